This is an optimization exercise on Yosys and OpenROAD, whose aim is small area, a short achievable clock period and few clock cycles per item, not a production implementation.
Where RTL was checked, it was by simulation tests only, not by an equivalence proof against the original.
The runs stand in the order in which they began. Some may have run side by side, so a run need not build on the results above it, and the first need not be the original design.
The series may have gaps, and a smaller design here may also do less where the tests do not look.
Function not checked in runs 3 to 10, 13, 14, 20 and 21: the RTL went through the layout flow alone.
Power and IR drop assume default switching activity.

[flow/run.sh]
#!/bin/bash
# synth_recipe.tcl (not shown) runs the flow's synth.tcl, then flattens the netlist and writes it again
# the make line also repeats each setting of config.mk as NAME=value (left out here)
make -C /OpenROAD-flow-scripts/flow DESIGN_CONFIG=/design/flow/config.mk WORK_HOME=/design/flow/orfs CLKGATE_MAP_FILE= SYNTH_SCRIPT=/design/flow/synth_recipe.tcl finish
[flow/config.mk]
export PLATFORM = sky130hd
export DESIGN_NAME = signed_integer_to_radix_digits_core
export DESIGN_NICKNAME = signed_integer_to_radix_digits_core
export VERILOG_FILES = /design/flow/design.v
export SDC_FILE = /design/flow/constraint.sdc
export NUM_CORES = 4
export LEC_CHECK = 0
export CAP_MARGIN = 20
export CORE_MARGIN = 2
export CORE_UTILIZATION = 40
export SLEW_MARGIN = 20
[flow/design.v]
`default_nettype none
package sird_pkg;
  localparam int VALUE_W       = 32;
  localparam int SYM_W         = 8;
  localparam int LEN_W         = 5;
  localparam int DIGIT_W       = 4;
  localparam int MAX_SYMBOLS   = 16;
  localparam int SYMTAB_W      = MAX_SYMBOLS * SYM_W;
  localparam int MAX_DIGITS    = 32;
  localparam int CNT_W         = 6;
  localparam int IDX_W         = 5;
  localparam int BITS_PER_STEP = 8;
  localparam int DIV_STEPS     = VALUE_W / BITS_PER_STEP;
  localparam int QUEUE_DEPTH   = 2;
  localparam logic [SYM_W-1:0] CHAR_MINUS = 8'h2D;
  localparam logic [SYM_W-1:0] CHAR_PLUS  = 8'h2B;
  localparam logic [1:0] REG_BASE_LENGTH  = 2'd0;
  localparam logic [1:0] REG_SYMBOLS_LOW  = 2'd1;
  localparam logic [1:0] REG_SYMBOLS_HIGH = 2'd2;
  typedef struct packed {
    logic               neg;
    logic [VALUE_W-1:0] mag;
  } item_t;
  typedef enum logic [1:0] {
    BK_IDLE,
    BK_DIV,
    BK_SIGN,
    BK_EMIT
  } back_state_t;
endpackage
`default_nettype wire
`default_nettype none
import sird_pkg::*;
module sird_front (
  input  wire logic                          in_tvalid,
  output logic                               in_tready,
  input  wire logic [sird_pkg::VALUE_W-1:0]  in_tdata,      
  input  wire logic [sird_pkg::LEN_W-1:0]    base_length,
  input  wire logic [sird_pkg::SYMTAB_W-1:0] symbols,
  input  wire logic                          q_full,
  output logic                               q_push,
  output sird_pkg::item_t                    q_item
);
  logic [SYM_W-1:0] sym [MAX_SYMBOLS];
  logic             base_ok;
  always_comb begin
    for (int i = 0; i < MAX_SYMBOLS; i++) begin
      sym[i] = symbols[i*SYM_W +: SYM_W];
    end
  end
  always_comb begin
    base_ok = (base_length >= LEN_W'(2)) && (base_length <= LEN_W'(MAX_SYMBOLS));
    for (int i = 0; i < MAX_SYMBOLS; i++) begin
      if (LEN_W'(i) < base_length) begin
        if (sym[i] == CHAR_PLUS || sym[i] == CHAR_MINUS) begin
          base_ok = 1'b0;
        end
        for (int j = i + 1; j < MAX_SYMBOLS; j++) begin
          if (LEN_W'(j) < base_length && sym[j] == sym[i]) begin
            base_ok = 1'b0;
          end
        end
      end
    end
  end
  assign in_tready  = !q_full;
  assign q_push     = in_tvalid && !q_full && base_ok;
  assign q_item.neg = in_tdata[VALUE_W-1];
  assign q_item.mag = in_tdata[VALUE_W-1] ? (VALUE_W'(0) - in_tdata) : in_tdata;
endmodule
`default_nettype wire
`default_nettype none
import sird_pkg::*;
module sird_queue (
  input  wire logic            clk,
  input  wire logic            rst_n,
  input  wire logic            push,
  input  wire sird_pkg::item_t push_item,
  output logic                 full,
  output logic                 pop_valid,
  input  wire logic            pop,
  output sird_pkg::item_t      pop_item
);
  localparam int PTR_W = $clog2(QUEUE_DEPTH);
  localparam int CQ_W  = $clog2(QUEUE_DEPTH + 1);
  logic [VALUE_W:0] mem_r [QUEUE_DEPTH];
  logic [PTR_W-1:0] wr_ptr_r, wr_ptr_nxt;
  logic [PTR_W-1:0] rd_ptr_r, rd_ptr_nxt;
  logic [CQ_W-1:0]  count_r, count_nxt;
  logic             do_push, do_pop;
  assign full      = (count_r == CQ_W'(QUEUE_DEPTH));
  assign pop_valid = (count_r != '0);
  assign pop_item  = mem_r[rd_ptr_r];
  assign do_push   = push && !full;
  assign do_pop    = pop && pop_valid;
  always_comb begin
    wr_ptr_nxt = do_push ? PTR_W'(wr_ptr_r + 1'b1) : wr_ptr_r;
    rd_ptr_nxt = do_pop  ? PTR_W'(rd_ptr_r + 1'b1) : rd_ptr_r;
    count_nxt  = count_r;
    if (do_push && !do_pop) begin
      count_nxt = CQ_W'(count_r + 1'b1);
    end else if (do_pop && !do_push) begin
      count_nxt = CQ_W'(count_r - 1'b1);
    end
  end
  always_ff @(posedge clk) begin
    if (!rst_n) begin
      wr_ptr_r <= '0;
      rd_ptr_r <= '0;
      count_r  <= '0;
    end else begin
      wr_ptr_r <= wr_ptr_nxt;
      rd_ptr_r <= rd_ptr_nxt;
      count_r  <= count_nxt;
    end
  end
  always_ff @(posedge clk) begin
    if (do_push) begin
      mem_r[wr_ptr_r] <= push_item;
    end
  end
endmodule
`default_nettype wire
`default_nettype none
import sird_pkg::*;
module sird_back (
  input  wire logic                          clk,
  input  wire logic                          rst_n,
  input  wire logic [sird_pkg::LEN_W-1:0]    radix,
  input  wire logic [sird_pkg::SYMTAB_W-1:0] symbols,
  input  wire logic                          q_valid,
  input  wire sird_pkg::item_t               q_item,
  output logic                               q_pop,
  output logic                               out_tvalid,
  input  wire logic                          out_tready,
  output logic [sird_pkg::SYM_W-1:0]         out_tdata,    
  output logic                               out_tlast
);
  localparam int STEP_W = $clog2(DIV_STEPS);
  localparam logic [STEP_W-1:0] STEP_LAST = STEP_W'(DIV_STEPS - 1);
  sird_pkg::back_state_t state_r;
  sird_pkg::back_state_t state_nxt;
  logic [VALUE_W-1:0] mag_r, mag_nxt;
  logic [DIGIT_W-1:0] rem_r, rem_nxt;
  logic [STEP_W-1:0]  step_r, step_nxt;
  logic [CNT_W-1:0]   cnt_r, cnt_nxt;
  logic               neg_r, neg_nxt;
  logic               out_valid_r, out_valid_nxt;
  logic [SYM_W-1:0]   out_sym_r, out_sym_nxt;
  logic               out_last_r, out_last_nxt;
  logic [DIGIT_W-1:0] stack_r [MAX_DIGITS];
  logic [VALUE_W-1:0]       div_quot;
  logic [DIGIT_W-1:0]       div_rem;
  logic [BITS_PER_STEP-1:0] qbits;
  logic                     push_digit;
  logic                     load_ok;
  logic [IDX_W-1:0]         emit_idx;
  logic [DIGIT_W-1:0]       emit_digit;
  logic [SYM_W-1:0]         emit_sym;
  always_comb begin
    logic [DIGIT_W:0] t;
    logic [DIGIT_W-1:0] r;
    r     = rem_r;
    qbits = '0;
    for (int k = BITS_PER_STEP - 1; k >= 0; k--) begin
      t = {r, mag_r[VALUE_W - BITS_PER_STEP + k]};
      if (t >= radix) begin
        qbits[k] = 1'b1;
        r = DIGIT_W'(t - radix);
      end else begin
        r = t[DIGIT_W-1:0];
      end
    end
    div_rem  = r;
    div_quot = {mag_r[VALUE_W-BITS_PER_STEP-1:0], qbits};
  end
  assign load_ok    = !out_valid_r || out_tready;
  assign emit_idx   = IDX_W'(cnt_r - 1'b1);
  assign emit_digit = stack_r[emit_idx];
  assign emit_sym   = symbols[{emit_digit, 3'b000} +: SYM_W];
  always_comb begin
    state_nxt     = state_r;
    mag_nxt       = mag_r;
    rem_nxt       = rem_r;
    step_nxt      = step_r;
    cnt_nxt       = cnt_r;
    neg_nxt       = neg_r;
    out_valid_nxt = out_valid_r && !out_tready;
    out_sym_nxt   = out_sym_r;
    out_last_nxt  = out_last_r;
    q_pop         = 1'b0;
    push_digit    = 1'b0;
    case (state_r)
      BK_IDLE: begin
        if (q_valid) begin
          q_pop     = 1'b1;
          mag_nxt   = q_item.mag;
          neg_nxt   = q_item.neg;
          cnt_nxt   = '0;
          rem_nxt   = '0;
          step_nxt  = '0;
          state_nxt = BK_DIV;
        end
      end
      BK_DIV: begin
        mag_nxt  = div_quot;
        rem_nxt  = div_rem;
        step_nxt = STEP_W'(step_r + 1'b1);
        if (step_r == STEP_LAST) begin
          push_digit = 1'b1;
          cnt_nxt    = CNT_W'(cnt_r + 1'b1);
          rem_nxt    = '0;
          if (div_quot == '0 || cnt_r == CNT_W'(MAX_DIGITS - 1)) begin
            state_nxt = neg_r ? BK_SIGN : BK_EMIT;
          end
        end
      end
      BK_SIGN: begin
        if (load_ok) begin
          out_valid_nxt = 1'b1;
          out_sym_nxt   = CHAR_MINUS;
          out_last_nxt  = 1'b0;
          state_nxt     = BK_EMIT;
        end
      end
      BK_EMIT: begin
        if (load_ok) begin
          out_valid_nxt = 1'b1;
          out_sym_nxt   = emit_sym;
          out_last_nxt  = (cnt_r == CNT_W'(1));
          cnt_nxt       = CNT_W'(cnt_r - 1'b1);
          if (cnt_r == CNT_W'(1)) begin
            state_nxt = BK_IDLE;
          end
        end
      end
      default: begin
        state_nxt = BK_IDLE;
      end
    endcase
  end
  always_ff @(posedge clk) begin
    if (!rst_n) begin
      state_r     <= BK_IDLE;
      cnt_r       <= '0;
      step_r      <= '0;
      out_valid_r <= 1'b0;
    end else begin
      state_r     <= state_nxt;
      cnt_r       <= cnt_nxt;
      step_r      <= step_nxt;
      out_valid_r <= out_valid_nxt;
    end
  end
  always_ff @(posedge clk) begin
    mag_r      <= mag_nxt;
    rem_r      <= rem_nxt;
    neg_r      <= neg_nxt;
    out_sym_r  <= out_sym_nxt;
    out_last_r <= out_last_nxt;
    if (push_digit) begin
      stack_r[cnt_r[IDX_W-1:0]] <= div_rem;
    end
  end
  assign out_tvalid = out_valid_r;
  assign out_tdata  = out_sym_r;
  assign out_tlast  = out_last_r;
endmodule
`default_nettype wire
`default_nettype none
import sird_pkg::*;
module signed_integer_to_radix_digits_core (
  input  wire logic        clk,
  input  wire logic        rst_n,
  input  wire logic        in_tvalid,
  output logic             in_tready,
  input  wire logic [31:0] in_tdata,      
  output logic             out_tvalid,
  input  wire logic        out_tready,
  output logic [7:0]       out_tdata,     
  output logic             out_tlast,
  input  wire logic        cfg_psel,
  input  wire logic        cfg_penable,
  input  wire logic        cfg_pwrite,
  input  wire logic [4:0]  cfg_paddr,
  input  wire logic [63:0] cfg_pwdata,
  output logic [63:0]      cfg_prdata,
  output logic             cfg_pready
);
  logic [LEN_W-1:0]    base_length_r;
  logic [63:0]         symbols_low_r;
  logic [63:0]         symbols_high_r;
  logic [SYMTAB_W-1:0] symbols;
  logic [1:0]          reg_idx;
  logic                cfg_wr;
  logic  q_full, q_push, q_valid, q_pop;
  sird_pkg::item_t q_in_item;
  sird_pkg::item_t q_out_item;
  assign cfg_pready = 1'b1;
  assign reg_idx    = cfg_paddr[4:3];
  assign cfg_wr     = cfg_psel && cfg_penable && cfg_pwrite && cfg_pready;
  assign symbols    = {symbols_high_r, symbols_low_r};
  always_ff @(posedge clk) begin
    if (!rst_n) begin
      base_length_r  <= '0;
      symbols_low_r  <= '0;
      symbols_high_r <= '0;
    end else if (cfg_wr) begin
      case (reg_idx)
        REG_BASE_LENGTH:  base_length_r  <= cfg_pwdata[LEN_W-1:0];
        REG_SYMBOLS_LOW:  symbols_low_r  <= cfg_pwdata;
        REG_SYMBOLS_HIGH: symbols_high_r <= cfg_pwdata;
        default: ;
      endcase
    end
  end
  always_comb begin
    case (reg_idx)
      REG_BASE_LENGTH:  cfg_prdata = {{(64-LEN_W){1'b0}}, base_length_r};
      REG_SYMBOLS_LOW:  cfg_prdata = symbols_low_r;
      REG_SYMBOLS_HIGH: cfg_prdata = symbols_high_r;
      default:          cfg_prdata = '0;
    endcase
  end
  sird_front u_front (
    .in_tvalid   (in_tvalid),
    .in_tready   (in_tready),
    .in_tdata    (in_tdata),
    .base_length (base_length_r),
    .symbols     (symbols),
    .q_full      (q_full),
    .q_push      (q_push),
    .q_item      (q_in_item)
  );
  sird_queue u_queue (
    .clk       (clk),
    .rst_n     (rst_n),
    .push      (q_push),
    .push_item (q_in_item),
    .full      (q_full),
    .pop_valid (q_valid),
    .pop       (q_pop),
    .pop_item  (q_out_item)
  );
  sird_back u_back (
    .clk        (clk),
    .rst_n      (rst_n),
    .radix      (base_length_r),
    .symbols    (symbols),
    .q_valid    (q_valid),
    .q_item     (q_out_item),
    .q_pop      (q_pop),
    .out_tvalid (out_tvalid),
    .out_tready (out_tready),
    .out_tdata  (out_tdata),
    .out_tlast  (out_tlast)
  );
endmodule
`default_nettype wire
[flow/constraint.sdc]
create_clock -name core_clock -period 12.0 [get_ports {clk}]
set_input_delay 2.4000 -clock core_clock [delete_from_list [all_inputs] [get_ports {clk}]]
set_output_delay 2.4000 -clock core_clock [all_outputs]
set_load 0.01 [all_outputs]
==> out/metrics.yaml, run 1 <==
drt:
  detailroute.wirelength.met2_mm: 53.7
  wirelength_met1_mm: 46.1
  drcViolationCount: 0
  max_layer_used: "met4"
  detailroute.wirelength.met3_mm: 11.9
  drt_wl_total_mm: 119
  num_vias: 27400
  postRouteAntennaNets: 0
  drt_iter0_markers: 3191
  vias_per_cell: 6.03
  post_drt_wl_per_cell_um: 26.2
  drtPass1Iterations: 10
logic_synthesis:
  number_of_synthesized_flops_with_an_enable_pin: 240
  syn-cell-area_um2: 31400
  cell_with_the_most_instances_after_synthesis: "xnor2_1"
  syn_inst: 3421
  sequential_cell_area_fraction_in_the_yosys_report: 0.325
  synthDominantAreaCellType: "edfxtp_1"
  avgSynthCellArea_um2: 9.18
  synth.top_cells.by_count: "723 x xnor2_1, 340 x nand2_1, 305 x xor2_1"
  yosys-top-cells-area: "edfxtp_1 23%, xnor2_1 20%, dfxtp_1 9.5%"
  yosys.area.top_type_share: 0.230
  unique_cell_type_count_in_the_yosys_netlist: 67
  ys_ff_latch: 389
  yosysWarningCount: 5
  async_flop_share: 0
  synth_flop_cell: "edfxtp_1"
sta:
  worst_pin_slew_ps: 1150
  post-route-min-period_ps: 11350
  setup_violations: 0
  post-route-period-util: 0.946
  final.setup_skew_ps: 38.2
  totalNegativeSetupSlack_ps: 0
  max-slew-margin-rel: 0.223
  final_hold_viols: 0
  fmaxAchievable_mhz: 88.1
  max_slew_violation_total_from_the_final_report: 0
  fin_ws_ps: 649
final_layout:
  areaGrowthSynthToFinish_pct: 15.4
  multi_input_comb_area_um2: 19800
  finalCoreUtilization: 0.467
  num-fill-cells: 7417
  nets: 3638
  seqCellArea_um2: 10200
  drive_above_1_share: 0.106
clock_tree:
  clkLatencyLatePin_ps: 630
  path_clk_slew_ps: 60
  cts_root_buffer: "clkbuf_16"
  clock_sink_count: 389
  htreeDepth: 2
  cts_made_buffers: 43
  clk_path_buf_depth: 3
  tritoncts: "built"
setup_path:
  r2r.worst_path.cells: 54
  critical_path.startpoint_type: "register"
  worst_setup_path_end_kind: "register"
  critical_path.max_fanout: 16
  cp.arrival_ps: 11710
  path_common_cell: "ha_1"
  ff2ff_setup_slack_ps: 650
  cpPeakStageDelay_ps: 390
  timing.critical_path.required_ps: 12360
  critical_path.slowest_cell: "mux2_2"
  critical_path_class: "reg -> reg"
  worstReg2RegStart: "base_length_r[1]$_SDFFE_PN0P_"
  r2r-end: "u_back.stack_r[11][2]$_DFFE_PP_"
  critPathLaunch: "base_length_r[1]$_SDFFE_PN0P_"
floorplanning:
  number_of_rows_created_at_floorplan: 102
  core_region_area_um2: 77600
  ioPinCount: 184
  chipHeight_um: 284
  initial_core_util: 0.405
  dieArea_um2: 80700
  die_x_um: 284
placement:
  gpl.final_weighted_congestion: 0.985
  port_buf_inserts: 179
  post-dp-hpwl_mm: 72.9
  detailedPlace.worstSlack_ps: -446
global_routing:
  first_global_vias: 26400
  grt_pass1_wl_mm: 175
  grt_start_max_net_pins: 81
  grt_usage: 0.285
  globalRoute.totalOverflow: 0
  grt_antenna_before_repair: 2
run:
  maxCapViolations: 0
min_path:
  hold-path-cell-count: 2
  hold_start: "symbols_high_r[59]$_SDFFE_PN0P_"
  class_of_the_tightest_hold_or_removal_check: "reg -> reg"
  whs_endpoint: "symbols_high_r[59]$_SDFFE_PN0P_"
outcome:
  run_status: "no timing/DRC/antenna violations"
metal layers:
metal | up-vias | GRT usage
li1 | 12000 | -
met1 | 13300 | 0.361
met2 | 1620 | 0.454
met3 | 493 | 0.0606
met4 | 0 | 0.156
met5 | - | 0
repair_timing:
item / 4_1_cts / 5_1_grt
setup buffers: 8 / 15
resized for setup: 13 / 24
hold buffers: 0 / 0
setup endpoints to repair: 132 / 135
pin swaps: 3 / 8
gates cloned: 4 / 1
critical path: cells and delay by family (launching register included):
kind / cells / cell delay, ps
AOI/OAI and AO/OA: 25 / 3860
adders and majority gates: 8 / 2500
buffers and inverters: 5 / 740
DFF: 1 / 350
muxes: 7 / 2200
and+or+nand+nor: 9 / 1390
metrics by stage:
step	std cells	area [µm²]	hold WS [ps]
6_report	4545	36200	453
5_1_grt	4544	36200	468
4_1_cts	4528	36000	455
3_5_place_dp	4436	34300	447
3_3_place_gp	4436	34300	442
2_1_floorplan	3421	31500	436
kinds of logic after synthesis:
logic type / count (synthesis) / synth area share
AOI/OAI and AO/OA: 444 / 0.0886
and+or+nand+nor: 903 / 0.146
buffers and inverters: 410 / 0.0547
adders and majority gates: 61 / 0.0262
other: 1 / 0.000119
muxes: 185 / 0.0725
DFF: 389 / 0.325
xor gates and xnor gates: 1028 / 0.287
how the worst max path moves through the flow:
stage                                                 end  cells past startpoint
after floorplan            u_back.stack_r[0][1]$_DFFE_PP_                     61
after global placement     u_back.stack_r[5][2]$_DFFE_PP_                     55
after detailed placement   u_back.stack_r[5][2]$_DFFE_PP_                     55
after CTS                  u_back.stack_r[8][3]$_DFFE_PP_                     55
after global routing      u_back.stack_r[11][2]$_DFFE_PP_                     61
final                     u_back.stack_r[11][2]$_DFFE_PP_                     54
cell type report:
class                           instances  share of cell area
Antenna cell                            1           0.0000691
Clock buffer                           53              0.0319
Clock inverter                         27             0.00853
Inverter                               36             0.00390
Multi-Input combinational cell       2627               0.546
Sequential cell                       389               0.281
Tap cell                             1040              0.0359
Timing Repair Buffer                  372              0.0921
placed cells by master (no fill, tap or decap), types with 10 or more instances in the layout:
cell,count
or3_1,12
edfxtp_1,240
inv_1,32
mux4_2,32
mux2_2,19
clkdlybuf4s50_1,178
a22oi_1,16
xor2_1,305
a22o_1,59
nand2_1,340
a21o_1,12
o21ai_0,78
xnor2_1,723
nor4_1,107
o31ai_1,13
nor2_1,64
a21oi_1,150
buf_4,185
clkinv_2,11
a31oi_1,39
mux2i_1,127
nand4_1,175
nor4b_1,10
nand3_1,36
nor2b_1,21
ha_1,51
clkbuf_16,43
dfxtp_1,145
nor3_1,70
nand2b_1,14
state kept, by name (all words and copies together) (netlist names), named ones only:
signal,count
u_back.mag_r,32
u_back.out_sym_r,8
u_back.state_r,2
u_back.cnt_r,6
base_length_r,5
u_back.stack_r,128
u_back.step_r,2
u_back.out_valid_r,1
u_queue.wr_ptr_r,1
u_back.rem_r,4
u_queue.rd_ptr_r,1
symbols_low_r,64
u_queue.count_r,2
u_back.out_last_r,1
u_back.neg_r,1
symbols_high_r,64
u_queue.mem_r,66
Testbench counts, summed over its fixed seeds: cycles 85,092, items 2,048.
Power of run 1 is left out: the tool's default activity adds up to more than one toggle a clock period on the data nets, which glitch-free logic cannot reach.
==> inputs of run 2 (changes only) <==
==> flow/design.v (replaced) <==
`default_nettype none
package sird_pkg;
  localparam int VALUE_W = 32;
  localparam int SYM_W   = 8;
  localparam int LEN_W   = 5;
  localparam int NCELL   = 14;    
  localparam int KSTEP   = 2;     
  localparam logic [SYM_W-1:0] CHAR_MINUS = 8'h2D;
  localparam logic [SYM_W-1:0] CHAR_PLUS  = 8'h2B;
endpackage
`default_nettype wire
`default_nettype none
import sird_pkg::*;
module signed_integer_to_radix_digits_core (
  input  wire logic        clk,
  input  wire logic        rst_n,
  input  wire logic        in_tvalid,
  output logic             in_tready,
  input  wire logic [31:0] in_tdata,      
  output logic             out_tvalid,
  input  wire logic        out_tready,
  output logic [7:0]       out_tdata,     
  output logic             out_tlast,
  input  wire logic        cfg_psel,
  input  wire logic        cfg_penable,
  input  wire logic        cfg_pwrite,
  input  wire logic [4:0]  cfg_paddr,
  input  wire logic [63:0] cfg_pwdata,
  output logic [63:0]      cfg_prdata,
  output logic             cfg_pready
);
  localparam int CW = NCELL * 4;
  logic [LEN_W-1:0] base_length_r;
  logic [63:0]      symbols_low_r;
  logic [63:0]      symbols_high_r;
  logic [127:0]     symbols;
  logic             cfg_wr;
  logic [2:0]       rsel_r;
  assign cfg_pready = 1'b1;
  assign cfg_wr     = cfg_psel && cfg_penable && cfg_pwrite;
  assign symbols    = {symbols_high_r, symbols_low_r};
  always_ff @(posedge clk) begin
    if (!rst_n) begin
      base_length_r  <= '0;
      symbols_low_r  <= '0;
      symbols_high_r <= '0;
    end else if (cfg_wr) begin
      case (cfg_paddr[4:3])
        2'd0: base_length_r  <= cfg_pwdata[LEN_W-1:0];
        2'd1: symbols_low_r  <= cfg_pwdata;
        2'd2: symbols_high_r <= cfg_pwdata;
        default: ;
      endcase
    end
  end
  always_ff @(posedge clk) begin
    rsel_r[0] <= (cfg_paddr[4:3] == 2'd0);
    rsel_r[1] <= (cfg_paddr[4:3] == 2'd1);
    rsel_r[2] <= (cfg_paddr[4:3] == 2'd2);
  end
  assign cfg_prdata = ({64{rsel_r[0]}} & {59'd0, base_length_r})
                    | ({64{rsel_r[1]}} & symbols_low_r)
                    | ({64{rsel_r[2]}} & symbols_high_r);
  logic       cf_m2, cf_m3, cf_m4, cf_odd, cf_ok;
  logic [3:0] cf_nr, cf_h, cf_hp;
  always_ff @(posedge clk) begin
    logic [4:0] rr;
    rr = (base_length_r == 5'd2 || base_length_r == 5'd4) ? 5'd16 :
         (base_length_r == 5'd3) ? 5'd9 : base_length_r;
    cf_m2  <= (base_length_r == 5'd2);
    cf_m3  <= (base_length_r == 5'd3);
    cf_m4  <= (base_length_r == 5'd4);
    cf_odd <= rr[0];
    cf_nr  <= 4'(5'd16 - rr);
    cf_h   <= 4'((rr + 5'd1) >> 1);
    cf_hp  <= 4'((rr - 5'd1) >> 1);
    cf_ok  <= (base_length_r >= 5'd2) && (base_length_r <= 5'd16);
  end
  logic        chk_busy, chk_bad;
  logic [3:0]  chk_idx;
  logic [15:0] lenmask;
  logic [3:0]  sym_sel;
  logic [7:0]  sym_val;
  logic        chk_hit;
  logic        table_ok;
  logic [3:0]  e_digit;
  always_comb begin
    for (int j = 0; j < 16; j++) lenmask[j] = (5'(j) < base_length_r);
  end
  assign sym_sel = chk_busy ? chk_idx : e_digit;
  assign sym_val = symbols[{sym_sel, 3'b000} +: 8];
  always_comb begin
    chk_hit = (sym_val == CHAR_PLUS) || (sym_val == CHAR_MINUS);
    for (int j = 1; j < 16; j++) begin
      if (lenmask[j] && (4'(j) > chk_idx) && (symbols[8*j +: 8] == sym_val)) chk_hit = 1'b1;
    end
    chk_hit = chk_hit && lenmask[chk_idx];
  end
  always_ff @(posedge clk) begin
    if (!rst_n) begin
      chk_busy <= 1'b0;
      chk_bad  <= 1'b0;
      chk_idx  <= '0;
    end else if (cfg_wr) begin
      chk_busy <= 1'b1;
      chk_bad  <= 1'b0;
      chk_idx  <= '0;
    end else if (chk_busy) begin
      if (chk_hit) chk_bad <= 1'b1;
      chk_idx <= chk_idx + 4'd1;
      if (chk_idx == 4'd15 || !lenmask[chk_idx + 4'd1]) chk_busy <= 1'b0;
    end
  end
  assign table_ok = cf_ok && !chk_bad;
  function automatic logic [CW-1:0] dd_step(input logic [CW-1:0] c, input logic b,
                                             input logic [3:0] h, input logic [3:0] hp,
                                             input logic odd, input logic [3:0] nr);
    logic [NCELL-1:0] g, p, gg, pp, gn, pn;
    logic [NCELL:0]   cy;
    logic [3:0]       v, t;
    logic [CW-1:0]    r;
    for (int i = 0; i < NCELL; i++) begin
      v    = c[4*i +: 4];
      g[i] = (v >= h);
      p[i] = odd && (v == hp);
    end
    gg = g;
    pp = p;
    for (int d = 1; d < NCELL; d = d * 2) begin
      gn = gg;
      pn = pp;
      for (int i = d; i < NCELL; i++) begin
        gn[i] = gg[i] | (pp[i] & gg[i-d]);
        pn[i] = pp[i] & pp[i-d];
      end
      gg = gn;
      pp = pn;
    end
    cy[0] = b;
    for (int i = 0; i < NCELL; i++) cy[i+1] = gg[i] | (pp[i] & b);
    for (int i = 0; i < NCELL; i++) begin
      v = c[4*i +: 4];
      t = {v[2:0], cy[i]};
      r[4*i +: 4] = cy[i+1] ? 4'(t + nr) : t;
    end
    dd_step = r;
  endfunction
  logic        in_v;
  logic [31:0] in_d;
  logic        m_load;
  assign in_tready = !in_v;
  always_ff @(posedge clk) begin
    if (!rst_n || cfg_wr) begin
      in_v <= 1'b0;
    end else if (in_tvalid && !in_v) begin
      in_v <= 1'b1;
    end else if (m_load) begin
      in_v <= 1'b0;
    end
  end
  always_ff @(posedge clk) begin
    if (in_tvalid && !in_v) in_d <= in_tdata;
  end
  logic          m_busy, m_started, m_neg;
  logic [31:0]   m_r;
  logic [5:0]    m_cnt;
  logic          res_v, res_neg;
  logic [CW-1:0] cells;
  logic [CW-1:0] cells_nxt;
  logic          skip, can_step, last_step, copy;
  assign skip      = m_busy && !m_started && (m_r[31:24] == 8'd0) && (m_cnt > 6'd8);
  assign can_step  = m_busy && !skip && (!res_v || copy);
  assign last_step = can_step && (m_cnt == 6'(KSTEP));
  assign m_load    = in_v && (!m_busy || last_step);
  always_comb begin
    cells_nxt = m_started ? cells : '0;
    for (int k = 0; k < KSTEP; k++) begin
      cells_nxt = dd_step(cells_nxt, m_r[31-k], cf_h, cf_hp, cf_odd, cf_nr);
    end
  end
  always_ff @(posedge clk) begin
    if (!rst_n || cfg_wr) begin
      m_busy <= 1'b0;
      res_v  <= 1'b0;
    end else begin
      if (m_load)         m_busy <= 1'b1;
      else if (last_step) m_busy <= 1'b0;
      if (last_step)      res_v  <= 1'b1;
      else if (copy)      res_v  <= 1'b0;
    end
  end
  always_ff @(posedge clk) begin
    if (m_load) begin
      m_r       <= in_d[31] ? (32'd0 - in_d) : in_d;
      m_cnt     <= 6'd32;
      m_started <= 1'b0;
      m_neg     <= in_d[31];
    end else if (skip) begin
      m_r   <= {m_r[23:0], 8'd0};
      m_cnt <= m_cnt - 6'd8;
    end else if (can_step) begin
      m_r       <= m_r << KSTEP;
      m_cnt     <= m_cnt - 6'(KSTEP);
      m_started <= 1'b1;
    end
    if (can_step) cells <= cells_nxt;
    if (last_step) res_neg <= m_neg;
  end
  logic          e_v, e_sign;
  logic [CW-1:0] e_cells;
  logic [3:0]    e_i;
  logic [1:0]    e_j;
  logic [3:0]    e_val;
  logic          e_lastpos, e_fin, out_load;
  logic [1:0]    jmax;
  logic [3:0]    i0;
  logic [1:0]    j0;
  logic [3:0]    topv;
  logic          out_v;
  logic [7:0]    out_d;
  logic          out_l;
  assign out_load  = !out_v || out_tready;
  assign e_lastpos = (e_i == 4'd0) && (e_j == 2'd0);
  assign e_fin     = e_v && out_load && !e_sign && e_lastpos;
  assign copy      = res_v && !chk_busy && (!e_v || e_fin);
  assign jmax      = cf_m2 ? 2'd3 : ((cf_m3 || cf_m4) ? 2'd1 : 2'd0);
  always_comb begin
    i0   = '0;
    topv = cells[3:0];
    for (int i = 1; i < NCELL; i++) begin
      if (cells[4*i +: 4] != 4'd0) begin
        i0   = 4'(i);
        topv = cells[4*i +: 4];
      end
    end
    if (cf_m2)      j0 = topv[3] ? 2'd3 : topv[2] ? 2'd2 : topv[1] ? 2'd1 : 2'd0;
    else if (cf_m4) j0 = (topv[3:2] != 2'd0) ? 2'd1 : 2'd0;
    else if (cf_m3) j0 = (topv >= 4'd3) ? 2'd1 : 2'd0;
    else            j0 = 2'd0;
  end
  always_comb begin
    logic [1:0] q3;
    e_val = e_cells[{e_i, 2'b00} +: 4];
    q3    = (e_val >= 4'd6) ? 2'd2 : (e_val >= 4'd3) ? 2'd1 : 2'd0;
    if (cf_m2)      e_digit = {3'd0, e_val[e_j]};
    else if (cf_m4) e_digit = e_j[0] ? {2'd0, e_val[3:2]} : {2'd0, e_val[1:0]};
    else if (cf_m3) e_digit = e_j[0] ? {2'd0, q3} : 4'(e_val - 4'(3 * q3));
    else            e_digit = e_val;
  end
  always_ff @(posedge clk) begin
    if (!rst_n || cfg_wr) begin
      e_v <= 1'b0;
    end else if (copy && table_ok) begin
      e_v <= 1'b1;
    end else if (e_fin) begin
      e_v <= 1'b0;
    end
  end
  always_ff @(posedge clk) begin
    if (copy) begin
      e_cells <= cells;
      e_i     <= i0;
      e_j     <= j0;
      e_sign  <= res_neg;
    end else if (e_v && out_load) begin
      if (e_sign) begin
        e_sign <= 1'b0;
      end else if (e_j == 2'd0) begin
        e_i <= e_i - 4'd1;
        e_j <= jmax;
      end else begin
        e_j <= e_j - 2'd1;
      end
    end
  end
  always_ff @(posedge clk) begin
    if (!rst_n) begin
      out_v <= 1'b0;
    end else if (out_load) begin
      out_v <= e_v;
    end
  end
  always_ff @(posedge clk) begin
    if (e_v && out_load) begin
      out_d <= e_sign ? CHAR_MINUS : sym_val;
      out_l <= !e_sign && e_lastpos;
    end
  end
  assign out_tvalid = out_v;
  assign out_tdata  = out_d;
  assign out_tlast  = out_l;
endmodule
`default_nettype wire
==> run 2 against run 1 <==
Net effect:
- critical path depth shrank 21
- critical endpoint is now cells[55]$_DFFE_PP_
- still clean
- critical path type unchanged
- largest cell class unchanged
- flip-flop and latch count fell by 27
- cell count fell by 4.0%
==> out/metrics.yaml, run 2 <==
logic_synthesis:
  ys_ff_latch: 362  # -6.9%
  combinational_family_with_the_most_area_after_synthesis: "compound AO/OA/AOI/OAI gates"
  yosys-top-cells-area: "edfxtp_1 20%, dfxtp_1 12%, ha_1 9.8%"
  number_of_synthesized_flops_with_an_enable_pin: 194  # -19%
  syn-cell-area_um2: 29000  # -7.6%
  xor_xnor_fraction_of_synth_area: 0.101  # -0.186
  avgSynthCellArea_um2: 8.85  # -3.6%
  yosys.area_share.simple: 0.170  # +0.0231
  synthDominantAreaCellType: "edfxtp_1"
  cell_with_the_most_instances_after_synthesis: "nand2_1"
  async_flop_share: 0  # unchanged
  yosysWarningCount: 1  # -4
  synth.top_cells.by_count: "478 x nand2_1, 232 x xnor2_1, 227 x ha_1"
  synth_fa_ha_area_frac: 0.119  # +0.0928
  yosys.area.top_type_share: 0.201  # -0.0286
  syn_inst: 3277  # -4.2%
  unique_cell_type_count_in_the_yosys_netlist: 108  # +61%
  sequential_cell_area_fraction_in_the_yosys_report: 0.317  # -0.00766
  synth_compound_gate_area_share: 0.207  # +0.118
  synth_flop_cell: "edfxtp_1"
  synthMuxAreaShare: 0.0411  # -0.0315
clock_tree:
  post_cts.repair.setup_buffers: 0  # -8
  cts_hold_buffers: 0  # unchanged
  htreeDepth: 2  # unchanged
  cts-resized-gates: 0  # -13
  clk_path_buf_depth: 3  # unchanged
  clock_sink_count: 362  # -6.9%
  cts_root_buffer: "clkbuf_16"
  path_clk_slew_ps: 60  # about the same
  clkLatencyLatePin_ps: 600  # -30 ps
  cts_made_buffers: 43  # unchanged
  tritoncts: "built"
drt:
  postRouteAntennaNets: 0  # unchanged
  num_vias: 24800  # -9.5%
  drcViolationCount: 0  # unchanged
  vias_per_cell: 5.69  # -5.7%
  drt_wl_total_mm: 89.8  # -25%
  post_drt_wl_per_cell_um: 20.6  # -21%
  drt_iter0_markers: 2321  # -27%
  drtPass1Iterations: 6  # -4
setup_path:
  critical_path.slowest_cell: "dfxtp_2"
  cpPeakStageDelay_ps: 840  # +450 ps
  path_depth: 33  # -39%
  cp_top_delay_family: "compound AO/OA/AOI/OAI gates"
  path_common_cell: "inv_1"
  critical_path.startpoint_type: "register"
  worst_setup_path_end_kind: "register"
  critical_path.max_fanout: 55  # +39
  worstReg2RegStart: "m_started$_SDFFE_PP0P_"
  r2r-end: "cells[55]$_DFFE_PP_"
  ff2ff_setup_slack_ps: 2790  # +2140 ps
  cp.arrival_ps: 9530  # -2180 ps
  path_buf_inv: 6  # +1
  critPathLaunch: "m_started$_SDFFE_PP0P_"
  r2r.worst_path.cells: 33  # -39%
  critical_path_class: "reg -> reg"
  timing.critical_path.required_ps: 12320  # -40 ps
  timing.critical_path.to: "cells[55]$_DFFE_PP_"
sta:
  rsz0062_at_grt: "no"
  setup_violations: 0  # unchanged
  totalNegativeSetupSlack_ps: 0  # unchanged
  final.setup_skew_ps: 37.5  # -0.751 ps
  final_hold_viols: 0  # unchanged
  max_slew_violation_total_from_the_final_report: 0  # unchanged
  worst_pin_slew_ps: 1010  # -138 ps
  post-route-period-util: 0.768  # -0.178
  post-route-min-period_ps: 9210  # -2140 ps
  max-slew-margin-rel: 0.318  # +0.0947
  fmaxAchievable_mhz: 109  # +23%
final_layout:
  multi_input_comb_area_um2: 18600  # -6.1%
  num-fill-cells: 7015  # -5.4%
  drive_above_1_share: 0.0633  # -0.0428
  areaGrowthSynthToFinish_pct: 14.1
  instances_no_fill: 4362  # -4.0%
  nets: 3743  # +2.9%
  final_cell_mix: "478 x nand2_1, 232 x xnor2_1, 227 x ha_1"
  mostFrequentLayoutCell: "nand2_1"
  seqCellArea_um2: 9200  # -9.7%
min_path:
  class_of_the_tightest_hold_or_removal_check: "reg -> reg"
global_routing:
  grt_start_max_net_pins: 79  # -2.5%
  grt_antenna_before_repair: 3  # +1
  grt_pass1_wl_mm: 140  # -20%
  globalRoute.totalOverflow: 0  # unchanged
  first_global_vias: 23900  # -9.4%
  grt_usage: 0.235  # -0.0500
floorplanning:
  dieArea_um2: 74700  # -7.5%
  initial_core_util: 0.405  # about the same
  chipHeight_um: 273  # -3.8%
  core_region_area_um2: 71600  # -7.7%
  die_x_um: 273  # -3.8%
  ioPinCount: 184  # unchanged
  number_of_rows_created_at_floorplan: 98  # -3.9%
outcome:
  run_status: "no timing/DRC/antenna violations"
placement:
  port_buf_inserts: 179  # unchanged
  place.detailed.instances: 4284  # -3.4%
  post-dp-hpwl_mm: 63.7  # -13%
  gpl.final_weighted_congestion: 0.959  # -2.6%
power:
  total_leakage_power_nw: 12.6
  p_total_mw: 4.52
  ir_worst_vdd_mv: 0.0916
  power.density_cell_area_nw_per_um2: 137
run:
  maxCapViolations: 0  # unchanged
run 2: cell count changes after synthesis, sizes merged, moves of 71 or more:
cell and change:
xnor2 -490, nand2 +139, buf -186, inv +111
ha +174, mux2i -71, nand4 -146, xor2 -209
a21boi +148, nor2 +97
run 2: report_power, final:
| part | internal [mW] | switching [mW] | total [mW] |
|---|---|---|---|
| Sequential | 1.45 | 0.120 | 1.57 |
| Combinational | 0.641 | 0.957 | 1.60 |
| Clock | 0.784 | 0.566 | 1.35 |
| Total | 2.87 | 1.64 | 4.52 |
run 2: worst register-to-register path: cells and delay by family, from the launching register on:
| family | cells | cell delay (ps) |
|---|---|---|
| compound gates | 15 | 3550 |
| xor+xnor | 1 | 200 |
| fa+ha+maj | 5 | 1460 |
| buf+inv | 6 | 1350 |
| flops | 1 | 840 |
| simple gates | 6 | 1550 |
run 2: kinds of logic (layout without fill, tap and decap cells):
logic type | Yosys count | in the layout
AO/OA/AOI/OAI | 859 | 859
XOR/XNOR | 331 | 331
adder cells (fa/ha/maj) | 259 | 259
buffers and inverters | 321 | 454
flip-flops | 362 | 362
multiplexers | 103 | 103
other | 1 | 3
AND/OR/NAND/NOR | 1041 | 1041
run 2: final cells by class:
type                            count  share of cell area
Inverter                          150              0.0170
Clock buffer                       49              0.0341
Multi-Input combinational cell   2595               0.561
Tap cell                          950              0.0359
Clock inverter                     28             0.00866
Sequential cell                   362               0.278
Antenna cell                        1           0.0000756
Timing Repair Buffer              227              0.0650
run 2: metrics by stage:
| step | cell area [µm²] | hold slack, ps | utilization | worst slack [ps] |
|---|---|---|---|---|
| after floorplan | 29000 | 400 | - | 2630 |
| after global placement | 31700 | 409 | 0.442 | 2940 |
| after detailed placement | 31700 | 405 | 0.442 | 2930 |
| after CTS | 33100 | 419 | 0.462 | 2890 |
| after global routing | 33100 | 442 | 0.462 | 2120 |
| final | 33100 | 418 | 0.462 | 2790 |
run 2: how the worst min path moves through the flow:
stage | cells past startpoint | endpoint | slack [ps] | startpoint
after floorplan | 0 | res_neg$_DFFE_PP_ | 400 | m_neg$_DFFE_PP_
after global placement | 0 | res_neg$_DFFE_PP_ | 410 | m_neg$_DFFE_PP_
after detailed placement | 0 | res_neg$_DFFE_PP_ | 410 | m_neg$_DFFE_PP_
after CTS | 0 | res_neg$_DFFE_PP_ | 420 | m_neg$_DFFE_PP_
after global routing | 0 | res_neg$_DFFE_PP_ | 440 | m_neg$_DFFE_PP_
final | 0 | res_neg$_DFFE_PP_ | 420 | m_neg$_DFFE_PP_
run 2: layer usage:
layer | GRT usage | share of wire | wire length [µm]
met5 | 0 | 0.00024 | 22
met4 | 0.0777 | 0.029 | 2640
met3 | 0.0307 | 0.061 | 5460
met2 | 0.380 | 0.46 | 41600
met1 | 0.324 | 0.45 | 40100
Testbench counts for the RTL of run 2, summed over its fixed seeds: cycles 29,408, items 2,048.
==> inputs of run 3 (changes only) <==
==> flow/design.v (replaced) <==
`default_nettype none
package sird_pkg;
  localparam int VALUE_W = 32;
  localparam int SYM_W   = 8;
  localparam int LEN_W   = 5;
  localparam int NCELL   = 14;    
  localparam int KSTEP   = 2;     
  localparam logic [SYM_W-1:0] CHAR_MINUS = 8'h2D;
  localparam logic [SYM_W-1:0] CHAR_PLUS  = 8'h2B;
endpackage
`default_nettype wire
`default_nettype none
import sird_pkg::*;
module sird_front (
  input  wire logic              clk,
  input  wire logic              rst_n,
  input  wire logic              cfg_wr,
  input  wire logic [LEN_W-1:0]  base_length,
  input  wire logic [127:0]      symbols,
  input  wire logic [SYM_W-1:0]  sym_val,       
  output logic                   chk_busy,
  output logic [3:0]             chk_idx,
  output logic                   chk_done,
  output logic                   chk_bad
);
  logic [15:0]      lenmask;
  logic             p_v;
  logic [SYM_W-1:0] p_sym;
  logic [3:0]       p_idx;
  logic             hit;
  always_comb begin
    for (int j = 0; j < 16; j++) lenmask[j] = (5'(j) < base_length);
  end
  always_comb begin
    hit = (p_sym == CHAR_PLUS) || (p_sym == CHAR_MINUS);
    for (int j = 1; j < 16; j++) begin
      if (lenmask[j] && (4'(j) > p_idx) && (symbols[8*j +: 8] == p_sym)) hit = 1'b1;
    end
  end
  always_ff @(posedge clk) begin
    if (!rst_n) begin
      chk_busy <= 1'b0;
      chk_bad  <= 1'b0;
      chk_idx  <= '0;
      p_v      <= 1'b0;
    end else if (cfg_wr) begin
      chk_busy <= 1'b1;
      chk_bad  <= 1'b0;
      chk_idx  <= '0;
      p_v      <= 1'b0;
    end else begin
      if (p_v && hit) chk_bad <= 1'b1;
      p_v <= chk_busy && lenmask[chk_idx];
      if (chk_busy) begin
        chk_idx <= chk_idx + 4'd1;
        if (chk_idx == 4'd15 || !lenmask[chk_idx + 4'd1]) chk_busy <= 1'b0;
      end
    end
  end
  always_ff @(posedge clk) begin
    if (chk_busy) begin
      p_sym <= sym_val;
      p_idx <= chk_idx;
    end
  end
  assign chk_done = !chk_busy && !p_v;
endmodule
`default_nettype wire
`default_nettype none
import sird_pkg::*;
module sird_queue (
  input  wire logic                 clk,
  input  wire logic                 flush,        
  input  wire logic                 in_v,
  input  wire logic [31:0]          in_d,
  input  wire logic [2:0]           cf_off,
  input  wire logic [3:0]           cf_k0,        
  input  wire logic [3:0]           cf_k1,        
  input  wire logic                 cf_odd,
  input  wire logic                 copy,         
  output logic                      m_load,
  output logic                      res_v,
  output logic                      res_neg,
  output logic [NCELL*4-1:0]        cells
);
  localparam int CW = NCELL * 4;
  function automatic logic [CW-1:0] dd_step(input logic [CW-1:0] c, input logic b,
                                             input logic [3:0] k0, input logic [3:0] k1,
                                             input logic odd);
    logic [NCELL-1:0] g, p, gg, pp, gn, pn;
    logic [NCELL:0]   cy;
    logic [3:0]       u, a0, a1, s0, s1;
    logic [CW-1:0]    r;
    for (int i = 0; i < NCELL; i++) begin
      u    = c[4*i +: 4];
      g[i] = u[3];
      p[i] = odd && (u == 4'd7);
    end
    gg = g;
    pp = p;
    for (int d = 1; d < NCELL; d = d * 2) begin
      gn = gg;
      pn = pp;
      for (int i = d; i < NCELL; i++) begin
        gn[i] = gg[i] | (pp[i] & gg[i-d]);
        pn[i] = pp[i] & pp[i-d];
      end
      gg = gn;
      pp = pn;
    end
    cy[0] = b;
    for (int i = 0; i < NCELL; i++) cy[i+1] = gg[i] | (pp[i] & b);
    for (int i = 0; i < NCELL; i++) begin
      u  = c[4*i +: 4];
      a0 = {u[2:0], 1'b0};
      a1 = {u[2:0], 1'b1};
      s0 = a0 + (g[i] ? k1 : k0);
      s1 = a1 + ((g[i] || p[i]) ? k1 : k0);
      r[4*i +: 4] = cy[i] ? s1 : s0;
    end
    dd_step = r;
  endfunction
  logic          m_busy, m_started, m_neg;
  logic [31:0]   m_r;
  logic [5:0]    m_cnt;
  logic          skip, can_step, last_step;
  logic [CW-1:0] cells_run, cells_first, cells_nxt;
  assign skip      = m_busy && !m_started && (m_r[31:24] == 8'd0) && (m_cnt > 6'd8);
  assign can_step  = m_busy && !skip && (!res_v || copy);
  assign last_step = can_step && (m_cnt == 6'(KSTEP));
  assign m_load    = in_v && (!m_busy || last_step);
  always_comb begin
    cells_run = cells;
    for (int k = 0; k < KSTEP; k++) begin
      cells_run = dd_step(cells_run, m_r[31-k], cf_k0, cf_k1, cf_odd);
    end
    for (int i = 0; i < NCELL; i++) cells_first[4*i +: 4] = {1'b0, cf_off};
    cells_first[3:0] = 4'({1'b0, cf_off} + 4'(m_r[31 -: KSTEP]));
    cells_nxt = m_started ? cells_run : cells_first;
  end
  always_ff @(posedge clk) begin
    if (flush) begin
      m_busy <= 1'b0;
      res_v  <= 1'b0;
    end else begin
      if (m_load)         m_busy <= 1'b1;
      else if (last_step) m_busy <= 1'b0;
      if (last_step)      res_v  <= 1'b1;
      else if (copy)      res_v  <= 1'b0;
    end
  end
  always_ff @(posedge clk) begin
    if (m_load) begin
      m_r       <= in_d[31] ? (32'd0 - in_d) : in_d;
      m_cnt     <= 6'd32;
      m_started <= 1'b0;
      m_neg     <= in_d[31];
    end else if (skip) begin
      m_r   <= {m_r[23:0], 8'd0};
      m_cnt <= m_cnt - 6'd8;
    end else if (can_step) begin
      m_r       <= m_r << KSTEP;
      m_cnt     <= m_cnt - 6'(KSTEP);
      m_started <= 1'b1;
    end
    if (can_step)  cells   <= cells_nxt;
    if (last_step) res_neg <= m_neg;
  end
endmodule
`default_nettype wire
`default_nettype none
import sird_pkg::*;
module sird_back (
  input  wire logic                 clk,
  input  wire logic                 flush,
  input  wire logic                 rst_n,
  input  wire logic                 cf_m2,
  input  wire logic                 cf_m3,
  input  wire logic                 cf_m4,
  input  wire logic [2:0]           cf_off,
  input  wire logic [127:0]         symbols,
  input  wire logic                 res_v,
  input  wire logic                 res_neg,
  input  wire logic [NCELL*4-1:0]   cells,
  input  wire logic                 chk_done,
  input  wire logic                 table_ok,
  input  wire logic                 chk_busy,
  input  wire logic [3:0]           chk_idx,
  output logic                      copy,
  output logic [SYM_W-1:0]          sym_val,
  output logic                      out_tvalid,
  input  wire logic                 out_tready,
  output logic [SYM_W-1:0]          out_tdata,
  output logic                      out_tlast
);
  localparam int CW = NCELL * 4;
  logic          e_v, e_sign;
  logic [CW-1:0] e_cells;
  logic [3:0]    e_i;
  logic [1:0]    e_j;
  logic [3:0]    e_val, e_digit;
  logic          e_lastpos, e_fin;
  logic [1:0]    jmax;
  logic [3:0]    i0, topv;
  logic [1:0]    j0;
  logic          d_v, d_sign, d_last;
  logic [3:0]    d_r;
  logic          f_adv, out_load;
  logic          out_v, out_l;
  logic [7:0]    out_d;
  logic [3:0]    sym_sel;
  assign out_load  = !out_v || out_tready;
  assign f_adv     = !d_v || out_load;
  assign e_lastpos = (e_i == 4'd0) && (e_j == 2'd0);
  assign e_fin     = e_v && f_adv && !e_sign && e_lastpos;
  assign copy      = res_v && chk_done && (!e_v || e_fin);
  assign jmax      = cf_m2 ? 2'd3 : ((cf_m3 || cf_m4) ? 2'd1 : 2'd0);
  always_comb begin
    logic [3:0] u;
    i0 = '0;
    u  = cells[3:0];
    for (int i = 1; i < NCELL; i++) begin
      if (cells[4*i +: 4] != {1'b0, cf_off}) begin
        i0 = 4'(i);
        u  = cells[4*i +: 4];
      end
    end
    topv = u - {1'b0, cf_off};
    if (cf_m2)      j0 = topv[3] ? 2'd3 : topv[2] ? 2'd2 : topv[1] ? 2'd1 : 2'd0;
    else if (cf_m4) j0 = (topv[3:2] != 2'd0) ? 2'd1 : 2'd0;
    else if (cf_m3) j0 = (topv >= 4'd3) ? 2'd1 : 2'd0;
    else            j0 = 2'd0;
  end
  always_comb begin
    logic [1:0] q3;
    e_val = e_cells[{e_i, 2'b00} +: 4] - {1'b0, cf_off};
    q3    = (e_val >= 4'd6) ? 2'd2 : (e_val >= 4'd3) ? 2'd1 : 2'd0;
    if (cf_m2)      e_digit = {3'd0, e_val[e_j]};
    else if (cf_m4) e_digit = e_j[0] ? {2'd0, e_val[3:2]} : {2'd0, e_val[1:0]};
    else if (cf_m3) e_digit = e_j[0] ? {2'd0, q3} : 4'(e_val - 4'(3 * q3));
    else            e_digit = e_val;
  end
  always_ff @(posedge clk) begin
    if (flush) begin
      e_v <= 1'b0;
      d_v <= 1'b0;
    end else begin
      if (copy && table_ok) e_v <= 1'b1;
      else if (e_fin)       e_v <= 1'b0;
      if (f_adv)            d_v <= e_v;
    end
  end
  always_ff @(posedge clk) begin
    if (copy) begin
      e_cells <= cells;
      e_i     <= i0;
      e_j     <= j0;
      e_sign  <= res_neg;
    end else if (e_v && f_adv) begin
      if (e_sign) begin
        e_sign <= 1'b0;
      end else if (e_j == 2'd0) begin
        e_i <= e_i - 4'd1;
        e_j <= jmax;
      end else begin
        e_j <= e_j - 2'd1;
      end
    end
  end
  always_ff @(posedge clk) begin
    if (e_v && f_adv) begin
      d_r    <= e_digit;
      d_sign <= e_sign;
      d_last <= !e_sign && e_lastpos;
    end
  end
  assign sym_sel = chk_busy ? chk_idx : d_r;
  assign sym_val = symbols[{sym_sel, 3'b000} +: 8];
  always_ff @(posedge clk) begin
    if (!rst_n) begin
      out_v <= 1'b0;
    end else if (out_load) begin
      out_v <= d_v;
    end
  end
  always_ff @(posedge clk) begin
    if (d_v && out_load) begin
      out_d <= d_sign ? CHAR_MINUS : sym_val;
      out_l <= d_last;
    end
  end
  assign out_tvalid = out_v;
  assign out_tdata  = out_d;
  assign out_tlast  = out_l;
endmodule
`default_nettype wire
`default_nettype none
import sird_pkg::*;
module signed_integer_to_radix_digits_core (
  input  wire logic        clk,
  input  wire logic        rst_n,
  input  wire logic        in_tvalid,
  output logic             in_tready,
  input  wire logic [31:0] in_tdata,      
  output logic             out_tvalid,
  input  wire logic        out_tready,
  output logic [7:0]       out_tdata,     
  output logic             out_tlast,
  input  wire logic        cfg_psel,
  input  wire logic        cfg_penable,
  input  wire logic        cfg_pwrite,
  input  wire logic [4:0]  cfg_paddr,
  input  wire logic [63:0] cfg_pwdata,
  output logic [63:0]      cfg_prdata,
  output logic             cfg_pready
);
  logic [LEN_W-1:0] base_length_r;
  logic [63:0]      symbols_low_r;
  logic [63:0]      symbols_high_r;
  logic [127:0]     symbols;
  logic             cfg_wr;
  logic             flush;
  logic [2:0]       rsel_r;
  assign cfg_pready = 1'b1;
  assign cfg_wr     = cfg_psel && cfg_penable && cfg_pwrite;
  assign flush      = !rst_n || cfg_wr;
  assign symbols    = {symbols_high_r, symbols_low_r};
  always_ff @(posedge clk) begin
    if (!rst_n) begin
      base_length_r  <= '0;
      symbols_low_r  <= '0;
      symbols_high_r <= '0;
    end else if (cfg_wr) begin
      case (cfg_paddr[4:3])
        2'd0: base_length_r  <= cfg_pwdata[LEN_W-1:0];
        2'd1: symbols_low_r  <= cfg_pwdata;
        2'd2: symbols_high_r <= cfg_pwdata;
        default: ;
      endcase
    end
  end
  always_ff @(posedge clk) begin
    rsel_r[0] <= (cfg_paddr[4:3] == 2'd0);
    rsel_r[1] <= (cfg_paddr[4:3] == 2'd1);
    rsel_r[2] <= (cfg_paddr[4:3] == 2'd2);
  end
  assign cfg_prdata = ({64{rsel_r[0]}} & {59'd0, base_length_r})
                    | ({64{rsel_r[1]}} & symbols_low_r)
                    | ({64{rsel_r[2]}} & symbols_high_r);
  logic       cf_m2, cf_m3, cf_m4, cf_odd, cf_ok;
  logic [2:0] cf_off;
  logic [3:0] cf_k0, cf_k1;
  always_ff @(posedge clk) begin
    logic [4:0] rr;
    logic [4:0] off;
    rr = (base_length_r == 5'd2 || base_length_r == 5'd4) ? 5'd16 :
         (base_length_r == 5'd3) ? 5'd9 : base_length_r;
    off = 5'd8 - ((rr + 5'd1) >> 1);
    cf_m2  <= (base_length_r == 5'd2);
    cf_m3  <= (base_length_r == 5'd3);
    cf_m4  <= (base_length_r == 5'd4);
    cf_odd <= rr[0];
    cf_off <= off[2:0];
    cf_k0  <= 4'(5'd0 - off);
    cf_k1  <= 4'(5'd0 - off - rr);
    cf_ok  <= (base_length_r >= 5'd2) && (base_length_r <= 5'd16);
  end
  logic        in_v;
  logic [31:0] in_d;
  logic        m_load;
  assign in_tready = !in_v;
  always_ff @(posedge clk) begin
    if (flush) begin
      in_v <= 1'b0;
    end else if (in_tvalid && !in_v) begin
      in_v <= 1'b1;
    end else if (m_load) begin
      in_v <= 1'b0;
    end
  end
  always_ff @(posedge clk) begin
    if (in_tvalid && !in_v) in_d <= in_tdata;
  end
  logic                chk_busy, chk_done, chk_bad;
  logic [3:0]          chk_idx;
  logic [SYM_W-1:0]    sym_val;
  logic                copy, res_v, res_neg;
  logic [NCELL*4-1:0]  cells;
  sird_front u_check (
    .clk         (clk),
    .rst_n       (rst_n),
    .cfg_wr      (cfg_wr),
    .base_length (base_length_r),
    .symbols     (symbols),
    .sym_val     (sym_val),
    .chk_busy    (chk_busy),
    .chk_idx     (chk_idx),
    .chk_done    (chk_done),
    .chk_bad     (chk_bad)
  );
  sird_queue u_conv (
    .clk     (clk),
    .flush   (flush),
    .in_v    (in_v),
    .in_d    (in_d),
    .cf_off  (cf_off),
    .cf_k0   (cf_k0),
    .cf_k1   (cf_k1),
    .cf_odd  (cf_odd),
    .copy    (copy),
    .m_load  (m_load),
    .res_v   (res_v),
    .res_neg (res_neg),
    .cells   (cells)
  );
  sird_back u_emit (
    .clk        (clk),
    .flush      (flush),
    .rst_n      (rst_n),
    .cf_m2      (cf_m2),
    .cf_m3      (cf_m3),
    .cf_m4      (cf_m4),
    .cf_off     (cf_off),
    .symbols    (symbols),
    .res_v      (res_v),
    .res_neg    (res_neg),
    .cells      (cells),
    .chk_done   (chk_done),
    .table_ok   (cf_ok && !chk_bad),
    .chk_busy   (chk_busy),
    .chk_idx    (chk_idx),
    .copy       (copy),
    .sym_val    (sym_val),
    .out_tvalid (out_tvalid),
    .out_tready (out_tready),
    .out_tdata  (out_tdata),
    .out_tlast  (out_tlast)
  );
endmodule
`default_nettype wire
--- a/flow/config.mk
+++ b/flow/config.mk
@@ -8,4 +8,5 @@
 export CAP_MARGIN = 20
 export CORE_MARGIN = 2
 export CORE_UTILIZATION = 40
+export SETUP_SLACK_MARGIN = 5
 export SLEW_MARGIN = 20
==> run 3 against run 2 <==
Net effect:
- sequential power grew 3%
- first-iteration DRC count shrank 11%
- still clean
- count of clock-buffer cells in the layout grew 9
- cell count shrank 4.2%
- synthesized cell count shrank 4.6%
- non-clock buffer count is the same
==> out/metrics.yaml, run 3 <==
min_path:
  whs_endpoint: "u_emit.out_l$_DFFE_PP_"
  hold_start: "u_emit.d_last$_DFFE_PP_"
  class_of_the_tightest_hold_or_removal_check: "reg -> reg"
  hold-path-cell-count: 0  # unchanged
placement:
  port_buf_inserts: 179  # unchanged
  postPlaceCellArea_um2: 32300  # +2.0%
  gpl.final_weighted_congestion: 0.922  # -3.9%
  detailedPlace.worstSlack_ps: 4870  # +1940 ps
  post-dp-hpwl_mm: 61.1  # -4.0%
setup_path:
  r2r.worst_path.cells: 17  # -48%
  critical_path_class: "in -> reg"
  ff2ff_setup_slack_ps: 6260  # +3470 ps
  path_common_cell: "nand2_1"
  cp_top_delay_family: "buffers and inverters"
  critical_path.slowest_cell: "buf_4"
  timing.critical_path.required_ps: 12320  # about the same
  worst_setup_path_end_kind: "register"
  critical_path.cell_chain: "clkdlybuf4s50_1 -> nor2b_1 -> and2_1 -> o41ai_1 -> nand2_1 -> nand2_1 -> nand2_1 -> nor2_4 -> buf_4 -> nand4b_1 -> nand2_1 -> nand2_1 -> buf_4 -> clkinv_1 -> o21ai_0"
  critical_path.startpoint_type: "input pin"
  r2r-end: "u_conv.cells[36]$_DFFE_PP_"
  cp.arrival_ps: 6710  # -2820 ps
  path_buf_inv: 4  # -2
  critical_path.max_fanout: 61  # +11%
  cpPeakStageDelay_ps: 650  # -190 ps
  worstReg2RegStart: "cf_odd$_DFF_P_"
global_routing:
  globalRoute.totalOverflow: 0  # unchanged
  grt_start_max_net_pins: 92  # +16%
  grt_antenna_before_repair: 2  # -1
  first_global_vias: 23200  # -2.9%
  grt_usage: 0.231  # -0.00446
  grt_pass1_wl_mm: 140  # +0.47%
final_layout:
  final_instance_area_um2: 33900  # +2.5%
  finalCoreUtilization: 0.458  # -0.00438
  mostFrequentLayoutCell: "nand2_1"
  areaGrowthSynthToFinish_pct: 13.9
  drive_above_1_share: 0.113  # +0.0498
  final_cell_mix: "440 x nand2_1, 212 x edfxtp_1, 178 x clkdlybuf4s50_1"
  nets: 3447  # -7.9%
  num-fill-cells: 7127  # +1.6%
sta:
  rsz0062_at_grt: "no"
  final_hold_viols: 0  # unchanged
  max-slew-margin-rel: 0.266  # -0.0514
  totalNegativeSetupSlack_ps: 0  # unchanged
  fin_ws_ps: 5610  # +2820 ps
  post-route-min-period_ps: 6390  # -2820 ps
  fmaxAchievable_mhz: 157  # +44%
  post-route-period-util: 0.532  # -0.235
  final.setup_skew_ps: 26.9  # -10.6 ps
  setup_violations: 0  # unchanged
  worst_pin_slew_ps: 1100  # +85.6 ps
  max_slew_violation_total_from_the_final_report: 0  # unchanged
power:
  p_clk_frac: 0.368  # +0.069
  power.sequential.fraction: 0.394  # +0.046
  power.switching_mw: 1.26  # -23%
  power.density_cell_area_nw_per_um2: 121  # -12%
  power_switching_share: 0.309  # -0.0543
  ir_worst_vdd_mv: 0.0949  # +3.7%
  intPower_mw: 2.82  # -1.8%
  total_leakage_power_nw: 12.8  # +1.6%
  power.share.combinational: 0.238  # -0.116
clock_tree:
  clock_sink_count: 382  # +5.5%
  cts_made_buffers: 46  # +7.0%
  tritoncts: "built"
  clk_path_buf_depth: 3  # unchanged
  htreeDepth: 2  # unchanged
  post_cts.repair.setup_buffers: 0  # unchanged
  cts-resized-gates: 0  # unchanged
  cts_hold_buffers: 0  # unchanged
  path_clk_slew_ps: 60  # about the same
  cts_root_buffer: "clkbuf_16"
  clkLatencyLatePin_ps: 590  # about the same
logic_synthesis:
  avgSynthCellArea_um2: 9.52  # +7.6%
  yosys-top-cells-area: "edfxtp_1 21%, dfxtp_1 11%, mux2i_1 5.7%"
  async_flop_share: 0  # unchanged
  yosys.area.top_type_share: 0.214  # +0.0130
  syn-cell-area_um2: 29800  # +2.6%
  sequential_cell_area_fraction_in_the_yosys_report: 0.328  # +0.0113
  unique_cell_type_count_in_the_yosys_netlist: 105  # -2.8%
  yosysWarningCount: 4  # +3
  number_of_synthesized_flops_with_an_enable_pin: 212  # +9.3%
  synthDominantAreaCellType: "edfxtp_1"
  cell_with_the_most_instances_after_synthesis: "nand2_1"
  synth.top_cells.by_count: "440 x nand2_1, 212 x edfxtp_1, 199 x clkbuf_1"
  syn_inst: 3126  # -4.6%
  ys_ff_latch: 382  # +5.5%
  synth_flop_cell: "edfxtp_1"
drt:
  drcViolationCount: 0  # unchanged
  drt_wl_total_mm: 90.0  # +0.17%
  drtPass1Iterations: 5  # -1
  post_drt_wl_per_cell_um: 21.5  # +4.6%
  postRouteAntennaNets: 0  # unchanged
  vias_per_cell: 5.75  # +1.1%
  drt_iter0_markers: 2062  # -11%
  num_vias: 24000  # -3.2%
floorplanning:
  chipHeight_um: 277  # +1.3%
  initial_core_util: 0.402  # -0.00311
  core_region_area_um2: 74100  # +3.4%
  ioPinCount: 184  # unchanged
  number_of_rows_created_at_floorplan: 100  # +2.0%
  dieArea_um2: 76600  # +2.6%
  die_x_um: 277  # +1.3%
outcome:
  run_status: "no timing/DRC/antenna violations"
run:
  maxCapViolations: 0  # unchanged
## run 3: cell types whose count changed in the layout (fill, tap and decap cells not counted), moves of 29 or more
cell | previous run | this run
and2_1 | 39 | 10
fa_1 | 29 | 61
ha_1 | 227 | 107
inv_1 | 135 | 93
mux2_2 | 20 | 118
mux2i_1 | 61 | 166
mux4_2 | 9 | 46
nand2_1 | 478 | 440
nand2b_1 | 57 | 16
o21ai_0 | 134 | 105
xnor2_1 | 232 | 152
xor2_1 | 96 | 167
## run 3: worst max path at each step
stage	startpoint	endpoint	cells after the start
after CTS	out_tready	u_conv.m_r[31]$_DFFE_PP_	15
final	out_tready	u_conv.m_r[31]$_DFFE_PP_	15
after global placement	out_tready	u_conv.m_r[31]$_DFFE_PP_	15
after detailed placement	out_tready	u_conv.m_r[31]$_DFFE_PP_	15
after floorplan	out_tready	u_conv.m_r[26]$_DFFE_PP_	13
after global routing	out_tready	u_conv.m_r[29]$_DFFE_PP_	16
## run 3: layout make-up
type | count | area, µm² | share of cell area
inverters | 95 | 357 | 0.0105
multi-input cells | 2419 | 18800 | 0.554
diodes | 1 | 2.50 | 0.0000738
well taps | 969 | 1210 | 0.0358
clock buffers | 58 | 1300 | 0.0384
repair buffers | 227 | 2150 | 0.0633
clock inverters | 27 | 319 | 0.00941
flip-flops and latches | 382 | 9790 | 0.289
## run 3: power groups by stage
stage / registers, mW / logic, mW / clock network [mW]
floorplan: 1.55 / 0.778 / 0
global placement: 1.64 / 0.959 / 0
detailed placement: 1.64 / 0.970 / 0
CTS: 1.61 / 0.976 / 1.53
global route: 1.62 / 1.08 / 1.58
finish: 1.61 / 0.974 / 1.50
## run 3: stage by stage
step                      hold WS, ps  std cells  power [mW]
final                             442       4178        4.09
after global routing              477       4177        4.28
after CTS                         447       4176        4.12
after detailed placement          432       4091        2.61
after global placement            444       4091        2.60
after floorplan                   400       3126        2.33
## run 3: routing by layer
metal / global-route usage / vias to the layer above / share of wire
li1: - / 11400 / -
met1: 0.311 / 11700 / 0.44
met2: 0.378 / 788 / 0.47
met3: 0.0332 / 186 / 0.060
met4: 0.0803 / 2 / 0.033
met5: 0 / - / 0.00016
## run 3: worst reg2reg max path, delay by kind of cell (launching register included)
| kind | cells | cell delay, ps |
|---|---|---|
| flip-flops | 1 | 310 |
| multiplexers | 1 | 150 |
| XOR/XNOR | 1 | 170 |
| buffers and inverters | 1 | 660 |
| AO/OA/AOI/OAI | 7 | 2380 |
| AND/OR/NAND/NOR | 6 | 1610 |
| adder cells (fa/ha/maj) | 1 | 190 |
## run 3: cell families (layout without fill, tap and decap cells)
logic type,count (synthesis),in the layout,share of synthesized area
AOI/OAI and AO/OA,692,692,0.167
muxes,337,337,0.138
DFF,382,382,0.328
adders and majority gates,171,171,0.0870
other,1,2,0.000126
buffers and inverters,325,407,0.0431
and+or+nand+nor,897,897,0.141
xor gates and xnor gates,321,321,0.0953
==> inputs of run 4 (changes only) <==
--- a/flow/config.mk
+++ b/flow/config.mk
@@ -8,5 +8,4 @@
 export CAP_MARGIN = 20
 export CORE_MARGIN = 2
 export CORE_UTILIZATION = 40
-export SETUP_SLACK_MARGIN = 5
 export SLEW_MARGIN = 20
==> run 4 against run 3 <==
Net effect:
- hold slack worse by 16 ps
- synthesized area stayed put
- cell area hardly changed
- sequential power hardly changed
- register-to-register slack worse by 410 ps
==> out/metrics.yaml, run 4 <==
drt:
  drt_wl_total_mm: 90.6  # +0.67%
  drcViolationCount: 0  # unchanged
  post_drt_wl_per_cell_um: 21.7  # +0.60%
  vias_per_cell: 5.81  # +1.1%
  postRouteAntennaNets: 0  # unchanged
  drtPass1Iterations: 5  # unchanged
  drt_iter0_markers: 2173  # +5.4%
  num_vias: 24300  # +1.2%
sta:
  fmaxAchievable_mhz: 156  # -0.47%
  max-slew-margin-rel: 0.309  # +0.0430
  final_hold_viols: 0  # unchanged
  hold-worst-slack_ps: 426  # -15.6 ps
  worst_pin_slew_ps: 1040  # -64.5 ps
  max_slew_violation_total_from_the_final_report: 0  # unchanged
  totalNegativeSetupSlack_ps: 0  # unchanged
  final.setup_skew_ps: 30.9  # +4.01 ps
  setup_violations: 0  # unchanged
  rsz0062_at_grt: "no"
  post-route-period-util: 0.535  # +0.00254
  post-route-min-period_ps: 6420  # +30.4 ps
power:
  power.density_cell_area_nw_per_um2: 121  # about the same
  ir_worst_vdd_mv: 0.0881  # -7.2%
  p_total_mw: 4.09  # about the same
  total_leakage_power_nw: 12.9  # +0.11%
placement:
  gpl.final_weighted_congestion: 0.898  # -2.6%
  post-dp-hpwl_mm: 61.5  # +0.53%
  port_buf_inserts: 179  # unchanged
run:
  maxCapViolations: 0  # unchanged
final_layout:
  drive_above_1_share: 0.115  # +0.00176
  nets: 3449  # +0.058%
  seqCellArea_um2: 9790  # unchanged
  mostFrequentLayoutCell: "nand2_1"
  multi_input_comb_area_um2: 18800  # about the same
  areaGrowthSynthToFinish_pct: 13.9  # about the same
  num-fill-cells: 7153  # +0.36%
  final_cell_mix: "440 x nand2_1, 212 x edfxtp_1, 178 x clkdlybuf4s50_1"
clock_tree:
  clock_sink_count: 382  # unchanged
  cts_root_buffer: "clkbuf_16"
  cts_made_buffers: 46  # unchanged
  clkLatencyLatePin_ps: 600  # about the same
  htreeDepth: 2  # unchanged
  tritoncts: "built"
  clk_path_buf_depth: 3  # unchanged
  path_clk_slew_ps: 60  # about the same
  cts_hold_buffers: 0  # unchanged
  post_cts.repair.setup_buffers: 0  # unchanged
  cts-resized-gates: 0  # unchanged
logic_synthesis:
  ys_ff_latch: 382  # unchanged
  unique_cell_type_count_in_the_yosys_netlist: 105  # unchanged
  synth.top_cells.by_count: "440 x nand2_1, 212 x edfxtp_1, 199 x clkbuf_1"
  yosys-top-cells-area: "edfxtp_1 21%, dfxtp_1 11%, mux2i_1 5.7%"
  yosys.area.top_type_share: 0.214  # unchanged
  synthDominantAreaCellType: "edfxtp_1"
  cell_with_the_most_instances_after_synthesis: "nand2_1"
  syn_inst: 3126  # unchanged
  synth_flop_cell: "edfxtp_1"
  avgSynthCellArea_um2: 9.52  # unchanged
  yosysWarningCount: 4  # unchanged
  async_flop_share: 0  # unchanged
  sequential_cell_area_fraction_in_the_yosys_report: 0.328  # unchanged
  number_of_synthesized_flops_with_an_enable_pin: 212  # unchanged
  syn-cell-area_um2: 29800  # unchanged
min_path:
  class_of_the_tightest_hold_or_removal_check: "reg -> reg"
  whs_endpoint: "u_conv.res_neg$_DFFE_PP_"
  hold_start: "u_conv.m_neg$_DFFE_PP_"
  hold-path-cell-count: 0  # unchanged
setup_path:
  ff2ff_setup_slack_ps: 5850  # -410 ps
  path_buf_inv: 4  # unchanged
  path_common_cell: "nand2_1"
  r2r-end: "u_conv.cells[36]$_DFFE_PP_"
  r2r.worst_path.cells: 17  # unchanged
  critical_path_class: "in -> reg"
  worstReg2RegStart: "cf_odd$_DFF_P_"
  worst_setup_path_end_kind: "register"
  cpPeakStageDelay_ps: 650  # about the same
  critical_path.slowest_cell: "buf_4"
  critical_path.max_fanout: 61  # unchanged
  cp.arrival_ps: 6740  # +30 ps
  timing.critical_path.required_ps: 12320  # about the same
  cp_top_delay_family: "simple AND/OR/NAND/NOR gates"
  critical_path.cell_chain: "clkdlybuf4s50_1 -> nor2b_1 -> and2_1 -> o41ai_1 -> nand2_1 -> nand2_1 -> nand2_1 -> nor2_4 -> buf_4 -> nand4b_1 -> nand2_1 -> nand2_1 -> buf_4 -> clkinv_1 -> o21ai_0"
  critPathLaunch: "out_tready"
  critical_path.startpoint_type: "input pin"
floorplanning:
  initial_core_util: 0.402  # unchanged
  number_of_rows_created_at_floorplan: 100  # unchanged
  ioPinCount: 184  # unchanged
  die_x_um: 277  # unchanged
  dieArea_um2: 76600  # unchanged
  core_region_area_um2: 74100  # unchanged
  chipHeight_um: 277  # unchanged
global_routing:
  global_route.usage.met1: 0.317  # +0.00645
  gr-max-usage-layer: "met2"
  grt_start_max_net_pins: 102  # +11%
  grt_usage: 0.230  # -0.000532
  globalRoute.totalOverflow: 0  # unchanged
  grt_antenna_before_repair: 2  # unchanged
  met3_resource_use_gr: 0.0321  # -0.00110
  first_global_vias: 23500  # +1.3%
  grt_pass1_wl_mm: 140  # -0.21%
  met2_usage: 0.376  # -0.00187
outcome:
  run_status: "no timing/DRC/antenna violations"
## run 4: cell counts after synthesis
No cell type changed its count.
## run 4: worst register-to-register path: stages (launching register included)
cell       delay (ps)
dfxtp_2           840
buf_4             570
a41oi_2           330
mux2_2            380
fa_1              420
xnor2_1           140
nor2_1             90
a21oi_1            70
and4b_1           290
a221oi_1           80
buf_4             210
o21ai_2           580
a2111oi_4         270
o31ai_2           730
a21oi_1           380
and3_1            290
a21oi_1           100
o311ai_0          140
## run 4: area by class of cell
cell class	count	area share
antenna	1	0.0000738
tap	969	0.0358
multi-input combinational	2419	0.554
inverter	95	0.0105
clock buffer	56	0.0362
sequential	382	0.289
clock inverter	30	0.0111
timing repair buffer	229	0.0638
## run 4: stage by stage
stage	cells	worst slack [ps]	cell area (µm²)	util
2_1_floorplan	3126	4610	29800	-
3_3_place_gp	4093	4910	32300	0.436
4_1_cts	4179	5530	33900	0.458
5_1_grt	4180	5180	33900	0.458
6_report	4181	5580	33900	0.458
3_5_place_dp	4093	4910	32300	0.436
## run 4: worst max-delay path by stage
stage	end	slack, ps	cells after the start
after CTS	u_conv.m_r[31]$_DFFE_PP_	5530	15
after global routing	u_conv.m_r[31]$_DFFE_PP_	5180	15
after detailed placement	u_conv.m_r[31]$_DFFE_PP_	4910	15
after floorplan	u_conv.m_r[26]$_DFFE_PP_	4610	13
after global placement	u_conv.m_r[31]$_DFFE_PP_	4910	15
final	u_conv.m_r[31]$_DFFE_PP_	5580	15
## run 4: per-layer routing
layer	vias up	wire length [µm]
met4	2	2170
met2	808	42400
met3	142	5820
met5	-	13
met1	12000	40200
li1	11400	-
## run 4: cell families (layout without fill, tap and decap cells)
| kind of cell | count (synthesis) | after routing | share of synthesized area |
|---|---|---|---|
| xor+xnor | 321 | 321 | 0.0953 |
| buf+inv | 325 | 410 | 0.0431 |
| mux | 337 | 337 | 0.138 |
| other cells | 1 | 2 | 0.000126 |
| fa+ha+maj | 171 | 171 | 0.0870 |
| flops | 382 | 382 | 0.328 |
| compound gates | 692 | 692 | 0.167 |
| simple gates | 897 | 897 | 0.141 |
## run 4: where the power goes
group / switching (mW) / internal [mW] / leakage, nW
Clock: 0.595 / 0.904 / 0.782
Sequential: 0.134 / 1.48 / 3.35
Combinational: 0.547 / 0.431 / 8.73
Total: 1.28 / 2.81 / 12.9
==> inputs of run 5 (changes only) <==
--- a/flow/design.v
+++ b/flow/design.v
@@ -71,14 +71,14 @@
 module sird_queue (
   input  wire logic                 clk,
   input  wire logic                 flush,        
-  input  wire logic                 in_v,
-  input  wire logic [31:0]          in_d,
-  input  wire logic [2:0]           cf_off,
+  input  wire logic                 in_tvalid,
+  output logic                      in_tready,
+  input  wire logic [31:0]          in_tdata,
   input  wire logic [3:0]           cf_k0,        
   input  wire logic [3:0]           cf_k1,        
+  input  wire logic [2:0]           cf_off,
   input  wire logic                 cf_odd,
   input  wire logic                 copy,         
-  output logic                      m_load,
   output logic                      res_v,
   output logic                      res_neg,
   output logic [NCELL*4-1:0]        cells
@@ -89,7 +89,7 @@
                                              input logic odd);
     logic [NCELL-1:0] g, p, gg, pp, gn, pn;
     logic [NCELL:0]   cy;
-    logic [3:0]       u, a0, a1, s0, s1;
+    logic [3:0]       u;
     logic [CW-1:0]    r;
     for (int i = 0; i < NCELL; i++) begin
       u    = c[4*i +: 4];
@@ -111,31 +111,38 @@
     cy[0] = b;
     for (int i = 0; i < NCELL; i++) cy[i+1] = gg[i] | (pp[i] & b);
     for (int i = 0; i < NCELL; i++) begin
-      u  = c[4*i +: 4];
-      a0 = {u[2:0], 1'b0};
-      a1 = {u[2:0], 1'b1};
-      s0 = a0 + (g[i] ? k1 : k0);
-      s1 = a1 + ((g[i] || p[i]) ? k1 : k0);
-      r[4*i +: 4] = cy[i] ? s1 : s0;
+      u = c[4*i +: 4];
+      r[4*i +: 4] = {u[2:0], cy[i]} + (cy[i+1] ? k1 : k0);
     end
     dd_step = r;
   endfunction
   logic          m_busy, m_started, m_neg;
   logic [31:0]   m_r;
   logic [5:0]    m_cnt;
-  logic          skip, can_step, last_step;
+  logic          skip, can_step, last_step, m_load;
+  logic [31:0]   nz;           
+  logic [KSTEP-1:0] abits;     
+  logic          top_zero;
   logic [CW-1:0] cells_run, cells_first, cells_nxt;
-  assign skip      = m_busy && !m_started && (m_r[31:24] == 8'd0) && (m_cnt > 6'd8);
+  always_comb begin
+    nz[0] = 1'b0;
+    for (int i = 1; i < 32; i++) nz[i] = nz[i-1] | m_r[i-1];
+    for (int k = 0; k < KSTEP; k++) abits[KSTEP-1-k] = m_r[31-k] ^ (m_neg & nz[31-k]);
+    top_zero = m_neg ? (nz[24] ? (m_r[31:24] == 8'hFF) : (m_r[31:24] == 8'h00))
+                     : (m_r[31:24] == 8'h00);
+  end
+  assign skip      = m_busy && !m_started && top_zero && (m_cnt > 6'd8);
   assign can_step  = m_busy && !skip && (!res_v || copy);
   assign last_step = can_step && (m_cnt == 6'(KSTEP));
-  assign m_load    = in_v && (!m_busy || last_step);
+  assign in_tready = !m_busy || ((m_cnt == 6'(KSTEP)) && !res_v);
+  assign m_load    = in_tvalid && in_tready;
   always_comb begin
     cells_run = cells;
     for (int k = 0; k < KSTEP; k++) begin
-      cells_run = dd_step(cells_run, m_r[31-k], cf_k0, cf_k1, cf_odd);
+      cells_run = dd_step(cells_run, abits[KSTEP-1-k], cf_k0, cf_k1, cf_odd);
     end
     for (int i = 0; i < NCELL; i++) cells_first[4*i +: 4] = {1'b0, cf_off};
-    cells_first[3:0] = 4'({1'b0, cf_off} + 4'(m_r[31 -: KSTEP]));
+    cells_first[3:0] = 4'({1'b0, cf_off} + 4'(abits));
     cells_nxt = m_started ? cells_run : cells_first;
   end
   always_ff @(posedge clk) begin
@@ -151,10 +158,10 @@
   end
   always_ff @(posedge clk) begin
     if (m_load) begin
-      m_r       <= in_d[31] ? (32'd0 - in_d) : in_d;
+      m_r       <= in_tdata;
       m_cnt     <= 6'd32;
       m_started <= 1'b0;
-      m_neg     <= in_d[31];
+      m_neg     <= in_tdata[31];
     end else if (skip) begin
       m_r   <= {m_r[23:0], 8'd0};
       m_cnt <= m_cnt - 6'd8;
@@ -203,14 +210,17 @@
   logic [1:0]    jmax;
   logic [3:0]    i0, topv;
   logic [1:0]    j0;
-  logic          d_v, d_sign, d_last;
-  logic [3:0]    d_r;
-  logic          f_adv, out_load;
+  logic [1:0]    q_cnt;          
+  logic [5:0]    q0, q1;         
+  logic [5:0]    q_new;
+  logic          f_adv, push, pop, out_load;
   logic          out_v, out_l;
   logic [7:0]    out_d;
   logic [3:0]    sym_sel;
   assign out_load  = !out_v || out_tready;
-  assign f_adv     = !d_v || out_load;
+  assign f_adv     = (q_cnt != 2'd2);
+  assign push      = e_v && f_adv;
+  assign pop       = out_load && (q_cnt != 2'd0);
   assign e_lastpos = (e_i == 4'd0) && (e_j == 2'd0);
   assign e_fin     = e_v && f_adv && !e_sign && e_lastpos;
   assign copy      = res_v && chk_done && (!e_v || e_fin);
@@ -240,23 +250,33 @@
     else if (cf_m3) e_digit = e_j[0] ? {2'd0, q3} : 4'(e_val - 4'(3 * q3));
     else            e_digit = e_val;
   end
+  assign q_new = {e_sign, !e_sign && e_lastpos, e_digit};
   always_ff @(posedge clk) begin
     if (flush) begin
-      e_v <= 1'b0;
-      d_v <= 1'b0;
+      e_v   <= 1'b0;
+      q_cnt <= 2'd0;
     end else begin
       if (copy && table_ok) e_v <= 1'b1;
       else if (e_fin)       e_v <= 1'b0;
-      if (f_adv)            d_v <= e_v;
+      if (push && !pop)      q_cnt <= q_cnt + 2'd1;
+      else if (pop && !push) q_cnt <= q_cnt - 2'd1;
     end
   end
   always_ff @(posedge clk) begin
+    if (pop) begin
+      q0 <= (push && q_cnt == 2'd1) ? q_new : q1;
+    end else if (push && q_cnt == 2'd0) begin
+      q0 <= q_new;
+    end
+    if (push && (q_cnt == 2'd1) && !pop) q1 <= q_new;
+  end
+  always_ff @(posedge clk) begin
     if (copy) begin
       e_cells <= cells;
       e_i     <= i0;
       e_j     <= j0;
       e_sign  <= res_neg;
-    end else if (e_v && f_adv) begin
+    end else if (push) begin
       if (e_sign) begin
         e_sign <= 1'b0;
       end else if (e_j == 2'd0) begin
@@ -267,26 +287,19 @@
       end
     end
   end
-  always_ff @(posedge clk) begin
-    if (e_v && f_adv) begin
-      d_r    <= e_digit;
-      d_sign <= e_sign;
-      d_last <= !e_sign && e_lastpos;
-    end
-  end
-  assign sym_sel = chk_busy ? chk_idx : d_r;
+  assign sym_sel = chk_busy ? chk_idx : q0[3:0];
   assign sym_val = symbols[{sym_sel, 3'b000} +: 8];
   always_ff @(posedge clk) begin
     if (!rst_n) begin
       out_v <= 1'b0;
     end else if (out_load) begin
-      out_v <= d_v;
+      out_v <= (q_cnt != 2'd0);
     end
   end
   always_ff @(posedge clk) begin
-    if (d_v && out_load) begin
-      out_d <= d_sign ? CHAR_MINUS : sym_val;
-      out_l <= d_last;
+    if (pop) begin
+      out_d <= q0[5] ? CHAR_MINUS : sym_val;
+      out_l <= q0[4];
     end
   end
   assign out_tvalid = out_v;
@@ -365,22 +378,6 @@
     cf_k1  <= 4'(5'd0 - off - rr);
     cf_ok  <= (base_length_r >= 5'd2) && (base_length_r <= 5'd16);
   end
-  logic        in_v;
-  logic [31:0] in_d;
-  logic        m_load;
-  assign in_tready = !in_v;
-  always_ff @(posedge clk) begin
-    if (flush) begin
-      in_v <= 1'b0;
-    end else if (in_tvalid && !in_v) begin
-      in_v <= 1'b1;
-    end else if (m_load) begin
-      in_v <= 1'b0;
-    end
-  end
-  always_ff @(posedge clk) begin
-    if (in_tvalid && !in_v) in_d <= in_tdata;
-  end
   logic                chk_busy, chk_done, chk_bad;
   logic [3:0]          chk_idx;
   logic [SYM_W-1:0]    sym_val;
@@ -399,16 +396,16 @@
     .chk_bad     (chk_bad)
   );
   sird_queue u_conv (
-    .clk     (clk),
-    .flush   (flush),
-    .in_v    (in_v),
-    .in_d    (in_d),
-    .cf_off  (cf_off),
+    .clk       (clk),
+    .flush     (flush),
+    .in_tvalid (in_tvalid),
+    .in_tready (in_tready),
+    .in_tdata  (in_tdata),
+    .cf_off    (cf_off),
     .cf_k0   (cf_k0),
     .cf_k1   (cf_k1),
     .cf_odd  (cf_odd),
     .copy    (copy),
-    .m_load  (m_load),
     .res_v   (res_v),
     .res_neg (res_neg),
     .cells   (cells)
==> run 5 against run 4 <==
Net effect:
- total power shrank 12%
- synthesized cell count decreased by 17%
- utilization rose by 0.84 points
- still clean
- worst setup slack lost 2100 ps
- hold slack better by 20 ps
- flip-flop and latch count shrank 26
- largest power group unchanged
- largest cell class unchanged
==> out/metrics.yaml, run 5 <==
outcome:
  run_status: "no timing/DRC/antenna violations"
floorplanning:
  ioPinCount: 184  # unchanged
  die_x_um: 253  # -8.6%
  core_region_area_um2: 61500  # -17%
  initial_core_util: 0.404  # +0.00178
  dieArea_um2: 64000  # -16%
  chipHeight_um: 253  # -8.6%
  number_of_rows_created_at_floorplan: 91  # -9.0%
power:
  power_switching_share: 0.310  # -0.00189
  power.switching_mw: 1.12  # -12%
  power.sequential.fraction: 0.417  # +0.023
  intPower_mw: 2.48  # -12%
  p_total_mw: 3.60  # -12%
  power.density_cell_area_nw_per_um2: 126  # +4.2%
  ir_worst_vdd_mv: 0.114  # +30%
  total_leakage_power_nw: 10.8  # -16%
  power.share.combinational: 0.230  # -0.009
  p_clk_frac: 0.353  # -0.014
sta:
  final_hold_viols: 0  # unchanged
  max_slew_violation_total_from_the_final_report: 0  # unchanged
  fin_ws_ps: 3510  # -2070 ps
  setup_violations: 0  # unchanged
  hold-worst-slack_ps: 446  # +19.7 ps
  final.setup_skew_ps: 25.8  # -5.16 ps
  rsz0062_at_grt: "no"
  post-route-period-util: 0.708  # +0.173
  post-route-min-period_ps: 8490  # +2070 ps
  fmaxAchievable_mhz: 118  # -24%
  totalNegativeSetupSlack_ps: 0  # unchanged
  max-slew-margin-rel: 0.249  # -0.0607
  worst_pin_slew_ps: 1130  # +91.0 ps
logic_synthesis:
  cell_with_the_most_instances_after_synthesis: "nand2_1"
  avgSynthCellArea_um2: 9.52  # about the same
  number_of_synthesized_flops_with_an_enable_pin: 186  # -12%
  synth.top_cells.by_count: "411 x nand2_1, 186 x edfxtp_1, 170 x dfxtp_1"
  syn-cell-area_um2: 24800  # -17%
  async_flop_share: 0  # unchanged
  ys_ff_latch: 356  # -6.8%
  synthDominantAreaCellType: "edfxtp_1"
  yosysWarningCount: 4  # unchanged
  synth_flop_cell: "edfxtp_1"
  syn_inst: 2607  # -17%
  unique_cell_type_count_in_the_yosys_netlist: 86  # -18%
  yosys-top-cells-area: "edfxtp_1 23%, dfxtp_1 14%, nand2_1 6.2%"
  sequential_cell_area_fraction_in_the_yosys_report: 0.362  # +0.0340
  yosys.area.top_type_share: 0.225  # +0.0112
setup_path:
  path_common_cell: "nand4_1"
  cp.arrival_ps: 8810  # +2070 ps
  worstReg2RegStart: "u_conv.m_r[0]$_SDFFCE_PN0P_"
  cpPeakStageDelay_ps: 760  # +110 ps
  worst_setup_path_end_kind: "register"
  critical_path.max_fanout: 7  # -89%
  r2r-end: "u_conv.cells[55]$_SDFFCE_PN0P_"
  r2r.worst_path.cells: 28  # +11
  critical_path.slowest_cell: "nor4_2"
  critical_path_class: "reg -> reg"
  timing.critical_path.required_ps: 12320  # about the same
  ff2ff_setup_slack_ps: 3510  # -2340 ps
  critical_path.startpoint_type: "register"
final_layout:
  mostFrequentLayoutCell: "nand2_1"
  final_cell_mix: "411 x nand2_1, 186 x edfxtp_1, 178 x clkdlybuf4s50_1"
  nets: 2954  # -14%
  final_instance_area_um2: 28700  # -15%
  drive_above_1_share: 0.102  # -0.0132
  insertedDiodeCount: 0  # -1
  finalCoreUtilization: 0.466  # +0.00842
  areaGrowthSynthToFinish_pct: 15.5
  instances_no_fill: 3524  # -16%
global_routing:
  grt_pass1_wl_mm: 122  # -13%
  globalRoute.totalOverflow: 0  # unchanged
  grt_usage: 0.245  # +0.0152
  grt_antenna_before_repair: 2  # unchanged
  first_global_vias: 20500  # -13%
  grt_start_max_net_pins: 99  # -2.9%
drt:
  max_layer_used: "met4"
  detailroute.wirelength.met3_mm: 5.98  # +2.9%
  drt_wl_total_mm: 79.1  # -13%
  drcViolationCount: 0  # unchanged
  post_drt_wl_per_cell_um: 22.5  # +3.6%
  vias_per_cell: 5.83  # +0.30%
  postRouteAntennaNets: 0  # unchanged
  drtPass1Iterations: 7  # +2
  detailroute.wirelength.met2_mm: 36.5  # -14%
  wirelength_met1_mm: 34.7  # -14%
  drt_iter0_markers: 1690  # -22%
  num_vias: 20600  # -15%
clock_tree:
  clkLatencyLatePin_ps: 590  # about the same
  path_clk_slew_ps: 60  # about the same
  tritoncts: "built"
  cts_hold_buffers: 0  # unchanged
  htreeDepth: 2  # unchanged
  post_cts.repair.setup_buffers: 0  # unchanged
  clk_path_buf_depth: 3  # unchanged
  clock_sink_count: 356  # -6.8%
  cts_made_buffers: 40  # -13%
  cts_root_buffer: "clkbuf_16"
  cts-resized-gates: 0  # unchanged
min_path:
  hold_start: "u_emit.q0[4]$_DFFE_PP_"
  hold-path-cell-count: 0  # unchanged
  whs_endpoint: "u_emit.out_l$_DFFE_PP_"
  class_of_the_tightest_hold_or_removal_check: "reg -> reg"
placement:
  postPlaceCellArea_um2: 27300  # -15%
  gpl.final_weighted_congestion: 0.959  # +6.7%
  port_buf_inserts: 179  # unchanged
  detailedPlace.worstSlack_ps: 3700  # -1220 ps
  post-dp-hpwl_mm: 55.6  # -9.5%
  place.detailed.instances: 3451  # -16%
run:
  maxCapViolations: 0  # unchanged
==> run 5: changes by cell type after synthesis, sizes merged, moves of 28 or more <==
cell	previous run	this run
xor2	167	136
clkbuf	199	147
xnor2	154	125
a21oi	143	105
mux2i	171	73
nor2	147	82
inv	94	139
nand2	440	411
fa	61	33
mux2	120	90
==> run 5: worst max path at each step <==
stage                                     end  slack, ps                   startpoint
5_1_grt        u_conv.cells[55]$_SDFFCE_PN0P_       3010  u_conv.m_r[0]$_SDFFCE_PN0P_
3_5_place_dp   u_conv.cells[55]$_SDFFCE_PN0P_       3700  u_conv.m_r[0]$_SDFFCE_PN0P_
2_1_floorplan  u_conv.cells[55]$_SDFFCE_PN0P_       5420      u_conv.m_r[4]$_DFFE_PP_
4_1_cts        u_conv.cells[55]$_SDFFCE_PN0P_       3630  u_conv.m_r[0]$_SDFFCE_PN0P_
3_3_place_gp   u_conv.cells[55]$_SDFFCE_PN0P_       3920  u_conv.m_r[0]$_SDFFCE_PN0P_
6_report       u_conv.cells[55]$_SDFFCE_PN0P_       3510  u_conv.m_r[0]$_SDFFCE_PN0P_
==> run 5: cells by family after synthesis <==
kind of cell	synth area share
xor gates and xnor gates	0.0924
other	0.000151
adders and majority gates	0.0833
buffers and inverters	0.0473
muxes	0.112
and+or+nand+nor	0.147
DFF	0.362
AOI/OAI and AO/OA	0.155
==> run 5: cell type report <==
| class | count | area (µm²) |
|---|---|---|
| Sequential cell | 356 | 8990 |
| Fill cell | 5753 | 32800 |
| Tap cell | 790 | 988 |
| Clock buffer | 57 | 1110 |
| Timing Repair Buffer | 223 | 2120 |
| Inverter | 141 | 529 |
| Clock inverter | 16 | 210 |
| Multi-Input combinational cell | 1941 | 14700 |
==> run 5: worst max-delay path: cells and delay by family, from the launching register on <==
kind | cells | cell delay [ps]
XOR/XNOR | 1 | 360
flip-flops | 1 | 420
multiplexers | 2 | 750
AO/OA/AOI/OAI | 8 | 1770
AND/OR/NAND/NOR | 12 | 3820
buffers and inverters | 2 | 160
adder cells (fa/ha/maj) | 3 | 880
==> run 5: metal layers <==
layer / track usage / vias up
met4: 0.0720 / 0
met5: 0 / -
met3: 0.0433 / 160
met2: 0.393 / 812
met1: 0.338 / 10100
li1: - / 9515
==> run 5: power groups by stage <==
stage | Sequential, mW | Combinational [mW] | Clock [mW]
6_report | 1.50 | 0.826 | 1.27
5_1_grt | 1.51 | 0.905 | 1.34
4_1_cts | 1.50 | 0.822 | 1.29
3_5_place_dp | 1.53 | 0.817 | 0
3_3_place_gp | 1.52 | 0.796 | 0
2_1_floorplan | 1.48 | 0.565 | 0
==> inputs of run 6 (changes only) <==
--- a/flow/config.mk
+++ b/flow/config.mk
@@ -5,6 +5,7 @@
 export SDC_FILE = /design/flow/constraint.sdc
 export NUM_CORES = 4
 export LEC_CHECK = 0
+export ABC_AREA = 1
 export CAP_MARGIN = 20
 export CORE_MARGIN = 2
 export CORE_UTILIZATION = 40
==> run 6 against run 5 <==
Net effect:
- total power is 20% higher
- worst setup slack better by 2300 ps
- synthesized area is 2.5% higher
- critical endpoint unchanged
- highest routed layer is now met5
==> out/metrics.yaml, run 6 <==
final_layout:
  finalCoreUtilization: 0.467  # +0.000934
  final_cell_mix: "624 x nand2_1, 415 x o21ai_0, 392 x inv_1"
  instances_no_fill: 4436  # +26%
  mostFrequentLayoutCell: "nand2_1"
  drive_above_1_share: 0.0610  # -0.0407
  areaGrowthSynthToFinish_pct: 15.6
  num-fill-cells: 6390  # +11%
  nets: 3807  # +29%
power:
  power.switching_mw: 1.61  # +44%
  intPower_mw: 2.70  # +8.9%
  ir_worst_vdd_mv: 0.0946  # -17%
  power_switching_share: 0.374  # +0.0634
  p_clk_frac: 0.325  # -0.028
  power.share.combinational: 0.321  # +0.091
  total_leakage_power_nw: 11.9  # +11%
  power.sequential.fraction: 0.354  # -0.063
  power.density_cell_area_nw_per_um2: 147  # +17%
logic_synthesis:
  synthDominantAreaCellType: "edfxtp_1"
  yosysWarningCount: 4  # unchanged
  avgSynthCellArea_um2: 7.35  # -23%
  ys_ff_latch: 356  # unchanged
  number_of_synthesized_flops_with_an_enable_pin: 186  # unchanged
  unique_cell_type_count_in_the_yosys_netlist: 63  # -27%
  yosys.area.top_type_share: 0.220  # -0.00549
  yosys-top-cells-area: "edfxtp_1 22%, dfxtp_1 13%, nand2_1 9.2%"
  syn_inst: 3459  # +33%
  syn-cell-area_um2: 25400  # +2.5%
  async_flop_share: 0  # unchanged
  cell_with_the_most_instances_after_synthesis: "nand2_1"
  synth.top_cells.by_count: "626 x nand2_1, 415 x o21ai_0, 395 x inv_1"
  synth_flop_cell: "edfxtp_1"
  sequential_cell_area_fraction_in_the_yosys_report: 0.353  # -0.00884
drt:
  num_vias: 24800  # +21%
  drt_wl_total_mm: 93.0  # +18%
  drtPass1Iterations: 6  # -1
  postRouteAntennaNets: 0  # unchanged
  post_drt_wl_per_cell_um: 21.0  # -6.6%
  drcViolationCount: 0  # unchanged
  vias_per_cell: 5.58  # -4.3%
  drt_iter0_markers: 2775  # +64%
setup_path:
  critical_path_class: "reg -> reg"
  critical_path.startpoint_type: "register"
  cp.arrival_ps: 6550  # -2260 ps
  timing.critical_path.required_ps: 12350  # +30 ps
  critical_path.max_fanout: 25  # +18
  cpPeakStageDelay_ps: 1000  # +240 ps
  path_buf_inv: 4  # +2
  cp_top_delay_family: "simple AND/OR/NAND/NOR gates"
  worst_setup_path_end_kind: "register"
  critical_path.cell_chain: "inv_1 -> buf_4 -> o21ai_0 -> ha_1 -> inv_1 -> fa_1 -> nor4_1 -> nand3_1 -> nor2_1 -> nand2_1 -> nor2_1 -> nand3_1 -> nand3_2 -> nand2_1 -> o21ai_1 -> inv_1 -> ha_1 -> nand3_1 -> nand2_1 -> xor2_1 -> nand3_1 -> nand2_1 -> nor2_1"
  critical_path.slowest_cell: "dfxtp_1"
sta:
  setup_violations: 0  # unchanged
  fmaxAchievable_mhz: 161  # +37%
  max_slew_violation_total_from_the_final_report: 0  # unchanged
  final_hold_viols: 0  # unchanged
  totalNegativeSetupSlack_ps: 0  # unchanged
  fin_ws_ps: 5800  # +2290 ps
  hold-worst-slack_ps: 438  # -7.76 ps
  max-slew-margin-rel: 0.253  # +0.00416
  final.setup_skew_ps: 38.2  # +12.4 ps
  rsz0062_at_grt: "no"
  post-route-period-util: 0.517  # -0.191
  post-route-min-period_ps: 6200  # -2290 ps
  worst_pin_slew_ps: 1120  # -7.77 ps
clock_tree:
  tritoncts: "built"
  path_clk_slew_ps: 60  # about the same
  htreeDepth: 2  # unchanged
  cts-resized-gates: 0  # unchanged
  cts_made_buffers: 45  # +13%
  post_cts.repair.setup_buffers: 0  # unchanged
  cts_root_buffer: "clkbuf_16"
  clkLatencyLatePin_ps: 600  # about the same
  clock_sink_count: 356  # unchanged
  clk_path_buf_depth: 3  # unchanged
  cts_hold_buffers: 0  # unchanged
global_routing:
  first_global_vias: 23200  # +13%
  grt_usage: 0.278  # +0.0325
  globalRoute.totalOverflow: 0  # unchanged
  grt_start_max_net_pins: 106  # +7.1%
  grt_pass1_wl_mm: 142  # +17%
  grt_antenna_before_repair: 2  # unchanged
placement:
  gpl.final_weighted_congestion: 0.983  # +2.5%
  detailedPlace.worstSlack_ps: 5940  # +2250 ps
  place.detailed.instances: 4355  # +26%
  post-dp-hpwl_mm: 67.7  # +22%
  port_buf_inserts: 179  # unchanged
run:
  maxCapViolations: 0  # unchanged
floorplanning:
  chipHeight_um: 256  # +1.2%
  die_x_um: 256  # +1.2%
  dieArea_um2: 65600  # +2.5%
  number_of_rows_created_at_floorplan: 92  # +1.1%
  initial_core_util: 0.404  # about the same
  ioPinCount: 184  # unchanged
  core_region_area_um2: 63000  # +2.4%
min_path:
  class_of_the_tightest_hold_or_removal_check: "reg -> reg"
outcome:
  run_status: "no timing/DRC/antenna violations"
-- run 6: cell types whose count changed in the layout (fill, tap and decap cells not counted), sizes merged, moves of 97 or more --
cell	previous run	this run
nor2	82	318
nand3	19	210
o21ai	92	432
inv	142	410
nand2	411	663
a21boi	132	0
a21oi	105	281
xnor2	125	28
-- run 6: kinds of logic after synthesis --
kind of cell               share of synthesized area
other                                       0.000147
DFF                                            0.353
adders and majority gates                     0.0801
AOI/OAI and AO/OA                              0.204
buffers and inverters                         0.0875
and+or+nand+nor                                0.223
xor gates and xnor gates                      0.0496
muxes                                        0.00266
-- run 6: path summary, 6_finish.rpt --
check / start / to / slack [ps] / cells after the start
setup reg to reg: cf_k0[0]$_DFF_P_ / u_conv.cells[55]$_SDFFCE_PN0P_ / 5800 / 23
hold / removal: u_emit.q0[4]$_DFFE_PP_ / u_emit.out_l$_DFFE_PP_ / 440 / 0
hold reg to reg: u_emit.q0[4]$_DFFE_PP_ / u_emit.out_l$_DFFE_PP_ / 440 / 0
setup / recovery: cf_k0[0]$_DFF_P_ / u_conv.cells[55]$_SDFFCE_PN0P_ / 5800 / 23
-- run 6: power groups by stage --
stage	registers, mW	clock network [mW]	logic (mW)
global route	1.54	1.47	1.54
finish	1.53	1.40	1.38
CTS	1.53	1.42	1.36
global placement	1.55	0	1.35
floorplan	1.51	0	0.934
detailed placement	1.55	0	1.36
-- run 6: layout make-up --
type | count | area, µm² | share of cell area
well taps | 846 | 1060 | 0.0360
clock inverters | 15 | 131 | 0.00447
flip-flops and latches | 356 | 8990 | 0.306
diodes | 1 | 2.50 | 0.0000851
inverters | 418 | 1570 | 0.0534
multi-input cells | 2523 | 14200 | 0.484
repair buffers | 212 | 2030 | 0.0692
clock buffers | 65 | 1380 | 0.0468
-- run 6: metal layers --
metal  wire [µm]  part of all wire  global-route usage  vias up
met4        3220             0.035              0.0955        2
met1       39400              0.42               0.378    11500
met5          12           0.00013                   0        -
met2       42400              0.46               0.446     1108
li1            -                 -                   -    11900
met3        8030             0.086              0.0460      188
-- run 6: through the flow --
| step | power (mW) | cell area [µm²] |
|---|---|---|
| 2_1_floorplan | 2.44 | 25400 |
| 3_3_place_gp | 2.90 | 27900 |
| 3_5_place_dp | 2.91 | 27900 |
| 4_1_cts | 4.32 | 29400 |
| 5_1_grt | 4.54 | 29400 |
| 6_report | 4.32 | 29400 |
==> inputs of run 7 (changes only) <==
==> flow/flow/run.sh (new file) <==
#!/bin/bash
set -euo pipefail
bash standard.sh SETUP_SLACK_MARGIN=9 finish > standard_flow.log 2>&1
==> flow/standard.sh (new file) <==
#!/bin/bash
# synth_recipe.tcl (not shown) runs the flow's synth.tcl, then flattens the netlist and writes it again
# the make line also repeats each setting of config.mk as NAME=value (left out here)
make -C /OpenROAD-flow-scripts/flow DESIGN_CONFIG=/design/flow/config.mk WORK_HOME=/design/flow/orfs CLKGATE_MAP_FILE= SYNTH_SCRIPT=/design/flow/synth_recipe.tcl "${@:-finish}"
removed: flow/run.sh
==> run 7 against run 6 <==
Net effect:
- still clean on timing, DRC and antenna
- via count increased by 16%
- flip-flop and latch count unchanged
- synthesized area unchanged
- combinational power increased by 52%
- count of clock-buffer cells in the layout decreased by 1
- register-to-register slack improved by 960 ps
- cell area increased by 32%
- utilization increased by 15 points
- clock power about the same
- first-iteration DRC count increased by 18%
- hold slack got worse by 24 ps
- critical path type unchanged
- largest cell class unchanged
==> out/metrics.yaml, run 7 <==
outcome:
  run_status: "no timing/DRC/antenna violations"
logic_synthesis:
  avgSynthCellArea_um2: 7.35  # unchanged
  synth.top_cells.by_count: "626 x nand2_1, 415 x o21ai_0, 395 x inv_1"
  number_of_synthesized_flops_with_an_enable_pin: 186  # unchanged
  synthMuxAreaShare: 0.00266  # unchanged
  unique_cell_type_count_in_the_yosys_netlist: 63  # unchanged
  sequential_cell_area_fraction_in_the_yosys_report: 0.353  # unchanged
  yosys.area.top_type_share: 0.220  # unchanged
  syn-cell-area_um2: 25400  # unchanged
  cell_with_the_most_instances_after_synthesis: "nand2_1"
  synth_compound_gate_area_share: 0.204  # unchanged
  syn_inst: 3459  # unchanged
  yosysWarningCount: 4  # unchanged
  combinational_family_with_the_most_area_after_synthesis: "simple AND/OR/NAND/NOR gates"
  yosys-top-cells-area: "edfxtp_1 22%, dfxtp_1 13%, nand2_1 9.2%"
  yosys.area_share.simple: 0.223  # unchanged
  synthDominantAreaCellType: "edfxtp_1"
  xor_xnor_fraction_of_synth_area: 0.0496  # unchanged
  synth_flop_cell: "edfxtp_1"
  synth_fa_ha_area_frac: 0.0801  # unchanged
  async_flop_share: 0  # unchanged
  ys_ff_latch: 356  # unchanged
final_layout:
  num-fill-cells: 5359  # -16%
  final_cell_mix: "522 x nand2_1, 341 x inv_1, 267 x buf_4"
  seqCellArea_um2: 9030  # +0.46%
  areaGrowthSynthToFinish_pct: 52.7
  nets: 4235  # +11%
  mostFrequentLayoutCell: "nand2_1"
  multi_input_comb_area_um2: 18900  # +33%
  drive_above_1_share: 0.357  # +0.296
  insertedDiodeCount: 0  # -1
global_routing:
  first_global_vias: 26900  # +16%
  grt_usage: 0.336  # +0.0579
  grt_start_max_net_pins: 67  # -37%
  grt_antenna_before_repair: 2  # unchanged
  globalRoute.totalOverflow: 0  # unchanged
  grt_pass1_wl_mm: 168  # +18%
setup_path:
  critical_path.slowest_cell: "dfxtp_4"
  r2r.worst_path.cells: 30  # +30%
  r2r-end: "u_conv.cells[50]$_DFFE_PP_"
  timing.critical_path.required_ps: 12310  # -40 ps
  ff2ff_setup_slack_ps: 6760  # +960 ps
  worst_setup_path_end_kind: "register"
  worstReg2RegStart: "cf_odd$_DFF_P_"
  critical_path_class: "reg -> reg"
  critical_path.startpoint_type: "register"
  cpPeakStageDelay_ps: 380  # -620 ps
  critical_path.max_fanout: 8  # -68%
  cp.arrival_ps: 5550  # -1000 ps
  critPathLaunch: "cf_odd$_DFF_P_"
power:
  power.density_cell_area_nw_per_um2: 130  # -12%
  p_total_mw: 5.04  # +17%
  total_leakage_power_nw: 15.6  # +31%
  ir_worst_vdd_mv: 0.102  # +8.3%
floorplanning:
  core_region_area_um2: 63000  # unchanged
  dieArea_um2: 65600  # unchanged
  number_of_rows_created_at_floorplan: 92  # unchanged
  initial_core_util: 0.404  # unchanged
  chipHeight_um: 256  # unchanged
  ioPinCount: 184  # unchanged
  die_x_um: 256  # unchanged
clock_tree:
  cts_root_buffer: "clkbuf_16"
  clk_path_buf_depth: 3  # unchanged
  path_clk_slew_ps: 60  # about the same
  htreeDepth: 2  # unchanged
  clock_sink_count: 356  # unchanged
  cts_made_buffers: 45  # unchanged
  cts_hold_buffers: 0  # unchanged
  clkLatencyLatePin_ps: 620  # +20 ps
  tritoncts: "built"
sta:
  fmaxAchievable_mhz: 191  # +18%
  final_hold_viols: 0  # unchanged
  setup_violations: 0  # unchanged
  post-route-min-period_ps: 5240  # -961 ps
  max_slew_violation_total_from_the_final_report: 0  # unchanged
  final.setup_skew_ps: 45.7  # +7.49 ps
  rsz0062_at_grt: "yes"
  max-slew-margin-rel: 0.217  # -0.0362
  worst_pin_slew_ps: 1170  # +48.6 ps
  post-route-period-util: 0.436  # -0.0801
  totalNegativeSetupSlack_ps: 0  # unchanged
drt:
  drtPass1Iterations: 9  # +3
  drt_wl_total_mm: 118  # +26%
  postRouteAntennaNets: 0  # unchanged
  vias_per_cell: 5.93  # +6.2%
  num_vias: 28900  # +16%
  drcViolationCount: 0  # unchanged
  drt_iter0_markers: 3287  # +18%
  post_drt_wl_per_cell_um: 24.2  # +15%
placement:
  gpl.final_weighted_congestion: 0.979  # -0.37%
  port_buf_inserts: 179  # unchanged
  post-dp-hpwl_mm: 67.3  # -0.51%
min_path:
  class_of_the_tightest_hold_or_removal_check: "reg -> reg"
  hold_start: "u_emit.q0[4]$_DFFE_PP_"
  whs_endpoint: "u_emit.out_l$_DFFE_PP_"
  hold-path-cell-count: 0  # unchanged
run:
  maxCapViolations: 0  # unchanged
run 7: cell count changes in the layout (fill, tap and decap cells not counted), sizes merged, moves of 3 or more:
cell and delta:
buf +458, clkdlybuf4s50 -82, nand2 +24, inv +7, clkinv +5, clkinvlp +5, bufbuf +4, nand3 +3
run 7: metrics by stage:
| stage | hold slack (ps) | instances | worst slack, ps | util | cell area (µm²) |
|---|---|---|---|---|---|
| after CTS | 415 | 4754 | 6980 | 0.571 | 36000 |
| final | 415 | 4865 | 6760 | 0.617 | 38800 |
| after floorplan | 400 | 3460 | 7500 | - | 27700 |
| after global placement | 407 | 4349 | 6160 | 0.468 | 29500 |
| after global routing | 427 | 4865 | 6500 | 0.617 | 38800 |
| after detailed placement | 409 | 4349 | 6100 | 0.468 | 29500 |
run 7: area by class of cell:
type / instances / area share
clock buffers: 64 / 0.0338
clock inverters: 18 / 0.00509
inverters: 418 / 0.0448
multi-input cells: 2552 / 0.487
flip-flops and latches: 356 / 0.232
well taps: 846 / 0.0272
repair buffers: 595 / 0.162
repair inverters: 16 / 0.00770
run 7: worst max path at each step:
stage	to	depth (start not counted)
floorplan	u_conv.cells[51]$_SDFFCE_PN0P_	32
finish	u_conv.cells[50]$_DFFE_PP_	30
global placement	u_conv.cells[47]$_SDFFCE_PN0P_	30
CTS	u_conv.cells[43]$_SDFFCE_PN0P_	34
global route	u_conv.cells[39]$_SDFFCE_PN0P_	34
detailed placement	u_conv.cells[34]$_DFFE_PP_	29
run 7: repair_timing:
action	CTS	global route
setup buffers	271	100
setup endpoints to repair	525	456
pin swaps	203	184
cloned	52	11
resized for setup	844	448
run 7: cell families (layout without fill, tap and decap cells):
logic type	count (synthesis)	in the layout
xor gates and xnor gates	144	144
DFF	356	356
muxes	6	6
other	1	2
and+or+nand+nor	1294	1321
buffers and inverters	581	1111
adders and majority gates	143	143
AOI/OAI and AO/OA	934	936
run 7: metal layers:
layer  GRT usage  routed length (µm)  vias up
li1            -                   -    12900
met1       0.426               43800    13700
met2       0.525               51700     1812
met3      0.0868               14000      506
met4       0.175                8190        4
met5           0                  23        -
run 7: critical path: cells and delay by family (launching register included):
kind                       cells  cell delay [ps]
and+or+nand+nor               16             2280
DFF                            1              380
adders and majority gates      4             1140
AOI/OAI and AO/OA              3              350
buffers and inverters          5              410
xor gates and xnor gates       2              350
run 7: where the power goes:
part / switching, mW / internal (mW) / total [mW]
combinational: 1.28 / 0.817 / 2.10
sequential: 0.0898 / 1.43 / 1.52
clock: 0.592 / 0.829 / 1.42
total: 1.96 / 3.07 / 5.04
==> inputs of run 8 (changes only) <==
==> flow/flow/run.sh (replaced) <==
#!/bin/bash
set -euo pipefail
bash standard.sh SETUP_SLACK_MARGIN=7 finish > standard_flow.log 2>&1
==> run 8 against run 7 <==
Net effect:
- sequential power about the same
- clock skew decreased by 5.4 ps
- hold slack improved by 24 ps
- maximum frequency increased by 1.5%
- synthesized area unchanged
- via count decreased by 10%
- synthesized cell count unchanged
- global-route usage decreased by 4.9 points
- die area unchanged
- largest cell class unchanged
- largest power group unchanged
- highest routed layer is now met4
==> out/metrics.yaml, run 8 <==
sta:
  totalNegativeSetupSlack_ps: 0  # unchanged
  worst_pin_slew_ps: 1010  # -160 ps
  final_hold_viols: 0  # unchanged
  setup_violations: 0  # unchanged
  post-route-min-period_ps: 5160  # -78.4 ps
  final.setup_skew_ps: 40.3  # -5.36 ps
  post-route-period-util: 0.430  # -0.00653
  hold-worst-slack_ps: 438  # +23.6 ps
  rsz0062_at_grt: "yes"
  max_slew_violation_total_from_the_final_report: 0  # unchanged
  fmaxAchievable_mhz: 194  # +1.5%
  max-slew-margin-rel: 0.326  # +0.110
power:
  power.share.combinational: 0.367  # -0.050
  intPower_mw: 2.87  # -6.6%
  power_switching_share: 0.379  # -0.0113
  power.density_cell_area_nw_per_um2: 143  # +10%
  power.sequential.fraction: 0.329  # +0.028
  ir_worst_vdd_mv: 0.0963  # -6.0%
  p_clk_frac: 0.304  # +0.022
  total_leakage_power_nw: 13.1  # -16%
  power.switching_mw: 1.75  # -11%
drt:
  post_drt_wl_per_cell_um: 21.2  # -12%
  drt_wl_total_mm: 98.1  # -17%
  drtPass1Iterations: 6  # -3
  drt_iter0_markers: 2987  # -9.1%
  postRouteAntennaNets: 0  # unchanged
  drcViolationCount: 0  # unchanged
  num_vias: 25900  # -10%
  vias_per_cell: 5.61  # -5.5%
setup_path:
  r2r-end: "u_conv.cells[41]$_DFFE_PP_"
  critical_path.slowest_cell: "fa_2"
  timing.critical_path.required_ps: 12310  # about the same
  cp.arrival_ps: 5470  # -80 ps
  critical_path_class: "reg -> reg"
  worstReg2RegStart: "u_conv.m_r[20]$_DFFE_PP_"
  worst_setup_path_end_kind: "register"
  r2r.worst_path.cells: 30  # unchanged
  ff2ff_setup_slack_ps: 6840  # +80 ps
  critical_path.max_fanout: 7  # -1
  cpPeakStageDelay_ps: 520  # +140 ps
  critical_path.startpoint_type: "register"
global_routing:
  first_global_vias: 24000  # -11%
  grt_pass1_wl_mm: 147  # -13%
  grt_usage: 0.287  # -0.0490
  grt_start_max_net_pins: 106  # +58%
  grt_antenna_before_repair: 1  # -1
  globalRoute.totalOverflow: 0  # unchanged
placement:
  port_buf_inserts: 179  # unchanged
  gpl.final_weighted_congestion: 0.983  # +0.37%
  post-dp-hpwl_mm: 67.7  # +0.51%
clock_tree:
  clock_sink_count: 356  # unchanged
  cts_hold_buffers: 0  # unchanged
  path_clk_slew_ps: 60  # about the same
  clk_path_buf_depth: 3  # unchanged
  htreeDepth: 2  # unchanged
  cts_root_buffer: "clkbuf_16"
  clkLatencyLatePin_ps: 610  # about the same
  tritoncts: "built"
  cts_made_buffers: 45  # unchanged
logic_synthesis:
  number_of_synthesized_flops_with_an_enable_pin: 186  # unchanged
  syn-cell-area_um2: 25400  # unchanged
  unique_cell_type_count_in_the_yosys_netlist: 63  # unchanged
  synth_compound_gate_area_share: 0.204  # unchanged
  xor_xnor_fraction_of_synth_area: 0.0496  # unchanged
  synth_flop_cell: "edfxtp_1"
  combinational_family_with_the_most_area_after_synthesis: "simple AND/OR/NAND/NOR gates"
  syn_inst: 3459  # unchanged
  synth_fa_ha_area_frac: 0.0801  # unchanged
  synthMuxAreaShare: 0.00266  # unchanged
  yosysWarningCount: 4  # unchanged
  yosys-top-cells-area: "edfxtp_1 22%, dfxtp_1 13%, nand2_1 9.2%"
  ys_ff_latch: 356  # unchanged
  synth.top_cells.by_count: "626 x nand2_1, 415 x o21ai_0, 395 x inv_1"
  cell_with_the_most_instances_after_synthesis: "nand2_1"
  avgSynthCellArea_um2: 7.35  # unchanged
  synthDominantAreaCellType: "edfxtp_1"
  sequential_cell_area_fraction_in_the_yosys_report: 0.353  # unchanged
  yosys.area_share.simple: 0.223  # unchanged
  yosys.area.top_type_share: 0.220  # unchanged
  async_flop_share: 0  # unchanged
min_path:
  whs_endpoint: "u_emit.out_l$_DFFE_PP_"
  hold-path-cell-count: 0  # unchanged
  hold_start: "u_emit.q0[4]$_DFFE_PP_"
  class_of_the_tightest_hold_or_removal_check: "reg -> reg"
floorplanning:
  initial_core_util: 0.404  # unchanged
  chipHeight_um: 256  # unchanged
  ioPinCount: 184  # unchanged
  number_of_rows_created_at_floorplan: 92  # unchanged
  dieArea_um2: 65600  # unchanged
  core_region_area_um2: 63000  # unchanged
  die_x_um: 256  # unchanged
final_layout:
  insertedDiodeCount: 0  # unchanged
  mostFrequentLayoutCell: "nand2_1"
  drive_above_1_share: 0.174  # -0.183
  num-fill-cells: 6084  # +14%
  nets: 3993  # -5.7%
  areaGrowthSynthToFinish_pct: 27.2
  final_cell_mix: "582 x nand2_1, 372 x inv_1, 371 x o21ai_0"
outcome:
  run_status: "no timing/DRC/antenna violations"
run:
  maxCapViolations: 0  # unchanged
[run 8: repair_timing]
action                                  CTS  global route
gates cloned                              1             1
endpoints found under the setup margin  100            46
gates resized for setup                 181           222
pin swaps                                71           111
setup buffers                            86            97
[run 8: kinds of logic (layout without fill, tap and decap cells)]
logic type                 Yosys count  after routing
AOI/OAI and AO/OA                  934            934
DFF                                356            356
muxes                                6              6
xor gates and xnor gates           144            144
buffers and inverters              581            894
adders and majority gates          143            143
and+or+nand+nor                   1294           1296
other                                1              2
[run 8: worst max-delay path, delay by kind of cell (launching register included)]
kind / cells / cell delay [ps]
AND/OR/NAND/NOR: 18 / 2400
adder cells (fa/ha/maj): 4 / 1280
flip-flops: 1 / 400
buffers and inverters: 4 / 360
AO/OA/AOI/OAI: 3 / 220
XOR/XNOR: 1 / 210
[run 8: routing by layer]
metal | part of all wire | wire length [µm] | track usage
met5 | 0 | 0 | 0
met4 | 0.037 | 3600 | 0.107
met3 | 0.088 | 8620 | 0.0508
met2 | 0.46 | 45100 | 0.460
met1 | 0.42 | 40800 | 0.386
[run 8: metrics by stage]
stage / area [µm²] / power, mW / util / std cells / worst slack, ps
global placement: 27900 / 2.90 / 0.443 / 4355 / 5980
detailed placement: 27900 / 2.91 / 0.443 / 4355 / 5940
floorplan: 25400 / 2.44 / - / 3460 / 7360
global route: 32300 / 4.84 / 0.514 / 4621 / 6530
CTS: 30900 / 4.45 / 0.490 / 4522 / 6960
finish: 32300 / 4.62 / 0.514 / 4621 / 6840
[run 8: power groups by stage]
stage	Clock (mW)	Combinational, mW	Sequential (mW)
after floorplan	0	0.934	1.51
after global placement	0	1.35	1.55
after detailed placement	0	1.36	1.55
after CTS	1.42	1.51	1.52
after global routing	1.47	1.84	1.53
final	1.41	1.69	1.52
[run 8: cell type report]
cell class	count	area, µm²	share of cell area
clock buffers	65	1380	0.0426
clock inverters	15	131	0.00406
inverters	418	1590	0.0491
multi-input cells	2525	15700	0.484
flip-flops and latches	356	9000	0.278
well taps	846	1060	0.0327
repair buffers	396	3510	0.109
[run 8: worst max-delay path by stage]
stage                                   from                        endpoint  slack (ps)  depth (start not counted)
finish              u_conv.m_r[20]$_DFFE_PP_      u_conv.cells[41]$_DFFE_PP_        6840                         30
global route                  cf_odd$_DFF_P_      u_conv.cells[41]$_DFFE_PP_        6530                         31
detailed placement          cf_k0[0]$_DFF_P_  u_conv.cells[55]$_SDFFCE_PN0P_        5940                         24
floorplan           u_conv.m_r[22]$_DFFE_PP_  u_conv.cells[51]$_SDFFCE_PN0P_        7360                         31
global placement              cf_odd$_DFF_P_  u_conv.cells[43]$_SDFFCE_PN0P_        5980                         30
CTS                  u_conv.m_r[2]$_DFFE_PP_  u_conv.cells[43]$_SDFFCE_PN0P_        6960                         32
==> inputs of run 9 (changes only) <==
--- a/flow/design.v
+++ b/flow/design.v
@@ -119,21 +119,30 @@
   logic          m_busy, m_started, m_neg;
   logic [31:0]   m_r;
   logic [5:0]    m_cnt;
-  logic          skip, can_step, last_step, m_load;
-  logic [31:0]   nz;           
+  logic          step, last_step, m_load;
+  logic          sk16, sk8, sk4;
+  logic [31:0]   nzv;          
+  logic [32:0]   nzi;          
+  logic          nz31_r, nz30_r, nz28_r, nz24_r, nz16_r;
   logic [KSTEP-1:0] abits;     
-  logic          top_zero;
+  logic          z16, z8, z4;  
   logic [CW-1:0] cells_run, cells_first, cells_nxt;
   always_comb begin
-    nz[0] = 1'b0;
-    for (int i = 1; i < 32; i++) nz[i] = nz[i-1] | m_r[i-1];
-    for (int k = 0; k < KSTEP; k++) abits[KSTEP-1-k] = m_r[31-k] ^ (m_neg & nz[31-k]);
-    top_zero = m_neg ? (nz[24] ? (m_r[31:24] == 8'hFF) : (m_r[31:24] == 8'h00))
-                     : (m_r[31:24] == 8'h00);
+    nzv[0] = 1'b0;
+    for (int i = 1; i < 32; i++) nzv[i] = nzv[i-1] | m_r[i-1];
+    nzi[0] = 1'b0;
+    for (int i = 1; i < 33; i++) nzi[i] = nzi[i-1] | in_tdata[i-1];
+    abits[KSTEP-1] = m_r[31] ^ (m_neg & nz31_r);
+    abits[KSTEP-2] = m_r[30] ^ (m_neg & nz30_r);
+    z16 = (m_neg && nz16_r) ? (m_r[31:16] == 16'hFFFF) : (m_r[31:16] == 16'h0000);
+    z8  = (m_neg && nz24_r) ? (m_r[31:24] == 8'hFF)    : (m_r[31:24] == 8'h00);
+    z4  = (m_neg && nz28_r) ? (m_r[31:28] == 4'hF)     : (m_r[31:28] == 4'h0);
   end
-  assign skip      = m_busy && !m_started && top_zero && (m_cnt > 6'd8);
-  assign can_step  = m_busy && !skip && (!res_v || copy);
-  assign last_step = can_step && (m_cnt == 6'(KSTEP));
+  assign sk16      = m_busy && !m_started && z16 && (m_cnt > 6'd16);
+  assign sk8       = m_busy && !m_started && !sk16 && z8 && (m_cnt > 6'd8);
+  assign sk4       = m_busy && !m_started && !sk16 && !sk8 && z4 && (m_cnt > 6'd4);
+  assign step      = m_busy && !sk16 && !sk8 && !sk4 && (!res_v || copy);
+  assign last_step = step && (m_cnt == 6'(KSTEP));
   assign in_tready = !m_busy || ((m_cnt == 6'(KSTEP)) && !res_v);
   assign m_load    = in_tvalid && in_tready;
   always_comb begin
@@ -162,15 +171,46 @@
       m_cnt     <= 6'd32;
       m_started <= 1'b0;
       m_neg     <= in_tdata[31];
-    end else if (skip) begin
-      m_r   <= {m_r[23:0], 8'd0};
-      m_cnt <= m_cnt - 6'd8;
-    end else if (can_step) begin
-      m_r       <= m_r << KSTEP;
-      m_cnt     <= m_cnt - 6'(KSTEP);
+      nz31_r    <= nzi[31];
+      nz30_r    <= nzi[30];
+      nz28_r    <= nzi[28];
+      nz24_r    <= nzi[24];
+      nz16_r    <= nzi[16];
+    end else if (sk16) begin
+      m_r    <= {m_r[15:0], 16'd0};
+      m_cnt  <= m_cnt - 6'd16;
+      nz31_r <= nzv[15];
+      nz30_r <= nzv[14];
+      nz28_r <= nzv[12];
+      nz24_r <= nzv[8];
+      nz16_r <= nzv[0];
+    end else if (sk8) begin
+      m_r    <= {m_r[23:0], 8'd0};
+      m_cnt  <= m_cnt - 6'd8;
+      nz31_r <= nzv[23];
+      nz30_r <= nzv[22];
+      nz28_r <= nzv[20];
+      nz24_r <= nzv[16];
+      nz16_r <= nzv[8];
+    end else if (sk4) begin
+      m_r    <= {m_r[27:0], 4'd0};
+      m_cnt  <= m_cnt - 6'd4;
+      nz31_r <= nzv[27];
+      nz30_r <= nzv[26];
+      nz28_r <= nzv[24];
+      nz24_r <= nzv[20];
+      nz16_r <= nzv[12];
+    end else if (step) begin
+      m_r       <= {m_r[29:0], 2'd0};
+      m_cnt     <= m_cnt - 6'd2;
       m_started <= 1'b1;
+      nz31_r    <= nzv[29];
+      nz30_r    <= nzv[28];
+      nz28_r    <= nzv[26];
+      nz24_r    <= nzv[22];
+      nz16_r    <= nzv[14];
     end
-    if (can_step)  cells   <= cells_nxt;
+    if (step)      cells   <= cells_nxt;
     if (last_step) res_neg <= m_neg;
   end
 endmodule
==> run 9 against run 8 <==
Net effect:
- utilization decreased by 1.2 points
- combinational power decreased by 14%
- worst setup slack got worse by 37 ps
- total power decreased by 3.3%
- register-to-register slack got worse by 40 ps
- synthesized area increased by 4.5%
- global-route usage increased by 0.30 points
- flip-flop and latch count increased by 5
- synthesized cell count increased by 4.8%
- non-clock buffer count decreased by 31
==> out/metrics.yaml, run 9 <==
outcome:
  run_status: "no timing/DRC/antenna violations"
clock_tree:
  cts_hold_buffers: 0  # unchanged
  clock_sink_count: 361  # +1.4%
  cts_made_buffers: 44  # -2.2%
  cts_root_buffer: "clkbuf_16"
  clk_path_buf_depth: 3  # unchanged
  clkLatencyLatePin_ps: 600  # about the same
  htreeDepth: 2  # unchanged
  tritoncts: "built"
  path_clk_slew_ps: 60  # about the same
logic_synthesis:
  yosysWarningCount: 4  # unchanged
  ys_ff_latch: 361  # +1.4%
  unique_cell_type_count_in_the_yosys_netlist: 68  # +7.9%
  syn_inst: 3625  # +4.8%
  sequential_cell_area_fraction_in_the_yosys_report: 0.344  # -0.00941
  cell_with_the_most_instances_after_synthesis: "nand2_1"
  yosys-top-cells-area: "edfxtp_1 22%, dfxtp_1 13%, nand2_1 9.0%"
  synthDominantAreaCellType: "edfxtp_1"
  yosys.area.top_type_share: 0.216  # -0.00371
  synth_flop_cell: "edfxtp_1"
  avgSynthCellArea_um2: 7.33  # -0.33%
  async_flop_share: 0  # unchanged
  number_of_synthesized_flops_with_an_enable_pin: 191  # +2.7%
  synth.top_cells.by_count: "638 x nand2_1, 475 x inv_1, 450 x o21ai_0"
  syn-cell-area_um2: 26600  # +4.5%
min_path:
  hold-path-cell-count: 0  # unchanged
  hold_start: "u_emit.q0[4]$_DFFE_PP_"
  whs_endpoint: "u_emit.out_l$_DFFE_PP_"
  class_of_the_tightest_hold_or_removal_check: "reg -> reg"
setup_path:
  ff2ff_setup_slack_ps: 6800  # -40 ps
  r2r-end: "u_conv.cells[54]$_DFFE_PP_"
  worst_setup_path_end_kind: "register"
  critical_path.max_fanout: 7  # unchanged
  worstReg2RegStart: "cf_odd$_DFF_P_"
  critical_path_class: "reg -> reg"
  r2r.worst_path.cells: 32  # +6.7%
  cpPeakStageDelay_ps: 400  # -120 ps
  cp.arrival_ps: 5500  # +30 ps
  timing.critical_path.required_ps: 12300  # about the same
  critical_path.startpoint_type: "register"
  path_common_cell: "nand2_2"
  critical_path.slowest_cell: "fa_2"
sta:
  setup_violations: 0  # unchanged
  final.setup_skew_ps: 61.1  # +20.8 ps
  rsz0062_at_grt: "yes"
  max_slew_violation_total_from_the_final_report: 0  # unchanged
  totalNegativeSetupSlack_ps: 0  # unchanged
  fmaxAchievable_mhz: 192  # -0.71%
  hold-worst-slack_ps: 434  # -4.25 ps
  post-route-min-period_ps: 5200  # +37.0 ps
  final_hold_viols: 0  # unchanged
  max-slew-margin-rel: 0.293  # -0.0336
  worst_pin_slew_ps: 1060  # +51.3 ps
  post-route-period-util: 0.433  # +0.00308
drt:
  drt_wl_total_mm: 103  # +4.8%
  drt_iter0_markers: 3057  # +2.3%
  postRouteAntennaNets: 0  # unchanged
  num_vias: 27500  # +6.0%
  vias_per_cell: 5.77  # +2.9%
  post_drt_wl_per_cell_um: 21.6  # +1.8%
  drtPass1Iterations: 9  # +3
  drcViolationCount: 0  # unchanged
floorplanning:
  dieArea_um2: 68500  # +4.4%
  number_of_rows_created_at_floorplan: 94  # +2.2%
  die_x_um: 262  # +2.2%
  chipHeight_um: 262  # +2.2%
  initial_core_util: 0.404  # about the same
  ioPinCount: 184  # unchanged
  core_region_area_um2: 65700  # +4.4%
final_layout:
  final_cell_mix: "600 x nand2_1, 458 x inv_1, 417 x o21ai_0"
  insertedDiodeCount: 0  # unchanged
  drive_above_1_share: 0.150  # -0.0238
  nets: 4117  # +3.1%
  areaGrowthSynthToFinish_pct: 24.0
  finalCoreUtilization: 0.501  # -0.0125
  mostFrequentLayoutCell: "nand2_1"
  num-fill-cells: 6364  # +4.6%
global_routing:
  globalRoute.totalOverflow: 0  # unchanged
  grt_start_max_net_pins: 103  # -2.8%
  grt_antenna_before_repair: 3  # +2
  grt_usage: 0.290  # +0.00296
  grt_pass1_wl_mm: 153  # +4.1%
  first_global_vias: 25200  # +4.8%
power:
  total_leakage_power_nw: 13.3  # +1.5%
  ir_worst_vdd_mv: 0.116  # +20%
  power.density_cell_area_nw_per_um2: 135  # -5.1%
run:
  maxCapViolations: 0  # unchanged
placement:
  port_buf_inserts: 179  # unchanged
  post-dp-hpwl_mm: 71.5  # +5.7%
  gpl.final_weighted_congestion: 0.995  # +1.2%
-- run 9: changes by cell type after synthesis, sizes merged, moves of 21 or more --
cell    delta
inv       +85
clkbuf    +23
nor2      -27
o221ai    +21
nand3     -30
o21ai     +35
-- run 9: area by class of cell --
| type | count | area (µm²) | area share |
|---|---|---|---|
| inverter | 502 | 1910 | 0.0581 |
| multi-input combinational | 2584 | 16000 | 0.485 |
| tap | 864 | 1080 | 0.0328 |
| clock buffer | 62 | 1330 | 0.0405 |
| sequential | 361 | 9150 | 0.278 |
| timing repair inverter | 2 | 15.0 | 0.000456 |
| clock inverter | 18 | 219 | 0.00664 |
| timing repair buffer | 365 | 3260 | 0.0991 |
-- run 9: how the worst max path moves through the flow --
stage                              start  slack (ps)                        endpoint  cells after the start
after detailed placement  cf_odd$_DFF_P_        5680  u_conv.cells[39]$_SDFFCE_PN0P_                     29
after floorplan           cf_odd$_DFF_P_        7340  u_conv.cells[51]$_SDFFCE_PN0P_                     33
final                     cf_odd$_DFF_P_        6800      u_conv.cells[54]$_DFFE_PP_                     32
after global placement    cf_odd$_DFF_P_        5680  u_conv.cells[51]$_SDFFCE_PN0P_                     28
after CTS                 cf_odd$_DFF_P_        6960  u_conv.cells[51]$_SDFFCE_PN0P_                     31
after global routing      cf_odd$_DFF_P_        6580  u_conv.cells[55]$_SDFFCE_PN0P_                     34
-- run 9: critical path, delay by kind of cell, from the launching register on --
kind,cells,cell delay [ps]
flops,1,390
buf+inv,6,560
simple gates,17,2130
fa+ha+maj,4,1170
xor+xnor,2,370
compound gates,3,240
-- run 9: power breakdown --
group	internal (mW)	switching, mW
Sequential	1.44	0.114
Combinational	0.513	0.952
Clock	0.864	0.578
Total	2.82	1.64
-- run 9: kinds of logic (layout without fill, tap and decap cells) --
family | Yosys count | in the layout | share of synthesized area
and+or+nand+nor | 1269 | 1269 | 0.215
AOI/OAI and AO/OA | 1042 | 1042 | 0.224
buffers and inverters | 681 | 949 | 0.0976
DFF | 361 | 361 | 0.344
adders and majority gates | 149 | 149 | 0.0795
xor gates and xnor gates | 116 | 116 | 0.0382
muxes | 6 | 6 | 0.00250
other | 1 | 2 | 0.000141
-- run 9: layer usage --
metal | GRT usage | up-vias | routed length (µm)
li1 | - | 12900 | -
met1 | 0.389 | 13000 | 42600
met2 | 0.468 | 1338 | 47100
met3 | 0.0449 | 253 | 9220
met4 | 0.112 | 6 | 3930
met5 | 0 | - | 41
-- run 9: through the flow --
stage	cell area [µm²]	total power, mW	std cells	setup slack [ps]
after floorplan	26600	2.39	3626	7340
after global placement	29000	2.83	4526	5680
after detailed placement	29000	2.83	4526	5680
after CTS	31600	4.35	4668	6960
after global routing	33000	4.67	4758	6580
final	33000	4.46	4758	6800
-- run 9: repair_timing --
action | 4_1_cts | 5_1_grt
endpoints found under the hold margin | 0 | 0
endpoints found under the setup margin | 104 | 58
gates cloned | 2 | 0
pin swaps | 49 | 63
setup buffers | 60 | 90
gates resized for setup | 151 | 169
==> inputs of run 10 (changes only) <==
--- a/flow/design.v
+++ b/flow/design.v
@@ -84,18 +84,10 @@
   output logic [NCELL*4-1:0]        cells
 );
   localparam int CW = NCELL * 4;
-  function automatic logic [CW-1:0] dd_step(input logic [CW-1:0] c, input logic b,
-                                             input logic [3:0] k0, input logic [3:0] k1,
-                                             input logic odd);
-    logic [NCELL-1:0] g, p, gg, pp, gn, pn;
+  function automatic logic [NCELL:0] carries(input logic [NCELL-1:0] g, input logic [NCELL-1:0] p,
+                                             input logic b);
+    logic [NCELL-1:0] gg, pp, gn, pn;
     logic [NCELL:0]   cy;
-    logic [3:0]       u;
-    logic [CW-1:0]    r;
-    for (int i = 0; i < NCELL; i++) begin
-      u    = c[4*i +: 4];
-      g[i] = u[3];
-      p[i] = odd && (u == 4'd7);
-    end
     gg = g;
     pp = p;
     for (int d = 1; d < NCELL; d = d * 2) begin
@@ -110,11 +102,35 @@
     end
     cy[0] = b;
     for (int i = 0; i < NCELL; i++) cy[i+1] = gg[i] | (pp[i] & b);
+    carries = cy;
+  endfunction
+  function automatic logic [CW-1:0] dd_step2(input logic [CW-1:0] c, input logic [1:0] b,
+                                              input logic [3:0] k0, input logic [3:0] k1,
+                                              input logic odd);
+    logic [NCELL-1:0] g, p, g2, p2;
+    logic [NCELL:0]   cy, cy2;
+    logic [3:0]       u, w0, w1;
+    logic [CW-1:0]    m, r;
+    for (int i = 0; i < NCELL; i++) begin
+      u    = c[4*i +: 4];
+      g[i] = u[3];
+      p[i] = odd && (u == 4'd7);
+    end
+    cy = carries(g, p, b[1]);
     for (int i = 0; i < NCELL; i++) begin
-      u = c[4*i +: 4];
-      r[4*i +: 4] = {u[2:0], cy[i]} + (cy[i+1] ? k1 : k0);
+      u  = c[4*i +: 4];
+      m[4*i +: 4] = {u[2:0], cy[i]} + (cy[i+1] ? k1 : k0);
+      w0 = {u[2:0], 1'b0} + (g[i] ? k1 : k0);
+      w1 = {u[2:0], 1'b1} + ((g[i] || p[i]) ? k1 : k0);
+      g2[i] = cy[i] ? w1[3] : w0[3];
+      p2[i] = odd && (cy[i] ? (w1 == 4'd7) : (w0 == 4'd7));
     end
-    dd_step = r;
+    cy2 = carries(g2, p2, b[0]);
+    for (int i = 0; i < NCELL; i++) begin
+      u = m[4*i +: 4];
+      r[4*i +: 4] = {u[2:0], cy2[i]} + (cy2[i+1] ? k1 : k0);
+    end
+    dd_step2 = r;
   endfunction
   logic          m_busy, m_started, m_neg;
   logic [31:0]   m_r;
@@ -146,10 +162,7 @@
   assign in_tready = !m_busy || ((m_cnt == 6'(KSTEP)) && !res_v);
   assign m_load    = in_tvalid && in_tready;
   always_comb begin
-    cells_run = cells;
-    for (int k = 0; k < KSTEP; k++) begin
-      cells_run = dd_step(cells_run, abits[KSTEP-1-k], cf_k0, cf_k1, cf_odd);
-    end
+    cells_run = dd_step2(cells, abits, cf_k0, cf_k1, cf_odd);
     for (int i = 0; i < NCELL; i++) cells_first[4*i +: 4] = {1'b0, cf_off};
     cells_first[3:0] = 4'({1'b0, cf_off} + 4'(abits));
     cells_nxt = m_started ? cells_run : cells_first;
==> run 10 against run 9 <==
Net effect:
- utilization shrank 2.6 points
- maximum frequency grew 4.2%
- critical endpoint is now cfg_prdata[34]
- critical path type is now reg -> out
- still clean on timing, DRC and antenna
- largest power group is now combinational logic
- count of clock-buffer cells in the layout grew 6
==> out/metrics.yaml, run 10 <==
setup_path:
  cp.arrival_ps: 2590  # -2910 ps
  cpPeakStageDelay_ps: 720  # +320 ps
  critical_path.startpoint_type: "register"
  timing.critical_path.to: "cfg_prdata[34]"
  path_buf_inv: 2  # -4
  r2r.worst_path.cells: 32  # unchanged
  critical_path.cell_chain: "inv_2 -> o21ai_0 -> clkdlybuf4s50_1"
  cp_top_delay_family: "buffers and inverters"
  critical_path.max_fanout: 43  # +36
  worstReg2RegStart: "cf_k0[1]$_DFF_P_"
  critPathLaunch: "rsel_r[1]$_DFF_P_"
  critical_path.slowest_cell: "inv_2"
  critical_path_class: "reg -> out"
  timing.critical_path.required_ps: 9600  # -2700 ps
  ff2ff_setup_slack_ps: 7200  # +400 ps
  path_depth: 3  # -91%
  worst_setup_path_end_kind: "output pin"
  r2r-end: "u_conv.cells[43]$_SDFFCE_PN0P_"
power:
  ir_worst_vdd_mv: 0.102  # -11%
  power.switching_mw: 1.88  # +14%
  p_clk_frac: 0.300  # -0.023
  power_switching_share: 0.391  # +0.0230
  p_total_mw: 4.80  # +7.6%
  power.sequential.fraction: 0.325  # -0.024
  total_leakage_power_nw: 14.4  # +8.7%
  power.share.combinational: 0.374  # +0.046
  power.density_cell_area_nw_per_um2: 138  # +2.0%
  intPower_mw: 2.92  # +3.7%
sta:
  max-slew-margin-rel: 0.312  # +0.0192
  post-route-min-period_ps: 4990  # -209 ps
  max_slew_violation_total_from_the_final_report: 0  # unchanged
  fmaxAchievable_mhz: 201  # +4.2%
  totalNegativeSetupSlack_ps: 0  # unchanged
  post-route-period-util: 0.416  # -0.0174
  worst_pin_slew_ps: 1030  # -28.5 ps
  rsz0062_at_grt: "yes"
  final.setup_skew_ps: 47.0  # -14.1 ps
  final_hold_viols: 0  # unchanged
  setup_violations: 0  # unchanged
clock_tree:
  clock_sink_count: 361  # unchanged
  cts_made_buffers: 46  # +4.5%
  clkLatencyLatePin_ps: 620  # +20 ps
  htreeDepth: 2  # unchanged
  clk_path_buf_depth: 3  # unchanged
  tritoncts: "built"
  cts_root_buffer: "clkbuf_16"
  path_clk_slew_ps: 60  # about the same
logic_synthesis:
  yosys.area_share.simple: 0.234  # +0.0195
  avgSynthCellArea_um2: 7.18  # -2.0%
  yosys-top-cells-area: "edfxtp_1 19%, dfxtp_1 11%, nand2_1 11%"
  async_flop_share: 0  # unchanged
  yosys.area.top_type_share: 0.194  # -0.0222
  synth.top_cells.by_count: "863 x nand2_1, 524 x o21ai_0, 437 x inv_1"
  synth_compound_gate_area_share: 0.216  # -0.00774
  ys_ff_latch: 361  # unchanged
  syn_inst: 4124  # +14%
  xor_xnor_fraction_of_synth_area: 0.0518  # +0.0135
  yosysWarningCount: 4  # unchanged
  number_of_synthesized_flops_with_an_enable_pin: 191  # unchanged
  synthDominantAreaCellType: "edfxtp_1"
  unique_cell_type_count_in_the_yosys_netlist: 67  # -1.5%
  synthMuxAreaShare: 0.00266  # +0.000166
  sequential_cell_area_fraction_in_the_yosys_report: 0.309  # -0.0353
  synth_flop_cell: "edfxtp_1"
  combinational_family_with_the_most_area_after_synthesis: "simple AND/OR/NAND/NOR gates"
  cell_with_the_most_instances_after_synthesis: "nand2_1"
  syn-cell-area_um2: 29600  # +11%
  synth_fa_ha_area_frac: 0.0958  # +0.0163
drt:
  drtPass1Iterations: 17  # +8
  drcViolationCount: 0  # unchanged
  num_vias: 30000  # +9.4%
  drt_iter0_markers: 3453  # +13%
  drt_wl_total_mm: 112  # +8.8%
  postRouteAntennaNets: 0  # unchanged
  post_drt_wl_per_cell_um: 21.2  # -2.1%
  vias_per_cell: 5.68  # -1.5%
final_layout:
  mostFrequentLayoutCell: "nand2_1"
  drive_above_1_share: 0.102  # -0.0482
  nets: 4585  # +11%
  final_cell_mix: "853 x nand2_1, 503 x o21ai_0, 431 x inv_1"
  areaGrowthSynthToFinish_pct: 17.4
global_routing:
  first_global_vias: 26800  # +6.6%
  grt_start_max_net_pins: 96  # -6.8%
  grt_pass1_wl_mm: 167  # +9.6%
  globalRoute.totalOverflow: 0  # unchanged
  grt_antenna_before_repair: 1  # -2
  grt_usage: 0.282  # -0.00780
floorplanning:
  core_region_area_um2: 73100  # +11%
  initial_core_util: 0.405  # +0.00101
  die_x_um: 276  # +5.5%
  dieArea_um2: 76200  # +11%
  number_of_rows_created_at_floorplan: 99  # +5.3%
  ioPinCount: 184  # unchanged
  chipHeight_um: 276  # +5.5%
min_path:
  hold_start: "u_emit.q0[4]$_DFFE_PP_"
  class_of_the_tightest_hold_or_removal_check: "reg -> reg"
placement:
  port_buf_inserts: 179  # unchanged
  post-dp-hpwl_mm: 76.9  # +7.5%
  gpl.final_weighted_congestion: 0.966  # -2.9%
run:
  maxCapViolations: 0  # unchanged
outcome:
  run_status: "no timing/DRC/antenna violations"
run 10: cell types whose count changed after synthesis, sizes merged, moves of 13 or more:
cell	previous run	this run
inv	494	458
nor2	291	306
ha	116	129
fa	33	61
a21oi	294	333
xor2	96	110
buf	19	51
nand3	180	200
xnor2	20	65
o21ai	467	552
nand2	672	915
run 10: cells by family after synthesis:
kind of cell               after synthesis
buffers and inverters                  688
adders and majority gates              190
xor gates and xnor gates               175
DFF                                    361
and+or+nand+nor                       1565
other                                    1
AOI/OAI and AO/OA                     1137
muxes                                    7
run 10: worst min-delay path by stage:
stage	end	depth (start not counted)
2_1_floorplan	u_emit.out_l$_DFFE_PP_	0
6_report	u_emit.out_l$_DFFE_PP_	0
4_1_cts	u_emit.out_l$_DFFE_PP_	0
5_1_grt	u_emit.out_l$_DFFE_PP_	0
3_5_place_dp	u_emit.out_l$_DFFE_PP_	0
3_3_place_gp	u_emit.out_l$_DFFE_PP_	0
run 10: per-layer routing:
metal / global-route usage / part of all wire / vias to the layer above
li1: - / - / 14300
met1: 0.398 / 0.43 / 14100
met2: 0.440 / 0.44 / 1414
met3: 0.0416 / 0.086 / 221
met4: 0.0935 / 0.035 / 0
met5: 0 / 0 / -
run 10: power groups by stage:
stage,clock network [mW],logic [mW],registers [mW]
3_3_place_gp,0,1.62,1.61
3_5_place_dp,0,1.64,1.61
5_1_grt,1.51,1.99,1.58
2_1_floorplan,0,1.19,1.54
4_1_cts,1.46,1.68,1.58
6_report,1.44,1.80,1.56
run 10: layout make-up:
type                    instances  area, µm²
repair inverters                1       7.51
well taps                     959       1200
clock inverters                18        185
inverters                     470       1780
multi-input cells            3076      17900
diodes                          2       5.00
flip-flops and latches        361       9160
fillers                      7400      38300
repair buffers                331       3100
clock buffers                  68       1380
run 10: metrics by stage:
| stage | hold WS [ps] | cells | area, µm² | setup WS (ps) | util |
|---|---|---|---|---|---|
| after floorplan | 400 | 4125 | 29600 | 7010 | - |
| after global placement | 424 | 5090 | 32000 | 6210 | 0.438 |
| after detailed placement | 422 | 5090 | 32000 | 6150 | 0.438 |
| after CTS | 435 | 5192 | 33900 | 6930 | 0.463 |
| after global routing | 464 | 5286 | 34800 | 6930 | 0.476 |
| final | 432 | 5286 | 34800 | 7010 | 0.476 |
run 10: what timing repair did:
item | 4_1_cts | 5_1_grt
gates resized for setup | 29 | 63
endpoints found under the setup margin | 125 | 62
hold buffers | 0 | 0
setup buffers | 14 | 90
gates cloned | 2 | 2
pin swaps | 1 | 12
==> inputs of run 11 (changes only) <==
--- a/flow/design.v
+++ b/flow/design.v
@@ -78,16 +78,27 @@
   input  wire logic [3:0]           cf_k1,        
   input  wire logic [2:0]           cf_off,
   input  wire logic                 cf_odd,
+  input  wire logic [3:0]           cf_c0,        
+  input  wire logic [3:0]           cf_c1,        
   input  wire logic                 copy,         
   output logic                      res_v,
   output logic                      res_neg,
   output logic [NCELL*4-1:0]        cells
 );
   localparam int CW = NCELL * 4;
-  function automatic logic [NCELL:0] carries(input logic [NCELL-1:0] g, input logic [NCELL-1:0] p,
-                                             input logic b);
-    logic [NCELL-1:0] gg, pp, gn, pn;
+  function automatic logic [CW-1:0] dd_step(input logic [CW-1:0] c, input logic b,
+                                             input logic [3:0] k0, input logic [3:0] k1,
+                                             input logic odd,
+                                             input logic [3:0] c0, input logic [3:0] c1);
+    logic [NCELL-1:0] g, p, gg, pp, gn, pn;
     logic [NCELL:0]   cy;
+    logic [3:0]       u, ke, s0, inc;
+    logic [CW-1:0]    r;
+    for (int i = 0; i < NCELL; i++) begin
+      u    = c[4*i +: 4];
+      g[i] = u[3];
+      p[i] = odd && (u == 4'd7);
+    end
     gg = g;
     pp = p;
     for (int d = 1; d < NCELL; d = d * 2) begin
@@ -102,40 +113,24 @@
     end
     cy[0] = b;
     for (int i = 0; i < NCELL; i++) cy[i+1] = gg[i] | (pp[i] & b);
-    carries = cy;
-  endfunction
-  function automatic logic [CW-1:0] dd_step2(input logic [CW-1:0] c, input logic [1:0] b,
-                                              input logic [3:0] k0, input logic [3:0] k1,
-                                              input logic odd);
-    logic [NCELL-1:0] g, p, g2, p2;
-    logic [NCELL:0]   cy, cy2;
-    logic [3:0]       u, w0, w1;
-    logic [CW-1:0]    m, r;
-    for (int i = 0; i < NCELL; i++) begin
-      u    = c[4*i +: 4];
-      g[i] = u[3];
-      p[i] = odd && (u == 4'd7);
-    end
-    cy = carries(g, p, b[1]);
-    for (int i = 0; i < NCELL; i++) begin
-      u  = c[4*i +: 4];
-      m[4*i +: 4] = {u[2:0], cy[i]} + (cy[i+1] ? k1 : k0);
-      w0 = {u[2:0], 1'b0} + (g[i] ? k1 : k0);
-      w1 = {u[2:0], 1'b1} + ((g[i] || p[i]) ? k1 : k0);
-      g2[i] = cy[i] ? w1[3] : w0[3];
-      p2[i] = odd && (cy[i] ? (w1 == 4'd7) : (w0 == 4'd7));
-    end
-    cy2 = carries(g2, p2, b[0]);
     for (int i = 0; i < NCELL; i++) begin
-      u = m[4*i +: 4];
-      r[4*i +: 4] = {u[2:0], cy2[i]} + (cy2[i+1] ? k1 : k0);
+      u      = c[4*i +: 4];
+      ke     = g[i] ? k1 : k0;
+      s0     = {u[2:0], 1'b0} + ke;
+      inc[0] = s0[0] ^ cy[i];
+      inc[1] = s0[1] ^ (cy[i] & s0[0]);
+      inc[2] = s0[2] ^ (cy[i] & s0[0] & s0[1]);
+      inc[3] = s0[3] ^ (cy[i] & s0[0] & s0[1] & s0[2]);
+      r[4*i +: 4] = p[i] ? (cy[i] ? c1 : c0) : inc;
     end
-    dd_step2 = r;
+    dd_step = r;
   endfunction
   logic          m_busy, m_started, m_neg;
   logic [31:0]   m_r;
   logic [5:0]    m_cnt;
   logic          step, last_step, m_load;
+  logic          m_busy_n, res_v_n;
+  logic [5:0]    m_cnt_n;
   logic          sk16, sk8, sk4;
   logic [31:0]   nzv;          
   logic [32:0]   nzi;          
@@ -159,14 +154,26 @@
   assign sk4       = m_busy && !m_started && !sk16 && !sk8 && z4 && (m_cnt > 6'd4);
   assign step      = m_busy && !sk16 && !sk8 && !sk4 && (!res_v || copy);
   assign last_step = step && (m_cnt == 6'(KSTEP));
-  assign in_tready = !m_busy || ((m_cnt == 6'(KSTEP)) && !res_v);
   assign m_load    = in_tvalid && in_tready;
   always_comb begin
-    cells_run = dd_step2(cells, abits, cf_k0, cf_k1, cf_odd);
+    cells_run = cells;
+    for (int k = 0; k < KSTEP; k++) begin
+      cells_run = dd_step(cells_run, abits[KSTEP-1-k], cf_k0, cf_k1, cf_odd, cf_c0, cf_c1);
+    end
     for (int i = 0; i < NCELL; i++) cells_first[4*i +: 4] = {1'b0, cf_off};
     cells_first[3:0] = 4'({1'b0, cf_off} + 4'(abits));
     cells_nxt = m_started ? cells_run : cells_first;
   end
+  always_comb begin
+    m_busy_n = m_load ? 1'b1 : (last_step ? 1'b0 : m_busy);
+    res_v_n  = last_step ? 1'b1 : (copy ? 1'b0 : res_v);
+    m_cnt_n  = m_load ? 6'd32 : sk16 ? m_cnt - 6'd16 : sk8 ? m_cnt - 6'd8 :
+               sk4 ? m_cnt - 6'd4 : step ? m_cnt - 6'd2 : m_cnt;
+  end
+  always_ff @(posedge clk) begin
+    if (flush) in_tready <= 1'b1;
+    else       in_tready <= !m_busy_n || (m_cnt_n == 6'd2 && !res_v_n);
+  end
   always_ff @(posedge clk) begin
     if (flush) begin
       m_busy <= 1'b0;
@@ -258,7 +265,7 @@
   logic [CW-1:0] e_cells;
   logic [3:0]    e_i;
   logic [1:0]    e_j;
-  logic [3:0]    e_val, e_digit;
+  logic [3:0]    e_digit;
   logic          e_lastpos, e_fin;
   logic [1:0]    jmax;
   logic [3:0]    i0, topv;
@@ -279,29 +286,38 @@
   assign copy      = res_v && chk_done && (!e_v || e_fin);
   assign jmax      = cf_m2 ? 2'd3 : ((cf_m3 || cf_m4) ? 2'd1 : 2'd0);
   always_comb begin
-    logic [3:0] u;
-    i0 = '0;
-    u  = cells[3:0];
+    i0   = '0;
+    topv = cells[3:0];
     for (int i = 1; i < NCELL; i++) begin
       if (cells[4*i +: 4] != {1'b0, cf_off}) begin
-        i0 = 4'(i);
-        u  = cells[4*i +: 4];
+        i0   = 4'(i);
+        topv = cells[4*i +: 4];
       end
     end
-    topv = u - {1'b0, cf_off};
     if (cf_m2)      j0 = topv[3] ? 2'd3 : topv[2] ? 2'd2 : topv[1] ? 2'd1 : 2'd0;
     else if (cf_m4) j0 = (topv[3:2] != 2'd0) ? 2'd1 : 2'd0;
-    else if (cf_m3) j0 = (topv >= 4'd3) ? 2'd1 : 2'd0;
+    else if (cf_m3) j0 = (topv >= 4'd6) ? 2'd1 : 2'd0;
     else            j0 = 2'd0;
   end
   always_comb begin
-    logic [1:0] q3;
-    e_val = e_cells[{e_i, 2'b00} +: 4] - {1'b0, cf_off};
-    q3    = (e_val >= 4'd6) ? 2'd2 : (e_val >= 4'd3) ? 2'd1 : 2'd0;
-    if (cf_m2)      e_digit = {3'd0, e_val[e_j]};
-    else if (cf_m4) e_digit = e_j[0] ? {2'd0, e_val[3:2]} : {2'd0, e_val[1:0]};
-    else if (cf_m3) e_digit = e_j[0] ? {2'd0, q3} : 4'(e_val - 4'(3 * q3));
-    else            e_digit = e_val;
+    logic [3:0] u;
+    logic [1:0] hi3, lo3;
+    u = e_cells[{e_i, 2'b00} +: 4];
+    case (u)
+      4'd3:    begin hi3 = 2'd0; lo3 = 2'd0; end
+      4'd4:    begin hi3 = 2'd0; lo3 = 2'd1; end
+      4'd5:    begin hi3 = 2'd0; lo3 = 2'd2; end
+      4'd6:    begin hi3 = 2'd1; lo3 = 2'd0; end
+      4'd7:    begin hi3 = 2'd1; lo3 = 2'd1; end
+      4'd8:    begin hi3 = 2'd1; lo3 = 2'd2; end
+      4'd9:    begin hi3 = 2'd2; lo3 = 2'd0; end
+      4'd10:   begin hi3 = 2'd2; lo3 = 2'd1; end
+      default: begin hi3 = 2'd2; lo3 = 2'd2; end
+    endcase
+    if (cf_m2)      e_digit = {3'd0, u[e_j]};
+    else if (cf_m4) e_digit = e_j[0] ? {2'd0, u[3:2]} : {2'd0, u[1:0]};
+    else if (cf_m3) e_digit = {2'd0, e_j[0] ? hi3 : lo3};
+    else            e_digit = u - {1'b0, cf_off};
   end
   assign q_new = {e_sign, !e_sign && e_lastpos, e_digit};
   always_ff @(posedge clk) begin
@@ -415,7 +431,7 @@
                     | ({64{rsel_r[2]}} & symbols_high_r);
   logic       cf_m2, cf_m3, cf_m4, cf_odd, cf_ok;
   logic [2:0] cf_off;
-  logic [3:0] cf_k0, cf_k1;
+  logic [3:0] cf_k0, cf_k1, cf_c0, cf_c1;
   always_ff @(posedge clk) begin
     logic [4:0] rr;
     logic [4:0] off;
@@ -429,6 +445,8 @@
     cf_off <= off[2:0];
     cf_k0  <= 4'(5'd0 - off);
     cf_k1  <= 4'(5'd0 - off - rr);
+    cf_c0  <= 4'(5'd14 - off);
+    cf_c1  <= 4'(5'd15 - off - rr);
     cf_ok  <= (base_length_r >= 5'd2) && (base_length_r <= 5'd16);
   end
   logic                chk_busy, chk_done, chk_bad;
@@ -458,6 +476,8 @@
     .cf_k0   (cf_k0),
     .cf_k1   (cf_k1),
     .cf_odd  (cf_odd),
+    .cf_c0   (cf_c0),
+    .cf_c1   (cf_c1),
     .copy    (copy),
     .res_v   (res_v),
     .res_neg (res_neg),
==> run 11 against run 10 <==
Net effect:
- still clean
- routed wire length rose by 4.6%
- sequential power rose by 3%
- maximum frequency rose by 0.28%
- via count rose by 2.3%
- count of clock-buffer cells in the layout fell by 17
- worst setup slack improved by 14 ps
- combinational power rose by 12%
- synthesized area fell by 1.7%
- largest cell class unchanged
==> out/metrics.yaml, run 11 <==
min_path:
  class_of_the_tightest_hold_or_removal_check: "reg -> reg"
final_layout:
  drive_above_1_share: 0.170  # +0.0683
  instances_no_fill: 5307  # +0.40%
  final_cell_mix: "752 x nand2_1, 482 x o21ai_0, 405 x inv_1"
  insertedDiodeCount: 0  # -2
  mostFrequentLayoutCell: "nand2_1"
  areaGrowthSynthToFinish_pct: 26.2
  nets: 4603  # +0.39%
setup_path:
  critical_path.startpoint_type: "register"
  cp.arrival_ps: 5340  # +2750 ps
  timing.critical_path.required_ps: 12370  # +2770 ps
  worst_setup_path_end_kind: "register"
  critical_path.max_fanout: 11  # -74%
  critical_path_class: "reg -> reg"
  path_common_cell: "nand2_4"
  cpPeakStageDelay_ps: 490  # -230 ps
  critical_path.slowest_cell: "edfxtp_1"
drt:
  drt_iter0_markers: 4019  # +16%
  drcViolationCount: 0  # unchanged
  post_drt_wl_per_cell_um: 22.1  # +4.2%
  postRouteAntennaNets: 0  # unchanged
  vias_per_cell: 5.79  # +1.9%
  drt_wl_total_mm: 117  # +4.6%
  num_vias: 30700  # +2.3%
  drtPass1Iterations: 7  # -10
floorplanning:
  ioPinCount: 184  # unchanged
  core_region_area_um2: 71700  # -1.8%
  chipHeight_um: 274  # -0.84%
  dieArea_um2: 74900  # -1.7%
  number_of_rows_created_at_floorplan: 98  # -1.0%
  die_x_um: 274  # -0.84%
  initial_core_util: 0.406  # +0.000603
sta:
  worst_pin_slew_ps: 1130  # +97.8 ps
  totalNegativeSetupSlack_ps: 0  # unchanged
  post-route-min-period_ps: 4970  # -13.7 ps
  post-route-period-util: 0.414  # -0.00114
  rsz0062_at_grt: "yes"
  max-slew-margin-rel: 0.248  # -0.0644
  max_slew_violation_total_from_the_final_report: 0  # unchanged
  fmaxAchievable_mhz: 201  # +0.28%
  final.setup_skew_ps: 29.6  # -17.4 ps
  final_hold_viols: 0  # unchanged
  setup_violations: 0  # unchanged
placement:
  port_buf_inserts: 179  # unchanged
  place.detailed.instances: 4998  # -1.8%
  post-dp-hpwl_mm: 77.3  # +0.50%
  gpl.final_weighted_congestion: 1.02  # +6.0%
clock_tree:
  tritoncts: "built"
  clkLatencyLatePin_ps: 630  # about the same
  cts_root_buffer: "clkbuf_16"
  cts_hold_buffers: 0  # unchanged
  cts_made_buffers: 46  # unchanged
  clock_sink_count: 370  # +2.5%
  path_clk_slew_ps: 60  # about the same
  clk_path_buf_depth: 3  # unchanged
  htreeDepth: 2  # unchanged
power:
  power_switching_share: 0.402  # +0.0103
  total_leakage_power_nw: 15.5  # +7.6%
  power.sequential.fraction: 0.313  # -0.012
  power.density_cell_area_nw_per_um2: 140  # +1.4%
  ir_worst_vdd_mv: 0.104  # +1.8%
  power.switching_mw: 2.07  # +10%
  power.share.combinational: 0.393  # +0.019
  p_clk_frac: 0.294  # -0.006
  intPower_mw: 3.08  # +5.3%
logic_synthesis:
  number_of_synthesized_flops_with_an_enable_pin: 191  # unchanged
  avgSynthCellArea_um2: 7.21  # +0.47%
  synthDominantAreaCellType: "edfxtp_1"
  async_flop_share: 0  # unchanged
  sequential_cell_area_fraction_in_the_yosys_report: 0.320  # +0.0115
  syn-cell-area_um2: 29100  # -1.7%
  yosysWarningCount: 4  # unchanged
  unique_cell_type_count_in_the_yosys_netlist: 68  # +1.5%
  cell_with_the_most_instances_after_synthesis: "nand2_1"
  ys_ff_latch: 370  # +2.5%
  syn_inst: 4035  # -2.2%
  yosys.area.top_type_share: 0.197  # +0.00336
  yosys-top-cells-area: "edfxtp_1 20%, dfxtp_1 12%, nand2_1 11%"
  synth_flop_cell: "edfxtp_1"
  synth.top_cells.by_count: "819 x nand2_1, 496 x o21ai_0, 433 x inv_1"
global_routing:
  grt_usage: 0.298  # +0.0159
  grt_antenna_before_repair: 0  # -1
  grt_pass1_wl_mm: 171  # +2.2%
  first_global_vias: 27500  # +2.3%
  grt_start_max_net_pins: 114  # +19%
  globalRoute.totalOverflow: 0  # unchanged
outcome:
  run_status: "no timing/DRC/antenna violations"
run:
  maxCapViolations: 0  # unchanged
[run 11: through the flow]
stage | total power, mW | util | cell area, µm² | setup WS [ps] | hold slack [ps]
6_report | 5.15 | 0.512 | 36700 | 7030 | 426
5_1_grt | 5.40 | 0.512 | 36700 | 6770 | 457
4_1_cts | 4.95 | 0.484 | 34700 | 6990 | 428
3_5_place_dp | 3.32 | 0.441 | 31600 | 5410 | 414
3_3_place_gp | 3.31 | 0.441 | 31600 | 5400 | 405
2_1_floorplan | 2.75 | - | 29100 | 7060 | 400
[run 11: routing by layer]
| layer | global-route usage | wire (µm) |
|---|---|---|
| met1 | 0.406 | 47300 |
| met3 | 0.0411 | 11500 |
| met4 | 0.138 | 6780 |
| met2 | 0.465 | 51400 |
| met5 | 0 | 0 |
[run 11: worst paths after layout]
check,to,depth (start not counted),slack [ps],startpoint
setup / recovery,u_conv.cells[47]$_SDFFCE_PN0P_,30,7030,u_conv.cells[19]$_SDFFCE_PN0P_
hold / removal,u_emit.out_l$_DFFE_PP_,0,430,u_emit.q0[4]$_DFFE_PP_
setup reg to reg,u_conv.cells[47]$_SDFFCE_PN0P_,30,7030,u_conv.cells[19]$_SDFFCE_PN0P_
hold reg to reg,u_emit.out_l$_DFFE_PP_,0,430,u_emit.q0[4]$_DFFE_PP_
[run 11: what timing repair did]
action                                  4_1_cts  5_1_grt
endpoints found under the setup margin      209       70
setup buffers                               111      111
pin swaps                                    61      142
cloned                                        2        0
resized for setup                           159      239
hold endpoints to repair                      0        0
[run 11: power by group through the flow]
stage	Sequential, mW	Combinational [mW]	Clock [mW]
2_1_floorplan	1.59	1.16	0
6_report	1.61	2.02	1.51
3_5_place_dp	1.66	1.66	0
4_1_cts	1.61	1.81	1.53
5_1_grt	1.62	2.20	1.58
3_3_place_gp	1.66	1.65	0
[run 11: cells by family (layout without fill, tap and decap cells)]
family,after synthesis,in the layout,synth area share
and+or+nand+nor,1614,1614,0.257
buffers and inverters,674,996,0.0892
DFF,370,370,0.320
muxes,6,6,0.00228
xor gates and xnor gates,159,159,0.0478
AOI/OAI and AO/OA,1036,1036,0.200
other,1,1,0.000129
adders and majority gates,175,175,0.0832
[run 11: layout make-up]
type / count / area, µm²
Clock buffer: 51 / 1170
Sequential cell: 370 / 9340
Clock inverter: 34 / 437
Inverter: 463 / 1820
Timing Repair Buffer: 448 / 4070
Fill cell: 6907 / 35000
Multi-Input combinational cell: 2991 / 18700
Tap cell: 950 / 1190
[run 11: worst max-delay path: cells and delay by family, from the launching register on]
kind	cells	cell delay (ps)
buffers and inverters	3	370
AND/OR/NAND/NOR	14	1590
adder cells (fa/ha/maj)	6	1320
AO/OA/AOI/OAI	2	220
flip-flops	1	490
XOR/XNOR	5	700
Testbench counts for the RTL of run 11, summed over its fixed seeds: cycles 28,469, items 2,048.
==> inputs of run 12 (changes only) <==
==> flow/run.sh (new file) <==
#!/bin/bash
# synth_recipe.tcl (not shown) runs the flow's synth.tcl, then flattens the netlist and writes it again
# the make line also repeats each setting of config.mk as NAME=value (left out here)
make -C /OpenROAD-flow-scripts/flow DESIGN_CONFIG=/design/flow/config.mk WORK_HOME=/design/flow/orfs CLKGATE_MAP_FILE= SYNTH_SCRIPT=/design/flow/synth_recipe.tcl finish
removed: flow/flow/run.sh
removed: flow/standard.sh
==> run 12 against run 11 <==
Net effect:
- sequential share of layout area is 2.7 points higher
- clock skew is 12 ps higher
- first-iteration DRC count is 19% lower
- register-to-register slack worse by 1500 ps
- hold slack better by 14 ps
- global-route usage is 0.86 points lower
- critical path type unchanged
- critical endpoint is now u_conv.cells[51]$_SDFFCE_PN0P_
- highest routed layer unchanged
==> out/metrics.yaml, run 12 <==
outcome:
  run_status: "no timing/DRC/antenna violations"
placement:
  post-dp-hpwl_mm: 77.9  # +0.85%
  port_buf_inserts: 179  # unchanged
  gpl.final_weighted_congestion: 1.00  # -2.0%
logic_synthesis:
  syn-cell-area_um2: 29100  # unchanged
  unique_cell_type_count_in_the_yosys_netlist: 68  # unchanged
  yosys.area.top_type_share: 0.197  # unchanged
  sequential_cell_area_fraction_in_the_yosys_report: 0.320  # unchanged
  async_flop_share: 0  # unchanged
  number_of_synthesized_flops_with_an_enable_pin: 191  # unchanged
  yosys-top-cells-area: "edfxtp_1 20%, dfxtp_1 12%, nand2_1 11%"
  synthDominantAreaCellType: "edfxtp_1"
  avgSynthCellArea_um2: 7.21  # unchanged
  synth_flop_cell: "edfxtp_1"
  synth.top_cells.by_count: "819 x nand2_1, 496 x o21ai_0, 433 x inv_1"
  syn_inst: 4035  # unchanged
  cell_with_the_most_instances_after_synthesis: "nand2_1"
  ys_ff_latch: 370  # unchanged
  yosysWarningCount: 4  # unchanged
sta:
  worst_pin_slew_ps: 1120  # -11.5 ps
  post-route-min-period_ps: 6460  # +1490 ps
  final.setup_skew_ps: 41.8  # +12.1 ps
  max_slew_violation_total_from_the_final_report: 0  # unchanged
  totalNegativeSetupSlack_ps: 0  # unchanged
  max-slew-margin-rel: 0.255  # +0.00768
  fmaxAchievable_mhz: 155  # -23%
  setup_violations: 0  # unchanged
  post-route-period-util: 0.538  # +0.124
  rsz0062_at_grt: "no"
  final_hold_viols: 0  # unchanged
clock_tree:
  cts_made_buffers: 45  # -2.2%
  cts_root_buffer: "clkbuf_16"
  tritoncts: "built"
  path_clk_slew_ps: 60  # about the same
  post_cts.repair.setup_buffers: 0  # -100%
  cts-resized-gates: 0  # -100%
  clock_sink_count: 370  # unchanged
  cts_hold_buffers: 0  # unchanged
  htreeDepth: 2  # unchanged
  clk_path_buf_depth: 3  # unchanged
  clkLatencyLatePin_ps: 630  # about the same
run:
  maxCapViolations: 0  # unchanged
setup_path:
  critPathLaunch: "cf_k0[2]$_DFF_P_"
  timing.critical_path.to: "u_conv.cells[51]$_SDFFCE_PN0P_"
  ff2ff_setup_slack_ps: 5540  # -1490 ps
  worstReg2RegStart: "cf_k0[2]$_DFF_P_"
  path_buf_inv: 5  # +2
  critical_path.max_fanout: 12  # +1
  critical_path.slowest_cell: "dfxtp_1"
  critical_path.startpoint_type: "register"
  worst_setup_path_end_kind: "register"
  cpPeakStageDelay_ps: 920  # +430 ps
  r2r-end: "u_conv.cells[51]$_SDFFCE_PN0P_"
  cp_top_delay_family: "simple AND/OR/NAND/NOR gates"
  path_depth: 28  # -6.7%
  r2r.worst_path.cells: 28  # -6.7%
  critical_path_class: "reg -> reg"
  cp.arrival_ps: 6840  # +1500 ps
  timing.critical_path.required_ps: 12380  # about the same
drt:
  drt_iter0_markers: 3258  # -19%
  postRouteAntennaNets: 0  # unchanged
  drcViolationCount: 0  # unchanged
  num_vias: 29100  # -5.2%
  post_drt_wl_per_cell_um: 21.7  # -1.7%
  drtPass1Iterations: 6  # -1
  vias_per_cell: 5.72  # -1.1%
  drt_wl_total_mm: 110  # -5.8%
power:
  total_leakage_power_nw: 14.0  # -9.6%
  power.density_cell_area_nw_per_um2: 144  # +3.0%
  ir_worst_vdd_mv: 0.107  # +2.5%
final_layout:
  finalCoreUtilization: 0.462  # -0.0495
  nets: 4382  # -4.8%
  final_cell_mix: "817 x nand2_1, 496 x o21ai_0, 432 x inv_1"
  areaGrowthSynthToFinish_pct: 14.0
  mostFrequentLayoutCell: "nand2_1"
  drive_above_1_share: 0.0774  # -0.0927
floorplanning:
  ioPinCount: 184  # unchanged
  core_region_area_um2: 71700  # unchanged
  chipHeight_um: 274  # unchanged
  dieArea_um2: 74900  # unchanged
  initial_core_util: 0.406  # unchanged
  number_of_rows_created_at_floorplan: 98  # unchanged
  die_x_um: 274  # unchanged
min_path:
  class_of_the_tightest_hold_or_removal_check: "reg -> reg"
  hold_start: "u_emit.q0[4]$_DFFE_PP_"
global_routing:
  grt_antenna_before_repair: 1  # +1
  grt_pass1_wl_mm: 167  # -2.3%
  grt_start_max_net_pins: 123  # +7.9%
  first_global_vias: 26900  # -2.2%
  grt_usage: 0.289  # -0.00857
  globalRoute.totalOverflow: 0  # unchanged
-- run 12: worst min path at each step --
stage | depth (start not counted) | slack (ps) | end
finish | 0 | 440 | u_emit.out_l$_DFFE_PP_
global route | 0 | 460 | u_emit.out_l$_DFFE_PP_
CTS | 0 | 450 | u_emit.out_l$_DFFE_PP_
detailed placement | 0 | 430 | u_emit.out_l$_DFFE_PP_
global placement | 0 | 410 | u_emit.out_l$_DFFE_PP_
floorplan | 0 | 400 | u_emit.out_l$_DFFE_PP_
-- run 12: cell families (layout without fill, tap and decap cells) --
group,Yosys count,after routing,share of synthesized area
AND/OR/NAND/NOR,1614,1614,0.257
adder cells (fa/ha/maj),175,175,0.0832
AO/OA/AOI/OAI,1036,1036,0.200
other,1,2,0.000129
flip-flops,370,370,0.320
multiplexers,6,6,0.00228
XOR/XNOR,159,159,0.0478
buffers and inverters,674,773,0.0892
-- run 12: layout make-up --
cell class / count / area, µm²
multi-input cells: 2991 / 17200
clock buffers: 60 / 1230
diodes: 1 / 2.50
fillers: 7352 / 38600
flip-flops and latches: 370 / 9320
clock inverters: 22 / 299
well taps: 950 / 1190
repair buffers: 228 / 2160
inverters: 463 / 1740
-- run 12: worst register-to-register path, delay by kind of cell, from the launching register on --
family                   cells  cell delay [ps]
adder cells (fa/ha/maj)      5             1290
buffers and inverters        5              990
XOR/XNOR                     4              580
AO/OA/AOI/OAI                4             1100
flip-flops                   1              920
AND/OR/NAND/NOR             10             1370
-- run 12: power breakdown --
part | internal [mW] | total (mW) | switching (mW) | leakage [nW]
Clock | 0.838 | 1.44 | 0.603 | 0.740
Sequential | 1.50 | 1.63 | 0.136 | 3.25
Combinational | 0.562 | 1.72 | 1.16 | 10.0
Total | 2.90 | 4.79 | 1.89 | 14.0
-- run 12: per-stage QoR --
step / total power [mW] / hold WS [ps] / cell area (µm²) / setup WS [ps] / std cells
after floorplan: 2.75 / 400 / 29100 / 3890 / 4035
after global placement: 3.31 / 406 / 31600 / 5700 / 5002
after detailed placement: 3.32 / 434 / 31600 / 5650 / 5002
after CTS: 4.77 / 448 / 33200 / 5660 / 5084
after global routing: 5.05 / 457 / 33200 / 5220 / 5084
final: 4.79 / 440 / 33200 / 5540 / 5085
-- run 12: per-layer routing --
metal / GRT usage / vias up / part of all wire
met1: 0.387 / 13600 / 0.42
met3: 0.0446 / 256 / 0.090
met4: 0.125 / 0 / 0.047
met5: 0 / - / 0
li1: - / 13800 / -
met2: 0.461 / 1417 / 0.45
==> inputs of run 13 (changes only) <==
--- a/flow/design.v
+++ b/flow/design.v
@@ -71,15 +71,13 @@
 module sird_queue (
   input  wire logic                 clk,
   input  wire logic                 flush,        
-  input  wire logic                 in_tvalid,
-  output logic                      in_tready,
-  input  wire logic [31:0]          in_tdata,
+  input  wire logic                 in_v,         
+  input  wire logic [31:0]          in_d,
+  output logic                      m_load,       
   input  wire logic [3:0]           cf_k0,        
   input  wire logic [3:0]           cf_k1,        
   input  wire logic [2:0]           cf_off,
   input  wire logic                 cf_odd,
-  input  wire logic [3:0]           cf_c0,        
-  input  wire logic [3:0]           cf_c1,        
   input  wire logic                 copy,         
   output logic                      res_v,
   output logic                      res_neg,
@@ -88,11 +86,10 @@
   localparam int CW = NCELL * 4;
   function automatic logic [CW-1:0] dd_step(input logic [CW-1:0] c, input logic b,
                                              input logic [3:0] k0, input logic [3:0] k1,
-                                             input logic odd,
-                                             input logic [3:0] c0, input logic [3:0] c1);
+                                             input logic odd);
     logic [NCELL-1:0] g, p, gg, pp, gn, pn;
     logic [NCELL:0]   cy;
-    logic [3:0]       u, ke, s0, inc;
+    logic [3:0]       u;
     logic [CW-1:0]    r;
     for (int i = 0; i < NCELL; i++) begin
       u    = c[4*i +: 4];
@@ -114,66 +111,44 @@
     cy[0] = b;
     for (int i = 0; i < NCELL; i++) cy[i+1] = gg[i] | (pp[i] & b);
     for (int i = 0; i < NCELL; i++) begin
-      u      = c[4*i +: 4];
-      ke     = g[i] ? k1 : k0;
-      s0     = {u[2:0], 1'b0} + ke;
-      inc[0] = s0[0] ^ cy[i];
-      inc[1] = s0[1] ^ (cy[i] & s0[0]);
-      inc[2] = s0[2] ^ (cy[i] & s0[0] & s0[1]);
-      inc[3] = s0[3] ^ (cy[i] & s0[0] & s0[1] & s0[2]);
-      r[4*i +: 4] = p[i] ? (cy[i] ? c1 : c0) : inc;
+      u = c[4*i +: 4];
+      r[4*i +: 4] = {u[2:0], cy[i]} + (cy[i+1] ? k1 : k0);
     end
     dd_step = r;
   endfunction
   logic          m_busy, m_started, m_neg;
   logic [31:0]   m_r;
   logic [5:0]    m_cnt;
-  logic          step, last_step, m_load;
-  logic          m_busy_n, res_v_n;
-  logic [5:0]    m_cnt_n;
-  logic          sk16, sk8, sk4;
-  logic [31:0]   nzv;          
-  logic [32:0]   nzi;          
-  logic          nz31_r, nz30_r, nz28_r, nz24_r, nz16_r;
-  logic [KSTEP-1:0] abits;     
-  logic          z16, z8, z4;  
+  logic          step, last_step;
+  logic [31:0]   mag, norm;
+  logic [4:0]    sh;
+  logic [KSTEP-1:0] abits;
   logic [CW-1:0] cells_run, cells_first, cells_nxt;
   always_comb begin
-    nzv[0] = 1'b0;
-    for (int i = 1; i < 32; i++) nzv[i] = nzv[i-1] | m_r[i-1];
-    nzi[0] = 1'b0;
-    for (int i = 1; i < 33; i++) nzi[i] = nzi[i-1] | in_tdata[i-1];
-    abits[KSTEP-1] = m_r[31] ^ (m_neg & nz31_r);
-    abits[KSTEP-2] = m_r[30] ^ (m_neg & nz30_r);
-    z16 = (m_neg && nz16_r) ? (m_r[31:16] == 16'hFFFF) : (m_r[31:16] == 16'h0000);
-    z8  = (m_neg && nz24_r) ? (m_r[31:24] == 8'hFF)    : (m_r[31:24] == 8'h00);
-    z4  = (m_neg && nz28_r) ? (m_r[31:28] == 4'hF)     : (m_r[31:28] == 4'h0);
-  end
-  assign sk16      = m_busy && !m_started && z16 && (m_cnt > 6'd16);
-  assign sk8       = m_busy && !m_started && !sk16 && z8 && (m_cnt > 6'd8);
-  assign sk4       = m_busy && !m_started && !sk16 && !sk8 && z4 && (m_cnt > 6'd4);
-  assign step      = m_busy && !sk16 && !sk8 && !sk4 && (!res_v || copy);
+    mag  = in_d[31] ? (32'd0 - in_d) : in_d;
+    norm = mag;
+    sh   = '0;
+    if (norm[31:16] == 16'd0) begin norm = {norm[15:0], 16'd0}; sh[4] = 1'b1; end
+    if (norm[31:24] == 8'd0)  begin norm = {norm[23:0], 8'd0};  sh[3] = 1'b1; end
+    if (norm[31:28] == 4'd0)  begin norm = {norm[27:0], 4'd0};  sh[2] = 1'b1; end
+    if (norm[31:30] == 2'd0 && sh[4:1] != 4'b1111) begin
+      norm = {norm[29:0], 2'd0};
+      sh[1] = 1'b1;
+    end
+  end
+  assign abits     = m_r[31 -: KSTEP];
+  assign step      = m_busy && (!res_v || copy);
   assign last_step = step && (m_cnt == 6'(KSTEP));
-  assign m_load    = in_tvalid && in_tready;
+  assign m_load    = in_v && (!m_busy || last_step);
   always_comb begin
     cells_run = cells;
     for (int k = 0; k < KSTEP; k++) begin
-      cells_run = dd_step(cells_run, abits[KSTEP-1-k], cf_k0, cf_k1, cf_odd, cf_c0, cf_c1);
+      cells_run = dd_step(cells_run, abits[KSTEP-1-k], cf_k0, cf_k1, cf_odd);
     end
     for (int i = 0; i < NCELL; i++) cells_first[4*i +: 4] = {1'b0, cf_off};
     cells_first[3:0] = 4'({1'b0, cf_off} + 4'(abits));
     cells_nxt = m_started ? cells_run : cells_first;
   end
-  always_comb begin
-    m_busy_n = m_load ? 1'b1 : (last_step ? 1'b0 : m_busy);
-    res_v_n  = last_step ? 1'b1 : (copy ? 1'b0 : res_v);
-    m_cnt_n  = m_load ? 6'd32 : sk16 ? m_cnt - 6'd16 : sk8 ? m_cnt - 6'd8 :
-               sk4 ? m_cnt - 6'd4 : step ? m_cnt - 6'd2 : m_cnt;
-  end
-  always_ff @(posedge clk) begin
-    if (flush) in_tready <= 1'b1;
-    else       in_tready <= !m_busy_n || (m_cnt_n == 6'd2 && !res_v_n);
-  end
   always_ff @(posedge clk) begin
     if (flush) begin
       m_busy <= 1'b0;
@@ -187,48 +162,14 @@
   end
   always_ff @(posedge clk) begin
     if (m_load) begin
-      m_r       <= in_tdata;
-      m_cnt     <= 6'd32;
+      m_r       <= norm;
+      m_cnt     <= 6'd32 - {1'b0, sh};
       m_started <= 1'b0;
-      m_neg     <= in_tdata[31];
-      nz31_r    <= nzi[31];
-      nz30_r    <= nzi[30];
-      nz28_r    <= nzi[28];
-      nz24_r    <= nzi[24];
-      nz16_r    <= nzi[16];
-    end else if (sk16) begin
-      m_r    <= {m_r[15:0], 16'd0};
-      m_cnt  <= m_cnt - 6'd16;
-      nz31_r <= nzv[15];
-      nz30_r <= nzv[14];
-      nz28_r <= nzv[12];
-      nz24_r <= nzv[8];
-      nz16_r <= nzv[0];
-    end else if (sk8) begin
-      m_r    <= {m_r[23:0], 8'd0};
-      m_cnt  <= m_cnt - 6'd8;
-      nz31_r <= nzv[23];
-      nz30_r <= nzv[22];
-      nz28_r <= nzv[20];
-      nz24_r <= nzv[16];
-      nz16_r <= nzv[8];
-    end else if (sk4) begin
-      m_r    <= {m_r[27:0], 4'd0};
-      m_cnt  <= m_cnt - 6'd4;
-      nz31_r <= nzv[27];
-      nz30_r <= nzv[26];
-      nz28_r <= nzv[24];
-      nz24_r <= nzv[20];
-      nz16_r <= nzv[12];
+      m_neg     <= in_d[31];
     end else if (step) begin
       m_r       <= {m_r[29:0], 2'd0};
       m_cnt     <= m_cnt - 6'd2;
       m_started <= 1'b1;
-      nz31_r    <= nzv[29];
-      nz30_r    <= nzv[28];
-      nz28_r    <= nzv[26];
-      nz24_r    <= nzv[22];
-      nz16_r    <= nzv[14];
     end
     if (step)      cells   <= cells_nxt;
     if (last_step) res_neg <= m_neg;
@@ -431,7 +372,7 @@
                     | ({64{rsel_r[2]}} & symbols_high_r);
   logic       cf_m2, cf_m3, cf_m4, cf_odd, cf_ok;
   logic [2:0] cf_off;
-  logic [3:0] cf_k0, cf_k1, cf_c0, cf_c1;
+  logic [3:0] cf_k0, cf_k1;
   always_ff @(posedge clk) begin
     logic [4:0] rr;
     logic [4:0] off;
@@ -445,10 +386,24 @@
     cf_off <= off[2:0];
     cf_k0  <= 4'(5'd0 - off);
     cf_k1  <= 4'(5'd0 - off - rr);
-    cf_c0  <= 4'(5'd14 - off);
-    cf_c1  <= 4'(5'd15 - off - rr);
     cf_ok  <= (base_length_r >= 5'd2) && (base_length_r <= 5'd16);
   end
+  logic        in_v;
+  logic [31:0] in_d;
+  logic        m_load;
+  assign in_tready = !in_v;
+  always_ff @(posedge clk) begin
+    if (flush) begin
+      in_v <= 1'b0;
+    end else if (in_tvalid && !in_v) begin
+      in_v <= 1'b1;
+    end else if (m_load) begin
+      in_v <= 1'b0;
+    end
+  end
+  always_ff @(posedge clk) begin
+    if (in_tvalid && !in_v) in_d <= in_tdata;
+  end
   logic                chk_busy, chk_done, chk_bad;
   logic [3:0]          chk_idx;
   logic [SYM_W-1:0]    sym_val;
@@ -469,15 +424,13 @@
   sird_queue u_conv (
     .clk       (clk),
     .flush     (flush),
-    .in_tvalid (in_tvalid),
-    .in_tready (in_tready),
-    .in_tdata  (in_tdata),
+    .in_v      (in_v),
+    .in_d      (in_d),
+    .m_load    (m_load),
     .cf_off    (cf_off),
     .cf_k0   (cf_k0),
     .cf_k1   (cf_k1),
     .cf_odd  (cf_odd),
-    .cf_c0   (cf_c0),
-    .cf_c1   (cf_c1),
     .copy    (copy),
     .res_v   (res_v),
     .res_neg (res_neg),
==> flow/flow/run.sh (new file) <==
#!/bin/bash
set -euo pipefail
bash standard.sh SETUP_SLACK_MARGIN=7 finish > standard_flow.log 2>&1
==> flow/standard.sh (new file) <==
#!/bin/bash
# synth_recipe.tcl (not shown) runs the flow's synth.tcl, then flattens the netlist and writes it again
# the make line also repeats each setting of config.mk as NAME=value (left out here)
make -C /OpenROAD-flow-scripts/flow DESIGN_CONFIG=/design/flow/config.mk WORK_HOME=/design/flow/orfs CLKGATE_MAP_FILE= SYNTH_SCRIPT=/design/flow/synth_recipe.tcl "${@:-finish}"
removed: flow/run.sh
==> run 13 against run 12 <==
Net effect:
- still clean
- cell area grew 3.1%
- sequential power hardly changed
- utilization grew 3.7 points
- clock skew grew 3.2 ps
- maximum frequency up 24%
- total power down 2.6%
- critical path type unchanged
- highest routed layer unchanged
==> out/metrics.yaml, run 13 <==
outcome:
  run_status: "no timing/DRC/antenna violations"
final_layout:
  nets: 4227  # -3.5%
  multi_input_comb_area_um2: 16600  # -3.6%
  instances_no_fill: 4903  # -3.6%
  areaGrowthSynthToFinish_pct: 23.9
  drive_above_1_share: 0.151  # +0.0738
  final_instance_area_um2: 34200  # +3.1%
  mostFrequentLayoutCell: "nand2_1"
  final_cell_mix: "743 x nand2_1, 383 x inv_1, 375 x o21ai_0"
  seqCellArea_um2: 10000  # +7.5%
  num-fill-cells: 6682  # -9.1%
sta:
  final_hold_viols: 0  # unchanged
  fin_ws_ps: 6790  # +1250 ps
  worst_pin_slew_ps: 1070  # -46.6 ps
  setup_violations: 0  # unchanged
  fmaxAchievable_mhz: 192  # +24%
  post-route-min-period_ps: 5210  # -1250 ps
  totalNegativeSetupSlack_ps: 0  # unchanged
  post-route-period-util: 0.434  # -0.104
  max-slew-margin-rel: 0.280  # +0.0245
  rsz0062_at_grt: "yes"
  max_slew_violation_total_from_the_final_report: 0  # unchanged
  final.setup_skew_ps: 45.0  # +3.25 ps
drt:
  drt_wl_total_mm: 100  # -9.3%
  num_vias: 27700  # -4.8%
  postRouteAntennaNets: 0  # unchanged
  drt_iter0_markers: 3130  # -3.9%
  drcViolationCount: 0  # unchanged
  post_drt_wl_per_cell_um: 20.4  # -6.0%
  drtPass1Iterations: 6  # unchanged
  vias_per_cell: 5.65  # -1.3%
clock_tree:
  cts_made_buffers: 46  # +2.2%
  cts_hold_buffers: 0  # unchanged
  cts_root_buffer: "clkbuf_16"
  clk_path_buf_depth: 3  # unchanged
  htreeDepth: 2  # unchanged
  tritoncts: "built"
  path_clk_slew_ps: 60  # about the same
  clock_sink_count: 389  # +5.1%
  clkLatencyLatePin_ps: 630  # about the same
logic_synthesis:
  avgSynthCellArea_um2: 7.35  # +1.9%
  ys_ff_latch: 389  # +5.1%
  synth_flop_cell: "edfxtp_1"
  cell_with_the_most_instances_after_synthesis: "nand2_1"
  async_flop_share: 0  # unchanged
  yosys.area.top_type_share: 0.243  # +0.0456
  synth.top_cells.by_count: "786 x nand2_1, 437 x o21ai_0, 405 x inv_1"
  yosys-top-cells-area: "edfxtp_1 24%, dfxtp_1 12%, nand2_1 11%"
  yosysWarningCount: 4  # unchanged
  sequential_cell_area_fraction_in_the_yosys_report: 0.363  # +0.0429
  number_of_synthesized_flops_with_an_enable_pin: 223  # +17%
  synthDominantAreaCellType: "edfxtp_1"
  syn_inst: 3754  # -7.0%
  unique_cell_type_count_in_the_yosys_netlist: 63  # -7.4%
  syn-cell-area_um2: 27600  # -5.2%
global_routing:
  met2_usage: 0.420  # -0.0405
  gr-max-usage-layer: "met2"
  grt_pass1_wl_mm: 149  # -11%
  globalRoute.totalOverflow: 0  # unchanged
  grt_antenna_before_repair: 3  # +2
  grt_usage: 0.270  # -0.0189
  grt_start_max_net_pins: 136  # +11%
  first_global_vias: 25200  # -6.1%
  met3_resource_use_gr: 0.0404  # -0.00424
  global_route.usage.met1: 0.379  # -0.00787
power:
  total_leakage_power_nw: 13.8  # -1.8%
  ir_worst_vdd_mv: 0.105  # -2.1%
  power.density_cell_area_nw_per_um2: 136  # -5.5%
  p_total_mw: 4.67  # -2.6%
placement:
  port_buf_inserts: 179  # unchanged
  place.detailed.instances: 4668  # -6.7%
  postPlaceCellArea_um2: 30100  # -4.9%
  gpl.final_weighted_congestion: 0.993  # -1.1%
  detailedPlace.worstSlack_ps: 5860  # +209 ps
  post-dp-hpwl_mm: 69.3  # -11%
floorplanning:
  ioPinCount: 184  # unchanged
  die_x_um: 267  # -2.6%
  dieArea_um2: 71100  # -5.1%
  number_of_rows_created_at_floorplan: 96  # -2.0%
  chipHeight_um: 267  # -2.6%
  core_region_area_um2: 68500  # -4.6%
  initial_core_util: 0.403  # -0.00272
setup_path:
  critical_path_class: "reg -> reg"
  path_common_cell: "nand2_4"
  critical_path.max_fanout: 8  # -4
  critical_path.startpoint_type: "register"
  path_buf_inv: 6  # +1
  cp_top_delay_family: "simple AND/OR/NAND/NOR gates"
  cp.arrival_ps: 5560  # -1280 ps
  worst_setup_path_end_kind: "register"
  timing.critical_path.required_ps: 12350  # -30 ps
  cpPeakStageDelay_ps: 470  # -450 ps
  critical_path.slowest_cell: "edfxtp_1"
min_path:
  class_of_the_tightest_hold_or_removal_check: "reg -> reg"
run:
  maxCapViolations: 0  # unchanged
==> run 13: cell types whose count changed in the layout (fill, tap and decap cells not counted), sizes merged, moves of 15 or more <==
cell and change:
or2 -35, ha -38, buf +135, edfxtp +32, inv -32, xor2 +15, o211ai -26, nand3 -45
o221ai -21, o21ai -51, nand2 -29
==> run 13: cell type report <==
type,count,share of cell area
clock buffer,61,0.0376
tap,882,0.0323
inverter,424,0.0469
antenna,1,0.0000732
timing repair buffer,364,0.0980
sequential,389,0.293
clock inverter,25,0.00611
multi-input combinational,2757,0.486
==> run 13: metal layers <==
metal / vias up / share of wire
met5: - / 0
met4: 0 / 0.038
met3: 220 / 0.094
met2: 1324 / 0.44
met1: 13000 / 0.43
li1: 13200 / -
==> run 13: path summary, 6_finish.rpt <==
check / from / end / slack, ps / depth (start not counted)
min reg2reg: u_emit.q0[4]$_DFFE_PP_ / u_emit.out_l$_DFFE_PP_ / 420 / 0
max reg2reg: u_conv.cells[17]$_DFFE_PP_ / u_conv.cells[47]$_SDFFCE_PN0P_ / 6790 / 31
max: u_conv.cells[17]$_DFFE_PP_ / u_conv.cells[47]$_SDFFCE_PN0P_ / 6790 / 31
min: u_emit.q0[4]$_DFFE_PP_ / u_emit.out_l$_DFFE_PP_ / 420 / 0
==> run 13: cell families after synthesis <==
kind of cell,after synthesis,synth area share
AO/OA/AOI/OAI,935,0.189
XOR/XNOR,160,0.0508
adder cells (fa/ha/maj),137,0.0706
buffers and inverters,610,0.0857
flip-flops,389,0.363
multiplexers,7,0.00281
other,1,0.000136
AND/OR/NAND/NOR,1515,0.238
==> run 13: repair_timing <==
action	CTS	global route
setup endpoints to repair	68	47
resized for setup	149	266
pin swaps	70	131
gates cloned	0	3
setup buffers	86	59
hold endpoints to repair	0	0
==> run 13: worst reg2reg max path, delay by kind of cell, from the launching register on <==
family,cells,cell delay [ps]
fa+ha+maj,3,850
simple gates,17,2420
flops,1,470
compound gates,3,310
xor+xnor,2,330
buf+inv,6,600
==> run 13: per-stage QoR <==
stage          utilization  hold slack [ps]
2_1_floorplan            -              400
3_5_place_dp         0.439              407
3_3_place_gp         0.439              406
4_1_cts              0.480              422
6_report             0.500              421
5_1_grt              0.500              432
==> run 13: report_power, final <==
part	internal, mW	total [mW]	switching, mW
Sequential	1.56	1.65	0.0827
Clock	0.800	1.41	0.611
Combinational	0.585	1.61	1.02
==> inputs of run 14 (changes only) <==
--- a/flow/design.v
+++ b/flow/design.v
@@ -71,9 +71,9 @@
 module sird_queue (
   input  wire logic                 clk,
   input  wire logic                 flush,        
-  input  wire logic                 in_v,         
-  input  wire logic [31:0]          in_d,
-  output logic                      m_load,       
+  input  wire logic                 in_tvalid,
+  output logic                      in_tready,
+  input  wire logic [31:0]          in_tdata,
   input  wire logic [3:0]           cf_k0,        
   input  wire logic [3:0]           cf_k1,        
   input  wire logic [2:0]           cf_off,
@@ -119,27 +119,33 @@
   logic          m_busy, m_started, m_neg;
   logic [31:0]   m_r;
   logic [5:0]    m_cnt;
-  logic          step, last_step;
-  logic [31:0]   mag, norm;
-  logic [4:0]    sh;
-  logic [KSTEP-1:0] abits;
+  logic          step, last_step, m_load;
+  logic          m_busy_n, res_v_n;
+  logic [5:0]    m_cnt_n;
+  logic          sk16, sk8, sk4;
+  logic [31:0]   nzv;          
+  logic [32:0]   nzi;          
+  logic          nz31_r, nz30_r, nz28_r, nz24_r, nz16_r;
+  logic [KSTEP-1:0] abits;     
+  logic          z16, z8, z4;  
   logic [CW-1:0] cells_run, cells_first, cells_nxt;
   always_comb begin
-    mag  = in_d[31] ? (32'd0 - in_d) : in_d;
-    norm = mag;
-    sh   = '0;
-    if (norm[31:16] == 16'd0) begin norm = {norm[15:0], 16'd0}; sh[4] = 1'b1; end
-    if (norm[31:24] == 8'd0)  begin norm = {norm[23:0], 8'd0};  sh[3] = 1'b1; end
-    if (norm[31:28] == 4'd0)  begin norm = {norm[27:0], 4'd0};  sh[2] = 1'b1; end
-    if (norm[31:30] == 2'd0 && sh[4:1] != 4'b1111) begin
-      norm = {norm[29:0], 2'd0};
-      sh[1] = 1'b1;
-    end
-  end
-  assign abits     = m_r[31 -: KSTEP];
-  assign step      = m_busy && (!res_v || copy);
+    nzv[0] = 1'b0;
+    for (int i = 1; i < 32; i++) nzv[i] = nzv[i-1] | m_r[i-1];
+    nzi[0] = 1'b0;
+    for (int i = 1; i < 33; i++) nzi[i] = nzi[i-1] | in_tdata[i-1];
+    abits[KSTEP-1] = m_r[31] ^ (m_neg & nz31_r);
+    abits[KSTEP-2] = m_r[30] ^ (m_neg & nz30_r);
+    z16 = (m_neg && nz16_r) ? (m_r[31:16] == 16'hFFFF) : (m_r[31:16] == 16'h0000);
+    z8  = (m_neg && nz24_r) ? (m_r[31:24] == 8'hFF)    : (m_r[31:24] == 8'h00);
+    z4  = (m_neg && nz28_r) ? (m_r[31:28] == 4'hF)     : (m_r[31:28] == 4'h0);
+  end
+  assign sk16      = m_busy && !m_started && z16 && (m_cnt > 6'd16);
+  assign sk8       = m_busy && !m_started && !sk16 && z8 && (m_cnt > 6'd8);
+  assign sk4       = m_busy && !m_started && !sk16 && !sk8 && z4 && (m_cnt > 6'd4);
+  assign step      = m_busy && !sk16 && !sk8 && !sk4 && (!res_v || copy);
   assign last_step = step && (m_cnt == 6'(KSTEP));
-  assign m_load    = in_v && (!m_busy || last_step);
+  assign m_load    = in_tvalid && in_tready;
   always_comb begin
     cells_run = cells;
     for (int k = 0; k < KSTEP; k++) begin
@@ -149,6 +155,16 @@
     cells_first[3:0] = 4'({1'b0, cf_off} + 4'(abits));
     cells_nxt = m_started ? cells_run : cells_first;
   end
+  always_comb begin
+    m_busy_n = m_load ? 1'b1 : (last_step ? 1'b0 : m_busy);
+    res_v_n  = last_step ? 1'b1 : (copy ? 1'b0 : res_v);
+    m_cnt_n  = m_load ? 6'd32 : sk16 ? m_cnt - 6'd16 : sk8 ? m_cnt - 6'd8 :
+               sk4 ? m_cnt - 6'd4 : step ? m_cnt - 6'd2 : m_cnt;
+  end
+  always_ff @(posedge clk) begin
+    if (flush) in_tready <= 1'b1;
+    else       in_tready <= !m_busy_n || (m_cnt_n == 6'd2 && !res_v_n);
+  end
   always_ff @(posedge clk) begin
     if (flush) begin
       m_busy <= 1'b0;
@@ -162,14 +178,48 @@
   end
   always_ff @(posedge clk) begin
     if (m_load) begin
-      m_r       <= norm;
-      m_cnt     <= 6'd32 - {1'b0, sh};
+      m_r       <= in_tdata;
+      m_cnt     <= 6'd32;
       m_started <= 1'b0;
-      m_neg     <= in_d[31];
+      m_neg     <= in_tdata[31];
+      nz31_r    <= nzi[31];
+      nz30_r    <= nzi[30];
+      nz28_r    <= nzi[28];
+      nz24_r    <= nzi[24];
+      nz16_r    <= nzi[16];
+    end else if (sk16) begin
+      m_r    <= {m_r[15:0], 16'd0};
+      m_cnt  <= m_cnt - 6'd16;
+      nz31_r <= nzv[15];
+      nz30_r <= nzv[14];
+      nz28_r <= nzv[12];
+      nz24_r <= nzv[8];
+      nz16_r <= nzv[0];
+    end else if (sk8) begin
+      m_r    <= {m_r[23:0], 8'd0};
+      m_cnt  <= m_cnt - 6'd8;
+      nz31_r <= nzv[23];
+      nz30_r <= nzv[22];
+      nz28_r <= nzv[20];
+      nz24_r <= nzv[16];
+      nz16_r <= nzv[8];
+    end else if (sk4) begin
+      m_r    <= {m_r[27:0], 4'd0};
+      m_cnt  <= m_cnt - 6'd4;
+      nz31_r <= nzv[27];
+      nz30_r <= nzv[26];
+      nz28_r <= nzv[24];
+      nz24_r <= nzv[20];
+      nz16_r <= nzv[12];
     end else if (step) begin
       m_r       <= {m_r[29:0], 2'd0};
       m_cnt     <= m_cnt - 6'd2;
       m_started <= 1'b1;
+      nz31_r    <= nzv[29];
+      nz30_r    <= nzv[28];
+      nz28_r    <= nzv[26];
+      nz24_r    <= nzv[22];
+      nz16_r    <= nzv[14];
     end
     if (step)      cells   <= cells_nxt;
     if (last_step) res_neg <= m_neg;
@@ -343,7 +393,6 @@
   logic [127:0]     symbols;
   logic             cfg_wr;
   logic             flush;
-  logic [2:0]       rsel_r;
   assign cfg_pready = 1'b1;
   assign cfg_wr     = cfg_psel && cfg_penable && cfg_pwrite;
   assign flush      = !rst_n || cfg_wr;
@@ -363,13 +412,13 @@
     end
   end
   always_ff @(posedge clk) begin
-    rsel_r[0] <= (cfg_paddr[4:3] == 2'd0);
-    rsel_r[1] <= (cfg_paddr[4:3] == 2'd1);
-    rsel_r[2] <= (cfg_paddr[4:3] == 2'd2);
-  end
-  assign cfg_prdata = ({64{rsel_r[0]}} & {59'd0, base_length_r})
-                    | ({64{rsel_r[1]}} & symbols_low_r)
-                    | ({64{rsel_r[2]}} & symbols_high_r);
+    case (cfg_paddr[4:3])
+      2'd0:    cfg_prdata <= {59'd0, base_length_r};
+      2'd1:    cfg_prdata <= symbols_low_r;
+      2'd2:    cfg_prdata <= symbols_high_r;
+      default: cfg_prdata <= '0;
+    endcase
+  end
   logic       cf_m2, cf_m3, cf_m4, cf_odd, cf_ok;
   logic [2:0] cf_off;
   logic [3:0] cf_k0, cf_k1;
@@ -388,22 +437,6 @@
     cf_k1  <= 4'(5'd0 - off - rr);
     cf_ok  <= (base_length_r >= 5'd2) && (base_length_r <= 5'd16);
   end
-  logic        in_v;
-  logic [31:0] in_d;
-  logic        m_load;
-  assign in_tready = !in_v;
-  always_ff @(posedge clk) begin
-    if (flush) begin
-      in_v <= 1'b0;
-    end else if (in_tvalid && !in_v) begin
-      in_v <= 1'b1;
-    end else if (m_load) begin
-      in_v <= 1'b0;
-    end
-  end
-  always_ff @(posedge clk) begin
-    if (in_tvalid && !in_v) in_d <= in_tdata;
-  end
   logic                chk_busy, chk_done, chk_bad;
   logic [3:0]          chk_idx;
   logic [SYM_W-1:0]    sym_val;
@@ -424,9 +457,9 @@
   sird_queue u_conv (
     .clk       (clk),
     .flush     (flush),
-    .in_v      (in_v),
-    .in_d      (in_d),
-    .m_load    (m_load),
+    .in_tvalid (in_tvalid),
+    .in_tready (in_tready),
+    .in_tdata  (in_tdata),
     .cf_off    (cf_off),
     .cf_k0   (cf_k0),
     .cf_k1   (cf_k1),
==> run 14 against run 13 <==
Net effect:
- highest routed layer unchanged
- largest power group unchanged
- die area shrank 0.13%
- hold slack better by 12 ps
- cell area barely moved
- global-route usage is 0.67 points higher
- still clean on timing, DRC and antenna
- critical endpoint unchanged
- register-to-register slack improved by 20 ps
- sequential power is 7% higher
- synthesized area down 0.13%
- critical path depth is 3 higher
==> out/metrics.yaml, run 14 <==
logic_synthesis:
  ys_ff_latch: 424  # +9.0%
  yosys.area_share.simple: 0.213  # -0.0249
  xor_xnor_fraction_of_synth_area: 0.0467  # -0.00407
  synth_flop_cell: "dfxtp_1"
  synthDominantAreaCellType: "edfxtp_1"
  avgSynthCellArea_um2: 7.58  # +3.1%
  unique_cell_type_count_in_the_yosys_netlist: 67  # +6.3%
  synth_compound_gate_area_share: 0.197  # +0.00796
  syn_inst: 3636  # -3.1%
  synthMuxAreaShare: 0.00241  # -0.000405
  synth.top_cells.by_count: "670 x nand2_1, 453 x inv_1, 433 x o21ai_0"
  cell_with_the_most_instances_after_synthesis: "nand2_1"
  syn-cell-area_um2: 27600  # -0.13%
  number_of_synthesized_flops_with_an_enable_pin: 191  # -14%
  yosys-top-cells-area: "edfxtp_1 21%, dfxtp_1 17%, nand2_1 9.1%"
  synth_fa_ha_area_frac: 0.0726  # +0.00209
  yosys.area.top_type_share: 0.208  # -0.0346
  sequential_cell_area_fraction_in_the_yosys_report: 0.377  # +0.0143
  async_flop_share: 0  # unchanged
  combinational_family_with_the_most_area_after_synthesis: "simple AND/OR/NAND/NOR gates"
  yosysWarningCount: 4  # unchanged
placement:
  port_buf_inserts: 179  # unchanged
  place.detailed.instances: 4563  # -2.2%
  post-dp-hpwl_mm: 70.9  # +2.2%
  postPlaceCellArea_um2: 30000  # about the same
  gpl.final_weighted_congestion: 0.972  # -2.1%
min_path:
  hold-path-cell-count: 0  # unchanged
  hold_start: "u_emit.q0[4]$_DFFE_PP_"
  whs_endpoint: "u_emit.out_l$_DFFE_PP_"
  class_of_the_tightest_hold_or_removal_check: "reg -> reg"
floorplanning:
  initial_core_util: 0.403  # about the same
  chipHeight_um: 266  # about the same
  ioPinCount: 184  # unchanged
  die_x_um: 266  # about the same
  dieArea_um2: 71000  # -0.13%
  number_of_rows_created_at_floorplan: 96  # unchanged
  core_region_area_um2: 68300  # -0.18%
sta:
  post-route-min-period_ps: 5200  # -18.5 ps
  totalNegativeSetupSlack_ps: 0  # unchanged
  post-route-period-util: 0.433  # -0.00155
  max-slew-margin-rel: 0.280  # +0.000672
  final_hold_viols: 0  # unchanged
  worst_pin_slew_ps: 1080  # +7.39 ps
  fmaxAchievable_mhz: 192  # +0.36%
  setup_violations: 0  # unchanged
  final.setup_skew_ps: 88.9  # +44.0 ps
  rsz0062_at_grt: "yes"
  hold-worst-slack_ps: 434  # +12.4 ps
  max_slew_violation_total_from_the_final_report: 0  # unchanged
global_routing:
  grt_antenna_before_repair: 1  # -2
  globalRoute.totalOverflow: 0  # unchanged
  grt_pass1_wl_mm: 152  # +1.6%
  grt_usage: 0.277  # +0.00675
  first_global_vias: 25100  # -0.40%
  grt_start_max_net_pins: 96  # -29%
setup_path:
  cpPeakStageDelay_ps: 380  # -90 ps
  critical_path.slowest_cell: "dfxtp_4"
  critPathLaunch: "cf_odd$_DFF_P_"
  r2r.worst_path.cells: 34  # +9.7%
  ff2ff_setup_slack_ps: 6800  # +20 ps
  critical_path_class: "reg -> reg"
  cp.arrival_ps: 5560  # about the same
  worstReg2RegStart: "cf_odd$_DFF_P_"
  path_common_cell: "nand2_1"
  timing.critical_path.required_ps: 12370  # +20 ps
  r2r-end: "u_conv.cells[47]$_SDFFCE_PN0P_"
  critical_path.startpoint_type: "register"
  worst_setup_path_end_kind: "register"
  critical_path.max_fanout: 7  # -1
final_layout:
  instances_no_fill: 4808  # -1.9%
  areaGrowthSynthToFinish_pct: 24.1
  num-fill-cells: 6628  # -0.81%
  drive_above_1_share: 0.147  # -0.00453
  nets: 4135  # -2.2%
  mostFrequentLayoutCell: "nand2_1"
  final_cell_mix: "631 x nand2_1, 443 x inv_1, 403 x o21ai_0"
  final_instance_area_um2: 34200  # about the same
  insertedDiodeCount: 0  # -1
power:
  power.density_cell_area_nw_per_um2: 147  # +7.5%
  p_total_mw: 5.01  # +7.5%
  ir_worst_vdd_mv: 0.116  # +11%
  total_leakage_power_nw: 13.8  # +0.44%
drt:
  drt_wl_total_mm: 102  # +1.8%
  vias_per_cell: 5.64  # -0.14%
  num_vias: 27100  # -2.1%
  drtPass1Iterations: 6  # unchanged
  drcViolationCount: 0  # unchanged
  post_drt_wl_per_cell_um: 21.2  # +3.8%
  postRouteAntennaNets: 0  # unchanged
  drt_iter0_markers: 2716  # -13%
clock_tree:
  clkLatencyLatePin_ps: 650  # +20 ps
  cts_made_buffers: 50  # +8.7%
  path_clk_slew_ps: 60  # about the same
  tritoncts: "built"
  clock_sink_count: 424  # +9.0%
  cts_hold_buffers: 0  # unchanged
  clk_path_buf_depth: 3  # unchanged
  cts_root_buffer: "clkbuf_16"
  htreeDepth: 2  # unchanged
run:
  maxCapViolations: 0  # unchanged
outcome:
  run_status: "no timing/DRC/antenna violations"
[run 14: logic make-up (layout without fill, tap and decap cells)]
logic type                 Yosys count  in the layout
muxes                                6              6
and+or+nand+nor                   1302           1302
DFF                                424            424
xor gates and xnor gates           147            147
adders and majority gates          142            142
AOI/OAI and AO/OA                  962            962
buffers and inverters              652            942
other                                1              1
[run 14: worst max-delay path by stage]
stage / cells past startpoint / slack (ps) / to
2_1_floorplan: 12 / 7080 / u_conv.m_r[0]$_SDFFCE_PN0P_
4_1_cts: 34 / 6940 / u_conv.cells[39]$_SDFFCE_PN0P_
3_5_place_dp: 30 / 5760 / u_conv.cells[38]$_DFFE_PP_
6_report: 34 / 6800 / u_conv.cells[47]$_SDFFCE_PN0P_
3_3_place_gp: 33 / 5830 / u_conv.cells[39]$_SDFFCE_PN0P_
5_1_grt: 35 / 6580 / u_conv.cells[47]$_SDFFCE_PN0P_
[run 14: per-layer routing]
layer  up-vias  GRT usage  wire length [µm]
met2      1236      0.446             46100
met5         -          0                 0
met3       233     0.0439              9110
li1      12900          -                 -
met4         0     0.0937              3910
met1     12800      0.378             42600
[run 14: repair_timing]
item,CTS,global route
setup buffers,65,87
setup endpoints to repair,106,153
resized for setup,83,217
pin swaps,31,110
[run 14: metrics by stage]
step,setup slack [ps],util
after floorplan,7080,-
after global placement,5830,0.440
after detailed placement,5760,0.440
after CTS,6940,0.478
after global routing,6580,0.500
final,6800,0.500
[run 14: layout make-up]
type | count | area [µm²] | share of cell area
flip-flops and latches | 424 | 10400 | 0.304
multi-input cells | 2560 | 15800 | 0.461
repair buffers | 368 | 3300 | 0.0964
clock inverters | 24 | 283 | 0.00827
clock buffers | 69 | 1510 | 0.0442
well taps | 882 | 1100 | 0.0323
inverters | 481 | 1830 | 0.0536
[run 14: critical path, delay by kind of cell, from the launching register on]
kind	cells	cell delay [ps]
XOR/XNOR	2	410
buffers and inverters	5	510
AO/OA/AOI/OAI	3	370
flip-flops	1	380
adder cells (fa/ha/maj)	3	840
AND/OR/NAND/NOR	21	2450
[run 14: power by group]
group | internal, mW | switching, mW
Clock | 0.975 | 0.676
Sequential | 1.67 | 0.105
Combinational | 0.550 | 1.04
Total | 3.19 | 1.82
==> inputs of run 15 (changes only) <==
--- a/flow/design.v
+++ b/flow/design.v
@@ -393,6 +393,7 @@
   logic [127:0]     symbols;
   logic             cfg_wr;
   logic             flush;
+  logic [2:0]       rsel_r;
   assign cfg_pready = 1'b1;
   assign cfg_wr     = cfg_psel && cfg_penable && cfg_pwrite;
   assign flush      = !rst_n || cfg_wr;
@@ -412,13 +413,13 @@
     end
   end
   always_ff @(posedge clk) begin
-    case (cfg_paddr[4:3])
-      2'd0:    cfg_prdata <= {59'd0, base_length_r};
-      2'd1:    cfg_prdata <= symbols_low_r;
-      2'd2:    cfg_prdata <= symbols_high_r;
-      default: cfg_prdata <= '0;
-    endcase
+    rsel_r[0] <= (cfg_paddr[4:3] == 2'd0);
+    rsel_r[1] <= (cfg_paddr[4:3] == 2'd1);
+    rsel_r[2] <= (cfg_paddr[4:3] == 2'd2);
   end
+  assign cfg_prdata = ({64{rsel_r[0]}} & {59'd0, base_length_r})
+                    | ({64{rsel_r[1]}} & symbols_low_r)
+                    | ({64{rsel_r[2]}} & symbols_high_r);
   logic       cf_m2, cf_m3, cf_m4, cf_odd, cf_ok;
   logic [2:0] cf_off;
   logic [3:0] cf_k0, cf_k1;
==> run 15 against run 14 <==
Net effect:
- via count down 0.12%
- worst setup slack better by 120 ps
- synthesized area down 5.1%
- still clean on timing, DRC and antenna
- largest power group unchanged
- first-iteration DRC count up 17%
- combinational power down 8%
- critical path type unchanged
==> out/metrics.yaml, run 15 <==
drt:
  postRouteAntennaNets: 0  # unchanged
  drt_wl_total_mm: 99.9  # -1.8%
  vias_per_cell: 5.74  # +1.7%
  drtPass1Iterations: 9  # +3
  num_vias: 27100  # -0.12%
  drt_iter0_markers: 3165  # +17%
  drcViolationCount: 0  # unchanged
  post_drt_wl_per_cell_um: 21.1  # about the same
final_layout:
  final_cell_mix: "594 x nand2_1, 446 x inv_1, 396 x o21ai_0"
  final_instance_area_um2: 32700  # -4.3%
  insertedDiodeCount: 0  # unchanged
  nets: 4081  # -1.3%
  drive_above_1_share: 0.154  # +0.00763
  num-fill-cells: 6276  # -5.3%
  mostFrequentLayoutCell: "nand2_1"
  areaGrowthSynthToFinish_pct: 25.2
  finalCoreUtilization: 0.507  # +0.00631
global_routing:
  grt_usage: 0.283  # +0.00575
  met3_resource_use_gr: 0.0485  # +0.00462
  met2_usage: 0.439  # -0.00618
  grt_antenna_before_repair: 3  # +2
  grt_pass1_wl_mm: 148  # -2.7%
  global_route.usage.met1: 0.393  # +0.0148
  gr-max-usage-layer: "met2"
  globalRoute.totalOverflow: 0  # unchanged
  first_global_vias: 24700  # -1.7%
  grt_start_max_net_pins: 89  # -7.3%
setup_path:
  critical_path.slowest_cell: "fa_1"
  cpPeakStageDelay_ps: 470  # +90 ps
  timing.critical_path.required_ps: 12380  # about the same
  critical_path_class: "reg -> reg"
  critical_path.max_fanout: 8  # +1
  cp.arrival_ps: 5460  # -100 ps
  worst_setup_path_end_kind: "register"
  critical_path.startpoint_type: "register"
  path_buf_inv: 5  # unchanged
  cp_top_delay_family: "simple AND/OR/NAND/NOR gates"
  path_common_cell: "nand2_2"
logic_synthesis:
  sequential_cell_area_fraction_in_the_yosys_report: 0.351  # -0.0263
  synthDominantAreaCellType: "edfxtp_1"
  syn_inst: 3594  # -1.2%
  unique_cell_type_count_in_the_yosys_netlist: 67  # unchanged
  ys_ff_latch: 363  # -14%
  yosysWarningCount: 4  # unchanged
  synth_flop_cell: "edfxtp_1"
  yosys.area.top_type_share: 0.219  # +0.0113
  syn-cell-area_um2: 26100  # -5.1%
  synth.top_cells.by_count: "655 x nand2_1, 468 x inv_1, 437 x o21ai_0"
  number_of_synthesized_flops_with_an_enable_pin: 191  # unchanged
  avgSynthCellArea_um2: 7.27  # -4.0%
  yosys-top-cells-area: "edfxtp_1 22%, dfxtp_1 13%, nand2_1 9.4%"
  async_flop_share: 0  # unchanged
  cell_with_the_most_instances_after_synthesis: "nand2_1"
sta:
  totalNegativeSetupSlack_ps: 0  # unchanged
  fmaxAchievable_mhz: 197  # +2.4%
  max_slew_violation_total_from_the_final_report: 0  # unchanged
  final_hold_viols: 0  # unchanged
  setup_violations: 0  # unchanged
  post-route-min-period_ps: 5070  # -121 ps
  post-route-period-util: 0.423  # -0.0100
  final.setup_skew_ps: 54.5  # -34.5 ps
  max-slew-margin-rel: 0.216  # -0.0649
  rsz0062_at_grt: "yes"
  worst_pin_slew_ps: 1160  # +83.6 ps
power:
  p_total_mw: 4.47  # -11%
  power.density_cell_area_nw_per_um2: 137  # -6.9%
  total_leakage_power_nw: 13.2  # -4.3%
  ir_worst_vdd_mv: 0.0905  # -22%
floorplanning:
  initial_core_util: 0.405  # +0.00161
  core_region_area_um2: 64600  # -5.5%
  die_x_um: 260  # -2.6%
  chipHeight_um: 260  # -2.6%
  number_of_rows_created_at_floorplan: 93  # -3.1%
  ioPinCount: 184  # unchanged
  dieArea_um2: 67400  # -5.1%
outcome:
  run_status: "no timing/DRC/antenna violations"
min_path:
  class_of_the_tightest_hold_or_removal_check: "reg -> reg"
placement:
  postPlaceCellArea_um2: 28600  # -4.8%
  post-dp-hpwl_mm: 68.3  # -3.7%
  gpl.final_weighted_congestion: 0.976  # +0.42%
  port_buf_inserts: 179  # unchanged
clock_tree:
  htreeDepth: 2  # unchanged
  path_clk_slew_ps: 70  # about the same
  clkLatencyLatePin_ps: 620  # -30 ps
  cts_hold_buffers: 0  # unchanged
  tritoncts: "built"
  clock_sink_count: 363  # -14%
  cts_root_buffer: "clkbuf_16"
  clk_path_buf_depth: 3  # unchanged
  cts_made_buffers: 46  # -8.0%
run:
  maxCapViolations: 0  # unchanged
-- run 15: cell count changes in the layout (fill, tap and decap cells not counted), sizes merged, moves of 11 or more --
cell / before / now
dfxtp: 233 / 172
a221oi: 8 / 23
a21oi: 277 / 315
nand3: 180 / 199
xor2: 105 / 80
nor4: 40 / 29
nand2: 716 / 678
o221ai: 32 / 20
o22ai: 85 / 109
-- run 15: per-layer routing --
layer / wire [µm] / vias up
li1: - / 12800
met1: 42300 / 12800
met2: 43800 / 1313
met3: 9680 / 246
met4: 4130 / 2
met5: 11 / -
-- run 15: layout make-up --
class | instances | area [µm²] | area share
Multi-Input combinational cell | 2553 | 15700 | 0.480
Timing Repair Buffer | 369 | 3330 | 0.102
Clock inverter | 24 | 233 | 0.00711
Clock buffer | 62 | 1320 | 0.0402
Sequential cell | 363 | 9190 | 0.281
Timing Repair inverter | 1 | 5.00 | 0.000153
Tap cell | 855 | 1070 | 0.0327
Inverter | 496 | 1890 | 0.0577
-- run 15: metrics by stage --
step | hold WS [ps] | std cells | worst slack [ps]
final | 449 | 4723 | 6930
after detailed placement | 430 | 4485 | 6010
after floorplan | 400 | 3594 | 7070
after CTS | 444 | 4637 | 6980
after global routing | 452 | 4723 | 6670
after global placement | 439 | 4485 | 6040
-- run 15: final timing paths --
check | startpoint | endpoint | slack (ps) | cells past startpoint
max reg2reg | cf_odd$_DFF_P_ | u_conv.cells[51]$_SDFFCE_PN0P_ | 6930 | 31
min | u_emit.q0[4]$_DFFE_PP_ | u_emit.out_l$_DFFE_PP_ | 450 | 0
min reg2reg | u_emit.q0[4]$_DFFE_PP_ | u_emit.out_l$_DFFE_PP_ | 450 | 0
max | cf_odd$_DFF_P_ | u_conv.cells[51]$_SDFFCE_PN0P_ | 6930 | 31
-- run 15: logic make-up after synthesis --
kind of cell,count (synthesis),synth area share
xor+xnor,114,0.0382
other cells,1,0.000143
fa+ha+maj,143,0.0773
simple gates,1266,0.213
flops,363,0.351
compound gates,1026,0.220
mux,3,0.00124
buf+inv,678,0.0987
-- run 15: power breakdown --
group | switching (mW) | total, mW | internal (mW)
combinational | 0.953 | 1.47 | 0.513
sequential | 0.0990 | 1.55 | 1.46
clock | 0.610 | 1.45 | 0.838
-- run 15: repair_timing --
action                                  4_1_cts  5_1_grt
endpoints found under the setup margin       97       44
setup buffers                                65       84
pin swaps                                    29      153
resized for setup                            89      286
cloned                                        1        2
Testbench counts for the RTL of run 15, summed over its fixed seeds: cycles 28,469, items 2,048.
==> inputs of run 16 (changes only) <==
--- a/flow/config.mk
+++ b/flow/config.mk
@@ -8,5 +8,6 @@
 export ABC_AREA = 1
 export CAP_MARGIN = 20
 export CORE_MARGIN = 2
-export CORE_UTILIZATION = 40
+export CORE_UTILIZATION = 60
+export PLACE_DENSITY = 0.75
 export SLEW_MARGIN = 20
==> run 16 against run 15 <==
Net effect:
- clock skew fell by 19 ps
- global-route usage rose by 16 points
- cell count fell by 5.9%
- still clean
- register-to-register slack got worse by 580 ps
- critical path depth rose by 1
- via count rose by 8.9%
- sequential power barely moved
- largest cell class unchanged
- routed wire length rose by 7.8%
==> out/metrics.yaml, run 16 <==
logic_synthesis:
  ys_ff_latch: 363  # unchanged
  yosys.area.top_type_share: 0.219  # unchanged
  yosys-top-cells-area: "edfxtp_1 22%, dfxtp_1 13%, nand2_1 9.4%"
  synthDominantAreaCellType: "edfxtp_1"
  synth.top_cells.by_count: "655 x nand2_1, 468 x inv_1, 437 x o21ai_0"
  cell_with_the_most_instances_after_synthesis: "nand2_1"
  avgSynthCellArea_um2: 7.27  # unchanged
  yosysWarningCount: 4  # unchanged
  synth_flop_cell: "edfxtp_1"
  number_of_synthesized_flops_with_an_enable_pin: 191  # unchanged
  sequential_cell_area_fraction_in_the_yosys_report: 0.351  # unchanged
  syn_inst: 3594  # unchanged
  syn-cell-area_um2: 26100  # unchanged
  unique_cell_type_count_in_the_yosys_netlist: 67  # unchanged
  async_flop_share: 0  # unchanged
drt:
  post_drt_wl_per_cell_um: 24.2  # +15%
  vias_per_cell: 6.64  # +16%
  postRouteAntennaNets: 0  # unchanged
  num_vias: 29500  # +8.9%
  drt_wl_total_mm: 108  # +7.8%
  drtPass1Iterations: 8  # -1
  drt_iter0_markers: 4765  # +51%
  drcViolationCount: 0  # unchanged
placement:
  post-dp-hpwl_mm: 70.1  # +2.6%
  port_buf_inserts: 179  # unchanged
  postPlaceCellArea_um2: 28200  # -1.4%
  gpl.final_weighted_congestion: 1.04  # +6.5%
floorplanning:
  chipHeight_um: 213  # -18%
  dieArea_um2: 45300  # -33%
  initial_core_util: 0.607  # +0.202
  number_of_rows_created_at_floorplan: 76  # -18%
  core_region_area_um2: 43100  # -33%
  ioPinCount: 184  # unchanged
  die_x_um: 213  # -18%
clock_tree:
  cts_root_buffer: "clkbuf_16"
  cts_hold_buffers: 0  # unchanged
  htreeDepth: 2  # unchanged
  tritoncts: "built"
  clock_sink_count: 363  # unchanged
  path_clk_slew_ps: 60  # about the same
  clk_path_buf_depth: 3  # unchanged
  cts_made_buffers: 42  # -8.7%
  clkLatencyLatePin_ps: 610  # about the same
sta:
  totalNegativeSetupSlack_ps: 0  # unchanged
  final.setup_skew_ps: 35.2  # -19.3 ps
  setup_violations: 0  # unchanged
  post-route-period-util: 0.471  # +0.0485
  post-route-min-period_ps: 5660  # +583 ps
  max-slew-margin-rel: 0.250  # +0.0345
  rsz0062_at_grt: "yes"
  max_slew_violation_total_from_the_final_report: 0  # unchanged
  final_hold_viols: 0  # unchanged
  worst_pin_slew_ps: 1130  # -36.5 ps
  hold-worst-slack_ps: 438  # -10.8 ps
  fmaxAchievable_mhz: 177  # -10%
global_routing:
  grt_pass1_wl_mm: 151  # +2.3%
  globalRoute.totalOverflow: 0  # unchanged
  first_global_vias: 26100  # +5.6%
  grt_antenna_before_repair: 2  # -1
  grt_start_max_net_pins: 136  # +53%
  grt_usage: 0.439  # +0.156
final_layout:
  final_cell_mix: "612 x nand2_1, 449 x inv_1, 399 x o21ai_0"
  drive_above_1_share: 0.141  # -0.0136
  areaGrowthSynthToFinish_pct: 22.3
  nets: 4070  # -0.27%
  final_instance_area_um2: 32000  # -2.3%
  mostFrequentLayoutCell: "nand2_1"
power:
  power.density_cell_area_nw_per_um2: 140  # +2.4%
  total_leakage_power_nw: 13.1  # -1.4%
  ir_worst_vdd_mv: 0.147  # +62%
  p_total_mw: 4.47  # about the same
setup_path:
  r2r-end: "u_conv.cells[43]$_SDFFCE_PN0P_"
  critical_path.max_fanout: 8  # unchanged
  path_common_cell: "nand2_1"
  cp.arrival_ps: 6090  # +630 ps
  timing.critical_path.to: "u_conv.cells[43]$_SDFFCE_PN0P_"
  critical_path.startpoint_type: "register"
  ff2ff_setup_slack_ps: 6340  # -580 ps
  critPathLaunch: "u_conv.cells[32]$_DFFE_PP_"
  worstReg2RegStart: "u_conv.cells[32]$_DFFE_PP_"
  timing.critical_path.required_ps: 12430  # +50 ps
  r2r.worst_path.cells: 32  # +3.2%
  cpPeakStageDelay_ps: 520  # +50 ps
  worst_setup_path_end_kind: "register"
  critical_path.slowest_cell: "edfxtp_1"
  critical_path_class: "reg -> reg"
outcome:
  run_status: "no timing/DRC/antenna violations"
min_path:
  hold-path-cell-count: 0  # unchanged
  class_of_the_tightest_hold_or_removal_check: "reg -> reg"
run:
  maxCapViolations: 0  # unchanged
run 16: changes by cell type in the layout (fill, tap and decap cells not counted), sizes merged:
cell,change
dlymetal6s2s,-2
buf,-10
nand2,+2
clkdlybuf4s50,+2
bufinv,+1
clkinv,-7
clkbuf,-1
clkinvlp,-1
diode,+6
run 16: per-layer routing:
layer,vias to the layer above,part of all wire,global-route usage
met2,2596,0.41,0.634
met4,6,0.063,0.203
met1,13500,0.37,0.588
met5,-,0.0016,0
met3,627,0.16,0.154
li1,12700,-,-
run 16: worst max-delay path, delay by kind of cell, from the launching register on:
family                     cells  cell delay, ps
buffers and inverters          5             560
xor gates and xnor gates       2             430
AOI/OAI and AO/OA              3             520
DFF                            1             520
and+or+nand+nor               20            2630
adders and majority gates      2             770
run 16: final cells by class:
| type | count | area [µm²] |
|---|---|---|
| Timing Repair inverter | 2 | 10.0 |
| Timing Repair Buffer | 359 | 3240 |
| Multi-Input combinational cell | 2555 | 15500 |
| Inverter | 496 | 1880 |
| Antenna cell | 6 | 15.0 |
| Clock buffer | 61 | 1240 |
| Fill cell | 3235 | 11100 |
| Sequential cell | 363 | 9190 |
| Tap cell | 585 | 732 |
| Clock inverter | 16 | 201 |
run 16: kinds of logic after synthesis:
kind of cell | share of synthesized area
buffers and inverters | 0.0987
other | 0.000143
AO/OA/AOI/OAI | 0.220
AND/OR/NAND/NOR | 0.213
flip-flops | 0.351
adder cells (fa/ha/maj) | 0.0773
XOR/XNOR | 0.0382
multiplexers | 0.00124
run 16: worst min path at each step:
| stage | to | startpoint | slack, ps |
|---|---|---|---|
| floorplan | u_emit.out_l$_DFFE_PP_ | u_emit.q0[4]$_DFFE_PP_ | 400 |
| global placement | u_emit.out_l$_DFFE_PP_ | u_emit.q0[4]$_DFFE_PP_ | 400 |
| detailed placement | u_emit.out_l$_DFFE_PP_ | u_emit.q0[4]$_DFFE_PP_ | 430 |
| CTS | u_emit.out_l$_DFFE_PP_ | u_emit.q0[4]$_DFFE_PP_ | 440 |
| global route | u_emit.out_l$_DFFE_PP_ | u_emit.q0[4]$_DFFE_PP_ | 450 |
| finish | u_emit.out_l$_DFFE_PP_ | u_emit.q0[4]$_DFFE_PP_ | 440 |
run 16: stage by stage:
| step | worst slack (ps) | cells | util |
|---|---|---|---|
| after global placement | 5940 | 4208 | 0.655 |
| after CTS | 7000 | 4344 | 0.706 |
| after floorplan | 7070 | 3594 | - |
| final | 6340 | 4443 | 0.742 |
| after detailed placement | 5790 | 4208 | 0.655 |
| after global routing | 6360 | 4437 | 0.742 |
run 16: timing repair:
item                       in CTS  in global routing
cloned                          2                  4
setup endpoints to repair     123                 67
setup buffers                  57                 89
pin swaps                      21                102
resized for setup              87                226
run 16: power breakdown:
part           total [mW]  internal [mW]  switching, mW
Sequential           1.57           1.46          0.116
Clock                1.37          0.804          0.563
Combinational        1.53          0.515           1.02
==> inputs of run 17 (changes only) <==
==> flow/flow/run.sh (replaced) <==
#!/bin/bash
set -euo pipefail
bash standard.sh SETUP_SLACK_MARGIN=6.5 finish > standard_flow.log 2>&1
--- a/flow/config.mk
+++ b/flow/config.mk
@@ -8,6 +8,5 @@
 export ABC_AREA = 1
 export CAP_MARGIN = 20
 export CORE_MARGIN = 2
-export CORE_UTILIZATION = 60
-export PLACE_DENSITY = 0.75
+export CORE_UTILIZATION = 40
 export SLEW_MARGIN = 20
==> run 17 against run 16 <==
Net effect:
- die area up 49%
- critical path type is now reg -> out
- synthesized area unchanged
- global-route usage down 16 points
- via count down 11%
- highest routed layer is now met4
- synthesized cell count unchanged
- cell count up 4.5%
- first-iteration DRC count down 38%
- clock power up 5%
- count of clock-buffer cells in the layout up 1
- flip-flop and latch count unchanged
- total power down 3.0%
- clock skew up 16 ps
- still clean
==> out/metrics.yaml, run 17 <==
clock_tree:
  cts_made_buffers: 46  # +9.5%
  tritoncts: "built"
  clkLatencyLatePin_ps: 620  # about the same
  clk_path_buf_depth: 3  # unchanged
  cts_hold_buffers: 0  # unchanged
  htreeDepth: 2  # unchanged
  path_clk_slew_ps: 60  # about the same
  cts_root_buffer: "clkbuf_16"
  clock_sink_count: 363  # unchanged
sta:
  max_slew_violation_total_from_the_final_report: 0  # unchanged
  max-slew-margin-rel: 0.199  # -0.0506
  worst_pin_slew_ps: 1190  # +60.4 ps
  fmaxAchievable_mhz: 186  # +5.1%
  rsz0062_at_grt: "yes"
  final.setup_skew_ps: 51.3  # +16.1 ps
  post-route-min-period_ps: 5380  # -274 ps
  setup_violations: 0  # unchanged
  post-route-period-util: 0.449  # -0.0228
  final_hold_viols: 0  # unchanged
  hold-worst-slack_ps: 449  # +10.7 ps
  totalNegativeSetupSlack_ps: 0  # unchanged
final_layout:
  mostFrequentLayoutCell: "nand2_1"
  num-fill-cells: 6498  # +100%
  seqCellArea_um2: 9180  # about the same
  finalCoreUtilization: 0.482  # -0.260
  multi_input_comb_area_um2: 14800  # -4.5%
  insertedDiodeCount: 0  # -6
  nets: 4003  # -1.6%
  drive_above_1_share: 0.0876  # -0.0531
  final_cell_mix: "643 x nand2_1, 466 x inv_1, 427 x o21ai_0"
  areaGrowthSynthToFinish_pct: 19.1
drt:
  post_drt_wl_per_cell_um: 20.7  # -15%
  drt_wl_total_mm: 96.2  # -11%
  drt_iter0_markers: 2965  # -38%
  vias_per_cell: 5.68  # -14%
  drtPass1Iterations: 5  # -3
  drcViolationCount: 0  # unchanged
  num_vias: 26400  # -11%
  postRouteAntennaNets: 0  # unchanged
power:
  power.sequential.fraction: 0.360  # +0.008
  p_clk_frac: 0.333  # +0.027
  power_switching_share: 0.367  # -0.0123
  intPower_mw: 2.74  # -1.1%
  power.share.combinational: 0.307  # -0.036
  total_leakage_power_nw: 12.6  # -3.2%
  ir_worst_vdd_mv: 0.0906  # -38%
  p_total_mw: 4.34  # -3.0%
  power.density_cell_area_nw_per_um2: 139  # -0.38%
  power.switching_mw: 1.59  # -6.2%
setup_path:
  r2r-end: "u_conv.cells[47]$_SDFFCE_PN0P_"
  critical_path.max_fanout: 33  # +25
  worstReg2RegStart: "cf_odd$_DFF_P_"
  critical_path.startpoint_type: "register"
  critPathLaunch: "rsel_r[2]$_DFF_P_"
  ff2ff_setup_slack_ps: 6830  # +490 ps
  r2r.worst_path.cells: 30  # -6.3%
  cp.arrival_ps: 2980  # -3110 ps
  worst_setup_path_end_kind: "output pin"
  critical_path_class: "reg -> out"
  timing.critical_path.required_ps: 9600  # -2830 ps
logic_synthesis:
  synth.top_cells.by_count: "655 x nand2_1, 468 x inv_1, 437 x o21ai_0"
  syn_inst: 3594  # unchanged
  async_flop_share: 0  # unchanged
  synthDominantAreaCellType: "edfxtp_1"
  cell_with_the_most_instances_after_synthesis: "nand2_1"
  yosys.area.top_type_share: 0.219  # unchanged
  ys_ff_latch: 363  # unchanged
  syn-cell-area_um2: 26100  # unchanged
  synth_flop_cell: "edfxtp_1"
  unique_cell_type_count_in_the_yosys_netlist: 67  # unchanged
  yosys-top-cells-area: "edfxtp_1 22%, dfxtp_1 13%, nand2_1 9.4%"
  yosysWarningCount: 4  # unchanged
  number_of_synthesized_flops_with_an_enable_pin: 191  # unchanged
  avgSynthCellArea_um2: 7.27  # unchanged
  sequential_cell_area_fraction_in_the_yosys_report: 0.351  # unchanged
global_routing:
  globalRoute.totalOverflow: 0  # unchanged
  first_global_vias: 24300  # -6.9%
  grt_pass1_wl_mm: 145  # -4.3%
  grt_start_max_net_pins: 89  # -35%
  grt_antenna_before_repair: 1  # -1
  grt_usage: 0.276  # -0.162
placement:
  port_buf_inserts: 179  # unchanged
  gpl.final_weighted_congestion: 0.976  # -6.1%
  post-dp-hpwl_mm: 68.3  # -2.5%
floorplanning:
  ioPinCount: 184  # unchanged
  number_of_rows_created_at_floorplan: 93  # +22%
  initial_core_util: 0.405  # -0.202
  core_region_area_um2: 64600  # +50%
  dieArea_um2: 67400  # +49%
  die_x_um: 260  # +22%
  chipHeight_um: 260  # +22%
run:
  maxCapViolations: 0  # unchanged
min_path:
  class_of_the_tightest_hold_or_removal_check: "reg -> reg"
  hold-path-cell-count: 0  # unchanged
  whs_endpoint: "u_emit.out_l$_DFFE_PP_"
  hold_start: "u_emit.q0[4]$_DFFE_PP_"
outcome:
  run_status: "no timing/DRC/antenna violations"
run 17: cell count changes in the layout (fill, tap and decap cells not counted), moves of 17 or more:
cell	delta
ha_1	+18
buf_4	-57
inv_1	+17
o21ai_0	+28
nand2_2	-23
inv_2	-17
ha_2	-17
nand2_1	+31
o21ai_2	-18
run 17: how the worst max path moves through the flow:
stage | slack [ps] | end | depth (start not counted)
finish | 6620 | cfg_prdata[6] | 4
global route | 6430 | u_conv.cells[43]$_SDFFCE_PN0P_ | 29
CTS | 6510 | u_conv.cells[47]$_SDFFCE_PN0P_ | 35
detailed placement | 6010 | u_conv.cells[35]$_SDFFCE_PN0P_ | 33
global placement | 6040 | u_conv.cells[35]$_SDFFCE_PN0P_ | 34
floorplan | 7070 | u_conv.m_r[0]$_SDFFCE_PN0P_ | 15
run 17: logic make-up (layout without fill, tap and decap cells):
kind of cell / count (synthesis) / count (layout) / synth area share
simple gates: 1266 / 1266 / 0.213
compound gates: 1026 / 1026 / 0.220
mux: 3 / 3 / 0.00124
other cells: 1 / 1 / 0.000143
flops: 363 / 363 / 0.351
xor+xnor: 114 / 114 / 0.0382
fa+ha+maj: 143 / 143 / 0.0773
buf+inv: 678 / 874 / 0.0987
run 17: worst max-delay path, stage by stage (launching register included):
cell and delay [ps]:
dfxtp_2 560, clkinv_4 280, buf_4 350, o21ai_0 530, clkdlybuf4s50_1 650
run 17: layer usage:
metal,vias up,share of wire,GRT usage
met3,218,0.095,0.0489
met2,1229,0.44,0.431
met4,0,0.041,0.106
li1,12600,-,-
met1,12300,0.43,0.381
met5,-,0,0
run 17: power groups by stage:
stage | combinational [mW] | sequential (mW) | clock [mW]
after global placement | 1.21 | 1.59 | 0
after floorplan | 0.842 | 1.54 | 0
after detailed placement | 1.22 | 1.59 | 0
final | 1.33 | 1.56 | 1.44
after CTS | 1.23 | 1.56 | 1.46
after global routing | 1.47 | 1.57 | 1.50
run 17: cell type report:
type | instances | area share
well taps | 855 | 0.0344
repair buffers | 292 | 0.0861
flip-flops and latches | 363 | 0.295
clock buffers | 62 | 0.0422
clock inverters | 24 | 0.00748
multi-input cells | 2553 | 0.475
inverters | 496 | 0.0602
run 17: per-stage QoR:
| stage | std cells | area (µm²) | setup slack, ps |
|---|---|---|---|
| floorplan | 3594 | 26100 | 7070 |
| global placement | 4485 | 28600 | 6040 |
| detailed placement | 4485 | 28600 | 6010 |
| CTS | 4573 | 30200 | 6510 |
| global route | 4645 | 31100 | 6430 |
| finish | 4645 | 31100 | 6620 |
run 17: repair_timing:
action	CTS	global route
cloned	0	1
pin swaps	0	27
setup endpoints to repair	70	32
setup buffers	2	71
resized for setup	12	80
==> inputs of run 18 (changes only) <==
==> flow/flow/run.sh (replaced) <==
#!/bin/bash
set -euo pipefail
bash standard.sh SETUP_SLACK_MARGIN=7 finish > standard_flow.log 2>&1
--- a/flow/config.mk
+++ b/flow/config.mk
@@ -6,6 +6,7 @@
 export NUM_CORES = 4
 export LEC_CHECK = 0
 export ABC_AREA = 1
+export ABC_CLOCK_PERIOD_IN_PS = 5000
 export CAP_MARGIN = 20
 export CORE_MARGIN = 2
 export CORE_UTILIZATION = 40
==> run 18 against run 17 <==
Net effect:
- clock power hardly changed
- largest power group unchanged
- via count up 2.7%
- critical path type is now reg -> reg
- utilization up 2.5 points
==> out/metrics.yaml, run 18 <==
setup_path:
  path_common_cell: "nand2_2"
  cpPeakStageDelay_ps: 470  # -180 ps
  critical_path_class: "reg -> reg"
  timing.critical_path.required_ps: 12380  # +2780 ps
  cp.arrival_ps: 5460  # +2480 ps
  worst_setup_path_end_kind: "register"
  critical_path.slowest_cell: "fa_1"
  critical_path.max_fanout: 8  # -76%
  critical_path.startpoint_type: "register"
sta:
  fmaxAchievable_mhz: 197  # +6.1%
  rsz0062_at_grt: "yes"
  hold-worst-slack_ps: 449  # +0.0320 ps
  worst_pin_slew_ps: 1160  # -23.9 ps
  fin_ws_ps: 6930  # +309 ps
  post-route-period-util: 0.423  # -0.0257
  max_slew_violation_total_from_the_final_report: 0  # unchanged
  final_hold_viols: 0  # unchanged
  final.setup_skew_ps: 54.5  # +3.21 ps
  setup_violations: 0  # unchanged
  post-route-min-period_ps: 5070  # -309 ps
  totalNegativeSetupSlack_ps: 0  # unchanged
  max-slew-margin-rel: 0.216  # +0.0162
placement:
  place.detailed.instances: 4485  # unchanged
  gpl.final_weighted_congestion: 0.976  # unchanged
  port_buf_inserts: 179  # unchanged
  postPlaceCellArea_um2: 28600  # unchanged
  detailedPlace.worstSlack_ps: 6010  # unchanged
  post-dp-hpwl_mm: 68.3  # unchanged
min_path:
  class_of_the_tightest_hold_or_removal_check: "reg -> reg"
outcome:
  run_status: "no timing/DRC/antenna violations"
drt:
  postRouteAntennaNets: 0  # unchanged
  num_vias: 27100  # +2.7%
  drt_iter0_markers: 3165  # +6.7%
  drt_wl_total_mm: 99.9  # +3.8%
  vias_per_cell: 5.74  # +1.0%
  drtPass1Iterations: 9  # +4
  post_drt_wl_per_cell_um: 21.1  # +2.1%
  drcViolationCount: 0  # unchanged
final_layout:
  num-fill-cells: 6276  # -3.4%
  mostFrequentLayoutCell: "nand2_1"
  seqCellArea_um2: 9190  # about the same
  final_instance_area_um2: 32700  # +5.1%
  final_cell_mix: "594 x nand2_1, 446 x inv_1, 396 x o21ai_0"
  instances_no_fill: 4723  # +1.7%
  multi_input_comb_area_um2: 15700  # +6.3%
  areaGrowthSynthToFinish_pct: 25.2
  drive_above_1_share: 0.154  # +0.0667
  finalCoreUtilization: 0.507  # +0.0247
  insertedDiodeCount: 0  # unchanged
  nets: 4081  # +1.9%
floorplanning:
  number_of_rows_created_at_floorplan: 93  # unchanged
  chipHeight_um: 260  # unchanged
  core_region_area_um2: 64600  # unchanged
  die_x_um: 260  # unchanged
  initial_core_util: 0.405  # unchanged
  ioPinCount: 184  # unchanged
  dieArea_um2: 67400  # unchanged
logic_synthesis:
  yosysWarningCount: 4  # unchanged
  combinational_family_with_the_most_area_after_synthesis: "compound AO/OA/AOI/OAI gates"
  sequential_cell_area_fraction_in_the_yosys_report: 0.351  # unchanged
  xor_xnor_fraction_of_synth_area: 0.0382  # unchanged
  synthDominantAreaCellType: "edfxtp_1"
  synth_compound_gate_area_share: 0.220  # unchanged
  number_of_synthesized_flops_with_an_enable_pin: 191  # unchanged
  avgSynthCellArea_um2: 7.27  # unchanged
  yosys.area.top_type_share: 0.219  # unchanged
  synth_fa_ha_area_frac: 0.0773  # unchanged
  syn-cell-area_um2: 26100  # unchanged
  unique_cell_type_count_in_the_yosys_netlist: 67  # unchanged
  synthMuxAreaShare: 0.00124  # unchanged
  yosys.area_share.simple: 0.213  # unchanged
  syn_inst: 3594  # unchanged
  ys_ff_latch: 363  # unchanged
  synth_flop_cell: "edfxtp_1"
  cell_with_the_most_instances_after_synthesis: "nand2_1"
  async_flop_share: 0  # unchanged
  synth.top_cells.by_count: "655 x nand2_1, 468 x inv_1, 437 x o21ai_0"
  yosys-top-cells-area: "edfxtp_1 22%, dfxtp_1 13%, nand2_1 9.4%"
clock_tree:
  path_clk_slew_ps: 70  # about the same
  clk_path_buf_depth: 3  # unchanged
  cts_made_buffers: 46  # unchanged
  clock_sink_count: 363  # unchanged
  clkLatencyLatePin_ps: 620  # about the same
  tritoncts: "built"
  cts_hold_buffers: 0  # unchanged
  htreeDepth: 2  # unchanged
  cts_root_buffer: "clkbuf_16"
global_routing:
  grt_start_max_net_pins: 89  # unchanged
  first_global_vias: 24700  # +1.6%
  grt_pass1_wl_mm: 148  # +2.1%
  grt_usage: 0.283  # +0.00631
  grt_antenna_before_repair: 3  # +2
  globalRoute.totalOverflow: 0  # unchanged
power:
  ir_worst_vdd_mv: 0.0905  # about the same
  total_leakage_power_nw: 13.2  # +4.8%
  power.density_cell_area_nw_per_um2: 137  # -2.0%
  p_total_mw: 4.47  # +3.1%
run:
  maxCapViolations: 0  # unchanged
## run 18: cell counts after synthesis
Identical to the previous run, type by type.
## run 18: what timing repair did
action / 4_1_cts / 5_1_grt
resized for setup: 89 / 286
gates cloned: 1 / 2
pin swaps: 29 / 153
setup buffers: 65 / 84
setup endpoints to repair: 97 / 44
## run 18: power by group
group | leakage [nW] | switching (mW) | total (mW) | internal [mW]
logic | 9.30 | 0.953 | 1.47 | 0.513
registers | 3.19 | 0.0990 | 1.55 | 1.46
clock network | 0.760 | 0.610 | 1.45 | 0.838
total | 13.2 | 1.66 | 4.47 | 2.81
## run 18: final timing paths
| kind | from | endpoint | slack, ps | cells past startpoint |
|---|---|---|---|---|
| setup / recovery | cf_odd$_DFF_P_ | u_conv.cells[51]$_SDFFCE_PN0P_ | 6930 | 31 |
| hold / removal | u_emit.q0[4]$_DFFE_PP_ | u_emit.out_l$_DFFE_PP_ | 450 | 0 |
| setup reg to reg | cf_odd$_DFF_P_ | u_conv.cells[51]$_SDFFCE_PN0P_ | 6930 | 31 |
| hold reg to reg | u_emit.q0[4]$_DFFE_PP_ | u_emit.out_l$_DFFE_PP_ | 450 | 0 |
## run 18: kinds of logic (layout without fill, tap and decap cells)
kind of cell / after synthesis / after routing
multiplexers: 3 / 3
other: 1 / 1
buffers and inverters: 678 / 952
AND/OR/NAND/NOR: 1266 / 1266
XOR/XNOR: 114 / 114
adder cells (fa/ha/maj): 143 / 143
flip-flops: 363 / 363
AO/OA/AOI/OAI: 1026 / 1026
## run 18: final cells by class
| cell class | instances | share of cell area |
|---|---|---|
| Sequential cell | 363 | 0.281 |
| Timing Repair Buffer | 369 | 0.102 |
| Inverter | 496 | 0.0577 |
| Clock buffer | 62 | 0.0402 |
| Tap cell | 855 | 0.0327 |
| Clock inverter | 24 | 0.00711 |
| Timing Repair inverter | 1 | 0.000153 |
| Multi-Input combinational cell | 2553 | 0.480 |
## run 18: metal layers
layer	GRT usage	wire length, µm	share of wire	vias up
li1	-	-	-	12800
met1	0.393	42300	0.42	12800
met2	0.439	43800	0.44	1313
met3	0.0485	9680	0.097	246
met4	0.105	4130	0.041	2
met5	0	11	0.00011	-
## run 18: worst max-delay path, delay by kind of cell (launching register included)
kind,cells,cell delay (ps)
XOR/XNOR,2,400
AND/OR/NAND/NOR,18,2010
adder cells (fa/ha/maj),3,1050
AO/OA/AOI/OAI,3,410
buffers and inverters,5,540
flip-flops,1,410
==> inputs of run 19 (changes only) <==
--- a/flow/config.mk
+++ b/flow/config.mk
@@ -5,7 +5,7 @@
 export SDC_FILE = /design/flow/constraint.sdc
 export NUM_CORES = 4
 export LEC_CHECK = 0
-export ABC_AREA = 1
+export ABC_AREA = 0
 export ABC_CLOCK_PERIOD_IN_PS = 5000
 export CAP_MARGIN = 20
 export CORE_MARGIN = 2
==> run 19 against run 18 <==
Net effect:
- non-clock buffer count down 36
- synthesized cell count is 26% lower
- critical path depth is 7 lower
- die area fell by 3.7%
- register-to-register slack got worse by 1100 ps
- via count is 19% lower
- count of clock-buffer cells in the layout rose by 2
- sequential power barely moved
- cell count decreased by 21%
- utilization decreased by 0.057 points
- clock skew is 36 ps lower
- total power decreased by 13%
- critical endpoint is now u_conv.cells[39]$_SDFFCE_PN0P_
==> out/metrics.yaml, run 19 <==
outcome:
  run_status: "no timing/DRC/antenna violations"
clock_tree:
  path_clk_slew_ps: 70  # about the same
  tritoncts: "built"
  clk_path_buf_depth: 3  # unchanged
  htreeDepth: 2  # unchanged
  cts_made_buffers: 44  # -4.3%
  clkLatencyLatePin_ps: 580  # -40 ps
  cts_root_buffer: "clkbuf_16"
  clock_sink_count: 363  # unchanged
sta:
  final.setup_skew_ps: 18.6  # -35.9 ps
  hold-worst-slack_ps: 420  # -28.5 ps
  fmaxAchievable_mhz: 163  # -17%
  rsz0062_at_grt: "yes"
  max_slew_violation_total_from_the_final_report: 0  # unchanged
  post-route-min-period_ps: 6130  # +1050 ps
  final_hold_viols: 0  # unchanged
  worst_pin_slew_ps: 1060  # -100 ps
  max-slew-margin-rel: 0.292  # +0.0768
  post-route-period-util: 0.511  # +0.0877
  totalNegativeSetupSlack_ps: 0  # unchanged
  setup_violations: 0  # unchanged
setup_path:
  ff2ff_setup_slack_ps: 5870  # -1050 ps
  critical_path.max_fanout: 5  # -3
  critical_path.startpoint_type: "register"
  cp.arrival_ps: 6430  # +970 ps
  timing.critical_path.required_ps: 12310  # -70 ps
  worst_setup_path_end_kind: "register"
  r2r.worst_path.cells: 24  # -23%
  worstReg2RegStart: "u_conv.m_r[31]$_DFFE_PP_"
  critical_path.cell_chain: "a21boi_4 -> buf_6 -> or2_4 -> a21oi_4 -> mux2_4 -> ha_4 -> inv_2 -> fa_2 -> a2111oi_4 -> and3b_2 -> mux2i_4 -> a211oi_4 -> o22a_2 -> o211a_4 -> o21a_4 -> inv_8 -> a21oi_4 -> o21bai_4 -> mux2_4 -> ha_4 -> a21o_1 -> a21oi_2 -> xnor2_2 -> mux4_2"
  path_buf_inv: 3  # -2
  r2r-end: "u_conv.cells[39]$_SDFFCE_PN0P_"
  cpPeakStageDelay_ps: 530  # +60 ps
  critical_path_class: "reg -> reg"
  critical_path.slowest_cell: "mux4_2"
  cp_top_delay_family: "compound AO/OA/AOI/OAI gates"
  critPathLaunch: "u_conv.m_r[31]$_DFFE_PP_"
global_routing:
  grt_usage: 0.252  # -0.0305
  globalRoute.totalOverflow: 0  # unchanged
  global_route.usage.met1: 0.331  # -0.0616
  grt_pass1_wl_mm: 127  # -14%
  met2_usage: 0.415  # -0.0250
  first_global_vias: 21500  # -13%
  gr-max-usage-layer: "met2"
  met3_resource_use_gr: 0.0385  # -0.00999
  grt_antenna_before_repair: 2  # -1
  grt_start_max_net_pins: 75  # -16%
logic_synthesis:
  syn-cell-area_um2: 25200  # -3.7%
  syn_inst: 2665  # -26%
  avgSynthCellArea_um2: 9.45  # +30%
  synth_flop_cell: "edfxtp_1"
  unique_cell_type_count_in_the_yosys_netlist: 93  # +39%
  synth.top_cells.by_count: "434 x nand2_1, 191 x edfxtp_1, 172 x dfxtp_1"
  synthDominantAreaCellType: "edfxtp_1"
  cell_with_the_most_instances_after_synthesis: "nand2_1"
  async_flop_share: 0  # unchanged
  yosys.area.top_type_share: 0.228  # +0.00845
  yosysWarningCount: 4  # unchanged
  ys_ff_latch: 363  # unchanged
  number_of_synthesized_flops_with_an_enable_pin: 191  # unchanged
  sequential_cell_area_fraction_in_the_yosys_report: 0.365  # +0.0135
  yosys-top-cells-area: "edfxtp_1 23%, dfxtp_1 14%, nand2_1 6.5%"
floorplanning:
  chipHeight_um: 255  # -1.8%
  die_x_um: 255  # -1.8%
  core_region_area_um2: 61900  # -4.1%
  dieArea_um2: 65000  # -3.7%
  number_of_rows_created_at_floorplan: 91  # -2.2%
  ioPinCount: 184  # unchanged
  initial_core_util: 0.406  # +0.00161
placement:
  gpl.final_weighted_congestion: 0.916  # -6.1%
  port_buf_inserts: 179  # unchanged
  post-dp-hpwl_mm: 55.9  # -18%
  place.detailed.instances: 3545  # -21%
power:
  total_leakage_power_nw: 12.0  # -9.1%
  power.density_cell_area_nw_per_um2: 124  # -8.9%
  p_total_mw: 3.90  # -13%
  ir_worst_vdd_mv: 0.0994  # +9.8%
final_layout:
  mostFrequentLayoutCell: "nand2_1"
  multi_input_comb_area_um2: 15900  # +1.4%
  areaGrowthSynthToFinish_pct: 24.5
  instances_no_fill: 3743  # -21%
  nets: 3122  # -23%
  drive_above_1_share: 0.190  # +0.0360
  seqCellArea_um2: 9190  # unchanged
  final_cell_mix: "419 x nand2_1, 191 x edfxtp_1, 178 x clkdlybuf4s50_1"
  finalCoreUtilization: 0.506  # -0.000573
  num-fill-cells: 5650  # -10%
drt:
  drtPass1Iterations: 5  # -4
  drcViolationCount: 0  # unchanged
  vias_per_cell: 5.84  # +1.8%
  post_drt_wl_per_cell_um: 22.4  # +6.1%
  drt_wl_total_mm: 83.9  # -16%
  postRouteAntennaNets: 0  # unchanged
  num_vias: 21900  # -19%
  drt_iter0_markers: 1945  # -39%
run:
  maxCapViolations: 0  # unchanged
min_path:
  hold-path-cell-count: 0  # unchanged
  hold_start: "u_emit.q0[4]$_DFFE_PP_"
  class_of_the_tightest_hold_or_removal_check: "reg -> reg"
  whs_endpoint: "u_emit.out_l$_DFFE_PP_"
-- run 19: cell count changes after synthesis, moves of 67 or more --
cell,change
a21boi_0,+130
nand2_1,-221
a21oi_1,-200
mux2_2,+75
xnor2_1,+76
o21ai_0,-344
inv_1,-334
nand3_1,-160
nor2_1,-140
a22o_1,+67
o22ai_1,-99
-- run 19: worst max path at each step --
stage,cells after the start,slack (ps),endpoint
5_1_grt,24,5750,u_conv.cells[39]$_SDFFCE_PN0P_
6_report,24,5870,u_conv.cells[39]$_SDFFCE_PN0P_
2_1_floorplan,23,5980,u_conv.cells[39]$_SDFFCE_PN0P_
3_5_place_dp,23,4870,u_conv.cells[51]$_SDFFCE_PN0P_
4_1_cts,23,6020,u_conv.cells[51]$_SDFFCE_PN0P_
3_3_place_gp,23,5010,u_conv.cells[51]$_SDFFCE_PN0P_
-- run 19: cells by family after synthesis --
kind of cell             after synthesis  share of synthesized area
multiplexers                         193                      0.103
buffers and inverters                317                     0.0477
adder cells (fa/ha/maj)              147                     0.0819
flip-flops                           363                      0.365
AND/OR/NAND/NOR                      802                      0.148
XOR/XNOR                             255                     0.0887
other                                  1                   0.000149
AO/OA/AOI/OAI                        587                      0.165
-- run 19: final cells by class --
cell class                      count  share of cell area
Antenna cell                        1           0.0000798
Clock buffer                       64              0.0427
Clock inverter                     16             0.00611
Inverter                          144              0.0191
Multi-Input combinational cell   1985               0.508
Sequential cell                   363               0.293
Tap cell                          837              0.0334
Timing Repair Buffer              333              0.0979
-- run 19: per-stage QoR --
step | setup WS, ps | area, µm²
final | 5870 | 31300
after global routing | 5750 | 31300
after CTS | 6020 | 30500
after detailed placement | 4870 | 28000
after global placement | 5010 | 28000
after floorplan | 5980 | 25500
-- run 19: where the power goes --
group	switching [mW]	total, mW	internal, mW	leakage, nW
sequential	0.0993	1.52	1.42	3.19
clock	0.557	1.42	0.859	0.749
combinational	0.521	0.959	0.438	8.10
total	1.18	3.90	2.72	12.0
-- run 19: per-layer routing --
metal  part of all wire  wire length, µm  up-vias
met4              0.039             3280        2
met2               0.48            40000      879
li1                   -                -     9946
met5            0.00015               13        -
met1               0.42            35100    10800
met3              0.066             5550      194
-- run 19: what timing repair did --
action | in CTS | in global routing
endpoints found under the setup margin | 90 | 86
gates resized for setup | 104 | 102
hold buffers | 0 | 0
gates cloned | 0 | 0
pin swaps | 72 | 63
hold endpoints to repair | 0 | 0
setup buffers | 72 | 45
==> inputs of run 20 (changes only) <==
--- a/flow/design.v
+++ b/flow/design.v
@@ -71,9 +71,9 @@
 module sird_queue (
   input  wire logic                 clk,
   input  wire logic                 flush,        
-  input  wire logic                 in_tvalid,
-  output logic                      in_tready,
-  input  wire logic [31:0]          in_tdata,
+  input  wire logic                 in_v,         
+  input  wire logic [31:0]          in_d,
+  output logic                      m_load,       
   input  wire logic [3:0]           cf_k0,        
   input  wire logic [3:0]           cf_k1,        
   input  wire logic [2:0]           cf_off,
@@ -119,33 +119,27 @@
   logic          m_busy, m_started, m_neg;
   logic [31:0]   m_r;
   logic [5:0]    m_cnt;
-  logic          step, last_step, m_load;
-  logic          m_busy_n, res_v_n;
-  logic [5:0]    m_cnt_n;
-  logic          sk16, sk8, sk4;
-  logic [31:0]   nzv;          
-  logic [32:0]   nzi;          
-  logic          nz31_r, nz30_r, nz28_r, nz24_r, nz16_r;
-  logic [KSTEP-1:0] abits;     
-  logic          z16, z8, z4;  
+  logic          step, last_step;
+  logic [31:0]   mag, norm;
+  logic [4:0]    sh;
+  logic [KSTEP-1:0] abits;
   logic [CW-1:0] cells_run, cells_first, cells_nxt;
   always_comb begin
-    nzv[0] = 1'b0;
-    for (int i = 1; i < 32; i++) nzv[i] = nzv[i-1] | m_r[i-1];
-    nzi[0] = 1'b0;
-    for (int i = 1; i < 33; i++) nzi[i] = nzi[i-1] | in_tdata[i-1];
-    abits[KSTEP-1] = m_r[31] ^ (m_neg & nz31_r);
-    abits[KSTEP-2] = m_r[30] ^ (m_neg & nz30_r);
-    z16 = (m_neg && nz16_r) ? (m_r[31:16] == 16'hFFFF) : (m_r[31:16] == 16'h0000);
-    z8  = (m_neg && nz24_r) ? (m_r[31:24] == 8'hFF)    : (m_r[31:24] == 8'h00);
-    z4  = (m_neg && nz28_r) ? (m_r[31:28] == 4'hF)     : (m_r[31:28] == 4'h0);
-  end
-  assign sk16      = m_busy && !m_started && z16 && (m_cnt > 6'd16);
-  assign sk8       = m_busy && !m_started && !sk16 && z8 && (m_cnt > 6'd8);
-  assign sk4       = m_busy && !m_started && !sk16 && !sk8 && z4 && (m_cnt > 6'd4);
-  assign step      = m_busy && !sk16 && !sk8 && !sk4 && (!res_v || copy);
+    mag  = in_d[31] ? (32'd0 - in_d) : in_d;
+    norm = mag;
+    sh   = '0;
+    if (norm[31:16] == 16'd0) begin norm = {norm[15:0], 16'd0}; sh[4] = 1'b1; end
+    if (norm[31:24] == 8'd0)  begin norm = {norm[23:0], 8'd0};  sh[3] = 1'b1; end
+    if (norm[31:28] == 4'd0)  begin norm = {norm[27:0], 4'd0};  sh[2] = 1'b1; end
+    if (norm[31:30] == 2'd0 && sh[4:1] != 4'b1111) begin
+      norm = {norm[29:0], 2'd0};
+      sh[1] = 1'b1;
+    end
+  end
+  assign abits     = m_r[31 -: KSTEP];
+  assign step      = m_busy && (!res_v || copy);
   assign last_step = step && (m_cnt == 6'(KSTEP));
-  assign m_load    = in_tvalid && in_tready;
+  assign m_load    = in_v && (!m_busy || last_step);
   always_comb begin
     cells_run = cells;
     for (int k = 0; k < KSTEP; k++) begin
@@ -155,16 +149,6 @@
     cells_first[3:0] = 4'({1'b0, cf_off} + 4'(abits));
     cells_nxt = m_started ? cells_run : cells_first;
   end
-  always_comb begin
-    m_busy_n = m_load ? 1'b1 : (last_step ? 1'b0 : m_busy);
-    res_v_n  = last_step ? 1'b1 : (copy ? 1'b0 : res_v);
-    m_cnt_n  = m_load ? 6'd32 : sk16 ? m_cnt - 6'd16 : sk8 ? m_cnt - 6'd8 :
-               sk4 ? m_cnt - 6'd4 : step ? m_cnt - 6'd2 : m_cnt;
-  end
-  always_ff @(posedge clk) begin
-    if (flush) in_tready <= 1'b1;
-    else       in_tready <= !m_busy_n || (m_cnt_n == 6'd2 && !res_v_n);
-  end
   always_ff @(posedge clk) begin
     if (flush) begin
       m_busy <= 1'b0;
@@ -178,48 +162,14 @@
   end
   always_ff @(posedge clk) begin
     if (m_load) begin
-      m_r       <= in_tdata;
-      m_cnt     <= 6'd32;
+      m_r       <= norm;
+      m_cnt     <= 6'd32 - {1'b0, sh};
       m_started <= 1'b0;
-      m_neg     <= in_tdata[31];
-      nz31_r    <= nzi[31];
-      nz30_r    <= nzi[30];
-      nz28_r    <= nzi[28];
-      nz24_r    <= nzi[24];
-      nz16_r    <= nzi[16];
-    end else if (sk16) begin
-      m_r    <= {m_r[15:0], 16'd0};
-      m_cnt  <= m_cnt - 6'd16;
-      nz31_r <= nzv[15];
-      nz30_r <= nzv[14];
-      nz28_r <= nzv[12];
-      nz24_r <= nzv[8];
-      nz16_r <= nzv[0];
-    end else if (sk8) begin
-      m_r    <= {m_r[23:0], 8'd0};
-      m_cnt  <= m_cnt - 6'd8;
-      nz31_r <= nzv[23];
-      nz30_r <= nzv[22];
-      nz28_r <= nzv[20];
-      nz24_r <= nzv[16];
-      nz16_r <= nzv[8];
-    end else if (sk4) begin
-      m_r    <= {m_r[27:0], 4'd0};
-      m_cnt  <= m_cnt - 6'd4;
-      nz31_r <= nzv[27];
-      nz30_r <= nzv[26];
-      nz28_r <= nzv[24];
-      nz24_r <= nzv[20];
-      nz16_r <= nzv[12];
+      m_neg     <= in_d[31];
     end else if (step) begin
       m_r       <= {m_r[29:0], 2'd0};
       m_cnt     <= m_cnt - 6'd2;
       m_started <= 1'b1;
-      nz31_r    <= nzv[29];
-      nz30_r    <= nzv[28];
-      nz28_r    <= nzv[26];
-      nz24_r    <= nzv[22];
-      nz16_r    <= nzv[14];
     end
     if (step)      cells   <= cells_nxt;
     if (last_step) res_neg <= m_neg;
@@ -252,6 +202,8 @@
   output logic                      out_tlast
 );
   localparam int CW = NCELL * 4;
+  logic          st_v, st_neg, st_move;
+  logic [CW-1:0] st_cells;
   logic          e_v, e_sign;
   logic [CW-1:0] e_cells;
   logic [3:0]    e_i;
@@ -274,15 +226,16 @@
   assign pop       = out_load && (q_cnt != 2'd0);
   assign e_lastpos = (e_i == 4'd0) && (e_j == 2'd0);
   assign e_fin     = e_v && f_adv && !e_sign && e_lastpos;
-  assign copy      = res_v && chk_done && (!e_v || e_fin);
+  assign st_move   = st_v && chk_done && (!e_v || e_fin);
+  assign copy      = res_v && (!st_v || st_move);
   assign jmax      = cf_m2 ? 2'd3 : ((cf_m3 || cf_m4) ? 2'd1 : 2'd0);
   always_comb begin
     i0   = '0;
-    topv = cells[3:0];
+    topv = st_cells[3:0];
     for (int i = 1; i < NCELL; i++) begin
-      if (cells[4*i +: 4] != {1'b0, cf_off}) begin
+      if (st_cells[4*i +: 4] != {1'b0, cf_off}) begin
         i0   = 4'(i);
-        topv = cells[4*i +: 4];
+        topv = st_cells[4*i +: 4];
       end
     end
     if (cf_m2)      j0 = topv[3] ? 2'd3 : topv[2] ? 2'd2 : topv[1] ? 2'd1 : 2'd0;
@@ -313,11 +266,14 @@
   assign q_new = {e_sign, !e_sign && e_lastpos, e_digit};
   always_ff @(posedge clk) begin
     if (flush) begin
+      st_v  <= 1'b0;
       e_v   <= 1'b0;
       q_cnt <= 2'd0;
     end else begin
-      if (copy && table_ok) e_v <= 1'b1;
-      else if (e_fin)       e_v <= 1'b0;
+      if (st_move && table_ok) e_v <= 1'b1;
+      else if (e_fin)          e_v <= 1'b0;
+      if (copy)                st_v <= 1'b1;
+      else if (st_move)        st_v <= 1'b0;
       if (push && !pop)      q_cnt <= q_cnt + 2'd1;
       else if (pop && !push) q_cnt <= q_cnt - 2'd1;
     end
@@ -332,10 +288,14 @@
   end
   always_ff @(posedge clk) begin
     if (copy) begin
-      e_cells <= cells;
+      st_cells <= cells;
+      st_neg   <= res_neg;
+    end
+    if (st_move) begin
+      e_cells <= st_cells;
       e_i     <= i0;
       e_j     <= j0;
-      e_sign  <= res_neg;
+      e_sign  <= st_neg;
     end else if (push) begin
       if (e_sign) begin
         e_sign <= 1'b0;
@@ -438,6 +398,22 @@
     cf_k1  <= 4'(5'd0 - off - rr);
     cf_ok  <= (base_length_r >= 5'd2) && (base_length_r <= 5'd16);
   end
+  logic        in_v;
+  logic [31:0] in_d;
+  logic        m_load;
+  assign in_tready = !in_v;
+  always_ff @(posedge clk) begin
+    if (flush) begin
+      in_v <= 1'b0;
+    end else if (in_tvalid && !in_v) begin
+      in_v <= 1'b1;
+    end else if (m_load) begin
+      in_v <= 1'b0;
+    end
+  end
+  always_ff @(posedge clk) begin
+    if (in_tvalid && !in_v) in_d <= in_tdata;
+  end
   logic                chk_busy, chk_done, chk_bad;
   logic [3:0]          chk_idx;
   logic [SYM_W-1:0]    sym_val;
@@ -458,9 +434,9 @@
   sird_queue u_conv (
     .clk       (clk),
     .flush     (flush),
-    .in_tvalid (in_tvalid),
-    .in_tready (in_tready),
-    .in_tdata  (in_tdata),
+    .in_v      (in_v),
+    .in_d      (in_d),
+    .m_load    (m_load),
     .cf_off    (cf_off),
     .cf_k0   (cf_k0),
     .cf_k1   (cf_k1),
--- a/flow/config.mk
+++ b/flow/config.mk
@@ -5,8 +5,7 @@
 export SDC_FILE = /design/flow/constraint.sdc
 export NUM_CORES = 4
 export LEC_CHECK = 0
-export ABC_AREA = 0
-export ABC_CLOCK_PERIOD_IN_PS = 5000
+export ABC_AREA = 1
 export CAP_MARGIN = 20
 export CORE_MARGIN = 2
 export CORE_UTILIZATION = 40
==> run 20 against run 19 <==
Net effect:
- sequential power rose by 22%
- clock power rose by 22%
- clock skew rose by 13 ps
- critical endpoint is now u_conv.cells[51]$_SDFFCE_PN0P_
- register-to-register slack improved by 960 ps
- synthesized cell count rose by 46%
- cell area rose by 17%
- via count rose by 31%
==> out/metrics.yaml, run 20 <==
outcome:
  run_status: "no timing/DRC/antenna violations"
logic_synthesis:
  synth_fa_ha_area_frac: 0.0653  # -0.0166
  synthMuxAreaShare: 0.00256  # -0.101
  yosys.area_share.simple: 0.231  # +0.0828
  syn-cell-area_um2: 29800  # +18%
  synthDominantAreaCellType: "edfxtp_1"
  xor_xnor_fraction_of_synth_area: 0.0411  # -0.0476
  avgSynthCellArea_um2: 7.66  # -19%
  yosys.area.top_type_share: 0.282  # +0.0541
  syn_inst: 3894  # +46%
  synth_compound_gate_area_share: 0.182  # +0.0163
  yosysWarningCount: 4  # unchanged
  async_flop_share: 0  # unchanged
  combinational_family_with_the_most_area_after_synthesis: "simple AND/OR/NAND/NOR gates"
  ys_ff_latch: 447  # +23%
  number_of_synthesized_flops_with_an_enable_pin: 280  # +47%
  synth_flop_cell: "edfxtp_1"
  sequential_cell_area_fraction_in_the_yosys_report: 0.394  # +0.0294
  synth.top_cells.by_count: "787 x nand2_1, 433 x inv_1, 416 x o21ai_0"
  cell_with_the_most_instances_after_synthesis: "nand2_1"
  unique_cell_type_count_in_the_yosys_netlist: 73  # -22%
  yosys-top-cells-area: "edfxtp_1 28%, dfxtp_1 11%, nand2_1 9.9%"
drt:
  postRouteAntennaNets: 0  # unchanged
  drtPass1Iterations: 6  # +1
  drt_wl_total_mm: 106  # +26%
  post_drt_wl_per_cell_um: 20.6  # -8.0%
  drt_iter0_markers: 3006  # +55%
  vias_per_cell: 5.59  # -4.3%
  drcViolationCount: 0  # unchanged
  num_vias: 28700  # +31%
placement:
  port_buf_inserts: 179  # unchanged
  place.detailed.instances: 4883  # +38%
  post-dp-hpwl_mm: 73.0  # +31%
  gpl.final_weighted_congestion: 0.973  # +6.1%
global_routing:
  grt_pass1_wl_mm: 160  # +25%
  grt_usage: 0.266  # +0.0137
  first_global_vias: 26800  # +24%
  globalRoute.totalOverflow: 0  # unchanged
  grt_antenna_before_repair: 4  # +2
  grt_start_max_net_pins: 117  # +56%
power:
  p_total_mw: 5.14  # +32%
  power.density_cell_area_nw_per_um2: 140  # +13%
  total_leakage_power_nw: 14.5  # +21%
  ir_worst_vdd_mv: 0.118  # +19%
final_layout:
  areaGrowthSynthToFinish_pct: 22.9
  seqCellArea_um2: 11800  # +28%
  num-fill-cells: 7159  # +27%
  multi_input_comb_area_um2: 16800  # +5.5%
  mostFrequentLayoutCell: "nand2_1"
  final_cell_mix: "757 x nand2_1, 411 x inv_1, 371 x o21ai_0"
  finalCoreUtilization: 0.495  # -0.0114
  instances_no_fill: 5128  # +37%
  drive_above_1_share: 0.153  # -0.0372
  nets: 4360  # +40%
clock_tree:
  tritoncts: "built"
  path_clk_slew_ps: 60  # about the same
  cts_root_buffer: "clkbuf_16"
  clkLatencyLatePin_ps: 640  # +60 ps
  clock_sink_count: 447  # +23%
  cts_hold_buffers: 0  # unchanged
  htreeDepth: 2  # unchanged
  clk_path_buf_depth: 3  # unchanged
  cts_made_buffers: 52  # +18%
setup_path:
  cpPeakStageDelay_ps: 490  # -40 ps
  r2r.worst_path.cells: 32  # +33%
  cp.arrival_ps: 5540  # -890 ps
  worst_setup_path_end_kind: "register"
  worstReg2RegStart: "cf_odd$_DFF_P_"
  critical_path_class: "reg -> reg"
  ff2ff_setup_slack_ps: 6830  # +960 ps
  r2r-end: "u_conv.cells[51]$_SDFFCE_PN0P_"
  critical_path.startpoint_type: "register"
  critical_path.max_fanout: 7  # +2
  critical_path.slowest_cell: "fa_1"
  path_buf_inv: 13  # +10
  path_common_cell: "buf_4"
  cp_top_delay_family: "simple AND/OR/NAND/NOR gates"
  timing.critical_path.required_ps: 12370  # +60 ps
sta:
  fmaxAchievable_mhz: 194  # +19%
  post-route-min-period_ps: 5170  # -959 ps
  totalNegativeSetupSlack_ps: 0  # unchanged
  worst_pin_slew_ps: 1020  # -39.7 ps
  max_slew_violation_total_from_the_final_report: 0  # unchanged
  rsz0062_at_grt: "yes"
  setup_violations: 0  # unchanged
  max-slew-margin-rel: 0.318  # +0.0257
  final.setup_skew_ps: 31.3  # +12.7 ps
  post-route-period-util: 0.431  # -0.0800
  final_hold_viols: 0  # unchanged
floorplanning:
  dieArea_um2: 76800  # +18%
  number_of_rows_created_at_floorplan: 100  # +9.9%
  ioPinCount: 184  # unchanged
  core_region_area_um2: 74100  # +20%
  initial_core_util: 0.403  # -0.00376
  die_x_um: 277  # +8.7%
  chipHeight_um: 277  # +8.7%
run:
  maxCapViolations: 0  # unchanged
min_path:
  class_of_the_tightest_hold_or_removal_check: "reg -> reg"
  whs_endpoint: "u_emit.e_cells[0]$_DFFE_PP_"
  hold-path-cell-count: 0  # unchanged
  hold_start: "u_emit.st_cells[0]$_DFFE_PP_"
[run 20: changes by cell type after synthesis, moves of 81 or more]
cell / delta
a21oi_1: +157
o22ai_1: +81
nand3_1: +202
nor2_1: +225
inv_1: +299
a21boi_0: -130
edfxtp_1: +89
nand2_1: +353
o21ai_0: +323
[run 20: worst max-delay path by stage]
stage                                  from                              to  slack (ps)  cells past startpoint
finish                       cf_odd$_DFF_P_  u_conv.cells[51]$_SDFFCE_PN0P_        6830                     32
global route                 cf_odd$_DFF_P_  u_conv.cells[47]$_SDFFCE_PN0P_        6500                     35
CTS                          cf_odd$_DFF_P_  u_conv.cells[51]$_SDFFCE_PN0P_        6930                     33
detailed placement           cf_odd$_DFF_P_  u_conv.cells[55]$_SDFFCE_PN0P_        5810                     30
global placement    u_emit.e_i[0]$_DFFE_PP_       u_conv.m_cnt[4]$_DFFE_PP_        5970                     21
floorplan                  cf_k0[0]$_DFF_P_  u_conv.cells[39]$_SDFFCE_PN0P_        7020                     36
[run 20: repair_timing]
item,4_1_cts,5_1_grt
endpoints found under the setup margin,230,69
setup buffers,60,81
gates resized for setup,147,214
pin swaps,42,82
gates cloned,2,4
[run 20: routing by layer]
metal	vias up	global-route usage	part of all wire
met2	1142	0.420	0.45
met5	-	0	0.00026
li1	13700	-	-
met3	237	0.0385	0.078
met4	4	0.0978	0.037
met1	13600	0.369	0.44
[run 20: cell families after synthesis]
| group | after synthesis |
|---|---|
| other | 1 |
| AOI/OAI and AO/OA | 956 |
| and+or+nand+nor | 1554 |
| muxes | 7 |
| DFF | 447 |
| buffers and inverters | 652 |
| adders and majority gates | 137 |
| xor gates and xnor gates | 140 |
[run 20: area by class of cell]
cell class | count | share of cell area
Timing Repair inverter | 1 | 0.000137
Clock buffer | 68 | 0.0405
Sequential cell | 447 | 0.321
Antenna cell | 1 | 0.0000683
Clock inverter | 29 | 0.0100
Multi-Input combinational cell | 2797 | 0.458
Inverter | 460 | 0.0477
Timing Repair Buffer | 356 | 0.0890
Tap cell | 969 | 0.0331
[run 20: through the flow]
step	hold WS [ps]	area, µm²	setup WS, ps
2_1_floorplan	400	29900	7020
3_3_place_gp	404	32300	5970
3_5_place_dp	407	32400	5810
4_1_cts	423	35300	6930
5_1_grt	437	36600	6500
6_report	424	36600	6830
[run 20: power breakdown]
group          switching (mW)  total (mW)  leakage, nW  internal [mW]
clock                   0.702        1.73        0.912           1.03
sequential             0.0844        1.86         3.95           1.78
combinational            1.01        1.54         9.68          0.536
total                    1.79        5.14         14.5           3.34
==> inputs of run 21 (changes only) <==
--- a/flow/config.mk
+++ b/flow/config.mk
@@ -8,5 +8,5 @@
 export ABC_AREA = 1
 export CAP_MARGIN = 20
 export CORE_MARGIN = 2
-export CORE_UTILIZATION = 40
+export CORE_UTILIZATION = 30
 export SLEW_MARGIN = 20
==> run 21 against run 20 <==
Net effect:
- still clean on timing, DRC and antenna
- cell count is 6.6% higher
- total power is 0.52% higher
- utilization down 11 points
- routed wire length fell by 1.2%
- via count rose by 0.83%
- cell area up 2.5%
- flip-flop and latch count is the same
- register-to-register slack got worse by 90 ps
- synthesized cell count did not move
- highest routed layer is now met4
==> out/metrics.yaml, run 21 <==
outcome:
  run_status: "no timing/DRC/antenna violations"
floorplanning:
  dieArea_um2: 102000  # +33%
  number_of_rows_created_at_floorplan: 115  # +15%
  chipHeight_um: 319  # +15%
  ioPinCount: 184  # unchanged
  core_region_area_um2: 98400  # +33%
  die_x_um: 319  # +15%
  initial_core_util: 0.303  # -0.0996
drt:
  drcViolationCount: 0  # unchanged
  drt_wl_total_mm: 105  # -1.2%
  num_vias: 28900  # +0.83%
  wirelength_met1_mm: 44.0  # -4.6%
  detailroute.wirelength.met3_mm: 8.36  # +0.98%
  vias_per_cell: 5.29  # -5.4%
  postRouteAntennaNets: 0  # unchanged
  detailroute.wirelength.met2_mm: 47.2  # -0.53%
  drtPass1Iterations: 6  # unchanged
  drt_iter0_markers: 2701  # -10%
  max_layer_used: "met4"
  post_drt_wl_per_cell_um: 19.1  # -7.2%
clock_tree:
  cts_made_buffers: 53  # +1.9%
  clock_sink_count: 447  # unchanged
  clk_path_buf_depth: 3  # unchanged
  cts_root_buffer: "clkbuf_16"
  cts_hold_buffers: 0  # unchanged
  clkLatencyLatePin_ps: 650  # about the same
  path_clk_slew_ps: 60  # about the same
  tritoncts: "built"
  htreeDepth: 2  # unchanged
power:
  ir_worst_vdd_mv: 0.115  # -2.9%
  p_total_mw: 5.16  # +0.52%
  power.density_cell_area_nw_per_um2: 137  # -2.0%
  total_leakage_power_nw: 14.7  # +1.4%
sta:
  fmaxAchievable_mhz: 190  # -1.7%
  max-slew-margin-rel: 0.304  # -0.0142
  final_hold_viols: 0  # unchanged
  rsz0062_at_grt: "yes"
  post-route-period-util: 0.438  # +0.00743
  setup_violations: 0  # unchanged
  fin_ws_ps: 6740  # -89.2 ps
  post-route-min-period_ps: 5260  # +89.2 ps
  totalNegativeSetupSlack_ps: 0  # unchanged
  max_slew_violation_total_from_the_final_report: 0  # unchanged
  worst_pin_slew_ps: 1040  # +21.3 ps
  final.setup_skew_ps: 57.2  # +25.9 ps
final_layout:
  areaGrowthSynthToFinish_pct: 26.0
  insertedDiodeCount: 0  # -1
  final_instance_area_um2: 37600  # +2.5%
  mostFrequentLayoutCell: "nand2_1"
  finalCoreUtilization: 0.382  # -0.113
  drive_above_1_share: 0.167  # +0.0136
  final_cell_mix: "751 x nand2_1, 406 x inv_1, 364 x o21ai_0"
  nets: 4378  # +0.41%
logic_synthesis:
  async_flop_share: 0  # unchanged
  synth.top_cells.by_count: "787 x nand2_1, 433 x inv_1, 416 x o21ai_0"
  yosys-top-cells-area: "edfxtp_1 28%, dfxtp_1 11%, nand2_1 9.9%"
  syn_inst: 3894  # unchanged
  ys_ff_latch: 447  # unchanged
  number_of_synthesized_flops_with_an_enable_pin: 280  # unchanged
  synthDominantAreaCellType: "edfxtp_1"
  syn-cell-area_um2: 29800  # unchanged
  unique_cell_type_count_in_the_yosys_netlist: 73  # unchanged
  synth_flop_cell: "edfxtp_1"
  yosys.area.top_type_share: 0.282  # unchanged
  cell_with_the_most_instances_after_synthesis: "nand2_1"
  yosysWarningCount: 4  # unchanged
  sequential_cell_area_fraction_in_the_yosys_report: 0.394  # unchanged
  avgSynthCellArea_um2: 7.66  # unchanged
setup_path:
  cpPeakStageDelay_ps: 400  # -90 ps
  timing.critical_path.required_ps: 12390  # +20 ps
  critical_path.startpoint_type: "register"
  cp.arrival_ps: 5650  # +110 ps
  worstReg2RegStart: "cf_odd$_DFF_P_"
  r2r-end: "u_conv.cells[55]$_SDFFCE_PN0P_"
  ff2ff_setup_slack_ps: 6740  # -90 ps
  r2r.worst_path.cells: 35  # +9.4%
  critical_path.slowest_cell: "dfxtp_4"
  worst_setup_path_end_kind: "register"
  path_common_cell: "nand2_1"
  critical_path_class: "reg -> reg"
  critical_path.max_fanout: 7  # unchanged
global_routing:
  grt_antenna_before_repair: 1  # -3
  grt_pass1_wl_mm: 158  # -1.2%
  grt_usage: 0.196  # -0.0700
  first_global_vias: 26900  # +0.55%
  globalRoute.totalOverflow: 0  # unchanged
  grt_start_max_net_pins: 82  # -30%
placement:
  post-dp-hpwl_mm: 72.4  # -0.83%
  postPlaceCellArea_um2: 32700  # +1.2%
  gpl.final_weighted_congestion: 1.01  # +3.4%
  detailedPlace.worstSlack_ps: 5890  # +77.9 ps
  port_buf_inserts: 179  # unchanged
min_path:
  hold-path-cell-count: 0  # unchanged
  hold_start: "u_emit.q0[4]$_DFFE_PP_"
  whs_endpoint: "u_emit.out_l$_DFFE_PP_"
  class_of_the_tightest_hold_or_removal_check: "reg -> reg"
run:
  maxCapViolations: 0  # unchanged
[run 21: cell counts after synthesis]
Identical to the previous run, type by type.
[run 21: power by group]
part           switching [mW]  total (mW)  internal (mW)
registers              0.0997        1.88           1.78
clock network           0.711        1.71           1.00
logic                    1.01        1.57          0.562
[run 21: area by class of cell]
type / instances / area [µm²]
Fill cell: 9957 / 60800
Multi-Input combinational cell: 2797 / 17200
Sequential cell: 447 / 11800
Timing Repair Buffer: 373 / 3420
Inverter: 460 / 1760
Tap cell: 1287 / 1610
Clock buffer: 75 / 1560
Clock inverter: 25 / 300
Timing Repair inverter: 1 / 5.00
[run 21: worst max path at each step]
stage / start / end / slack (ps) / cells after the start
floorplan: cf_k0[0]$_DFF_P_ / u_conv.cells[39]$_SDFFCE_PN0P_ / 7020 / 36
global placement: u_emit.e_i[0]$_DFFE_PP_ / u_conv.m_cnt[4]$_DFFE_PP_ / 5920 / 21
detailed placement: cf_odd$_DFF_P_ / u_conv.cells[47]$_SDFFCE_PN0P_ / 5890 / 32
CTS: cf_odd$_DFF_P_ / u_conv.cells[55]$_SDFFCE_PN0P_ / 6940 / 33
global route: cf_odd$_DFF_P_ / u_conv.cells[47]$_SDFFCE_PN0P_ / 6460 / 38
finish: cf_odd$_DFF_P_ / u_conv.cells[55]$_SDFFCE_PN0P_ / 6740 / 35
[run 21: repair_timing]
item / in CTS / in global routing
pin swaps: 90 / 118
resized for setup: 217 / 230
gates cloned: 4 / 2
setup endpoints to repair: 229 / 76
hold endpoints to repair: 0 / 0
setup buffers: 82 / 79
[run 21: layer usage]
layer	global-route usage	vias to the layer above
met5	0	-
met2	0.318	1260
li1	-	13700
met4	0.0831	0
met3	0.0321	282
met1	0.257	13700
[run 21: per-stage QoR]
stage,cells,hold WS [ps]
5_1_grt,5465,424
6_report,5465,420
2_1_floorplan,3894,400
4_1_cts,5384,422
3_3_place_gp,5198,406
3_5_place_dp,5198,408
[run 21: cells by family (layout without fill, tap and decap cells)]
group | Yosys count | in the layout | synth area share
flip-flops | 447 | 447 | 0.394
XOR/XNOR | 140 | 140 | 0.0411
AND/OR/NAND/NOR | 1554 | 1556 | 0.231
multiplexers | 7 | 7 | 0.00256
buffers and inverters | 652 | 934 | 0.0844
adder cells (fa/ha/maj) | 137 | 137 | 0.0653
AO/OA/AOI/OAI | 956 | 956 | 0.182
other | 1 | 1 | 0.000126
[run 21: critical path, delay by kind of cell, from the launching register on]
kind	cells	cell delay [ps]
AND/OR/NAND/NOR	19	2160
flip-flops	1	400
XOR/XNOR	2	370
AO/OA/AOI/OAI	2	260
buffers and inverters	9	910
adder cells (fa/ha/maj)	3	900
==> inputs of run 22 (changes only) <==
==> flow/design.v: back to that of run 15 <==
--- a/flow/config.mk
+++ b/flow/config.mk
@@ -8,5 +8,6 @@
 export ABC_AREA = 1
 export CAP_MARGIN = 20
 export CORE_MARGIN = 2
-export CORE_UTILIZATION = 30
+export CORE_UTILIZATION = 40
+export CTS_BUF_LIST = sky130_fd_sc_hd__clkbuf_8
 export SLEW_MARGIN = 20
==> run 22 against run 21 <==
Net effect:
- count of clock-buffer cells in the layout is 4 higher
- combinational power fell by 8%
- clock power decreased by 19%
- utilization grew 12 points
- maximum frequency is 3.3% higher
- clock skew grew 2.3 ps
- register-to-register slack improved by 170 ps
- hold slack better by 26 ps
- die area shrank 34%
- largest power group unchanged
- highest routed layer unchanged
==> out/metrics.yaml, run 22 <==
min_path:
  hold-path-cell-count: 0  # unchanged
  hold_start: "u_emit.e_sign$_SDFFCE_PN0P_"
  class_of_the_tightest_hold_or_removal_check: "reg -> reg"
  whs_endpoint: "u_emit.q1[5]$_DFFE_PP_"
clock_tree:
  path_clk_slew_ps: 70  # about the same
  clkLatencyLatePin_ps: 690  # +40 ps
  clk_path_buf_depth: 3  # unchanged
  clock_sink_count: 363  # -19%
  tritoncts: "built"
  cts_root_buffer: "clkbuf_8"
  cts_made_buffers: 72  # +36%
  htreeDepth: 3  # +1
sta:
  setup_violations: 0  # unchanged
  fmaxAchievable_mhz: 197  # +3.3%
  final.setup_skew_ps: 59.5  # +2.28 ps
  post-route-min-period_ps: 5090  # -168 ps
  post-route-period-util: 0.424  # -0.0140
  totalNegativeSetupSlack_ps: 0  # unchanged
  worst_pin_slew_ps: 1080  # +39.4 ps
  final_hold_viols: 0  # unchanged
  rsz0062_at_grt: "yes"
  max_slew_violation_total_from_the_final_report: 0  # unchanged
  hold-worst-slack_ps: 447  # +26.3 ps
  max-slew-margin-rel: 0.269  # -0.0350
floorplanning:
  ioPinCount: 184  # unchanged
  chipHeight_um: 260  # -19%
  dieArea_um2: 67400  # -34%
  initial_core_util: 0.405  # +0.102
  core_region_area_um2: 64600  # -34%
  die_x_um: 260  # -19%
  number_of_rows_created_at_floorplan: 93  # -19%
setup_path:
  ff2ff_setup_slack_ps: 6910  # +170 ps
  critical_path_class: "reg -> reg"
  critical_path.startpoint_type: "register"
  r2r-end: "u_conv.cells[51]$_SDFFCE_PN0P_"
  worst_setup_path_end_kind: "register"
  cpPeakStageDelay_ps: 400  # about the same
  worstReg2RegStart: "cf_odd$_DFF_P_"
  cp.arrival_ps: 5520  # -130 ps
  timing.critical_path.required_ps: 12430  # +40 ps
  critical_path.slowest_cell: "dfxtp_4"
  path_common_cell: "nand2_2"
  r2r.worst_path.cells: 31  # -11%
  critical_path.max_fanout: 7  # unchanged
outcome:
  run_status: "no timing/DRC/antenna violations"
logic_synthesis:
  synth_flop_cell: "edfxtp_1"
  number_of_synthesized_flops_with_an_enable_pin: 191  # -32%
  xor_xnor_fraction_of_synth_area: 0.0382  # -0.00292
  sequential_cell_area_fraction_in_the_yosys_report: 0.351  # -0.0429
  ys_ff_latch: 363  # -19%
  yosysWarningCount: 4  # unchanged
  synthMuxAreaShare: 0.00124  # -0.00131
  yosys-top-cells-area: "edfxtp_1 22%, dfxtp_1 13%, nand2_1 9.4%"
  unique_cell_type_count_in_the_yosys_netlist: 67  # -8.2%
  yosys.area.top_type_share: 0.219  # -0.0625
  async_flop_share: 0  # unchanged
  combinational_family_with_the_most_area_after_synthesis: "compound AO/OA/AOI/OAI gates"
  avgSynthCellArea_um2: 7.27  # -5.0%
  syn_inst: 3594  # -7.7%
  syn-cell-area_um2: 26100  # -12%
  synth_compound_gate_area_share: 0.220  # +0.0386
  yosys.area_share.simple: 0.213  # -0.0178
  cell_with_the_most_instances_after_synthesis: "nand2_1"
  synth.top_cells.by_count: "655 x nand2_1, 468 x inv_1, 437 x o21ai_0"
  synth_fa_ha_area_frac: 0.0773  # +0.0121
  synthDominantAreaCellType: "edfxtp_1"
power:
  ir_worst_vdd_mv: 0.0634  # -45%
  power.density_cell_area_nw_per_um2: 135  # -1.9%
  total_leakage_power_nw: 13.3  # -9.9%
global_routing:
  grt_start_max_net_pins: 89  # +8.5%
  grt_pass1_wl_mm: 148  # -6.1%
  grt_antenna_before_repair: 1  # unchanged
  globalRoute.totalOverflow: 0  # unchanged
  first_global_vias: 24800  # -7.8%
  grt_usage: 0.283  # +0.0877
final_layout:
  finalCoreUtilization: 0.502  # +0.121
  drive_above_1_share: 0.147  # -0.0194
  final_cell_mix: "608 x nand2_1, 477 x inv_1, 403 x o21ai_0"
  nets: 4100  # -6.3%
  areaGrowthSynthToFinish_pct: 24.1
  mostFrequentLayoutCell: "nand2_1"
  instances_no_fill: 4764  # -13%
drt:
  num_vias: 27300  # -5.7%
  drt_wl_total_mm: 99.6  # -4.8%
  drcViolationCount: 0  # unchanged
  post_drt_wl_per_cell_um: 20.9  # +9.3%
  drt_iter0_markers: 3053  # +13%
  postRouteAntennaNets: 0  # unchanged
  drtPass1Iterations: 7  # +1
  vias_per_cell: 5.72  # +8.1%
placement:
  post-dp-hpwl_mm: 68.3  # -5.7%
  place.detailed.instances: 4485  # -14%
  gpl.final_weighted_congestion: 0.976  # -2.9%
  port_buf_inserts: 179  # unchanged
run:
  maxCapViolations: 0  # unchanged
==> run 22: cell count changes in the layout (fill, tap and decap cells not counted), moves of 17 or more <==
| cell | change |
|---|---|
| edfxtp_1 | -89 |
| inv_1 | +71 |
| o21ai_0 | +39 |
| clkbuf_8 | +67 |
| nand3_1 | -26 |
| clkbuf_16 | -54 |
| nand3_2 | -17 |
| nor2_1 | -68 |
| nand2_1 | -143 |
| xor2_1 | -19 |
| a21oi_1 | +47 |
==> run 22: stage by stage <==
step	area, µm²	setup slack [ps]	power [mW]
after floorplan	26100	7070	2.38
after global placement	28600	6040	2.80
after detailed placement	28600	6010	2.81
after CTS	31000	6970	4.26
after global routing	32400	6620	4.59
final	32400	6910	4.37
==> run 22: kinds of logic after synthesis <==
logic type | count (synthesis)
multiplexers | 3
flip-flops | 363
XOR/XNOR | 114
AO/OA/AOI/OAI | 1026
adder cells (fa/ha/maj) | 143
other | 1
AND/OR/NAND/NOR | 1266
buffers and inverters | 678
==> run 22: final cells by class <==
class / instances / area (µm²)
fillers: 6350 / 32100
multi-input cells: 2553 / 15500
flip-flops and latches: 363 / 9190
repair buffers: 363 / 3290
inverters: 496 / 1890
clock buffers: 79 / 1090
well taps: 855 / 1070
clock inverters: 53 / 438
diodes: 2 / 5.00
==> run 22: layer usage <==
metal,share of wire,up-vias,track usage,wire [µm]
met5,0,-,0,0
met4,0.042,0,0.112,4170
met3,0.10,246,0.0526,10100
met2,0.44,1360,0.436,43500
met1,0.42,12800,0.393,41700
li1,-,12800,-,-
==> run 22: worst max-delay path by stage <==
stage | to | cells after the start | startpoint | slack, ps
after floorplan | u_conv.m_r[0]$_SDFFCE_PN0P_ | 15 | u_emit.e_i[0]$_DFFE_PP_ | 7070
after global placement | u_conv.cells[35]$_SDFFCE_PN0P_ | 34 | u_conv.m_neg$_DFFE_PP_ | 6040
after detailed placement | u_conv.cells[35]$_SDFFCE_PN0P_ | 33 | u_conv.m_neg$_DFFE_PP_ | 6010
after CTS | u_conv.cells[47]$_SDFFCE_PN0P_ | 31 | cf_odd$_DFF_P_ | 6970
after global routing | u_conv.cells[51]$_SDFFCE_PN0P_ | 31 | cf_odd$_DFF_P_ | 6620
final | u_conv.cells[51]$_SDFFCE_PN0P_ | 31 | cf_odd$_DFF_P_ | 6910
==> run 22: what timing repair did <==
| action | 4_1_cts | 5_1_grt |
|---|---|---|
| gates resized for setup | 83 | 232 |
| cloned | 1 | 1 |
| setup buffers | 64 | 79 |
| hold buffers | 0 | 0 |
| pin swaps | 25 | 113 |
| setup endpoints to repair | 98 | 49 |
==> run 22: report_power, final <==
| part | switching, mW | total (mW) | internal, mW |
|---|---|---|---|
| Combinational | 0.938 | 1.45 | 0.507 |
| Clock | 0.612 | 1.38 | 0.764 |
| Sequential | 0.0986 | 1.55 | 1.46 |
==> run 22: worst max-delay path, delay by kind of cell, from the launching register on <==
family                     cells  cell delay, ps
xor gates and xnor gates       2             390
buffers and inverters          5             450
adders and majority gates      3             920
DFF                            1             400
and+or+nand+nor               20            2640
AOI/OAI and AO/OA              1              70
Testbench counts for the RTL of run 22, summed over its fixed seeds: cycles 28,469, items 2,048.
==> inputs of run 23 (changes only) <==
--- a/flow/config.mk
+++ b/flow/config.mk
@@ -9,5 +9,5 @@
 export CAP_MARGIN = 20
 export CORE_MARGIN = 2
 export CORE_UTILIZATION = 40
-export CTS_BUF_LIST = sky130_fd_sc_hd__clkbuf_8
+export CTS_BUF_LIST = sky130_fd_sc_hd__clkbuf_4 sky130_fd_sc_hd__clkbuf_8
 export SLEW_MARGIN = 20
==> run 23 against run 22 <==
Net effect:
- still clean on timing, DRC and antenna
- via count fell by 0.63%
- non-clock buffer count shrank 5
- clock power increased by 5%
- synthesized cell count unchanged
- maximum frequency fell by 0.20%
- global-route usage is essentially flat
- first-iteration DRC count rose by 2.6%
- routed wire length decreased by 0.70%
- hold slack gained 0.52 ps
- synthesized area is the same
- register-to-register slack is essentially flat
- critical endpoint unchanged
==> out/metrics.yaml, run 23 <==
outcome:
  run_status: "no timing/DRC/antenna violations"
placement:
  place.detailed.instances: 4485  # unchanged
  port_buf_inserts: 179  # unchanged
  postPlaceCellArea_um2: 28600  # unchanged
  post-dp-hpwl_mm: 68.3  # unchanged
  gpl.final_weighted_congestion: 0.976  # unchanged
sta:
  post-route-min-period_ps: 5100  # +10.1 ps
  final.setup_skew_ps: 59.2  # -0.343 ps
  max-slew-margin-rel: 0.298  # +0.0293
  max_slew_violation_total_from_the_final_report: 0  # unchanged
  worst_pin_slew_ps: 1040  # -43.3 ps
  setup_violations: 0  # unchanged
  totalNegativeSetupSlack_ps: 0  # unchanged
  final_hold_viols: 0  # unchanged
  rsz0062_at_grt: "yes"
  post-route-period-util: 0.425  # +0.000845
  hold-worst-slack_ps: 447  # +0.524 ps
  fmaxAchievable_mhz: 196  # -0.20%
min_path:
  class_of_the_tightest_hold_or_removal_check: "reg -> reg"
final_layout:
  final_cell_mix: "609 x nand2_1, 457 x inv_1, 403 x o21ai_0"
  instances_no_fill: 4758  # -0.13%
  num-fill-cells: 6377  # +0.43%
  nets: 4095  # -0.12%
  seqCellArea_um2: 9190  # about the same
  mostFrequentLayoutCell: "nand2_1"
  final_instance_area_um2: 32300  # -0.34%
  areaGrowthSynthToFinish_pct: 23.7
  drive_above_1_share: 0.148  # +0.000189
  multi_input_comb_area_um2: 15300  # -0.87%
floorplanning:
  ioPinCount: 184  # unchanged
  number_of_rows_created_at_floorplan: 93  # unchanged
  initial_core_util: 0.405  # unchanged
  dieArea_um2: 67400  # unchanged
  core_region_area_um2: 64600  # unchanged
  die_x_um: 260  # unchanged
  chipHeight_um: 260  # unchanged
setup_path:
  path_common_cell: "nand2_2"
  cp.arrival_ps: 5530  # about the same
  critical_path.startpoint_type: "register"
  timing.critical_path.required_ps: 12430  # about the same
  critical_path.slowest_cell: "dfxtp_4"
  worst_setup_path_end_kind: "register"
  critical_path_class: "reg -> reg"
  cpPeakStageDelay_ps: 410  # about the same
  critical_path.max_fanout: 7  # unchanged
logic_synthesis:
  number_of_synthesized_flops_with_an_enable_pin: 191  # unchanged
  sequential_cell_area_fraction_in_the_yosys_report: 0.351  # unchanged
  yosys-top-cells-area: "edfxtp_1 22%, dfxtp_1 13%, nand2_1 9.4%"
  unique_cell_type_count_in_the_yosys_netlist: 67  # unchanged
  cell_with_the_most_instances_after_synthesis: "nand2_1"
  avgSynthCellArea_um2: 7.27  # unchanged
  yosys.area.top_type_share: 0.219  # unchanged
  syn-cell-area_um2: 26100  # unchanged
  ys_ff_latch: 363  # unchanged
  synth.top_cells.by_count: "655 x nand2_1, 468 x inv_1, 437 x o21ai_0"
  synthDominantAreaCellType: "edfxtp_1"
  syn_inst: 3594  # unchanged
  synth_flop_cell: "edfxtp_1"
  yosysWarningCount: 4  # unchanged
  async_flop_share: 0  # unchanged
global_routing:
  first_global_vias: 24800  # +0.028%
  grt_antenna_before_repair: 1  # unchanged
  globalRoute.totalOverflow: 0  # unchanged
  grt_usage: 0.283  # about the same
  grt_pass1_wl_mm: 148  # about the same
  grt_start_max_net_pins: 89  # unchanged
drt:
  drt_wl_total_mm: 98.9  # -0.70%
  post_drt_wl_per_cell_um: 20.8  # -0.57%
  drtPass1Iterations: 7  # unchanged
  drcViolationCount: 0  # unchanged
  postRouteAntennaNets: 0  # unchanged
  drt_iter0_markers: 3132  # +2.6%
  vias_per_cell: 5.69  # -0.51%
  num_vias: 27100  # -0.63%
clock_tree:
  tritoncts: "built"
  htreeDepth: 3  # unchanged
  clkLatencyLatePin_ps: 690  # about the same
  clk_path_buf_depth: 3  # unchanged
  clock_sink_count: 363  # unchanged
  path_clk_slew_ps: 70  # about the same
  cts_root_buffer: "clkbuf_8"
  cts_made_buffers: 72  # unchanged
  cts_hold_buffers: 0  # unchanged
power:
  ir_worst_vdd_mv: 0.0635  # +0.19%
  power.density_cell_area_nw_per_um2: 137  # +1.6%
  total_leakage_power_nw: 13.2  # -0.84%
  p_total_mw: 4.43  # +1.3%
run:
  maxCapViolations: 0  # unchanged
[run 23: cell counts after synthesis]
No cell type changed its count.
[run 23: through the flow]
stage	utilization	setup WS, ps
2_1_floorplan	-	7070
3_3_place_gp	0.443	6040
3_5_place_dp	0.443	6010
4_1_cts	0.481	6970
5_1_grt	0.501	6570
6_report	0.501	6900
[run 23: where the power goes]
part / internal [mW] / switching (mW) / total (mW) / leakage (nW)
logic: 0.499 / 0.932 / 1.43 / 9.12
registers: 1.46 / 0.0980 / 1.55 / 3.19
clock network: 0.839 / 0.608 / 1.45 / 0.852
total: 2.79 / 1.64 / 4.43 / 13.2
[run 23: cells by family (layout without fill, tap and decap cells)]
| logic type | Yosys count | count (layout) | share of synthesized area |
|---|---|---|---|
| compound gates | 1026 | 1026 | 0.220 |
| buf+inv | 678 | 986 | 0.0987 |
| fa+ha+maj | 143 | 143 | 0.0773 |
| mux | 3 | 3 | 0.00124 |
| xor+xnor | 114 | 114 | 0.0382 |
| simple gates | 1266 | 1266 | 0.213 |
| flops | 363 | 363 | 0.351 |
| other cells | 1 | 2 | 0.000143 |
[run 23: layout make-up]
type | instances | area share
multi-input combinational | 2553 | 0.475
sequential | 363 | 0.284
timing repair buffer | 358 | 0.0997
inverter | 496 | 0.0584
clock buffer | 103 | 0.0392
tap | 855 | 0.0331
clock inverter | 29 | 0.0108
antenna | 1 | 0.0000774
[run 23: worst paths after layout]
| check | startpoint | end | slack (ps) | cells after the start |
|---|---|---|---|---|
| max | cf_odd$_DFF_P_ | u_conv.cells[51]$_SDFFCE_PN0P_ | 6900 | 31 |
| min reg2reg | u_emit.e_sign$_SDFFCE_PN0P_ | u_emit.q1[5]$_DFFE_PP_ | 450 | 0 |
| max reg2reg | cf_odd$_DFF_P_ | u_conv.cells[51]$_SDFFCE_PN0P_ | 6900 | 31 |
| min | u_emit.e_sign$_SDFFCE_PN0P_ | u_emit.q1[5]$_DFFE_PP_ | 450 | 0 |
[run 23: worst max-delay path: cells and delay by family (launching register included)]
kind                       cells  cell delay [ps]
buffers and inverters          5              450
AOI/OAI and AO/OA              1               90
adders and majority gates      3              910
DFF                            1              410
and+or+nand+nor               20             2610
xor gates and xnor gates       2              390
[run 23: what timing repair did]
item	4_1_cts	5_1_grt
gates cloned	1	1
setup buffers	64	74
resized for setup	83	196
pin swaps	25	110
setup endpoints to repair	98	64
[run 23: metal layers]
metal | track usage | up-vias | share of wire
met3 | 0.0538 | 241 | 0.098
li1 | - | 12800 | -
met2 | 0.435 | 1337 | 0.44
met1 | 0.392 | 12700 | 0.42
met4 | 0.112 | 0 | 0.041
met5 | 0 | - | 0

## what the ideal ports hide
No port has a modelled driver above. Below, the same layouts with a new extraction and two added sets of constraints.
Step 1, drivers: a clkbuf_16 drives clk and a buf_2 each remaining input, both assumed.
Step 2 moves the port delays by t, midway between the first and last clock arrival at a register: inputs arrive t later, outputs are due t later. That takes back most of the time a late clock gives input paths.
Three values: ideal ports, drivers, drivers and shift; two values: the first two.
run	t, ns	setup slack, ns	worst setup path at the end	clock arrival spread, ns	slew at the worst register clock pin (ns)
run 1	0.674	0.649 / 0.649 / 0.649	register to register	0.039 / 0.038	0.07 / 0.07
run 2	0.649	2.790 / 2.790 / 2.790	register to register	0.039 / 0.039	0.07 / 0.07
run 3	0.643	5.612 / 5.639 / 4.997	input to register	0.031 / 0.031	0.07 / 0.07
run 4	0.651	5.581 / 5.620 / 4.969	input to register	0.031 / 0.031	0.07 / 0.07
run 5	0.642	3.508 / 3.508 / 3.508	register to register	0.026 / 0.026	0.06 / 0.06
run 6	0.642	5.801 / 5.801 / 5.801	register to register	0.040 / 0.040	0.07 / 0.07
run 7	0.665	6.763 / 6.763 / 6.763	register to register	0.051 / 0.050	0.06 / 0.06
run 8	0.645	6.841 / 6.841 / 6.841	register to register	0.042 / 0.041	0.07 / 0.07
run 9	0.633	6.804 / 6.804 / 6.804	register to register	0.061 / 0.061	0.06 / 0.06
run 10	0.664	7.013 / 6.951 / 6.858	input to register	0.055 / 0.054	0.07 / 0.07
run 11	0.674	7.027 / 7.027 / 6.673	input to register	0.031 / 0.031	0.07 / 0.07
run 12	0.668	5.540 / 5.540 / 5.540	register to register	0.042 / 0.042	0.07 / 0.07
run 13	0.675	6.786 / 6.786 / 6.786	register to register	0.046 / 0.046	0.07 / 0.07
run 14	0.672	6.805 / 6.805 / 6.635	input to register	0.090 / 0.089	0.07 / 0.07
run 15	0.663	6.925 / 6.925 / 6.626	input to register	0.055 / 0.055	0.07 / 0.07
run 16	0.657	6.343 / 6.343 / 6.343	register to register	0.038 / 0.038	0.07 / 0.07
run 17	0.662	6.616 / 6.548 / 6.625	input to register	0.052 / 0.051	0.07 / 0.07
run 18	0.663	6.925 / 6.925 / 6.626	input to register	0.055 / 0.055	0.07 / 0.07
run 19	0.627	5.873 / 5.873 / 5.873	register to register	0.019 / 0.019	0.07 / 0.07
run 20	0.682	6.832 / 6.832 / 6.832	register to register	0.037 / 0.037	0.07 / 0.07
run 21	0.690	6.743 / 6.743 / 6.647	input to register	0.060 / 0.060	0.07 / 0.07
run 22	0.717	6.911 / 6.911 / 6.570	input to register	0.060 / 0.059	0.07 / 0.07
run 23	0.716	6.901 / 6.901 / 6.581	input to register	0.059 / 0.060	0.07 / 0.07
After both steps setup and hold are still met in every run listed. The setup slack of run 3, which loses most, moves by +0.027 ns with the drivers and by -0.615 ns with both steps.
